Background: an optimization exercise with open tools, aiming at small area, a short achievable clock period and few clock cycles. Do not read the settings as production practice. RTL that was checked went through simulation tests only; none was proved equivalent to the original. Order is by start time. A run may have started before the one above it ended, and the first run may already hold edits. Not every run is shown, and edits may drop behaviour that the tests do not exercise. Function not checked in runs 4, 5, 8 to 10, 14 to 30, 34, 37 to 39, 42 and 44: the RTL went through the layout flow alone. No activity file was given, so power comes from the tool's default toggle rates.

**flow/design.v**
```verilog
package art_pkg;
  localparam int unsigned ENTRIES_DEF      = 64;
  localparam int unsigned MAX_SUBJECTS_DEF = 16;
  localparam int unsigned MAX_OBJECTS_DEF  = 16;
  localparam int unsigned CFG_W = 5;
  localparam int unsigned LIST_MAX = 16;
  localparam logic [2:0] MODE_ADD  = 3'd0;
  localparam logic [2:0] MODE_REM  = 3'd1;
  localparam logic [2:0] MODE_NEW  = 3'd2;
  localparam logic [2:0] MODE_DEL  = 3'd3;
  localparam logic [2:0] MODE_OCC  = 3'd4;
  localparam logic [2:0] MODE_LIST = 3'd5;
  localparam logic [1:0] ST_DONE = 2'd0;
  localparam logic [1:0] ST_NEW  = 2'd1;
  localparam logic [1:0] ST_NONE = 2'd2;
  localparam logic [1:0] ST_FULL = 2'd3;
  localparam logic CFG_INIT_SUBJ = 1'b0;
  localparam logic CFG_OBJ_CNT   = 1'b1;
  localparam logic [1:0] RIGHTS_RW = 2'b11;
  typedef struct packed {
    logic start;     
    logic scan;      
    logic append;    
    logic finish;    
    logic emit;      
  } art_cmd_t;
  typedef struct packed {
    logic scan_done;   
    logic list_left;   
  } art_sts_t;
endpackage
module access_rights_table_unit
#(
  parameter int unsigned ENTRIES      = art_pkg::ENTRIES_DEF,
  parameter int unsigned MAX_SUBJECTS = art_pkg::MAX_SUBJECTS_DEF,
  parameter int unsigned MAX_OBJECTS  = art_pkg::MAX_OBJECTS_DEF
) (
  input  logic             clk_i,
  input  logic             rst_ni,
  input  logic             cfg_we_i,
  input  logic             cfg_idx_i,
  input  logic [art_pkg::CFG_W-1:0] cfg_data_i,
  input  logic             s_axis_tvalid,
  output logic             s_axis_tready,
  input  logic [15:0]      s_axis_tdata,   
  output logic             m_axis_tvalid,
  input  logic             m_axis_tready,
  output logic [31:0]      m_axis_tdata,   
  output logic             m_axis_tlast
);
  localparam int N = 64;
  logic        hv_q, sv_q;           
  logic [12:0] hc_q, sc_q;           
  logic        push, pop;
  assign s_axis_tready = !sv_q;
  assign push = s_axis_tvalid && !sv_q;
  logic [2:0] mode;
  logic [3:0] cs, co;
  logic [1:0] cm;
  assign mode = hc_q[2:0];
  assign cs   = hc_q[6:3];
  assign co   = hc_q[10:7];
  assign cm   = hc_q[12:11];
  logic m_add, m_rem, m_new, m_del, m_occ, m_list;
  assign m_add  = (mode == art_pkg::MODE_ADD);
  assign m_rem  = (mode == art_pkg::MODE_REM);
  assign m_new  = (mode == art_pkg::MODE_NEW);
  assign m_del  = (mode == art_pkg::MODE_DEL);
  assign m_occ  = (mode == art_pkg::MODE_OCC);
  assign m_list = (mode == art_pkg::MODE_LIST);
  logic [3:0] subj_q [0:N-1];
  logic [3:0] obj_q  [0:N-1];
  logic [1:0] rts_q  [0:N-1];
  logic [6:0] count_q;
  logic [3:0] hi_q;                  
  logic [15:0] gone_q;
  logic [4:0] added_q, init_q, objs_q;
  logic       first_q;               
  logic       dany_q;                
  logic [N-1:0] lmask_q;             
  logic        ov_q, ol_q;
  logic [31:0] od_q;
  logic step;
  assign step = hv_q && (!ov_q || m_axis_tready);
  logic       use_s, use_o;
  logic [3:0] key_s;
  assign use_s = !m_list;
  assign use_o = m_add || m_rem || m_list;
  assign key_s = m_occ ? hi_q : cs;
  logic [N-1:0] valid, mt, p;
  always_comb begin
    for (int i = 0; i < N; i++) begin
      valid[i] = (rts_q[i] != 2'b00);
      mt[i] = valid[i] && (!use_s || subj_q[i] == key_s) && (!use_o || obj_q[i] == co);
      p[i]  = mt[i] && (!m_list || first_q || lmask_q[i]);
    end
  end
  logic [N-1:0] sfx [0:6];
  always_comb begin
    sfx[0] = p;
    for (int l = 0; l < 6; l++)
      for (int i = 0; i < N; i++)
        sfx[l+1][i] = sfx[l][i] | ((i + (1 << l) < N) ? sfx[l][i + (1 << l)] : 1'b0);
  end
  logic [N-1:0] above, hsel;
  logic any_p, multi;
  always_comb begin
    for (int i = 0; i < N; i++) begin
      above[i] = (i + 1 < N) ? sfx[6][i+1] : 1'b0;
      hsel[i]  = p[i] && !above[i];
    end
    any_p = sfx[6][0];
    multi = |(p & above);
  end
  logic [N-1:0] pre [0:6];
  always_comb begin
    pre[0] = valid;
    for (int l = 0; l < 6; l++)
      for (int i = 0; i < N; i++)
        pre[l+1][i] = pre[l][i] & ((i >= (1 << l)) ? pre[l][i - (1 << l)] : 1'b1);
  end
  logic [3:0] hsubj;
  logic       remz;
  always_comb begin
    hsubj = '0;
    remz = 1'b0;
    for (int i = 0; i < N; i++) begin
      hsubj = hsubj | (hsel[i] ? subj_q[i] : 4'b0);
      remz = remz | (p[i] && ((rts_q[i] & ~cm) == 2'b00));
    end
  end
  logic [5:0] tot_raw;
  logic       tfull;
  logic [4:0] total;
  assign tot_raw = {1'b0, init_q} + {1'b0, added_q};
  assign tfull = (tot_raw >= 6'd16);
  assign total = tfull ? 5'd16 : tot_raw[4:0];
  logic sub_ok, tfull_tab, ins;
  assign sub_ok = ({1'b0, cs} < total) && !gone_q[cs];
  assign tfull_tab = count_q[6];
  assign ins = step && m_add && !any_p && sub_ok && (cm != 2'b00) && !tfull_tab;
  logic occ_done, emit, done, last;
  assign occ_done = any_p || (count_q == 7'd0);
  always_comb begin
    emit = 1'b1; done = 1'b1; last = 1'b1;
    if (m_del && multi) begin emit = 1'b0; done = 1'b0; end
    if (m_occ && !occ_done) begin emit = 1'b0; done = 1'b0; end
    if (m_list && multi) begin done = 1'b0; last = 1'b0; end
  end
  assign pop = step && done;
  logic [4:0] rows;
  logic [8:0] cells;
  logic [4:0] objc;
  assign objc = (objs_q > 5'd16) ? 5'd16 : objs_q;
  assign rows = (count_q == 7'd0) ? 5'd0 : {1'b0, hi_q} + 5'd1;
  assign cells = 9'(rows * objc);
  logic [1:0] st;
  logic [4:0] so;
  always_comb begin
    st = art_pkg::ST_NONE;
    so = '0;
    unique case (mode)
      art_pkg::MODE_ADD:
        if (any_p) st = art_pkg::ST_DONE;
        else if (sub_ok) begin
          if (cm == 2'b00) st = art_pkg::ST_DONE;
          else if (tfull_tab) st = art_pkg::ST_FULL;
          else st = art_pkg::ST_NEW;
        end
      art_pkg::MODE_REM: if (any_p) st = art_pkg::ST_DONE;
      art_pkg::MODE_NEW:
        if (tfull) begin st = art_pkg::ST_FULL; so = 5'd16; end
        else begin st = art_pkg::ST_DONE; so = total + 5'd1; end
      art_pkg::MODE_DEL: if (any_p || dany_q) st = art_pkg::ST_DONE;
      art_pkg::MODE_OCC: st = art_pkg::ST_DONE;
      art_pkg::MODE_LIST: if (any_p) begin st = art_pkg::ST_DONE; so = {1'b0, hsubj}; end
      default: ;
    endcase
  end
  logic [1:0] rorm, randm;
  assign rorm  = m_add ? cm : 2'b00;
  assign randm = m_rem ? ~cm : (m_add ? 2'b11 : 2'b00);
  always_ff @(posedge clk_i) begin
    for (int i = 0; i < N; i++) begin
      if (ins && (i == 0 || pre[6][(i == 0) ? 0 : i-1])) begin
        subj_q[i] <= (i == 0) ? cs : subj_q[(i == 0) ? 0 : i-1];
        obj_q[i]  <= (i == 0) ? co : obj_q[(i == 0) ? 0 : i-1];
      end
    end
  end
  always_ff @(posedge clk_i or negedge rst_ni) begin
    if (!rst_ni) begin
      for (int i = 0; i < N; i++) rts_q[i] <= 2'b00;
    end else begin
      for (int i = 0; i < N; i++) begin
        if (ins && (i == 0 || pre[6][(i == 0) ? 0 : i-1]))
          rts_q[i] <= (i == 0) ? cm : rts_q[(i == 0) ? 0 : i-1];
        else if (step && (((m_add || m_rem) && p[i]) || (m_del && hsel[i])))
          rts_q[i] <= (rts_q[i] | rorm) & randm;
      end
    end
  end
  always_ff @(posedge clk_i) begin
    if (step) lmask_q <= above;
  end
  always_ff @(posedge clk_i or negedge rst_ni) begin
    if (!rst_ni) begin
      hv_q <= 1'b0; sv_q <= 1'b0; hc_q <= '0; sc_q <= '0;
      count_q <= '0; hi_q <= '0; gone_q <= '0; added_q <= '0;
      init_q <= 5'd2; objs_q <= 5'd2;
      first_q <= 1'b1; dany_q <= 1'b0;
      ov_q <= 1'b0; ol_q <= 1'b0; od_q <= '0;
    end else begin
      if (cfg_we_i) begin
        if (cfg_idx_i == art_pkg::CFG_INIT_SUBJ) init_q <= cfg_data_i;
        else objs_q <= cfg_data_i;
      end
      if (pop) begin
        if (sv_q) begin
          hc_q <= sc_q;
          if (push) sc_q <= s_axis_tdata[12:0];
          else sv_q <= 1'b0;
        end else begin
          hv_q <= push;
          if (push) hc_q <= s_axis_tdata[12:0];
        end
      end else if (push) begin
        if (!hv_q) begin hv_q <= 1'b1; hc_q <= s_axis_tdata[12:0]; end
        else begin sv_q <= 1'b1; sc_q <= s_axis_tdata[12:0]; end
      end
      if (step) begin
        first_q <= done;
        dany_q <= done ? 1'b0 : (dany_q || (m_del && any_p));
      end
      if (ins) count_q <= count_q + 7'd1;
      else if (step && ((m_rem && any_p && remz) || (m_del && any_p)))
        count_q <= count_q - 7'd1;
      if (ins && cs > hi_q) hi_q <= cs;
      else if (step && m_occ && !occ_done) hi_q <= hi_q - 4'd1;
      if (step && m_new && !tfull) added_q <= added_q + 5'd1;
      if (step && m_del && !multi && (any_p || dany_q)) gone_q[cs] <= 1'b1;
      if (step && emit) begin
        ov_q <= 1'b1;
        ol_q <= last;
        od_q <= {4'b0,
                 m_occ ? count_q : 7'd0,
                 m_occ ? cells : 9'd0,
                 m_occ ? rows : 5'd0,
                 so, st};
      end else if (m_axis_tready) ov_q <= 1'b0;
    end
  end
  assign m_axis_tvalid = ov_q;
  assign m_axis_tdata  = od_q;
  assign m_axis_tlast  = ol_q;
endmodule
```
**flow/config.mk**
```make
export PLATFORM = sky130hd
export DESIGN_NAME = access_rights_table_unit
export DESIGN_NICKNAME = access_rights_table_unit
export VERILOG_FILES = /design/flow/design.v
export SDC_FILE = /design/flow/constraint.sdc
export NUM_CORES = 4
export LEC_CHECK = 0
export CAP_MARGIN = 20
export CORE_MARGIN = 2
export CORE_UTILIZATION = 40
export PLACE_DENSITY = 0.6
export SLEW_MARGIN = 20
```
**flow/run.sh**
```bash
#!/bin/bash
# synth_recipe.tcl (not shown) runs the flow's synth.tcl, then flattens the netlist and writes it again
# the make line also repeats each setting of config.mk as NAME=value (left out here)
make -C /OpenROAD-flow-scripts/flow DESIGN_CONFIG=/design/flow/config.mk WORK_HOME=/design/flow/orfs CLKGATE_MAP_FILE= SYNTH_SCRIPT=/design/flow/synth_recipe.tcl finish
```
**flow/constraint.sdc**
```tcl
create_clock -name core_clock -period 8.0 [get_ports {clk_i}]
set_input_delay 1.6000 -clock core_clock [delete_from_list [all_inputs] [get_ports {clk_i}]]
set_output_delay 1.6000 -clock core_clock [all_outputs]
set_load 0.01 [all_outputs]
```
==> out/metrics.yaml, run 1 <==
hold_violations: 0
clk_latency_ps: 700
avgSynthCellArea_um2: 11.0
dpl.hpwl_mm: 132
ys_seq_area_share_pct: 51.6
post_cts_buffers: 0
ys_top_cells_by_area: "edfxtp_1, dfrtp_1, xnor2_1"
reg2reg_from: "hc_q[2]$_DFFE_PN0P_"
p_clk_share_pct: 26.9
fillCellCount: 10200
nNetsFinal: 4273
die_width_um: 338
cp-startpoint: "hc_q[2]$_DFFE_PN0P_"
numCtsBuffers: 88
pin_count: 62
portBuffers: 54
layout_common_cells: "edfxtp_1, xnor2_1, a21oi_1, nor2_1, xor2_1"
seqCellArea_mm2: 0.0231
start_util_pct: 40.3
die-area_mm2: 0.114
drt_iter0_drc: 5597
tns_ps: 0
area_growth_pct: 14.4
yosysTopAreaCell: "edfxtp_1"
antenna_found_initial: 7
power_density_mw_per_mm2: 328
seqPwrFrac_pct: 32.6
peakVddDrop_mv: 0.218
cts_resized: 0
grt.overflow.total: 0
syn_area_mm2: 0.0447
status: "no timing/DRC/antenna violations"
power.leakage_nw: 18.7
hold_buffers: 0
critPathLaunchType: "flop"
synthArstFlopShare_pct: 28.6
syn_inst: 4047
ys_seq_elements: 805
fin_skew_ps: 33.6
rows: 122
p_int_w: 0.00991
grt_pass1_wl_mm: 258
drv_slew: 0
die_height_um: 338
clockBufferDepth: 3
instances_no_fill: 5758
cts_tree: "built"
crit_path_end_kind: "flop"
path_clk_slew_ps: 70
place_congestion: 1.06
crit_arrival_ps: 7800
worst_pin_slew_ps: 1220
fin_crit_ps: 7240
htreeDepth: 3
clock_sinks: 805
switching_share_pct: 40.7
first_pass_iters: 9
synth_warnings: 6
dp.cells: 5591
required_ps: 8560
yosysUniqueCellTypes: 100
p_comb_share_pct: 40.5
grt_start_max_net_pins: 124
grt_pass1_vias: 35300
layout_commonest_cell: "edfxtp_1"
antenna_left: 0
min_from: "obj_q[36][0]$_DFFE_PP_"
drc_errors: 0
crit_fanout: 37
wl_per_cell_um: 31.5
path_class: "reg2reg"
vias: 37200
fmax_mhz: 138
post_drt_via_cell_ratio: 6.45
synth_ff_type: "edfxtp_1"
min_path_type: "reg2reg"
final_layout_size_suffix_gt1_share_pct: 12.3
wirelength_mm: 181
grt_usage_pct: 30.8
finalSetupViolations: 0
rsz0062_at_grt: "no"
fin_crit_sh_pct: 90.5
root_buffer: "clkbuf_16"
synth_top_area_share_pct: 38.7
maxCapViolations: 0
switchingPower_w: 0.00682
slew_headroom_pct: 18.1
core_area_mm2: 0.111
synth_edf_count: 575
multiInputGateArea_mm2: 0.0201
## layer usage
metal,vias up,GRT usage [%],part of all wire [%]
met4,6,16.8,6.3
met2,2454,46.3,43
met5,-,0,0.021
li1,15500,-,-
met1,18600,41.2,39
met3,602,7.27,11
## critical path, stage by stage (launching register included)
cell       delay [ps]
dfrtp_1           740
or3b_4            630
mux2i_4           470
buf_12            350
xnor2_1           150
o21ai_0           130
and4_1            360
or4_1             730
nor4_4            660
nand3_1           200
a221oi_1          640
o2111ai_1         220
or4b_4            620
nor3_4            310
o21a_2            210
buf_12            210
mux2_2            360
## flip-flops by register name, indices dropped and copies added, names as in the netlist
signal / cells
added_q: 5
count_q: 7
dany_q: 1
first_q: 1
gone_q: 16
hc_q: 13
hi_q: 4
hv_q: 1
init_q: 5
lmask_q: 63
obj_q: 256
objs_q: 5
od_q: 28
ol_q: 1
ov_q: 1
rts_q: 128
sc_q: 13
subj_q: 256
sv_q: 1
## final timing paths
path	endpoint	slack [ps]	cells past startpoint
max	od_q[4]$_DFFE_PN0P_	760	16
min	obj_q[37][0]$_DFFE_PP_	460	0
max reg2reg	od_q[4]$_DFFE_PN0P_	760	16
min reg2reg	obj_q[37][0]$_DFFE_PP_	460	0
max in group asynchronous	rts_q[36][1]$_DFFE_PN0P_	5880	2
min in group asynchronous	od_q[19]$_DFFE_PN0P_	820	1
## cells by family (layout without fill, tap and decap cells)
| logic type | count (synthesis) | count (layout) | share of synthesized area [%] |
|---|---|---|---|
| other cells | 1 | 6 | 0.00840 |
| simple gates | 1038 | 1038 | 12.1 |
| flops | 805 | 805 | 51.6 |
| xor+xnor | 633 | 633 | 12.4 |
| mux | 122 | 122 | 3.14 |
| buf+inv | 377 | 595 | 3.78 |
| compound gates | 1018 | 1018 | 15.3 |
| fa+ha+maj | 53 | 53 | 1.65 |
## metrics by stage
step	hold slack [ps]	instance area [um^2]	utilization, %	total power [W]	setup WS, ps
final	458	51100	46.2	0.0167	756
after global routing	473	51100	46.2	0.0173	571
after CTS	461	51100	46.1	0.0166	913
after floorplan	426	44700	-	0.00955	1810
after global placement	451	47900	43.3	0.0120	1020
after detailed placement	452	47900	43.3	0.0121	1000
## synthesized netlist by cell type (all sizes together) (33+ instances only)
cell	count
edfxtp	575
xnor2	393
a21oi	296
nor2	258
xor2	240
dfrtp	227
nand2	187
inv	162
o21ai	146
nor3	129
buf	112
nand3	104
clkbuf	101
mux2	83
nand4	83
nor4	71
a221oi	70
o22ai	68
a211oi	63
a22oi	57
a21o	50
and3	45
ha	42
mux2i	34
o41ai	33
## power by group through the flow
stage | clock network (W) | registers (W) | logic (W)
global placement | 0 | 0.00553 | 0.00650
finish | 0.00450 | 0.00545 | 0.00678
detailed placement | 0 | 0.00553 | 0.00655
CTS | 0.00456 | 0.00545 | 0.00659
floorplan | 0 | 0.00513 | 0.00441
global route | 0.00471 | 0.00549 | 0.00711
## area by class of cell
class	count	share of cell area, %
Timing Repair Buffer	267	4.44
Sequential cell	805	45.1
Clock buffer	119	4.94
Antenna cell	2	0.00980
Clock inverter	45	1.26
Inverter	164	1.21
Tap cell	1488	3.64
Multi-Input combinational cell	2868	39.3
Testbench counts, summed over its fixed seeds: cycles 7,894.
==> run 2, diff against run 1 <==
--- a/flow/config.mk
+++ b/flow/config.mk
@@ -10,3 +10,4 @@
 export CORE_UTILIZATION = 40
 export PLACE_DENSITY = 0.6
+export SETUP_SLACK_MARGIN = 4.0
 export SLEW_MARGIN = 20
==> run 2 against run 1 <==
  * Sequential power is 0.7% lower
  * Die area unchanged
  * Worst setup slack better by 1500 ps
  * Largest power group unchanged
  * Critical endpoint is now od_q[5]$_DFFE_PN0P_
  * First-iteration DRC count grew 11%
  * Total power rose by 10%
==> out/metrics.yaml, run 2 <==
power_density_mw_per_mm2: 316  # was 328 mW/mm^2
yosysTopAreaCell: "edfxtp_1"  # unchanged
critPathLaunchType: "flop"  # unchanged
holdWs_ps: 466  # was 458 ps
crit_slowest_cell: "nand4_1"  # was dfrtp_1
fin_skew_ps: 42.7  # was 33.6 ps
p_total_w: 0.0184  # was 0.0167 W
synth_xor_area_share_pct: 12.4  # unchanged
slew_headroom_pct: 12.0  # was 18.1%
rows: 122  # unchanged
cpMostUsedCell: "buf_4"  # was buf_12
tns_ps: 0  # unchanged
yosysUniqueCellTypes: 100  # unchanged
dp.cells: 5574  # was 5591
final_layout_size_suffix_gt1_share_pct: 26.2  # was 12.3%
synth_top_area_share_pct: 38.7  # unchanged
start_util_pct: 40.3  # unchanged
antenna_found_initial: 11  # was 7
syn_area_mm2: 0.0447  # unchanged
htreeDepth: 3  # unchanged
drc_errors: 0  # unchanged
rrSetupSlack_ps: 2230  # was 760 ps
synth_edf_count: 575  # unchanged
synth_ff_type: "edfxtp_1"  # unchanged
grt_pass1_wl_mm: 276  # was 258 mm
instances_no_fill: 6113  # was 5758
worst_pin_slew_ps: 1320  # was 1220 ps
required_ps: 8600  # was 8560 ps
avgSynthCellArea_um2: 11.0  # unchanged
yosys-top-cells-count: "edfxtp_1, xnor2_1, a21oi_1"  # unchanged
grt_usage_pct: 33.0  # was 30.8%
grt.overflow.total: 0  # unchanged
hold_violations: 0  # unchanged
min_from: "obj_q[21][1]$_DFFE_PP_"  # was obj_q[36][0]$_DFFE_PP_
fin_crit_sh_pct: 72.1  # was 90.5%
synth_warnings: 6  # unchanged
drv_slew: 0  # unchanged
area_growth_pct: 30.6  # was 14.4%
crit_fanout: 8  # was 37
fin_crit_ps: 5770  # was 7240 ps
critical_path.max_stage_delay_ps: 470  # was 740 ps
finalSetupViolations: 0  # unchanged
first_pass_iters: 9  # unchanged
vias: 39700  # was 37200
post_drt_via_cell_ratio: 6.49  # was 6.45
ys_top_cells_by_area: "edfxtp_1, dfrtp_1, xnor2_1"  # unchanged
synthSimpleGateAreaFrac_pct: 12.1  # unchanged
core_area_mm2: 0.111  # unchanged
status: "no timing/DRC/antenna violations"  # unchanged
min_path_type: "reg2reg"  # unchanged
die_width_um: 338  # unchanged
ys_seq_area_share_pct: 51.6  # unchanged
cts_tree: "built"  # unchanged
grt_pass1_vias: 37800  # was 35300
numCtsBuffers: 91  # was 88
placed_area_mm2: 0.0484  # was 0.0479 mm^2
synthMuxAreaShare_pct: 3.14  # unchanged
crit_arrival_ps: 6370  # was 7800 ps
power.leakage_nw: 21.9  # was 18.7 nW
hold_buffers: 0  # unchanged
drt_iter0_drc: 6195  # was 5597
clockBufferDepth: 3  # unchanged
maxCapViolations: 0  # unchanged
ys_seq_elements: 805  # unchanged
layout_common_cells: "edfxtp_1, xnor2_1, buf_4, a21oi_1, xor2_1"  # was edfxtp_1, xnor2_1, a21oi_1, nor2_1, xor2_1
crit_path_end_kind: "flop"  # unchanged
reg_top3: "obj_q x256, subj_q x256, rts_q x128"  # unchanged
synthArstFlopShare_pct: 28.6  # unchanged
dpl.hpwl_mm: 132  # about the same
synth_fa_ha_area_share_pct: 1.65  # unchanged
layout_commonest_cell: "edfxtp_1"  # unchanged
critical_path.cell_chain: "buf_12, or3b_4, mux2i_4, buf_6, buf_12, buf_16, buf_4, xnor2_1, o21ai_1, nand4_1, buf_4, nand4_1, buf_4, nor4_4, buf_4, buf_6, and4_1, a22o_1, a221oi_2, nand4_1, nor4_2, buf_4, a32oi_1, mux2_1"  # was or3b_4, mux2i_4, buf_12, xnor2_1, o21ai_0, and4_1, or4_1, nor4_4, nand3_1, a221oi_1, o2111ai_1, or4b_4, nor3_4, o21a_2, buf_12, mux2_2
wl_per_cell_um: 32.3  # was 31.5 um
syn_inst: 4047  # unchanged
stdcell_area_mm2: 0.0583  # was 0.0511 mm^2
path_class: "reg2reg"  # unchanged
clock_sinks: 805  # unchanged
die-area_mm2: 0.114  # unchanged
rsz0062_at_grt: "yes"  # was no
root_buffer: "clkbuf_16"  # unchanged
clk_latency_ps: 740  # was 700 ps
grt_start_max_net_pins: 133  # was 124
r2r_end: "od_q[5]$_DFFE_PN0P_"  # was od_q[4]$_DFFE_PN0P_
synth_comb_area_leader: "compound AO/OA/AOI/OAI gates"  # unchanged
nNetsFinal: 4624  # was 4273
synth_compound_area_share_pct: 15.3  # unchanged
antenna_left: 0  # unchanged
peakVddDrop_mv: 0.283  # was 0.218 mV
endpoint: "od_q[5]$_DFFE_PN0P_"  # was od_q[4]$_DFFE_PN0P_
pin_count: 62  # unchanged
fillCellCount: 9517  # was 10200
reg2reg_from: "hc_q[0]$_DFFE_PN0P_"  # was hc_q[2]$_DFFE_PN0P_
place_congestion: 1.06  # about the same
reg2regPathDepth: 24  # was 16
wirelength_mm: 198  # was 181 mm
path_clk_slew_ps: 60  # was 70 ps
die_height_um: 338  # unchanged
cp-startpoint: "hc_q[0]$_DFFE_PN0P_"  # was hc_q[2]$_DFFE_PN0P_
portBuffers: 54  # unchanged
fmax_mhz: 173  # was 138 MHz
yosysMostFrequentCell: "edfxtp_1"  # unchanged
[run 2: cell types whose count changed in the layout (fill, tap and decap cells not counted), moves of 22 or more]
cell	change
buf_6	+118
buf_4	+107
buf_12	+71
nor2_1	-48
mux2_4	+39
nor2_4	+38
nand3_1	-36
nand2_1	-33
o21ai_0	-29
mux2_2	-27
nor3_1	-23
buf_8	+22
[run 2: routing by layer]
metal	global-route usage, %	wire (um)	vias up
met5	0	69	-
met4	20.1	15700	10
met3	10.2	25100	833
met2	48.0	82100	2973
met1	43.1	74700	19600
li1	-	-	16300
[run 2: worst min-delay path by stage]
stage,end,slack (ps),depth (start not counted)
2_1_floorplan,gone_q[8]$_DFFE_PN0P_,430,2
3_3_place_gp,obj_q[63][1]$_DFFE_PP_,450,0
3_5_place_dp,obj_q[28][3]$_DFFE_PP_,460,0
4_1_cts,obj_q[27][3]$_DFFE_PP_,460,0
5_1_grt,obj_q[31][0]$_DFFE_PP_,470,0
6_report,obj_q[22][1]$_DFFE_PP_,470,0
[run 2: logic make-up after synthesis]
logic type,count (synthesis)
fa+ha+maj,53
buf+inv,377
flops,805
xor+xnor,633
other cells,1
simple gates,1038
mux,122
compound gates,1018
[run 2: power breakdown]
group	total, W	internal (W)	switching (W)
logic	0.00864	0.00332	0.00532
registers	0.00541	0.00490	0.000514
clock network	0.00438	0.00252	0.00186
[run 2: timing repair]
action / 4_1_cts / 5_1_grt
gates cloned: 26 / 4
gates resized for setup: 458 / 251
hold endpoints to repair: 0 / 0
pin swaps: 111 / 109
setup buffers: 241 / 94
endpoints found under the setup margin: 780 / 758
[run 2: final cells by class]
class                           count  area [um^2]  share of cell area [%]
Sequential cell                   805        23100                    39.5
Multi-Input combinational cell   2872        22700                    38.9
Timing Repair Buffer              609         6810                    11.7
Clock buffer                      116         2420                    4.15
Tap cell                         1488         1860                    3.19
Inverter                          164          817                    1.40
Clock inverter                     54          639                    1.10
Timing Repair inverter              2         23.8                  0.0408
Antenna cell                        3         7.51                  0.0129
[run 2: critical path, delay by kind of cell, from the launching register on]
family                    cells  cell delay (ps)
DFF                           1              400
AOI/OAI and AO/OA             4              920
and+or+nand+nor               7             1910
muxes                         2              590
xor gates and xnor gates      1              120
buffers and inverters        10             1680
[run 2: per-stage QoR]
| step | utilization, % | setup slack, ps |
|---|---|---|
| 2_1_floorplan | - | 2860 |
| 3_3_place_gp | 43.7 | 1260 |
| 3_5_place_dp | 43.7 | 1230 |
| 4_1_cts | 50.9 | 2360 |
| 5_1_grt | 52.7 | 2210 |
| 6_report | 52.7 | 2230 |
==> run 3, diff against run 2 <==
--- a/flow/config.mk
+++ b/flow/config.mk
@@ -6,8 +6,9 @@
 export NUM_CORES = 4
 export LEC_CHECK = 0
+export ABC_CLOCK_PERIOD_IN_PS = 3000
 export CAP_MARGIN = 20
 export CORE_MARGIN = 2
-export CORE_UTILIZATION = 40
-export PLACE_DENSITY = 0.6
-export SETUP_SLACK_MARGIN = 4.0
+export CORE_UTILIZATION = 50
+export PLACE_DENSITY = 0.65
+export SETUP_SLACK_MARGIN = 4.5
 export SLEW_MARGIN = 20
==> run 3 against run 2 <==
  * Still clean
  * Worst hold slack got worse by 4.8 ps
  * Wire length increased by 1.0%
  * First-iteration DRC count increased by 3.2%
  * Critical path depth decreased by 2
  * Clock power decreased by 2%
  * Flip-flop and latch count unchanged
  * Cell count decreased by 4.6%
  * Cell area increased by 1.0%
  * Via count increased by 2.6%
  * Fmax increased by 0.14%
  * Critical path type unchanged
  * Highest routed layer unchanged
==> out/metrics.yaml, run 3 <==
power.leakage_nw: 22.4  # was 21.9 nW
first_pass_iters: 20  # was 9
post_drt_via_cell_ratio: 6.98  # was 6.49
reg_top3: "obj_q x256, subj_q x256, rts_q x128"  # unchanged
core_area_mm2: 0.0885  # was 0.111 mm^2
pin_count: 62  # unchanged
root_buffer: "clkbuf_16"  # unchanged
layout_common_cells: "edfxtp_1, xnor2_1, buf_4, a21oi_1, xor2_1"  # unchanged
syn_area_mm2: 0.0447  # unchanged
crit_arrival_ps: 6330  # was 6370 ps
hold_violations: 0  # unchanged
seqCellArea_mm2: 0.0231  # unchanged
dpl_worst_slack_ps: 864  # was 1230 ps
hold_buffers: 0  # unchanged
peakVddDrop_mv: 0.291  # was 0.283 mV
drv_slew: 0  # unchanged
synth_ff_type: "edfxtp_1"  # unchanged
fin_crit_sh_pct: 72.0  # was 72.1%
crit_slowest_cell: "or4b_4"  # was nand4_1
wirelength_mm: 200  # was 198 mm
critical_path.max_stage_delay_ps: 690  # was 470 ps
grt_pass1_wl_mm: 278  # was 276 mm
cpMostUsedCell: "buf_12"  # was buf_4
fmax_mhz: 174  # was 173 MHz
required_ps: 8570  # was 8600 ps
die_width_um: 303  # was 338 um
dpl.hpwl_mm: 129  # was 132 mm
finalWorstSetupSlack_ps: 2240  # was 2230 ps
fin_skew_ps: 41.4  # was 42.7 ps
clockBufferDepth: 3  # unchanged
path_clk_slew_ps: 60  # about the same
avgSynthCellArea_um2: 11.0  # unchanged
clk_latency_ps: 720  # was 740 ps
synth_top_area_share_pct: 38.7  # unchanged
power_density_mw_per_mm2: 327  # was 316 mW/mm^2
htreeDepth: 3  # unchanged
nNetsFinal: 4667  # was 4624
crit_path_end_kind: "flop"  # unchanged
multiInputGateArea_mm2: 0.0231  # was 0.0227 mm^2
critical_path.cell_chain: "buf_12, or3b_4, mux2i_4, buf_6, buf_12, buf_12, buf_16, xnor2_1, o21ai_0, nand3_1, buf_4, nand4_1, or2_2, a22o_1, a2111oi_2, nand4_1, or4b_4, nor3_4, o21a_4, buf_12, buf_12, mux2_4"  # was buf_12, or3b_4, mux2i_4, buf_6, buf_12, buf_16, buf_4, xnor2_1, o21ai_1, nand4_1, buf_4, nand4_1, buf_4, nor4_4, buf_4, buf_6, and4_1, a22o_1, a221oi_2, nand4_1, nor4_2, buf_4, a32oi_1, mux2_1
critPathLaunchType: "flop"  # unchanged
portBuffers: 54  # unchanged
antenna_left: 0  # unchanged
yosysTopAreaCell: "edfxtp_1"  # unchanged
die_height_um: 303  # was 338 um
fillCellCount: 6615  # was 9517
synthArstFlopShare_pct: 28.6  # unchanged
path_class: "reg2reg"  # unchanged
p_total_w: 0.0192  # was 0.0184 W
layout_commonest_cell: "edfxtp_1"  # unchanged
min_path_type: "reg2reg"  # unchanged
ys_seq_area_share_pct: 51.6  # unchanged
grt.overflow.total: 0  # unchanged
yosysMostFrequentCell: "edfxtp_1"  # unchanged
yosys-top-cells-count: "edfxtp_1, xnor2_1, a21oi_1"  # unchanged
place_congestion: 1.09  # was 1.06
rsz0062_at_grt: "yes"  # unchanged
antenna_found_initial: 8  # was 11
slew_headroom_pct: 7.51  # was 12.0%
syn_inst: 4047  # unchanged
drt_iter0_drc: 6392  # was 6195
wl_per_cell_um: 34.2  # was 32.3 um
grt_usage_pct: 42.4  # was 33.0%
ys_seq_elements: 805  # unchanged
numCtsBuffers: 90  # was 91
worst_pin_slew_ps: 1370  # was 1320 ps
synth_edf_count: 575  # unchanged
yosysUniqueCellTypes: 100  # unchanged
start_util_pct: 50.4  # was 40.3%
drc_errors: 0  # unchanged
maxCapViolations: 0  # unchanged
fin_crit_ps: 5760  # was 5770 ps
vias: 40700  # was 39700
rows: 109  # was 122
status: "no timing/DRC/antenna violations"  # unchanged
grt_pass1_vias: 38200  # was 37800
grt_start_max_net_pins: 118  # was 133
synth_warnings: 6  # unchanged
cts_tree: "built"  # unchanged
clock_sinks: 805  # unchanged
final_layout_size_suffix_gt1_share_pct: 28.0  # was 26.2%
ys_top_cells_by_area: "edfxtp_1, dfrtp_1, xnor2_1"  # unchanged
finalSetupViolations: 0  # unchanged
area_growth_pct: 32.0  # was 30.6%
crit_fanout: 7  # was 8
die-area_mm2: 0.0917  # was 0.114 mm^2
tns_ps: 0  # unchanged
run 3: changes by cell type in the layout (fill, tap and decap cells not counted), moves of 9 or more:
cell / change
buf_6: +64
buf_4: -29
a211oi_1: -9
a21oi_1: -9
xnor2_2: +9
run 3: final cells by class:
class | instances | share of cell area (%)
timing repair inverter | 3 | 0.0552
clock inverter | 50 | 0.975
tap | 1165 | 2.47
antenna | 4 | 0.0170
sequential | 805 | 39.1
clock buffer | 118 | 4.14
multi-input combinational | 2873 | 39.2
timing repair buffer | 651 | 12.5
inverter | 164 | 1.44
run 3: worst paths after layout:
check | start | endpoint | slack [ps] | cells after the start
max reg2reg | hc_q[1]$_DFFE_PN0P_ | od_q[2]$_DFFE_PN0P_ | 2240 | 22
min in group asynchronous | rst_ni | od_q[14]$_DFFE_PN0P_ | 1020 | 1
min reg2reg | obj_q[20][2]$_DFFE_PP_ | obj_q[21][2]$_DFFE_PP_ | 460 | 0
max in group asynchronous | rst_ni | hi_q[1]$_DFFE_PN0P_ | 5330 | 2
min | obj_q[20][2]$_DFFE_PP_ | obj_q[21][2]$_DFFE_PP_ | 460 | 0
max | hc_q[1]$_DFFE_PN0P_ | od_q[2]$_DFFE_PN0P_ | 2240 | 22
run 3: critical path: cells and delay by family, from the launching register on:
family	cells	cell delay (ps)
flops	1	390
simple gates	7	2360
buf+inv	8	1210
mux	2	520
compound gates	4	950
xor+xnor	1	170
run 3: what timing repair did:
action                     CTS  global route
setup endpoints to repair  784           799
hold endpoints to repair     0             0
pin swaps                  131           129
resized for setup          558           310
setup buffers              282           102
cloned                      24            10
run 3: cell families after synthesis:
kind of cell	Yosys count	share of synthesized area [%]
and+or+nand+nor	1038	12.1
other	1	0.00840
DFF	805	51.6
AOI/OAI and AO/OA	1018	15.3
buffers and inverters	377	3.78
muxes	122	3.14
adders and majority gates	53	1.65
xor gates and xnor gates	633	12.4
run 3: per-layer routing:
layer | vias to the layer above | global-route usage [%] | wire, um
li1 | 16400 | - | -
met1 | 20000 | 54.7 | 71700
met4 | 8 | 28.8 | 17800
met2 | 3330 | 61.7 | 83000
met3 | 968 | 12.5 | 27000
met5 | - | 0 | 48
run 3: metrics by stage:
step	hold slack (ps)	std cells	utilization, %	cell area [um^2]
5_1_grt	470	5830	66.6	58900
2_1_floorplan	426	4050	-	45400
4_1_cts	462	5716	63.7	56400
3_5_place_dp	454	5242	54.2	48000
3_3_place_gp	450	5240	54.2	48000
6_report	462	5833	66.6	58900
run 3: power breakdown:
| group | leakage, nW | switching (W) | internal [W] | total [W] |
|---|---|---|---|---|
| sequential | 7.82 | 0.000446 | 0.00490 | 0.00534 |
| clock | 1.47 | 0.00185 | 0.00246 | 0.00431 |
| combinational | 13.1 | 0.00572 | 0.00388 | 0.00960 |
==> run 4, diff against run 3 <==
--- a/flow/design.v
+++ b/flow/design.v
@@ -63,10 +63,12 @@
   assign cm   = hc_q[12:11];
   logic m_add, m_rem, m_new, m_del, m_occ, m_list;
-  assign m_add  = (mode == art_pkg::MODE_ADD);
-  assign m_rem  = (mode == art_pkg::MODE_REM);
-  assign m_new  = (mode == art_pkg::MODE_NEW);
-  assign m_del  = (mode == art_pkg::MODE_DEL);
-  assign m_occ  = (mode == art_pkg::MODE_OCC);
-  assign m_list = (mode == art_pkg::MODE_LIST);
+  logic [12:0] nh;
+  logic [3:0]  hi_d;
+  logic        load;
+  always_comb begin
+    nh = sv_q ? sc_q : s_axis_tdata[12:0];
+    if (nh[2:0] == art_pkg::MODE_OCC) nh[6:3] = hi_d;
+  end
+  assign load = pop || (push && !hv_q);
   logic [3:0] subj_q [0:N-1];
   logic [3:0] obj_q  [0:N-1];
@@ -79,13 +81,13 @@
   logic       dany_q;                
   logic [N-1:0] lmask_q;             
-  logic        ov_q, ol_q;
-  logic [31:0] od_q;
+  logic        o0v_q, o0l_q, o1v_q, o1l_q;
+  logic [27:0] o0d_q, o1d_q;
   logic step;
-  assign step = hv_q && (!ov_q || m_axis_tready);
+  assign step = hv_q && !o1v_q;
   logic       use_s, use_o;
   logic [3:0] key_s;
   assign use_s = !m_list;
   assign use_o = m_add || m_rem || m_list;
-  assign key_s = m_occ ? hi_q : cs;
+  assign key_s = cs;
   logic [N-1:0] valid, mt, p;
   always_comb begin
@@ -120,13 +122,29 @@
         pre[l+1][i] = pre[l][i] & ((i >= (1 << l)) ? pre[l][i - (1 << l)] : 1'b1);
   end
+  logic [3:0] tsub [0:6][0:N-1];
+  logic       tany [0:6][0:N-1];
+  always_comb begin
+    for (int i = 0; i < N; i++) begin
+      tsub[0][i] = subj_q[i];
+      tany[0][i] = p[i];
+    end
+    for (int l = 0; l < 6; l++)
+      for (int i = 0; i < (N >> (l + 1)); i++) begin
+        tany[l+1][i] = tany[l][2*i] | tany[l][2*i+1];
+        tsub[l+1][i] = tany[l][2*i+1] ? tsub[l][2*i+1] : tsub[l][2*i];
+      end
+    for (int l = 1; l < 7; l++)
+      for (int i = (N >> l); i < N; i++) begin
+        tany[l][i] = 1'b0;
+        tsub[l][i] = '0;
+      end
+  end
   logic [3:0] hsubj;
-  logic       remz;
-  always_comb begin
-    hsubj = '0;
+  assign hsubj = tsub[6][0];
+  logic remz;
+  always_comb begin
     remz = 1'b0;
-    for (int i = 0; i < N; i++) begin
-      hsubj = hsubj | (hsel[i] ? subj_q[i] : 4'b0);
+    for (int i = 0; i < N; i++)
       remz = remz | (p[i] && ((rts_q[i] & ~cm) == 2'b00));
-    end
   end
   logic [5:0] tot_raw;
@@ -153,5 +171,7 @@
   logic [4:0] objc;
   assign objc = (objs_q > 5'd16) ? 5'd16 : objs_q;
-  assign rows = (count_q == 7'd0) ? 5'd0 : {1'b0, hi_q} + 5'd1;
+  assign rows = (count_q == 7'd0) ? 5'd0 : {1'b0, cs} + 5'd1;
+  assign hi_d = (ins && cs > hi_q) ? cs :
+                (step && m_occ && !occ_done) ? cs - 4'd1 : hi_q;
   assign cells = 9'(rows * objc);
   logic [1:0] st;
@@ -178,4 +198,9 @@
     endcase
   end
+  logic [27:0] res;
+  assign res = {m_occ ? count_q : 7'd0,
+                m_occ ? cells : 9'd0,
+                m_occ ? rows : 5'd0,
+                so, st};
   logic [1:0] rorm, randm;
   assign rorm  = m_add ? cm : 2'b00;
@@ -204,11 +229,22 @@
     if (step) lmask_q <= above;
   end
+  always_ff @(posedge clk_i) begin
+    if (!o0v_q || m_axis_tready) begin
+      o0d_q <= o1v_q ? o1d_q : res;
+      o0l_q <= o1v_q ? o1l_q : last;
+    end
+    if (!o1v_q) begin
+      o1d_q <= res;
+      o1l_q <= last;
+    end
+  end
   always_ff @(posedge clk_i or negedge rst_ni) begin
     if (!rst_ni) begin
       hv_q <= 1'b0; sv_q <= 1'b0; hc_q <= '0; sc_q <= '0;
+      m_add <= 1'b0; m_rem <= 1'b0; m_new <= 1'b0; m_del <= 1'b0; m_occ <= 1'b0; m_list <= 1'b0;
       count_q <= '0; hi_q <= '0; gone_q <= '0; added_q <= '0;
       init_q <= 5'd2; objs_q <= 5'd2;
       first_q <= 1'b1; dany_q <= 1'b0;
-      ov_q <= 1'b0; ol_q <= 1'b0; od_q <= '0;
+      o0v_q <= 1'b0; o1v_q <= 1'b0;
     end else begin
       if (cfg_we_i) begin
@@ -216,15 +252,22 @@
         else objs_q <= cfg_data_i;
       end
+      if (load) begin
+        hc_q <= nh;
+        m_add  <= (nh[2:0] == art_pkg::MODE_ADD);
+        m_rem  <= (nh[2:0] == art_pkg::MODE_REM);
+        m_new  <= (nh[2:0] == art_pkg::MODE_NEW);
+        m_del  <= (nh[2:0] == art_pkg::MODE_DEL);
+        m_occ  <= (nh[2:0] == art_pkg::MODE_OCC);
+        m_list <= (nh[2:0] == art_pkg::MODE_LIST);
+      end else if (step && m_occ && !occ_done) begin
+        hc_q[6:3] <= hc_q[6:3] - 4'd1;
+      end
       if (pop) begin
         if (sv_q) begin
-          hc_q <= sc_q;
           if (push) sc_q <= s_axis_tdata[12:0];
           else sv_q <= 1'b0;
-        end else begin
-          hv_q <= push;
-          if (push) hc_q <= s_axis_tdata[12:0];
-        end
+        end else hv_q <= push;
       end else if (push) begin
-        if (!hv_q) begin hv_q <= 1'b1; hc_q <= s_axis_tdata[12:0]; end
+        if (!hv_q) hv_q <= 1'b1;
         else begin sv_q <= 1'b1; sc_q <= s_axis_tdata[12:0]; end
       end
@@ -236,21 +279,15 @@
       else if (step && ((m_rem && any_p && remz) || (m_del && any_p)))
         count_q <= count_q - 7'd1;
-      if (ins && cs > hi_q) hi_q <= cs;
-      else if (step && m_occ && !occ_done) hi_q <= hi_q - 4'd1;
+      hi_q <= hi_d;
       if (step && m_new && !tfull) added_q <= added_q + 5'd1;
       if (step && m_del && !multi && (any_p || dany_q)) gone_q[cs] <= 1'b1;
-      if (step && emit) begin
-        ov_q <= 1'b1;
-        ol_q <= last;
-        od_q <= {4'b0,
-                 m_occ ? count_q : 7'd0,
-                 m_occ ? cells : 9'd0,
-                 m_occ ? rows : 5'd0,
-                 so, st};
-      end else if (m_axis_tready) ov_q <= 1'b0;
-    end
-  end
-  assign m_axis_tvalid = ov_q;
-  assign m_axis_tdata  = od_q;
-  assign m_axis_tlast  = ol_q;
+      if (!o0v_q || m_axis_tready) begin
+        o0v_q <= o1v_q || (step && emit);
+        o1v_q <= 1'b0;
+      end else if (step && emit) o1v_q <= 1'b1;
+    end
+  end
+  assign m_axis_tvalid = o0v_q;
+  assign m_axis_tdata  = {4'b0, o0d_q};
+  assign m_axis_tlast  = o0l_q;
 endmodule
--- a/flow/config.mk
+++ b/flow/config.mk
@@ -6,9 +6,8 @@
 export NUM_CORES = 4
 export LEC_CHECK = 0
-export ABC_CLOCK_PERIOD_IN_PS = 3000
 export CAP_MARGIN = 20
 export CORE_MARGIN = 2
-export CORE_UTILIZATION = 50
-export PLACE_DENSITY = 0.65
-export SETUP_SLACK_MARGIN = 4.5
+export CORE_UTILIZATION = 40
+export PLACE_DENSITY = 0.6
+export SETUP_SLACK_MARGIN = 4.0
 export SLEW_MARGIN = 20
==> run 4 against run 3 <==
  * Via count down 16%
  * Worst hold slack worse by 13 ps
  * Count of clock-buffer cells in the layout increased by 5
  * Sequential share of layout area is 3.3 points higher
  * Flip-flop and latch count up 36
  * Die area increased by 23%
  * Critical path type unchanged
  * Critical endpoint is now sc_q[0]$_DFFE_PN0P_
  * Highest routed layer is now met4
==> out/metrics.yaml, run 4 <==
cp_num_cells: 19  # was 22
avgSynthCellArea_um2: 11.8  # was 11.0 um^2
reg_top3: "obj_q x256, subj_q x256, rts_q x128"  # unchanged
layout_commonest_cell: "edfxtp_1"  # unchanged
critical_path.max_stage_delay_ps: 520  # was 690 ps
antenna_left: 0  # unchanged
path_class: "reg2reg"  # unchanged
crit_arrival_ps: 5510  # was 6330 ps
synth_xor_area_share_pct: 10.7  # was 12.4%
layout_common_cells: "edfxtp_1, xnor2_1, a21oi_1, nand2_1, buf_4"  # was edfxtp_1, xnor2_1, buf_4, a21oi_1, xor2_1
top_usage_layer: "met2"  # unchanged
rsz0062_at_grt: "yes"  # unchanged
die_width_um: 336  # was 303 um
fmax_mhz: 203  # was 174 MHz
numCtsBuffers: 95  # was 90
syn_area_mm2: 0.0441  # was 0.0447 mm^2
wl_per_cell_um: 25.6  # was 34.2 um
endpoint: "sc_q[0]$_DFFE_PN0P_"  # was od_q[2]$_DFFE_PN0P_
drv_slew: 0  # unchanged
synthMuxAreaShare_pct: 4.77  # was 3.14%
area_growth_pct: 28.2  # was 32.0%
dpl.hpwl_mm: 92.8  # was 129 mm
power_density_mw_per_mm2: 291  # was 327 mW/mm^2
rows: 121  # was 109
die_height_um: 336  # was 303 um
required_ps: 8580  # was 8570 ps
portBuffers: 54  # unchanged
synth_ff_type: "edfxtp_1"  # unchanged
critPathLaunchType: "flop"  # unchanged
path_buf_inv: 6  # was 8
synth_compound_area_share_pct: 15.2  # was 15.3%
clock_sinks: 841  # was 805
path_clk_slew_ps: 60  # about the same
critical_path.cell_chain: "buf_12, xnor2_2, a41oi_2, nor3_2, buf_4, buf_4, nor3_1, nand3_2, nor4_4, nand3_2, a2111oi_4, o2111ai_2, nor4_4, buf_6, a21oi_4, o21ai_4, buf_6, buf_16, mux2_2"  # was buf_12, or3b_4, mux2i_4, buf_6, buf_12, buf_12, buf_16, xnor2_1, o21ai_0, nand3_1, buf_4, nand4_1, or2_2, a22o_1, a2111oi_2, nand4_1, or4b_4, nor3_4, o21a_4, buf_12, buf_12, mux2_4
fillCellCount: 9288  # was 6615
start_util_pct: 40.4  # was 50.4%
htreeDepth: 3  # unchanged
peakVddDrop_mv: 0.283  # was 0.291 mV
synthSimpleGateAreaFrac_pct: 9.90  # was 12.1%
final_layout_size_suffix_gt1_share_pct: 27.3  # was 28.0%
worst_pin_slew_ps: 1260  # was 1370 ps
grt_usage_pct: 24.9  # was 42.4%
grt_pass1_vias: 33100  # was 38200
cp-startpoint: "hc_q[9]$_DFFE_PN0N_"  # was hc_q[1]$_DFFE_PN0P_
synth_warnings: 8  # was 6
min_from: "o1d_q[18]$_DFF_P_"  # was obj_q[20][2]$_DFFE_PP_
fin_crit_ps: 4940  # was 5760 ps
crit_path_end_kind: "flop"  # unchanged
yosysTopAreaCell: "edfxtp_1"  # unchanged
grtUsageMet1_pct: 34.3  # was 54.7%
tns_ps: 0  # unchanged
ys_seq_elements: 841  # was 805
place_congestion: 0.964  # was 1.09
gr-usage-met3_pct: 4.83  # was 12.5%
crit_fanout: 38  # was 7
drt_iter0_drc: 4000  # was 6392
synth_fa_ha_area_share_pct: 1.62  # was 1.65%
cts_tree: "built"  # unchanged
maxCapViolations: 0  # unchanged
instances_no_fill: 5713  # was 5833
first_pass_iters: 6  # was 20
status: "no timing/DRC/antenna violations"  # unchanged
post_drt_via_cell_ratio: 5.99  # was 6.98
antenna_found_initial: 1  # was 8
vias: 34200  # was 40700
grt_util_met2_pct: 38.7  # was 61.7%
pin_count: 62  # unchanged
root_buffer: "clkbuf_16"  # unchanged
multiInputGateArea_mm2: 0.0216  # was 0.0231 mm^2
cp_top_family: "simple AND/OR/NAND/NOR gates"  # unchanged
synth_comb_area_leader: "compound AO/OA/AOI/OAI gates"  # unchanged
clockBufferDepth: 3  # unchanged
dp.cells: 5190  # was 5242
clk_latency_ps: 710  # was 720 ps
yosysMostFrequentCell: "edfxtp_1"  # unchanged
die-area_mm2: 0.113  # was 0.0917 mm^2
synth_edf_count: 604  # was 575
hold_buffers: 0  # unchanged
nNetsFinal: 4238  # was 4667
reg2reg_from: "hc_q[9]$_DFFE_PN0N_"  # was hc_q[1]$_DFFE_PN0P_
drc_errors: 0  # unchanged
fin_skew_ps: 39.8  # was 41.4 ps
reg2regPathDepth: 19  # was 22
grt_start_max_net_pins: 149  # was 118
slew_headroom_pct: 15.8  # was 7.51%
yosysUniqueCellTypes: 94  # was 100
ys_top_cells_by_area: "edfxtp_1, dfrtp_1, xnor2_1"  # unchanged
hold_violations: 0  # unchanged
synthArstFlopShare_pct: 24.7  # was 28.6%
fin_crit_sh_pct: 61.7  # was 72.0%
rrSetupSlack_ps: 3060  # was 2240 ps
antennaDiodeCount: 0  # was 4
ys_seq_area_share_pct: 54.3  # was 51.6%
crit_slowest_cell: "dfrtp_4"  # was or4b_4
seqCellArea_mm2: 0.0240  # was 0.0231 mm^2
synth_top_area_share_pct: 41.1  # was 38.7%
syn_inst: 3743  # was 4047
r2r_end: "sc_q[0]$_DFFE_PN0P_"  # was od_q[2]$_DFFE_PN0P_
grt.overflow.total: 0  # unchanged
grt_pass1_wl_mm: 214  # was 278 mm
yosys-top-cells-count: "edfxtp_1, xnor2_1, a21oi_1"  # unchanged
min_path_type: "reg2reg"  # unchanged
wirelength_mm: 146  # was 200 mm
finalSetupViolations: 0  # unchanged
power.leakage_nw: 20.2  # was 22.4 nW
core_area_mm2: 0.109  # was 0.0885 mm^2
## run 4: power breakdown
part | internal [W] | total (W) | switching, W
sequential | 0.00511 | 0.00540 | 0.000295
combinational | 0.00272 | 0.00668 | 0.00396
clock | 0.00251 | 0.00439 | 0.00187
## run 4: worst min path at each step
stage | end | slack (ps) | depth (start not counted)
global route | o1d_q[18]$_DFF_P_ | 470 | 2
detailed placement | o1d_q[16]$_DFF_P_ | 450 | 2
global placement | gone_q[5]$_DFFE_PN0P_ | 440 | 1
CTS | obj_q[43][0]$_DFFE_PP_ | 460 | 0
finish | o1d_q[18]$_DFF_P_ | 450 | 2
floorplan | o1d_q[3]$_DFF_P_ | 410 | 2
## run 4: per-stage QoR
stage | hold slack, ps | setup slack (ps) | cell area, um^2 | power (W) | util, %
floorplan | 415 | 3290 | 45100 | 0.00923 | -
global placement | 444 | 1590 | 47100 | 0.0105 | 43.2
detailed placement | 445 | 1530 | 47100 | 0.0105 | 43.2
CTS | 464 | 3090 | 53800 | 0.0159 | 49.3
global route | 470 | 2950 | 56500 | 0.0171 | 51.8
finish | 449 | 3060 | 56500 | 0.0165 | 51.8
## run 4: logic make-up (layout without fill, tap and decap cells)
group           count (synthesis)  after routing
buf+inv                       271            759
xor+xnor                      541            541
flops                         841            841
compound gates                984            985
other cells                     1              4
mux                           193            193
fa+ha+maj                      51             51
simple gates                  861            863
## run 4: per-layer routing
layer / share of wire [%] / vias up
li1: - / 14900
met1: 41 / 17100
met2: 45 / 1805
met3: 9.4 / 365
met4: 4.1 / 0
met5: 0 / -
## run 4: layout make-up
type / count / area share, %
clock buffer: 123 / 4.52
clock inverter: 51 / 0.901
inverter: 83 / 0.720
multi-input combinational: 2637 / 38.3
sequential: 841 / 42.4
tap: 1476 / 3.27
timing repair buffer: 497 / 9.80
timing repair inverter: 5 / 0.0664
## run 4: worst register-to-register path: stages, from the launching register on
cell       delay [ps]
dfrtp_4           520
buf_12            200
xnor2_2           310
a41oi_2           270
nor3_2             90
buf_4             170
buf_4             160
nor3_1            380
nand3_2           220
nor4_4            280
nand3_2           250
a2111oi_4         420
o2111ai_2         210
nor4_4            310
buf_6             170
a21oi_4           100
o21ai_4           200
buf_6             150
buf_16            110
mux2_2            320
## run 4: what timing repair did
item	in CTS	in global routing
gates resized for setup	298	350
setup endpoints to repair	754	718
gates cloned	14	5
pin swaps	93	129
setup buffers	207	123
endpoints found under the hold margin	0	0
==> run 5, diff against run 4 <==
--- a/flow/config.mk
+++ b/flow/config.mk
@@ -10,4 +10,4 @@
 export CORE_UTILIZATION = 40
 export PLACE_DENSITY = 0.6
-export SETUP_SLACK_MARGIN = 4.0
+export SETUP_SLACK_MARGIN = 5.0
 export SLEW_MARGIN = 20
==> run 5 against run 4 <==
  * Clock skew up 10 ps
  * Combinational power up 5.8%
  * First-iteration DRC count up 10%
  * Sequential power about the same
  * Clock power about the same
  * Fmax down 1.7%
  * Cell count up 0.93%
  * Flip-flop and latch count unchanged
  * Die area unchanged
==> out/metrics.yaml, run 5 <==
synthSimpleGateAreaFrac_pct: 9.90  # unchanged
grt_pass1_wl_mm: 220  # was 214 mm
synthMuxAreaShare_pct: 4.77  # unchanged
synth_ff_type: "edfxtp_1"  # unchanged
rows: 121  # unchanged
path_clk_slew_ps: 60  # about the same
ys_seq_area_share_pct: 54.3  # unchanged
post_drt_via_cell_ratio: 6.00  # was 5.99
min_path_type: "reg2reg"  # unchanged
clock_sinks: 841  # unchanged
rsz0062_at_grt: "yes"  # unchanged
fin_skew_ps: 50.1  # was 39.8 ps
yosysUniqueCellTypes: 94  # unchanged
drt_iter0_drc: 4418  # was 4000
final_layout_size_suffix_gt1_share_pct: 29.0  # was 27.3%
crit_path_end_kind: "flop"  # unchanged
synth_compound_area_share_pct: 15.2  # unchanged
place_congestion: 0.969  # was 0.964
antenna_found_initial: 6  # was 1
yosysTopAreaCell: "edfxtp_1"  # unchanged
dpl.hpwl_mm: 92.3  # was 92.8 mm
die_width_um: 336  # unchanged
synth_fa_ha_area_share_pct: 1.62  # unchanged
core_area_mm2: 0.109  # unchanged
tns_ps: 0  # unchanged
die_height_um: 336  # unchanged
synth_xor_area_share_pct: 10.7  # unchanged
synth_comb_area_leader: "compound AO/OA/AOI/OAI gates"  # unchanged
drv_slew: 0  # unchanged
layout_common_cells: "edfxtp_1, xnor2_1, buf_4, a21oi_1, nand2_1"  # was edfxtp_1, xnor2_1, a21oi_1, nand2_1, buf_4
wirelength_mm: 149  # was 146 mm
top_layer: "met5"  # was met4
root_buffer: "clkbuf_16"  # unchanged
synth_top_area_share_pct: 41.1  # unchanged
portBuffers: 54  # unchanged
status: "no timing/DRC/antenna violations"  # unchanged
ys_top_cells_by_area: "edfxtp_1, dfrtp_1, xnor2_1"  # unchanged
wl_per_cell_um: 25.8  # was 25.6 um
layout_commonest_cell: "edfxtp_1"  # unchanged
ys_seq_elements: 841  # unchanged
peakVddDrop_mv: 0.230  # was 0.283 mV
maxCapViolations: 0  # unchanged
area_growth_pct: 31.1  # was 28.2%
placed_area_mm2: 0.0474  # was 0.0471 mm^2
drc_errors: 0  # unchanged
cp-startpoint: "hc_q[8]$_DFFE_PN0N_"  # was hc_q[9]$_DFFE_PN0N_
grt.overflow.total: 0  # unchanged
antennaDiodeCount: 0  # unchanged
hold_buffers: 0  # unchanged
synth_edf_count: 604  # unchanged
synth_warnings: 8  # unchanged
fmax_mhz: 199  # was 203 MHz
crit_fanout: 6  # was 38
slew_headroom_pct: 9.90  # was 15.8%
worst_pin_slew_ps: 1350  # was 1260 ps
path_class: "reg2reg"  # unchanged
critical_path.cell_chain: "buf_12, buf_8, buf_4, xnor2_1, a41oi_2, nor3_4, nor4b_4, nand4b_4, buf_6, nor3_4, buf_6, buf_12, nand2_8, a221o_1, a221o_1, a221oi_4, buf_12, a21oi_4, o21ai_4, buf_6, mux2_4"  # was buf_12, xnor2_2, a41oi_2, nor3_2, buf_4, buf_4, nor3_1, nand3_2, nor4_4, nand3_2, a2111oi_4, o2111ai_2, nor4_4, buf_6, a21oi_4, o21ai_4, buf_6, buf_16, mux2_2
syn_inst: 3743  # unchanged
reg_top3: "obj_q x256, subj_q x256, rts_q x128"  # unchanged
clockBufferDepth: 3  # unchanged
p_total_w: 0.0169  # was 0.0165 W
reg2reg_from: "hc_q[8]$_DFFE_PN0N_"  # was hc_q[9]$_DFFE_PN0N_
grt_start_max_net_pins: 155  # was 149
crit_arrival_ps: 5610  # was 5510 ps
clk_latency_ps: 710  # about the same
finalSetupViolations: 0  # unchanged
antenna_left: 0  # unchanged
yosysMostFrequentCell: "edfxtp_1"  # unchanged
min_from: "obj_q[35][3]$_DFFE_PP_"  # was o1d_q[18]$_DFF_P_
start_util_pct: 40.4  # unchanged
fin_crit_sh_pct: 62.7  # was 61.7%
cts_tree: "built"  # unchanged
vias: 34600  # was 34200
first_pass_iters: 6  # unchanged
critical_path.max_stage_delay_ps: 520  # about the same
syn_area_mm2: 0.0441  # unchanged
die-area_mm2: 0.113  # unchanged
hold_violations: 0  # unchanged
numCtsBuffers: 96  # was 95
avgSynthCellArea_um2: 11.8  # unchanged
power.leakage_nw: 20.9  # was 20.2 nW
power_density_mw_per_mm2: 292  # was 291 mW/mm^2
stdcell_area_mm2: 0.0578  # was 0.0565 mm^2
synthArstFlopShare_pct: 24.7  # unchanged
crit_slowest_cell: "dfrtp_4"  # unchanged
finalWorstSetupSlack_ps: 2980  # was 3060 ps
required_ps: 8590  # was 8580 ps
grt_pass1_vias: 34100  # was 33100
wl_met1_mm: 60.8  # was 60.1 mm
yosys-top-cells-count: "edfxtp_1, xnor2_1, a21oi_1"  # unchanged
critPathLaunchType: "flop"  # unchanged
fin_crit_ps: 5020  # was 4940 ps
pin_count: 62  # unchanged
htreeDepth: 3  # unchanged
met2_length_mm: 68.2  # was 66.2 mm
dr_wl_met3_mm: 13.4  # was 13.8 mm
grt_usage_pct: 25.9  # was 24.9%
dpl_worst_slack_ps: 1550  # was 1530 ps
nNetsFinal: 4285  # was 4238
run 5: layout make-up:
class,count,area (um^2)
Inverter,83,449
Multi-Input combinational cell,2635,22100
Fill cell,9066,51400
Timing Repair Buffer,545,6250
Clock buffer,132,2620
Sequential cell,841,24000
Tap cell,1476,1850
Clock inverter,49,508
Timing Repair inverter,5,38.8
run 5: stage by stage:
stage	util, %	std cells	hold slack, ps
2_1_floorplan	-	3746	415
5_1_grt	53.0	5766	464
4_1_cts	51.8	5701	447
6_report	53.0	5766	444
3_3_place_gp	43.4	5181	439
3_5_place_dp	43.4	5181	444
run 5: what timing repair did:
action                     4_1_cts  5_1_grt
setup buffers                  317       64
setup endpoints to repair      821      780
pin swaps                      147       77
gates cloned                    22        1
gates resized for setup        597      134
run 5: path summary, 6_finish.rpt:
path / endpoint / slack [ps] / cells after the start
setup reg to reg: hc_q[10]$_DFFE_PN0N_ / 2980 / 21
hold / removal: obj_q[36][3]$_DFFE_PP_ / 440 / 0
hold reg to reg: obj_q[36][3]$_DFFE_PP_ / 440 / 0
max in group asynchronous: hc_q[10]$_DFFE_PN0N_ / 5680 / 2
min in group asynchronous: rts_q[17][0]$_DFFE_PN0P_ / 820 / 1
setup / recovery: hc_q[10]$_DFFE_PN0N_ / 2980 / 21
run 5: per-layer routing:
| layer | up-vias | track usage, % |
|---|---|---|
| met5 | - | 0 |
| met4 | 8 | 10.9 |
| met3 | 417 | 5.13 |
| met2 | 1865 | 40.8 |
| met1 | 17200 | 34.8 |
| li1 | 15100 | - |
run 5: logic make-up after synthesis:
kind of cell	count (synthesis)
buffers and inverters	271
XOR/XNOR	541
AO/OA/AOI/OAI	984
multiplexers	193
flip-flops	841
adder cells (fa/ha/maj)	51
AND/OR/NAND/NOR	861
other	1
run 5: report_power, final:
group,leakage [nW],switching (W),internal [W]
logic,11.3,0.00409,0.00298
clock network,1.51,0.00189,0.00253
registers,8.15,0.000304,0.00511
total,20.9,0.00628,0.0106
run 5: critical path: cells and delay by family, from the launching register on:
family,cells,cell delay (ps)
buffers and inverters,8,1260
XOR/XNOR,1,120
AND/OR/NAND/NOR,5,1040
multiplexers,1,300
flip-flops,1,520
AO/OA/AOI/OAI,6,1650
==> run 6, diff against run 5 <==
--- a/flow/design.v
+++ b/flow/design.v
@@ -52,7 +52,8 @@
   logic        hv_q, sv_q;           
   logic [12:0] hc_q, sc_q;           
-  logic        push, pop;
+  logic        push, pop, load;
   assign s_axis_tready = !sv_q;
   assign push = s_axis_tvalid && !sv_q;
+  assign load = pop || (push && !hv_q);
   logic [2:0] mode;
   logic [3:0] cs, co;
@@ -65,10 +66,8 @@
   logic [12:0] nh;
   logic [3:0]  hi_d;
-  logic        load;
   always_comb begin
     nh = sv_q ? sc_q : s_axis_tdata[12:0];
     if (nh[2:0] == art_pkg::MODE_OCC) nh[6:3] = hi_d;
   end
-  assign load = pop || (push && !hv_q);
   logic [3:0] subj_q [0:N-1];
   logic [3:0] obj_q  [0:N-1];
@@ -77,69 +76,51 @@
   logic [3:0] hi_q;                  
   logic [15:0] gone_q;
+  logic [15:0] allow_q;              
   logic [4:0] added_q, init_q, objs_q;
-  logic       first_q;               
   logic       dany_q;                
-  logic [N-1:0] lmask_q;             
+  logic [6:0] ptr_q;                 
   logic        o0v_q, o0l_q, o1v_q, o1l_q;
   logic [27:0] o0d_q, o1d_q;
   logic step;
   assign step = hv_q && !o1v_q;
-  logic       use_s, use_o;
-  logic [3:0] key_s;
+  logic use_s, use_o;
   assign use_s = !m_list;
   assign use_o = m_add || m_rem || m_list;
-  assign key_s = cs;
-  logic [N-1:0] valid, mt, p;
+  logic [N-1:0] valid, p;
   always_comb begin
     for (int i = 0; i < N; i++) begin
       valid[i] = (rts_q[i] != 2'b00);
-      mt[i] = valid[i] && (!use_s || subj_q[i] == key_s) && (!use_o || obj_q[i] == co);
-      p[i]  = mt[i] && (!m_list || first_q || lmask_q[i]);
-    end
-  end
-  logic [N-1:0] sfx [0:6];
-  always_comb begin
-    sfx[0] = p;
-    for (int l = 0; l < 6; l++)
-      for (int i = 0; i < N; i++)
-        sfx[l+1][i] = sfx[l][i] | ((i + (1 << l) < N) ? sfx[l][i + (1 << l)] : 1'b0);
-  end
-  logic [N-1:0] above, hsel;
-  logic any_p, multi;
-  always_comb begin
-    for (int i = 0; i < N; i++) begin
-      above[i] = (i + 1 < N) ? sfx[6][i+1] : 1'b0;
-      hsel[i]  = p[i] && !above[i];
-    end
-    any_p = sfx[6][0];
-    multi = |(p & above);
-  end
-  logic [N-1:0] pre [0:6];
-  always_comb begin
-    pre[0] = valid;
-    for (int l = 0; l < 6; l++)
-      for (int i = 0; i < N; i++)
-        pre[l+1][i] = pre[l][i] & ((i >= (1 << l)) ? pre[l][i - (1 << l)] : 1'b1);
-  end
-  logic [3:0] tsub [0:6][0:N-1];
-  logic       tany [0:6][0:N-1];
-  always_comb begin
-    for (int i = 0; i < N; i++) begin
-      tsub[0][i] = subj_q[i];
-      tany[0][i] = p[i];
+      p[i] = valid[i] && (!use_s || subj_q[i] == cs) && (!use_o || obj_q[i] == co) &&
+             (!m_list || ptr_q[6] || (6'(i) < ptr_q[5:0]));
+    end
+  end
+  logic       t_any [0:6][0:N-1];
+  logic       t_mul [0:6][0:N-1];
+  logic [5:0] t_idx [0:6][0:N-1];
+  logic [3:0] t_sub [0:6][0:N-1];
+  always_comb begin
+    for (int l = 0; l < 7; l++)
+      for (int i = 0; i < N; i++) begin
+        t_any[l][i] = 1'b0; t_mul[l][i] = 1'b0; t_idx[l][i] = '0; t_sub[l][i] = '0;
+      end
+    for (int i = 0; i < N; i++) begin
+      t_any[0][i] = p[i];
+      t_sub[0][i] = subj_q[i];
     end
     for (int l = 0; l < 6; l++)
       for (int i = 0; i < (N >> (l + 1)); i++) begin
-        tany[l+1][i] = tany[l][2*i] | tany[l][2*i+1];
-        tsub[l+1][i] = tany[l][2*i+1] ? tsub[l][2*i+1] : tsub[l][2*i];
-      end
-    for (int l = 1; l < 7; l++)
-      for (int i = (N >> l); i < N; i++) begin
-        tany[l][i] = 1'b0;
-        tsub[l][i] = '0;
-      end
-  end
+        t_any[l+1][i] = t_any[l][2*i] | t_any[l][2*i+1];
+        t_mul[l+1][i] = t_mul[l][2*i] | t_mul[l][2*i+1] | (t_any[l][2*i] & t_any[l][2*i+1]);
+        t_sub[l+1][i] = t_any[l][2*i+1] ? t_sub[l][2*i+1] : t_sub[l][2*i];
+        t_idx[l+1][i] = t_any[l][2*i+1] ? (t_idx[l][2*i+1] | 6'(1 << l)) : t_idx[l][2*i];
+      end
+  end
+  logic       any_p, multi;
+  logic [5:0] hidx;
   logic [3:0] hsubj;
-  assign hsubj = tsub[6][0];
+  assign any_p = t_any[6][0];
+  assign multi = t_mul[6][0];
+  assign hidx  = t_idx[6][0];
+  assign hsubj = t_sub[6][0];
   logic remz;
   always_comb begin
@@ -147,4 +128,15 @@
     for (int i = 0; i < N; i++)
       remz = remz | (p[i] && ((rts_q[i] & ~cm) == 2'b00));
+  end
+  logic [N-1:0] sh;
+  logic [7:0]   gall, gpre;
+  always_comb begin
+    for (int g = 0; g < 8; g++) gall[g] = &valid[8*g +: 8];
+    gpre[0] = 1'b1;
+    for (int g = 1; g < 8; g++) gpre[g] = gpre[g-1] & gall[g-1];
+    for (int i = 0; i < N; i++) begin
+      sh[i] = gpre[i / 8];
+      for (int j = 8 * (i / 8); j < i; j++) sh[i] = sh[i] & valid[j];
+    end
   end
   logic [5:0] tot_raw;
@@ -154,8 +146,9 @@
   assign tfull = (tot_raw >= 6'd16);
   assign total = tfull ? 5'd16 : tot_raw[4:0];
-  logic sub_ok, tfull_tab, ins;
-  assign sub_ok = ({1'b0, cs} < total) && !gone_q[cs];
+  logic sub_ok, tfull_tab, shift, ins;
+  assign sub_ok = allow_q[cs];
   assign tfull_tab = count_q[6];
-  assign ins = step && m_add && !any_p && sub_ok && (cm != 2'b00) && !tfull_tab;
+  assign shift = step && m_add && sub_ok && (cm != 2'b00) && !tfull_tab;
+  assign ins = shift && !any_p;
   logic occ_done, emit, done, last;
   assign occ_done = any_p || (count_q == 7'd0);
@@ -172,7 +165,7 @@
   assign objc = (objs_q > 5'd16) ? 5'd16 : objs_q;
   assign rows = (count_q == 7'd0) ? 5'd0 : {1'b0, cs} + 5'd1;
+  assign cells = 9'(rows * objc);
   assign hi_d = (ins && cs > hi_q) ? cs :
                 (step && m_occ && !occ_done) ? cs - 4'd1 : hi_q;
-  assign cells = 9'(rows * objc);
   logic [1:0] st;
   logic [4:0] so;
@@ -208,5 +201,5 @@
   always_ff @(posedge clk_i) begin
     for (int i = 0; i < N; i++) begin
-      if (ins && (i == 0 || pre[6][(i == 0) ? 0 : i-1])) begin
+      if (shift && sh[i]) begin
         subj_q[i] <= (i == 0) ? cs : subj_q[(i == 0) ? 0 : i-1];
         obj_q[i]  <= (i == 0) ? co : obj_q[(i == 0) ? 0 : i-1];
@@ -219,13 +212,22 @@
     end else begin
       for (int i = 0; i < N; i++) begin
-        if (ins && (i == 0 || pre[6][(i == 0) ? 0 : i-1]))
-          rts_q[i] <= (i == 0) ? cm : rts_q[(i == 0) ? 0 : i-1];
-        else if (step && (((m_add || m_rem) && p[i]) || (m_del && hsel[i])))
+        if (shift && sh[i]) begin
+          if (i == 0) rts_q[i] <= any_p ? 2'b00 : cm;
+          else rts_q[i] <= rts_q[(i == 0) ? 0 : i-1] | (p[(i == 0) ? 0 : i-1] ? cm : 2'b00);
+        end else if (step && (((m_add || m_rem) && p[i]) || (m_del && p[i] && hidx == 6'(i))))
           rts_q[i] <= (rts_q[i] | rorm) & randm;
       end
     end
   end
-  always_ff @(posedge clk_i) begin
-    if (step) lmask_q <= above;
+  logic [4:0]  init_d, added_d;
+  logic [15:0] gone_d, allow_d;
+  logic [5:0]  tot_d;
+  always_comb begin
+    init_d = (cfg_we_i && cfg_idx_i == art_pkg::CFG_INIT_SUBJ) ? cfg_data_i : init_q;
+    added_d = (step && m_new && !tfull) ? added_q + 5'd1 : added_q;
+    gone_d = gone_q;
+    if (step && m_del && !multi && (any_p || dany_q)) gone_d[cs] = 1'b1;
+    tot_d = {1'b0, init_d} + {1'b0, added_d};
+    for (int k = 0; k < 16; k++) allow_d[k] = (6'(k) < tot_d) && !gone_d[k];
   end
   always_ff @(posedge clk_i) begin
@@ -238,18 +240,20 @@
       o1l_q <= last;
     end
+    if (!sv_q) sc_q <= s_axis_tdata[12:0];
   end
   always_ff @(posedge clk_i or negedge rst_ni) begin
     if (!rst_ni) begin
-      hv_q <= 1'b0; sv_q <= 1'b0; hc_q <= '0; sc_q <= '0;
+      hv_q <= 1'b0; sv_q <= 1'b0; hc_q <= '0;
       m_add <= 1'b0; m_rem <= 1'b0; m_new <= 1'b0; m_del <= 1'b0; m_occ <= 1'b0; m_list <= 1'b0;
       count_q <= '0; hi_q <= '0; gone_q <= '0; added_q <= '0;
-      init_q <= 5'd2; objs_q <= 5'd2;
-      first_q <= 1'b1; dany_q <= 1'b0;
+      init_q <= 5'd2; objs_q <= 5'd2; allow_q <= 16'h0003;
+      ptr_q <= 7'd64; dany_q <= 1'b0;
       o0v_q <= 1'b0; o1v_q <= 1'b0;
     end else begin
-      if (cfg_we_i) begin
-        if (cfg_idx_i == art_pkg::CFG_INIT_SUBJ) init_q <= cfg_data_i;
-        else objs_q <= cfg_data_i;
-      end
+      if (cfg_we_i && cfg_idx_i == art_pkg::CFG_OBJ_CNT) objs_q <= cfg_data_i;
+      init_q <= init_d;
+      added_q <= added_d;
+      gone_q <= gone_d;
+      allow_q <= allow_d;
       if (load) begin
         hc_q <= nh;
@@ -264,14 +268,12 @@
       end
       if (pop) begin
-        if (sv_q) begin
-          if (push) sc_q <= s_axis_tdata[12:0];
-          else sv_q <= 1'b0;
-        end else hv_q <= push;
+        if (sv_q) sv_q <= push;
+        else hv_q <= push;
       end else if (push) begin
         if (!hv_q) hv_q <= 1'b1;
-        else begin sv_q <= 1'b1; sc_q <= s_axis_tdata[12:0]; end
+        else sv_q <= 1'b1;
       end
       if (step) begin
-        first_q <= done;
+        ptr_q <= done ? 7'd64 : {1'b0, hidx};
         dany_q <= done ? 1'b0 : (dany_q || (m_del && any_p));
       end
@@ -280,6 +282,4 @@
         count_q <= count_q - 7'd1;
       hi_q <= hi_d;
-      if (step && m_new && !tfull) added_q <= added_q + 5'd1;
-      if (step && m_del && !multi && (any_p || dany_q)) gone_q[cs] <= 1'b1;
       if (!o0v_q || m_axis_tready) begin
         o0v_q <= o1v_q || (step && emit);
--- a/flow/config.mk
+++ b/flow/config.mk
@@ -10,4 +10,4 @@
 export CORE_UTILIZATION = 40
 export PLACE_DENSITY = 0.6
-export SETUP_SLACK_MARGIN = 5.0
+export SETUP_SLACK_MARGIN = 4.0
 export SLEW_MARGIN = 20
==> run 6 against run 5 <==
  * Highest routed layer unchanged
  * Largest power group unchanged
  * Fmax up 6.5%
  * Utilization down 0.43 points
  * Via count up 14%
  * Count of clock-buffer cells in the layout down 20
  * Combinational power up 12%
==> out/metrics.yaml, run 6 <==
grt_pass1_vias: 38000  # was 34100
holdWs_ps: 428  # was 444 ps
crit_fanout: 8  # was 6
dpl_worst_slack_ps: 1410  # was 1550 ps
synthArstFlopShare_pct: 27.1  # was 24.7%
maxCapViolations: 0  # unchanged
yosys-top-cells-count: "edfxtp_1, xnor2_1, nor2_1"  # was edfxtp_1, xnor2_1, a21oi_1
drc_errors: 0  # unchanged
hold_buffers: 0  # unchanged
p_total_w: 0.0173  # was 0.0169 W
place_congestion: 1.05  # was 0.969
fin_crit_ps: 4710  # was 5020 ps
first_pass_iters: 8  # was 6
clock_sinks: 800  # was 841
nNetsFinal: 4677  # was 4285
grt_pass1_wl_mm: 262  # was 220 mm
root_buffer: "clkbuf_16"  # unchanged
die-area_mm2: 0.117  # was 0.113 mm^2
whs_path_depth: 1  # was 0
power_density_mw_per_mm2: 289  # was 292 mW/mm^2
layout_common_cells: "edfxtp_1, xnor2_1, buf_4, nand2_1, a21oi_1"  # was edfxtp_1, xnor2_1, buf_4, a21oi_1, nand2_1
yosysMostFrequentCell: "edfxtp_1"  # unchanged
crit_path_end_kind: "flop"  # unchanged
reg2regPathDepth: 19  # was 21
reg_top3: "obj_q x256, subj_q x256, rts_q x128"  # unchanged
syn_area_mm2: 0.0457  # was 0.0441 mm^2
critPathLaunchType: "flop"  # unchanged
ys_top_cells_by_area: "edfxtp_1, dfrtp_1, xnor2_1"  # unchanged
synthSimpleGateAreaFrac_pct: 11.4  # was 9.90%
vias: 39300  # was 34600
yosysTopAreaCell: "edfxtp_1"  # unchanged
rrSetupSlack_ps: 3290  # was 2980 ps
finalSetupViolations: 0  # unchanged
min_from: "gone_q[15]$_DFF_PN0_"  # was obj_q[35][3]$_DFFE_PP_
power.leakage_nw: 20.4  # was 20.9 nW
peakVddDrop_mv: 0.286  # was 0.230 mV
yosysUniqueCellTypes: 129  # was 94
numCtsBuffers: 91  # was 96
min_path_type: "reg2reg"  # unchanged
area_growth_pct: 30.8  # was 31.1%
synth_xor_area_share_pct: 10.4  # was 10.7%
fillCellCount: 9859  # was 9066
avgSynthCellArea_um2: 11.1  # was 11.8 um^2
tns_ps: 0  # unchanged
ys_seq_elements: 800  # was 841
drv_slew: 0  # unchanged
slew_headroom_pct: 13.0  # was 9.90%
die_height_um: 342  # was 336 um
rsz0062_at_grt: "yes"  # unchanged
grt_start_max_net_pins: 137  # was 155
pin_count: 62  # unchanged
synth_fa_ha_area_share_pct: 1.69  # was 1.62%
wirelength_mm: 183  # was 149 mm
final_layout_size_suffix_gt1_share_pct: 31.5  # was 29.0%
core_area_mm2: 0.114  # was 0.109 mm^2
finalWorstSetupSlack_ps: 3290  # was 2980 ps
clockBufferDepth: 3  # unchanged
seqCellArea_mm2: 0.0226  # was 0.0240 mm^2
synth_compound_area_share_pct: 18.4  # was 15.2%
synth_edf_count: 541  # was 604
r2r_end: "hc_q[10]$_DFFE_PN0N_"  # unchanged
fin_skew_ps: 47.0  # was 50.1 ps
clk_latency_ps: 730  # was 710 ps
layout_commonest_cell: "edfxtp_1"  # unchanged
synth_top_area_share_pct: 35.5  # was 41.1%
whs_endpoint: "allow_q[15]$_DFF_PN0_"  # was obj_q[36][3]$_DFFE_PP_
die_width_um: 342  # was 336 um
status: "no timing/DRC/antenna violations"  # unchanged
htreeDepth: 3  # unchanged
wl_per_cell_um: 29.7  # was 25.8 um
grt_usage_pct: 30.2  # was 25.9%
rows: 124  # was 121
postLayoutCoreUtil_pct: 52.5  # was 53.0%
synth_comb_area_leader: "compound AO/OA/AOI/OAI gates"  # unchanged
required_ps: 8590  # about the same
antenna_left: 0  # unchanged
fin_crit_sh_pct: 58.9  # was 62.7%
drt_iter0_drc: 5081  # was 4418
portBuffers: 54  # unchanged
fmax_mhz: 212  # was 199 MHz
ys_seq_area_share_pct: 49.3  # was 54.3%
reg2reg_from: "ptr_q[6]$_DFFE_PN1P_"  # was hc_q[8]$_DFFE_PN0N_
path_clk_slew_ps: 60  # about the same
crit_arrival_ps: 5310  # was 5610 ps
cts_tree: "built"  # unchanged
path_class: "reg2reg"  # unchanged
synthMuxAreaShare_pct: 4.62  # was 4.77%
grt.overflow.total: 0  # unchanged
multiInputGateArea_mm2: 0.0253  # was 0.0221 mm^2
post_drt_via_cell_ratio: 6.36  # was 6.00
dpl.hpwl_mm: 114  # was 92.3 mm
synth_warnings: 8  # unchanged
worst_pin_slew_ps: 1300  # was 1350 ps
hold_violations: 0  # unchanged
antenna_found_initial: 5  # was 6
start_util_pct: 40.2  # was 40.4%
synth_ff_type: "edfxtp_1"  # unchanged
syn_inst: 4130  # was 3743
[run 6: cell count changes in the layout (fill, tap and decap cells not counted), sizes merged, moves of 21 or more]
cell	before	now
a211oi	106	58
a22oi	81	108
edfxtp	604	541
nor2	248	282
o21ai	101	227
nor3	91	68
a31oi	7	40
buf	488	582
clkdlybuf4s15	21	0
clkdlybuf4s50	22	53
[run 6: cell type report]
class / instances / area share (%)
flip-flops and latches: 800 / 37.8
clock buffers: 112 / 4.06
repair buffers: 642 / 11.1
well taps: 1512 / 3.16
inverters: 92 / 0.642
clock inverters: 53 / 1.01
diodes: 1 / 0.00418
multi-input cells: 2968 / 42.3
[run 6: power breakdown]
part / internal (W) / switching, W
sequential: 0.00471 / 0.000337
clock: 0.00249 / 0.00184
combinational: 0.00318 / 0.00471
[run 6: stage by stage]
| step | instance area [um^2] | cells |
|---|---|---|
| 3_5_place_dp | 48300 | 5581 |
| 4_1_cts | 57500 | 6067 |
| 2_1_floorplan | 46000 | 4133 |
| 3_3_place_gp | 48300 | 5581 |
| 5_1_grt | 59800 | 6179 |
| 6_report | 59800 | 6180 |
[run 6: critical path: stages, from the launching register on]
cell       delay, ps
dfstp_4          550
buf_12           180
or4b_4           630
nor2_4           140
buf_12           140
buf_6            100
a2111oi_2         50
buf_4            170
buf_4            150
buf_4            170
a22oi_1          280
nand4_1          290
a2111oi_2        330
o2111a_1         260
and3_4           220
o21ai_4          100
o22ai_4          190
buf_6            130
buf_12           140
mux2_4           310
[run 6: cell families (layout without fill, tap and decap cells)]
| family | after synthesis | count (layout) |
|---|---|---|
| fa+ha+maj | 55 | 55 |
| xor+xnor | 541 | 541 |
| mux | 193 | 193 |
| buf+inv | 369 | 899 |
| flops | 800 | 800 |
| simple gates | 961 | 963 |
| compound gates | 1210 | 1212 |
| other cells | 1 | 5 |
[run 6: worst max path at each step]
stage,start,to,slack [ps],cells past startpoint
detailed placement,ptr_q[3]$_DFFE_PN0P_,rts_q[40][1]$_DFFE_PN0P_,1410,15
global placement,ptr_q[3]$_DFFE_PN0P_,rts_q[40][0]$_DFFE_PN0P_,1530,15
global route,hc_q[8]$_DFFE_PN0N_,count_q[6]$_DFFE_PN0P_,3310,21
CTS,ptr_q[6]$_DFFE_PN1P_,count_q[6]$_DFFE_PN0P_,3390,19
floorplan,hc_q[3]$_DFFE_PN0P_,o0d_q[20]$_DFFE_PN_,3600,21
finish,ptr_q[6]$_DFFE_PN1P_,hc_q[10]$_DFFE_PN0N_,3290,19
[run 6: routing by layer]
metal	up-vias	part of all wire [%]	GRT usage (%)
met1	19600	39	39.7
met3	708	11	9.01
met4	8	7.1	17.1
li1	16600	-	-
met2	2428	42	44.2
met5	-	0.086	0.613
[run 6: repair_timing]
item,CTS,global route
gates cloned,10,3
setup buffers,311,109
pin swaps,248,163
hold endpoints to repair,0,0
resized for setup,664,277
endpoints found under the setup margin,643,361
Testbench counts for the RTL of run 6, summed over its fixed seeds: cycles 7,894.
==> run 7, diff against run 6 <==
--- a/flow/config.mk
+++ b/flow/config.mk
@@ -9,5 +9,7 @@
 export CORE_MARGIN = 2
 export CORE_UTILIZATION = 40
+export CTS_BUF_LIST = sky130_fd_sc_hd__clkbuf_4 sky130_fd_sc_hd__clkbuf_8
+export CTS_CLUSTER_SIZE = 20
 export PLACE_DENSITY = 0.6
-export SETUP_SLACK_MARGIN = 4.0
+export SETUP_SLACK_MARGIN = 3.5
 export SLEW_MARGIN = 20
==> run 7 against run 6 <==
  * Wire length increased by 0.82%
  * Clock power decreased by 5.3%
  * First-iteration DRC count increased by 2.0%
  * Critical path type unchanged
  * Critical endpoint is now hc_q[12]$_DFFE_PN0N_
  * Largest cell class unchanged
  * Largest power group unchanged
==> out/metrics.yaml, run 7 <==
peakVddDrop_mv: 0.265  # was 0.286 mV
maxCapViolations: 0  # unchanged
reg2reg_from: "ptr_q[0]$_DFFE_PN0P_"  # was ptr_q[6]$_DFFE_PN1P_
drv_slew: 0  # unchanged
clk_latency_ps: 870  # was 730 ps
first_pass_iters: 11  # was 8
required_ps: 8750  # was 8590 ps
path_buf_inv: 9  # was 8
post_drt_via_cell_ratio: 6.27  # was 6.36
yosysTopAreaCell: "edfxtp_1"  # unchanged
synthArstFlopShare_pct: 27.1  # unchanged
drc_errors: 0  # unchanged
critical_path.max_stage_delay_ps: 710  # was 630 ps
portBuffers: 54  # unchanged
synth_ff_type: "edfxtp_1"  # unchanged
rows: 124  # unchanged
dpl.hpwl_mm: 118  # was 114 mm
fin_crit_ps: 4760  # was 4710 ps
antenna_left: 0  # unchanged
grt_pass1_vias: 37600  # was 38000
synth_top_area_share_pct: 35.5  # unchanged
fin_skew_ps: 53.6  # was 47.0 ps
tns_ps: 0  # unchanged
antenna_found_initial: 6  # was 5
place_congestion: 1.06  # was 1.05
vias: 38900  # was 39300
crit_path_end_kind: "flop"  # unchanged
critical_path.cell_chain: "or4b_4, buf_6, nor2_4, a2111oi_4, buf_4, nor4_4, buf_4, buf_6, nand4_1, buf_4, buf_6, a2111oi_4, o2111a_2, and3_4, o21ai_4, o22ai_4, buf_12, buf_12, buf_16, mux2_4"  # was buf_12, or4b_4, nor2_4, buf_12, buf_6, a2111oi_2, buf_4, buf_4, buf_4, a22oi_1, nand4_1, a2111oi_2, o2111a_1, and3_4, o21ai_4, o22ai_4, buf_6, buf_12, mux2_4
crit_fanout: 8  # unchanged
drt_iter0_drc: 5183  # was 5081
nNetsFinal: 4658  # was 4677
numCtsBuffers: 144  # was 91
ys_seq_elements: 800  # unchanged
grt_usage_pct: 30.5  # was 30.2%
path_class: "reg2reg"  # unchanged
hold_violations: 0  # unchanged
grt_pass1_wl_mm: 262  # about the same
grt.overflow.total: 0  # unchanged
grt_start_max_net_pins: 136  # was 137
min_path_type: "reg2reg"  # unchanged
worst_pin_slew_ps: 1350  # was 1300 ps
fmax_mhz: 210  # was 212 MHz
avgSynthCellArea_um2: 11.1  # unchanged
die-area_mm2: 0.117  # unchanged
rrSetupSlack_ps: 3240  # was 3290 ps
crit_slowest_cell: "or4b_4"  # unchanged
layout_commonest_cell: "edfxtp_1"  # unchanged
core_area_mm2: 0.114  # unchanged
rsz0062_at_grt: "yes"  # unchanged
endpoint: "hc_q[12]$_DFFE_PN0N_"  # was hc_q[10]$_DFFE_PN0N_
die_height_um: 342  # unchanged
clockBufferDepth: 3  # unchanged
synth_edf_count: 541  # unchanged
synth_warnings: 8  # unchanged
r2r_end: "hc_q[12]$_DFFE_PN0N_"  # was hc_q[10]$_DFFE_PN0N_
reg2regPathDepth: 20  # was 19
ys_seq_area_share_pct: 49.3  # unchanged
yosysUniqueCellTypes: 129  # unchanged
cts_tree: "built"  # unchanged
hold_buffers: 0  # unchanged
critPathLaunchType: "flop"  # unchanged
wirelength_mm: 185  # was 183 mm
pin_count: 62  # unchanged
slew_headroom_pct: 9.65  # was 13.0%
die_width_um: 342  # unchanged
power.leakage_nw: 20.0  # was 20.4 nW
cp-startpoint: "ptr_q[0]$_DFFE_PN0P_"  # was ptr_q[6]$_DFFE_PN1P_
area_growth_pct: 27.7  # was 30.8%
fin_crit_sh_pct: 59.6  # was 58.9%
finalSetupViolations: 0  # unchanged
reg_top3: "obj_q x256, subj_q x256, rts_q x128"  # unchanged
syn_area_mm2: 0.0457  # unchanged
yosys-top-cells-count: "edfxtp_1, xnor2_1, nor2_1"  # unchanged
syn_inst: 4130  # unchanged
cp_top_family: "simple AND/OR/NAND/NOR gates"  # unchanged
final_layout_size_suffix_gt1_share_pct: 29.9  # was 31.5%
layout_common_cells: "edfxtp_1, xnor2_1, buf_4, nand2_1"  # was edfxtp_1, xnor2_1, buf_4, nand2_1, a21oi_1
power_density_mw_per_mm2: 290  # was 289 mW/mm^2
wl_per_cell_um: 29.8  # was 29.7 um
start_util_pct: 40.2  # unchanged
clock_sinks: 800  # unchanged
crit_arrival_ps: 5510  # was 5310 ps
root_buffer: "clkbuf_8"  # was clkbuf_16
cp_num_cells: 20  # was 19
ys_top_cells_by_area: "edfxtp_1, dfrtp_1, xnor2_1"  # unchanged
yosysMostFrequentCell: "edfxtp_1"  # unchanged
p_total_w: 0.0169  # was 0.0173 W
path_clk_slew_ps: 60  # about the same
status: "no timing/DRC/antenna violations"  # unchanged
htreeDepth: 4  # was 3
-- run 7: kinds of logic (layout without fill, tap and decap cells) --
family | after synthesis | after routing | share of synthesized area, %
buffers and inverters | 369 | 929 | 4.29
adders and majority gates | 55 | 55 | 1.69
and+or+nand+nor | 961 | 963 | 11.4
muxes | 193 | 193 | 4.62
xor gates and xnor gates | 541 | 541 | 10.4
DFF | 800 | 800 | 49.3
AOI/OAI and AO/OA | 1210 | 1210 | 18.4
other | 1 | 7 | 0.00820
-- run 7: how the worst min path moves through the flow --
stage,slack [ps],to,start,cells after the start
2_1_floorplan,410,allow_q[13]$_DFF_PN0_,gone_q[13]$_DFF_PN0_,1
5_1_grt,440,allow_q[14]$_DFF_PN0_,gone_q[14]$_DFF_PN0_,1
3_5_place_dp,420,allow_q[7]$_DFF_PN0_,gone_q[7]$_DFF_PN0_,1
4_1_cts,420,allow_q[7]$_DFF_PN0_,gone_q[7]$_DFF_PN0_,1
3_3_place_gp,420,allow_q[7]$_DFF_PN0_,gone_q[7]$_DFF_PN0_,1
6_report,430,allow_q[14]$_DFF_PN0_,gone_q[14]$_DFF_PN0_,1
-- run 7: final cells by class --
type	instances	area [um^2]
flip-flops and latches	800	22600
clock inverters	57	424
multi-input cells	2966	24500
repair buffers	572	6030
inverters	92	372
diodes	3	7.51
fillers	10000	55500
well taps	1512	1890
clock buffers	208	2560
-- run 7: repair_timing --
item / 4_1_cts / 5_1_grt
gates cloned: 8 / 6
setup buffers: 235 / 103
resized for setup: 382 / 357
pin swaps: 125 / 183
endpoints found under the setup margin: 501 / 253
-- run 7: through the flow --
step / hold WS [ps] / cell area [um^2] / worst slack (ps) / cells / utilization (%)
floorplan: 406 / 45800 / 3390 / 4133 / -
global placement: 417 / 48300 / 1610 / 5588 / 42.4
detailed placement: 416 / 48300 / 1640 / 5589 / 42.4
CTS: 423 / 55600 / 3410 / 6097 / 48.9
global route: 436 / 58400 / 3190 / 6208 / 51.3
finish: 425 / 58400 / 3240 / 6210 / 51.3
-- run 7: per-layer routing --
metal	vias up	track usage, %	share of wire (%)
li1	16600	-	-
met1	19300	39.6	40
met2	2385	44.6	43
met3	683	9.37	11
met4	6	18.4	6.9
met5	-	0	0.022
-- run 7: power breakdown --
group | internal [W] | switching (W) | total (W)
registers | 0.00471 | 0.000312 | 0.00503
logic | 0.00318 | 0.00461 | 0.00779
clock network | 0.00223 | 0.00187 | 0.00410
==> run 8, diff against run 7 <==
--- a/flow/design.v
+++ b/flow/design.v
@@ -50,29 +50,26 @@
 );
   localparam int N = 64;
-  logic        hv_q, sv_q;           
-  logic [12:0] hc_q, sc_q;           
-  logic        push, pop, load;
+  logic        sv_q, v1_q, v2_q;
+  logic [12:0] sc_q, c1_q, c2_q;     
+  logic        push, pop, adv, ld1;
+  logic [12:0] n1;
   assign s_axis_tready = !sv_q;
   assign push = s_axis_tvalid && !sv_q;
-  assign load = pop || (push && !hv_q);
-  logic [2:0] mode;
+  assign adv  = v1_q && (!v2_q || pop);
+  assign ld1  = !v1_q || adv;
+  assign n1   = sv_q ? sc_q : s_axis_tdata[12:0];
   logic [3:0] cs, co;
   logic [1:0] cm;
-  assign mode = hc_q[2:0];
-  assign cs   = hc_q[6:3];
-  assign co   = hc_q[10:7];
-  assign cm   = hc_q[12:11];
-  logic m_add, m_rem, m_new, m_del, m_occ, m_list;
-  logic [12:0] nh;
-  logic [3:0]  hi_d;
-  always_comb begin
-    nh = sv_q ? sc_q : s_axis_tdata[12:0];
-    if (nh[2:0] == art_pkg::MODE_OCC) nh[6:3] = hi_d;
-  end
+  assign cs = c2_q[6:3];
+  assign co = c2_q[10:7];
+  assign cm = c2_q[12:11];
+  logic m_add, m_rem, m_new, m_del, m_occ, m_list;    
+  logic sub_ok_q;                    
   logic [3:0] subj_q [0:N-1];
   logic [3:0] obj_q  [0:N-1];
   logic [1:0] rts_q  [0:N-1];
+  logic [N-1:0] seq_q, oeq_q;        
   logic [6:0] count_q;
-  logic [3:0] hi_q;                  
+  logic [15:0] pres_q;               
   logic [15:0] gone_q;
   logic [15:0] allow_q;              
@@ -83,16 +80,49 @@
   logic [27:0] o0d_q, o1d_q;
   logic step;
-  assign step = hv_q && !o1v_q;
-  logic use_s, use_o;
-  assign use_s = !m_list;
-  assign use_o = m_add || m_rem || m_list;
-  logic [N-1:0] valid, p;
+  assign step = v2_q && !o1v_q;
+  logic [N-1:0] valid;
+  always_comb
+    for (int i = 0; i < N; i++) valid[i] = (rts_q[i] != 2'b00);
+  logic [N-1:0] sh;
+  logic [7:0]   gall, gpre;
   always_comb begin
+    for (int g = 0; g < 8; g++) gall[g] = &valid[8*g +: 8];
+    gpre[0] = 1'b1;
+    for (int g = 1; g < 8; g++) gpre[g] = gpre[g-1] & gall[g-1];
     for (int i = 0; i < N; i++) begin
-      valid[i] = (rts_q[i] != 2'b00);
-      p[i] = valid[i] && (!use_s || subj_q[i] == cs) && (!use_o || obj_q[i] == co) &&
-             (!m_list || ptr_q[6] || (6'(i) < ptr_q[5:0]));
+      sh[i] = gpre[i / 8];
+      for (int j = 8 * (i / 8); j < i; j++) sh[i] = sh[i] & valid[j];
     end
   end
+  logic tfull_tab, shift;
+  assign tfull_tab = count_q[6];
+  assign shift = step && m_add && sub_ok_q && (cm != 2'b00) && !tfull_tab;
+  logic [3:0] subj_d [0:N-1];
+  logic [3:0] obj_d  [0:N-1];
+  always_comb
+    for (int i = 0; i < N; i++) begin
+      subj_d[i] = subj_q[i];
+      obj_d[i]  = obj_q[i];
+      if (shift && sh[i]) begin
+        subj_d[i] = (i == 0) ? cs : subj_q[(i == 0) ? 0 : i-1];
+        obj_d[i]  = (i == 0) ? co : obj_q[(i == 0) ? 0 : i-1];
+      end
+    end
+  always_ff @(posedge clk_i)
+    for (int i = 0; i < N; i++) begin
+      subj_q[i] <= subj_d[i];
+      obj_q[i]  <= obj_d[i];
+    end
+  logic [N-1:0] seq_d, oeq_d;
+  always_comb
+    for (int i = 0; i < N; i++) begin
+      seq_d[i] = (subj_d[i] == c1_q[6:3]);
+      oeq_d[i] = (obj_d[i] == c1_q[10:7]);
+    end
+  logic [N-1:0] p;
+  always_comb
+    for (int i = 0; i < N; i++)
+      p[i] = valid[i] && (m_list || seq_q[i]) && (!(m_add || m_rem || m_list) || oeq_q[i]) &&
+             (!m_list || ptr_q[6] || (6'(i) < ptr_q[5:0]));
   logic       t_any [0:6][0:N-1];
   logic       t_mul [0:6][0:N-1];
@@ -123,19 +153,11 @@
   assign hidx  = t_idx[6][0];
   assign hsubj = t_sub[6][0];
-  logic remz;
+  logic remz, others;
   always_comb begin
     remz = 1'b0;
-    for (int i = 0; i < N; i++)
-      remz = remz | (p[i] && ((rts_q[i] & ~cm) == 2'b00));
-  end
-  logic [N-1:0] sh;
-  logic [7:0]   gall, gpre;
-  always_comb begin
-    for (int g = 0; g < 8; g++) gall[g] = &valid[8*g +: 8];
-    gpre[0] = 1'b1;
-    for (int g = 1; g < 8; g++) gpre[g] = gpre[g-1] & gall[g-1];
+    others = 1'b0;
     for (int i = 0; i < N; i++) begin
-      sh[i] = gpre[i / 8];
-      for (int j = 8 * (i / 8); j < i; j++) sh[i] = sh[i] & valid[j];
+      remz = remz | (p[i] && ((rts_q[i] & ~cm) == 2'b00));
+      others = others | (valid[i] && seq_q[i] && !oeq_q[i]);
     end
   end
@@ -146,15 +168,10 @@
   assign tfull = (tot_raw >= 6'd16);
   assign total = tfull ? 5'd16 : tot_raw[4:0];
-  logic sub_ok, tfull_tab, shift, ins;
-  assign sub_ok = allow_q[cs];
-  assign tfull_tab = count_q[6];
-  assign shift = step && m_add && sub_ok && (cm != 2'b00) && !tfull_tab;
+  logic ins;
   assign ins = shift && !any_p;
-  logic occ_done, emit, done, last;
-  assign occ_done = any_p || (count_q == 7'd0);
+  logic emit, done, last;
   always_comb begin
     emit = 1'b1; done = 1'b1; last = 1'b1;
     if (m_del && multi) begin emit = 1'b0; done = 1'b0; end
-    if (m_occ && !occ_done) begin emit = 1'b0; done = 1'b0; end
     if (m_list && multi) begin done = 1'b0; last = 1'b0; end
   end
@@ -163,9 +180,10 @@
   logic [8:0] cells;
   logic [4:0] objc;
+  always_comb begin
+    rows = 5'd0;
+    for (int k = 0; k < 16; k++) if (pres_q[k]) rows = 5'(k + 1);
+  end
   assign objc = (objs_q > 5'd16) ? 5'd16 : objs_q;
-  assign rows = (count_q == 7'd0) ? 5'd0 : {1'b0, cs} + 5'd1;
   assign cells = 9'(rows * objc);
-  assign hi_d = (ins && cs > hi_q) ? cs :
-                (step && m_occ && !occ_done) ? cs - 4'd1 : hi_q;
   logic [1:0] st;
   logic [4:0] so;
@@ -173,21 +191,20 @@
     st = art_pkg::ST_NONE;
     so = '0;
-    unique case (mode)
-      art_pkg::MODE_ADD:
-        if (any_p) st = art_pkg::ST_DONE;
-        else if (sub_ok) begin
-          if (cm == 2'b00) st = art_pkg::ST_DONE;
-          else if (tfull_tab) st = art_pkg::ST_FULL;
-          else st = art_pkg::ST_NEW;
-        end
-      art_pkg::MODE_REM: if (any_p) st = art_pkg::ST_DONE;
-      art_pkg::MODE_NEW:
-        if (tfull) begin st = art_pkg::ST_FULL; so = 5'd16; end
-        else begin st = art_pkg::ST_DONE; so = total + 5'd1; end
-      art_pkg::MODE_DEL: if (any_p || dany_q) st = art_pkg::ST_DONE;
-      art_pkg::MODE_OCC: st = art_pkg::ST_DONE;
-      art_pkg::MODE_LIST: if (any_p) begin st = art_pkg::ST_DONE; so = {1'b0, hsubj}; end
-      default: ;
-    endcase
+    if (m_add) begin
+      if (any_p) st = art_pkg::ST_DONE;
+      else if (sub_ok_q) begin
+        if (cm == 2'b00) st = art_pkg::ST_DONE;
+        else if (tfull_tab) st = art_pkg::ST_FULL;
+        else st = art_pkg::ST_NEW;
+      end
+    end
+    if (m_rem && any_p) st = art_pkg::ST_DONE;
+    if (m_new) begin
+      if (tfull) begin st = art_pkg::ST_FULL; so = 5'd16; end
+      else begin st = art_pkg::ST_DONE; so = total + 5'd1; end
+    end
+    if (m_del && (any_p || dany_q)) st = art_pkg::ST_DONE;
+    if (m_occ) st = art_pkg::ST_DONE;
+    if (m_list && any_p) begin st = art_pkg::ST_DONE; so = {1'b0, hsubj}; end
   end
   logic [27:0] res;
@@ -199,12 +216,4 @@
   assign rorm  = m_add ? cm : 2'b00;
   assign randm = m_rem ? ~cm : (m_add ? 2'b11 : 2'b00);
-  always_ff @(posedge clk_i) begin
-    for (int i = 0; i < N; i++) begin
-      if (shift && sh[i]) begin
-        subj_q[i] <= (i == 0) ? cs : subj_q[(i == 0) ? 0 : i-1];
-        obj_q[i]  <= (i == 0) ? co : obj_q[(i == 0) ? 0 : i-1];
-      end
-    end
-  end
   always_ff @(posedge clk_i or negedge rst_ni) begin
     if (!rst_ni) begin
@@ -221,5 +230,5 @@
   end
   logic [4:0]  init_d, added_d;
-  logic [15:0] gone_d, allow_d;
+  logic [15:0] gone_d, allow_d, pres_d;
   logic [5:0]  tot_d;
   always_comb begin
@@ -230,4 +239,8 @@
     tot_d = {1'b0, init_d} + {1'b0, added_d};
     for (int k = 0; k < 16; k++) allow_d[k] = (6'(k) < tot_d) && !gone_d[k];
+    pres_d = pres_q;
+    if (shift) pres_d[cs] = 1'b1;
+    if (step && m_rem && any_p && remz && !others) pres_d[cs] = 1'b0;
+    if (step && m_del && !multi) pres_d[cs] = 1'b0;
   end
   always_ff @(posedge clk_i) begin
@@ -241,10 +254,15 @@
     end
     if (!sv_q) sc_q <= s_axis_tdata[12:0];
+    if (adv) begin
+      seq_q <= seq_d;
+      oeq_q <= oeq_d;
+    end
   end
   always_ff @(posedge clk_i or negedge rst_ni) begin
     if (!rst_ni) begin
-      hv_q <= 1'b0; sv_q <= 1'b0; hc_q <= '0;
+      sv_q <= 1'b0; v1_q <= 1'b0; v2_q <= 1'b0; c1_q <= '0; c2_q <= '0;
       m_add <= 1'b0; m_rem <= 1'b0; m_new <= 1'b0; m_del <= 1'b0; m_occ <= 1'b0; m_list <= 1'b0;
-      count_q <= '0; hi_q <= '0; gone_q <= '0; added_q <= '0;
+      sub_ok_q <= 1'b0;
+      count_q <= '0; pres_q <= '0; gone_q <= '0; added_q <= '0;
       init_q <= 5'd2; objs_q <= 5'd2; allow_q <= 16'h0003;
       ptr_q <= 7'd64; dany_q <= 1'b0;
@@ -256,22 +274,22 @@
       gone_q <= gone_d;
       allow_q <= allow_d;
-      if (load) begin
-        hc_q <= nh;
-        m_add  <= (nh[2:0] == art_pkg::MODE_ADD);
-        m_rem  <= (nh[2:0] == art_pkg::MODE_REM);
-        m_new  <= (nh[2:0] == art_pkg::MODE_NEW);
-        m_del  <= (nh[2:0] == art_pkg::MODE_DEL);
-        m_occ  <= (nh[2:0] == art_pkg::MODE_OCC);
-        m_list <= (nh[2:0] == art_pkg::MODE_LIST);
-      end else if (step && m_occ && !occ_done) begin
-        hc_q[6:3] <= hc_q[6:3] - 4'd1;
-      end
-      if (pop) begin
-        if (sv_q) sv_q <= push;
-        else hv_q <= push;
-      end else if (push) begin
-        if (!hv_q) hv_q <= 1'b1;
-        else sv_q <= 1'b1;
+      pres_q <= pres_d;
+      if (!sv_q) sv_q <= push && v1_q && !adv;
+      else if (ld1) sv_q <= 1'b0;
+      if (ld1) begin
+        v1_q <= sv_q || push;
+        c1_q <= n1;
+      end
+      if (adv) begin
+        c2_q <= c1_q;
+        m_add  <= (c1_q[2:0] == art_pkg::MODE_ADD);
+        m_rem  <= (c1_q[2:0] == art_pkg::MODE_REM);
+        m_new  <= (c1_q[2:0] == art_pkg::MODE_NEW);
+        m_del  <= (c1_q[2:0] == art_pkg::MODE_DEL);
+        m_occ  <= (c1_q[2:0] == art_pkg::MODE_OCC);
+        m_list <= (c1_q[2:0] == art_pkg::MODE_LIST);
+        sub_ok_q <= allow_d[c1_q[6:3]];
       end
+      if (pop || adv) v2_q <= adv;
       if (step) begin
         ptr_q <= done ? 7'd64 : {1'b0, hidx};
@@ -281,5 +299,4 @@
       else if (step && ((m_rem && any_p && remz) || (m_del && any_p)))
         count_q <= count_q - 7'd1;
-      hi_q <= hi_d;
       if (!o0v_q || m_axis_tready) begin
         o0v_q <= o1v_q || (step && emit);
--- a/flow/config.mk
+++ b/flow/config.mk
@@ -9,6 +9,4 @@
 export CORE_MARGIN = 2
 export CORE_UTILIZATION = 40
-export CTS_BUF_LIST = sky130_fd_sc_hd__clkbuf_4 sky130_fd_sc_hd__clkbuf_8
-export CTS_CLUSTER_SIZE = 20
 export PLACE_DENSITY = 0.6
 export SETUP_SLACK_MARGIN = 3.5
==> run 8 against run 7 <==
  * Global-route usage is 1.1 points lower
  * Sequential power is 14% higher
  * Die area is 11% higher
  * Clock skew is 11 ps lower
  * Count of clock-buffer cells in the layout is 58 lower
  * First-iteration DRC count is 19% higher
  * Non-clock buffer count is 118 lower
  * Critical path type unchanged
  * Utilization is 2.2 points lower
  * Synthesized cell count is 38% higher
==> out/metrics.yaml, run 8 <==
synth_edf_count: 157  # was 541
grt_usage_pct: 29.4  # was 30.5%
htreeDepth: 3  # was 4
numCtsBuffers: 102  # was 144
clk_latency_ps: 720  # was 870 ps
post_drt_via_cell_ratio: 6.13  # was 6.27
critPathLaunchType: "flop"  # unchanged
grt.overflow.total: 0  # unchanged
r2r_end: "count_q[6]$_DFFE_PN0P_"  # was hc_q[12]$_DFFE_PN0N_
first_pass_iters: 9  # was 11
dpl.hpwl_mm: 144  # was 118 mm
core_area_mm2: 0.126  # was 0.114 mm^2
drt_iter0_drc: 6170  # was 5183
p_total_w: 0.0146  # was 0.0169 W
yosys-top-cells-count: "nand2_1, dfxtp_1, nor2_1"  # was edfxtp_1, xnor2_1, nor2_1
clock_sinks: 936  # was 800
synthArstFlopShare_pct: 24.0  # was 27.1%
synth_top_area_share_pct: 21.8  # was 35.5%
antennaDiodeCount: 0  # was 3
tns_ps: 0  # unchanged
wirelength_mm: 201  # was 185 mm
critical_path.cell_chain: "buf_12, buf_16, nor4b_4, buf_6, nand3_1, and2_2, nor4_4, nand4_1, or4_4, nor2_4, inv_4, fa_1, a21o_1, a21oi_2, nor2b_1, o21a_1, nor3_2, xnor2_1"  # was or4b_4, buf_6, nor2_4, a2111oi_4, buf_4, nor4_4, buf_4, buf_6, nand4_1, buf_4, buf_6, a2111oi_4, o2111a_2, and3_4, o21ai_4, o22ai_4, buf_12, buf_12, buf_16, mux2_4
syn_area_mm2: 0.0508  # was 0.0457 mm^2
critical_path.max_stage_delay_ps: 640  # was 710 ps
peakVddDrop_mv: 0.170  # was 0.265 mV
vias: 46900  # was 38900
status: "no timing/DRC/antenna violations"  # unchanged
min_path_type: "reg2reg"  # unchanged
drc_errors: 0  # unchanged
whs_endpoint: "gone_q[4]$_DFF_PN0_"  # was allow_q[14]$_DFF_PN0_
start_util_pct: 40.4  # was 40.2%
wl_per_cell_um: 26.3  # was 29.8 um
fin_crit_ps: 4720  # was 4760 ps
area_growth_pct: 21.6  # was 27.7%
seqCellArea_mm2: 0.0215  # was 0.0226 mm^2
reg2reg_from: "m_list$_DFFE_PN0P_"  # was ptr_q[0]$_DFFE_PN0P_
path_class: "reg2reg"  # unchanged
root_buffer: "clkbuf_16"  # was clkbuf_8
yosysUniqueCellTypes: 117  # was 129
antenna_left: 0  # unchanged
ys_seq_elements: 936  # was 800
crit_slowest_cell: "or4_4"  # was or4b_4
fillCellCount: 11800  # was 10000
grt_start_max_net_pins: 71  # was 136
reg2regPathDepth: 18  # was 20
crit_path_end_kind: "flop"  # unchanged
maxCapViolations: 0  # unchanged
ys_top_cells_by_area: "dfxtp_1, dfrtp_1, edfxtp_1"  # was edfxtp_1, dfrtp_1, xnor2_1
worst_pin_slew_ps: 1220  # was 1350 ps
cp-startpoint: "m_list$_DFFE_PN0P_"  # was ptr_q[0]$_DFFE_PN0P_
synth_warnings: 10  # was 8
yosysMostFrequentCell: "nand2_1"  # was edfxtp_1
finalSetupViolations: 0  # unchanged
min_from: "gone_q[4]$_DFF_PN0_"  # was gone_q[14]$_DFF_PN0_
power_density_mw_per_mm2: 237  # was 290 mW/mm^2
nNetsFinal: 5978  # was 4658
slew_headroom_pct: 18.1  # was 9.65%
syn_inst: 5679  # was 4130
antenna_found_initial: 8  # was 6
grt_pass1_wl_mm: 291  # was 262 mm
yosysTopAreaCell: "dfxtp_1"  # was edfxtp_1
whs_path_depth: 1  # unchanged
synth_ff_type: "dfxtp_1"  # was edfxtp_1
path_clk_slew_ps: 70  # was 60 ps
ys_seq_area_share_pct: 42.2  # was 49.3%
pin_count: 62  # unchanged
rrSetupSlack_ps: 3280  # was 3240 ps
die-area_mm2: 0.130  # was 0.117 mm^2
fin_crit_sh_pct: 59.0  # was 59.6%
hold_buffers: 0  # unchanged
clockBufferDepth: 3  # unchanged
rsz0062_at_grt: "yes"  # unchanged
reg_top3: "obj_q x256, subj_q x256, rts_q x128"  # unchanged
fmax_mhz: 212  # was 210 MHz
rows: 130  # was 124
final_layout_size_suffix_gt1_share_pct: 22.4  # was 29.9%
grt_pass1_vias: 43700  # was 37600
crit_fanout: 9  # was 8
die_width_um: 360  # was 342 um
layout_commonest_cell: "nand2_1"  # was edfxtp_1
multiInputGateArea_mm2: 0.0301  # was 0.0245 mm^2
die_height_um: 360  # was 342 um
layout_common_cells: "nand2_1, dfxtp_1, nor2_1, buf_4, xor2_1"  # was edfxtp_1, xnor2_1, buf_4, nand2_1
crit_arrival_ps: 5340  # was 5510 ps
avgSynthCellArea_um2: 8.95  # was 11.1 um^2
power.leakage_nw: 25.5  # was 20.0 nW
required_ps: 8630  # was 8750 ps
portBuffers: 54  # unchanged
cts_tree: "built"  # unchanged
fin_skew_ps: 42.6  # was 53.6 ps
place_congestion: 1.05  # was 1.06
drv_slew: 0  # unchanged
hold_violations: 0  # unchanged
-- run 8: cell types whose count changed after synthesis, moves of 103 or more --
cell	change
nand2_1	+838
dfxtp_1	+512
edfxtp_1	-384
xnor2_1	-336
xor2_1	+312
mux2_2	+246
nor4_1	+138
a41oi_1	-126
nor2_1	+125
clkbuf_1	+103
-- run 8: through the flow --
stage	std cells	util [%]	area, um^2	hold slack (ps)	setup WS, ps
global placement	7201	42.4	53400	433	1720
detailed placement	7201	42.4	53400	438	1700
CTS	7506	47.1	59300	452	3320
finish	7642	49.1	61800	451	3280
global route	7642	49.1	61800	465	3160
floorplan	5682	-	50800	414	3530
-- run 8: logic make-up (layout without fill, tap and decap cells) --
group	after synthesis	in the layout	share of synthesized area (%)
simple gates	2145	2146	19.5
compound gates	1219	1219	16.5
flops	936	936	42.2
xor+xnor	517	517	8.91
buf+inv	443	752	3.52
mux	369	369	8.07
fa+ha+maj	49	49	1.36
other cells	1	4	0.00738
-- run 8: worst max-delay path by stage --
stage                                          end  slack [ps]
after floorplan                o0d_q[20]$_DFFE_PN_        3530
after global placement    rts_q[37][0]$_DFFE_PN0P_        1720
after detailed placement      sub_ok_q$_DFFE_PN0P_        1700
after CTS                   count_q[6]$_DFFE_PN0P_        3320
after global routing           o0d_q[20]$_DFFE_PN_        3160
final                       count_q[6]$_DFFE_PN0P_        3280
-- run 8: where the power goes --
group | switching [W] | total [W] | internal (W) | leakage [nW]
Sequential | 0.000492 | 0.00575 | 0.00526 | 9.15
Combinational | 0.00250 | 0.00402 | 0.00153 | 14.6
Clock | 0.00205 | 0.00487 | 0.00282 | 1.67
-- run 8: critical path: cells and delay by family, from the launching register on --
family                   cells  cell delay, ps
AND/OR/NAND/NOR              9            2470
buffers and inverters        4             590
adder cells (fa/ha/maj)      1             400
XOR/XNOR                     1             130
AO/OA/AOI/OAI                3             540
flip-flops                   1             480
-- run 8: what timing repair did --
item / 4_1_cts / 5_1_grt
cloned: 3 / 8
setup buffers: 109 / 127
pin swaps: 81 / 143
endpoints found under the setup margin: 651 / 291
gates resized for setup: 340 / 252
-- run 8: layout make-up --
class	count	share of cell area, %
multi-input cells	4304	48.7
well taps	1650	3.34
clock buffers	150	4.84
inverters	104	0.674
repair buffers	454	6.94
repair inverters	1	0.0142
flip-flops and latches	936	34.8
clock inverters	43	0.705
-- run 8: layer usage --
layer	GRT usage (%)	wire length, um	up-vias	part of all wire, %
met5	0	80	-	0.040
met4	13.8	11400	12	5.7
met3	5.98	20500	632	10
met2	44.2	85200	2588	42
met1	40.3	83700	22800	42
li1	-	-	20900	-
==> run 9, diff against run 8 <==
--- a/flow/config.mk
+++ b/flow/config.mk
@@ -10,4 +10,4 @@
 export CORE_UTILIZATION = 40
 export PLACE_DENSITY = 0.6
-export SETUP_SLACK_MARGIN = 3.5
+export SETUP_SLACK_MARGIN = 3.0
 export SLEW_MARGIN = 20
==> run 9 against run 8 <==
  * Via count decreased by 2.3%
  * Area after synthesis did not move
  * Utilization is 2.4 points lower
  * First-iteration DRC count decreased by 16%
  * Clock power about the same
  * Flip-flop and latch count unchanged
  * Sequential power is essentially flat
  * Count of clock-buffer cells in the layout is 1 higher
  * Fmax shrank 6.5%
  * Cell area is 4.9% lower
==> out/metrics.yaml, run 9 <==
rsz0062_at_grt: "yes"  # unchanged
clockBufferDepth: 3  # unchanged
slew_headroom_pct: 19.2  # was 18.1%
finalWorstSetupSlack_ps: 2960  # was 3280 ps
dp.cells: 7196  # was 7201
finalSetupViolations: 0  # unchanged
nNetsFinal: 5831  # was 5978
maxCapViolations: 0  # unchanged
power.leakage_nw: 24.1  # was 25.5 nW
yosysMostFrequentCell: "nand2_1"  # unchanged
pin_count: 62  # unchanged
area_growth_pct: 15.6  # was 21.6%
synthMuxAreaShare_pct: 8.07  # unchanged
drc_errors: 0  # unchanged
wirelength_mm: 198  # was 201 mm
die_height_um: 360  # unchanged
synth_warnings: 10  # unchanged
htreeDepth: 3  # unchanged
grt_usage_pct: 29.6  # was 29.4%
place_congestion: 1.06  # was 1.05
vias: 45800  # was 46900
fmax_mhz: 198  # was 212 MHz
rrSetupSlack_ps: 2960  # was 3280 ps
path_clk_slew_ps: 60  # was 70 ps
synth_top_area_share_pct: 21.8  # unchanged
start_util_pct: 40.4  # unchanged
reg2regPathDepth: 14  # was 18
numCtsBuffers: 101  # was 102
reg2reg_from: "m_list$_DFFE_PN0P_"  # unchanged
tns_ps: 0  # unchanged
reg_top3: "obj_q x256, subj_q x256, rts_q x128"  # unchanged
path_class: "reg2reg"  # unchanged
worst_pin_slew_ps: 1210  # was 1220 ps
yosysTopAreaCell: "dfxtp_1"  # unchanged
die_width_um: 360  # unchanged
crit_fanout: 10  # was 9
layout_commonest_cell: "nand2_1"  # unchanged
status: "no timing/DRC/antenna violations"  # unchanged
dpl_worst_slack_ps: 1410  # was 1700 ps
drt_iter0_drc: 5213  # was 6170
endpoint: "rts_q[37][1]$_DFFE_PN0P_"  # was count_q[6]$_DFFE_PN0P_
grt_start_max_net_pins: 142  # was 71
fin_crit_ps: 5040  # was 4720 ps
first_pass_iters: 8  # was 9
core_area_mm2: 0.126  # unchanged
drv_slew: 0  # unchanged
required_ps: 8580  # was 8630 ps
ys_seq_area_share_pct: 42.2  # unchanged
crit_arrival_ps: 5630  # was 5340 ps
post_drt_via_cell_ratio: 6.11  # was 6.13
fin_skew_ps: 45.4  # was 42.6 ps
layout_common_cells: "nand2_1, dfxtp_1, nor2_1, xor2_1, mux2_2"  # was nand2_1, dfxtp_1, nor2_1, buf_4, xor2_1
yosysUniqueCellTypes: 117  # unchanged
grt.overflow.total: 0  # unchanged
root_buffer: "clkbuf_16"  # unchanged
final_layout_size_suffix_gt1_share_pct: 17.6  # was 22.4%
antenna_left: 0  # unchanged
grt_pass1_wl_mm: 291  # about the same
wl_per_cell_um: 26.5  # was 26.3 um
synth_xor_area_share_pct: 8.91  # unchanged
ys_top_cells_by_area: "dfxtp_1, dfrtp_1, edfxtp_1"  # unchanged
synth_fa_ha_area_share_pct: 1.36  # unchanged
clk_latency_ps: 710  # was 720 ps
cp-startpoint: "m_list$_DFFE_PN0P_"  # unchanged
grt_pass1_vias: 43400  # was 43700
hold_violations: 0  # unchanged
antenna_found_initial: 7  # was 8
synth_ff_type: "dfxtp_1"  # unchanged
instances_no_fill: 7497  # was 7642
crit_path_end_kind: "flop"  # unchanged
fillCellCount: 12000  # was 11800
dpl.hpwl_mm: 146  # was 144 mm
ys_seq_elements: 936  # unchanged
min_path_type: "reg2reg"  # unchanged
syn_inst: 5679  # unchanged
yosys-top-cells-count: "nand2_1, dfxtp_1, nor2_1"  # unchanged
synth_compound_area_share_pct: 16.5  # unchanged
fin_crit_sh_pct: 63.1  # was 59.0%
synthArstFlopShare_pct: 24.0  # unchanged
die-area_mm2: 0.130  # unchanged
syn_area_mm2: 0.0508  # unchanged
peakVddDrop_mv: 0.178  # was 0.170 mV
hold_buffers: 0  # unchanged
rows: 130  # unchanged
power_density_mw_per_mm2: 240  # was 237 mW/mm^2
critPathLaunchType: "flop"  # unchanged
p_total_w: 0.0141  # was 0.0146 W
portBuffers: 54  # unchanged
avgSynthCellArea_um2: 8.95  # unchanged
synth_edf_count: 157  # unchanged
synthSimpleGateAreaFrac_pct: 19.5  # unchanged
synth_comb_area_leader: "simple AND/OR/NAND/NOR gates"  # unchanged
clock_sinks: 936  # unchanged
cts_tree: "built"  # unchanged
r2r_end: "rts_q[37][1]$_DFFE_PN0P_"  # was count_q[6]$_DFFE_PN0P_
==> run 9: cell counts after synthesis <==
No cell type changed its count.
==> run 9: area by class of cell <==
cell class | instances | area, um^2 | share of cell area, %
multi-input cells | 4303 | 28700 | 48.8
flip-flops and latches | 936 | 21500 | 36.6
clock buffers | 151 | 2960 | 5.04
repair buffers | 309 | 2700 | 4.60
well taps | 1650 | 2060 | 3.51
clock inverters | 40 | 459 | 0.781
inverters | 104 | 403 | 0.686
diodes | 3 | 7.51 | 0.0128
repair inverters | 1 | 5.00 | 0.00852
==> run 9: stage by stage <==
step	hold WS, ps	utilization (%)	instance area, um^2
after floorplan	414	-	50800
after global placement	430	42.4	53400
after detailed placement	436	42.4	53400
after CTS	450	46.0	57900
after global routing	463	46.7	58800
final	452	46.7	58800
==> run 9: worst min path at each step <==
stage / start / slack (ps) / cells after the start / end
2_1_floorplan: gone_q[2]$_DFF_PN0_ / 410 / 2 / gone_q[2]$_DFF_PN0_
3_3_place_gp: gone_q[2]$_DFF_PN0_ / 430 / 2 / gone_q[2]$_DFF_PN0_
3_5_place_dp: gone_q[3]$_DFF_PN0_ / 440 / 2 / gone_q[3]$_DFF_PN0_
4_1_cts: gone_q[3]$_DFF_PN0_ / 450 / 2 / gone_q[3]$_DFF_PN0_
5_1_grt: gone_q[3]$_DFF_PN0_ / 460 / 2 / gone_q[3]$_DFF_PN0_
6_report: gone_q[3]$_DFF_PN0_ / 450 / 2 / gone_q[3]$_DFF_PN0_
==> run 9: metal layers <==
| layer | global-route usage, % | routed length (um) |
|---|---|---|
| met1 | 40.3 | 83800 |
| met2 | 45.4 | 85900 |
| met3 | 6.16 | 18500 |
| met4 | 12.7 | 10000 |
| met5 | 0 | 62 |
==> run 9: critical path, cell delays in order (launching register included) <==
cell and delay [ps]:
dfrtp_4 540, buf_4 170, or3b_4 540, o211ai_1 350
o21ai_1 330, nor4_4 420, buf_4 230, o2111ai_1 190
a31oi_2 340, o21ai_1 190, o21a_2 380, nor2_2 340
a21oi_1 140, o31ai_1 370, mux2_2 380
==> run 9: report_power, final <==
part	switching (W)	internal (W)	total, W
clock network	0.00202	0.00283	0.00484
logic	0.00231	0.00123	0.00354
registers	0.000490	0.00526	0.00575
total	0.00482	0.00931	0.0141
==> run 9: kinds of logic after synthesis <==
group                      count (synthesis)
xor gates and xnor gates                 517
buffers and inverters                    443
and+or+nand+nor                         2145
muxes                                    369
adders and majority gates                 49
DFF                                      936
other                                      1
AOI/OAI and AO/OA                       1219
==> run 9: repair_timing <==
item	4_1_cts	5_1_grt
setup endpoints to repair	580	284
setup buffers	61	42
cloned	2	1
gates resized for setup	140	109
pin swaps	23	26
==> run 10, diff against run 9 <==
--- a/flow/design.v
+++ b/flow/design.v
@@ -69,5 +69,6 @@
   logic [3:0] obj_q  [0:N-1];
   logic [1:0] rts_q  [0:N-1];
-  logic [N-1:0] seq_q, oeq_q;        
+  logic [N-1:0] mt_q;                
+  logic [N-1:0] ot_q;                
   logic [6:0] count_q;
   logic [15:0] pres_q;               
@@ -114,15 +115,18 @@
       obj_q[i]  <= obj_d[i];
     end
-  logic [N-1:0] seq_d, oeq_d;
+  logic u1_s, u1_o;
+  assign u1_s = (c1_q[2:0] != art_pkg::MODE_LIST);
+  assign u1_o = (c1_q[2:0] == art_pkg::MODE_ADD) || (c1_q[2:0] == art_pkg::MODE_REM) ||
+                (c1_q[2:0] == art_pkg::MODE_LIST);
+  logic [N-1:0] mt_d, ot_d;
   always_comb
     for (int i = 0; i < N; i++) begin
-      seq_d[i] = (subj_d[i] == c1_q[6:3]);
-      oeq_d[i] = (obj_d[i] == c1_q[10:7]);
+      mt_d[i] = (!u1_s || subj_d[i] == c1_q[6:3]) && (!u1_o || obj_d[i] == c1_q[10:7]);
+      ot_d[i] = (subj_d[i] == c1_q[6:3]) && (obj_d[i] != c1_q[10:7]);
     end
   logic [N-1:0] p;
   always_comb
     for (int i = 0; i < N; i++)
-      p[i] = valid[i] && (m_list || seq_q[i]) && (!(m_add || m_rem || m_list) || oeq_q[i]) &&
-             (!m_list || ptr_q[6] || (6'(i) < ptr_q[5:0]));
+      p[i] = valid[i] && mt_q[i] && (ptr_q[6] || (6'(i) < ptr_q[5:0]));
   logic       t_any [0:6][0:N-1];
   logic       t_mul [0:6][0:N-1];
@@ -159,5 +163,5 @@
     for (int i = 0; i < N; i++) begin
       remz = remz | (p[i] && ((rts_q[i] & ~cm) == 2'b00));
-      others = others | (valid[i] && seq_q[i] && !oeq_q[i]);
+      others = others | (valid[i] && ot_q[i]);
     end
   end
@@ -170,4 +174,7 @@
   logic ins;
   assign ins = shift && !any_p;
+  logic [6:0] cnt_inc, cnt_dec;
+  assign cnt_inc = count_q + 7'd1;
+  assign cnt_dec = count_q - 7'd1;
   logic emit, done, last;
   always_comb begin
@@ -255,6 +262,6 @@
     if (!sv_q) sc_q <= s_axis_tdata[12:0];
     if (adv) begin
-      seq_q <= seq_d;
-      oeq_q <= oeq_d;
+      mt_q <= mt_d;
+      ot_q <= ot_d;
     end
   end
@@ -296,7 +303,6 @@
         dany_q <= done ? 1'b0 : (dany_q || (m_del && any_p));
       end
-      if (ins) count_q <= count_q + 7'd1;
-      else if (step && ((m_rem && any_p && remz) || (m_del && any_p)))
-        count_q <= count_q - 7'd1;
+      if (ins) count_q <= cnt_inc;
+      else if (step && ((m_rem && any_p && remz) || (m_del && any_p))) count_q <= cnt_dec;
       if (!o0v_q || m_axis_tready) begin
         o0v_q <= o1v_q || (step && emit);
--- a/flow/config.mk
+++ b/flow/config.mk
@@ -10,4 +10,4 @@
 export CORE_UTILIZATION = 40
 export PLACE_DENSITY = 0.6
-export SETUP_SLACK_MARGIN = 3.0
+export SETUP_SLACK_MARGIN = 3.5
 export SLEW_MARGIN = 20
==> run 10 against run 9 <==
  * Non-clock buffer count up 75
  * Cell count up 5.6%
  * Via count up 4.9%
  * Die area up 2.3%
  * Sequential power down 5.4%
  * Cell area up 5.9%
  * First-iteration DRC count up 6.9%
  * Total power up 1.3%
  * Flip-flop and latch count unchanged
  * Clock power up 4.3%
  * Worst setup slack better by 400 ps
  * Combinational power up 7.9%
==> out/metrics.yaml, run 10 <==
ys_top_cells_by_area: "dfxtp_1, dfrtp_1, edfxtp_1"  # unchanged
r2r_end: "rts_q[11][1]$_DFFE_PN0P_"  # was rts_q[37][1]$_DFFE_PN0P_
die_width_um: 365  # was 360 um
whs_endpoint: "o1d_q[7]$_DFF_P_"  # was gone_q[3]$_DFF_PN0_
avgSynthCellArea_um2: 8.76  # was 8.95 um^2
synth_edf_count: 157  # unchanged
htreeDepth: 3  # unchanged
reg2reg_from: "ptr_q[0]$_DFFE_PN0P_"  # was m_list$_DFFE_PN0P_
drc_errors: 0  # unchanged
synth_top_area_share_pct: 21.3  # was 21.8%
p_total_w: 0.0143  # was 0.0141 W
drv_slew: 0  # unchanged
synth_ff_type: "dfxtp_1"  # unchanged
crit_slowest_cell: "or4_4"  # was dfrtp_4
layout_commonest_cell: "nand2_1"  # unchanged
slew_headroom_pct: 11.6  # was 19.2%
yosysMostFrequentCell: "nand2_1"  # unchanged
status: "no timing/DRC/antenna violations"  # unchanged
layout_common_cells: "nand2_1, dfxtp_1, nor2_1, xnor2_1, o21ai_0"  # was nand2_1, dfxtp_1, nor2_1, xor2_1, mux2_2
antenna_found_initial: 13  # was 7
wirelength_mm: 204  # was 198 mm
hold_violations: 0  # unchanged
fin_crit_sh_pct: 58.1  # was 63.1%
antenna_left: 0  # unchanged
start_util_pct: 40.2  # was 40.4%
tns_ps: 0  # unchanged
cts_tree: "built"  # unchanged
core_area_mm2: 0.129  # was 0.126 mm^2
grt_usage_pct: 29.7  # was 29.6%
peakVddDrop_mv: 0.198  # was 0.178 mV
hold_buffers: 0  # unchanged
power_density_mw_per_mm2: 230  # was 240 mW/mm^2
path_class: "reg2reg"  # unchanged
rsz0062_at_grt: "yes"  # unchanged
fin_skew_ps: 43.7  # was 45.4 ps
wl_per_cell_um: 25.8  # was 26.5 um
cp_top_family: "compound AO/OA/AOI/OAI gates"  # unchanged
pin_count: 62  # unchanged
ys_seq_area_share_pct: 41.2  # was 42.2%
reg_top3: "obj_q x256, subj_q x256, rts_q x128"  # unchanged
crit_path_end_kind: "flop"  # unchanged
path_clk_slew_ps: 70  # was 60 ps
numCtsBuffers: 104  # was 101
rows: 132  # was 130
grt_start_max_net_pins: 88  # was 142
die-area_mm2: 0.133  # was 0.130 mm^2
dpl_worst_slack_ps: 1850  # was 1410 ps
critPathLaunchType: "flop"  # unchanged
whs_path_depth: 1  # was 2
required_ps: 8630  # was 8580 ps
grt_pass1_vias: 45300  # was 43400
crit_arrival_ps: 5270  # was 5630 ps
cp-startpoint: "ptr_q[0]$_DFFE_PN0P_"  # was m_list$_DFFE_PN0P_
maxCapViolations: 0  # unchanged
root_buffer: "clkbuf_16"  # unchanged
clk_latency_ps: 780  # was 710 ps
finalWorstSetupSlack_ps: 3350  # was 2960 ps
drt_iter0_drc: 5571  # was 5213
worst_pin_slew_ps: 1330  # was 1210 ps
grt.overflow.total: 0  # unchanged
path_buf_inv: 5  # was 2
portBuffers: 54  # unchanged
yosysTopAreaCell: "dfxtp_1"  # unchanged
vias: 48000  # was 45800
grt_pass1_wl_mm: 296  # was 291 mm
clock_sinks: 936  # unchanged
finalSetupViolations: 0  # unchanged
reg2regPathDepth: 16  # was 14
final_layout_size_suffix_gt1_share_pct: 20.4  # was 17.6%
ys_seq_elements: 936  # unchanged
min_path_type: "reg2reg"  # unchanged
power.leakage_nw: 25.1  # was 24.1 nW
cpMostUsedCell: "buf_6"
dpl.hpwl_mm: 145  # was 146 mm
synthArstFlopShare_pct: 24.0  # unchanged
rrSetupSlack_ps: 3350  # was 2960 ps
crit_fanout: 15  # was 10
nNetsFinal: 6159  # was 5831
clockBufferDepth: 3  # unchanged
syn_inst: 5937  # was 5679
place_congestion: 1.07  # was 1.06
syn_area_mm2: 0.0520  # was 0.0508 mm^2
critical_path.cell_chain: "buf_6, nor3_4, buf_4, a21oi_1, o21a_1, or4_4, o41ai_4, a311oi_1, o31a_2, buf_6, nor3b_4, buf_6, buf_4, a31oi_4, o21ai_2, mux2_2"  # was buf_4, or3b_4, o211ai_1, o21ai_1, nor4_4, buf_4, o2111ai_1, a31oi_2, o21ai_1, o21a_2, nor2_2, a21oi_1, o31ai_1, mux2_2
min_from: "o1d_q[7]$_DFF_P_"  # was gone_q[3]$_DFF_PN0_
fmax_mhz: 215  # was 198 MHz
first_pass_iters: 7  # was 8
area_growth_pct: 19.7  # was 15.6%
fin_crit_ps: 4650  # was 5040 ps
critical_path.max_stage_delay_ps: 620  # was 540 ps
die_height_um: 365  # was 360 um
yosys-top-cells-count: "nand2_1, dfxtp_1, nor2_1"  # unchanged
post_drt_via_cell_ratio: 6.06  # was 6.11
synth_warnings: 10  # unchanged
yosysUniqueCellTypes: 117  # unchanged
[run 10: cell types whose count changed after synthesis, moves of 17 or more]
cell,change
nor2_1,-18
nor4_1,-20
xnor2_1,+158
o21ai_0,+79
nand4_1,+17
a21oi_1,+40
nor3b_1,-53
nor2b_1,+53
nand3_1,+21
xor2_1,-176
nand2_1,+91
o21bai_1,+18
o22a_1,+48
mux2_2,-20
[run 10: per-stage QoR]
step                util (%)  instance area [um^2]  hold slack [ps]  cells
floorplan                  -                 52000              423   5940
global placement        42.0                 54400              437   7507
detailed placement      42.0                 54400              445   7507
CTS                     46.4                 59900              455   7823
global route            48.1                 62200              472   7916
finish                  48.1                 62200              455   7919
[run 10: cell families (layout without fill, tap and decap cells)]
group           Yosys count  after routing  share of synthesized area (%)
buf+inv                 446            678                           3.55
xor+xnor                499            499                           8.40
compound gates         1384           1385                           17.8
mux                     370            370                           7.89
simple gates           2252           2253                           19.8
flops                   936            936                           41.2
fa+ha+maj                49             49                           1.34
other cells               1              7                        0.00721
[run 10: final cells by class]
cell class | count | area, um^2
sequential | 936 | 21500
tap | 1742 | 2180
antenna | 3 | 7.51
timing repair buffer | 384 | 3560
fill | 12300 | 67100
clock inverter | 54 | 609
timing repair inverter | 1 | 11.3
multi-input combinational | 4560 | 31000
clock buffer | 142 | 2940
inverter | 97 | 405
[run 10: worst max-delay path by stage]
stage / end / cells past startpoint
finish: rts_q[11][1]$_DFFE_PN0P_ / 16
global route: o0d_q[20]$_DFFE_PN_ / 20
CTS: mt_q[63]$_DFFE_PP_ / 15
detailed placement: ot_q[7]$_DFFE_PP_ / 15
global placement: ot_q[7]$_DFFE_PP_ / 15
floorplan: o0d_q[20]$_DFFE_PN_ / 23
[run 10: layer usage]
metal	track usage [%]	routed length [um]	vias to the layer above
li1	-	-	21600
met1	38.1	82200	23200
met2	45.8	88900	2465
met3	7.20	19800	684
met4	16.1	13000	12
met5	0	77	-
[run 10: power by group]
part	leakage, nW	switching [W]	internal [W]	total, W
logic	14.3	0.00241	0.00142	0.00382
registers	9.07	0.000276	0.00516	0.00544
clock network	1.75	0.00214	0.00291	0.00505
[run 10: timing repair]
action | 4_1_cts | 5_1_grt
resized for setup | 239 | 297
endpoints found under the setup margin | 546 | 335
cloned | 4 | 10
pin swaps | 70 | 135
setup buffers | 116 | 82
==> run 11, diff against run 10 <==
==> flow/design.v: back to that of run 6 <==
--- a/flow/config.mk
+++ b/flow/config.mk
@@ -10,4 +10,4 @@
 export CORE_UTILIZATION = 40
 export PLACE_DENSITY = 0.6
-export SETUP_SLACK_MARGIN = 3.5
+export SETUP_SLACK_MARGIN = 3.0
 export SLEW_MARGIN = 20
==> run 11 against run 10 <==
  * Critical path type unchanged
  * Critical path depth is 4 higher
  * Still clean on timing, DRC and antenna
  * Clock skew is 17 ps lower
  * Critical endpoint is now rts_q[44][0]$_DFFE_PN0P_
  * Via count down 23%
  * Cell area down 14%
  * Total power grew 12%
==> out/metrics.yaml, run 11 <==
status: "no timing/DRC/antenna violations"  # unchanged
synthMuxAreaShare_pct: 4.62  # was 7.89%
synthArstFlopShare_pct: 27.1  # was 24.0%
stdcell_area_mm2: 0.0536  # was 0.0622 mm^2
power_density_mw_per_mm2: 298  # was 230 mW/mm^2
placed_area_mm2: 0.0483  # was 0.0544 mm^2
avgSynthCellArea_um2: 11.1  # was 8.76 um^2
post_drt_via_cell_ratio: 6.27  # was 6.06
fmax_mhz: 199  # was 215 MHz
required_ps: 8570  # was 8630 ps
finalSetupViolations: 0  # unchanged
layout_common_cells: "edfxtp_1, xnor2_1, nand2_1, a21oi_1, buf_4"  # was nand2_1, dfxtp_1, nor2_1, xnor2_1, o21ai_0
crit_arrival_ps: 5590  # was 5270 ps
portBuffers: 54  # unchanged
layout_commonest_cell: "edfxtp_1"  # was nand2_1
first_pass_iters: 7  # unchanged
maxCapViolations: 0  # unchanged
fin_crit_ps: 5020  # was 4650 ps
wirelength_mm: 169  # was 204 mm
peakVddDrop_mv: 0.261  # was 0.198 mV
min_path_type: "reg2reg"  # unchanged
antenna_left: 0  # unchanged
die-area_mm2: 0.117  # was 0.133 mm^2
slew_headroom_pct: 15.6  # was 11.6%
synth_xor_area_share_pct: 10.4  # was 8.40%
synth_warnings: 8  # was 10
synth_ff_type: "edfxtp_1"  # was dfxtp_1
htreeDepth: 3  # unchanged
numCtsBuffers: 91  # was 104
p_total_w: 0.0160  # was 0.0143 W
die_height_um: 342  # was 365 um
core_area_mm2: 0.114  # was 0.129 mm^2
clockBufferDepth: 3  # unchanged
path_clk_slew_ps: 60  # was 70 ps
grt_start_max_net_pins: 90  # was 88
drt_iter0_drc: 4547  # was 5571
grt_usage_pct: 28.2  # was 29.7%
grt_pass1_wl_mm: 245  # was 296 mm
grt_pass1_vias: 36000  # was 45300
power.leakage_nw: 18.1  # was 25.1 nW
finalWorstSetupSlack_ps: 2980  # was 3350 ps
crit_path_end_kind: "flop"  # unchanged
hold_buffers: 0  # unchanged
clock_sinks: 800  # was 936
wl_per_cell_um: 28.7  # was 25.8 um
pin_count: 62  # unchanged
ys_seq_area_share_pct: 49.3  # was 41.2%
antenna_found_initial: 8  # was 13
cts_tree: "built"  # unchanged
vias: 36900  # was 48000
synthSimpleGateAreaFrac_pct: 11.4  # was 19.8%
die_width_um: 342  # was 365 um
area_growth_pct: 17.3  # was 19.7%
root_buffer: "clkbuf_16"  # unchanged
critPathLaunchType: "flop"  # unchanged
nNetsFinal: 4389  # was 6159
crit_fanout: 15  # unchanged
start_util_pct: 40.2  # about the same
fin_crit_sh_pct: 62.8  # was 58.1%
ys_seq_elements: 800  # was 936
synth_fa_ha_area_share_pct: 1.69  # was 1.34%
dpl.hpwl_mm: 115  # was 145 mm
yosysMostFrequentCell: "edfxtp_1"  # was nand2_1
worst_pin_slew_ps: 1270  # was 1330 ps
synth_compound_area_share_pct: 18.4  # was 17.8%
rsz0062_at_grt: "yes"  # unchanged
grt.overflow.total: 0  # unchanged
clk_latency_ps: 700  # was 780 ps
place_congestion: 1.04  # was 1.07
dpl_worst_slack_ps: 1750  # was 1850 ps
drv_slew: 0  # unchanged
synth_top_area_share_pct: 35.5  # was 21.3%
path_class: "reg2reg"  # unchanged
yosysUniqueCellTypes: 129  # was 117
fin_skew_ps: 26.9  # was 43.7 ps
syn_area_mm2: 0.0457  # was 0.0520 mm^2
yosysTopAreaCell: "edfxtp_1"  # was dfxtp_1
hold_violations: 0  # unchanged
drc_errors: 0  # unchanged
syn_inst: 4130  # was 5937
final_layout_size_suffix_gt1_share_pct: 18.9  # was 20.4%
reg_top3: "obj_q x256, subj_q x256, rts_q x128"  # unchanged
rows: 124  # was 132
synth_comb_area_leader: "compound AO/OA/AOI/OAI gates"  # was simple AND/OR/NAND/NOR gates
synth_edf_count: 541  # was 157
ys_top_cells_by_area: "edfxtp_1, dfrtp_1, xnor2_1"  # was dfxtp_1, dfrtp_1, edfxtp_1
tns_ps: 0  # unchanged
yosys-top-cells-count: "edfxtp_1, xnor2_1, nor2_1"  # was nand2_1, dfxtp_1, nor2_1
postLayoutCoreUtil_pct: 47.1  # was 48.1%
antennaDiodeCount: 0  # was 3
run 11: worst max-delay path, stage by stage, from the launching register on:
cell	delay [ps]
dfrtp_4	570
buf_2	220
buf_4	160
buf_12	150
xnor2_1	170
a41oi_2	210
nor3_1	80
buf_4	190
nor4_4	270
buf_4	180
buf_4	220
o211ai_1	260
a311oi_2	420
o211ai_1	210
a31oi_4	270
buf_12	230
nor3_2	80
buf_4	200
a21o_1	210
a21o_1	210
mux2_1	320
run 11: layout make-up:
class,instances,area [um^2]
Fill cell,10500,60300
Clock inverter,50,744
Sequential cell,800,22600
Clock buffer,118,2530
Tap cell,1512,1890
Timing Repair Buffer,358,3330
Inverter,92,353
Multi-Input combinational cell,2964,22200
run 11: layer usage:
layer	wire length (um)	share of wire [%]	global-route usage, %	vias up
li1	-	-	-	16000
met1	67900	40	37.8	18300
met2	72900	43	41.7	2063
met3	17400	10	6.95	530
met4	10700	6.3	15.5	12
met5	80	0.047	0	-
run 11: path summary, 6_finish.rpt:
path                                           start                       end  slack [ps]  depth (start not counted)
worst max-delay path             hc_q[4]$_DFFE_PN0P_  rts_q[44][0]$_DFFE_PN0P_        2980                         20
worst min-delay path            gone_q[13]$_DFF_PN0_     allow_q[13]$_DFF_PN0_         430                          1
worst max register to register   hc_q[4]$_DFFE_PN0P_  rts_q[44][0]$_DFFE_PN0P_        2980                         20
worst min register to register  gone_q[13]$_DFF_PN0_     allow_q[13]$_DFF_PN0_         430                          1
max in group asynchronous                     rst_ni      hc_q[12]$_DFFE_PN0N_        5440                          2
min in group asynchronous                     rst_ni       hc_q[9]$_DFFE_PN0N_         920                          1
run 11: kinds of logic (layout without fill, tap and decap cells):
kind of cell | Yosys count | after routing
compound gates | 1210 | 1210
flops | 800 | 800
fa+ha+maj | 55 | 55
buf+inv | 369 | 618
simple gates | 961 | 961
other cells | 1 | 4
mux | 193 | 193
xor+xnor | 541 | 541
run 11: power breakdown:
group	leakage [nW]	switching (W)	internal (W)
clock	1.59	0.00181	0.00282
combinational	8.77	0.00393	0.00237
sequential	7.70	0.000323	0.00471
run 11: metrics by stage:
step | hold slack [ps] | instances
2_1_floorplan | 406 | 4133
6_report | 431 | 5894
5_1_grt | 446 | 5894
4_1_cts | 432 | 5848
3_3_place_gp | 415 | 5598
3_5_place_dp | 424 | 5599
run 11: what timing repair did:
action / 4_1_cts / 5_1_grt
setup endpoints to repair: 381 / 216
cloned: 1 / 2
resized for setup: 77 / 100
setup buffers: 80 / 44
hold endpoints to repair: 0 / 0
pin swaps: 15 / 21
Testbench counts for the RTL of run 11, summed over its fixed seeds: cycles 7,894.
==> run 12, diff against run 11 <==
--- a/flow/config.mk
+++ b/flow/config.mk
@@ -10,4 +10,4 @@
 export CORE_UTILIZATION = 40
 export PLACE_DENSITY = 0.6
-export SETUP_SLACK_MARGIN = 3.0
+export SETUP_SLACK_MARGIN = 2.5
 export SLEW_MARGIN = 20
==> run 12 against run 11 <==
  * Worst setup slack got worse by 530 ps
  * Combinational power down 4.4%
  * Count of clock-buffer cells in the layout stayed put
  * Still clean
  * Die area is the same
  * Global-route usage shrank 0.55 points
  * Area after synthesis stayed put
  * Highest routed layer unchanged
  * Via count down 1.1%
  * First-iteration DRC count rose by 1.1%
  * Utilization fell by 0.93 points
  * Register-to-register slack lost 530 ps
  * Largest power group unchanged
==> out/metrics.yaml, run 12 <==
yosysMostFrequentCell: "edfxtp_1"  # unchanged
die-area_mm2: 0.117  # unchanged
crit_fanout: 15  # unchanged
clockBufferDepth: 3  # unchanged
start_util_pct: 40.2  # unchanged
syn_inst: 4130  # unchanged
wirelength_mm: 166  # was 169 mm
finalWorstSetupSlack_ps: 2450  # was 2980 ps
cts_tree: "built"  # unchanged
core_area_mm2: 0.114  # unchanged
hold_buffers: 0  # unchanged
crit_arrival_ps: 5920  # was 5590 ps
cpMostUsedCell: "buf_4"  # unchanged
grt.overflow.total: 0  # unchanged
synth_edf_count: 541  # unchanged
placed_area_mm2: 0.0483  # unchanged
reg_top3: "obj_q x256, subj_q x256, rts_q x128"  # unchanged
first_pass_iters: 8  # was 7
maxCapViolations: 0  # unchanged
grt_pass1_vias: 35600  # was 36000
hold_violations: 0  # unchanged
yosys-top-cells-count: "edfxtp_1, xnor2_1, nor2_1"  # unchanged
fin_skew_ps: 30.5  # was 26.9 ps
synth_ff_type: "edfxtp_1"  # unchanged
clk_latency_ps: 700  # about the same
tns_ps: 0  # unchanged
area_growth_pct: 15.0  # was 17.3%
vias: 36500  # was 36900
grt_start_max_net_pins: 90  # unchanged
dpl.hpwl_mm: 115  # unchanged
synthArstFlopShare_pct: 27.1  # unchanged
rsz0062_at_grt: "no"  # was yes
syn_area_mm2: 0.0457  # unchanged
worst_pin_slew_ps: 1260  # was 1270 ps
layout_commonest_cell: "edfxtp_1"  # unchanged
fin_crit_ps: 5550  # was 5020 ps
ys_seq_elements: 800  # unchanged
drc_errors: 0  # unchanged
fmax_mhz: 180  # was 199 MHz
path_class: "reg2reg"  # unchanged
status: "no timing/DRC/antenna violations"  # unchanged
place_congestion: 1.04  # unchanged
critical_path.max_stage_delay_ps: 900  # was 570 ps
ys_top_cells_by_area: "edfxtp_1, dfrtp_1, xnor2_1"  # unchanged
yosysUniqueCellTypes: 129  # unchanged
drv_slew: 0  # unchanged
nNetsFinal: 4343  # was 4389
layout_common_cells: "edfxtp_1, xnor2_1, a21oi_1, nand2_1, nor2_1"  # was edfxtp_1, xnor2_1, nand2_1, a21oi_1, buf_4
ys_seq_area_share_pct: 49.3  # unchanged
rows: 124  # unchanged
fin_crit_sh_pct: 69.3  # was 62.8%
die_height_um: 342  # unchanged
path_buf_inv: 3  # was 8
path_clk_slew_ps: 60  # about the same
numCtsBuffers: 91  # unchanged
critical_path.cell_chain: "or3b_2, nor2_2, nor4_2, buf_4, nor4_4, buf_4, buf_4, nand2_1, nor2_2, o21ai_0, o31ai_1, o211ai_1, o311ai_0"  # was buf_2, buf_4, buf_12, xnor2_1, a41oi_2, nor3_1, buf_4, nor4_4, buf_4, buf_4, o211ai_1, a311oi_2, o211ai_1, a31oi_4, buf_12, nor3_2, buf_4, a21o_1, a21o_1, mux2_1
synth_top_area_share_pct: 35.5  # unchanged
cp_top_family: "simple AND/OR/NAND/NOR gates"  # was compound AO/OA/AOI/OAI gates
power.leakage_nw: 17.7  # was 18.1 nW
drt_iter0_drc: 4598  # was 4547
grt_usage_pct: 27.6  # was 28.2%
synth_warnings: 8  # unchanged
finalSetupViolations: 0  # unchanged
critPathLaunchType: "flop"  # unchanged
htreeDepth: 3  # unchanged
portBuffers: 54  # unchanged
stdcell_area_mm2: 0.0526  # was 0.0536 mm^2
holdWs_ps: 431  # about the same
final_layout_size_suffix_gt1_share_pct: 16.6  # was 18.9%
min_path_type: "reg2reg"  # unchanged
required_ps: 8370  # was 8570 ps
antenna_left: 0  # unchanged
avgSynthCellArea_um2: 11.1  # unchanged
power_density_mw_per_mm2: 299  # was 298 mW/mm^2
p_total_w: 0.0157  # was 0.0160 W
antenna_found_initial: 12  # was 8
post_drt_via_cell_ratio: 6.24  # was 6.27
root_buffer: "clkbuf_16"  # unchanged
grt_pass1_wl_mm: 241  # was 245 mm
crit_slowest_cell: "o31ai_1"  # was dfrtp_4
pin_count: 62  # unchanged
peakVddDrop_mv: 0.269  # was 0.261 mV
die_width_um: 342  # unchanged
slew_headroom_pct: 15.9  # was 15.6%
wl_per_cell_um: 28.3  # was 28.7 um
clock_sinks: 800  # unchanged
crit_path_end_kind: "flop"  # unchanged
yosysTopAreaCell: "edfxtp_1"  # unchanged
dpl_worst_slack_ps: 1750  # unchanged
==> run 12: worst paths after layout <==
path / from / end / slack, ps / depth (start not counted)
max: m_list$_DFFE_PN0N_ / o0d_q[5]$_DFFE_PN_ / 2450 / 13
min: gone_q[13]$_DFF_PN0_ / allow_q[13]$_DFF_PN0_ / 430 / 1
max reg2reg: m_list$_DFFE_PN0N_ / o0d_q[5]$_DFFE_PN_ / 2450 / 13
min reg2reg: gone_q[13]$_DFF_PN0_ / allow_q[13]$_DFF_PN0_ / 430 / 1
max in group asynchronous: rst_ni / hc_q[12]$_DFFE_PN0N_ / 5470 / 2
min in group asynchronous: rst_ni / hc_q[9]$_DFFE_PN0N_ / 930 / 1
==> run 12: worst reg2reg max path, cell delays in order, from the launching register on <==
cell	delay, ps
dfrtp_4	650
or3b_2	770
nor2_2	410
nor4_2	100
buf_4	220
nor4_4	260
buf_4	240
buf_4	170
nand2_1	120
nor2_2	520
o21ai_0	190
o31ai_1	900
o211ai_1	370
o311ai_0	330
==> run 12: layout make-up <==
cell class                 count  area, um^2
tap                         1512        1890
fill                       10600       61300
multi-input combinational   2964       21700
antenna                        2        5.00
timing repair buffer         312        2750
clock buffer                 118        2530
clock inverter                50         744
inverter                      92         345
sequential                   800       22600
==> run 12: timing repair <==
item,CTS,global route
pin swaps,9,3
setup buffers,17,64
hold endpoints to repair,0,0
endpoints found under the setup margin,216,115
cloned,0,0
gates resized for setup,32,19
==> run 12: cell families (layout without fill, tap and decap cells) <==
group / count (synthesis) / after routing / share of synthesized area (%)
buffers and inverters: 369 / 572 / 4.29
XOR/XNOR: 541 / 541 / 10.4
AO/OA/AOI/OAI: 1210 / 1210 / 18.4
other: 1 / 6 / 0.00820
adder cells (fa/ha/maj): 55 / 55 / 1.69
multiplexers: 193 / 193 / 4.62
flip-flops: 800 / 800 / 49.3
AND/OR/NAND/NOR: 961 / 961 / 11.4
==> run 12: power breakdown <==
part / total, W / switching (W) / internal [W] / leakage (nW)
Clock: 0.00463 / 0.00181 / 0.00282 / 1.59
Combinational: 0.00602 / 0.00375 / 0.00227 / 8.37
Sequential: 0.00506 / 0.000349 / 0.00471 / 7.70
Total: 0.0157 / 0.00592 / 0.00980 / 17.7
==> run 12: per-layer routing <==
metal / part of all wire [%] / vias up / global-route usage, %
li1: - / 15900 / -
met1: 41 / 18100 / 37.1
met2: 44 / 2009 / 41.4
met3: 9.9 / 486 / 7.01
met4: 5.7 / 12 / 13.8
met5: 0.049 / - / 0
==> run 12: metrics by stage <==
stage          std cells  utilization, %
2_1_floorplan       4133               -
3_3_place_gp        5598            42.4
3_5_place_dp        5599            42.4
4_1_cts             5784            45.6
5_1_grt             5848            46.2
6_report            5850            46.2
==> run 13, diff against run 12 <==
--- a/flow/config.mk
+++ b/flow/config.mk
@@ -9,5 +9,7 @@
 export CORE_MARGIN = 2
 export CORE_UTILIZATION = 40
+export CTS_CLUSTER_DIAMETER = 60
+export CTS_CLUSTER_SIZE = 24
 export PLACE_DENSITY = 0.6
-export SETUP_SLACK_MARGIN = 2.5
+export SETUP_SLACK_MARGIN = 3.0
 export SLEW_MARGIN = 20
==> run 13 against run 12 <==
  * Still clean on timing, DRC and antenna
  * Global-route usage up 0.43 points
  * Wire length rose by 2.2%
  * Fmax is 10% higher
  * Cell area is 1.8% higher
  * Count of clock-buffer cells in the layout is 31 lower
  * Register-to-register slack improved by 510 ps
  * Critical endpoint is now rts_q[37][1]$_DFFE_PN0P_
==> out/metrics.yaml, run 13 <==
die-area_mm2: 0.117  # unchanged
grt_start_max_net_pins: 90  # unchanged
tns_ps: 0  # unchanged
maxCapViolations: 0  # unchanged
wl_per_cell_um: 28.8  # was 28.3 um
first_pass_iters: 8  # unchanged
synth_ff_type: "edfxtp_1"  # unchanged
syn_area_mm2: 0.0457  # unchanged
peakVddDrop_mv: 0.256  # was 0.269 mV
vias: 36900  # was 36500
root_buffer: "clkbuf_16"  # unchanged
layout_commonest_cell: "edfxtp_1"  # unchanged
finalWorstSetupSlack_ps: 2960  # was 2450 ps
ys_seq_elements: 800  # unchanged
crit_arrival_ps: 5600  # was 5920 ps
die_width_um: 342  # unchanged
final_layout_size_suffix_gt1_share_pct: 18.9  # was 16.6%
clock_sinks: 800  # unchanged
drt_iter0_drc: 5113  # was 4598
path_class: "reg2reg"  # unchanged
yosysMostFrequentCell: "edfxtp_1"  # unchanged
crit_path_end_kind: "flop"  # unchanged
drc_errors: 0  # unchanged
nNetsFinal: 4396  # was 4343
area_growth_pct: 17.0  # was 15.0%
cp_top_family: "simple AND/OR/NAND/NOR gates"  # unchanged
crit_slowest_cell: "or4b_1"  # was o31ai_1
avgSynthCellArea_um2: 11.1  # unchanged
holdWs_ps: 434  # was 431 ps
synth_edf_count: 541  # unchanged
ys_seq_area_share_pct: 49.3  # unchanged
path_buf_inv: 2  # was 3
worst_pin_slew_ps: 1290  # was 1260 ps
drv_slew: 0  # unchanged
fin_crit_ps: 5040  # was 5550 ps
hold_violations: 0  # unchanged
fin_skew_ps: 27.4  # was 30.5 ps
htreeDepth: 3  # unchanged
start_util_pct: 40.2  # unchanged
layout_common_cells: "edfxtp_1, xnor2_1, buf_4, nand2_1, a21oi_1"  # was edfxtp_1, xnor2_1, a21oi_1, nand2_1, nor2_1
seqCellArea_mm2: 0.0226  # about the same
core_area_mm2: 0.114  # unchanged
pin_count: 62  # unchanged
dpl.hpwl_mm: 115  # unchanged
slew_headroom_pct: 13.9  # was 15.9%
yosys-top-cells-count: "edfxtp_1, xnor2_1, nor2_1"  # unchanged
fin_crit_sh_pct: 63.0  # was 69.3%
fmax_mhz: 198  # was 180 MHz
post_drt_via_cell_ratio: 6.27  # was 6.24
critical_path.max_stage_delay_ps: 660  # was 900 ps
rows: 124  # unchanged
required_ps: 8560  # was 8370 ps
rsz0062_at_grt: "yes"  # was no
power.leakage_nw: 17.9  # was 17.7 nW
antenna_found_initial: 13  # was 12
grt_pass1_vias: 35800  # was 35600
status: "no timing/DRC/antenna violations"  # unchanged
multiInputGateArea_mm2: 0.0222  # was 0.0217 mm^2
critPathLaunchType: "flop"  # unchanged
crit_fanout: 13  # was 15
path_clk_slew_ps: 70  # was 60 ps
hold_buffers: 0  # unchanged
antenna_left: 0  # unchanged
min_path_type: "reg2reg"  # unchanged
reg_top3: "obj_q x256, subj_q x256, rts_q x128"  # unchanged
place_congestion: 1.04  # unchanged
syn_inst: 4130  # unchanged
clk_latency_ps: 690  # was 700 ps
die_height_um: 342  # unchanged
finalSetupViolations: 0  # unchanged
power_density_mw_per_mm2: 291  # was 299 mW/mm^2
synth_warnings: 8  # unchanged
numCtsBuffers: 79  # was 91
cts_tree: "built"  # unchanged
ys_top_cells_by_area: "edfxtp_1, dfrtp_1, xnor2_1"  # unchanged
clockBufferDepth: 3  # unchanged
postLayoutCoreUtil_pct: 47.0  # was 46.2%
grt_pass1_wl_mm: 244  # was 241 mm
grt.overflow.total: 0  # unchanged
synthArstFlopShare_pct: 27.1  # unchanged
critical_path.cell_chain: "buf_6, or4b_1, o32ai_2, nor4_4, or2_2, o311ai_1, a31o_2, nand4b_1, buf_4, nor2_1, a21oi_1, o21ai_1, mux2_2"  # was or3b_2, nor2_2, nor4_2, buf_4, nor4_4, buf_4, buf_4, nand2_1, nor2_2, o21ai_0, o31ai_1, o211ai_1, o311ai_0
dpl_worst_slack_ps: 1750  # unchanged
synth_top_area_share_pct: 35.5  # unchanged
portBuffers: 54  # unchanged
wirelength_mm: 169  # was 166 mm
yosysTopAreaCell: "edfxtp_1"  # unchanged
yosysUniqueCellTypes: 129  # unchanged
fillCellCount: 10500  # was 10600
grt_usage_pct: 28.0  # was 27.6%
-- run 13: changes by cell type in the layout (fill, tap and decap cells not counted), moves of 7 or more --
| cell | delta |
|---|---|
| inv_8 | +12 |
| nor2_4 | +12 |
| buf_4 | +32 |
| clkinv_2 | -9 |
| nor2_1 | -10 |
| inv_1 | -10 |
| bufinv_16 | -15 |
| buf_6 | +11 |
| clkbuf_8 | -10 |
| buf_12 | +14 |
| clkbuf_16 | -7 |
| clkbuf_1 | -11 |
| clkinv_8 | +11 |
-- run 13: final timing paths --
kind | startpoint | endpoint | slack (ps) | cells after the start
min reg2reg | gone_q[7]$_DFF_PN0_ | allow_q[7]$_DFF_PN0_ | 430 | 1
max reg2reg | ptr_q[4]$_DFFE_PN0P_ | rts_q[37][1]$_DFFE_PN0P_ | 2960 | 13
min | gone_q[7]$_DFF_PN0_ | allow_q[7]$_DFF_PN0_ | 430 | 1
max | ptr_q[4]$_DFFE_PN0P_ | rts_q[37][1]$_DFFE_PN0P_ | 2960 | 13
min in group asynchronous | rst_ni | hc_q[10]$_DFFE_PN0N_ | 900 | 1
max in group asynchronous | rst_ni | hc_q[11]$_DFFE_PN0N_ | 5500 | 2
-- run 13: layout make-up --
cell class	count	area share [%]
Clock buffer	87	3.93
Tap cell	1512	3.54
Sequential cell	800	42.2
Clock inverter	60	1.42
Inverter	92	0.681
Antenna cell	1	0.00468
Timing Repair Buffer	376	6.68
Multi-Input combinational cell	2965	41.5
-- run 13: metrics by stage --
step	area, um^2	total power, W	std cells
floorplan	45700	0.00892	4133
global placement	48300	0.0105	5598
detailed placement	48300	0.0106	5599
CTS	52400	0.0152	5826
global route	53500	0.0161	5892
finish	53500	0.0155	5893
-- run 13: kinds of logic after synthesis --
logic type / count (synthesis) / share of synthesized area [%]
AO/OA/AOI/OAI: 1210 / 18.4
XOR/XNOR: 541 / 10.4
adder cells (fa/ha/maj): 55 / 1.69
buffers and inverters: 369 / 4.29
flip-flops: 800 / 49.3
multiplexers: 193 / 4.62
other: 1 / 0.00820
AND/OR/NAND/NOR: 961 / 11.4
-- run 13: routing by layer --
layer	vias up	part of all wire, %	wire, um	track usage (%)
met5	-	0.063	106	0
met4	16	6.0	10100	14.0
met3	497	11	18000	6.90
met2	2129	43	73200	42.0
met1	18300	40	68000	37.8
li1	16000	-	-	-
-- run 13: power breakdown --
part | switching [W] | internal [W]
registers | 0.000293 | 0.00471
logic | 0.00399 | 0.00245
clock network | 0.00197 | 0.00214
total | 0.00625 | 0.00930
-- run 13: timing repair --
item	in CTS	in global routing
cloned	1	4
setup endpoints to repair	396	209
pin swaps	14	23
setup buffers	79	62
endpoints found under the hold margin	0	0
gates resized for setup	79	99
-- run 13: worst reg2reg max path: stages (launching register included) --
cell and delay, ps:
dfrtp_4 610, buf_6 230, or4b_1 670, o32ai_2 400, nor4_4 150, or2_2 340, o311ai_1 540, a31o_2 370
nand4b_1 290, buf_4 260, nor2_1 340, a21oi_1 130, o21ai_1 220, mux2_2 360
==> run 14, diff against run 13 <==
--- a/flow/design.v
+++ b/flow/design.v
@@ -51,13 +51,12 @@
   localparam int N = 64;
   logic        hv_q, sv_q;           
-  logic [12:0] hc_q, sc_q;           
+  logic [12:0] sc_q;                 
+  logic [12:3] hc_q;                 
   logic        push, pop, load;
   assign s_axis_tready = !sv_q;
   assign push = s_axis_tvalid && !sv_q;
   assign load = pop || (push && !hv_q);
-  logic [2:0] mode;
   logic [3:0] cs, co;
   logic [1:0] cm;
-  assign mode = hc_q[2:0];
   assign cs   = hc_q[6:3];
   assign co   = hc_q[10:7];
@@ -77,9 +76,10 @@
   logic [15:0] gone_q;
   logic [15:0] allow_q;              
-  logic [4:0] added_q, init_q, objs_q;
+  logic [4:0] added_q, init_q;
+  logic [4:0] objc_q;                
   logic       dany_q;                
   logic [6:0] ptr_q;                 
   logic        o0v_q, o0l_q, o1v_q, o1l_q;
-  logic [27:0] o0d_q, o1d_q;
+  logic [14:0] o0d_q, o1d_q;
   logic step;
   assign step = hv_q && !o1v_q;
@@ -161,9 +161,5 @@
   assign pop = step && done;
   logic [4:0] rows;
-  logic [8:0] cells;
-  logic [4:0] objc;
-  assign objc = (objs_q > 5'd16) ? 5'd16 : objs_q;
   assign rows = (count_q == 7'd0) ? 5'd0 : {1'b0, cs} + 5'd1;
-  assign cells = 9'(rows * objc);
   assign hi_d = (ins && cs > hi_q) ? cs :
                 (step && m_occ && !occ_done) ? cs - 4'd1 : hi_q;
@@ -173,27 +169,23 @@
     st = art_pkg::ST_NONE;
     so = '0;
-    unique case (mode)
-      art_pkg::MODE_ADD:
-        if (any_p) st = art_pkg::ST_DONE;
-        else if (sub_ok) begin
-          if (cm == 2'b00) st = art_pkg::ST_DONE;
-          else if (tfull_tab) st = art_pkg::ST_FULL;
-          else st = art_pkg::ST_NEW;
-        end
-      art_pkg::MODE_REM: if (any_p) st = art_pkg::ST_DONE;
-      art_pkg::MODE_NEW:
-        if (tfull) begin st = art_pkg::ST_FULL; so = 5'd16; end
-        else begin st = art_pkg::ST_DONE; so = total + 5'd1; end
-      art_pkg::MODE_DEL: if (any_p || dany_q) st = art_pkg::ST_DONE;
-      art_pkg::MODE_OCC: st = art_pkg::ST_DONE;
-      art_pkg::MODE_LIST: if (any_p) begin st = art_pkg::ST_DONE; so = {1'b0, hsubj}; end
-      default: ;
-    endcase
-  end
-  logic [27:0] res;
-  assign res = {m_occ ? count_q : 7'd0,
-                m_occ ? cells : 9'd0,
-                m_occ ? rows : 5'd0,
-                so, st};
+    if (m_add) begin
+      if (any_p) st = art_pkg::ST_DONE;
+      else if (sub_ok) begin
+        if (cm == 2'b00) st = art_pkg::ST_DONE;
+        else if (tfull_tab) st = art_pkg::ST_FULL;
+        else st = art_pkg::ST_NEW;
+      end
+    end
+    if (m_rem && any_p) st = art_pkg::ST_DONE;
+    if (m_new) begin
+      if (tfull) begin st = art_pkg::ST_FULL; so = 5'd16; end
+      else begin st = art_pkg::ST_DONE; so = total + 5'd1; end
+    end
+    if (m_del && (any_p || dany_q)) st = art_pkg::ST_DONE;
+    if (m_occ) st = art_pkg::ST_DONE;
+    if (m_list && any_p) begin st = art_pkg::ST_DONE; so = {1'b0, hsubj}; end
+  end
+  logic [14:0] res;
+  assign res = {m_occ, m_occ ? count_q : 7'd0, m_occ ? rows : so, st};
   logic [1:0] rorm, randm;
   assign rorm  = m_add ? cm : 2'b00;
@@ -247,9 +239,10 @@
       m_add <= 1'b0; m_rem <= 1'b0; m_new <= 1'b0; m_del <= 1'b0; m_occ <= 1'b0; m_list <= 1'b0;
       count_q <= '0; hi_q <= '0; gone_q <= '0; added_q <= '0;
-      init_q <= 5'd2; objs_q <= 5'd2; allow_q <= 16'h0003;
+      init_q <= 5'd2; objc_q <= 5'd2; allow_q <= 16'h0003;
       ptr_q <= 7'd64; dany_q <= 1'b0;
       o0v_q <= 1'b0; o1v_q <= 1'b0;
     end else begin
-      if (cfg_we_i && cfg_idx_i == art_pkg::CFG_OBJ_CNT) objs_q <= cfg_data_i;
+      if (cfg_we_i && cfg_idx_i == art_pkg::CFG_OBJ_CNT)
+        objc_q <= (cfg_data_i > 5'd16) ? 5'd16 : cfg_data_i;
       init_q <= init_d;
       added_q <= added_d;
@@ -257,5 +250,5 @@
       allow_q <= allow_d;
       if (load) begin
-        hc_q <= nh;
+        hc_q <= nh[12:3];
         m_add  <= (nh[2:0] == art_pkg::MODE_ADD);
         m_rem  <= (nh[2:0] == art_pkg::MODE_REM);
@@ -288,6 +281,13 @@
     end
   end
+  logic       o_occ;
+  logic [4:0] o_x;
+  logic [8:0] o_cells;
+  assign o_occ = o0d_q[14];
+  assign o_x = o0d_q[6:2];
+  assign o_cells = o_occ ? 9'(o_x * objc_q) : 9'd0;
   assign m_axis_tvalid = o0v_q;
-  assign m_axis_tdata  = {4'b0, o0d_q};
+  assign m_axis_tdata  = {4'b0, o0d_q[13:7], o_cells, o_occ ? o_x : 5'd0,
+                          o_occ ? 5'd0 : o_x, o0d_q[1:0]};
   assign m_axis_tlast  = o0l_q;
 endmodule
--- a/flow/config.mk
+++ b/flow/config.mk
@@ -9,6 +9,4 @@
 export CORE_MARGIN = 2
 export CORE_UTILIZATION = 40
-export CTS_CLUSTER_DIAMETER = 60
-export CTS_CLUSTER_SIZE = 24
 export PLACE_DENSITY = 0.6
 export SETUP_SLACK_MARGIN = 3.0
==> run 14 against run 13 <==
  * Still clean on timing, DRC and antenna
  * Die area down 1.9%
  * Wire length down 3.5%
  * Synthesized cell count down 0.51%
  * Cell count down 1.0%
  * Cell area down 1.8%
  * Combinational power up 16%
  * First-iteration DRC count down 9.5%
  * Sequential share of layout area down 0.63 points
  * Clock skew up 14 ps
  * Critical endpoint is now m_axis_tdata[20]
  * Largest cell class is now multi-input combinational cells
==> out/metrics.yaml, run 14 <==
synthMuxAreaShare_pct: 4.66  # was 4.62%
critPathLaunchType: "flop"  # unchanged
power.leakage_nw: 17.6  # was 17.9 nW
synth_top_area_share_pct: 35.4  # was 35.5%
synth_compound_area_share_pct: 18.7  # was 18.4%
finalSetupViolations: 0  # unchanged
required_ps: 6400  # was 8560 ps
tns_ps: 0  # unchanged
layout_commonest_cell: "edfxtp_1"  # unchanged
clock_sinks: 771  # was 800
antenna_found_initial: 10  # was 13
grt_usage_pct: 27.7  # was 28.0%
first_pass_iters: 6  # was 8
synthSimpleGateAreaFrac_pct: 11.2  # was 11.4%
synthArstFlopShare_pct: 27.8  # was 27.1%
seqPwrFrac_pct: 29.2  # was 32.2%
yosysUniqueCellTypes: 121  # was 129
ys_top_cells_by_area: "edfxtp_1, dfrtp_1, xnor2_1"  # unchanged
path_clk_slew_ps: 60  # was 70 ps
slew_headroom_pct: 21.8  # was 13.9%
final_layout_size_suffix_gt1_share_pct: 19.1  # was 18.9%
p_clk_share_pct: 25.0  # was 26.4%
layout_common_cells: "edfxtp_1, xnor2_1, nand2_1, a21oi_1, buf_4"  # was edfxtp_1, xnor2_1, buf_4, nand2_1, a21oi_1
synth_comb_area_leader: "compound AO/OA/AOI/OAI gates"  # unchanged
root_buffer: "clkbuf_16"  # unchanged
die-area_mm2: 0.115  # was 0.117 mm^2
post_drt_via_cell_ratio: 6.28  # was 6.27
fin_skew_ps: 41.7  # was 27.4 ps
die_width_um: 339  # was 342 um
finalWorstSetupSlack_ps: 2340  # was 2960 ps
p_comb_share_pct: 45.8  # was 41.4%
rsz0062_at_grt: "yes"  # unchanged
rows: 122  # was 124
clk_latency_ps: 730  # was 690 ps
place_congestion: 1.05  # was 1.04
portBuffers: 54  # unchanged
drt_iter0_drc: 4629  # was 5113
dpl.hpwl_mm: 114  # was 115 mm
instances_no_fill: 5833  # was 5893
switching_share_pct: 41.9  # was 40.2%
maxCapViolations: 0  # unchanged
worst_pin_slew_ps: 1170  # was 1290 ps
grt_start_max_net_pins: 143  # was 90
synth_fa_ha_area_share_pct: 1.74  # was 1.69%
drc_errors: 0  # unchanged
syn_area_mm2: 0.0448  # was 0.0457 mm^2
wirelength_mm: 163  # was 169 mm
start_util_pct: 40.4  # was 40.2%
ys_seq_area_share_pct: 48.6  # was 49.3%
peakVddDrop_mv: 0.285  # was 0.256 mV
die_height_um: 339  # was 342 um
numCtsBuffers: 87  # was 79
synth_edf_count: 528  # was 541
yosysMostFrequentCell: "edfxtp_1"  # unchanged
fin_crit_ps: 5660  # was 5040 ps
dpl_worst_slack_ps: 1660  # was 1750 ps
htreeDepth: 3  # unchanged
vias: 36700  # was 36900
fin_crit_sh_pct: 70.7  # was 63.0%
reg_top3: "obj_q x256, subj_q x256, rts_q x128"  # unchanged
path_class: "reg2out"  # was reg2reg
avgSynthCellArea_um2: 10.9  # was 11.1 um^2
cts_tree: "built"  # unchanged
power_density_mw_per_mm2: 312  # was 291 mW/mm^2
crit_arrival_ps: 4060  # was 5600 ps
min_path_type: "reg2reg"  # unchanged
crit_fanout: 2  # was 13
hold_violations: 0  # unchanged
grt_pass1_vias: 35600  # was 35800
clockBufferDepth: 3  # unchanged
p_int_w: 0.00952  # was 0.00930 W
status: "no timing/DRC/antenna violations"  # unchanged
grt_pass1_wl_mm: 240  # was 244 mm
synth_warnings: 8  # unchanged
ys_seq_elements: 771  # was 800
switchingPower_w: 0.00686  # was 0.00625 W
drv_slew: 0  # unchanged
yosysTopAreaCell: "edfxtp_1"  # unchanged
wl_per_cell_um: 28.0  # was 28.8 um
area_growth_pct: 17.2  # was 17.0%
syn_inst: 4109  # was 4130
grt.overflow.total: 0  # unchanged
hold_buffers: 0  # unchanged
yosys-top-cells-count: "edfxtp_1, xnor2_1, nand2_1"  # was edfxtp_1, xnor2_1, nor2_1
synth_ff_type: "edfxtp_1"  # unchanged
dp.cells: 5533  # was 5599
nNetsFinal: 4351  # was 4396
antenna_left: 0  # unchanged
pin_count: 62  # unchanged
fmax_mhz: 177  # was 198 MHz
synth_xor_area_share_pct: 10.6  # was 10.4%
crit_path_end_kind: "primary output"  # was flop
core_area_mm2: 0.111  # was 0.114 mm^2
==> run 14: changes by cell type in the layout (fill, tap and decap cells not counted), sizes merged, moves of 15 or more <==
cell	change
clkinv	+15
xor2	+22
xnor2	-19
buf	-21
nor4	+15
o21ai	+33
a211oi	-17
nor2	-37
inv	-20
o211ai	+29
==> run 14: metrics by stage <==
| step | utilization [%] | cell area, um^2 | hold slack (ps) | total power, W |
|---|---|---|---|---|
| final | 47.4 | 52500 | 428 | 0.0164 |
| after detailed placement | 42.6 | 47200 | 410 | 0.0113 |
| after floorplan | - | 44800 | 372 | 0.00923 |
| after global placement | 42.6 | 47200 | 404 | 0.0112 |
| after global routing | 47.3 | 52500 | 433 | 0.0170 |
| after CTS | 46.3 | 51400 | 418 | 0.0160 |
==> run 14: worst max-delay path, stage by stage, from the launching register on <==
cell      delay (ps)
edfxtp_1         470
nand2_1          100
fa_1             510
fa_1             440
fa_1             520
inv_2             50
ha_4             210
nor2b_4          120
o21ai_1          130
nand2b_1          90
a21o_1           170
a21oi_2          130
xnor2_1          130
and2_1           140
buf_2            130
==> run 14: area by class of cell <==
class / count / area (um^2)
antenna: 3 / 7.51
clock buffer: 102 / 2260
clock inverter: 59 / 614
fill: 10200 / 58400
inverter: 94 / 364
multi-input combinational: 2970 / 22400
sequential: 771 / 21900
tap: 1488 / 1860
timing repair buffer: 346 / 3180
==> run 14: worst paths after layout <==
path,from,endpoint,slack [ps],cells after the start
min,gone_q[1]$_DFF_PN0_,allow_q[1]$_DFF_PN1_,430,1
max in group asynchronous,rst_ni,ptr_q[4]$_DFFE_PN0P_,5740,2
max,o0d_q[3]$_DFFE_PN_,m_axis_tdata[20],2340,14
min reg2reg,gone_q[1]$_DFF_PN0_,allow_q[1]$_DFF_PN1_,430,1
min in group asynchronous,rst_ni,allow_q[11]$_DFF_PN0_,840,1
max reg2reg,ptr_q[4]$_DFFE_PN0P_,rts_q[53][0]$_DFFE_PN0P_,3010,14
==> run 14: kinds of logic (layout without fill, tap and decap cells) <==
group                    count (synthesis)  in the layout
flip-flops                             771            771
XOR/XNOR                               544            544
other                                    1              7
multiplexers                           189            189
adder cells (fa/ha/maj)                 56             56
AO/OA/AOI/OAI                         1233           1233
buffers and inverters                  371            601
AND/OR/NAND/NOR                        944            944
==> run 14: repair_timing <==
item                       in CTS  in global routing
pin swaps                      28                 49
resized for setup             151                101
setup buffers                  65                 71
setup endpoints to repair     356                210
==> run 14: power by group through the flow <==
stage / sequential (W) / combinational (W) / clock [W]
after floorplan: 0.00469 / 0.00454 / 0
after global placement: 0.00520 / 0.00600 / 0
after detailed placement: 0.00521 / 0.00609 / 0
after CTS: 0.00481 / 0.00703 / 0.00414
after global routing: 0.00481 / 0.00788 / 0.00431
final: 0.00478 / 0.00750 / 0.00409
==> run 14: routing by layer <==
| layer | global-route usage (%) | vias up | share of wire [%] |
|---|---|---|---|
| met5 | 0 | - | 0.036 |
| met4 | 13.6 | 8 | 5.7 |
| met3 | 7.30 | 545 | 11 |
| met2 | 42.0 | 2035 | 43 |
| met1 | 36.8 | 18200 | 40 |
| li1 | - | 15900 | - |
==> run 15, diff against run 14 <==
--- a/flow/design.v
+++ b/flow/design.v
@@ -81,5 +81,5 @@
   logic [6:0] ptr_q;                 
   logic        o0v_q, o0l_q, o1v_q, o1l_q;
-  logic [14:0] o0d_q, o1d_q;
+  logic [23:0] o0d_q, o1d_q;
   logic step;
   assign step = hv_q && !o1v_q;
@@ -186,6 +186,8 @@
     if (m_list && any_p) begin st = art_pkg::ST_DONE; so = {1'b0, hsubj}; end
   end
-  logic [14:0] res;
-  assign res = {m_occ, m_occ ? count_q : 7'd0, m_occ ? rows : so, st};
+  logic [8:0] cells;
+  assign cells = 9'(rows * objc_q);
+  logic [23:0] res;
+  assign res = {m_occ, m_occ ? count_q : 7'd0, m_occ ? cells : 9'd0, m_occ ? rows : so, st};
   logic [1:0] rorm, randm;
   assign rorm  = m_add ? cm : 2'b00;
@@ -283,10 +285,8 @@
   logic       o_occ;
   logic [4:0] o_x;
-  logic [8:0] o_cells;
-  assign o_occ = o0d_q[14];
+  assign o_occ = o0d_q[23];
   assign o_x = o0d_q[6:2];
-  assign o_cells = o_occ ? 9'(o_x * objc_q) : 9'd0;
   assign m_axis_tvalid = o0v_q;
-  assign m_axis_tdata  = {4'b0, o0d_q[13:7], o_cells, o_occ ? o_x : 5'd0,
+  assign m_axis_tdata  = {4'b0, o0d_q[22:7], o_occ ? o_x : 5'd0,
                           o_occ ? 5'd0 : o_x, o0d_q[1:0]};
   assign m_axis_tlast  = o0l_q;
==> run 15 against run 14 <==
  * Still clean on timing, DRC and antenna
  * Area after synthesis up 0.88%
  * First-iteration DRC count up 6.2%
  * Die area up 0.87%
  * Clock skew up 0.97 ps
  * Count of clock-buffer cells in the layout up 6
  * Critical path type is now reg2reg
==> out/metrics.yaml, run 15 <==
grt.overflow.total: 0  # unchanged
fin_crit_sh_pct: 63.0  # was 70.7%
layout_common_cells: "edfxtp_1, xnor2_1, nand2_1, nor2_1, a21oi_1"  # was edfxtp_1, xnor2_1, nand2_1, a21oi_1, buf_4
slew_headroom_pct: 14.2  # was 21.8%
crit_slowest_cell: "nor4b_4"  # was fa_1
die_height_um: 340  # was 339 um
synthArstFlopShare_pct: 27.1  # was 27.8%
fin_skew_ps: 42.7  # was 41.7 ps
critical_path.max_stage_delay_ps: 700  # was 520 ps
crit_fanout: 15  # was 2
numCtsBuffers: 90  # was 87
grt_start_max_net_pins: 133  # was 143
antenna_found_initial: 6  # was 10
power.leakage_nw: 17.7  # was 17.6 nW
yosysTopAreaCell: "edfxtp_1"  # unchanged
cp_top_family: "simple AND/OR/NAND/NOR gates"  # was adder cells
yosysUniqueCellTypes: 120  # was 121
critical_path.cell_chain: "buf_6, nor4b_4, a2111oi_2, buf_4, nor2_1, o22ai_1, nor3_1, nand4_1, or4_4, or4_4, nor3b_4, a31o_4, a21oi_2"  # was nand2_1, fa_1, fa_1, fa_1, inv_2, ha_4, nor2b_4, o21ai_1, nand2b_1, a21o_1, a21oi_2, xnor2_1, and2_1, buf_2
syn_area_mm2: 0.0452  # was 0.0448 mm^2
htreeDepth: 3  # unchanged
core_area_mm2: 0.112  # was 0.111 mm^2
min_path_type: "reg2reg"  # unchanged
ys_seq_elements: 789  # was 771
syn_inst: 4129  # was 4109
grt_pass1_vias: 34900  # was 35600
synth_warnings: 8  # unchanged
yosysMostFrequentCell: "edfxtp_1"  # unchanged
cts_tree: "built"  # unchanged
hold_violations: 0  # unchanged
status: "no timing/DRC/antenna violations"  # unchanged
clk_latency_ps: 700  # was 730 ps
area_growth_pct: 15.6  # was 17.2%
nNetsFinal: 4325  # was 4351
post_drt_via_cell_ratio: 6.28  # about the same
avgSynthCellArea_um2: 11.0  # was 10.9 um^2
instances_no_fill: 5823  # was 5833
synth_edf_count: 537  # was 528
synthSimpleGateAreaFrac_pct: 11.6  # was 11.2%
synth_top_area_share_pct: 35.7  # was 35.4%
final_layout_size_suffix_gt1_share_pct: 17.4  # was 19.1%
worst_pin_slew_ps: 1260  # was 1170 ps
die_width_um: 340  # was 339 um
dpl.hpwl_mm: 111  # was 114 mm
required_ps: 8560  # was 6400 ps
fmax_mhz: 198  # was 177 MHz
rows: 123  # was 122
root_buffer: "clkbuf_16"  # unchanged
tns_ps: 0  # unchanged
yosys-top-cells-count: "edfxtp_1, xnor2_1, nand2_1"  # unchanged
maxCapViolations: 0  # unchanged
ys_top_cells_by_area: "edfxtp_1, dfrtp_1, xnor2_1"  # unchanged
drt_iter0_drc: 4916  # was 4629
clockBufferDepth: 3  # unchanged
portBuffers: 54  # unchanged
synth_fa_ha_area_share_pct: 1.68  # was 1.74%
drv_slew: 0  # unchanged
rrSetupSlack_ps: 2960  # was 3010 ps
vias: 36600  # was 36700
reg_top3: "obj_q x256, subj_q x256, rts_q x128"  # unchanged
drc_errors: 0  # unchanged
start_util_pct: 40.2  # was 40.4%
finalSetupViolations: 0  # unchanged
crit_arrival_ps: 5600  # was 4060 ps
cpMostUsedCell: "or4_4"  # was fa_1
dp.cells: 5576  # was 5533
layout_commonest_cell: "edfxtp_1"  # unchanged
antenna_left: 0  # unchanged
synth_comb_area_leader: "compound AO/OA/AOI/OAI gates"  # unchanged
critPathLaunchType: "flop"  # unchanged
path_clk_slew_ps: 60  # about the same
peakVddDrop_mv: 0.210  # was 0.285 mV
synthMuxAreaShare_pct: 4.98  # was 4.66%
first_pass_iters: 9  # was 6
grt_usage_pct: 26.8  # was 27.7%
synth_compound_area_share_pct: 17.4  # was 18.7%
power_density_mw_per_mm2: 297  # was 312 mW/mm^2
path_class: "reg2reg"  # was reg2out
crit_path_end_kind: "flop"  # was primary output
pin_count: 62  # unchanged
clock_sinks: 789  # was 771
wirelength_mm: 160  # was 163 mm
path_buf_inv: 2  # unchanged
postLayoutCoreUtil_pct: 46.5  # was 47.4%
ys_seq_area_share_pct: 49.2  # was 48.6%
place_congestion: 1.05  # about the same
synth_ff_type: "edfxtp_1"  # unchanged
synth_xor_area_share_pct: 10.5  # was 10.6%
rsz0062_at_grt: "yes"  # unchanged
fin_crit_ps: 5040  # was 5660 ps
wl_per_cell_um: 27.5  # was 28.0 um
die-area_mm2: 0.116  # was 0.115 mm^2
grt_pass1_wl_mm: 234  # was 240 mm
-- run 15: cell count changes after synthesis, sizes merged, moves of 17 or more --
| cell | delta |
|---|---|
| a221oi | -19 |
| buf | -18 |
| clkbuf | +19 |
| mux2i | +18 |
| nand3 | +17 |
| nor2 | +23 |
| nor3 | +26 |
| o21ai | -27 |
| xnor2 | -32 |
| xor2 | +31 |
-- run 15: cell families after synthesis --
family	after synthesis
buffers and inverters	369
multiplexers	207
adder cells (fa/ha/maj)	54
XOR/XNOR	543
AO/OA/AOI/OAI	1148
flip-flops	789
other	1
AND/OR/NAND/NOR	1018
-- run 15: path summary, 6_finish.rpt --
| kind | start | to | depth (start not counted) |
|---|---|---|---|
| setup reg to reg | ptr_q[4]$_DFFE_PN0P_ | allow_q[8]$_DFF_PN0_ | 13 |
| max in group asynchronous | rst_ni | rts_q[37][0]$_DFFE_PN0P_ | 2 |
| hold / removal | gone_q[6]$_DFF_PN0_ | gone_q[6]$_DFF_PN0_ | 1 |
| hold reg to reg | gone_q[6]$_DFF_PN0_ | gone_q[6]$_DFF_PN0_ | 1 |
| setup / recovery | ptr_q[4]$_DFFE_PN0P_ | allow_q[8]$_DFF_PN0_ | 13 |
| min in group asynchronous | rst_ni | objc_q[3]$_DFFE_PN0P_ | 1 |
-- run 15: routing by layer --
layer  global-route usage (%)  vias up  part of all wire, %  wire [um]
met2                     39.8     2047                   43      68700
li1                         -    15800                    -          -
met3                     6.27      505                   10      16700
met1                     37.5    18200                   41      65900
met5                        0        -                0.018         29
met4                     11.5        4                  5.3       8550
-- run 15: where the power goes --
| group | leakage [nW] | internal (W) | switching (W) |
|---|---|---|---|
| Clock | 1.50 | 0.00253 | 0.00177 |
| Sequential | 7.59 | 0.00464 | 0.000294 |
| Combinational | 8.60 | 0.00233 | 0.00393 |
-- run 15: area by class of cell --
class	count	area, um^2
flip-flops and latches	789	22300
fillers	10400	60100
diodes	4	10.0
repair buffers	296	2760
multi-input cells	2976	21900
inverters	91	349
clock buffers	108	2400
well taps	1500	1880
clock inverters	59	638
-- run 15: repair_timing --
item	in CTS	in global routing
gates cloned	0	3
pin swaps	7	18
setup buffers	47	26
gates resized for setup	95	98
setup endpoints to repair	255	190
hold buffers	0	0
-- run 15: per-stage QoR --
stage | instance area (um^2) | power, W | setup WS, ps | hold WS [ps]
floorplan | 45200 | 0.00900 | 3000 | 420
global placement | 47500 | 0.0105 | 1670 | 428
detailed placement | 47500 | 0.0105 | 1860 | 432
CTS | 51500 | 0.0153 | 2910 | 447
global route | 52300 | 0.0161 | 2970 | 453
finish | 52300 | 0.0155 | 2960 | 445
-- run 15: worst reg2reg max path: cells and delay by family, from the launching register on --
kind            cells  cell delay (ps)
compound gates      4              650
buf+inv             2              520
simple gates        7             3210
flops               1              520
==> run 16, diff against run 15 <==
--- a/flow/config.mk
+++ b/flow/config.mk
@@ -8,6 +8,6 @@
 export CAP_MARGIN = 20
 export CORE_MARGIN = 2
-export CORE_UTILIZATION = 40
-export PLACE_DENSITY = 0.6
+export CORE_UTILIZATION = 60
+export PLACE_DENSITY = 0.75
 export SETUP_SLACK_MARGIN = 3.0
 export SLEW_MARGIN = 20
==> run 16 against run 15 <==
  * Global-route usage rose by 13 points
  * First-iteration DRC count rose by 22%
  * Sequential share of layout area rose by 0.95 points
  * Synthesized cell count did not move
  * Count of clock-buffer cells in the layout did not move
  * Utilization rose by 22 points
  * Register-to-register slack barely moved
  * Area after synthesis did not move
  * Cell count fell by 9.5%
  * Fmax fell by 0.19%
  * Flip-flop and latch count did not move
  * Critical endpoint is now rts_q[38][0]$_DFFE_PN0P_
==> out/metrics.yaml, run 16 <==
fmax_mhz: 198  # about the same
fin_crit_ps: 5050  # was 5040 ps
power_density_mw_per_mm2: 297  # about the same
power.leakage_nw: 17.5  # was 17.7 nW
antenna_left: 0  # unchanged
die-area_mm2: 0.0776  # was 0.116 mm^2
worst_pin_slew_ps: 1310  # was 1260 ps
core_area_mm2: 0.0746  # was 0.112 mm^2
area_growth_pct: 13.1  # was 15.6%
crit_arrival_ps: 5590  # was 5600 ps
hold_buffers: 0  # unchanged
critPathLaunchType: "flop"  # unchanged
root_buffer: "clkbuf_16"  # unchanged
htreeDepth: 3  # unchanged
status: "no timing/DRC/antenna violations"  # unchanged
seqCellArea_mm2: 0.0223  # unchanged
post_drt_via_cell_ratio: 7.08  # was 6.28
avgSynthCellArea_um2: 11.0  # unchanged
fin_crit_sh_pct: 63.1  # was 63.0%
rows: 100  # was 123
ys_top_cells_by_area: "edfxtp_1, dfrtp_1, xnor2_1"  # unchanged
synth_edf_count: 537  # unchanged
finalSetupViolations: 0  # unchanged
grt_pass1_wl_mm: 231  # was 234 mm
nNetsFinal: 4308  # was 4325
slew_headroom_pct: 12.5  # was 14.2%
instances_no_fill: 5268  # was 5823
drc_errors: 0  # unchanged
vias: 37300  # was 36600
clockBufferDepth: 3  # unchanged
grt.overflow.total: 0  # unchanged
start_util_pct: 60.6  # was 40.2%
final_layout_size_suffix_gt1_share_pct: 16.6  # was 17.4%
ys_seq_elements: 789  # unchanged
min_path_type: "reg2reg"  # unchanged
drv_slew: 0  # unchanged
antenna_found_initial: 5  # was 6
grt_start_max_net_pins: 78  # was 133
critical_path.max_stage_delay_ps: 590  # was 700 ps
syn_inst: 4129  # unchanged
fin_skew_ps: 28.6  # was 42.7 ps
pin_count: 62  # unchanged
dp.cells: 5037  # was 5576
ys_seq_area_share_pct: 49.2  # unchanged
rsz0062_at_grt: "yes"  # unchanged
synthArstFlopShare_pct: 27.1  # unchanged
wl_per_cell_um: 29.9  # was 27.5 um
wl_met1_mm: 58.7  # was 65.9 mm
required_ps: 8550  # was 8560 ps
yosys-top-cells-count: "edfxtp_1, xnor2_1, nand2_1"  # unchanged
drt_iter0_drc: 5985  # was 4916
place_congestion: 1.07  # was 1.05
yosysTopAreaCell: "edfxtp_1"  # unchanged
yosysMostFrequentCell: "edfxtp_1"  # unchanged
maxCapViolations: 0  # unchanged
grt_pass1_vias: 35900  # was 34900
tns_ps: 0  # unchanged
multiInputGateArea_mm2: 0.0218  # was 0.0219 mm^2
clk_latency_ps: 680  # was 700 ps
top_layer: "met5"  # unchanged
clock_sinks: 789  # unchanged
synth_warnings: 8  # unchanged
die_width_um: 279  # was 340 um
holdWs_ps: 448  # was 445 ps
path_class: "reg2reg"  # unchanged
syn_area_mm2: 0.0452  # unchanged
grt_usage_pct: 39.8  # was 26.8%
reg_top3: "obj_q x256, subj_q x256, rts_q x128"  # unchanged
crit_path_end_kind: "flop"  # unchanged
crit_fanout: 31  # was 15
met2_length_mm: 67.3  # was 68.7 mm
synth_top_area_share_pct: 35.7  # unchanged
first_pass_iters: 12  # was 9
layout_commonest_cell: "edfxtp_1"  # unchanged
critical_path.cell_chain: "buf_12, xnor2_1, a41oi_1, nor4_4, buf_4, nor4_4, nand4_2, buf_4, a211oi_1, a31o_2, and2_2, and2_1, buf_4, a21oi_1, o31ai_2, mux2_2"  # was buf_6, nor4b_4, a2111oi_2, buf_4, nor2_1, o22ai_1, nor3_1, nand4_1, or4_4, or4_4, nor3b_4, a31o_4, a21oi_2
portBuffers: 54  # unchanged
layout_common_cells: "edfxtp_1, xnor2_1, nand2_1, nor2_1, a21oi_1"  # unchanged
path_clk_slew_ps: 60  # about the same
die_height_um: 279  # was 340 um
crit_slowest_cell: "dfrtp_4"  # was nor4b_4
synth_ff_type: "edfxtp_1"  # unchanged
cts_tree: "built"  # unchanged
peakVddDrop_mv: 0.361  # was 0.210 mV
cpMostUsedCell: "buf_4"  # was or4_4
yosysUniqueCellTypes: 120  # unchanged
fillCellCount: 5440  # was 10400
rrSetupSlack_ps: 2950  # was 2960 ps
numCtsBuffers: 84  # was 90
dr_wl_met3_mm: 20.5  # was 16.7 mm
dpl.hpwl_mm: 108  # was 111 mm
wirelength_mm: 157  # was 160 mm
hold_violations: 0  # unchanged
## run 16: cell type report
| cell class | count | share of cell area (%) |
|---|---|---|
| Clock inverter | 47 | 1.07 |
| Tap cell | 969 | 2.37 |
| Timing Repair Buffer | 287 | 5.20 |
| Inverter | 91 | 0.680 |
| Multi-Input combinational cell | 2974 | 42.6 |
| Sequential cell | 789 | 43.6 |
| Clock buffer | 108 | 4.48 |
| Antenna cell | 3 | 0.0147 |
## run 16: cells by family (layout without fill, tap and decap cells)
logic type	count (synthesis)	in the layout	share of synthesized area, %
other	1	7	0.00829
buffers and inverters	369	533	4.68
AOI/OAI and AO/OA	1148	1148	17.4
DFF	789	789	49.2
xor gates and xnor gates	543	543	10.5
adders and majority gates	54	54	1.68
muxes	207	207	4.98
and+or+nand+nor	1018	1018	11.6
## run 16: layer usage
metal	vias up	GRT usage [%]
met5	-	0
met4	8	23.0
met3	677	11.1
met2	2698	58.4
met1	18100	53.2
li1	15800	-
## run 16: path summary, 6_finish.rpt
path / start / endpoint / depth (start not counted)
setup / recovery: hc_q[9]$_DFFE_PN0N_ / rts_q[38][0]$_DFFE_PN0P_ / 16
hold / removal: gone_q[7]$_DFF_PN0_ / gone_q[7]$_DFF_PN0_ / 1
setup reg to reg: hc_q[9]$_DFFE_PN0N_ / rts_q[38][0]$_DFFE_PN0P_ / 16
hold reg to reg: gone_q[7]$_DFF_PN0_ / gone_q[7]$_DFF_PN0_ / 1
max in group asynchronous: rst_ni / hc_q[6]$_DFFE_PN0P_ / 2
min in group asynchronous: rst_ni / count_q[3]$_DFFE_PN0P_ / 1
## run 16: what timing repair did
action,4_1_cts,5_1_grt
setup buffers,30,42
pin swaps,5,13
resized for setup,108,74
setup endpoints to repair,294,152
cloned,1,0
## run 16: worst max-delay path, delay by kind of cell, from the launching register on
family	cells	cell delay, ps
simple gates	5	1400
compound gates	5	1330
flops	1	590
buf+inv	4	920
xor+xnor	1	180
mux	1	380
## run 16: where the power goes
| group | leakage, nW | internal [W] | switching (W) |
|---|---|---|---|
| Clock | 1.38 | 0.00228 | 0.00175 |
| Combinational | 8.54 | 0.00232 | 0.00391 |
| Sequential | 7.59 | 0.00464 | 0.000291 |
| Total | 17.5 | 0.00924 | 0.00595 |
## run 16: stage by stage
stage | power (W) | util [%] | cell area (um^2) | setup WS, ps
after floorplan | 0.00900 | - | 45200 | 3000
after global placement | 0.0103 | 62.7 | 46700 | 1960
after detailed placement | 0.0104 | 62.7 | 46700 | 1960
after CTS | 0.0148 | 67.6 | 50400 | 3000
after global routing | 0.0157 | 68.6 | 51100 | 2930
final | 0.0152 | 68.6 | 51100 | 2950
==> run 17, diff against run 16 <==
--- a/flow/config.mk
+++ b/flow/config.mk
@@ -6,8 +6,9 @@
 export NUM_CORES = 4
 export LEC_CHECK = 0
+export ABC_AREA = 1
 export CAP_MARGIN = 20
 export CORE_MARGIN = 2
-export CORE_UTILIZATION = 60
-export PLACE_DENSITY = 0.75
+export CORE_UTILIZATION = 40
+export PLACE_DENSITY = 0.6
 export SETUP_SLACK_MARGIN = 3.0
 export SLEW_MARGIN = 20
==> run 17 against run 16 <==
  * Largest cell class is now multi-input combinational cells
  * Total power rose by 4.1%
  * Worst setup slack improved by 140 ps
  * Worst hold slack improved by 4.3 ps
  * Via count rose by 24%
  * Still clean on timing, DRC and antenna
==> out/metrics.yaml, run 17 <==
portBuffers: 54  # unchanged
drc_errors: 0  # unchanged
die-area_mm2: 0.127  # was 0.0776 mm^2
required_ps: 8660  # was 8550 ps
reg_top3: "obj_q x256, subj_q x256, rts_q x128"  # unchanged
antenna_found_initial: 4  # was 5
switching_share_pct: 42.9  # was 39.2%
ys_seq_elements: 789  # unchanged
drt_iter0_drc: 5496  # was 5985
die_width_um: 357  # was 279 um
worst_pin_slew_ps: 1050  # was 1310 ps
status: "no timing/DRC/antenna violations"  # unchanged
avgSynthCellArea_um2: 7.38  # was 11.0 um^2
rsz0062_at_grt: "no"  # was yes
hold_violations: 0  # unchanged
synthArstFlopShare_pct: 27.1  # unchanged
slew_headroom_pct: 29.8  # was 12.5%
area_growth_pct: 11.7  # was 13.1%
dpl.hpwl_mm: 128  # was 108 mm
finalSetupViolations: 0  # unchanged
yosys-top-cells-count: "nand2_1, inv_1, nor2_1"  # was edfxtp_1, xnor2_1, nand2_1
ys_seq_area_share_pct: 44.7  # was 49.2%
start_util_pct: 40.2  # was 60.6%
fin_crit_ps: 4910  # was 5050 ps
p_int_w: 0.00904  # was 0.00924 W
nNetsFinal: 6838  # was 4308
root_buffer: "clkbuf_16"  # unchanged
stdcell_area_mm2: 0.0556  # was 0.0511 mm^2
layout_commonest_cell: "nand2_1"  # was edfxtp_1
post_drt_via_cell_ratio: 5.45  # was 7.08
reg2regPathDepth: 25  # was 16
ys_top_cells_by_area: "edfxtp_1, nand2_1, dfrtp_1"  # was edfxtp_1, dfrtp_1, xnor2_1
crit_path_end_kind: "flop"  # unchanged
grt.overflow.total: 0  # unchanged
finalWorstSetupSlack_ps: 3090  # was 2950 ps
yosysUniqueCellTypes: 65  # was 120
seqPwrFrac_pct: 31.0  # was 32.5%
pin_count: 62  # unchanged
place_congestion: 1.06  # was 1.07
vias: 46200  # was 37300
antenna_left: 0  # unchanged
maxCapViolations: 0  # unchanged
clockBufferDepth: 3  # unchanged
grt_usage_pct: 28.1  # was 39.8%
power.leakage_nw: 26.2  # was 17.5 nW
wl_per_cell_um: 21.6  # was 29.9 um
fin_crit_sh_pct: 61.3  # was 63.1%
layout_common_cells: "nand2_1, inv_1, nor2_1, edfxtp_1, o21ai_0"  # was edfxtp_1, xnor2_1, nand2_1, nor2_1, a21oi_1
peakVddDrop_mv: 0.239  # was 0.361 mV
p_clk_share_pct: 28.0  # was 26.5%
yosysMostFrequentCell: "nand2_1"  # was edfxtp_1
dpl_worst_slack_ps: 1850  # was 1960 ps
placed_area_mm2: 0.0515  # was 0.0467 mm^2
htreeDepth: 3  # unchanged
tns_ps: 0  # unchanged
rows: 129  # was 100
fin_skew_ps: 44.2  # was 28.6 ps
critPathLaunchType: "flop"  # unchanged
p_total_w: 0.0158  # was 0.0152 W
clock_sinks: 789  # unchanged
crit_fanout: 13  # was 31
synth_top_area_share_pct: 32.4  # was 35.7%
fmax_mhz: 204  # was 198 MHz
path_class: "reg2reg"  # unchanged
yosysTopAreaCell: "edfxtp_1"  # unchanged
synth_warnings: 8  # unchanged
syn_inst: 6743  # was 4129
die_height_um: 357  # was 279 um
syn_area_mm2: 0.0497  # was 0.0452 mm^2
switchingPower_w: 0.00678  # was 0.00595 W
first_pass_iters: 9  # was 12
instances_no_fill: 8472  # was 5268
whs_path_depth: 2  # was 1
crit_arrival_ps: 5570  # was 5590 ps
min_path_type: "reg2reg"  # unchanged
final_layout_size_suffix_gt1_share_pct: 7.32  # was 16.6%
grt_pass1_wl_mm: 268  # was 231 mm
dp.cells: 8255  # was 5037
grt_pass1_vias: 42700  # was 35900
cts_tree: "built"  # unchanged
wirelength_mm: 183  # was 157 mm
p_comb_share_pct: 41.0  # about the same
grt_start_max_net_pins: 88  # was 78
power_density_mw_per_mm2: 285  # was 297 mW/mm^2
synth_ff_type: "edfxtp_1"  # unchanged
synth_edf_count: 537  # unchanged
hold_buffers: 0  # unchanged
drv_slew: 0  # unchanged
core_area_mm2: 0.124  # was 0.0746 mm^2
path_clk_slew_ps: 60  # about the same
numCtsBuffers: 92  # was 84
clk_latency_ps: 740  # was 680 ps
antennaDiodeCount: 0  # was 3
-- run 17: changes by cell type after synthesis, moves of 101 or more --
cell and change:
o21ai_0 +181, xnor2_1 -442, a41oi_1 -118, mux2i_1 -101, nand2_1 +2190, nand3_1 +287
nor2_1 +412, inv_1 +706
-- run 17: worst paths after layout --
path                                          from                        to  slack (ps)
worst min register to register   o1d_q[14]$_DFF_P_         o1d_q[14]$_DFF_P_         450
min in group asynchronous                   rst_ni    count_q[5]$_DFFE_PN0P_         870
worst max-delay path            m_list$_DFFE_PN0N_  rts_q[53][1]$_DFFE_PN0P_        3090
max in group asynchronous                   rst_ni  rts_q[48][1]$_DFFE_PN0P_        5530
worst min-delay path             o1d_q[14]$_DFF_P_         o1d_q[14]$_DFF_P_         450
worst max register to register  m_list$_DFFE_PN0N_  rts_q[53][1]$_DFFE_PN0P_        3090
-- run 17: repair_timing --
action / CTS / global route
pin swaps: 3 / 7
setup buffers: 21 / 22
gates resized for setup: 73 / 59
endpoints found under the setup margin: 428 / 247
cloned: 0 / 2
-- run 17: stage by stage --
step / utilization (%) / hold slack, ps
final: 45.0 / 452
after detailed placement: 41.6 / 444
after global routing: 45.0 / 469
after floorplan: - / 418
after global placement: 41.6 / 430
after CTS: 44.6 / 452
-- run 17: power by group through the flow --
stage / logic, W / registers [W] / clock network [W]
2_1_floorplan: 0.00411 / 0.00476 / 0
3_3_place_gp: 0.00572 / 0.00509 / 0
3_5_place_dp: 0.00576 / 0.00510 / 0
4_1_cts: 0.00615 / 0.00495 / 0.00449
5_1_grt: 0.00703 / 0.00493 / 0.00465
6_report: 0.00649 / 0.00491 / 0.00442
-- run 17: logic make-up after synthesis --
| logic type | count (synthesis) | share of synthesized area (%) |
|---|---|---|
| buffers and inverters | 1088 | 9.25 |
| other | 1 | 0.00754 |
| muxes | 9 | 0.186 |
| and+or+nand+nor | 3725 | 30.8 |
| AOI/OAI and AO/OA | 886 | 10.2 |
| DFF | 789 | 44.7 |
| xor gates and xnor gates | 191 | 3.36 |
| adders and majority gates | 54 | 1.52 |
-- run 17: area by class of cell --
class                      instances  area (um^2)
fill                           12400        68100
multi-input combinational       4869        23100
sequential                       789        22300
inverter                         841         3280
clock buffer                     126         2560
tap                             1637         2050
timing repair buffer             164         1690
clock inverter                    46          563
-- run 17: layer usage --
layer  vias to the layer above  share of wire [%]  global-route usage [%]
li1                      21700                  -                       -
met4                         4                5.4                    12.8
met2                      2191                 44                    44.1
met5                         -              0.014                   0.222
met3                       478                9.9                    5.93
met1                     21800                 41                    37.1
-- run 17: critical path, cell delays in order, from the launching register on --
cell,delay [ps]
dfrtp_4,500
inv_2,90
nor2_4,50
buf_12,140
buf_4,160
nand2_2,270
nand2_1,270
a21oi_1,340
nand3_2,200
nand2_2,240
inv_1,140
nand2_1,350
a21oi_1,120
nand2_1,90
nand2_1,60
nand2_1,90
nand2_2,110
nor2_4,560
inv_2,60
nor2_2,430
nand2_1,100
nand2_1,120
nand2_1,110
nand2_1,90
nand2_1,60
nand2_1,60
==> run 18, diff against run 17 <==
--- a/flow/config.mk
+++ b/flow/config.mk
@@ -6,5 +6,4 @@
 export NUM_CORES = 4
 export LEC_CHECK = 0
-export ABC_AREA = 1
 export CAP_MARGIN = 20
 export CORE_MARGIN = 2
@@ -13,2 +12,3 @@
 export SETUP_SLACK_MARGIN = 3.0
 export SLEW_MARGIN = 20
+export TNS_END_PERCENT = 20
==> run 18 against run 17 <==
  * Sequential power barely moved
  * Area after synthesis fell by 9.1%
  * Critical path depth down 6
  * Largest cell class is now sequential cells
  * Count of clock-buffer cells in the layout decreased by 18
  * Critical endpoint is now rts_q[38][1]$_DFFE_PN0P_
  * Via count fell by 21%
  * Cell area decreased by 6.2%
  * Wire length is 13% lower
  * Synthesized cell count down 39%
  * Fmax decreased by 4.4%
  * Sequential share of layout area up 2.7 points
  * Largest power group unchanged
  * Highest routed layer unchanged
  * Still clean
  * Combinational power down 4.8%
  * Clock skew decreased by 2.6 ps
==> out/metrics.yaml, run 18 <==
grt_start_max_net_pins: 133  # was 88
fin_crit_ps: 5130  # was 4910 ps
die_width_um: 340  # was 357 um
die-area_mm2: 0.116  # was 0.127 mm^2
layout_commonest_cell: "edfxtp_1"  # was nand2_1
reg2regPathDepth: 19  # was 25
wl_per_cell_um: 27.3  # was 21.6 um
rsz0062_at_grt: "yes"  # was no
worst_pin_slew_ps: 1200  # was 1050 ps
antenna_left: 0  # unchanged
vias: 36500  # was 46200
rows: 123  # was 129
min_from: "gone_q[6]$_DFF_PN0_"  # was o1d_q[14]$_DFF_P_
ys_seq_area_share_pct: 49.2  # was 44.7%
crit_path_end_kind: "flop"  # unchanged
rrSetupSlack_ps: 2870  # was 3090 ps
synth_warnings: 8  # unchanged
drc_errors: 0  # unchanged
hold_violations: 0  # unchanged
critPathLaunchType: "flop"  # unchanged
post_drt_via_cell_ratio: 6.27  # was 5.45
path_clk_slew_ps: 70  # was 60 ps
whs_endpoint: "gone_q[6]$_DFF_PN0_"  # was o1d_q[14]$_DFF_P_
postLayoutCoreUtil_pct: 46.4  # was 45.0%
whs_path_depth: 1  # was 2
finalSetupViolations: 0  # unchanged
drt_iter0_drc: 4729  # was 5496
drv_slew: 0  # unchanged
peakVddDrop_mv: 0.209  # was 0.239 mV
cts_tree: "built"  # unchanged
place_congestion: 1.05  # was 1.06
wirelength_mm: 159  # was 183 mm
avgSynthCellArea_um2: 11.0  # was 7.38 um^2
power_density_mw_per_mm2: 296  # was 285 mW/mm^2
layout_common_cells: "edfxtp_1, xnor2_1, nand2_1, nor2_1, a21oi_1"  # was nand2_1, inv_1, nor2_1, edfxtp_1, o21ai_0
numCtsBuffers: 90  # was 92
synth_ff_type: "edfxtp_1"  # unchanged
synthArstFlopShare_pct: 27.1  # unchanged
path_class: "reg2reg"  # unchanged
critical_path.max_stage_delay_ps: 370  # was 560 ps
final_layout_size_suffix_gt1_share_pct: 17.1  # was 7.32%
r2r_end: "rts_q[38][1]$_DFFE_PN0P_"  # was rts_q[53][1]$_DFFE_PN0P_
clockBufferDepth: 3  # unchanged
start_util_pct: 40.2  # about the same
ys_top_cells_by_area: "edfxtp_1, dfrtp_1, xnor2_1"  # was edfxtp_1, nand2_1, dfrtp_1
grt.overflow.total: 0  # unchanged
yosysTopAreaCell: "edfxtp_1"  # unchanged
grt_pass1_wl_mm: 234  # was 268 mm
cp-startpoint: "m_rem$_DFFE_PN0N_"  # was m_list$_DFFE_PN0N_
yosysMostFrequentCell: "edfxtp_1"  # was nand2_1
die_height_um: 340  # was 357 um
antenna_found_initial: 7  # was 4
pin_count: 62  # unchanged
power.leakage_nw: 17.6  # was 26.2 nW
hold_buffers: 0  # unchanged
fin_skew_ps: 41.5  # was 44.2 ps
dpl.hpwl_mm: 111  # was 128 mm
area_growth_pct: 15.3  # was 11.7%
synth_edf_count: 537  # unchanged
reg_top3: "obj_q x256, subj_q x256, rts_q x128"  # unchanged
fin_crit_sh_pct: 64.1  # was 61.3%
grt_pass1_vias: 34900  # was 42700
maxCapViolations: 0  # unchanged
status: "no timing/DRC/antenna violations"  # unchanged
synth_top_area_share_pct: 35.7  # was 32.4%
yosys-top-cells-count: "edfxtp_1, xnor2_1, nand2_1"  # was nand2_1, inv_1, nor2_1
crit_slowest_cell: "mux2_2"  # was nor2_4
min_path_type: "reg2reg"  # unchanged
htreeDepth: 3  # unchanged
core_area_mm2: 0.112  # was 0.124 mm^2
yosysUniqueCellTypes: 120  # was 65
tns_ps: 0  # unchanged
reg2reg_from: "m_rem$_DFFE_PN0N_"  # was m_list$_DFFE_PN0N_
crit_fanout: 14  # was 13
root_buffer: "clkbuf_16"  # unchanged
required_ps: 8580  # was 8660 ps
cpMostUsedCell: "buf_4"  # was nand2_1
grt_usage_pct: 26.8  # was 28.1%
clock_sinks: 789  # unchanged
clk_latency_ps: 700  # was 740 ps
syn_inst: 4129  # was 6743
syn_area_mm2: 0.0452  # was 0.0497 mm^2
portBuffers: 54  # unchanged
fmax_mhz: 195  # was 204 MHz
first_pass_iters: 9  # unchanged
critical_path.cell_chain: "buf_4, or3_4, buf_4, buf_4, o41ai_2, nor4bb_2, buf_4, nor4_1, buf_4, nand4_2, buf_4, a211oi_2, a31o_2, and2_4, and2_1, buf_4, a21oi_1, o31ai_2, mux2_2"
crit_arrival_ps: 5710  # was 5570 ps
ys_seq_elements: 789  # unchanged
slew_headroom_pct: 19.1  # was 29.8%
nNetsFinal: 4321  # was 6838
-- run 18: changes by cell type after synthesis, sizes merged, moves of 101 or more --
cell | previous run | this run
nand2 | 2516 | 281
inv | 837 | 91
nor2 | 726 | 268
xnor2 | 32 | 474
nand3 | 370 | 58
o21ai | 430 | 233
a41oi | 0 | 120
mux2i | 7 | 108
-- run 18: kinds of logic (layout without fill, tap and decap cells) --
| kind of cell | after synthesis | after routing | share of synthesized area, % |
|---|---|---|---|
| fa+ha+maj | 54 | 54 | 1.68 |
| xor+xnor | 543 | 543 | 10.5 |
| flops | 789 | 789 | 49.2 |
| other cells | 1 | 6 | 0.00829 |
| buf+inv | 369 | 551 | 4.68 |
| mux | 207 | 207 | 4.98 |
| simple gates | 1018 | 1019 | 11.6 |
| compound gates | 1148 | 1148 | 17.4 |
-- run 18: routing by layer --
layer | global-route usage, % | share of wire, % | vias to the layer above
met4 | 11.7 | 5.0 | 8
met3 | 6.09 | 10 | 477
met2 | 39.8 | 43 | 2055
met5 | 0 | 0.028 | -
li1 | - | - | 15800
met1 | 37.5 | 42 | 18100
-- run 18: stage by stage --
step           hold WS (ps)  std cells  area [um^2]  worst slack (ps)  total power [W]
2_1_floorplan           420       4132        45200              3000          0.00900
3_3_place_gp            428       5576        47500              1670           0.0105
3_5_place_dp            432       5576        47500              1860           0.0105
4_1_cts                 447       5785        51400              2850           0.0153
5_1_grt                 453       5815        52100              2920           0.0160
6_report                444       5817        52100              2870           0.0154
-- run 18: worst max path at each step --
stage / end / slack (ps)
CTS: count_q[6]$_DFFE_PN0P_ / 2850
detailed placement: rts_q[23][0]$_DFFE_PN0P_ / 1860
global placement: count_q[6]$_DFFE_PN0P_ / 1670
finish: rts_q[38][1]$_DFFE_PN0P_ / 2870
global route: rts_q[38][1]$_DFFE_PN0P_ / 2920
floorplan: obj_q[63][0]$_DFFE_PP_ / 3000
-- run 18: final cells by class --
type	instances	area [um^2]
fillers	10400	60200
multi-input cells	2975	21900
diodes	2	5.00
clock inverters	59	638
inverters	91	349
repair buffers	293	2700
well taps	1500	1880
flip-flops and latches	789	22300
clock buffers	108	2400
-- run 18: report_power, final --
group	switching [W]	internal, W
Clock	0.00177	0.00253
Sequential	0.000286	0.00464
Combinational	0.00389	0.00229
-- run 18: what timing repair did --
item	4_1_cts	5_1_grt
endpoints found under the setup margin	255	183
pin swaps	4	15
setup buffers	42	29
gates resized for setup	88	80
cloned	0	1
-- run 18: critical path: cells and delay by family (launching register included) --
family / cells / cell delay, ps
compound gates: 5 / 1120
buf+inv: 7 / 1620
flops: 1 / 320
mux: 1 / 370
simple gates: 6 / 1530
==> run 19, diff against run 18 <==
--- a/flow/design.v
+++ b/flow/design.v
@@ -80,8 +80,9 @@
   logic       dany_q;                
   logic [6:0] ptr_q;                 
-  logic        o0v_q, o0l_q, o1v_q, o1l_q;
-  logic [23:0] o0d_q, o1d_q;
-  logic step;
-  assign step = hv_q && !o1v_q;
+  logic        o0v_q, o0l_q;
+  logic [23:0] o0d_q;
+  logic ofree, step;
+  assign ofree = !o0v_q || m_axis_tready;
+  assign step = hv_q && ofree;
   logic use_s, use_o;
   assign use_s = !m_list;
@@ -226,11 +227,7 @@
   end
   always_ff @(posedge clk_i) begin
-    if (!o0v_q || m_axis_tready) begin
-      o0d_q <= o1v_q ? o1d_q : res;
-      o0l_q <= o1v_q ? o1l_q : last;
-    end
-    if (!o1v_q) begin
-      o1d_q <= res;
-      o1l_q <= last;
+    if (ofree) begin
+      o0d_q <= res;
+      o0l_q <= last;
     end
     if (!sv_q) sc_q <= s_axis_tdata[12:0];
@@ -243,5 +240,5 @@
       init_q <= 5'd2; objc_q <= 5'd2; allow_q <= 16'h0003;
       ptr_q <= 7'd64; dany_q <= 1'b0;
-      o0v_q <= 1'b0; o1v_q <= 1'b0;
+      o0v_q <= 1'b0;
     end else begin
       if (cfg_we_i && cfg_idx_i == art_pkg::CFG_OBJ_CNT)
@@ -277,8 +274,5 @@
         count_q <= count_q - 7'd1;
       hi_q <= hi_d;
-      if (!o0v_q || m_axis_tready) begin
-        o0v_q <= o1v_q || (step && emit);
-        o1v_q <= 1'b0;
-      end else if (step && emit) o1v_q <= 1'b1;
+      if (ofree) o0v_q <= step && emit;
     end
   end
--- a/flow/config.mk
+++ b/flow/config.mk
@@ -8,7 +8,6 @@
 export CAP_MARGIN = 20
 export CORE_MARGIN = 2
-export CORE_UTILIZATION = 40
-export PLACE_DENSITY = 0.6
+export CORE_UTILIZATION = 60
+export PLACE_DENSITY = 0.75
 export SETUP_SLACK_MARGIN = 3.0
 export SLEW_MARGIN = 20
-export TNS_END_PERCENT = 20
==> run 19 against run 18 <==
  * Still clean
  * Utilization grew 23 points
  * Sequential power is essentially flat
  * Cell area shrank 3.0%
  * Via count grew 2.1%
  * Register-to-register slack gained 30 ps
  * Clock skew shrank 3.9 ps
  * Worst setup slack gained 29 ps
  * Clock power shrank 6.3%
  * Flip-flop and latch count shrank 26
  * Synthesized cell count shrank 2.1%
  * Count of clock-buffer cells in the layout shrank 1
==> out/metrics.yaml, run 19 <==
switching_share_pct: 45.4  # was 38.6%
p_comb_share_pct: 51.9  # was 40.1%
yosysTopAreaCell: "edfxtp_1"  # unchanged
critical_path.max_stage_delay_ps: 650  # was 370 ps
stdcell_area_mm2: 0.0506  # was 0.0521 mm^2
htreeDepth: 3  # unchanged
grt_pass1_vias: 35600  # was 34900
wl_per_cell_um: 30.6  # was 27.3 um
slew_headroom_pct: 13.3  # was 19.1%
die_width_um: 276  # was 340 um
die-area_mm2: 0.0760  # was 0.116 mm^2
yosys-top-cells-count: "edfxtp_1, xnor2_1, a21oi_1"  # was edfxtp_1, xnor2_1, nand2_1
area_growth_pct: 14.2  # was 15.3%
status: "no timing/DRC/antenna violations"  # unchanged
finalSetupViolations: 0  # unchanged
syn_area_mm2: 0.0443  # was 0.0452 mm^2
critPathLaunchType: "flop"  # unchanged
synthArstFlopShare_pct: 27.9  # was 27.1%
whs_endpoint: "gone_q[1]$_DFF_PN0_"  # was gone_q[6]$_DFF_PN0_
syn_inst: 4042  # was 4129
yosysUniqueCellTypes: 111  # was 120
instances_no_fill: 5184  # was 5817
nNetsFinal: 4233  # was 4321
cp_top_family: "simple AND/OR/NAND/NOR gates"  # was buffers and inverters
whs_path_depth: 1  # unchanged
peakVddDrop_mv: 0.454  # was 0.209 mV
reg2reg_from: "ptr_q[2]$_DFFE_PN0P_"  # was m_rem$_DFFE_PN0N_
seqPwrFrac_pct: 26.5  # was 32.0%
worst_pin_slew_ps: 1300  # was 1200 ps
layout_commonest_cell: "edfxtp_1"  # unchanged
switchingPower_w: 0.00845  # was 0.00595 W
p_clk_share_pct: 21.7  # was 27.9%
place_congestion: 1.05  # about the same
r2r_end: "m_rem$_DFFE_PN0N_"  # was rts_q[38][1]$_DFFE_PN0P_
fin_crit_sh_pct: 63.8  # was 64.1%
post_drt_via_cell_ratio: 7.18  # was 6.27
root_buffer: "clkbuf_16"  # unchanged
rrSetupSlack_ps: 2900  # was 2870 ps
hold_buffers: 0  # unchanged
pin_count: 62  # unchanged
min_from: "gone_q[1]$_DFF_PN0_"  # was gone_q[6]$_DFF_PN0_
fin_crit_ps: 5100  # was 5130 ps
dp.cells: 4934  # was 5576
antenna_left: 0  # unchanged
fin_skew_ps: 37.6  # was 41.5 ps
fmax_mhz: 196  # was 195 MHz
p_int_w: 0.0102  # was 0.00946 W
critical_path.cell_chain: "buf_4, or4b_4, o32ai_4, nor4_2, buf_4, a22o_1, a221oi_2, o211ai_1, or4_1, or4_4, a211oi_4, nor2_2, o31ai_1"  # was buf_4, or3_4, buf_4, buf_4, o41ai_2, nor4bb_2, buf_4, nor4_1, buf_4, nand4_2, buf_4, a211oi_2, a31o_2, and2_4, and2_1, buf_4, a21oi_1, o31ai_2, mux2_2
drt_iter0_drc: 5761  # was 4729
antenna_found_initial: 11  # was 7
min_path_type: "reg2reg"  # unchanged
synth_top_area_share_pct: 36.4  # was 35.7%
portBuffers: 54  # unchanged
synth_ff_type: "edfxtp_1"  # unchanged
die_height_um: 276  # was 340 um
core_area_mm2: 0.0730  # was 0.112 mm^2
reg2regPathDepth: 13  # was 19
cpMostUsedCell: "buf_4"  # unchanged
rows: 99  # was 123
grt_pass1_wl_mm: 231  # was 234 mm
crit_slowest_cell: "or4_4"  # was mux2_2
path_clk_slew_ps: 60  # was 70 ps
path_buf_inv: 2  # was 7
ys_seq_area_share_pct: 49.1  # was 49.2%
ys_seq_elements: 763  # was 789
tns_ps: 0  # unchanged
crit_arrival_ps: 5650  # was 5710 ps
cts_tree: "built"  # unchanged
rsz0062_at_grt: "yes"  # unchanged
grt_start_max_net_pins: 98  # was 133
clock_sinks: 763  # was 789
start_util_pct: 60.7  # was 40.2%
first_pass_iters: 10  # was 9
path_class: "reg2reg"  # unchanged
hold_violations: 0  # unchanged
clockBufferDepth: 3  # unchanged
synth_edf_count: 537  # unchanged
final_layout_size_suffix_gt1_share_pct: 17.1  # about the same
placed_area_mm2: 0.0461  # was 0.0475 mm^2
crit_fanout: 14  # unchanged
grt.overflow.total: 0  # unchanged
crit_path_end_kind: "flop"  # unchanged
power.leakage_nw: 17.3  # was 17.6 nW
clk_latency_ps: 680  # was 700 ps
numCtsBuffers: 83  # was 90
power_density_mw_per_mm2: 368  # was 296 mW/mm^2
required_ps: 8550  # was 8580 ps
dpl.hpwl_mm: 107  # was 111 mm
reg_top3: "obj_q x256, subj_q x256, rts_q x128"  # unchanged
layout_common_cells: "edfxtp_1, xnor2_1, a21oi_1, nor2_1, nand2_1"  # was edfxtp_1, xnor2_1, nand2_1, nor2_1, a21oi_1
ys_top_cells_by_area: "edfxtp_1, dfrtp_1, xnor2_1"  # unchanged
grt_usage_pct: 41.2  # was 26.8%
synth_warnings: 8  # unchanged
wirelength_mm: 159  # about the same
drc_errors: 0  # unchanged
yosysMostFrequentCell: "edfxtp_1"  # unchanged
drv_slew: 0  # unchanged
avgSynthCellArea_um2: 11.0  # about the same
maxCapViolations: 0  # unchanged
vias: 37200  # was 36500
## run 19: changes by cell type after synthesis, sizes merged, moves of 21 or more
cell,previous run,this run
nor3,84,63
nand2,281,237
or2,11,33
dfxtp,38,13
o21ai,233,188
xor2,69,12
xnor2,474,533
## run 19: per-layer routing
metal / wire, um / part of all wire [%] / vias to the layer above / track usage (%)
met4: 11600 / 7.3 / 8 / 24.6
li1: - / - / 15600 / -
met2: 68000 / 43 / 2807 / 61.0
met5: 46 / 0.029 / - / 0
met1: 57900 / 37 / 18100 / 52.9
met3: 21000 / 13 / 788 / 13.4
## run 19: per-stage QoR
step	setup slack, ps	utilization, %	power (W)	hold WS [ps]
final	2900	69.3	0.0186	453
after global routing	2930	69.3	0.0190	462
after CTS	2940	68.6	0.0179	438
after detailed placement	1110	63.2	0.0130	421
after global placement	1290	63.2	0.0128	421
after floorplan	2890	-	0.0102	402
## run 19: cell type report
cell class | count | area (um^2)
Antenna cell | 3 | 7.51
Clock buffer | 107 | 2200
Clock inverter | 49 | 631
Fill cell | 5323 | 22400
Inverter | 113 | 460
Multi-Input combinational cell | 2896 | 21600
Sequential cell | 763 | 21800
Tap cell | 959 | 1200
Timing Repair Buffer | 294 | 2710
## run 19: timing repair
action | 4_1_cts | 5_1_grt
gates resized for setup | 102 | 60
endpoints found under the setup margin | 334 | 186
pin swaps | 20 | 13
setup buffers | 56 | 32
cloned | 1 | 2
## run 19: kinds of logic (layout without fill, tap and decap cells)
group | Yosys count | in the layout | share of synthesized area [%]
simple gates | 932 | 935 | 10.8
other cells | 1 | 7 | 0.00847
fa+ha+maj | 55 | 55 | 1.74
flops | 763 | 763 | 49.1
mux | 191 | 191 | 4.74
xor+xnor | 545 | 545 | 10.8
compound gates | 1166 | 1166 | 18.4
buf+inv | 389 | 563 | 4.50
## run 19: how the worst max path moves through the flow
stage	to	cells past startpoint	slack, ps	start
after floorplan	rts_q[30][1]$_DFFE_PN0P_	14	2890	m_axis_tready
after global placement	rts_q[32][1]$_DFFE_PN0P_	14	1290	m_axis_tready
after detailed placement	rts_q[32][1]$_DFFE_PN0P_	14	1110	m_axis_tready
after CTS	count_q[6]$_DFFE_PN0P_	19	2940	ptr_q[2]$_DFFE_PN0P_
after global routing	count_q[6]$_DFFE_PN0P_	19	2930	ptr_q[1]$_DFFE_PN0P_
final	m_rem$_DFFE_PN0N_	13	2900	ptr_q[2]$_DFFE_PN0P_
## run 19: power by group through the flow
| stage | registers, W | logic [W] | clock network, W |
|---|---|---|---|
| floorplan | 0.00475 | 0.00540 | 0 |
| global placement | 0.00533 | 0.00751 | 0 |
| detailed placement | 0.00534 | 0.00766 | 0 |
| CTS | 0.00498 | 0.00888 | 0.00404 |
| global route | 0.00495 | 0.00984 | 0.00420 |
| finish | 0.00493 | 0.00966 | 0.00404 |
## run 19: worst reg2reg max path: cells and delay by family (launching register included)
kind            cells  cell delay [ps]
compound gates      6             1810
flops               1              580
buf+inv             2              490
simple gates        5             2100
==> run 20, diff against run 19 <==
--- a/flow/config.mk
+++ b/flow/config.mk
@@ -8,6 +8,6 @@
 export CAP_MARGIN = 20
 export CORE_MARGIN = 2
-export CORE_UTILIZATION = 60
-export PLACE_DENSITY = 0.75
+export CORE_UTILIZATION = 40
+export PLACE_DENSITY = 0.6
 export SETUP_SLACK_MARGIN = 3.0
 export SLEW_MARGIN = 20
==> run 20 against run 19 <==
  * Clock skew about the same
  * Register-to-register slack better by 80 ps
  * Cell count up 11%
  * First-iteration DRC count is 19% lower
  * Total power increased by 1.1%
==> out/metrics.yaml, run 20 <==
synth_top_area_share_pct: 36.4  # unchanged
fmax_mhz: 199  # was 196 MHz
status: "no timing/DRC/antenna violations"  # unchanged
synth_ff_type: "edfxtp_1"  # unchanged
p_total_w: 0.0188  # was 0.0186 W
hold_violations: 0  # unchanged
synthArstFlopShare_pct: 27.9  # unchanged
clk_latency_ps: 710  # was 680 ps
rows: 122  # was 99
switching_share_pct: 44.6  # was 45.4%
min_path_type: "reg2reg"  # unchanged
reg2regPathDepth: 14  # was 13
min_from: "gone_q[8]$_DFF_PN0_"  # was gone_q[1]$_DFF_PN0_
wl_per_cell_um: 28.5  # was 30.6 um
root_buffer: "clkbuf_16"  # unchanged
pin_count: 62  # unchanged
synth_warnings: 8  # unchanged
dpl.hpwl_mm: 109  # was 107 mm
p_clk_share_pct: 22.6  # was 21.7%
clockBufferDepth: 3  # unchanged
finalWorstSetupSlack_ps: 2980  # was 2900 ps
path_buf_inv: 3  # was 2
yosysMostFrequentCell: "edfxtp_1"  # unchanged
place_congestion: 1.04  # was 1.05
die_width_um: 337  # was 276 um
dpl_worst_slack_ps: 1330  # was 1110 ps
avgSynthCellArea_um2: 11.0  # unchanged
crit_arrival_ps: 5620  # was 5650 ps
grt_pass1_vias: 34700  # was 35600
worst_pin_slew_ps: 1330  # was 1300 ps
tns_ps: 0  # unchanged
p_int_w: 0.0104  # was 0.0102 W
grtUsageMet1_pct: 39.2  # was 52.9%
antenna_found_initial: 6  # was 11
grt_start_max_net_pins: 79  # was 98
syn_inst: 4042  # unchanged
ys_top_cells_by_area: "edfxtp_1, dfrtp_1, xnor2_1"  # unchanged
crit_path_end_kind: "flop"  # unchanged
die_height_um: 337  # was 276 um
die-area_mm2: 0.113  # was 0.0760 mm^2
finalSetupViolations: 0  # unchanged
path_class: "reg2reg"  # unchanged
postLayoutCoreUtil_pct: 47.0  # was 69.3%
cp_top_family: "compound AO/OA/AOI/OAI gates"  # was simple AND/OR/NAND/NOR gates
layout_commonest_cell: "edfxtp_1"  # unchanged
crit_fanout: 11  # was 14
rsz0062_at_grt: "yes"  # unchanged
first_pass_iters: 6  # was 10
fillCellCount: 10100  # was 5323
ys_seq_area_share_pct: 49.1  # unchanged
numCtsBuffers: 87  # was 83
fin_skew_ps: 37.3  # was 37.6 ps
p_comb_share_pct: 51.3  # was 51.9%
grt.overflow.total: 0  # unchanged
fin_crit_ps: 5020  # was 5100 ps
grt_pass1_wl_mm: 239  # was 231 mm
required_ps: 8600  # was 8550 ps
yosysTopAreaCell: "edfxtp_1"  # unchanged
maxCapViolations: 0  # unchanged
antenna_left: 0  # unchanged
yosys-top-cells-count: "edfxtp_1, xnor2_1, a21oi_1"  # unchanged
cpMostUsedCell: "buf_4"  # unchanged
power_density_mw_per_mm2: 363  # was 368 mW/mm^2
critPathLaunchType: "flop"  # unchanged
slew_headroom_pct: 11.1  # was 13.3%
post_drt_via_cell_ratio: 6.27  # was 7.18
path_clk_slew_ps: 60  # about the same
start_util_pct: 40.2  # was 60.7%
stdcell_area_mm2: 0.0518  # was 0.0506 mm^2
reg2reg_from: "ptr_q[6]$_DFFE_PN1P_"  # was ptr_q[2]$_DFFE_PN0P_
htreeDepth: 3  # unchanged
syn_area_mm2: 0.0443  # unchanged
grt_util_met2_pct: 41.9  # was 61.0%
drc_errors: 0  # unchanged
grt_usage_pct: 28.4  # was 41.2%
synth_edf_count: 537  # unchanged
switchingPower_w: 0.00840  # was 0.00845 W
cp_num_cells: 14  # was 13
fin_crit_sh_pct: 62.8  # was 63.8%
yosysUniqueCellTypes: 111  # unchanged
drv_slew: 0  # unchanged
whs_path_depth: 1  # unchanged
crit_slowest_cell: "dfstp_4"  # was or4_4
final_layout_size_suffix_gt1_share_pct: 18.3  # was 17.1%
seqCellArea_mm2: 0.0218  # about the same
cts_tree: "built"  # unchanged
wirelength_mm: 164  # was 159 mm
layout_common_cells: "edfxtp_1, xnor2_1, a21oi_1, buf_4, nand2_1"  # was edfxtp_1, xnor2_1, a21oi_1, nor2_1, nand2_1
area_growth_pct: 17.1  # was 14.2%
gr-usage-met3_pct: 7.10  # was 13.4%
core_area_mm2: 0.110  # was 0.0730 mm^2
cp-startpoint: "ptr_q[6]$_DFFE_PN1P_"  # was ptr_q[2]$_DFFE_PN0P_
placed_area_mm2: 0.0468  # was 0.0461 mm^2
power.leakage_nw: 17.7  # was 17.3 nW
critical_path.max_stage_delay_ps: 820  # was 650 ps
vias: 36200  # was 37200
multiInputGateArea_mm2: 0.0216  # about the same
reg_top3: "obj_q x256, subj_q x256, rts_q x128"  # unchanged
seqPwrFrac_pct: 26.1  # was 26.5%
peakVddDrop_mv: 0.340  # was 0.454 mV
top_usage_layer: "met2"  # unchanged
drt_iter0_drc: 4677  # was 5761
ys_seq_elements: 763  # unchanged
clock_sinks: 763  # unchanged
critical_path.cell_chain: "or3b_4, buf_4, o22ai_2, nor4_4, buf_4, nor2b_1, o31a_1, o311ai_2, nand3_2, a211oi_4, buf_4, a41oi_1, o21ai_1, mux2_2"  # was buf_4, or4b_4, o32ai_4, nor4_2, buf_4, a22o_1, a221oi_2, o211ai_1, or4_1, or4_4, a211oi_4, nor2_2, o31ai_1
portBuffers: 54  # unchanged
nNetsFinal: 4283  # was 4233
==> run 20: cell families (layout without fill, tap and decap cells) <==
kind of cell	Yosys count	in the layout	synth area share [%]
compound gates	1166	1166	18.4
buf+inv	389	618	4.50
other cells	1	11	0.00847
simple gates	932	933	10.8
flops	763	763	49.1
mux	191	191	4.74
xor+xnor	545	545	10.8
fa+ha+maj	55	55	1.74
==> run 20: power by group through the flow <==
stage	clock, W	sequential, W	combinational (W)
floorplan	0	0.00475	0.00540
global placement	0	0.00541	0.00758
detailed placement	0	0.00542	0.00763
CTS	0.00430	0.00494	0.00908
global route	0.00446	0.00494	0.0100
finish	0.00425	0.00492	0.00967
==> run 20: worst paths after layout <==
path	to	slack, ps
hold reg to reg	allow_q[8]$_DFF_PN0_	450
setup / recovery	rts_q[3][1]$_DFFE_PN0P_	2980
max in group asynchronous	rts_q[38][0]$_DFFE_PN0P_	5540
min in group asynchronous	hc_q[11]$_DFFE_PN0N_	830
setup reg to reg	rts_q[3][1]$_DFFE_PN0P_	2980
hold / removal	allow_q[8]$_DFF_PN0_	450
==> run 20: layout make-up <==
class	instances	share of cell area, %
flip-flops and latches	763	42.0
multi-input cells	2894	41.7
repair buffers	342	5.95
clock buffers	112	4.52
well taps	1488	3.59
clock inverters	51	1.31
inverters	113	0.874
diodes	7	0.0338
==> run 20: routing by layer <==
metal / up-vias / wire length, um
met3: 402 / 16400
met4: 2 / 8430
met2: 1984 / 70500
li1: 15700 / -
met5: - / 15
met1: 18100 / 69000
==> run 20: stage by stage <==
stage | instances | hold WS [ps]
detailed placement | 5484 | 437
finish | 5770 | 447
global placement | 5484 | 421
floorplan | 4045 | 402
CTS | 5712 | 451
global route | 5763 | 460
==> run 20: timing repair <==
| item | CTS | global route |
|---|---|---|
| setup buffers | 65 | 50 |
| gates resized for setup | 109 | 65 |
| hold buffers | 0 | 0 |
| setup endpoints to repair | 433 | 206 |
| pin swaps | 17 | 24 |
| cloned | 0 | 1 |
==> run 20: worst reg2reg max path: cells and delay by family, from the launching register on <==
family	cells	cell delay, ps
compound gates	6	1810
simple gates	4	1190
buf+inv	3	750
flops	1	820
mux	1	350
==> run 21, diff against run 20 <==
--- a/flow/design.v
+++ b/flow/design.v
@@ -75,5 +75,5 @@
   logic [3:0] hi_q;                  
   logic [15:0] gone_q;
-  logic [15:0] allow_q;              
+  logic [15:0] below_q;              
   logic [4:0] added_q, init_q;
   logic [4:0] objc_q;                
@@ -148,5 +148,5 @@
   assign total = tfull ? 5'd16 : tot_raw[4:0];
   logic sub_ok, tfull_tab, shift, ins;
-  assign sub_ok = allow_q[cs];
+  assign sub_ok = below_q[cs] && !gone_q[cs];
   assign tfull_tab = count_q[6];
   assign shift = step && m_add && sub_ok && (cm != 2'b00) && !tfull_tab;
@@ -216,5 +216,5 @@
   end
   logic [4:0]  init_d, added_d;
-  logic [15:0] gone_d, allow_d;
+  logic [15:0] gone_d, below_d;
   logic [5:0]  tot_d;
   always_comb begin
@@ -224,5 +224,5 @@
     if (step && m_del && !multi && (any_p || dany_q)) gone_d[cs] = 1'b1;
     tot_d = {1'b0, init_d} + {1'b0, added_d};
-    for (int k = 0; k < 16; k++) allow_d[k] = (6'(k) < tot_d) && !gone_d[k];
+    for (int k = 0; k < 16; k++) below_d[k] = (6'(k) < tot_d);
   end
   always_ff @(posedge clk_i) begin
@@ -238,5 +238,5 @@
       m_add <= 1'b0; m_rem <= 1'b0; m_new <= 1'b0; m_del <= 1'b0; m_occ <= 1'b0; m_list <= 1'b0;
       count_q <= '0; hi_q <= '0; gone_q <= '0; added_q <= '0;
-      init_q <= 5'd2; objc_q <= 5'd2; allow_q <= 16'h0003;
+      init_q <= 5'd2; objc_q <= 5'd2; below_q <= 16'h0003;
       ptr_q <= 7'd64; dany_q <= 1'b0;
       o0v_q <= 1'b0;
@@ -247,5 +247,5 @@
       added_q <= added_d;
       gone_q <= gone_d;
-      allow_q <= allow_d;
+      below_q <= below_d;
       if (load) begin
         hc_q <= nh[12:3];
==> run 21 against run 20 <==
  * Utilization barely moved
  * Sequential share of layout area shrank 0.065 points
  * Via count increased by 1.4%
  * Count of clock-buffer cells in the layout down 5
  * Largest power group unchanged
  * Global-route usage is essentially flat
  * Critical path depth grew 2
  * Clock power is 4% lower
  * Still clean on timing, DRC and antenna
==> out/metrics.yaml, run 21 <==
min_path_type: "reg2reg"  # unchanged
rows: 122  # unchanged
switching_share_pct: 47.8  # was 44.6%
synthArstFlopShare_pct: 27.9  # unchanged
cts_tree: "built"  # unchanged
yosysUniqueCellTypes: 105  # was 111
numCtsBuffers: 85  # was 87
critPathLaunchType: "flop"  # unchanged
reg_top3: "obj_q x256, subj_q x256, rts_q x128"  # unchanged
die-area_mm2: 0.114  # was 0.113 mm^2
yosys-top-cells-count: "edfxtp_1, xnor2_1, a21oi_1"  # unchanged
wirelength_mm: 164  # about the same
grt_pass1_wl_mm: 240  # was 239 mm
drv_slew: 0  # unchanged
wl_per_cell_um: 28.4  # was 28.5 um
place_congestion: 1.04  # about the same
pin_count: 62  # unchanged
critical_path.max_stage_delay_ps: 560  # was 820 ps
p_clk_share_pct: 19.4  # was 22.6%
htreeDepth: 3  # unchanged
seqPwrFrac_pct: 23.4  # was 26.1%
clk_latency_ps: 700  # was 710 ps
layout_commonest_cell: "edfxtp_1"  # unchanged
synth_comb_area_leader: "compound AO/OA/AOI/OAI gates"  # unchanged
first_pass_iters: 6  # unchanged
rrSetupSlack_ps: 2980  # about the same
switchingPower_w: 0.0101  # was 0.00840 W
maxCapViolations: 0  # unchanged
fin_crit_ps: 5020  # about the same
power_density_mw_per_mm2: 407  # was 363 mW/mm^2
ys_seq_area_share_pct: 49.0  # was 49.1%
status: "no timing/DRC/antenna violations"  # unchanged
ys_top_cells_by_area: "edfxtp_1, dfrtp_1, xnor2_1"  # unchanged
area_growth_pct: 17.0  # was 17.1%
grt_start_max_net_pins: 92  # was 79
antenna_left: 0  # unchanged
syn_area_mm2: 0.0444  # was 0.0443 mm^2
die_height_um: 337  # about the same
antenna_found_initial: 4  # was 6
required_ps: 8570  # was 8600 ps
clock_sinks: 763  # unchanged
tns_ps: 0  # unchanged
root_buffer: "clkbuf_16"  # unchanged
synth_ff_type: "edfxtp_1"  # unchanged
worst_pin_slew_ps: 1100  # was 1330 ps
path_class: "reg2reg"  # unchanged
portBuffers: 54  # unchanged
synth_xor_area_share_pct: 10.8  # about the same
crit_fanout: 15  # was 11
grt_usage_pct: 28.4  # about the same
p_comb_share_pct: 57.3  # was 51.3%
cp_top_family: "compound AO/OA/AOI/OAI gates"  # unchanged
synth_top_area_share_pct: 36.3  # was 36.4%
slew_headroom_pct: 26.4  # was 11.1%
synth_warnings: 8  # unchanged
layout_common_cells: "edfxtp_1, xnor2_1, a21oi_1, buf_4, nand2_1"  # unchanged
crit_arrival_ps: 5590  # was 5620 ps
synth_fa_ha_area_share_pct: 1.74  # about the same
hold_buffers: 0  # unchanged
hold_violations: 0  # unchanged
yosysTopAreaCell: "edfxtp_1"  # unchanged
die_width_um: 337  # about the same
drt_iter0_drc: 5296  # was 4677
grt_pass1_vias: 35400  # was 34700
clockBufferDepth: 3  # unchanged
drc_errors: 0  # unchanged
path_clk_slew_ps: 60  # about the same
cpMostUsedCell: "buf_4"  # unchanged
core_area_mm2: 0.110  # about the same
yosysMostFrequentCell: "edfxtp_1"  # unchanged
path_buf_inv: 5  # was 3
dpl.hpwl_mm: 111  # was 109 mm
post_drt_via_cell_ratio: 6.35  # was 6.27
synthSimpleGateAreaFrac_pct: 10.7  # was 10.8%
p_int_w: 0.0110  # was 0.0104 W
avgSynthCellArea_um2: 10.9  # was 11.0 um^2
crit_path_end_kind: "flop"  # unchanged
nNetsFinal: 4301  # was 4283
synth_edf_count: 537  # unchanged
synthMuxAreaShare_pct: 5.24  # was 4.74%
start_util_pct: 40.2  # about the same
crit_slowest_cell: "dfstp_4"  # unchanged
syn_inst: 4075  # was 4042
ys_seq_elements: 763  # unchanged
grt.overflow.total: 0  # unchanged
finalSetupViolations: 0  # unchanged
final_layout_size_suffix_gt1_share_pct: 17.6  # was 18.3%
synth_compound_area_share_pct: 18.3  # was 18.4%
vias: 36700  # was 36200
rsz0062_at_grt: "yes"  # unchanged
power.leakage_nw: 17.4  # was 17.7 nW
peakVddDrop_mv: 0.474  # was 0.340 mV
fin_skew_ps: 36.8  # was 37.3 ps
fin_crit_sh_pct: 62.7  # was 62.8%
fmax_mhz: 199  # about the same
critical_path.cell_chain: "nand2b_4, buf_4, nor3_2, buf_4, a2111oi_2, buf_4, nor4_4, o311ai_0, a221oi_2, nor3_4, buf_4, a211oi_4, buf_4, a21oi_1, o31ai_1, mux2_2"  # was or3b_4, buf_4, o22ai_2, nor4_4, buf_4, nor2b_1, o31a_1, o311ai_2, nand3_2, a211oi_4, buf_4, a41oi_1, o21ai_1, mux2_2
holdWs_ps: 446  # was 447 ps
-- run 21: cell types whose count changed after synthesis, moves of 12 or more --
cell	delta
xor2_1	+13
a22oi_1	+24
nor3_1	+15
mux2_2	+26
or2_2	-21
xnor2_1	-13
a221oi_1	+14
a22o_1	-12
a211oi_1	-21
nand3_1	+13
buf_4	+16
nor4_1	-22
-- run 21: layout make-up --
cell class | count | area (um^2)
Sequential cell | 763 | 21800
Clock buffer | 107 | 2260
Multi-Input combinational cell | 2923 | 21900
Timing Repair inverter | 1 | 5.00
Tap cell | 1488 | 1860
Clock inverter | 50 | 598
Inverter | 109 | 427
Antenna cell | 3 | 7.51
Fill cell | 10000 | 58400
Timing Repair Buffer | 336 | 3120
-- run 21: logic make-up after synthesis --
| logic type | count (synthesis) |
|---|---|
| flip-flops | 763 |
| AND/OR/NAND/NOR | 941 |
| XOR/XNOR | 545 |
| multiplexers | 214 |
| AO/OA/AOI/OAI | 1164 |
| other | 1 |
| adder cells (fa/ha/maj) | 55 |
| buffers and inverters | 392 |
-- run 21: timing repair --
item                                    CTS  global route
endpoints found under the setup margin  374           160
pin swaps                                17            11
resized for setup                       124            57
hold endpoints to repair                  0             0
setup buffers                            63            36
cloned                                    1             2
-- run 21: stage by stage --
stage	instance area [um^2]	power [W]	util [%]	setup WS, ps	std cells
after global placement	47000	0.0149	42.6	1330	5518
after global routing	51900	0.0217	47.0	2940	5777
after detailed placement	47000	0.0150	42.6	1430	5518
after CTS	51300	0.0203	46.5	3000	5739
after floorplan	44400	0.0112	-	2900	4078
final	51900	0.0211	47.1	2980	5780
-- run 21: power by group through the flow --
stage	Clock [W]	Combinational, W	Sequential (W)
after floorplan	0	0.00648	0.00473
after global placement	0	0.00950	0.00542
after detailed placement	0	0.00959	0.00542
after CTS	0.00415	0.0111	0.00501
after global routing	0.00428	0.0125	0.00496
final	0.00409	0.0121	0.00494
-- run 21: routing by layer --
metal / up-vias / global-route usage [%] / part of all wire [%] / wire [um]
met3: 485 / 7.87 / 11 / 18400
met4: 6 / 13.7 / 5.2 / 8600
met1: 18200 / 38.1 / 40 / 66000
li1: 15800 / - / - / -
met5: - / 0 / 0.027 / 45
met2: 2231 / 42.3 / 43 / 71100
-- run 21: worst paths after layout --
path | cells past startpoint | startpoint | end
min in group asynchronous | 1 | rst_ni | hc_q[7]$_DFFE_PN0N_
worst min register to register | 1 | gone_q[5]$_DFFE_PN0P_ | gone_q[5]$_DFFE_PN0P_
max in group asynchronous | 2 | rst_ni | ptr_q[3]$_DFFE_PN0P_
worst min-delay path | 1 | gone_q[5]$_DFFE_PN0P_ | gone_q[5]$_DFFE_PN0P_
worst max-delay path | 16 | ptr_q[6]$_DFFE_PN1P_ | rts_q[35][0]$_DFFE_PN0P_
worst max register to register | 16 | ptr_q[6]$_DFFE_PN1P_ | rts_q[35][0]$_DFFE_PN0P_
==> run 22, diff against run 21 <==
--- a/flow/config.mk
+++ b/flow/config.mk
@@ -6,4 +6,5 @@
 export NUM_CORES = 4
 export LEC_CHECK = 0
+export ABC_CLOCK_PERIOD_IN_PS = 5000
 export CAP_MARGIN = 20
 export CORE_MARGIN = 2
==> run 22 against run 21 <==
  * Cell area unchanged
  * Non-clock buffer count is the same
  * Area after synthesis unchanged
  * Highest routed layer unchanged
==> out/metrics.yaml, run 22 <==
yosysTopAreaCell: "edfxtp_1"  # unchanged
numCtsBuffers: 85  # unchanged
ys_seq_elements: 763  # unchanged
cts_tree: "built"  # unchanged
place_congestion: 1.04  # unchanged
tns_ps: 0  # unchanged
area_growth_pct: 17.0  # unchanged
fillCellCount: 10000  # unchanged
met2_length_mm: 71.1  # unchanged
dpl.hpwl_mm: 111  # unchanged
htreeDepth: 3  # unchanged
slew_headroom_pct: 26.4  # unchanged
power_density_mw_per_mm2: 407  # unchanged
nNetsFinal: 4301  # unchanged
grt_pass1_vias: 35400  # unchanged
pin_count: 62  # unchanged
hold_buffers: 0  # unchanged
path_clk_slew_ps: 60  # about the same
cp_top_family: "compound AO/OA/AOI/OAI gates"  # unchanged
syn_area_mm2: 0.0444  # unchanged
die-area_mm2: 0.114  # unchanged
top_layer: "met5"  # unchanged
clk_latency_ps: 700  # about the same
multiInputGateArea_mm2: 0.0219  # unchanged
wl_per_cell_um: 28.4  # unchanged
crit_arrival_ps: 5590  # about the same
dr_wl_met3_mm: 18.4  # unchanged
p_total_w: 0.0211  # unchanged
placed_area_mm2: 0.0470  # unchanged
critical_path.max_stage_delay_ps: 560  # about the same
fin_skew_ps: 36.8  # unchanged
peakVddDrop_mv: 0.474  # unchanged
rows: 122  # unchanged
core_area_mm2: 0.110  # unchanged
die_height_um: 337  # unchanged
wirelength_mm: 164  # unchanged
power.leakage_nw: 17.4  # unchanged
clock_sinks: 763  # unchanged
drc_errors: 0  # unchanged
layout_common_cells: "edfxtp_1, xnor2_1, a21oi_1, buf_4, nand2_1"  # unchanged
required_ps: 8570  # about the same
maxCapViolations: 0  # unchanged
layout_commonest_cell: "edfxtp_1"  # unchanged
crit_path_end_kind: "flop"  # unchanged
clockBufferDepth: 3  # unchanged
grt_pass1_wl_mm: 240  # unchanged
synth_edf_count: 537  # unchanged
final_layout_size_suffix_gt1_share_pct: 17.6  # unchanged
fin_crit_ps: 5020  # unchanged
reg_top3: "obj_q x256, subj_q x256, rts_q x128"  # unchanged
synth_warnings: 8  # unchanged
yosysMostFrequentCell: "edfxtp_1"  # unchanged
root_buffer: "clkbuf_16"  # unchanged
drv_slew: 0  # unchanged
stdcell_area_mm2: 0.0519  # unchanged
min_path_type: "reg2reg"  # unchanged
rsz0062_at_grt: "yes"  # unchanged
fin_crit_sh_pct: 62.7  # unchanged
synthArstFlopShare_pct: 27.9  # unchanged
ys_seq_area_share_pct: 49.0  # unchanged
yosys-top-cells-count: "edfxtp_1, xnor2_1, a21oi_1"  # unchanged
avgSynthCellArea_um2: 10.9  # unchanged
drt_iter0_drc: 5296  # unchanged
post_drt_via_cell_ratio: 6.35  # unchanged
syn_inst: 4075  # unchanged
grt_start_max_net_pins: 92  # unchanged
ys_top_cells_by_area: "edfxtp_1, dfrtp_1, xnor2_1"  # unchanged
seqCellArea_mm2: 0.0218  # unchanged
grt_usage_pct: 28.4  # unchanged
path_buf_inv: 5  # unchanged
critical_path.cell_chain: "nand2b_4, buf_4, nor3_2, buf_4, a2111oi_2, buf_4, nor4_4, o311ai_0, a221oi_2, nor3_4, buf_4, a211oi_4, buf_4, a21oi_1, o31ai_1, mux2_2"  # unchanged
antenna_found_initial: 4  # unchanged
worst_pin_slew_ps: 1100  # unchanged
wl_met1_mm: 66.0  # unchanged
antenna_left: 0  # unchanged
crit_fanout: 15  # unchanged
path_class: "reg2reg"  # unchanged
hold_violations: 0  # unchanged
grt.overflow.total: 0  # unchanged
vias: 36700  # unchanged
critPathLaunchType: "flop"  # unchanged
cpMostUsedCell: "buf_4"  # unchanged
synth_top_area_share_pct: 36.3  # unchanged
finalSetupViolations: 0  # unchanged
die_width_um: 337  # unchanged
portBuffers: 54  # unchanged
status: "no timing/DRC/antenna violations"  # unchanged
synth_ff_type: "edfxtp_1"  # unchanged
crit_slowest_cell: "dfstp_4"  # unchanged
start_util_pct: 40.2  # unchanged
fmax_mhz: 199  # unchanged
yosysUniqueCellTypes: 105  # unchanged
first_pass_iters: 6  # unchanged
==> run 22: cell counts in the layout (fill, tap and decap cells not counted) <==
No cell type changed its count.
==> run 22: logic make-up after synthesis <==
kind of cell               after synthesis  synth area share [%]
muxes                                  214                  5.24
xor gates and xnor gates               545                  10.8
buffers and inverters                  392                  4.31
AOI/OAI and AO/OA                     1164                  18.3
DFF                                    763                  49.0
and+or+nand+nor                        941                  10.7
other                                    1               0.00845
adders and majority gates               55                  1.74
==> run 22: path summary, 6_finish.rpt <==
check | cells past startpoint | to | slack (ps) | startpoint
max | 16 | rts_q[35][0]$_DFFE_PN0P_ | 2980 | ptr_q[6]$_DFFE_PN1P_
min | 1 | gone_q[5]$_DFFE_PN0P_ | 450 | gone_q[5]$_DFFE_PN0P_
max reg2reg | 16 | rts_q[35][0]$_DFFE_PN0P_ | 2980 | ptr_q[6]$_DFFE_PN1P_
min reg2reg | 1 | gone_q[5]$_DFFE_PN0P_ | 450 | gone_q[5]$_DFFE_PN0P_
max in group asynchronous | 2 | ptr_q[3]$_DFFE_PN0P_ | 5530 | rst_ni
min in group asynchronous | 1 | hc_q[7]$_DFFE_PN0N_ | 900 | rst_ni
==> run 22: per-stage QoR <==
step / setup slack (ps) / hold WS [ps] / util [%] / cells
2_1_floorplan: 2900 / 419 / - / 4078
3_3_place_gp: 1330 / 430 / 42.6 / 5518
3_5_place_dp: 1430 / 436 / 42.6 / 5518
4_1_cts: 3000 / 449 / 46.5 / 5739
5_1_grt: 2940 / 465 / 47.0 / 5777
6_report: 2980 / 446 / 47.1 / 5780
==> run 22: layout make-up <==
class,instances,share of cell area [%]
clock inverter,50,1.15
clock buffer,107,4.35
multi-input combinational,2923,42.1
timing repair inverter,1,0.00964
tap,1488,3.59
antenna,3,0.0145
inverter,109,0.822
timing repair buffer,336,6.01
sequential,763,41.9
==> run 22: layer usage <==
layer  vias to the layer above  track usage, %
met4                         6            13.7
met2                      2231            42.3
met5                         -               0
met1                     18200            38.1
met3                       485            7.87
li1                      15800               -
==> run 22: timing repair <==
action / 4_1_cts / 5_1_grt
pin swaps: 17 / 11
setup endpoints to repair: 374 / 160
endpoints found under the hold margin: 0 / 0
gates cloned: 1 / 2
resized for setup: 124 / 57
setup buffers: 63 / 36
==> run 22: where the power goes <==
| group | internal [W] | switching [W] |
|---|---|---|
| sequential | 0.00453 | 0.000401 |
| clock | 0.00237 | 0.00172 |
| combinational | 0.00412 | 0.00798 |
==> run 23, diff against run 22 <==
--- a/flow/config.mk
+++ b/flow/config.mk
@@ -6,9 +6,8 @@
 export NUM_CORES = 4
 export LEC_CHECK = 0
-export ABC_CLOCK_PERIOD_IN_PS = 5000
 export CAP_MARGIN = 20
 export CORE_MARGIN = 2
 export CORE_UTILIZATION = 40
 export PLACE_DENSITY = 0.6
-export SETUP_SLACK_MARGIN = 3.0
+export SETUP_SLACK_MARGIN = 3.3
 export SLEW_MARGIN = 20
==> run 23 against run 22 <==
  * Sequential power is essentially flat
  * Critical path depth grew 1
  * Wire length grew 3.0%
  * Total power grew 4.9%
  * Utilization grew 1.3 points
  * Fmax grew 5.4%
  * Clock skew grew 4.3 ps
  * Global-route usage grew 0.31 points
  * Flip-flop and latch count is the same
  * Worst setup slack gained 260 ps
  * Critical path type unchanged
==> out/metrics.yaml, run 23 <==
power_density_mw_per_mm2: 415  # was 407 mW/mm^2
die_width_um: 337  # unchanged
path_class: "reg2reg"  # unchanged
min_from: "gone_q[5]$_DFFE_PN0P_"  # unchanged
holdWs_ps: 445  # was 446 ps
worst_pin_slew_ps: 1130  # was 1100 ps
vias: 37200  # was 36700
peakVddDrop_mv: 0.430  # was 0.474 mV
clock_sinks: 763  # unchanged
post_drt_via_cell_ratio: 6.35  # about the same
grt_start_max_net_pins: 112  # was 92
crit_path_end_kind: "flop"  # unchanged
clockBufferDepth: 3  # unchanged
synth_edf_count: 537  # unchanged
fin_crit_ps: 4760  # was 5020 ps
yosysUniqueCellTypes: 105  # unchanged
portBuffers: 54  # unchanged
drc_errors: 0  # unchanged
power.leakage_nw: 17.9  # was 17.4 nW
area_growth_pct: 20.3  # was 17.0%
antenna_left: 0  # unchanged
synth_fa_ha_area_share_pct: 1.74  # unchanged
critical_path.cell_chain: "buf_12, nor3_4, buf_12, buf_16, a41oi_2, or4_1, a211oi_1, o311ai_2, a221oi_2, nor4_4, buf_4, a211oi_4, buf_4, buf_8, a21oi_1, o31ai_2, mux2_2"  # was nand2b_4, buf_4, nor3_2, buf_4, a2111oi_2, buf_4, nor4_4, o311ai_0, a221oi_2, nor3_4, buf_4, a211oi_4, buf_4, a21oi_1, o31ai_1, mux2_2
synth_ff_type: "edfxtp_1"  # unchanged
required_ps: 8590  # was 8570 ps
path_clk_slew_ps: 60  # about the same
crit_arrival_ps: 5350  # was 5590 ps
die-area_mm2: 0.114  # unchanged
synthMuxAreaShare_pct: 5.24  # unchanged
synth_comb_area_leader: "compound AO/OA/AOI/OAI gates"  # unchanged
grt_pass1_wl_mm: 241  # was 240 mm
reg2reg_from: "m_list$_DFFE_PN0N_"  # was ptr_q[6]$_DFFE_PN1P_
nNetsFinal: 4383  # was 4301
final_layout_size_suffix_gt1_share_pct: 21.2  # was 17.6%
whs_endpoint: "gone_q[5]$_DFFE_PN0P_"  # unchanged
whs_path_depth: 1  # unchanged
syn_inst: 4075  # unchanged
fmax_mhz: 210  # was 199 MHz
avgSynthCellArea_um2: 10.9  # unchanged
synthSimpleGateAreaFrac_pct: 10.7  # unchanged
die_height_um: 337  # unchanged
slew_headroom_pct: 24.1  # was 26.4%
fin_crit_sh_pct: 59.5  # was 62.7%
grt_pass1_vias: 35300  # was 35400
postLayoutCoreUtil_pct: 48.4  # was 47.1%
grt_usage_pct: 28.7  # was 28.4%
synth_compound_area_share_pct: 18.3  # unchanged
rows: 122  # unchanged
layout_common_cells: "edfxtp_1, xnor2_1, buf_4, a21oi_1, nand2_1"  # was edfxtp_1, xnor2_1, a21oi_1, buf_4, nand2_1
place_congestion: 1.06  # was 1.04
drv_slew: 0  # unchanged
numCtsBuffers: 86  # was 85
finalSetupViolations: 0  # unchanged
crit_slowest_cell: "dfrtp_4"  # was dfstp_4
ys_seq_area_share_pct: 49.0  # unchanged
status: "no timing/DRC/antenna violations"  # unchanged
crit_fanout: 15  # unchanged
drt_iter0_drc: 5276  # was 5296
reg2regPathDepth: 17  # was 16
antenna_found_initial: 5  # was 4
syn_area_mm2: 0.0444  # unchanged
htreeDepth: 3  # unchanged
wl_per_cell_um: 28.9  # was 28.4 um
rsz0062_at_grt: "yes"  # unchanged
layout_commonest_cell: "edfxtp_1"  # unchanged
tns_ps: 0  # unchanged
reg_top3: "obj_q x256, subj_q x256, rts_q x128"  # unchanged
root_buffer: "clkbuf_16"  # unchanged
fillCellCount: 9952  # was 10000
hold_violations: 0  # unchanged
yosysMostFrequentCell: "edfxtp_1"  # unchanged
maxCapViolations: 0  # unchanged
core_area_mm2: 0.110  # unchanged
dpl.hpwl_mm: 111  # about the same
cts_tree: "built"  # unchanged
ys_seq_elements: 763  # unchanged
synthArstFlopShare_pct: 27.9  # unchanged
synth_warnings: 8  # unchanged
critical_path.max_stage_delay_ps: 550  # was 560 ps
critPathLaunchType: "flop"  # unchanged
cp-startpoint: "m_list$_DFFE_PN0N_"  # was ptr_q[6]$_DFFE_PN1P_
yosys-top-cells-count: "edfxtp_1, xnor2_1, a21oi_1"  # unchanged
pin_count: 62  # unchanged
r2r_end: "rts_q[3][0]$_DFFE_PN0P_"  # was rts_q[35][0]$_DFFE_PN0P_
synth_xor_area_share_pct: 10.8  # unchanged
fin_skew_ps: 41.1  # was 36.8 ps
clk_latency_ps: 710  # was 700 ps
yosysTopAreaCell: "edfxtp_1"  # unchanged
ys_top_cells_by_area: "edfxtp_1, dfrtp_1, xnor2_1"  # unchanged
synth_top_area_share_pct: 36.3  # unchanged
min_path_type: "reg2reg"  # unchanged
first_pass_iters: 7  # was 6
rrSetupSlack_ps: 3240  # was 2980 ps
start_util_pct: 40.2  # unchanged
wirelength_mm: 169  # was 164 mm
grt.overflow.total: 0  # unchanged
-- run 23: final cells by class --
class	count	area, um^2	share of cell area, %
sequential	763	21800	40.8
tap	1488	1860	3.49
timing repair inverter	1	5.00	0.00938
clock inverter	46	534	1.00
antenna	2	5.00	0.00938
inverter	109	453	0.849
clock buffer	113	2300	4.32
timing repair buffer	414	3930	7.37
multi-input combinational	2926	22500	42.1
-- run 23: cells by family after synthesis --
kind of cell,count (synthesis)
XOR/XNOR,545
other,1
AO/OA/AOI/OAI,1164
multiplexers,214
buffers and inverters,392
flip-flops,763
AND/OR/NAND/NOR,941
adder cells (fa/ha/maj),55
-- run 23: where the power goes --
| part | total, W | internal [W] | leakage [nW] | switching, W |
|---|---|---|---|---|
| clock | 0.00409 | 0.00234 | 1.36 | 0.00175 |
| sequential | 0.00494 | 0.00454 | 7.30 | 0.000402 |
| combinational | 0.0131 | 0.00467 | 9.28 | 0.00847 |
-- run 23: metrics by stage --
stage          area (um^2)  instances  setup WS (ps)  total power (W)
3_5_place_dp         47100       5502           1690           0.0151
6_report             53400       5862           3240           0.0222
5_1_grt              53400       5860           3200           0.0227
4_1_cts              51800       5747           3180           0.0207
2_1_floorplan        44500       4078           3240           0.0112
3_3_place_gp         47000       5502           1330           0.0150
-- run 23: worst max-delay path, delay by kind of cell, from the launching register on --
| family | cells | cell delay [ps] |
|---|---|---|
| compound gates | 7 | 1780 |
| buf+inv | 6 | 1110 |
| flops | 1 | 550 |
| mux | 1 | 370 |
| simple gates | 3 | 820 |
-- run 23: per-layer routing --
metal	global-route usage (%)	share of wire, %	vias to the layer above
met5	0	0.020	-
met1	38.6	40	18300
li1	-	-	15900
met2	42.3	42	2340
met4	14.7	6.6	6
met3	7.82	12	604
-- run 23: worst max-delay path by stage --
stage | to | slack, ps | cells past startpoint
floorplan | rts_q[63][0]$_DFFE_PN0P_ | 3240 | 13
global placement | hc_q[8]$_DFFE_PN0N_ | 1330 | 12
detailed placement | hc_q[8]$_DFFE_PN0N_ | 1690 | 12
CTS | rts_q[42][0]$_DFFE_PN0P_ | 3180 | 14
global route | count_q[6]$_DFFE_PN0P_ | 3200 | 20
finish | rts_q[3][0]$_DFFE_PN0P_ | 3240 | 17
-- run 23: timing repair --
item	in CTS	in global routing
cloned	4	5
setup buffers	82	108
setup endpoints to repair	382	222
resized for setup	175	130
pin swaps	19	41
hold buffers	0	0
==> run 24, diff against run 23 <==
--- a/flow/config.mk
+++ b/flow/config.mk
@@ -9,5 +9,7 @@
 export CORE_MARGIN = 2
 export CORE_UTILIZATION = 40
+export CTS_CLUSTER_DIAMETER = 80
+export CTS_CLUSTER_SIZE = 30
 export PLACE_DENSITY = 0.6
-export SETUP_SLACK_MARGIN = 3.3
+export SETUP_SLACK_MARGIN = 3.0
 export SLEW_MARGIN = 20
==> run 24 against run 23 <==
  * Non-clock buffer count fell by 65
  * First-iteration DRC count down 2.5%
  * Highest routed layer unchanged
  * Worst hold slack improved by 8.6 ps
==> out/metrics.yaml, run 24 <==
layout_common_cells: "edfxtp_1, xnor2_1, buf_4, a21oi_1, nand2_1"  # unchanged
required_ps: 8550  # was 8590 ps
finalSetupViolations: 0  # unchanged
yosys-top-cells-count: "edfxtp_1, xnor2_1, a21oi_1"  # unchanged
path_class: "reg2reg"  # unchanged
slew_headroom_pct: 26.5  # was 24.1%
clockBufferDepth: 3  # unchanged
dpl_worst_slack_ps: 1430  # was 1690 ps
htreeDepth: 2  # was 3
avgSynthCellArea_um2: 10.9  # unchanged
root_buffer: "clkbuf_16"  # unchanged
numCtsBuffers: 41  # was 86
drv_slew: 0  # unchanged
peakVddDrop_mv: 0.511  # was 0.430 mV
grt_pass1_vias: 34800  # was 35300
die-area_mm2: 0.114  # unchanged
path_buf_inv: 3  # was 6
portBuffers: 54  # unchanged
synth_edf_count: 537  # unchanged
synthArstFlopShare_pct: 27.9  # unchanged
synth_top_area_share_pct: 36.3  # unchanged
clk_latency_ps: 670  # was 710 ps
yosysUniqueCellTypes: 105  # unchanged
crit_slowest_cell: "or4_1"  # was dfrtp_4
grt_usage_pct: 28.1  # was 28.7%
wl_per_cell_um: 28.5  # was 28.9 um
critPathLaunchType: "flop"  # unchanged
worst_pin_slew_ps: 1100  # was 1130 ps
hold_buffers: 0  # unchanged
ys_seq_area_share_pct: 49.0  # unchanged
power.leakage_nw: 16.8  # was 17.9 nW
ys_seq_elements: 763  # unchanged
crit_fanout: 19  # was 15
cp_top_family: "simple AND/OR/NAND/NOR gates"  # was compound AO/OA/AOI/OAI gates
syn_area_mm2: 0.0444  # unchanged
grt_start_max_net_pins: 92  # was 112
rsz0062_at_grt: "yes"  # unchanged
first_pass_iters: 7  # unchanged
tns_ps: 0  # unchanged
place_congestion: 1.04  # was 1.06
p_comb_share_pct: 62.1  # was 59.3%
seqPwrFrac_pct: 24.6  # was 22.3%
grt_pass1_wl_mm: 238  # was 241 mm
final_layout_size_suffix_gt1_share_pct: 17.0  # was 21.2%
grt.overflow.total: 0  # unchanged
clock_sinks: 763  # unchanged
ys_top_cells_by_area: "edfxtp_1, dfrtp_1, xnor2_1"  # unchanged
drc_errors: 0  # unchanged
hold_violations: 0  # unchanged
maxCapViolations: 0  # unchanged
die_width_um: 337  # unchanged
rows: 122  # unchanged
reg_top3: "obj_q x256, subj_q x256, rts_q x128"  # unchanged
synth_ff_type: "edfxtp_1"  # unchanged
layout_commonest_cell: "edfxtp_1"  # unchanged
post_drt_via_cell_ratio: 6.36  # was 6.35
fin_crit_sh_pct: 62.8  # was 59.5%
area_growth_pct: 14.3  # was 20.3%
pin_count: 62  # unchanged
fin_crit_ps: 5030  # was 4760 ps
p_clk_share_pct: 13.2  # was 18.4%
start_util_pct: 40.2  # unchanged
path_clk_slew_ps: 110  # was 60 ps
drt_iter0_drc: 5142  # was 5276
crit_path_end_kind: "flop"  # unchanged
antenna_found_initial: 4  # was 5
cts_tree: "built"  # unchanged
crit_arrival_ps: 5580  # was 5350 ps
fillCellCount: 10200  # was 9952
finalWorstSetupSlack_ps: 2970  # was 3240 ps
vias: 36300  # was 37200
switching_share_pct: 50.2  # was 47.9%
status: "no timing/DRC/antenna violations"  # unchanged
core_area_mm2: 0.110  # unchanged
synth_warnings: 8  # unchanged
yosysTopAreaCell: "edfxtp_1"  # unchanged
syn_inst: 4075  # unchanged
power_density_mw_per_mm2: 394  # was 415 mW/mm^2
fin_skew_ps: 36.2  # was 41.1 ps
die_height_um: 337  # unchanged
critical_path.max_stage_delay_ps: 620  # was 550 ps
wirelength_mm: 163  # was 169 mm
dpl.hpwl_mm: 111  # about the same
fmax_mhz: 199  # was 210 MHz
yosysMostFrequentCell: "edfxtp_1"  # unchanged
antenna_left: 0  # unchanged
p_int_w: 0.00997  # was 0.0115 W
cpMostUsedCell: "buf_4"
nNetsFinal: 4270  # was 4383
switchingPower_w: 0.0100  # was 0.0106 W
critical_path.cell_chain: "nand2b_4, nor3_2, buf_4, a2111oi_4, buf_4, or4_1, o211ai_1, a311o_1, nand2_4, nor4_2, buf_4, a31oi_1, o21ai_1, mux2_2"  # was buf_12, nor3_4, buf_12, buf_16, a41oi_2, or4_1, a211oi_1, o311ai_2, a221oi_2, nor4_4, buf_4, a211oi_4, buf_4, buf_8, a21oi_1, o31ai_2, mux2_2
min_path_type: "reg2reg"  # unchanged
-- run 24: worst paths after layout --
path / start / end / slack (ps) / cells past startpoint
worst min register to register: gone_q[5]$_DFFE_PN0P_ / gone_q[5]$_DFFE_PN0P_ / 450 / 1
worst max-delay path: ptr_q[6]$_DFFE_PN1P_ / rts_q[18][0]$_DFFE_PN0P_ / 2970 / 14
worst min-delay path: gone_q[5]$_DFFE_PN0P_ / gone_q[5]$_DFFE_PN0P_ / 450 / 1
max in group asynchronous: rst_ni / ptr_q[1]$_DFFE_PN0P_ / 5500 / 2
worst max register to register: ptr_q[6]$_DFFE_PN1P_ / rts_q[18][0]$_DFFE_PN0P_ / 2970 / 14
min in group asynchronous: rst_ni / hc_q[7]$_DFFE_PN0N_ / 910 / 1
-- run 24: per-stage QoR --
step | cell area (um^2) | utilization [%] | total power (W) | hold slack (ps) | cells
after global placement | 47000 | 42.6 | 0.0149 | 430 | 5518
after CTS | 50000 | 45.3 | 0.0189 | 457 | 5659
after floorplan | 44400 | - | 0.0112 | 419 | 4078
after global routing | 50700 | 46.0 | 0.0205 | 473 | 5709
after detailed placement | 47000 | 42.6 | 0.0150 | 436 | 5518
final | 50700 | 46.0 | 0.0200 | 454 | 5710
-- run 24: cell families after synthesis --
group | after synthesis | synth area share [%]
buffers and inverters | 392 | 4.31
AND/OR/NAND/NOR | 941 | 10.7
flip-flops | 763 | 49.0
other | 1 | 0.00845
AO/OA/AOI/OAI | 1164 | 18.3
adder cells (fa/ha/maj) | 55 | 1.74
XOR/XNOR | 545 | 10.8
multiplexers | 214 | 5.24
-- run 24: repair_timing --
item,4_1_cts,5_1_grt
pin swaps,16,17
setup endpoints to repair,366,199
setup buffers,64,48
gates resized for setup,124,59
gates cloned,1,2
-- run 24: layout make-up --
type                            count  area [um^2]  share of cell area [%]
Clock buffer                       48         1090                    2.16
Timing Repair Buffer              349         3290                    6.48
Tap cell                         1488         1860                    3.67
Antenna cell                        1         2.50                 0.00493
Multi-Input combinational cell   2923        21900                    43.1
Clock inverter                     28          383                   0.755
Sequential cell                   763        21800                    42.9
Inverter                          109          445                   0.878
Timing Repair inverter              1         5.00                 0.00987
-- run 24: worst register-to-register path: cells and delay by family, from the launching register on --
| kind | cells | cell delay (ps) |
|---|---|---|
| AOI/OAI and AO/OA | 5 | 1070 |
| buffers and inverters | 3 | 770 |
| DFF | 1 | 580 |
| muxes | 1 | 370 |
| and+or+nand+nor | 5 | 2140 |
-- run 24: power by group through the flow --
stage	registers, W	clock network (W)	logic (W)
6_report	0.00492	0.00265	0.0124
5_1_grt	0.00495	0.00280	0.0128
4_1_cts	0.00495	0.00268	0.0113
3_5_place_dp	0.00542	0	0.00959
3_3_place_gp	0.00542	0	0.00950
2_1_floorplan	0.00473	0	0.00648
-- run 24: routing by layer --
layer  wire (um)  global-route usage, %  vias up
met4        9130                   13.3        4
met2       69900                   42.1     2117
met1       65800                   37.8    18100
met3       18000                   7.38      431
met5          26                      0        -
li1            -                      -    15600
==> run 25, diff against run 24 <==
--- a/flow/design.v
+++ b/flow/design.v
@@ -96,32 +96,51 @@
     end
   end
-  logic       t_any [0:6][0:N-1];
-  logic       t_mul [0:6][0:N-1];
-  logic [5:0] t_idx [0:6][0:N-1];
-  logic [3:0] t_sub [0:6][0:N-1];
-  always_comb begin
-    for (int l = 0; l < 7; l++)
-      for (int i = 0; i < N; i++) begin
-        t_any[l][i] = 1'b0; t_mul[l][i] = 1'b0; t_idx[l][i] = '0; t_sub[l][i] = '0;
-      end
-    for (int i = 0; i < N; i++) begin
-      t_any[0][i] = p[i];
-      t_sub[0][i] = subj_q[i];
-    end
-    for (int l = 0; l < 6; l++)
-      for (int i = 0; i < (N >> (l + 1)); i++) begin
-        t_any[l+1][i] = t_any[l][2*i] | t_any[l][2*i+1];
-        t_mul[l+1][i] = t_mul[l][2*i] | t_mul[l][2*i+1] | (t_any[l][2*i] & t_any[l][2*i+1]);
-        t_sub[l+1][i] = t_any[l][2*i+1] ? t_sub[l][2*i+1] : t_sub[l][2*i];
-        t_idx[l+1][i] = t_any[l][2*i+1] ? (t_idx[l][2*i+1] | 6'(1 << l)) : t_idx[l][2*i];
-      end
-  end
+  logic [7:0] g_any, g_mul;
+  logic [2:0] g_idx [0:7];
+  logic [3:0] g_sub [0:7];
+  always_comb
+    for (int g = 0; g < 8; g++) begin
+      logic [7:0] pg, hot;
+      logic       seen;
+      pg = p[8*g +: 8];
+      seen = 1'b0;
+      for (int j = 7; j >= 0; j--) begin
+        hot[j] = pg[j] && !seen;
+        seen = seen || pg[j];
+      end
+      g_any[g] = |pg;
+      g_mul[g] = 1'b0;
+      for (int j = 0; j < 8; j++)
+        for (int k = j + 1; k < 8; k++) g_mul[g] = g_mul[g] | (pg[j] & pg[k]);
+      g_idx[g] = '0;
+      g_sub[g] = '0;
+      for (int j = 0; j < 8; j++) begin
+        g_idx[g] = g_idx[g] | (hot[j] ? 3'(j) : 3'd0);
+        g_sub[g] = g_sub[g] | (hot[j] ? subj_q[8*g+j] : 4'd0);
+      end
+    end
   logic       any_p, multi;
   logic [5:0] hidx;
   logic [3:0] hsubj;
-  assign any_p = t_any[6][0];
-  assign multi = t_mul[6][0];
-  assign hidx  = t_idx[6][0];
-  assign hsubj = t_sub[6][0];
+  always_comb begin
+    logic [7:0] ghot;
+    logic       seen, two;
+    seen = 1'b0;
+    for (int g = 7; g >= 0; g--) begin
+      ghot[g] = g_any[g] && !seen;
+      seen = seen || g_any[g];
+    end
+    any_p = |g_any;
+    two = 1'b0;
+    for (int g = 0; g < 8; g++)
+      for (int k = g + 1; k < 8; k++) two = two | (g_any[g] & g_any[k]);
+    multi = two || (|g_mul);
+    hidx = '0;
+    hsubj = '0;
+    for (int g = 0; g < 8; g++) begin
+      hidx = hidx | (ghot[g] ? {3'(g), g_idx[g]} : 6'd0);
+      hsubj = hsubj | (ghot[g] ? g_sub[g] : 4'd0);
+    end
+  end
   logic remz;
   always_comb begin
--- a/flow/config.mk
+++ b/flow/config.mk
@@ -9,7 +9,5 @@
 export CORE_MARGIN = 2
 export CORE_UTILIZATION = 40
-export CTS_CLUSTER_DIAMETER = 80
-export CTS_CLUSTER_SIZE = 30
 export PLACE_DENSITY = 0.6
-export SETUP_SLACK_MARGIN = 3.0
+export SETUP_SLACK_MARGIN = 3.3
 export SLEW_MARGIN = 20
==> run 25 against run 24 <==
  * Critical path type unchanged
  * Combinational power increased by 14%
  * Clock skew is 15 ps higher
  * Highest routed layer is now met4
  * Sequential power grew 2%
  * Still clean
  * Total power up 15%
  * Critical path depth rose by 6
==> out/metrics.yaml, run 25 <==
dpl.hpwl_mm: 117  # was 111 mm
grt_usage_pct: 29.6  # was 28.1%
holdWs_ps: 459  # was 454 ps
hold_buffers: 0  # unchanged
core_area_mm2: 0.109  # was 0.110 mm^2
ys_top_cells_by_area: "edfxtp_1, dfrtp_1, xnor2_1"  # unchanged
tns_ps: 0  # unchanged
required_ps: 8540  # was 8550 ps
grt_pass1_vias: 35400  # was 34800
path_class: "reg2reg"  # unchanged
portBuffers: 54  # unchanged
final_layout_size_suffix_gt1_share_pct: 23.8  # was 17.0%
whs_endpoint: "gone_q[14]$_DFFE_PN0P_"  # was gone_q[5]$_DFFE_PN0P_
fmax_mhz: 205  # was 199 MHz
hold_violations: 0  # unchanged
power.leakage_nw: 18.4  # was 16.8 nW
status: "no timing/DRC/antenna violations"  # unchanged
nNetsFinal: 4351  # was 4270
place_congestion: 1.07  # was 1.04
rsz0062_at_grt: "yes"  # unchanged
synth_edf_count: 537  # unchanged
htreeDepth: 3  # was 2
layout_commonest_cell: "edfxtp_1"  # unchanged
reg_top3: "obj_q x256, subj_q x256, rts_q x128"  # unchanged
peakVddDrop_mv: 0.427  # was 0.511 mV
wirelength_mm: 171  # was 163 mm
postLayoutCoreUtil_pct: 49.4  # was 46.0%
ys_seq_elements: 763  # unchanged
crit_fanout: 13  # was 19
path_clk_slew_ps: 60  # was 110 ps
finalSetupViolations: 0  # unchanged
syn_inst: 4002  # was 4075
die_height_um: 335  # was 337 um
seqCellArea_mm2: 0.0218  # about the same
maxCapViolations: 0  # unchanged
clockBufferDepth: 3  # unchanged
antenna_found_initial: 4  # unchanged
r2r_end: "hc_q[8]$_DFFE_PN0N_"  # was rts_q[18][0]$_DFFE_PN0P_
layout_common_cells: "edfxtp_1, xnor2_1, buf_4, nor2_1, a21oi_1"  # was edfxtp_1, xnor2_1, buf_4, a21oi_1, nand2_1
reg2reg_from: "m_list$_DFFE_PN0N_"  # was ptr_q[6]$_DFFE_PN1P_
post_drt_via_cell_ratio: 6.47  # was 6.36
fin_crit_sh_pct: 61.1  # was 62.8%
grt.overflow.total: 0  # unchanged
die-area_mm2: 0.112  # was 0.114 mm^2
rrSetupSlack_ps: 3110  # was 2970 ps
area_growth_pct: 22.6  # was 14.3%
vias: 37300  # was 36300
rows: 121  # was 122
yosysMostFrequentCell: "edfxtp_1"  # unchanged
avgSynthCellArea_um2: 11.0  # was 10.9 um^2
multiInputGateArea_mm2: 0.0227  # was 0.0219 mm^2
synth_ff_type: "edfxtp_1"  # unchanged
ys_seq_area_share_pct: 49.5  # was 49.0%
clock_sinks: 763  # unchanged
crit_arrival_ps: 5430  # was 5580 ps
start_util_pct: 40.3  # was 40.2%
cts_tree: "built"  # unchanged
synthArstFlopShare_pct: 27.9  # unchanged
reg2regPathDepth: 20  # was 14
antenna_left: 0  # unchanged
yosysTopAreaCell: "edfxtp_1"  # unchanged
fillCellCount: 9783  # was 10200
clk_latency_ps: 710  # was 670 ps
drv_slew: 0  # unchanged
critPathLaunchType: "flop"  # unchanged
synth_warnings: 6  # was 8
fin_crit_ps: 4890  # was 5030 ps
drt_iter0_drc: 4732  # was 5142
slew_headroom_pct: 9.27  # was 26.5%
die_width_um: 335  # was 337 um
wl_per_cell_um: 29.6  # was 28.5 um
min_path_type: "reg2reg"  # unchanged
yosysUniqueCellTypes: 112  # was 105
syn_area_mm2: 0.0439  # was 0.0444 mm^2
first_pass_iters: 6  # was 7
power_density_mw_per_mm2: 428  # was 394 mW/mm^2
drc_errors: 0  # unchanged
min_from: "gone_q[14]$_DFFE_PN0P_"  # was gone_q[5]$_DFFE_PN0P_
worst_pin_slew_ps: 1360  # was 1100 ps
numCtsBuffers: 85  # was 41
crit_path_end_kind: "flop"  # unchanged
grt_pass1_wl_mm: 246  # was 238 mm
grt_start_max_net_pins: 124  # was 92
root_buffer: "clkbuf_16"  # unchanged
synth_top_area_share_pct: 36.8  # was 36.3%
yosys-top-cells-count: "edfxtp_1, xnor2_1, nor2_1"  # was edfxtp_1, xnor2_1, a21oi_1
fin_skew_ps: 51.3  # was 36.2 ps
whs_path_depth: 1  # unchanged
pin_count: 62  # unchanged
run 25: power breakdown:
group | internal [W] | switching [W]
registers | 0.00455 | 0.000449
clock network | 0.00216 | 0.00170
logic | 0.00545 | 0.00869
total | 0.0122 | 0.0108
run 25: how the worst max path moves through the flow:
stage / startpoint / end / slack (ps)
final: m_list$_DFFE_PN0N_ / hc_q[8]$_DFFE_PN0N_ / 3110
after global routing: ptr_q[4]$_DFFE_PN0P_ / hc_q[8]$_DFFE_PN0N_ / 3140
after CTS: m_list$_DFFE_PN0N_ / hc_q[10]$_DFFE_PN0N_ / 3180
after detailed placement: m_axis_tready / rts_q[36][0]$_DFFE_PN0P_ / 1420
after global placement: m_axis_tready / rts_q[36][0]$_DFFE_PN0P_ / 1500
after floorplan: m_axis_tready / rts_q[63][1]$_DFFE_PN0P_ / 3060
run 25: metrics by stage:
stage / std cells / power [W] / setup slack, ps / area, um^2
finish: 5759 / 0.0230 / 3110 / 53800
global route: 5755 / 0.0236 / 3140 / 53800
CTS: 5637 / 0.0209 / 3180 / 51700
detailed placement: 5344 / 0.0148 / 1420 / 46300
global placement: 5344 / 0.0147 / 1500 / 46300
floorplan: 4005 / 0.0110 / 3060 / 44100
run 25: repair_timing:
action,CTS,global route
cloned,6,3
endpoints found under the setup margin,509,214
setup buffers,128,113
pin swaps,63,75
hold endpoints to repair,0,0
gates resized for setup,302,197
run 25: cells by family (layout without fill, tap and decap cells):
group	count (synthesis)	count (layout)	share of synthesized area (%)
fa+ha+maj	56	56	1.78
other cells	1	8	0.00855
xor+xnor	544	544	10.9
mux	143	143	3.53
flops	763	763	49.5
simple gates	939	941	11.1
buf+inv	375	709	4.23
compound gates	1181	1181	19.0
run 25: cell type report:
class / instances / area share [%]
diodes: 4 / 0.0186
clock buffers: 110 / 4.32
clock inverters: 49 / 0.686
inverters: 103 / 0.814
multi-input cells: 2869 / 42.2
flip-flops and latches: 763 / 40.5
well taps: 1414 / 3.29
repair buffers: 446 / 8.17
repair inverters: 1 / 0.00931
run 25: worst max-delay path, stage by stage, from the launching register on:
cell and delay, ps:
dfrtp_4 510, buf_6 150, nor3_4 40, buf_12 170
buf_16 160, buf_4 150, buf_12 130, buf_4 130
a41oi_1 290, nor3_2 110, buf_4 240, a22oi_2 250
o211ai_1 210, a21oi_1 310, and3_1 240, nand4_1 170
or4_4 530, a21boi_4 230, o2bb2ai_4 170, buf_12 180
mux2_4 310
run 25: metal layers:
metal / track usage, % / wire length [um] / part of all wire, % / vias up
li1: - / - / - / 15800
met1: 40.2 / 69600 / 41 / 18700
met2: 43.5 / 72400 / 42 / 2206
met3: 7.70 / 18200 / 11 / 537
met4: 15.4 / 10500 / 6.2 / 0
met5: 0 / 0 / 0 / -
==> run 26, diff against run 25 <==
--- a/flow/config.mk
+++ b/flow/config.mk
@@ -9,4 +9,6 @@
 export CORE_MARGIN = 2
 export CORE_UTILIZATION = 40
+export CTS_CLUSTER_DIAMETER = 80
+export CTS_CLUSTER_SIZE = 30
 export PLACE_DENSITY = 0.6
 export SETUP_SLACK_MARGIN = 3.3
==> run 26 against run 25 <==
  * Still clean on timing, DRC and antenna
  * Critical path depth shrank 5
  * Cell area shrank 1.8%
  * Wire length shrank 0.24%
  * Non-clock buffer count shrank 9
  * Utilization shrank 0.87 points
  * Synthesized cell count is the same
  * Sequential power is essentially flat
  * Sequential share of layout area grew 0.72 points
  * Via count shrank 1.5%
  * Clock power shrank 26%
  * Flip-flop and latch count is the same
  * Count of clock-buffer cells in the layout shrank 62
  * Critical path type unchanged
==> out/metrics.yaml, run 26 <==
p_comb_share_pct: 63.9  # was 61.5%
rsz0062_at_grt: "yes"  # unchanged
whs_endpoint: "obj_q[14][2]$_DFFE_PP_"  # was gone_q[14]$_DFFE_PN0P_
ys_seq_elements: 763  # unchanged
power.leakage_nw: 17.9  # was 18.4 nW
switchingPower_w: 0.0108  # about the same
slew_headroom_pct: 11.7  # was 9.27%
synth_ff_type: "edfxtp_1"  # unchanged
portBuffers: 54  # unchanged
reg_top3: "obj_q x256, subj_q x256, rts_q x128"  # unchanged
die-area_mm2: 0.112  # unchanged
crit_path_end_kind: "flop"  # unchanged
path_clk_slew_ps: 110  # was 60 ps
yosys-top-cells-count: "edfxtp_1, xnor2_1, nor2_1"  # unchanged
drv_slew: 0  # unchanged
final_layout_size_suffix_gt1_share_pct: 23.2  # was 23.8%
stdcell_area_mm2: 0.0528  # was 0.0538 mm^2
grt_pass1_vias: 34900  # was 35400
avgSynthCellArea_um2: 11.0  # unchanged
critPathLaunchType: "flop"  # unchanged
syn_inst: 4002  # unchanged
power_density_mw_per_mm2: 412  # was 428 mW/mm^2
hold_violations: 0  # unchanged
dr_wl_met3_mm: 17.5  # was 18.2 mm
reg2reg_from: "m_list$_DFFE_PN0N_"  # unchanged
grt_usage_pct: 29.4  # was 29.6%
htreeDepth: 2  # was 3
clk_latency_ps: 690  # was 710 ps
pin_count: 62  # unchanged
synth_edf_count: 537  # unchanged
p_clk_share_pct: 13.1  # was 16.8%
cts_tree: "built"  # unchanged
placed_area_mm2: 0.0463  # unchanged
dpl.hpwl_mm: 117  # unchanged
wl_per_cell_um: 30.0  # was 29.6 um
vias: 36700  # was 37300
finalWorstSetupSlack_ps: 3170  # was 3110 ps
grt.overflow.total: 0  # unchanged
yosysMostFrequentCell: "edfxtp_1"  # unchanged
clock_sinks: 763  # unchanged
worst_pin_slew_ps: 1320  # was 1360 ps
yosysUniqueCellTypes: 112  # unchanged
fin_skew_ps: 42.7  # was 51.3 ps
first_pass_iters: 8  # was 6
min_from: "obj_q[13][2]$_DFFE_PP_"  # was gone_q[14]$_DFFE_PN0P_
seqPwrFrac_pct: 23.0  # was 21.8%
maxCapViolations: 0  # unchanged
ys_seq_area_share_pct: 49.5  # unchanged
antenna_left: 0  # unchanged
finalSetupViolations: 0  # unchanged
synthArstFlopShare_pct: 27.9  # unchanged
core_area_mm2: 0.109  # unchanged
required_ps: 8540  # about the same
start_util_pct: 40.3  # unchanged
fin_crit_sh_pct: 60.4  # was 61.1%
r2r_end: "hc_q[8]$_DFFE_PN0N_"  # unchanged
drt_iter0_drc: 4871  # was 4732
tns_ps: 0  # unchanged
root_buffer: "clkbuf_16"  # unchanged
place_congestion: 1.07  # unchanged
status: "no timing/DRC/antenna violations"  # unchanged
ys_top_cells_by_area: "edfxtp_1, dfrtp_1, xnor2_1"  # unchanged
top_layer: "met5"  # was met4
crit_arrival_ps: 5370  # was 5430 ps
post_drt_via_cell_ratio: 6.47  # about the same
area_growth_pct: 20.4  # was 22.6%
met2_length_mm: 72.6  # was 72.4 mm
wl_met1_mm: 70.0  # was 69.6 mm
crit_fanout: 7  # was 13
numCtsBuffers: 44  # was 85
fmax_mhz: 207  # was 205 MHz
holdWs_ps: 456  # was 459 ps
fillCellCount: 9903  # was 9783
clockBufferDepth: 3  # unchanged
rrSetupSlack_ps: 3170  # was 3110 ps
die_height_um: 335  # unchanged
die_width_um: 335  # unchanged
layout_commonest_cell: "edfxtp_1"  # unchanged
path_class: "reg2reg"  # unchanged
synth_warnings: 6  # unchanged
rows: 121  # unchanged
dpl_worst_slack_ps: 1420  # unchanged
syn_area_mm2: 0.0439  # unchanged
grt_start_max_net_pins: 124  # unchanged
yosysTopAreaCell: "edfxtp_1"  # unchanged
drc_errors: 0  # unchanged
min_path_type: "reg2reg"  # unchanged
grt_pass1_wl_mm: 244  # was 246 mm
switching_share_pct: 49.7  # was 47.1%
reg2regPathDepth: 15  # was 20
antenna_found_initial: 7  # was 4
postLayoutCoreUtil_pct: 48.5  # was 49.4%
layout_common_cells: "edfxtp_1, xnor2_1, buf_4, nor2_1, nand2_1"  # was edfxtp_1, xnor2_1, buf_4, nor2_1, a21oi_1
nNetsFinal: 4303  # was 4351
p_int_w: 0.0109  # was 0.0122 W
whs_path_depth: 0  # was 1
peakVddDrop_mv: 0.492  # was 0.427 mV
wirelength_mm: 170  # was 171 mm
synth_top_area_share_pct: 36.8  # unchanged
fin_crit_ps: 4830  # was 4890 ps
-- run 26: per-layer routing --
layer	vias to the layer above	track usage, %
met4	10	14.1
met2	2095	43.8
met3	505	6.13
met1	18400	40.6
met5	-	0
li1	15700	-
-- run 26: power groups by stage --
stage	clock network, W	registers (W)	logic, W
6_report	0.00285	0.00500	0.0139
5_1_grt	0.00303	0.00503	0.0142
4_1_cts	0.00289	0.00500	0.0119
3_5_place_dp	0	0.00539	0.00941
3_3_place_gp	0	0.00539	0.00935
2_1_floorplan	0	0.00477	0.00624
-- run 26: area by class of cell --
class | count | area [um^2] | area share [%]
Antenna cell | 3 | 7.51 | 0.0142
Clock buffer | 48 | 1160 | 2.19
Clock inverter | 34 | 508 | 0.962
Inverter | 103 | 440 | 0.834
Multi-Input combinational cell | 2872 | 22900 | 43.4
Sequential cell | 763 | 21800 | 41.2
Tap cell | 1414 | 1770 | 3.35
Timing Repair Buffer | 437 | 4220 | 7.99
-- run 26: worst max-delay path by stage --
stage | slack [ps] | cells past startpoint | startpoint | endpoint
after floorplan | 3060 | 12 | m_axis_tready | rts_q[63][1]$_DFFE_PN0P_
after global placement | 1500 | 16 | m_axis_tready | rts_q[36][0]$_DFFE_PN0P_
after detailed placement | 1420 | 16 | m_axis_tready | rts_q[36][0]$_DFFE_PN0P_
after CTS | 3210 | 15 | ptr_q[4]$_DFFE_PN0P_ | hc_q[10]$_DFFE_PN0N_
after global routing | 3100 | 15 | m_list$_DFFE_PN0N_ | hc_q[8]$_DFFE_PN0N_
final | 3170 | 15 | m_list$_DFFE_PN0N_ | hc_q[8]$_DFFE_PN0N_
-- run 26: kinds of logic after synthesis --
logic type	after synthesis	synth area share, %
DFF	763	49.5
and+or+nand+nor	939	11.1
xor gates and xnor gates	544	10.9
adders and majority gates	56	1.78
AOI/OAI and AO/OA	1181	19.0
other	1	0.00855
muxes	143	3.53
buffers and inverters	375	4.23
-- run 26: worst max-delay path, cell delays in order, from the launching register on --
cell and delay [ps]:
dfrtp_4 550, buf_12 150, buf_6 100, or3b_4 460, a21oi_4 200, o32ai_2 110, a221o_2 410, or4b_4 630
nor3_4 240, inv_2 60, maj3_2 300, or4_4 560, a21boi_4 230, o2bb2ai_4 180, buf_12 170, mux2_4 310
-- run 26: repair_timing --
action	4_1_cts	5_1_grt
resized for setup	318	197
hold buffers	0	0
setup buffers	131	104
gates cloned	5	4
pin swaps	58	87
setup endpoints to repair	496	210
-- run 26: per-stage QoR --
stage	cells	total power, W
3_5_place_dp	5344	0.0148
6_report	5674	0.0217
4_1_cts	5562	0.0198
3_3_place_gp	5344	0.0147
2_1_floorplan	4005	0.0110
5_1_grt	5671	0.0223
==> run 27, diff against run 26 <==
--- a/flow/config.mk
+++ b/flow/config.mk
@@ -9,7 +9,5 @@
 export CORE_MARGIN = 2
 export CORE_UTILIZATION = 40
-export CTS_CLUSTER_DIAMETER = 80
-export CTS_CLUSTER_SIZE = 30
 export PLACE_DENSITY = 0.6
-export SETUP_SLACK_MARGIN = 3.3
+export SETUP_SLACK_MARGIN = 3.6
 export SLEW_MARGIN = 20
==> run 27 against run 26 <==
  * Count of clock-buffer cells in the layout grew 62
  * Worst hold slack gained 3.9 ps
  * Wire length up 3.2%
  * Fmax rose by 0.51%
  * Largest cell class unchanged
  * First-iteration DRC count rose by 14%
  * Worst setup slack better by 24 ps
  * Clock power increased by about 50%
  * Combinational power up 19%
  * Still clean on timing, DRC and antenna
  * Area after synthesis unchanged
  * Total power increased by 18%
==> out/metrics.yaml, run 27 <==
status: "no timing/DRC/antenna violations"  # unchanged
first_pass_iters: 7  # was 8
numCtsBuffers: 88  # was 44
slew_headroom_pct: 23.5  # was 11.7%
synth_ff_type: "edfxtp_1"  # unchanged
grt_start_max_net_pins: 109  # was 124
p_comb_share_pct: 64.0  # was 63.9%
die_width_um: 335  # unchanged
seqPwrFrac_pct: 19.4  # was 23.0%
fin_crit_ps: 4810  # was 4830 ps
die-area_mm2: 0.112  # unchanged
crit_path_end_kind: "flop"  # unchanged
finalSetupViolations: 0  # unchanged
grt_usage_pct: 30.2  # was 29.4%
whs_path_depth: 1  # was 0
crit_slowest_cell: "dfrtp_4"  # was or4b_4
synthArstFlopShare_pct: 27.9  # unchanged
start_util_pct: 40.3  # unchanged
critPathLaunchType: "flop"  # unchanged
die_height_um: 335  # unchanged
grt.overflow.total: 0  # unchanged
p_clk_share_pct: 16.6  # was 13.1%
yosys-top-cells-count: "edfxtp_1, xnor2_1, nor2_1"  # unchanged
dp.cells: 5343  # was 5344
avgSynthCellArea_um2: 11.0  # unchanged
post_drt_via_cell_ratio: 6.48  # was 6.47
rrSetupSlack_ps: 3190  # was 3170 ps
critical_path.max_stage_delay_ps: 620  # was 630 ps
htreeDepth: 3  # was 2
switching_share_pct: 46.0  # was 49.7%
cts_tree: "built"  # unchanged
reg_top3: "obj_q x256, subj_q x256, rts_q x128"  # unchanged
power_density_mw_per_mm2: 453  # was 412 mW/mm^2
crit_arrival_ps: 5410  # was 5370 ps
wirelength_mm: 176  # was 170 mm
rows: 121  # unchanged
clockBufferDepth: 3  # unchanged
nNetsFinal: 4475  # was 4303
placed_area_mm2: 0.0464  # was 0.0463 mm^2
drc_errors: 0  # unchanged
syn_inst: 4002  # unchanged
wl_per_cell_um: 29.9  # was 30.0 um
portBuffers: 54  # unchanged
synth_compound_area_share_pct: 19.0  # unchanged
drv_slew: 0  # unchanged
cpMostUsedCell: "buf_6"  # was buf_12
synth_xor_area_share_pct: 10.9  # unchanged
required_ps: 8600  # was 8540 ps
grt_pass1_wl_mm: 251  # was 244 mm
clk_latency_ps: 710  # was 690 ps
rsz0062_at_grt: "yes"  # unchanged
switchingPower_w: 0.0118  # was 0.0108 W
p_total_w: 0.0257  # was 0.0217 W
p_int_w: 0.0139  # was 0.0109 W
final_layout_size_suffix_gt1_share_pct: 29.6  # was 23.2%
power.leakage_nw: 19.6  # was 17.9 nW
dpl.hpwl_mm: 115  # was 117 mm
critical_path.cell_chain: "buf_4, or2_4, a21oi_4, buf_6, nor4_1, a221o_2, or4b_4, buf_6, buf_6, or2_4, nor3_4, and2_4, o211ai_1, buf_4, buf_12, buf_6, nand4bb_1, o311a_1, o21a_1"  # was buf_12, buf_6, or3b_4, a21oi_4, o32ai_2, a221o_2, or4b_4, nor3_4, inv_2, maj3_2, or4_4, a21boi_4, o2bb2ai_4, buf_12, mux2_4
dr_wl_met3_mm: 19.5  # was 17.5 mm
synth_warnings: 6  # unchanged
yosysTopAreaCell: "edfxtp_1"  # unchanged
synth_comb_area_leader: "compound AO/OA/AOI/OAI gates"  # unchanged
ys_seq_elements: 763  # unchanged
peakVddDrop_mv: 0.450  # was 0.492 mV
synth_fa_ha_area_share_pct: 1.78  # unchanged
path_class: "reg2reg"  # unchanged
root_buffer: "clkbuf_16"  # unchanged
core_area_mm2: 0.109  # unchanged
stdcell_area_mm2: 0.0568  # was 0.0528 mm^2
tns_ps: 0  # unchanged
syn_area_mm2: 0.0439  # unchanged
antenna_left: 0  # unchanged
antenna_found_initial: 11  # was 7
pin_count: 62  # unchanged
fmax_mhz: 208  # was 207 MHz
yosysUniqueCellTypes: 112  # unchanged
reg2regPathDepth: 19  # was 15
maxCapViolations: 0  # unchanged
place_congestion: 1.07  # about the same
hold_violations: 0  # unchanged
fin_crit_sh_pct: 60.1  # was 60.4%
clock_sinks: 763  # unchanged
grt_pass1_vias: 36300  # was 34900
wl_met1_mm: 70.2  # was 70.0 mm
synth_edf_count: 537  # unchanged
min_path_type: "reg2reg"  # unchanged
worst_pin_slew_ps: 1140  # was 1320 ps
vias: 38100  # was 36700
met2_length_mm: 75.2  # was 72.6 mm
holdWs_ps: 460  # was 456 ps
ys_seq_area_share_pct: 49.5  # unchanged
layout_common_cells: "edfxtp_1, xnor2_1, buf_4, nor2_1, nand2_1"  # unchanged
top_layer: "met5"  # unchanged
instances_no_fill: 5884  # was 5674
drt_iter0_drc: 5561  # was 4871
synthMuxAreaShare_pct: 3.53  # unchanged
fin_skew_ps: 36.2  # was 42.7 ps
path_clk_slew_ps: 70  # was 110 ps
hold_buffers: 0  # unchanged
synthSimpleGateAreaFrac_pct: 11.1  # unchanged
area_growth_pct: 29.5  # was 20.4%
yosysMostFrequentCell: "edfxtp_1"  # unchanged
ys_top_cells_by_area: "edfxtp_1, dfrtp_1, xnor2_1"  # unchanged
crit_fanout: 6  # was 7
synth_top_area_share_pct: 36.8  # unchanged
layout_commonest_cell: "edfxtp_1"  # unchanged
[run 27: cell counts after synthesis]
Identical to the previous run, type by type.
[run 27: layer usage]
metal / global-route usage, % / vias up
met5: 0 / -
met2: 44.4 / 2350
met1: 40.7 / 19100
met4: 15.6 / 14
met3: 8.18 / 609
li1: - / 16100
[run 27: timing repair]
action                     4_1_cts  5_1_grt
cloned                           6        7
gates resized for setup        484      314
setup buffers                  229      131
setup endpoints to repair      551      261
pin swaps                      123      147
[run 27: through the flow]
step / worst slack (ps) / util (%)
global placement: 1560 / 42.6
floorplan: 3060 / -
detailed placement: 1550 / 42.6
CTS: 3310 / 49.7
global route: 3190 / 52.2
finish: 3190 / 52.2
[run 27: final timing paths]
path | from | end
worst max-delay path | ptr_q[2]$_DFFE_PN0P_ | rts_q[58][0]$_DFFE_PN0P_
worst min-delay path | gone_q[6]$_DFFE_PN0P_ | gone_q[6]$_DFFE_PN0P_
worst max register to register | ptr_q[2]$_DFFE_PN0P_ | rts_q[58][0]$_DFFE_PN0P_
worst min register to register | gone_q[6]$_DFFE_PN0P_ | gone_q[6]$_DFFE_PN0P_
max in group asynchronous | rst_ni | rts_q[31][0]$_DFFE_PN0P_
min in group asynchronous | rst_ni | init_q[2]$_DFF_PN0_
[run 27: kinds of logic after synthesis]
kind of cell	count (synthesis)
flip-flops	763
adder cells (fa/ha/maj)	56
AO/OA/AOI/OAI	1181
multiplexers	143
buffers and inverters	375
AND/OR/NAND/NOR	939
XOR/XNOR	544
other	1
[run 27: worst max-delay path: cells and delay by family, from the launching register on]
kind | cells | cell delay [ps]
buffers and inverters | 7 | 1130
flip-flops | 1 | 620
AND/OR/NAND/NOR | 7 | 1760
AO/OA/AOI/OAI | 5 | 1160
[run 27: cell type report]
cell class / count / area (um^2)
clock inverter: 53 / 656
inverter: 103 / 433
multi-input combinational: 2871 / 24100
timing repair buffer: 566 / 5720
tap: 1414 / 1770
fill: 9309 / 52100
sequential: 763 / 21800
antenna: 4 / 10.0
clock buffer: 110 / 2360
[run 27: power groups by stage]
| stage | sequential (W) | clock [W] | combinational [W] |
|---|---|---|---|
| floorplan | 0.00477 | 0 | 0.00625 |
| global placement | 0.00540 | 0 | 0.00929 |
| detailed placement | 0.00542 | 0 | 0.00937 |
| CTS | 0.00496 | 0.00432 | 0.0137 |
| global route | 0.00502 | 0.00449 | 0.0168 |
| finish | 0.00499 | 0.00428 | 0.0165 |
==> run 28, diff against run 27 <==
--- a/flow/config.mk
+++ b/flow/config.mk
@@ -9,5 +9,7 @@
 export CORE_MARGIN = 2
 export CORE_UTILIZATION = 40
+export CTS_CLUSTER_DIAMETER = 80
+export CTS_CLUSTER_SIZE = 30
 export PLACE_DENSITY = 0.6
-export SETUP_SLACK_MARGIN = 3.6
+export SETUP_SLACK_MARGIN = 3.5
 export SLEW_MARGIN = 20
==> run 28 against run 27 <==
  * Area after synthesis stayed put
  * Global-route usage is 1.6 points higher
  * Highest routed layer unchanged
  * Critical path depth stayed put
==> out/metrics.yaml, run 28 <==
clockBufferDepth: 3  # unchanged
critical_path.max_stage_delay_ps: 470  # was 620 ps
antenna_found_initial: 9  # was 11
syn_inst: 4002  # unchanged
power_density_mw_per_mm2: 437  # was 453 mW/mm^2
final_layout_size_suffix_gt1_share_pct: 27.6  # was 29.6%
start_util_pct: 40.3  # unchanged
cp_top_family: "simple AND/OR/NAND/NOR gates"  # unchanged
drt_iter0_drc: 5301  # was 5561
synthSimpleGateAreaFrac_pct: 11.1  # unchanged
worst_pin_slew_ps: 1380  # was 1140 ps
die_height_um: 335  # unchanged
hold_violations: 0  # unchanged
grt_pass1_wl_mm: 260  # was 251 mm
grt_start_max_net_pins: 126  # was 109
critical_path.cell_chain: "buf_12, nor3_4, buf_12, buf_12, clkbuf_16, a41oi_1, nor4_2, buf_4, buf_4, or2_2, a22oi_1, nand2_1, nor4_1, nand4_1, or4_4, a21boi_4, o2bb2ai_4, buf_12, mux2_4"  # was buf_4, or2_4, a21oi_4, buf_6, nor4_1, a221o_2, or4b_4, buf_6, buf_6, or2_4, nor3_4, and2_4, o211ai_1, buf_4, buf_12, buf_6, nand4bb_1, o311a_1, o21a_1
avgSynthCellArea_um2: 11.0  # unchanged
antenna_left: 0  # unchanged
place_congestion: 1.10  # was 1.07
pin_count: 62  # unchanged
critPathLaunchType: "flop"  # unchanged
crit_path_end_kind: "flop"  # unchanged
grt.overflow.total: 0  # unchanged
first_pass_iters: 7  # unchanged
numCtsBuffers: 44  # was 88
status: "no timing/DRC/antenna violations"  # unchanged
wl_per_cell_um: 32.0  # was 29.9 um
die_width_um: 335  # unchanged
reg_top3: "obj_q x256, subj_q x256, rts_q x128"  # unchanged
ys_seq_area_share_pct: 49.5  # unchanged
dpl.hpwl_mm: 124  # was 115 mm
path_class: "reg2reg"  # unchanged
wirelength_mm: 185  # was 176 mm
grt_pass1_vias: 36100  # was 36300
root_buffer: "clkbuf_16"  # unchanged
required_ps: 8590  # was 8600 ps
min_path_type: "reg2reg"  # unchanged
finalSetupViolations: 0  # unchanged
path_clk_slew_ps: 110  # was 70 ps
peakVddDrop_mv: 0.398  # was 0.450 mV
synthArstFlopShare_pct: 27.9  # unchanged
crit_fanout: 13  # was 6
fin_crit_sh_pct: 59.5  # was 60.1%
ys_top_cells_by_area: "edfxtp_1, dfrtp_1, xnor2_1"  # unchanged
grt_usage_pct: 31.8  # was 30.2%
synth_edf_count: 537  # unchanged
path_buf_inv: 7  # unchanged
die-area_mm2: 0.112  # unchanged
core_area_mm2: 0.109  # unchanged
fin_crit_ps: 4760  # was 4810 ps
htreeDepth: 2  # was 3
postLayoutCoreUtil_pct: 50.6  # was 52.2%
portBuffers: 54  # unchanged
crit_slowest_cell: "or4_4"  # was dfrtp_4
fillCellCount: 9509  # was 9309
rsz0062_at_grt: "yes"  # unchanged
drc_errors: 0  # unchanged
synth_compound_area_share_pct: 19.0  # unchanged
yosysUniqueCellTypes: 112  # unchanged
fmax_mhz: 210  # was 208 MHz
yosysMostFrequentCell: "edfxtp_1"  # unchanged
slew_headroom_pct: 7.74  # was 23.5%
synth_fa_ha_area_share_pct: 1.78  # unchanged
synth_ff_type: "edfxtp_1"  # unchanged
area_growth_pct: 25.5  # was 29.5%
maxCapViolations: 0  # unchanged
tns_ps: 0  # unchanged
holdWs_ps: 471  # was 460 ps
synthMuxAreaShare_pct: 3.53  # unchanged
clk_latency_ps: 710  # about the same
cts_tree: "built"  # unchanged
rows: 121  # unchanged
fin_skew_ps: 59.3  # was 36.2 ps
synth_top_area_share_pct: 36.8  # unchanged
yosysTopAreaCell: "edfxtp_1"  # unchanged
layout_common_cells: "edfxtp_1, xnor2_1, buf_4, nor2_1, nand2_1"  # unchanged
clock_sinks: 763  # unchanged
power.leakage_nw: 18.8  # was 19.6 nW
nNetsFinal: 4400  # was 4475
drv_slew: 0  # unchanged
synth_xor_area_share_pct: 10.9  # unchanged
synth_warnings: 6  # unchanged
layout_commonest_cell: "edfxtp_1"  # unchanged
synth_comb_area_leader: "compound AO/OA/AOI/OAI gates"  # unchanged
syn_area_mm2: 0.0439  # unchanged
crit_arrival_ps: 5350  # was 5410 ps
vias: 38200  # was 38100
post_drt_via_cell_ratio: 6.61  # was 6.48
ys_seq_elements: 763  # unchanged
yosys-top-cells-count: "edfxtp_1, xnor2_1, nor2_1"  # unchanged
cpMostUsedCell: "buf_12"  # was buf_6
[run 28: worst paths after layout]
path	from	to	slack [ps]	depth (start not counted)
min in group asynchronous	rst_ni	init_q[3]$_DFF_PN0_	870	1
max in group asynchronous	rst_ni	ptr_q[1]$_DFFE_PN0P_	5740	2
max reg2reg	m_list$_DFFE_PN0N_	hc_q[7]$_DFFE_PN0N_	3240	19
min	obj_q[6][1]$_DFFE_PP_	obj_q[7][1]$_DFFE_PP_	470	0
max	m_list$_DFFE_PN0N_	hc_q[7]$_DFFE_PN0N_	3240	19
min reg2reg	obj_q[6][1]$_DFFE_PP_	obj_q[7][1]$_DFFE_PP_	470	0
[run 28: metrics by stage]
stage               setup slack [ps]  area (um^2)  total power [W]  cells
floorplan                       3060        44200           0.0110   4005
global placement                1380        46400           0.0148   5353
detailed placement              1290        46400           0.0149   5353
CTS                             3350        52100           0.0209   5640
global route                    3220        55000           0.0246   5767
finish                          3240        55100           0.0241   5775
[run 28: where the power goes]
part,leakage (nW),total [W],internal [W],switching [W]
Combinational,10.6,0.0162,0.00656,0.00968
Clock,0.782,0.00284,0.00118,0.00166
Sequential,7.35,0.00498,0.00455,0.000429
Total,18.8,0.0241,0.0123,0.0118
[run 28: what timing repair did]
action | 4_1_cts | 5_1_grt
setup buffers | 201 | 121
hold buffers | 0 | 0
pin swaps | 94 | 158
gates resized for setup | 405 | 366
cloned | 5 | 6
endpoints found under the setup margin | 535 | 229
[run 28: cell families after synthesis]
kind of cell,count (synthesis)
compound gates,1181
xor+xnor,544
fa+ha+maj,56
buf+inv,375
flops,763
mux,143
other cells,1
simple gates,939
[run 28: routing by layer]
metal / track usage [%] / vias to the layer above / wire (um)
met5: 0.695 / - / 26
met2: 46.6 / 2501 / 78400
met3: 9.88 / 626 / 21300
met4: 17.9 / 4 / 12900
li1: - / 15900 / -
met1: 41.4 / 19100 / 71900
[run 28: final cells by class]
class,count,area [um^2],area share [%]
multi-input combinational,2870,24000,43.5
clock inverter,35,527,0.957
clock buffer,46,1110,2.01
timing repair buffer,536,5450,9.90
tap,1414,1770,3.21
inverter,103,424,0.770
antenna,8,20.0,0.0364
sequential,763,21800,39.6
[run 28: worst register-to-register path: stages, from the launching register on]
cell and delay [ps]:
dfrtp_4 460, buf_12 160, nor3_4 60, buf_12 160, buf_12 150, clkbuf_16 200
a41oi_1 250, nor4_2 90, buf_4 190, buf_4 230, or2_2 340, a22oi_1 450
nand2_1 190, nor4_1 250, nand4_1 130, or4_4 470, a21boi_4 200, o2bb2ai_4 170
buf_12 180, mux2_4 310
==> run 29, diff against run 28 <==
--- a/flow/config.mk
+++ b/flow/config.mk
@@ -6,5 +6,5 @@
 export NUM_CORES = 4
 export LEC_CHECK = 0
-export CAP_MARGIN = 20
+export CAP_MARGIN = 5
 export CORE_MARGIN = 2
 export CORE_UTILIZATION = 40
@@ -12,4 +12,4 @@
 export CTS_CLUSTER_SIZE = 30
 export PLACE_DENSITY = 0.6
-export SETUP_SLACK_MARGIN = 3.5
-export SLEW_MARGIN = 20
+export SETUP_SLACK_MARGIN = 3.3
+export SLEW_MARGIN = 5
==> run 29 against run 28 <==
  * Cell count is 1.5% lower
  * Largest cell class unchanged
  * Still clean
  * Combinational power is 15% lower
  * Wire length is 7.7% lower
  * Clock power about the same
  * Utilization down 2.2 points
  * Worst setup slack got worse by 150 ps
  * Die area unchanged
  * Clock skew down 13 ps
  * Sequential share of layout area up 1.8 points
==> out/metrics.yaml, run 29 <==
clockBufferDepth: 3  # unchanged
core_area_mm2: 0.109  # unchanged
drv_slew: 0  # unchanged
fin_crit_sh_pct: 61.3  # was 59.5%
path_class: "reg2reg"  # unchanged
slew_headroom_pct: 11.0  # was 7.74%
pin_count: 62  # unchanged
die-area_mm2: 0.112  # unchanged
synth_warnings: 6  # unchanged
wirelength_mm: 170  # was 185 mm
crit_arrival_ps: 5440  # was 5350 ps
min_path_type: "reg2reg"  # unchanged
fmax_mhz: 204  # was 210 MHz
cp_top_family: "compound AO/OA/AOI/OAI gates"  # was simple AND/OR/NAND/NOR gates
tns_ps: 0  # unchanged
power_density_mw_per_mm2: 409  # was 437 mW/mm^2
yosysTopAreaCell: "edfxtp_1"  # unchanged
hold_violations: 0  # unchanged
grt_pass1_wl_mm: 244  # was 260 mm
cts_tree: "built"  # unchanged
synth_edf_count: 537  # unchanged
reg_top3: "obj_q x256, subj_q x256, rts_q x128"  # unchanged
grt_pass1_vias: 35000  # was 36100
dpl.hpwl_mm: 117  # was 124 mm
min_from: "obj_q[13][2]$_DFFE_PP_"  # was obj_q[6][1]$_DFFE_PP_
synth_ff_type: "edfxtp_1"  # unchanged
place_congestion: 1.07  # was 1.10
whs_path_depth: 0  # unchanged
whs_endpoint: "obj_q[14][2]$_DFFE_PP_"  # was obj_q[7][1]$_DFFE_PP_
reg2regPathDepth: 16  # was 19
ys_seq_elements: 763  # unchanged
die_width_um: 335  # unchanged
yosysMostFrequentCell: "edfxtp_1"  # unchanged
layout_common_cells: "edfxtp_1, xnor2_1, buf_4, nor2_1, nand2_1"  # unchanged
avgSynthCellArea_um2: 11.0  # unchanged
wl_per_cell_um: 29.9  # was 32.0 um
critical_path.cell_chain: "buf_12, buf_6, or3b_4, a21oi_2, nor4_4, buf_4, o21ai_1, o21ai_0, a211o_1, nor4_2, nand4_1, or4_4, a21boi_4, o2bb2ai_4, buf_12, mux2_4"  # was buf_12, nor3_4, buf_12, buf_12, clkbuf_16, a41oi_1, nor4_2, buf_4, buf_4, or2_2, a22oi_1, nand2_1, nor4_1, nand4_1, or4_4, a21boi_4, o2bb2ai_4, buf_12, mux2_4
root_buffer: "clkbuf_16"  # unchanged
yosysUniqueCellTypes: 112  # unchanged
required_ps: 8540  # was 8590 ps
syn_area_mm2: 0.0439  # unchanged
stdcell_area_mm2: 0.0527  # was 0.0551 mm^2
nNetsFinal: 4317  # was 4400
grt.overflow.total: 0  # unchanged
clk_latency_ps: 700  # was 710 ps
status: "no timing/DRC/antenna violations"  # unchanged
cpMostUsedCell: "buf_12"  # unchanged
fin_skew_ps: 46.0  # was 59.3 ps
layout_commonest_cell: "edfxtp_1"  # unchanged
numCtsBuffers: 44  # unchanged
rows: 121  # unchanged
crit_fanout: 7  # was 13
path_buf_inv: 4  # was 7
antenna_left: 0  # unchanged
portBuffers: 54  # unchanged
critPathLaunchType: "flop"  # unchanged
worst_pin_slew_ps: 1330  # was 1380 ps
final_layout_size_suffix_gt1_share_pct: 23.1  # was 27.6%
clock_sinks: 763  # unchanged
ys_top_cells_by_area: "edfxtp_1, dfrtp_1, xnor2_1"  # unchanged
path_clk_slew_ps: 110  # about the same
rrSetupSlack_ps: 3100  # was 3240 ps
power.leakage_nw: 17.9  # was 18.8 nW
grt_usage_pct: 29.4  # was 31.8%
die_height_um: 335  # unchanged
htreeDepth: 2  # unchanged
crit_slowest_cell: "dfrtp_4"  # was or4_4
critical_path.max_stage_delay_ps: 550  # was 470 ps
reg2reg_from: "m_list$_DFFE_PN0N_"  # unchanged
drt_iter0_drc: 4816  # was 5301
vias: 36700  # was 38200
grt_start_max_net_pins: 124  # was 126
maxCapViolations: 0  # unchanged
synthArstFlopShare_pct: 27.9  # unchanged
fin_crit_ps: 4900  # was 4760 ps
peakVddDrop_mv: 0.491  # was 0.398 mV
met2_length_mm: 72.9  # was 78.4 mm
area_growth_pct: 20.2  # was 25.5%
first_pass_iters: 6  # was 7
top_layer: "met5"  # unchanged
dr_wl_met3_mm: 17.8  # was 21.3 mm
synth_top_area_share_pct: 36.8  # unchanged
wl_met1_mm: 69.6  # was 71.9 mm
yosys-top-cells-count: "edfxtp_1, xnor2_1, nor2_1"  # unchanged
fillCellCount: 9895  # was 9509
ys_seq_area_share_pct: 49.5  # unchanged
syn_inst: 4002  # unchanged
post_drt_via_cell_ratio: 6.46  # was 6.61
crit_path_end_kind: "flop"  # unchanged
r2r_end: "hc_q[8]$_DFFE_PN0N_"  # was hc_q[7]$_DFFE_PN0N_
finalSetupViolations: 0  # unchanged
placed_area_mm2: 0.0463  # was 0.0464 mm^2
drc_errors: 0  # unchanged
antenna_found_initial: 6  # was 9
start_util_pct: 40.3  # unchanged
rsz0062_at_grt: "yes"  # unchanged
run 29: worst max-delay path by stage:
| stage | end | startpoint | cells after the start |
|---|---|---|---|
| final | hc_q[8]$_DFFE_PN0N_ | m_list$_DFFE_PN0N_ | 16 |
| after global placement | rts_q[36][0]$_DFFE_PN0P_ | m_axis_tready | 16 |
| after CTS | hc_q[10]$_DFFE_PN0N_ | ptr_q[4]$_DFFE_PN0P_ | 15 |
| after global routing | hc_q[8]$_DFFE_PN0N_ | m_list$_DFFE_PN0N_ | 15 |
| after detailed placement | rts_q[36][0]$_DFFE_PN0P_ | m_axis_tready | 16 |
| after floorplan | rts_q[63][1]$_DFFE_PN0P_ | m_axis_tready | 12 |
run 29: cell families after synthesis:
kind of cell	after synthesis	share of synthesized area, %
multiplexers	143	3.53
buffers and inverters	375	4.23
adder cells (fa/ha/maj)	56	1.78
other	1	0.00855
XOR/XNOR	544	10.9
flip-flops	763	49.5
AND/OR/NAND/NOR	939	11.1
AO/OA/AOI/OAI	1181	19.0
run 29: area by class of cell:
class	instances	area [um^2]	area share [%]
Sequential cell	763	21800	41.3
Antenna cell	2	5.00	0.00950
Multi-Input combinational cell	2872	22700	43.1
Tap cell	1414	1770	3.36
Timing Repair Buffer	451	4320	8.20
Inverter	103	442	0.838
Clock inverter	34	508	0.964
Clock buffer	48	1160	2.20
run 29: through the flow:
stage | setup slack, ps | total power (W) | util, % | instances | hold WS (ps)
after global placement | 1500 | 0.0147 | 42.5 | 5344 | 441
final | 3100 | 0.0215 | 48.4 | 5687 | 457
after floorplan | 3060 | 0.0110 | - | 4005 | 423
after detailed placement | 1420 | 0.0148 | 42.5 | 5344 | 448
after global routing | 3110 | 0.0221 | 48.4 | 5685 | 467
after CTS | 3210 | 0.0198 | 46.6 | 5562 | 455
run 29: routing by layer:
| layer | vias up | global-route usage, % |
|---|---|---|
| li1 | 15700 | - |
| met1 | 18300 | 40.5 |
| met2 | 2152 | 44.0 |
| met3 | 510 | 6.36 |
| met4 | 2 | 14.0 |
| met5 | - | 0 |
run 29: repair_timing:
action / 4_1_cts / 5_1_grt
gates cloned: 5 / 3
setup buffers: 131 / 120
pin swaps: 58 / 85
resized for setup: 318 / 177
hold buffers: 0 / 0
hold endpoints to repair: 0 / 0
setup endpoints to repair: 496 / 213
run 29: where the power goes:
group	leakage (nW)	internal [W]	total (W)	switching (W)
Combinational	9.76	0.00508	0.0137	0.00858
Sequential	7.34	0.00454	0.00501	0.000468
Clock	0.806	0.00119	0.00285	0.00166
Total	17.9	0.0108	0.0215	0.0107
==> run 30, diff against run 29 <==
--- a/flow/config.mk
+++ b/flow/config.mk
@@ -6,10 +6,10 @@
 export NUM_CORES = 4
 export LEC_CHECK = 0
-export CAP_MARGIN = 5
+export CAP_MARGIN = 20
 export CORE_MARGIN = 2
-export CORE_UTILIZATION = 40
+export CORE_UTILIZATION = 55
 export CTS_CLUSTER_DIAMETER = 80
 export CTS_CLUSTER_SIZE = 30
-export PLACE_DENSITY = 0.6
+export PLACE_DENSITY = 0.7
 export SETUP_SLACK_MARGIN = 3.3
-export SLEW_MARGIN = 5
+export SLEW_MARGIN = 20
==> run 30 against run 29 <==
  * Wire length is 0.26% higher
  * Worst hold slack improved by 15 ps
  * Sequential share of layout area grew 0.65 points
  * Flip-flop and latch count stayed put
  * Non-clock buffer count fell by 3
  * First-iteration DRC count rose by 9.5%
  * Count of clock-buffer cells in the layout is 5 higher
  * Critical endpoint is now hc_q[10]$_DFFE_PN0N_
  * Clock skew shrank 6.7 ps
  * Area after synthesis did not move
  * Register-to-register slack better by 30 ps
  * Critical path depth up 2
==> out/metrics.yaml, run 30 <==
status: "no timing/DRC/antenna violations"  # unchanged
grt_pass1_vias: 35500  # was 35000
finalWorstSetupSlack_ps: 3130  # was 3100 ps
portBuffers: 54  # unchanged
clk_latency_ps: 650  # was 700 ps
cp-startpoint: "ptr_q[6]$_DFFE_PN1P_"  # was m_list$_DFFE_PN0N_
cts_tree: "built"  # unchanged
power.leakage_nw: 17.8  # was 17.9 nW
synth_edf_count: 537  # unchanged
first_pass_iters: 8  # was 6
slew_headroom_pct: 11.0  # about the same
nNetsFinal: 4309  # was 4317
hold_buffers: 0  # unchanged
critPathLaunchType: "flop"  # unchanged
pin_count: 62  # unchanged
power_density_mw_per_mm2: 405  # was 409 mW/mm^2
required_ps: 8520  # was 8540 ps
ys_seq_elements: 763  # unchanged
layout_commonest_cell: "edfxtp_1"  # unchanged
drv_slew: 0  # unchanged
path_clk_slew_ps: 110  # about the same
post_drt_via_cell_ratio: 7.03  # was 6.46
min_from: "gone_q[11]$_DFFE_PN0P_"  # was obj_q[13][2]$_DFFE_PP_
dpl_worst_slack_ps: 1200  # was 1420 ps
crit_fanout: 7  # unchanged
synth_ff_type: "edfxtp_1"  # unchanged
yosysTopAreaCell: "edfxtp_1"  # unchanged
drt_iter0_drc: 5273  # was 4816
ys_seq_area_share_pct: 49.5  # unchanged
antenna_left: 0  # unchanged
synth_top_area_share_pct: 36.8  # unchanged
finalSetupViolations: 0  # unchanged
grt.overflow.total: 0  # unchanged
numCtsBuffers: 42  # was 44
die-area_mm2: 0.0820  # was 0.112 mm^2
reg_top3: "obj_q x256, subj_q x256, rts_q x128"  # unchanged
rows: 103  # was 121
synth_warnings: 6  # unchanged
area_growth_pct: 18.3  # was 20.2%
maxCapViolations: 0  # unchanged
seqCellArea_mm2: 0.0218  # unchanged
fmax_mhz: 205  # was 204 MHz
die_height_um: 286  # was 335 um
start_util_pct: 55.5  # was 40.3%
clock_sinks: 763  # unchanged
reg2reg_from: "ptr_q[6]$_DFFE_PN1P_"  # was m_list$_DFFE_PN0N_
peakVddDrop_mv: 0.369  # was 0.491 mV
yosysMostFrequentCell: "edfxtp_1"  # unchanged
avgSynthCellArea_um2: 11.0  # unchanged
tns_ps: 0  # unchanged
yosysUniqueCellTypes: 112  # unchanged
worst_pin_slew_ps: 1330  # about the same
p_total_w: 0.0210  # was 0.0215 W
grt_usage_pct: 40.7  # was 29.4%
crit_path_end_kind: "flop"  # unchanged
wl_per_cell_um: 32.1  # was 29.9 um
wirelength_mm: 171  # was 170 mm
fillCellCount: 6035  # was 9895
stdcell_area_mm2: 0.0519  # was 0.0527 mm^2
grt_pass1_wl_mm: 245  # was 244 mm
antenna_found_initial: 11  # was 6
vias: 37400  # was 36700
dpl.hpwl_mm: 117  # about the same
grt_start_max_net_pins: 135  # was 124
htreeDepth: 2  # unchanged
syn_area_mm2: 0.0439  # unchanged
multiInputGateArea_mm2: 0.0225  # was 0.0227 mm^2
layout_common_cells: "edfxtp_1, xnor2_1, buf_4, nor2_1, a21oi_1"  # was edfxtp_1, xnor2_1, buf_4, nor2_1, nand2_1
core_area_mm2: 0.0790  # was 0.109 mm^2
clockBufferDepth: 3  # unchanged
hold_violations: 0  # unchanged
root_buffer: "clkbuf_16"  # unchanged
ys_top_cells_by_area: "edfxtp_1, dfrtp_1, xnor2_1"  # unchanged
rsz0062_at_grt: "yes"  # unchanged
min_path_type: "reg2reg"  # unchanged
drc_errors: 0  # unchanged
die_width_um: 286  # was 335 um
crit_arrival_ps: 5390  # was 5440 ps
yosys-top-cells-count: "edfxtp_1, xnor2_1, nor2_1"  # unchanged
place_congestion: 1.11  # was 1.07
path_class: "reg2reg"  # unchanged
final_layout_size_suffix_gt1_share_pct: 22.6  # was 23.1%
placed_area_mm2: 0.0459  # was 0.0463 mm^2
fin_crit_ps: 4870  # was 4900 ps
fin_crit_sh_pct: 60.9  # was 61.3%
fin_skew_ps: 39.4  # was 46.0 ps
syn_inst: 4002  # unchanged
synthArstFlopShare_pct: 27.9  # unchanged
run 30: cell counts after synthesis:
No cell type changed its count.
run 30: per-layer routing:
| layer | share of wire [%] | global-route usage, % |
|---|---|---|
| met4 | 7.4 | 23.5 |
| met3 | 12 | 10.5 |
| met5 | 0.019 | 0 |
| met1 | 38 | 53.4 |
| met2 | 43 | 61.2 |
run 30: power by group:
group,internal (W),switching [W],leakage [nW]
Clock,0.00118,0.00154,0.763
Sequential,0.00455,0.000473,7.35
Combinational,0.00488,0.00837,9.69
Total,0.0106,0.0104,17.8
run 30: final cells by class:
cell class / instances / area share, %
antenna: 6 / 0.0289
tap: 1050 / 2.53
inverter: 103 / 0.856
timing repair buffer: 448 / 8.14
sequential: 763 / 42.0
clock inverter: 25 / 0.810
clock buffer: 53 / 2.25
multi-input combinational: 2869 / 43.4
run 30: logic make-up after synthesis:
logic type	share of synthesized area, %
compound gates	19.0
simple gates	11.1
fa+ha+maj	1.78
xor+xnor	10.9
other cells	0.00855
buf+inv	4.23
flops	49.5
mux	3.53
run 30: path summary, 6_finish.rpt:
kind,to,slack [ps],depth (start not counted)
max,hc_q[10]$_DFFE_PN0N_,3130,18
min,gone_q[11]$_DFFE_PN0P_,470,1
max reg2reg,hc_q[10]$_DFFE_PN0N_,3130,18
min reg2reg,gone_q[11]$_DFFE_PN0P_,470,1
max in group asynchronous,ptr_q[4]$_DFFE_PN0P_,5600,2
min in group asynchronous,init_q[4]$_DFF_PN0_,950,1
run 30: per-stage QoR:
step,utilization [%],cells,hold WS [ps]
6_report,65.7,5317,472
5_1_grt,65.7,5311,484
4_1_cts,63.1,5208,470
3_5_place_dp,58.1,4998,447
3_3_place_gp,58.1,4998,439
2_1_floorplan,-,4005,423
run 30: critical path, stage by stage (launching register included):
cell and delay [ps]:
dfstp_4 520, buf_12 160, or4b_4 590, buf_6 170, buf_8 130, o22ai_4 130, nor4_2 50, buf_4 180
buf_12 130, a22oi_2 330, o211ai_1 320, a21oi_1 240, and3_4 240, nand4_1 90, or4_4 560, a21boi_4 190
o2bb2ai_4 160, buf_12 180, mux2_1 330
run 30: what timing repair did:
item                                    4_1_cts  5_1_grt
setup buffers                               131       99
cloned                                        1        3
gates resized for setup                     219      231
pin swaps                                    56       81
endpoints found under the setup margin      533      224
==> run 31, diff against run 30 <==
--- a/flow/design.v
+++ b/flow/design.v
@@ -93,5 +93,5 @@
       valid[i] = (rts_q[i] != 2'b00);
       p[i] = valid[i] && (!use_s || subj_q[i] == cs) && (!use_o || obj_q[i] == co) &&
-             (!m_list || ptr_q[6] || (6'(i) < ptr_q[5:0]));
+             (ptr_q[6] || (6'(i) < ptr_q[5:0]));
     end
   end
@@ -175,5 +175,5 @@
   always_comb begin
     emit = 1'b1; done = 1'b1; last = 1'b1;
-    if (m_del && multi) begin emit = 1'b0; done = 1'b0; end
+    if (m_del && any_p) begin emit = 1'b0; done = 1'b0; end
     if (m_occ && !occ_done) begin emit = 1'b0; done = 1'b0; end
     if (m_list && multi) begin done = 1'b0; last = 1'b0; end
@@ -202,5 +202,5 @@
       else begin st = art_pkg::ST_DONE; so = total + 5'd1; end
     end
-    if (m_del && (any_p || dany_q)) st = art_pkg::ST_DONE;
+    if (m_del && dany_q) st = art_pkg::ST_DONE;
     if (m_occ) st = art_pkg::ST_DONE;
     if (m_list && any_p) begin st = art_pkg::ST_DONE; so = {1'b0, hsubj}; end
@@ -229,5 +229,5 @@
           if (i == 0) rts_q[i] <= any_p ? 2'b00 : cm;
           else rts_q[i] <= rts_q[(i == 0) ? 0 : i-1] | (p[(i == 0) ? 0 : i-1] ? cm : 2'b00);
-        end else if (step && (((m_add || m_rem) && p[i]) || (m_del && p[i] && hidx == 6'(i))))
+        end else if (step && (((m_add || m_rem) && p[i]) || (m_del && !ptr_q[6] && ptr_q[5:0] == 6'(i))))
           rts_q[i] <= (rts_q[i] | rorm) & randm;
       end
@@ -241,5 +241,5 @@
     added_d = (step && m_new && !tfull) ? added_q + 5'd1 : added_q;
     gone_d = gone_q;
-    if (step && m_del && !multi && (any_p || dany_q)) gone_d[cs] = 1'b1;
+    if (step && m_del && !any_p && dany_q) gone_d[cs] = 1'b1;
     tot_d = {1'b0, init_d} + {1'b0, added_d};
     for (int k = 0; k < 16; k++) below_d[k] = (6'(k) < tot_d);
@@ -286,9 +286,9 @@
       end
       if (step) begin
-        ptr_q <= done ? 7'd64 : {1'b0, hidx};
+        ptr_q <= (done || m_occ) ? 7'd64 : {1'b0, hidx};
         dany_q <= done ? 1'b0 : (dany_q || (m_del && any_p));
       end
       if (ins) count_q <= count_q + 7'd1;
-      else if (step && ((m_rem && any_p && remz) || (m_del && any_p)))
+      else if (step && ((m_rem && any_p && remz) || (m_del && !ptr_q[6])))
         count_q <= count_q - 7'd1;
       hi_q <= hi_d;
--- a/flow/config.mk
+++ b/flow/config.mk
@@ -8,8 +8,8 @@
 export CAP_MARGIN = 20
 export CORE_MARGIN = 2
-export CORE_UTILIZATION = 55
+export CORE_UTILIZATION = 40
 export CTS_CLUSTER_DIAMETER = 80
 export CTS_CLUSTER_SIZE = 30
-export PLACE_DENSITY = 0.7
+export PLACE_DENSITY = 0.6
 export SETUP_SLACK_MARGIN = 3.3
 export SLEW_MARGIN = 20
==> run 31 against run 30 <==
  * Still clean on timing, DRC and antenna
  * Clock skew grew 6.6 ps
  * Clock power shrank 2%
  * Via count shrank 10%
  * Non-clock buffer count shrank 114
  * Total power shrank 34%
  * Critical endpoint is now o0d_q[2]$_DFFE_PN_
  * Largest cell class is now sequential cells
  * Largest power group unchanged
  * Highest routed layer unchanged
==> out/metrics.yaml, run 31 <==
status: "no timing/DRC/antenna violations"  # unchanged
grt_pass1_vias: 31900  # was 35500
crit_path_end_kind: "flop"  # unchanged
ys_top_cells_by_area: "edfxtp_1, dfrtp_1, xnor2_1"  # unchanged
synth_edf_count: 537  # unchanged
syn_area_mm2: 0.0426  # was 0.0439 mm^2
clock_sinks: 763  # unchanged
fmax_mhz: 210  # was 205 MHz
die_width_um: 330  # was 286 um
instances_no_fill: 5453  # was 5317
postLayoutCoreUtil_pct: 46.5  # was 65.7%
yosysTopAreaCell: "edfxtp_1"  # unchanged
synth_ff_type: "edfxtp_1"  # unchanged
yosys-top-cells-count: "edfxtp_1, xnor2_1, a21oi_1"  # was edfxtp_1, xnor2_1, nor2_1
pin_count: 62  # unchanged
clk_latency_ps: 690  # was 650 ps
hold_violations: 0  # unchanged
portBuffers: 54  # unchanged
drc_errors: 0  # unchanged
root_buffer: "clkbuf_16"  # unchanged
die_height_um: 330  # was 286 um
crit_slowest_cell: "dfrtp_4"  # was or4b_4
ys_seq_elements: 763  # unchanged
stdcell_area_mm2: 0.0490  # was 0.0519 mm^2
wirelength_mm: 148  # was 171 mm
area_growth_pct: 15.1  # was 18.3%
slew_headroom_pct: 20.9  # was 11.0%
ys_seq_area_share_pct: 51.0  # was 49.5%
cpMostUsedCell: "buf_4"  # was buf_12
critical_path.cell_chain: "buf_4, buf_12, xnor2_1, a41oi_1, or3_1, nand4_1, buf_4, or4_4, and4bb_4, or3b_4, buf_4, a31oi_4, a211oi_1, a31o_2, o221ai_1"  # was buf_12, or4b_4, buf_6, buf_8, o22ai_4, nor4_2, buf_4, buf_12, a22oi_2, o211ai_1, a21oi_1, and3_4, nand4_1, or4_4, a21boi_4, o2bb2ai_4, buf_12, mux2_1
path_clk_slew_ps: 120  # was 110 ps
dp.cells: 5224  # was 4998
crit_arrival_ps: 5270  # was 5390 ps
final_layout_size_suffix_gt1_share_pct: 16.7  # was 22.6%
min_path_type: "reg2reg"  # unchanged
critPathLaunchType: "flop"  # unchanged
path_class: "reg2reg"  # unchanged
antenna_found_initial: 2  # was 11
synth_warnings: 6  # unchanged
tns_ps: 0  # unchanged
start_util_pct: 40.4  # was 55.5%
first_pass_iters: 7  # was 8
dpl.hpwl_mm: 99.7  # was 117 mm
drv_slew: 0  # unchanged
finalSetupViolations: 0  # unchanged
vias: 33600  # was 37400
post_drt_via_cell_ratio: 6.16  # was 7.03
numCtsBuffers: 42  # unchanged
syn_inst: 3898  # was 4002
fin_crit_sh_pct: 59.5  # was 60.9%
cts_tree: "built"  # unchanged
reg_top3: "obj_q x256, subj_q x256, rts_q x128"  # unchanged
layout_commonest_cell: "edfxtp_1"  # unchanged
nNetsFinal: 4109  # was 4309
synthArstFlopShare_pct: 27.9  # unchanged
grt_start_max_net_pins: 84  # was 135
htreeDepth: 2  # unchanged
power_density_mw_per_mm2: 284  # was 405 mW/mm^2
yosysMostFrequentCell: "edfxtp_1"  # unchanged
grt_usage_pct: 26.4  # was 40.7%
placed_area_mm2: 0.0449  # was 0.0459 mm^2
p_total_w: 0.0139  # was 0.0210 W
drt_iter0_drc: 3892  # was 5273
die-area_mm2: 0.109  # was 0.0820 mm^2
antenna_left: 0  # unchanged
peakVddDrop_mv: 0.292  # was 0.369 mV
crit_fanout: 16  # was 7
hold_buffers: 0  # unchanged
avgSynthCellArea_um2: 10.9  # was 11.0 um^2
wl_per_cell_um: 27.1  # was 32.1 um
maxCapViolations: 0  # unchanged
rsz0062_at_grt: "yes"  # unchanged
worst_pin_slew_ps: 1180  # was 1330 ps
rows: 119  # was 103
fin_skew_ps: 45.9  # was 39.4 ps
power.leakage_nw: 16.4  # was 17.8 nW
place_congestion: 1.02  # was 1.11
grt_pass1_wl_mm: 216  # was 245 mm
clockBufferDepth: 3  # unchanged
grt.overflow.total: 0  # unchanged
core_area_mm2: 0.105  # was 0.0790 mm^2
required_ps: 8510  # was 8520 ps
yosysUniqueCellTypes: 102  # was 112
synth_top_area_share_pct: 37.9  # was 36.8%
layout_common_cells: "edfxtp_1, xnor2_1, a21oi_1, nor2_1, buf_4"  # was edfxtp_1, xnor2_1, buf_4, nor2_1, a21oi_1
critical_path.max_stage_delay_ps: 590  # about the same
fin_crit_ps: 4760  # was 4870 ps
[run 31: cell count changes after synthesis, moves of 38 or more]
| cell | previous run | this run |
|---|---|---|
| a21oi_1 | 224 | 470 |
| mux2_2 | 87 | 32 |
| a22oi_1 | 127 | 176 |
| a211oi_1 | 54 | 12 |
| o31ai_1 | 44 | 3 |
| a22o_1 | 17 | 55 |
[run 31: metrics by stage]
step	setup WS, ps	hold slack (ps)
3_3_place_gp	1580	431
6_report	3240	452
4_1_cts	3220	458
5_1_grt	3120	479
3_5_place_dp	1430	436
2_1_floorplan	3030	419
[run 31: cells by family (layout without fill, tap and decap cells)]
family / Yosys count / count (layout) / synth area share, %
adders and majority gates: 55 / 55 / 1.81
xor gates and xnor gates: 543 / 543 / 11.2
DFF: 763 / 763 / 51.0
other: 1 / 5 / 0.00881
buffers and inverters: 359 / 518 / 4.57
muxes: 76 / 76 / 2.03
AOI/OAI and AO/OA: 1257 / 1257 / 19.3
and+or+nand+nor: 844 / 845 / 10.1
[run 31: cell type report]
| type | instances | area (um^2) |
|---|---|---|
| clock inverter | 34 | 449 |
| antenna | 1 | 2.50 |
| timing repair buffer | 334 | 3240 |
| fill | 9737 | 56400 |
| clock buffer | 44 | 1080 |
| sequential | 763 | 21800 |
| multi-input combinational | 2780 | 20300 |
| tap | 1391 | 1740 |
| inverter | 106 | 443 |
[run 31: routing by layer]
metal | part of all wire, % | global-route usage (%) | up-vias
met2 | 44 | 40.0 | 1707
met5 | 0.0047 | 0 | -
li1 | - | - | 14800
met3 | 9.0 | 4.70 | 355
met4 | 5.3 | 12.2 | 2
met1 | 42 | 36.9 | 16700
[run 31: final timing paths]
path,startpoint,end,slack (ps),cells after the start
setup / recovery,hc_q[7]$_DFFE_PN0N_,o0d_q[2]$_DFFE_PN_,3240,15
hold / removal,gone_q[1]$_DFFE_PN0P_,gone_q[1]$_DFFE_PN0P_,450,1
setup reg to reg,hc_q[7]$_DFFE_PN0N_,o0d_q[2]$_DFFE_PN_,3240,15
hold reg to reg,gone_q[1]$_DFFE_PN0P_,gone_q[1]$_DFFE_PN0P_,450,1
max in group asynchronous,rst_ni,rts_q[42][1]$_DFFE_PN0P_,5810,2
min in group asynchronous,rst_ni,rts_q[1][1]$_DFFE_PN0P_,920,1
[run 31: critical path, delay by kind of cell (launching register included)]
family	cells	cell delay, ps
AOI/OAI and AO/OA	5	1230
xor gates and xnor gates	1	150
buffers and inverters	4	730
DFF	1	590
and+or+nand+nor	5	1890
[run 31: power by group]
group / total (W) / switching, W / internal, W
combinational: 0.00638 / 0.00384 / 0.00254
clock: 0.00267 / 0.00157 / 0.00110
sequential: 0.00484 / 0.000392 / 0.00445
total: 0.0139 / 0.00581 / 0.00809
[run 31: repair_timing]
action                                  in CTS  in global routing
setup buffers                               87                 57
pin swaps                                   32                 34
gates cloned                                 3                  1
endpoints found under the setup margin     500                180
hold endpoints to repair                     0                  0
resized for setup                          135                 76
Testbench counts for the RTL of run 31, summed over its fixed seeds: cycles 7,924.
==> run 32, diff against run 31 <==
--- a/flow/config.mk
+++ b/flow/config.mk
@@ -12,4 +12,4 @@
 export CTS_CLUSTER_SIZE = 30
 export PLACE_DENSITY = 0.6
-export SETUP_SLACK_MARGIN = 3.3
+export SETUP_SLACK_MARGIN = 3.6
 export SLEW_MARGIN = 20
==> run 32 against run 31 <==
  * Still clean on timing, DRC and antenna
  * Clock skew grew 3.5 ps
  * Total power rose by 3.8%
  * Utilization grew 1.3 points
  * Wire length increased by 1.0%
  * Via count is 1.2% higher
  * Sequential power shrank 2%
  * Cell area rose by 2.7%
  * Count of clock-buffer cells in the layout grew 5
  * Critical endpoint is now count_q[5]$_DFFE_PN0P_
==> out/metrics.yaml, run 32 <==
layout_commonest_cell: "edfxtp_1"  # unchanged
pin_count: 62  # unchanged
numCtsBuffers: 44  # was 42
ys_top_cells_by_area: "edfxtp_1, dfrtp_1, xnor2_1"  # unchanged
core_area_mm2: 0.105  # unchanged
synth_comb_area_leader: "compound AO/OA/AOI/OAI gates"  # unchanged
antenna_found_initial: 2  # unchanged
die_height_um: 330  # unchanged
yosysTopAreaCell: "edfxtp_1"  # unchanged
tns_ps: 0  # unchanged
wirelength_mm: 149  # was 148 mm
grt_start_max_net_pins: 140  # was 84
yosysMostFrequentCell: "edfxtp_1"  # unchanged
drc_errors: 0  # unchanged
post_drt_via_cell_ratio: 6.17  # was 6.16
clock_sinks: 763  # unchanged
portBuffers: 54  # unchanged
grt_pass1_wl_mm: 217  # was 216 mm
drt_iter0_drc: 3962  # was 3892
place_congestion: 1.01  # was 1.02
status: "no timing/DRC/antenna violations"  # unchanged
critPathLaunchType: "flop"  # unchanged
antennaDiodeCount: 0  # was 1
min_path_type: "reg2reg"  # unchanged
fin_crit_sh_pct: 59.5  # about the same
synth_compound_area_share_pct: 19.3  # unchanged
fmax_mhz: 210  # about the same
vias: 34000  # was 33600
instances_no_fill: 5506  # was 5453
fillCellCount: 9627  # was 9737
rows: 119  # unchanged
nNetsFinal: 4161  # was 4109
synthSimpleGateAreaFrac_pct: 10.1  # unchanged
syn_inst: 3898  # unchanged
synthArstFlopShare_pct: 27.9  # unchanged
dpl_worst_slack_ps: 1720  # was 1430 ps
crit_arrival_ps: 5330  # was 5270 ps
whs_path_depth: 0  # was 1
die_width_um: 330  # unchanged
maxCapViolations: 0  # unchanged
die-area_mm2: 0.109  # unchanged
crit_fanout: 32  # was 16
finalSetupViolations: 0  # unchanged
fin_skew_ps: 49.4  # was 45.9 ps
required_ps: 8580  # was 8510 ps
synth_top_area_share_pct: 37.9  # unchanged
worst_pin_slew_ps: 1200  # was 1180 ps
synth_xor_area_share_pct: 11.2  # unchanged
synthMuxAreaShare_pct: 2.03  # unchanged
clk_latency_ps: 690  # about the same
seqCellArea_mm2: 0.0218  # about the same
r2r_end: "count_q[5]$_DFFE_PN0P_"  # was o0d_q[2]$_DFFE_PN_
root_buffer: "clkbuf_16"  # unchanged
final_layout_size_suffix_gt1_share_pct: 20.1  # was 16.7%
dp.cells: 5228  # was 5224
synth_ff_type: "edfxtp_1"  # unchanged
power_density_mw_per_mm2: 287  # was 284 mW/mm^2
multiInputGateArea_mm2: 0.0209  # was 0.0203 mm^2
synth_fa_ha_area_share_pct: 1.81  # unchanged
min_from: "obj_q[30][1]$_DFFE_PP_"  # was gone_q[1]$_DFFE_PN0P_
synth_warnings: 6  # unchanged
ys_seq_area_share_pct: 51.0  # unchanged
synth_edf_count: 537  # unchanged
area_growth_pct: 18.2  # was 15.1%
reg2reg_from: "ptr_q[3]$_DFFE_PN0P_"  # was hc_q[7]$_DFFE_PN0N_
wl_per_cell_um: 27.1  # about the same
cts_tree: "built"  # unchanged
ys_seq_elements: 763  # unchanged
layout_common_cells: "edfxtp_1, xnor2_1, a21oi_1, nor2_1, buf_4"  # unchanged
path_clk_slew_ps: 110  # was 120 ps
rsz0062_at_grt: "yes"  # unchanged
first_pass_iters: 6  # was 7
yosys-top-cells-count: "edfxtp_1, xnor2_1, a21oi_1"  # unchanged
avgSynthCellArea_um2: 10.9  # unchanged
reg_top3: "obj_q x256, subj_q x256, rts_q x128"  # unchanged
hold_buffers: 0  # unchanged
finalWorstSetupSlack_ps: 3240  # about the same
whs_endpoint: "obj_q[31][1]$_DFFE_PP_"  # was gone_q[1]$_DFFE_PN0P_
reg2regPathDepth: 20  # was 15
grt_usage_pct: 26.6  # was 26.4%
peakVddDrop_mv: 0.259  # was 0.292 mV
drv_slew: 0  # unchanged
antenna_left: 0  # unchanged
start_util_pct: 40.4  # unchanged
clockBufferDepth: 3  # unchanged
power.leakage_nw: 16.9  # was 16.4 nW
htreeDepth: 2  # unchanged
hold_violations: 0  # unchanged
fin_crit_ps: 4760  # about the same
path_class: "reg2reg"  # unchanged
slew_headroom_pct: 20.0  # was 20.9%
grt.overflow.total: 0  # unchanged
syn_area_mm2: 0.0426  # unchanged
rrSetupSlack_ps: 3240  # about the same
crit_path_end_kind: "flop"  # unchanged
yosysUniqueCellTypes: 102  # unchanged
postLayoutCoreUtil_pct: 47.7  # was 46.5%
dpl.hpwl_mm: 100  # was 99.7 mm
grt_pass1_vias: 31900  # about the same
holdWs_ps: 446  # was 452 ps
==> run 32: critical path, stage by stage (launching register included) <==
cell and delay, ps:
dfrtp_1 420, buf_8 210, nor2_4 430, a311o_1 340, nor3_1 80, buf_4 180
or2_2 340, or4_4 580, nor4_4 260, buf_6 180, nand2_8 60, nor3_4 230
inv_4 90, buf_6 130, ha_4 190, a21o_1 160, a21oi_2 130, o21bai_1 80
a21oi_1 180, xnor2_1 100, mux2_4 260
==> run 32: area by class of cell <==
cell class / instances / area share [%]
sequential: 763 / 43.3
multi-input combinational: 2780 / 41.5
timing repair buffer: 384 / 7.51
tap: 1391 / 3.46
clock buffer: 49 / 2.27
clock inverter: 33 / 0.987
inverter: 106 / 0.975
==> run 32: power by group <==
part           switching (W)  internal (W)  leakage, nW
registers           0.000271       0.00445         7.38
clock network        0.00161       0.00118        0.784
logic                0.00410       0.00280         8.68
==> run 32: through the flow <==
step                      area, um^2  total power, W
after floorplan                43200         0.00884
after global placement         45100          0.0102
after detailed placement       45100          0.0103
after CTS                      48900          0.0139
after global routing           50300          0.0150
final                          50300          0.0144
==> run 32: layer usage <==
layer	part of all wire [%]	global-route usage, %	up-vias
li1	-	-	14900
met1	42	37.4	17000
met2	43	39.8	1704
met3	8.6	4.60	357
met4	5.7	12.7	2
met5	0.0087	0	-
==> run 32: cells by family after synthesis <==
logic type / count (synthesis)
XOR/XNOR: 543
flip-flops: 763
AO/OA/AOI/OAI: 1257
other: 1
multiplexers: 76
buffers and inverters: 359
adder cells (fa/ha/maj): 55
AND/OR/NAND/NOR: 844
==> run 32: worst max path at each step <==
stage,endpoint,slack [ps],cells after the start,from
3_5_place_dp,o0d_q[5]$_DFFE_PN_,1720,13,ptr_q[4]$_DFFE_PN0P_
5_1_grt,count_q[5]$_DFFE_PN0P_,3170,21,hc_q[7]$_DFFE_PN0N_
2_1_floorplan,obj_q[63][0]$_DFFE_PP_,3030,10,m_axis_tready
4_1_cts,count_q[6]$_DFFE_PN0P_,3240,20,hc_q[7]$_DFFE_PN0N_
6_report,count_q[5]$_DFFE_PN0P_,3240,20,ptr_q[3]$_DFFE_PN0P_
3_3_place_gp,o0d_q[5]$_DFFE_PN_,1780,13,ptr_q[4]$_DFFE_PN0P_
==> run 32: repair_timing <==
action,4_1_cts,5_1_grt
cloned,3,3
pin swaps,63,70
resized for setup,193,119
setup buffers,103,87
setup endpoints to repair,452,244
==> run 33, diff against run 32 <==
--- a/flow/config.mk
+++ b/flow/config.mk
@@ -12,4 +12,4 @@
 export CTS_CLUSTER_SIZE = 30
 export PLACE_DENSITY = 0.6
-export SETUP_SLACK_MARGIN = 3.6
+export SETUP_SLACK_MARGIN = 3.0
 export SLEW_MARGIN = 20
==> run 33 against run 32 <==
  * Non-clock buffer count is 149 lower
  * Critical path depth is 7 lower
  * Sequential share of layout area is 2.5 points higher
  * Critical endpoint is now o0d_q[3]$_DFFE_PN_
  * Largest cell class unchanged
  * Via count is 2.4% lower
  * Global-route usage is 1.0 points lower
  * Critical path type unchanged
==> out/metrics.yaml, run 33 <==
maxCapViolations: 0  # unchanged
die-area_mm2: 0.109  # unchanged
drt_iter0_drc: 4270  # was 3962
fin_skew_ps: 32.9  # was 49.4 ps
worst_pin_slew_ps: 1200  # about the same
synthMuxAreaShare_pct: 2.03  # unchanged
wl_per_cell_um: 26.6  # was 27.1 um
synth_xor_area_share_pct: 11.2  # unchanged
fmax_mhz: 196  # was 210 MHz
dr_wl_met3_mm: 12.9  # about the same
wirelength_mm: 142  # was 149 mm
finalSetupViolations: 0  # unchanged
antenna_left: 0  # unchanged
core_area_mm2: 0.105  # unchanged
synth_top_area_share_pct: 37.9  # unchanged
required_ps: 8390  # was 8580 ps
ys_seq_area_share_pct: 51.0  # unchanged
crit_arrival_ps: 5510  # was 5330 ps
synth_comb_area_leader: "compound AO/OA/AOI/OAI gates"  # unchanged
fin_crit_sh_pct: 63.9  # was 59.5%
fin_crit_ps: 5110  # was 4760 ps
synth_compound_area_share_pct: 19.3  # unchanged
pin_count: 62  # unchanged
place_congestion: 1.04  # was 1.01
portBuffers: 54  # unchanged
yosys-top-cells-count: "edfxtp_1, xnor2_1, a21oi_1"  # unchanged
grt_start_max_net_pins: 84  # was 140
clk_latency_ps: 660  # was 690 ps
fillCellCount: 9755  # was 9627
first_pass_iters: 8  # was 6
finalWorstSetupSlack_ps: 2890  # was 3240 ps
status: "no timing/DRC/antenna violations"  # unchanged
power_density_mw_per_mm2: 280  # was 287 mW/mm^2
yosysMostFrequentCell: "edfxtp_1"  # unchanged
hold_buffers: 0  # unchanged
antenna_found_initial: 3  # was 2
post_drt_via_cell_ratio: 6.20  # was 6.17
path_clk_slew_ps: 100  # was 110 ps
final_layout_size_suffix_gt1_share_pct: 12.6  # was 20.1%
drc_errors: 0  # unchanged
peakVddDrop_mv: 0.412  # was 0.259 mV
synthSimpleGateAreaFrac_pct: 10.1  # unchanged
hold_violations: 0  # unchanged
met2_length_mm: 63.7  # was 64.9 mm
yosysUniqueCellTypes: 102  # unchanged
critical_path.max_stage_delay_ps: 820  # was 580 ps
cp_top_family: "compound AO/OA/AOI/OAI gates"  # was simple AND/OR/NAND/NOR gates
rrSetupSlack_ps: 2890  # was 3240 ps
synth_warnings: 6  # unchanged
slew_headroom_pct: 19.9  # was 20.0%
rows: 119  # unchanged
die_height_um: 330  # unchanged
crit_path_end_kind: "flop"  # unchanged
start_util_pct: 40.4  # unchanged
grt_usage_pct: 25.6  # was 26.6%
yosysTopAreaCell: "edfxtp_1"  # unchanged
ys_top_cells_by_area: "edfxtp_1, dfrtp_1, xnor2_1"  # unchanged
critPathLaunchType: "flop"  # unchanged
clock_sinks: 763  # unchanged
area_growth_pct: 11.6  # was 18.2%
synthArstFlopShare_pct: 27.9  # unchanged
layout_common_cells: "edfxtp_1, xnor2_1, a21oi_1, nor2_1, dfrtp_1"  # was edfxtp_1, xnor2_1, a21oi_1, nor2_1, buf_4
tns_ps: 0  # unchanged
die_width_um: 330  # unchanged
htreeDepth: 2  # unchanged
wl_met1_mm: 58.8  # was 63.0 mm
crit_slowest_cell: "a2111oi_1"  # was or4_4
synth_fa_ha_area_share_pct: 1.81  # unchanged
vias: 33200  # was 34000
numCtsBuffers: 41  # was 44
crit_fanout: 12  # was 32
grt.overflow.total: 0  # unchanged
rsz0062_at_grt: "yes"  # unchanged
dpl_worst_slack_ps: 1580  # was 1720 ps
path_buf_inv: 2  # was 5
reg_top3: "obj_q x256, subj_q x256, rts_q x128"  # unchanged
syn_inst: 3898  # unchanged
ys_seq_elements: 763  # unchanged
cts_tree: "built"  # unchanged
syn_area_mm2: 0.0426  # unchanged
avgSynthCellArea_um2: 10.9  # unchanged
path_class: "reg2reg"  # unchanged
nNetsFinal: 4009  # was 4161
grt_pass1_vias: 31700  # was 31900
min_path_type: "reg2reg"  # unchanged
critical_path.cell_chain: "nor2_1, buf_4, or3_1, or3_1, nand4_1, buf_4, or2_2, nor2_1, and2_1, a221o_1, a2111oi_1, a31oi_2, a221o_1"  # was buf_8, nor2_4, a311o_1, nor3_1, buf_4, or2_2, or4_4, nor4_4, buf_6, nand2_8, nor3_4, inv_4, buf_6, ha_4, a21o_1, a21oi_2, o21bai_1, a21oi_1, xnor2_1, mux2_4
power.leakage_nw: 15.7  # was 16.9 nW
layout_commonest_cell: "edfxtp_1"  # unchanged
synth_ff_type: "edfxtp_1"  # unchanged
drv_slew: 0  # unchanged
root_buffer: "clkbuf_16"  # unchanged
synth_edf_count: 537  # unchanged
dpl.hpwl_mm: 97.2  # was 100 mm
top_layer: "met5"  # unchanged
grt_pass1_wl_mm: 211  # was 217 mm
clockBufferDepth: 3  # unchanged
-- run 33: area by class of cell --
| type | instances | area, um^2 | area share, % |
|---|---|---|---|
| sequential | 763 | 21800 | 45.8 |
| multi-input combinational | 2780 | 19700 | 41.6 |
| timing repair buffer | 235 | 2330 | 4.90 |
| tap | 1391 | 1740 | 3.66 |
| clock buffer | 45 | 1100 | 2.33 |
| inverter | 106 | 415 | 0.875 |
| clock inverter | 29 | 387 | 0.814 |
| antenna | 2 | 5.00 | 0.0105 |
-- run 33: metal layers --
| metal | vias to the layer above | GRT usage (%) |
|---|---|---|
| li1 | 14600 | - |
| met1 | 16400 | 35.1 |
| met2 | 1763 | 39.9 |
| met3 | 364 | 4.72 |
| met4 | 2 | 10.7 |
| met5 | - | 0 |
-- run 33: worst reg2reg max path, stage by stage, from the launching register on --
cell	delay (ps)
dfstp_4	810
nor2_1	170
buf_4	210
or3_1	400
or3_1	470
nand4_1	130
buf_4	190
or2_2	250
nor2_1	70
and2_1	180
a221o_1	480
a2111oi_1	820
a31oi_2	330
a221o_1	350
-- run 33: kinds of logic (layout without fill, tap and decap cells) --
kind of cell,count (synthesis),count (layout)
AO/OA/AOI/OAI,1257,1257
XOR/XNOR,543,543
adder cells (fa/ha/maj),55,55
buffers and inverters,359,415
flip-flops,763,763
multiplexers,76,76
other,1,6
AND/OR/NAND/NOR,844,845
-- run 33: through the flow --
| step | instance area [um^2] | cells | utilization [%] | power (W) | hold WS [ps] |
|---|---|---|---|---|---|
| 5_1_grt | 47500 | 5349 | 45.1 | 0.0139 | 473 |
| 6_report | 47500 | 5351 | 45.1 | 0.0133 | 457 |
| 4_1_cts | 47200 | 5343 | 44.7 | 0.0132 | 458 |
| 3_5_place_dp | 44600 | 5212 | 42.4 | 0.0101 | 436 |
| 3_3_place_gp | 44600 | 5212 | 42.3 | 0.00998 | 430 |
| 2_1_floorplan | 42700 | 3901 | - | 0.00877 | 419 |
-- run 33: worst paths after layout --
path / endpoint / start / cells past startpoint
setup / recovery: o0d_q[3]$_DFFE_PN_ / ptr_q[6]$_DFFE_PN1P_ / 13
setup reg to reg: o0d_q[3]$_DFFE_PN_ / ptr_q[6]$_DFFE_PN1P_ / 13
max in group asynchronous: hc_q[4]$_DFFE_PN0P_ / rst_ni / 2
hold reg to reg: gone_q[1]$_DFFE_PN0P_ / gone_q[1]$_DFFE_PN0P_ / 1
min in group asynchronous: count_q[1]$_DFFE_PN0P_ / rst_ni / 1
hold / removal: gone_q[1]$_DFFE_PN0P_ / gone_q[1]$_DFFE_PN0P_ / 1
-- run 33: power by group --
group          internal, W  total [W]  leakage, nW  switching [W]
Sequential         0.00445    0.00475         7.38       0.000309
Clock              0.00110    0.00263        0.710        0.00153
Combinational      0.00226    0.00590         7.64        0.00364
-- run 33: what timing repair did --
action	CTS	global route
setup endpoints to repair	404	88
pin swaps	9	6
gates cloned	1	1
setup buffers	56	5
resized for setup	73	49
==> run 34, diff against run 33 <==
--- a/flow/design.v
+++ b/flow/design.v
@@ -72,5 +72,6 @@
   logic [3:0] obj_q  [0:N-1];
   logic [1:0] rts_q  [0:N-1];
-  logic [6:0] count_q;
+  logic [6:0] count_q;               
+  logic       cinc_q, cdec_q;        
   logic [3:0] hi_q;                  
   logic [15:0] gone_q;
@@ -168,9 +169,11 @@
   logic sub_ok, tfull_tab, shift, ins;
   assign sub_ok = below_q[cs] && !gone_q[cs];
-  assign tfull_tab = count_q[6];
+  assign tfull_tab = gpre[7] && gall[7];
   assign shift = step && m_add && sub_ok && (cm != 2'b00) && !tfull_tab;
   assign ins = shift && !any_p;
   logic occ_done, emit, done, last;
-  assign occ_done = any_p || (count_q == 7'd0);
+  logic empty;
+  assign empty = !(|valid);
+  assign occ_done = any_p || empty;
   always_comb begin
     emit = 1'b1; done = 1'b1; last = 1'b1;
@@ -181,5 +184,7 @@
   assign pop = step && done;
   logic [4:0] rows;
-  assign rows = (count_q == 7'd0) ? 5'd0 : {1'b0, cs} + 5'd1;
+  assign rows = empty ? 5'd0 : {1'b0, cs} + 5'd1;
+  logic [6:0] count;
+  assign count = cinc_q ? count_q + 7'd1 : (cdec_q ? count_q - 7'd1 : count_q);
   assign hi_d = (ins && cs > hi_q) ? cs :
                 (step && m_occ && !occ_done) ? cs - 4'd1 : hi_q;
@@ -209,5 +214,5 @@
   assign cells = 9'(rows * objc_q);
   logic [23:0] res;
-  assign res = {m_occ, m_occ ? count_q : 7'd0, m_occ ? cells : 9'd0, m_occ ? rows : so, st};
+  assign res = {m_occ, m_occ ? count : 7'd0, m_occ ? cells : 9'd0, m_occ ? rows : so, st};
   logic [1:0] rorm, randm;
   assign rorm  = m_add ? cm : 2'b00;
@@ -256,5 +261,5 @@
       hv_q <= 1'b0; sv_q <= 1'b0; hc_q <= '0;
       m_add <= 1'b0; m_rem <= 1'b0; m_new <= 1'b0; m_del <= 1'b0; m_occ <= 1'b0; m_list <= 1'b0;
-      count_q <= '0; hi_q <= '0; gone_q <= '0; added_q <= '0;
+      count_q <= '0; cinc_q <= 1'b0; cdec_q <= 1'b0; hi_q <= '0; gone_q <= '0; added_q <= '0;
       init_q <= 5'd2; objc_q <= 5'd2; below_q <= 16'h0003;
       ptr_q <= 7'd64; dany_q <= 1'b0;
@@ -289,7 +294,7 @@
         dany_q <= done ? 1'b0 : (dany_q || (m_del && any_p));
       end
-      if (ins) count_q <= count_q + 7'd1;
-      else if (step && ((m_rem && any_p && remz) || (m_del && !ptr_q[6])))
-        count_q <= count_q - 7'd1;
+      count_q <= count;
+      cinc_q <= ins;
+      cdec_q <= step && ((m_rem && any_p && remz) || (m_del && !ptr_q[6]));
       hi_q <= hi_d;
       if (ofree) o0v_q <= step && emit;
--- a/flow/config.mk
+++ b/flow/config.mk
@@ -12,4 +12,4 @@
 export CTS_CLUSTER_SIZE = 30
 export PLACE_DENSITY = 0.6
-export SETUP_SLACK_MARGIN = 3.0
+export SETUP_SLACK_MARGIN = 3.3
 export SLEW_MARGIN = 20
==> run 34 against run 33 <==
  * Clock skew up 13 ps
  * Fmax up 5.9%
  * Critical path type unchanged
  * Largest cell class unchanged
  * Cell area up 2.7%
  * Area after synthesis up 1.3%
  * Register-to-register slack better by 280 ps
  * Flip-flop and latch count up 2
  * Non-clock buffer count up 61
  * Die area up 1.3%
  * Sequential share of layout area down 1.1 points
  * Utilization up 0.58 points
  * Highest routed layer unchanged
==> out/metrics.yaml, run 34 <==
cts_tree: "built"  # unchanged
drc_errors: 0  # unchanged
wirelength_mm: 153  # was 142 mm
yosys-top-cells-count: "edfxtp_1, xnor2_1, a21oi_1"  # unchanged
status: "no timing/DRC/antenna violations"  # unchanged
die_width_um: 332  # was 330 um
worst_pin_slew_ps: 1260  # was 1200 ps
synthArstFlopShare_pct: 28.1  # was 27.9%
htreeDepth: 2  # unchanged
reg2regPathDepth: 21  # was 13
crit_arrival_ps: 5230  # was 5510 ps
layout_common_cells: "edfxtp_1, xnor2_1, a21oi_1, nor2_1, buf_4"  # was edfxtp_1, xnor2_1, a21oi_1, nor2_1, dfrtp_1
holdWs_ps: 459  # was 457 ps
wl_per_cell_um: 28.1  # was 26.6 um
fin_crit_ps: 4830  # was 5110 ps
ys_seq_elements: 765  # was 763
grt.overflow.total: 0  # unchanged
synthMuxAreaShare_pct: 1.77  # was 2.03%
crit_slowest_cell: "fa_1"  # was a2111oi_1
nNetsFinal: 4093  # was 4009
path_class: "reg2reg"  # unchanged
placed_area_mm2: 0.0451  # was 0.0446 mm^2
synthSimpleGateAreaFrac_pct: 11.5  # was 10.1%
start_util_pct: 40.3  # was 40.4%
path_clk_slew_ps: 110  # was 100 ps
syn_inst: 3936  # was 3898
pin_count: 62  # unchanged
fin_crit_sh_pct: 60.4  # was 63.9%
rsz0062_at_grt: "yes"  # unchanged
crit_fanout: 4  # was 12
drt_iter0_drc: 4577  # was 4270
final_layout_size_suffix_gt1_share_pct: 15.9  # was 12.6%
stdcell_area_mm2: 0.0488  # was 0.0475 mm^2
die_height_um: 332  # was 330 um
clk_latency_ps: 670  # was 660 ps
grt_pass1_vias: 32700  # was 31700
area_growth_pct: 13.2  # was 11.6%
endpoint: "o0d_q[13]$_SDFFCE_PN0N_"  # was o0d_q[3]$_DFFE_PN_
finalSetupViolations: 0  # unchanged
cpMostUsedCell: "buf_6"
core_area_mm2: 0.107  # was 0.105 mm^2
syn_area_mm2: 0.0431  # was 0.0426 mm^2
antenna_found_initial: 6  # was 3
yosysUniqueCellTypes: 112  # was 102
tns_ps: 0  # unchanged
crit_path_end_kind: "flop"  # unchanged
numCtsBuffers: 43  # was 41
fin_skew_ps: 45.9  # was 32.9 ps
root_buffer: "clkbuf_16"  # unchanged
first_pass_iters: 6  # was 8
slew_headroom_pct: 15.9  # was 19.9%
peakVddDrop_mv: 0.444  # was 0.412 mV
vias: 34400  # was 33200
fillCellCount: 9906  # was 9755
clockBufferDepth: 3  # unchanged
finalWorstSetupSlack_ps: 3170  # was 2890 ps
r2r_end: "o0d_q[13]$_SDFFCE_PN0N_"  # was o0d_q[3]$_DFFE_PN_
rows: 120  # was 119
yosysMostFrequentCell: "edfxtp_1"  # unchanged
grt_pass1_wl_mm: 225  # was 211 mm
synth_xor_area_share_pct: 11.0  # was 11.2%
ys_top_cells_by_area: "edfxtp_1, dfrtp_1, xnor2_1"  # unchanged
grt_start_max_net_pins: 139  # was 84
avgSynthCellArea_um2: 11.0  # was 10.9 um^2
synth_compound_area_share_pct: 18.6  # was 19.3%
min_path_type: "reg2reg"  # unchanged
critPathLaunchType: "flop"  # unchanged
maxCapViolations: 0  # unchanged
synth_fa_ha_area_share_pct: 1.68  # was 1.81%
clock_sinks: 765  # was 763
die-area_mm2: 0.110  # was 0.109 mm^2
dpl_worst_slack_ps: 1560  # was 1580 ps
p_total_w: 0.0135  # was 0.0133 W
hold_violations: 0  # unchanged
critical_path.cell_chain: "nor2_4, nand4_1, nor4_4, nand4_1, buf_6, and2_4, nand2_2, fa_1, fa_1, fa_1, inv_2, ha_4, a21oi_2, nor2_1, nor2_1, buf_4, buf_6, buf_6, buf_6, xnor2_2, and2_1"  # was nor2_1, buf_4, or3_1, or3_1, nand4_1, buf_4, or2_2, nor2_1, and2_1, a221o_1, a2111oi_1, a31oi_2, a221o_1
dpl.hpwl_mm: 108  # was 97.2 mm
cp-startpoint: "rts_q[41][0]$_DFFE_PN0P_"  # was ptr_q[6]$_DFFE_PN1P_
place_congestion: 1.07  # was 1.04
synth_ff_type: "edfxtp_1"  # unchanged
portBuffers: 54  # unchanged
grt_usage_pct: 27.1  # was 25.6%
hold_buffers: 0  # unchanged
drv_slew: 0  # unchanged
yosysTopAreaCell: "edfxtp_1"  # unchanged
synth_comb_area_leader: "compound AO/OA/AOI/OAI gates"  # unchanged
layout_commonest_cell: "edfxtp_1"  # unchanged
required_ps: 8400  # was 8390 ps
reg2reg_from: "rts_q[41][0]$_DFFE_PN0P_"  # was ptr_q[6]$_DFFE_PN1P_
fmax_mhz: 207  # was 196 MHz
power.leakage_nw: 16.3  # was 15.7 nW
critical_path.max_stage_delay_ps: 500  # was 820 ps
reg_top3: "obj_q x256, subj_q x256, rts_q x128"  # unchanged
rrSetupSlack_ps: 3170  # was 2890 ps
ys_seq_area_share_pct: 50.5  # was 51.0%
synth_top_area_share_pct: 37.4  # was 37.9%
synth_warnings: 6  # unchanged
synth_edf_count: 537  # unchanged
post_drt_via_cell_ratio: 6.30  # was 6.20
antenna_left: 0  # unchanged
power_density_mw_per_mm2: 276  # was 280 mW/mm^2
run 34: cell count changes after synthesis, moves of 23 or more:
cell and change:
a21oi_1 -26, nand4_1 +23, a22o_1 -37, o21ai_0 -25, nor2_1 +48
run 34: timing repair:
action | CTS | global route
setup buffers | 79 | 27
gates cloned | 0 | 1
endpoints found under the setup margin | 327 | 214
pin swaps | 40 | 31
resized for setup | 145 | 93
hold endpoints to repair | 0 | 0
run 34: area by class of cell:
class / instances / area, um^2 / share of cell area [%]
flip-flops and latches: 765 / 21800 / 44.8
multi-input cells: 2818 / 20400 / 41.8
repair buffers: 296 / 2820 / 5.78
well taps: 1403 / 1760 / 3.60
clock buffers: 46 / 1130 / 2.32
clock inverters: 32 / 500 / 1.03
inverters: 91 / 359 / 0.736
diodes: 4 / 10.0 / 0.0205
run 34: through the flow:
stage / std cells / util (%)
floorplan: 3939 / -
detailed placement: 5265 / 42.2
global route: 5451 / 45.6
global placement: 5263 / 42.2
CTS: 5422 / 45.0
finish: 5455 / 45.6
run 34: kinds of logic after synthesis:
kind of cell / after synthesis
AOI/OAI and AO/OA: 1206
muxes: 67
xor gates and xnor gates: 543
buffers and inverters: 357
DFF: 765
adders and majority gates: 52
other: 1
and+or+nand+nor: 945
run 34: how the worst min path moves through the flow:
stage	endpoint	cells after the start	slack (ps)	from
floorplan	gone_q[10]$_DFFE_PN0P_	1	420	gone_q[10]$_DFFE_PN0P_
global placement	gone_q[9]$_DFFE_PN0P_	1	430	gone_q[9]$_DFFE_PN0P_
detailed placement	gone_q[10]$_DFFE_PN0P_	1	440	gone_q[10]$_DFFE_PN0P_
CTS	gone_q[10]$_DFFE_PN0P_	1	460	gone_q[10]$_DFFE_PN0P_
global route	gone_q[10]$_DFFE_PN0P_	1	490	gone_q[10]$_DFFE_PN0P_
finish	gone_q[10]$_DFFE_PN0P_	1	460	gone_q[10]$_DFFE_PN0P_
run 34: layer usage:
layer / GRT usage, % / vias to the layer above / part of all wire, %
li1: - / 14900 / -
met1: 38.1 / 17200 / 42
met2: 39.5 / 1853 / 42
met3: 6.25 / 378 / 10
met4: 12.5 / 8 / 5.2
met5: 0 / - / 0.031
run 34: worst max-delay path: cells and delay by family (launching register included):
family	cells	cell delay, ps
AOI/OAI and AO/OA	1	50
xor gates and xnor gates	1	120
adders and majority gates	4	1650
buffers and inverters	6	660
DFF	1	420
and+or+nand+nor	9	1660
run 34: power breakdown:
group	total (W)	internal, W	switching [W]
registers	0.00470	0.00443	0.000275
logic	0.00594	0.00226	0.00368
clock network	0.00281	0.00121	0.00160
==> run 35, diff against run 34 <==
--- a/flow/design.v
+++ b/flow/design.v
@@ -72,6 +72,5 @@
   logic [3:0] obj_q  [0:N-1];
   logic [1:0] rts_q  [0:N-1];
-  logic [6:0] count_q;               
-  logic       cinc_q, cdec_q;        
+  logic [6:0] count_q;
   logic [3:0] hi_q;                  
   logic [15:0] gone_q;
@@ -169,11 +168,9 @@
   logic sub_ok, tfull_tab, shift, ins;
   assign sub_ok = below_q[cs] && !gone_q[cs];
-  assign tfull_tab = gpre[7] && gall[7];
+  assign tfull_tab = count_q[6];
   assign shift = step && m_add && sub_ok && (cm != 2'b00) && !tfull_tab;
   assign ins = shift && !any_p;
   logic occ_done, emit, done, last;
-  logic empty;
-  assign empty = !(|valid);
-  assign occ_done = any_p || empty;
+  assign occ_done = any_p || (count_q == 7'd0);
   always_comb begin
     emit = 1'b1; done = 1'b1; last = 1'b1;
@@ -184,7 +181,5 @@
   assign pop = step && done;
   logic [4:0] rows;
-  assign rows = empty ? 5'd0 : {1'b0, cs} + 5'd1;
-  logic [6:0] count;
-  assign count = cinc_q ? count_q + 7'd1 : (cdec_q ? count_q - 7'd1 : count_q);
+  assign rows = (count_q == 7'd0) ? 5'd0 : {1'b0, cs} + 5'd1;
   assign hi_d = (ins && cs > hi_q) ? cs :
                 (step && m_occ && !occ_done) ? cs - 4'd1 : hi_q;
@@ -214,5 +209,5 @@
   assign cells = 9'(rows * objc_q);
   logic [23:0] res;
-  assign res = {m_occ, m_occ ? count : 7'd0, m_occ ? cells : 9'd0, m_occ ? rows : so, st};
+  assign res = {m_occ, m_occ ? count_q : 7'd0, m_occ ? cells : 9'd0, m_occ ? rows : so, st};
   logic [1:0] rorm, randm;
   assign rorm  = m_add ? cm : 2'b00;
@@ -261,5 +256,5 @@
       hv_q <= 1'b0; sv_q <= 1'b0; hc_q <= '0;
       m_add <= 1'b0; m_rem <= 1'b0; m_new <= 1'b0; m_del <= 1'b0; m_occ <= 1'b0; m_list <= 1'b0;
-      count_q <= '0; cinc_q <= 1'b0; cdec_q <= 1'b0; hi_q <= '0; gone_q <= '0; added_q <= '0;
+      count_q <= '0; hi_q <= '0; gone_q <= '0; added_q <= '0;
       init_q <= 5'd2; objc_q <= 5'd2; below_q <= 16'h0003;
       ptr_q <= 7'd64; dany_q <= 1'b0;
@@ -294,7 +289,7 @@
         dany_q <= done ? 1'b0 : (dany_q || (m_del && any_p));
       end
-      count_q <= count;
-      cinc_q <= ins;
-      cdec_q <= step && ((m_rem && any_p && remz) || (m_del && !ptr_q[6]));
+      if (ins) count_q <= count_q + 7'd1;
+      else if (step && ((m_rem && any_p && remz) || (m_del && !ptr_q[6])))
+        count_q <= count_q - 7'd1;
       hi_q <= hi_d;
       if (ofree) o0v_q <= step && emit;
--- a/flow/config.mk
+++ b/flow/config.mk
@@ -8,8 +8,8 @@
 export CAP_MARGIN = 20
 export CORE_MARGIN = 2
-export CORE_UTILIZATION = 40
+export CORE_UTILIZATION = 55
 export CTS_CLUSTER_DIAMETER = 80
 export CTS_CLUSTER_SIZE = 30
-export PLACE_DENSITY = 0.6
+export PLACE_DENSITY = 0.7
 export SETUP_SLACK_MARGIN = 3.3
 export SLEW_MARGIN = 20
==> run 35 against run 34 <==
  * Fmax shrank 1.4%
  * Synthesized cell count shrank 0.97%
  * Global-route usage grew 8.6 points
  * Non-clock buffer count grew 31
  * Clock power shrank 7.8%
  * Critical path type unchanged
  * Critical endpoint is now o0d_q[5]$_DFFE_PN_
  * Largest power group unchanged
==> out/metrics.yaml, run 35 <==
status: "no timing/DRC/antenna violations"  # unchanged
yosysTopAreaCell: "edfxtp_1"  # unchanged
synthArstFlopShare_pct: 27.9  # was 28.1%
power_density_mw_per_mm2: 286  # was 276 mW/mm^2
die_height_um: 282  # was 332 um
vias: 34400  # about the same
hold_violations: 0  # unchanged
met2_length_mm: 61.3  # was 64.8 mm
fin_crit_ps: 4900  # was 4830 ps
antenna_found_initial: 2  # was 6
fmax_mhz: 204  # was 207 MHz
path_buf_inv: 3  # was 6
instances_no_fill: 5091  # was 5455
dp.cells: 4875  # was 5265
syn_area_mm2: 0.0426  # was 0.0431 mm^2
place_congestion: 1.06  # was 1.07
post_drt_via_cell_ratio: 6.76  # was 6.30
clk_latency_ps: 660  # was 670 ps
crit_fanout: 11  # was 4
drc_errors: 0  # unchanged
placed_area_mm2: 0.0444  # was 0.0451 mm^2
ys_seq_area_share_pct: 51.0  # was 50.5%
start_util_pct: 55.2  # was 40.3%
multiInputGateArea_mm2: 0.0203  # was 0.0204 mm^2
ys_seq_elements: 763  # was 765
root_buffer: "clkbuf_16"  # unchanged
first_pass_iters: 10  # was 6
layout_common_cells: "edfxtp_1, xnor2_1, a21oi_1, nor2_1, buf_4"  # unchanged
min_path_type: "reg2reg"  # unchanged
tns_ps: 0  # unchanged
fillCellCount: 6168  # was 9906
critical_path.cell_chain: "buf_4, o211a_4, buf_12, a31oi_4, or4_4, nand4_1, buf_4, or4_4, and4bb_4, or3b_2, a31oi_4, a2111oi_2, a31oi_2, a221o_1"  # was nor2_4, nand4_1, nor4_4, nand4_1, buf_6, and2_4, nand2_2, fa_1, fa_1, fa_1, inv_2, ha_4, a21oi_2, nor2_1, nor2_1, buf_4, buf_6, buf_6, buf_6, xnor2_2, and2_1
synth_top_area_share_pct: 37.9  # was 37.4%
crit_slowest_cell: "or3b_2"  # was fa_1
avgSynthCellArea_um2: 10.9  # was 11.0 um^2
wl_met1_mm: 56.8  # was 64.9 mm
area_growth_pct: 13.7  # was 13.2%
path_clk_slew_ps: 110  # about the same
nNetsFinal: 4102  # was 4093
yosys-top-cells-count: "edfxtp_1, xnor2_1, a21oi_1"  # unchanged
crit_path_end_kind: "flop"  # unchanged
die_width_um: 282  # was 332 um
numCtsBuffers: 41  # was 43
worst_pin_slew_ps: 1290  # was 1260 ps
grt_pass1_vias: 32800  # was 32700
fin_crit_sh_pct: 61.2  # was 60.4%
rsz0062_at_grt: "yes"  # unchanged
clockBufferDepth: 3  # unchanged
yosysUniqueCellTypes: 102  # was 112
htreeDepth: 2  # unchanged
maxCapViolations: 0  # unchanged
cp_top_family: "simple AND/OR/NAND/NOR gates"  # unchanged
p_total_w: 0.0138  # was 0.0135 W
synth_ff_type: "edfxtp_1"  # unchanged
dr_wl_met3_mm: 15.5  # was 15.7 mm
peakVddDrop_mv: 0.336  # was 0.444 mV
critPathLaunchType: "flop"  # unchanged
core_area_mm2: 0.0771  # was 0.107 mm^2
pin_count: 62  # unchanged
dpl.hpwl_mm: 96.6  # was 108 mm
wl_per_cell_um: 28.2  # was 28.1 um
drt_iter0_drc: 5723  # was 4577
yosysMostFrequentCell: "edfxtp_1"  # unchanged
fin_skew_ps: 65.8  # was 45.9 ps
final_layout_size_suffix_gt1_share_pct: 16.5  # was 15.9%
path_class: "reg2reg"  # unchanged
crit_arrival_ps: 5420  # was 5230 ps
synth_warnings: 6  # unchanged
grt_usage_pct: 35.7  # was 27.1%
cts_tree: "built"  # unchanged
die-area_mm2: 0.0796  # was 0.110 mm^2
grt_start_max_net_pins: 88  # was 139
critical_path.max_stage_delay_ps: 660  # was 500 ps
holdWs_ps: 454  # was 459 ps
rows: 102  # was 120
ys_top_cells_by_area: "edfxtp_1, dfrtp_1, xnor2_1"  # unchanged
wirelength_mm: 144  # was 153 mm
slew_headroom_pct: 14.2  # was 15.9%
grt.overflow.total: 0  # unchanged
stdcell_area_mm2: 0.0484  # was 0.0488 mm^2
seqCellArea_mm2: 0.0218  # about the same
reg_top3: "obj_q x256, subj_q x256, rts_q x128"  # unchanged
syn_inst: 3898  # was 3936
portBuffers: 54  # unchanged
finalSetupViolations: 0  # unchanged
power.leakage_nw: 16.3  # about the same
required_ps: 8530  # was 8400 ps
synth_edf_count: 537  # unchanged
layout_commonest_cell: "edfxtp_1"  # unchanged
top_layer: "met5"  # unchanged
antenna_left: 0  # unchanged
drv_slew: 0  # unchanged
clock_sinks: 763  # was 765
grt_pass1_wl_mm: 212  # was 225 mm
run 35: worst paths after layout:
kind,from,to,slack [ps],cells after the start
max in group asynchronous,rst_ni,ptr_q[5]$_DFFE_PN0P_,5530,2
worst min-delay path,gone_q[5]$_DFFE_PN0P_,gone_q[5]$_DFFE_PN0P_,450,1
worst min register to register,gone_q[5]$_DFFE_PN0P_,gone_q[5]$_DFFE_PN0P_,450,1
worst max-delay path,ptr_q[1]$_DFFE_PN0P_,o0d_q[5]$_DFFE_PN_,3100,14
worst max register to register,ptr_q[1]$_DFFE_PN0P_,o0d_q[5]$_DFFE_PN_,3100,14
min in group asynchronous,rst_ni,count_q[5]$_DFFE_PN0P_,900,1
run 35: per-layer routing:
layer	up-vias	track usage, %
met3	450	7.32
met2	2188	52.5
li1	14800	-
met4	2	20.4
met5	-	0
met1	16900	49.3
run 35: per-stage QoR:
stage | setup slack (ps) | utilization (%)
after floorplan | 3030 | -
after global placement | 1880 | 57.6
after detailed placement | 1860 | 57.6
after CTS | 3210 | 62.0
after global routing | 3120 | 62.8
final | 3100 | 62.8
run 35: report_power, final:
part | switching, W | internal [W] | total (W)
registers | 0.000328 | 0.00445 | 0.00477
logic | 0.00390 | 0.00255 | 0.00645
clock network | 0.00152 | 0.00108 | 0.00259
run 35: layout make-up:
cell class	count	area share, %
Antenna cell	1	0.00517
Clock buffer	45	2.15
Clock inverter	28	0.874
Inverter	106	0.913
Multi-Input combinational cell	2781	41.8
Sequential cell	763	45.0
Tap cell	1040	2.69
Timing Repair Buffer	327	6.51
run 35: logic make-up after synthesis:
kind of cell / after synthesis / synth area share, %
DFF: 763 / 51.0
buffers and inverters: 359 / 4.57
other: 1 / 0.00881
and+or+nand+nor: 844 / 10.1
muxes: 76 / 2.03
xor gates and xnor gates: 543 / 11.2
AOI/OAI and AO/OA: 1257 / 19.3
adders and majority gates: 55 / 1.81
run 35: repair_timing:
item | 4_1_cts | 5_1_grt
setup buffers | 111 | 28
hold endpoints to repair | 0 | 0
gates cloned | 2 | 1
resized for setup | 158 | 61
pin swaps | 36 | 22
endpoints found under the setup margin | 394 | 143
hold buffers | 0 | 0
Testbench counts for the RTL of run 35, summed over its fixed seeds: cycles 7,924.
==> run 36, diff against run 35 <==
--- a/flow/design.v
+++ b/flow/design.v
@@ -72,5 +72,6 @@
   logic [3:0] obj_q  [0:N-1];
   logic [1:0] rts_q  [0:N-1];
-  logic [6:0] count_q;
+  logic [6:0] count_q;               
+  logic       cinc_q, cdec_q;        
   logic [3:0] hi_q;                  
   logic [15:0] gone_q;
@@ -168,9 +169,11 @@
   logic sub_ok, tfull_tab, shift, ins;
   assign sub_ok = below_q[cs] && !gone_q[cs];
-  assign tfull_tab = count_q[6];
+  assign tfull_tab = gpre[7] && gall[7];
   assign shift = step && m_add && sub_ok && (cm != 2'b00) && !tfull_tab;
   assign ins = shift && !any_p;
   logic occ_done, emit, done, last;
-  assign occ_done = any_p || (count_q == 7'd0);
+  logic empty;
+  assign empty = !(|valid);
+  assign occ_done = any_p || empty;
   always_comb begin
     emit = 1'b1; done = 1'b1; last = 1'b1;
@@ -181,5 +184,7 @@
   assign pop = step && done;
   logic [4:0] rows;
-  assign rows = (count_q == 7'd0) ? 5'd0 : {1'b0, cs} + 5'd1;
+  assign rows = empty ? 5'd0 : {1'b0, cs} + 5'd1;
+  logic [6:0] count;
+  assign count = cinc_q ? count_q + 7'd1 : (cdec_q ? count_q - 7'd1 : count_q);
   assign hi_d = (ins && cs > hi_q) ? cs :
                 (step && m_occ && !occ_done) ? cs - 4'd1 : hi_q;
@@ -207,7 +212,7 @@
   end
   logic [8:0] cells;
-  assign cells = 9'(rows * objc_q);
+  assign cells = empty ? 9'd0 : 9'(cs * objc_q) + 9'(objc_q);
   logic [23:0] res;
-  assign res = {m_occ, m_occ ? count_q : 7'd0, m_occ ? cells : 9'd0, m_occ ? rows : so, st};
+  assign res = {m_occ, m_occ ? count : 7'd0, m_occ ? cells : 9'd0, m_occ ? rows : so, st};
   logic [1:0] rorm, randm;
   assign rorm  = m_add ? cm : 2'b00;
@@ -256,5 +261,5 @@
       hv_q <= 1'b0; sv_q <= 1'b0; hc_q <= '0;
       m_add <= 1'b0; m_rem <= 1'b0; m_new <= 1'b0; m_del <= 1'b0; m_occ <= 1'b0; m_list <= 1'b0;
-      count_q <= '0; hi_q <= '0; gone_q <= '0; added_q <= '0;
+      count_q <= '0; cinc_q <= 1'b0; cdec_q <= 1'b0; hi_q <= '0; gone_q <= '0; added_q <= '0;
       init_q <= 5'd2; objc_q <= 5'd2; below_q <= 16'h0003;
       ptr_q <= 7'd64; dany_q <= 1'b0;
@@ -289,7 +294,7 @@
         dany_q <= done ? 1'b0 : (dany_q || (m_del && any_p));
       end
-      if (ins) count_q <= count_q + 7'd1;
-      else if (step && ((m_rem && any_p && remz) || (m_del && !ptr_q[6])))
-        count_q <= count_q - 7'd1;
+      count_q <= count;
+      cinc_q <= ins;
+      cdec_q <= step && ((m_rem && any_p && remz) || (m_del && !ptr_q[6]));
       hi_q <= hi_d;
       if (ofree) o0v_q <= step && emit;
--- a/flow/config.mk
+++ b/flow/config.mk
@@ -8,8 +8,9 @@
 export CAP_MARGIN = 20
 export CORE_MARGIN = 2
-export CORE_UTILIZATION = 55
+export CORE_UTILIZATION = 40
 export CTS_CLUSTER_DIAMETER = 80
 export CTS_CLUSTER_SIZE = 30
-export PLACE_DENSITY = 0.7
+export GPL_TIMING_DRIVEN = 0
+export PLACE_DENSITY = 0.6
 export SETUP_SLACK_MARGIN = 3.3
 export SLEW_MARGIN = 20
==> run 36 against run 35 <==
  * Still clean on timing, DRC and antenna
  * Non-clock buffer count is 328 higher
  * Synthesized cell count is 1.2% higher
  * Die area is 38% higher
  * Count of clock-buffer cells in the layout is 3 higher
  * Utilization is 12 points lower
  * Largest power group unchanged
==> out/metrics.yaml, run 36 <==
status: "no timing/DRC/antenna violations"  # unchanged
cpMostUsedCell: "or4_4"
fin_crit_sh_pct: 63.7  # was 61.2%
syn_inst: 3946  # was 3898
power.leakage_nw: 18.5  # was 16.3 nW
slew_headroom_pct: 8.02  # was 14.2%
drt_iter0_drc: 4853  # was 5723
wirelength_mm: 202  # was 144 mm
antenna_found_initial: 11  # was 2
synthMuxAreaShare_pct: 2.02  # was 2.03%
grt_pass1_vias: 35700  # was 32800
hold_violations: 0  # unchanged
maxCapViolations: 0  # unchanged
finalSetupViolations: 0  # unchanged
fin_skew_ps: 58.5  # was 65.8 ps
grt_usage_pct: 35.5  # was 35.7%
ys_seq_area_share_pct: 50.7  # was 51.0%
rows: 120  # was 102
synthSimpleGateAreaFrac_pct: 11.0  # was 10.1%
critical_path.cell_chain: "clkbuf_4, or3_1, a31oi_1, nor4_2, or4_4, or4_4, or4_4, or4_4, buf_8, a41oi_4, a2111oi_2, and3_4, o32ai_4"  # was buf_4, o211a_4, buf_12, a31oi_4, or4_4, nand4_1, buf_4, or4_4, and4bb_4, or3b_2, a31oi_4, a2111oi_2, a31oi_2, a221o_1
portBuffers: 54  # unchanged
peakVddDrop_mv: 0.223  # was 0.336 mV
start_util_pct: 40.2  # was 55.2%
vias: 37400  # was 34400
path_clk_slew_ps: 110  # about the same
drc_errors: 0  # unchanged
nNetsFinal: 4481  # was 4102
synth_xor_area_share_pct: 11.1  # was 11.2%
rsz0062_at_grt: "yes"  # unchanged
die_height_um: 332  # was 282 um
required_ps: 8490  # was 8530 ps
grt.overflow.total: 0  # unchanged
fmax_mhz: 196  # was 204 MHz
p_comb_share_pct: 54.7  # was 46.7%
synth_ff_type: "edfxtp_1"  # unchanged
finalWorstSetupSlack_ps: 2910  # was 3100 ps
synth_edf_count: 537  # unchanged
critPathLaunchType: "flop"  # unchanged
pin_count: 62  # unchanged
instances_no_fill: 5851  # was 5091
die-area_mm2: 0.110  # was 0.0796 mm^2
wl_per_cell_um: 34.5  # was 28.2 um
synth_warnings: 6  # unchanged
seqCellArea_mm2: 0.0218  # about the same
yosysMostFrequentCell: "edfxtp_1"  # unchanged
fillCellCount: 9451  # was 6168
die_width_um: 332  # was 282 um
dp.cells: 5459  # was 4875
ys_top_cells_by_area: "edfxtp_1, dfrtp_1, xnor2_1"  # unchanged
crit_path_end_kind: "flop"  # unchanged
place_congestion: 1.10  # was 1.06
antenna_left: 0  # unchanged
layout_commonest_cell: "edfxtp_1"  # unchanged
numCtsBuffers: 47  # was 41
layout_common_cells: "edfxtp_1, xnor2_1, a21oi_1, nor2_1, buf_4"  # unchanged
p_total_w: 0.0169  # was 0.0138 W
yosys-top-cells-count: "edfxtp_1, xnor2_1, a21oi_1"  # unchanged
postLayoutCoreUtil_pct: 50.8  # was 62.8%
cts_tree: "built"  # unchanged
crit_arrival_ps: 5580  # was 5420 ps
switching_share_pct: 44.3  # was 41.5%
p_clk_share_pct: 17.9  # was 18.8%
yosysUniqueCellTypes: 96  # was 102
syn_area_mm2: 0.0429  # was 0.0426 mm^2
htreeDepth: 2  # unchanged
power_density_mw_per_mm2: 311  # was 286 mW/mm^2
path_class: "reg2reg"  # unchanged
ys_seq_elements: 765  # was 763
final_layout_size_suffix_gt1_share_pct: 24.0  # was 16.5%
clock_sinks: 765  # was 763
tns_ps: 0  # unchanged
worst_pin_slew_ps: 1380  # was 1290 ps
synth_compound_area_share_pct: 18.5  # was 19.3%
switchingPower_w: 0.00748  # was 0.00574 W
critical_path.max_stage_delay_ps: 610  # was 660 ps
drv_slew: 0  # unchanged
hold_buffers: 0  # unchanged
clockBufferDepth: 3  # unchanged
crit_fanout: 10  # was 11
area_growth_pct: 26.5  # was 13.7%
first_pass_iters: 7  # was 10
reg_top3: "obj_q x256, subj_q x256, rts_q x128"  # unchanged
p_int_w: 0.00938  # was 0.00808 W
post_drt_via_cell_ratio: 6.40  # was 6.76
avgSynthCellArea_um2: 10.9  # about the same
core_area_mm2: 0.107  # was 0.0771 mm^2
crit_slowest_cell: "or4_4"  # was or3b_2
synth_top_area_share_pct: 37.6  # was 37.9%
synthArstFlopShare_pct: 28.1  # was 27.9%
seqPwrFrac_pct: 27.5  # was 34.5%
yosysTopAreaCell: "edfxtp_1"  # unchanged
dpl_worst_slack_ps: 693  # was 1860 ps
synth_fa_ha_area_share_pct: 1.73  # was 1.81%
dpl.hpwl_mm: 148  # was 96.6 mm
clk_latency_ps: 720  # was 660 ps
grt_pass1_wl_mm: 277  # was 212 mm
multiInputGateArea_mm2: 0.0221  # was 0.0203 mm^2
min_path_type: "reg2reg"  # unchanged
synth_comb_area_leader: "compound AO/OA/AOI/OAI gates"  # unchanged
fin_crit_ps: 5090  # was 4900 ps
root_buffer: "clkbuf_16"  # unchanged
grt_start_max_net_pins: 82  # was 88
==> run 36: cell families (layout without fill, tap and decap cells) <==
group           after synthesis  in the layout
other cells                   1             11
simple gates                958            959
fa+ha+maj                    52             52
flops                       765            765
xor+xnor                    542            542
mux                          73             73
compound gates             1205           1205
buf+inv                     350            841
==> run 36: layout make-up <==
class                           count  share of cell area (%)
Tap cell                         1403                    3.23
Inverter                           97                   0.795
Clock buffer                       48                    2.21
Buffer                            253                    4.43
Timing Repair Buffer              402                    7.20
Multi-Input combinational cell   2835                    40.8
Timing Repair inverter              1                 0.00922
Sequential cell                   765                    40.1
Antenna cell                        7                  0.0323
Clock inverter                     40                    1.17
==> run 36: power groups by stage <==
stage               Sequential (W)  Combinational, W  Clock, W
detailed placement         0.00471           0.00668         0
CTS                        0.00462           0.00825   0.00304
global placement           0.00472           0.00654         0
floorplan                  0.00461           0.00410         0
global route               0.00465           0.00942   0.00318
finish                     0.00463           0.00921   0.00301
==> run 36: per-layer routing <==
metal | up-vias | wire length [um] | GRT usage (%)
met5 | - | 54 | 0
met4 | 8 | 15800 | 22.3
met3 | 588 | 21600 | 9.91
met2 | 2407 | 85900 | 52.8
met1 | 18700 | 78300 | 45.8
li1 | 15700 | - | -
==> run 36: critical path, delay by kind of cell (launching register included) <==
family	cells	cell delay, ps
flip-flops	1	370
AO/OA/AOI/OAI	4	1050
AND/OR/NAND/NOR	7	3060
buffers and inverters	2	370
==> run 36: what timing repair did <==
action | in CTS | in global routing
pin swaps | 100 | 101
hold endpoints to repair | 0 | 0
setup buffers | 186 | 95
setup endpoints to repair | 667 | 359
gates resized for setup | 489 | 238
cloned | 10 | 4
==> run 36: path summary, 6_finish.rpt <==
path / depth (start not counted) / from / to / slack [ps]
worst max-delay path: 13 / ptr_q[2]$_DFFE_PN0P_ / o0d_q[5]$_DFFE_PN_ / 2910
worst min-delay path: 0 / obj_q[31][3]$_DFFE_PP_ / obj_q[32][3]$_DFFE_PP_ / 450
worst max register to register: 13 / ptr_q[2]$_DFFE_PN0P_ / o0d_q[5]$_DFFE_PN_ / 2910
worst min register to register: 0 / obj_q[31][3]$_DFFE_PP_ / obj_q[32][3]$_DFFE_PP_ / 450
max in group asynchronous: 3 / rst_ni / ptr_q[6]$_DFFE_PN1P_ / 5880
min in group asynchronous: 1 / rst_ni / hc_q[9]$_DFFE_PN0N_ / 860
==> run 36: through the flow <==
step / hold WS, ps / area [um^2]
2_1_floorplan: 419 / 43100
3_3_place_gp: 430 / 45400
3_5_place_dp: 435 / 46100
4_1_cts: 461 / 52300
5_1_grt: 469 / 54300
6_report: 453 / 54300
Testbench counts for the RTL of run 36, summed over its fixed seeds: cycles 7,924.
==> run 37, diff against run 36 <==
--- a/flow/design.v
+++ b/flow/design.v
@@ -86,7 +86,5 @@
   assign ofree = !o0v_q || m_axis_tready;
   assign step = hv_q && ofree;
-  logic use_s, use_o;
-  assign use_s = !m_list;
-  assign use_o = m_add || m_rem || m_list;
+  logic use_s, use_o;                
   logic [N-1:0] valid, p;
   always_comb begin
@@ -261,4 +259,5 @@
       hv_q <= 1'b0; sv_q <= 1'b0; hc_q <= '0;
       m_add <= 1'b0; m_rem <= 1'b0; m_new <= 1'b0; m_del <= 1'b0; m_occ <= 1'b0; m_list <= 1'b0;
+      use_s <= 1'b0; use_o <= 1'b0;
       count_q <= '0; cinc_q <= 1'b0; cdec_q <= 1'b0; hi_q <= '0; gone_q <= '0; added_q <= '0;
       init_q <= 5'd2; objc_q <= 5'd2; below_q <= 16'h0003;
@@ -280,4 +279,7 @@
         m_occ  <= (nh[2:0] == art_pkg::MODE_OCC);
         m_list <= (nh[2:0] == art_pkg::MODE_LIST);
+        use_s  <= (nh[2:0] != art_pkg::MODE_LIST);
+        use_o  <= (nh[2:0] == art_pkg::MODE_ADD) || (nh[2:0] == art_pkg::MODE_REM) ||
+                  (nh[2:0] == art_pkg::MODE_LIST);
       end else if (step && m_occ && !occ_done) begin
         hc_q[6:3] <= hc_q[6:3] - 4'd1;
--- a/flow/config.mk
+++ b/flow/config.mk
@@ -11,5 +11,4 @@
 export CTS_CLUSTER_DIAMETER = 80
 export CTS_CLUSTER_SIZE = 30
-export GPL_TIMING_DRIVEN = 0
 export PLACE_DENSITY = 0.6
 export SETUP_SLACK_MARGIN = 3.3
==> run 37 against run 36 <==
  * Sequential share of layout area is 5.1 points higher
  * Critical path depth stayed put
  * Cell count is 6.7% lower
  * Still clean on timing, DRC and antenna
  * Wire length is 22% lower
  * Critical path type unchanged
  * Fmax is 7.6% higher
  * Clock power is 13% lower
  * Non-clock buffer count is 383 lower
  * Total power is 22% lower
  * Worst hold slack better by 4.2 ps
  * Via count is 7.6% lower
  * Count of clock-buffer cells in the layout is 3 lower
==> out/metrics.yaml, run 37 <==
reg_top3: "obj_q x256, subj_q x256, rts_q x128"  # unchanged
clockBufferDepth: 3  # unchanged
path_class: "reg2reg"  # unchanged
drc_errors: 0  # unchanged
hold_violations: 0  # unchanged
numCtsBuffers: 41  # was 47
synth_top_area_share_pct: 37.5  # was 37.6%
post_drt_via_cell_ratio: 6.34  # was 6.40
dpl_worst_slack_ps: 1710  # was 693 ps
endpoint: "o0d_q[5]$_DFFE_PN_"  # unchanged
start_util_pct: 40.2  # about the same
yosys-top-cells-count: "edfxtp_1, xor2_1, a21oi_1"  # was edfxtp_1, xnor2_1, a21oi_1
path_clk_slew_ps: 120  # was 110 ps
ys_seq_area_share_pct: 50.7  # about the same
avgSynthCellArea_um2: 10.8  # was 10.9 um^2
syn_area_mm2: 0.0430  # was 0.0429 mm^2
tns_ps: 0  # unchanged
synth_ff_type: "edfxtp_1"  # unchanged
finalSetupViolations: 0  # unchanged
antenna_left: 0  # unchanged
ys_top_cells_by_area: "edfxtp_1, dfrtp_1, xor2_1"  # was edfxtp_1, dfrtp_1, xnor2_1
grt_pass1_wl_mm: 226  # was 277 mm
drt_iter0_drc: 4778  # was 4853
peakVddDrop_mv: 0.190  # was 0.223 mV
root_buffer: "clkbuf_16"  # unchanged
fmax_mhz: 211  # was 196 MHz
crit_arrival_ps: 5290  # was 5580 ps
pin_count: 62  # unchanged
first_pass_iters: 8  # was 7
area_growth_pct: 12.5  # was 26.5%
crit_fanout: 11  # was 10
yosysMostFrequentCell: "edfxtp_1"  # unchanged
grt_start_max_net_pins: 92  # was 82
die-area_mm2: 0.110  # about the same
critPathLaunchType: "flop"  # unchanged
grt.overflow.total: 0  # unchanged
power.leakage_nw: 17.2  # was 18.5 nW
yosysUniqueCellTypes: 104  # was 96
cp-startpoint: "rts_q[53][1]$_DFFE_PN0P_"  # was ptr_q[2]$_DFFE_PN0P_
finalWorstSetupSlack_ps: 3270  # was 2910 ps
instances_no_fill: 5459  # was 5851
synth_edf_count: 537  # unchanged
die_width_um: 332  # about the same
cts_tree: "built"  # unchanged
antenna_found_initial: 9  # was 11
fin_skew_ps: 50.9  # was 58.5 ps
die_height_um: 332  # about the same
dpl.hpwl_mm: 110  # was 148 mm
layout_common_cells: "edfxtp_1, xor2_1, a21oi_1, nor2_1, nand2_1"  # was edfxtp_1, xnor2_1, a21oi_1, nor2_1, buf_4
syn_inst: 3983  # was 3946
rrSetupSlack_ps: 3270  # was 2910 ps
reg2reg_from: "rts_q[53][1]$_DFFE_PN0P_"  # was ptr_q[2]$_DFFE_PN0P_
multiInputGateArea_mm2: 0.0203  # was 0.0221 mm^2
wl_per_cell_um: 28.7  # was 34.5 um
place_congestion: 1.07  # was 1.10
ys_seq_elements: 767  # was 765
maxCapViolations: 0  # unchanged
wirelength_mm: 157  # was 202 mm
core_area_mm2: 0.107  # about the same
synth_warnings: 6  # unchanged
synthArstFlopShare_pct: 28.3  # was 28.1%
grt_pass1_vias: 32800  # was 35700
nNetsFinal: 4101  # was 4481
grt_usage_pct: 27.5  # was 35.5%
clock_sinks: 767  # was 765
dp.cells: 5260  # was 5459
rows: 120  # unchanged
fillCellCount: 9900  # was 9451
yosysTopAreaCell: "edfxtp_1"  # unchanged
whs_path_depth: 1  # was 0
min_path_type: "reg2reg"  # unchanged
drv_slew: 0  # unchanged
status: "no timing/DRC/antenna violations"  # unchanged
power_density_mw_per_mm2: 270  # was 311 mW/mm^2
p_total_w: 0.0131  # was 0.0169 W
htreeDepth: 2  # unchanged
final_layout_size_suffix_gt1_share_pct: 14.3  # was 24.0%
fin_crit_ps: 4730  # was 5090 ps
rsz0062_at_grt: "yes"  # unchanged
clk_latency_ps: 700  # was 720 ps
r2r_end: "o0d_q[5]$_DFFE_PN_"  # unchanged
required_ps: 8560  # was 8490 ps
seqCellArea_mm2: 0.0219  # was 0.0218 mm^2
reg2regPathDepth: 13  # unchanged
crit_path_end_kind: "flop"  # unchanged
slew_headroom_pct: 17.4  # was 8.02%
layout_commonest_cell: "edfxtp_1"  # unchanged
min_from: "gone_q[12]$_DFFE_PN0P_"  # was obj_q[31][3]$_DFFE_PP_
vias: 34600  # was 37400
worst_pin_slew_ps: 1230  # was 1380 ps
fin_crit_sh_pct: 59.2  # was 63.7%
holdWs_ps: 457  # was 453 ps
portBuffers: 54  # unchanged
run 37: cell count changes after synthesis, sizes merged, moves of 31 or more:
| cell | previous run | this run |
|---|---|---|
| a21oi | 447 | 402 |
| a221oi | 21 | 65 |
| a22oi | 200 | 142 |
| a41oi | 130 | 9 |
| and3 | 13 | 50 |
| nand3 | 23 | 54 |
| nor2 | 347 | 314 |
| o41ai | 3 | 115 |
| xnor2 | 523 | 62 |
| xor2 | 19 | 480 |
run 37: routing by layer:
layer,up-vias,share of wire [%],track usage [%]
met1,17300,40,36.5
li1,15000,-,-
met4,10,5.7,13.7
met5,-,0.036,0
met3,423,10,6.70
met2,1875,44,41.9
run 37: metrics by stage:
step | util [%] | area [um^2]
floorplan | - | 43100
global placement | 41.8 | 44700
detailed placement | 41.8 | 44700
CTS | 44.4 | 47400
global route | 45.3 | 48400
finish | 45.3 | 48400
run 37: worst min path at each step:
stage                                   to  slack, ps
detailed placement  gone_q[12]$_DFFE_PN0P_        440
floorplan           gone_q[12]$_DFFE_PN0P_        420
CTS                 gone_q[12]$_DFFE_PN0P_        460
finish              gone_q[12]$_DFFE_PN0P_        460
global placement    gone_q[12]$_DFFE_PN0P_        440
global route          count_q[6]$_DFF_PN0_        470
run 37: logic make-up after synthesis:
group	Yosys count	synth area share (%)
compound gates	1193	18.5
buf+inv	376	4.56
mux	78	2.01
flops	767	50.7
other cells	1	0.00872
simple gates	973	11.4
fa+ha+maj	53	1.74
xor+xnor	542	11.0
run 37: worst max-delay path, cell delays in order (launching register included):
cell      delay [ps]
dfrtp_1          440
nor2_1           870
a311oi_4         140
nand3_1          130
buf_4            190
or4b_4           590
nor4_2           280
buf_4            210
nand4_1          210
or4_4            610
a21oi_2          290
nor3_2           110
nand4_1          300
a41o_1           240
run 37: final cells by class:
type                            count  area share (%)
Clock inverter                     31           0.855
Sequential cell                   767            45.2
Antenna cell                        1         0.00517
Tap cell                         1403            3.63
Multi-Input combinational cell   2844            41.9
Clock buffer                       45            2.17
Timing Repair Buffer              272            5.48
Inverter                           96           0.799
run 37: power by group:
group | total [W] | switching (W) | internal (W)
logic | 0.00573 | 0.00365 | 0.00208
clock network | 0.00262 | 0.00156 | 0.00106
registers | 0.00473 | 0.000249 | 0.00448
run 37: what timing repair did:
| item | in CTS | in global routing |
|---|---|---|
| setup buffers | 77 | 43 |
| pin swaps | 15 | 26 |
| gates cloned | 1 | 1 |
| hold buffers | 0 | 0 |
| setup endpoints to repair | 438 | 224 |
| gates resized for setup | 110 | 127 |
==> run 38, diff against run 37 <==
--- a/flow/design.v
+++ b/flow/design.v
@@ -86,5 +86,7 @@
   assign ofree = !o0v_q || m_axis_tready;
   assign step = hv_q && ofree;
-  logic use_s, use_o;                
+  logic use_s, use_o;
+  assign use_s = !m_list;
+  assign use_o = m_add || m_rem || m_list;
   logic [N-1:0] valid, p;
   always_comb begin
@@ -101,11 +103,6 @@
     for (int g = 0; g < 8; g++) begin
       logic [7:0] pg, hot;
-      logic       seen;
       pg = p[8*g +: 8];
-      seen = 1'b0;
-      for (int j = 7; j >= 0; j--) begin
-        hot[j] = pg[j] && !seen;
-        seen = seen || pg[j];
-      end
+      for (int j = 0; j < 8; j++) hot[j] = pg[j] && !(|(pg >> (j + 1)));
       g_any[g] = |pg;
       g_mul[g] = 1'b0;
@@ -124,10 +121,6 @@
   always_comb begin
     logic [7:0] ghot;
-    logic       seen, two;
-    seen = 1'b0;
-    for (int g = 7; g >= 0; g--) begin
-      ghot[g] = g_any[g] && !seen;
-      seen = seen || g_any[g];
-    end
+    logic       two;
+    for (int g = 0; g < 8; g++) ghot[g] = g_any[g] && !(|(g_any >> (g + 1)));
     any_p = |g_any;
     two = 1'b0;
@@ -259,5 +252,4 @@
       hv_q <= 1'b0; sv_q <= 1'b0; hc_q <= '0;
       m_add <= 1'b0; m_rem <= 1'b0; m_new <= 1'b0; m_del <= 1'b0; m_occ <= 1'b0; m_list <= 1'b0;
-      use_s <= 1'b0; use_o <= 1'b0;
       count_q <= '0; cinc_q <= 1'b0; cdec_q <= 1'b0; hi_q <= '0; gone_q <= '0; added_q <= '0;
       init_q <= 5'd2; objc_q <= 5'd2; below_q <= 16'h0003;
@@ -279,7 +271,4 @@
         m_occ  <= (nh[2:0] == art_pkg::MODE_OCC);
         m_list <= (nh[2:0] == art_pkg::MODE_LIST);
-        use_s  <= (nh[2:0] != art_pkg::MODE_LIST);
-        use_o  <= (nh[2:0] == art_pkg::MODE_ADD) || (nh[2:0] == art_pkg::MODE_REM) ||
-                  (nh[2:0] == art_pkg::MODE_LIST);
       end else if (step && m_occ && !occ_done) begin
         hc_q[6:3] <= hc_q[6:3] - 4'd1;
==> run 38 against run 37 <==
  * Worst setup slack got worse by 67 ps
  * Flip-flop and latch count down 2
  * Sequential power grew 0.8%
  * Non-clock buffer count is 20 higher
  * Highest routed layer unchanged
  * Die area shrank 0.42%
  * Fmax decreased by 1.4%
  * Wire length up 0.16%
  * Clock skew grew 11 ps
  * Combinational power increased by 14%
==> out/metrics.yaml, run 38 <==
status: "no timing/DRC/antenna violations"  # unchanged
clock_sinks: 765  # was 767
root_buffer: "clkbuf_16"  # unchanged
slew_headroom_pct: 20.9  # was 17.4%
post_drt_via_cell_ratio: 6.29  # was 6.34
die_width_um: 331  # was 332 um
whs_path_depth: 0  # was 1
grt_pass1_vias: 32400  # was 32800
switchingPower_w: 0.00605  # was 0.00546 W
rsz0062_at_grt: "yes"  # unchanged
rows: 120  # unchanged
nNetsFinal: 4095  # was 4101
crit_fanout: 51  # was 11
die_height_um: 331  # was 332 um
ys_seq_elements: 765  # was 767
ys_top_cells_by_area: "edfxtp_1, dfrtp_1, xnor2_1"  # was edfxtp_1, dfrtp_1, xor2_1
p_clk_share_pct: 19.6  # was 20.1%
cts_tree: "built"  # unchanged
die-area_mm2: 0.110  # about the same
dpl.hpwl_mm: 108  # was 110 mm
hold_buffers: 0  # unchanged
required_ps: 8510  # was 8560 ps
min_path_type: "reg2reg"  # unchanged
tns_ps: 0  # unchanged
finalSetupViolations: 0  # unchanged
seqPwrFrac_pct: 33.9  # was 36.1%
yosysMostFrequentCell: "edfxtp_1"  # unchanged
critical_path.cell_chain: "inv_2, buf_4, a22oi_1, a22oi_1, nand4_1, or4_1, nor4_1, nand4b_1, a21oi_1, nor2_1"  # was nor2_1, a311oi_4, nand3_1, buf_4, or4b_4, nor4_2, buf_4, nand4_1, or4_4, a21oi_2, nor3_2, nand4_1, a41o_1
layout_commonest_cell: "edfxtp_1"  # unchanged
clockBufferDepth: 3  # unchanged
antenna_found_initial: 2  # was 9
clk_latency_ps: 690  # was 700 ps
drv_slew: 0  # unchanged
peakVddDrop_mv: 0.331  # was 0.190 mV
vias: 34300  # was 34600
cp_num_cells: 10  # was 13
antenna_left: 0  # unchanged
critical_path.max_stage_delay_ps: 770  # was 870 ps
critPathLaunchType: "flop"  # unchanged
syn_area_mm2: 0.0428  # was 0.0430 mm^2
met2_length_mm: 68.5  # was 69.2 mm
reg2regPathDepth: 10  # was 13
yosysUniqueCellTypes: 99  # was 104
whs_endpoint: "obj_q[19][1]$_DFFE_PP_"  # was gone_q[12]$_DFFE_PN0P_
holdWs_ps: 471  # was 457 ps
crit_slowest_cell: "inv_2"  # was nor2_1
syn_inst: 3932  # was 3983
htreeDepth: 2  # unchanged
power.leakage_nw: 16.2  # was 17.2 nW
hold_violations: 0  # unchanged
fin_crit_sh_pct: 60.0  # was 59.2%
fmax_mhz: 208  # was 211 MHz
fin_crit_ps: 4800  # was 4730 ps
path_class: "reg2reg"  # unchanged
yosys-top-cells-count: "edfxtp_1, xnor2_1, a21oi_1"  # was edfxtp_1, xor2_1, a21oi_1
area_growth_pct: 14.2  # was 12.5%
layout_common_cells: "edfxtp_1, xnor2_1, a21oi_1, nor2_1, nand2_1"  # was edfxtp_1, xor2_1, a21oi_1, nor2_1, nand2_1
final_layout_size_suffix_gt1_share_pct: 16.0  # was 14.3%
dr_wl_met3_mm: 15.3  # was 15.7 mm
reg_top3: "obj_q x256, subj_q x256, rts_q x128"  # unchanged
fillCellCount: 9951  # was 9900
drt_iter0_drc: 4905  # was 4778
wirelength_mm: 157  # about the same
synth_ff_type: "edfxtp_1"  # unchanged
switching_share_pct: 43.0  # was 41.7%
p_int_w: 0.00803  # was 0.00763 W
synth_warnings: 6  # unchanged
pin_count: 62  # unchanged
synthArstFlopShare_pct: 28.1  # was 28.3%
grt_usage_pct: 27.6  # was 27.5%
stdcell_area_mm2: 0.0489  # was 0.0484 mm^2
p_comb_share_pct: 46.5  # was 43.8%
path_clk_slew_ps: 110  # was 120 ps
top_layer: "met5"  # unchanged
numCtsBuffers: 43  # was 41
portBuffers: 54  # unchanged
grt_start_max_net_pins: 137  # was 92
cpMostUsedCell: "a22oi_1"
grt.overflow.total: 0  # unchanged
start_util_pct: 40.2  # about the same
synth_edf_count: 537  # unchanged
core_area_mm2: 0.107  # about the same
grt_pass1_wl_mm: 227  # was 226 mm
placed_area_mm2: 0.0448  # was 0.0447 mm^2
maxCapViolations: 0  # unchanged
min_from: "obj_q[18][1]$_DFFE_PP_"  # was gone_q[12]$_DFFE_PN0P_
rrSetupSlack_ps: 3200  # was 3270 ps
fin_skew_ps: 62.4  # was 50.9 ps
yosysTopAreaCell: "edfxtp_1"  # unchanged
crit_arrival_ps: 5320  # was 5290 ps
wl_per_cell_um: 28.8  # was 28.7 um
wl_met1_mm: 63.8  # was 63.0 mm
cp_top_family: "simple AND/OR/NAND/NOR gates"  # unchanged
synth_top_area_share_pct: 37.6  # was 37.5%
avgSynthCellArea_um2: 10.9  # was 10.8 um^2
crit_path_end_kind: "flop"  # unchanged
place_congestion: 1.06  # was 1.07
r2r_end: "cdec_q$_DFF_PN0_"  # was o0d_q[5]$_DFFE_PN_
power_density_mw_per_mm2: 288  # was 270 mW/mm^2
first_pass_iters: 6  # was 8
ys_seq_area_share_pct: 50.8  # was 50.7%
reg2reg_from: "hc_q[12]$_DFFE_PN0N_"  # was rts_q[53][1]$_DFFE_PN0P_
worst_pin_slew_ps: 1190  # was 1230 ps
drc_errors: 0  # unchanged
path_buf_inv: 2  # unchanged
==> run 38: changes by cell type after synthesis, sizes merged, moves of 19 or more <==
| cell | change |
|---|---|
| a221oi | -40 |
| a22oi | +45 |
| a41oi | +119 |
| and3 | -30 |
| clkbuf | -21 |
| nand3 | -21 |
| nand4 | -19 |
| nor4 | +43 |
| o41ai | -108 |
| xnor2 | +451 |
| xor2 | -455 |
==> run 38: stage by stage <==
stage | cells | power, W | util [%] | worst slack [ps]
floorplan | 3935 | 0.00870 | - | 3150
global placement | 5258 | 0.0100 | 42.1 | 1940
detailed placement | 5258 | 0.0101 | 42.1 | 1800
CTS | 5394 | 0.0136 | 44.7 | 3240
global route | 5453 | 0.0146 | 45.9 | 3200
finish | 5455 | 0.0141 | 45.9 | 3200
==> run 38: kinds of logic (layout without fill, tap and decap cells) <==
| logic type | after synthesis | after routing | share of synthesized area, % |
|---|---|---|---|
| adder cells (fa/ha/maj) | 54 | 54 | 1.78 |
| AO/OA/AOI/OAI | 1197 | 1197 | 18.5 |
| multiplexers | 75 | 75 | 2.08 |
| other | 1 | 6 | 0.00875 |
| XOR/XNOR | 538 | 538 | 11.0 |
| buffers and inverters | 352 | 465 | 4.60 |
| flip-flops | 765 | 765 | 50.8 |
| AND/OR/NAND/NOR | 950 | 952 | 11.2 |
==> run 38: final cells by class <==
type / instances / area, um^2 / area share [%]
Sequential cell: 765 / 21800 / 44.6
Multi-Input combinational cell: 2820 / 20500 / 42.0
Timing Repair Buffer: 292 / 2830 / 5.79
Tap cell: 1403 / 1760 / 3.59
Clock buffer: 46 / 1110 / 2.27
Clock inverter: 33 / 472 / 0.964
Inverter: 94 / 379 / 0.775
Antenna cell: 2 / 5.00 / 0.0102
==> run 38: power by group through the flow <==
stage          Combinational [W]  Sequential [W]  Clock [W]
2_1_floorplan            0.00408         0.00461          0
6_report                 0.00654         0.00477    0.00276
3_5_place_dp             0.00495         0.00516          0
3_3_place_gp             0.00488         0.00516          0
4_1_cts                  0.00600         0.00479    0.00280
5_1_grt                  0.00688         0.00480    0.00292
==> run 38: worst max path at each step <==
stage                     slack (ps)                 endpoint            startpoint
after detailed placement        1800     hc_q[12]$_DFFE_PN0N_  ptr_q[3]$_DFFE_PN0P_
after CTS                       3240     hc_q[12]$_DFFE_PN0N_    m_list$_DFFE_PN0N_
after floorplan                 3150   obj_q[38][0]$_DFFE_PP_         m_axis_tready
final                           3200         cdec_q$_DFF_PN0_  hc_q[12]$_DFFE_PN0N_
after global routing            3200  subj_q[58][0]$_DFFE_PP_  hc_q[11]$_DFFE_PN0N_
after global placement          1940        m_occ$_DFFE_PN0N_  ptr_q[3]$_DFFE_PN0P_
==> run 38: repair_timing <==
| action | CTS | global route |
|---|---|---|
| gates resized for setup | 137 | 136 |
| setup buffers | 54 | 57 |
| endpoints found under the setup margin | 388 | 234 |
| cloned | 3 | 2 |
| pin swaps | 12 | 39 |
==> run 38: per-layer routing <==
metal	global-route usage [%]	vias up
met3	5.84	394
li1	-	14900
met4	14.5	4
met5	0	-
met1	37.4	17100
met2	41.5	1928
==> run 39, diff against run 38 <==
--- a/flow/config.mk
+++ b/flow/config.mk
@@ -12,4 +12,4 @@
 export CTS_CLUSTER_SIZE = 30
 export PLACE_DENSITY = 0.6
-export SETUP_SLACK_MARGIN = 3.3
+export SETUP_SLACK_MARGIN = 3.45
 export SLEW_MARGIN = 20
==> run 39 against run 38 <==
  * Utilization rose by 0.64 points
  * Cell count up 0.75%
  * Cell area increased by 1.4%
  * Total power decreased by 0.51%
  * Count of clock-buffer cells in the layout is 1 lower
  * Area after synthesis unchanged
==> out/metrics.yaml, run 39 <==
status: "no timing/DRC/antenna violations"  # unchanged
finalSetupViolations: 0  # unchanged
syn_inst: 3932  # unchanged
htreeDepth: 2  # unchanged
ys_seq_area_share_pct: 50.8  # unchanged
maxCapViolations: 0  # unchanged
power.leakage_nw: 16.5  # was 16.2 nW
min_path_type: "reg2reg"  # unchanged
grt_pass1_vias: 33100  # was 32400
synth_edf_count: 537  # unchanged
yosysMostFrequentCell: "edfxtp_1"  # unchanged
root_buffer: "clkbuf_16"  # unchanged
nNetsFinal: 4134  # was 4095
pin_count: 62  # unchanged
tns_ps: 0  # unchanged
post_drt_via_cell_ratio: 6.26  # was 6.29
dpl.hpwl_mm: 114  # was 108 mm
die_height_um: 331  # unchanged
antenna_found_initial: 3  # was 2
fillCellCount: 9856  # was 9951
grt_usage_pct: 28.6  # was 27.6%
vias: 34400  # was 34300
grt_pass1_wl_mm: 233  # was 227 mm
fin_crit_sh_pct: 60.1  # was 60.0%
required_ps: 8590  # was 8510 ps
rsz0062_at_grt: "yes"  # unchanged
fin_crit_ps: 4810  # was 4800 ps
rows: 120  # unchanged
avgSynthCellArea_um2: 10.9  # unchanged
first_pass_iters: 6  # unchanged
placed_area_mm2: 0.0450  # was 0.0448 mm^2
antenna_left: 0  # unchanged
grt_start_max_net_pins: 157  # was 137
numCtsBuffers: 43  # unchanged
dpl_worst_slack_ps: 1860  # was 1800 ps
core_area_mm2: 0.107  # unchanged
clock_sinks: 765  # unchanged
instances_no_fill: 5496  # was 5455
dp.cells: 5271  # was 5258
synthArstFlopShare_pct: 28.1  # unchanged
ys_seq_elements: 765  # unchanged
die_width_um: 331  # unchanged
critPathLaunchType: "flop"  # unchanged
peakVddDrop_mv: 0.405  # was 0.331 mV
yosysTopAreaCell: "edfxtp_1"  # unchanged
clk_latency_ps: 710  # was 690 ps
layout_common_cells: "edfxtp_1, xnor2_1, a21oi_1, nor2_1, buf_4"  # was edfxtp_1, xnor2_1, a21oi_1, nor2_1, nand2_1
yosys-top-cells-count: "edfxtp_1, xnor2_1, a21oi_1"  # unchanged
synth_top_area_share_pct: 37.6  # unchanged
portBuffers: 54  # unchanged
synth_ff_type: "edfxtp_1"  # unchanged
drv_slew: 0  # unchanged
whs_path_depth: 0  # unchanged
start_util_pct: 40.2  # unchanged
finalWorstSetupSlack_ps: 3190  # was 3200 ps
path_class: "reg2reg"  # unchanged
fin_skew_ps: 60.5  # was 62.4 ps
stdcell_area_mm2: 0.0496  # was 0.0489 mm^2
wirelength_mm: 161  # was 157 mm
reg_top3: "obj_q x256, subj_q x256, rts_q x128"  # unchanged
p_total_w: 0.0140  # was 0.0141 W
place_congestion: 1.11  # was 1.06
slew_headroom_pct: 19.8  # was 20.9%
yosysUniqueCellTypes: 99  # unchanged
drt_iter0_drc: 4245  # was 4905
layout_commonest_cell: "edfxtp_1"  # unchanged
worst_pin_slew_ps: 1200  # was 1190 ps
crit_arrival_ps: 5390  # was 5320 ps
area_growth_pct: 15.8  # was 14.2%
path_clk_slew_ps: 110  # about the same
power_density_mw_per_mm2: 282  # was 288 mW/mm^2
syn_area_mm2: 0.0428  # unchanged
drc_errors: 0  # unchanged
die-area_mm2: 0.110  # unchanged
clockBufferDepth: 3  # unchanged
cts_tree: "built"  # unchanged
reg2regPathDepth: 11  # was 10
final_layout_size_suffix_gt1_share_pct: 17.7  # was 16.0%
crit_path_end_kind: "flop"  # unchanged
fmax_mhz: 208  # about the same
crit_fanout: 10  # was 51
wl_per_cell_um: 29.4  # was 28.8 um
hold_violations: 0  # unchanged
ys_top_cells_by_area: "edfxtp_1, dfrtp_1, xnor2_1"  # unchanged
grt.overflow.total: 0  # unchanged
synth_warnings: 6  # unchanged
run 39: path summary, 6_finish.rpt:
check                                        start                     end  slack (ps)
max                        rts_q[7][1]$_DFFE_PN0P_    hc_q[12]$_DFFE_PN0N_        3190
min                         obj_q[31][1]$_DFFE_PP_  obj_q[32][1]$_DFFE_PP_         460
max reg2reg                rts_q[7][1]$_DFFE_PN0P_    hc_q[12]$_DFFE_PN0N_        3190
min reg2reg                 obj_q[31][1]$_DFFE_PP_  obj_q[32][1]$_DFFE_PP_         460
max in group asynchronous                   rst_ni    ptr_q[3]$_DFFE_PN0P_        5540
min in group asynchronous                   rst_ni    below_q[5]$_DFF_PN0_         810
run 39: per-layer routing:
metal  wire [um]  vias up  global-route usage, %
met4       11300        4                   16.3
met5          26        -                      0
met2       69100     1884                   42.9
met1       64400    17100                   37.5
met3       16500      460                   7.23
li1            -    15000                      -
run 39: power breakdown:
group	internal, W	switching [W]	total [W]
sequential	0.00444	0.000373	0.00481
combinational	0.00242	0.00392	0.00634
clock	0.00126	0.00159	0.00285
total	0.00811	0.00589	0.0140
run 39: through the flow:
stage / util [%] / hold slack (ps)
after global routing: 46.5 / 483
after CTS: 45.6 / 461
after floorplan: - / 428
after detailed placement: 42.2 / 445
after global placement: 42.2 / 438
final: 46.5 / 464
run 39: worst max-delay path: stages (launching register included):
cell and delay (ps):
dfrtp_1 420, nor2_1 730, nand4_1 350, nor4_1 640, nand4_1 530, nand2_1 570, inv_1 330, mux2i_4 290
nand2_4 120, o21ai_4 200, buf_12 160, mux2_2 330
run 39: what timing repair did:
action,4_1_cts,5_1_grt
setup buffers,92,44
resized for setup,198,137
gates cloned,5,1
hold endpoints to repair,0,0
pin swaps,26,40
hold buffers,0,0
setup endpoints to repair,423,271
run 39: area by class of cell:
class                      instances  area, um^2  area share, %
antenna                            3        7.51         0.0151
multi-input combinational       2820       20700           41.7
tap                             1403        1760           3.54
timing repair buffer             331        3270           6.60
clock buffer                      45        1080           2.18
inverter                          94         387          0.780
clock inverter                    35         562           1.13
sequential                       765       21800           44.0
run 39: cells by family (layout without fill, tap and decap cells):
logic type / count (synthesis) / in the layout / share of synthesized area (%)
muxes: 75 / 75 / 2.08
other: 1 / 7 / 0.00875
AOI/OAI and AO/OA: 1197 / 1197 / 18.5
buffers and inverters: 352 / 505 / 4.60
xor gates and xnor gates: 538 / 538 / 11.0
adders and majority gates: 54 / 54 / 1.78
DFF: 765 / 765 / 50.8
and+or+nand+nor: 950 / 952 / 11.2
==> run 40, diff against run 39 <==
--- a/flow/design.v
+++ b/flow/design.v
@@ -103,6 +103,11 @@
     for (int g = 0; g < 8; g++) begin
       logic [7:0] pg, hot;
+      logic       seen;
       pg = p[8*g +: 8];
-      for (int j = 0; j < 8; j++) hot[j] = pg[j] && !(|(pg >> (j + 1)));
+      seen = 1'b0;
+      for (int j = 7; j >= 0; j--) begin
+        hot[j] = pg[j] && !seen;
+        seen = seen || pg[j];
+      end
       g_any[g] = |pg;
       g_mul[g] = 1'b0;
@@ -121,6 +126,10 @@
   always_comb begin
     logic [7:0] ghot;
-    logic       two;
-    for (int g = 0; g < 8; g++) ghot[g] = g_any[g] && !(|(g_any >> (g + 1)));
+    logic       seen, two;
+    seen = 1'b0;
+    for (int g = 7; g >= 0; g--) begin
+      ghot[g] = g_any[g] && !seen;
+      seen = seen || g_any[g];
+    end
     any_p = |g_any;
     two = 1'b0;
--- a/flow/config.mk
+++ b/flow/config.mk
@@ -12,4 +12,4 @@
 export CTS_CLUSTER_SIZE = 30
 export PLACE_DENSITY = 0.6
-export SETUP_SLACK_MARGIN = 3.45
+export SETUP_SLACK_MARGIN = 3.3
 export SLEW_MARGIN = 20
==> run 40 against run 39 <==
  * Still clean on timing, DRC and antenna
  * Cell area is 1.7% lower
  * Worst setup slack improved by 87 ps
  * Worst hold slack got worse by 9.3 ps
  * Count of clock-buffer cells in the layout grew 1
  * Wire length down 6.7%
  * Utilization fell by 0.85 points
  * Via count is 0.83% lower
  * Cell count decreased by 0.22%
  * Sequential power is 0.8% lower
  * Global-route usage fell by 1.7 points
  * Area after synthesis increased by 0.14%
  * Critical endpoint is now o0d_q[4]$_DFFE_PN_
  * Largest power group unchanged
==> out/metrics.yaml, run 40 <==
pin_count: 62  # unchanged
layout_commonest_cell: "edfxtp_1"  # unchanged
avgSynthCellArea_um2: 10.9  # about the same
p_comb_share_pct: 43.8  # was 45.3%
path_class: "reg2reg"  # unchanged
ys_seq_elements: 765  # unchanged
drt_iter0_drc: 4561  # was 4245
drc_errors: 0  # unchanged
fin_crit_sh_pct: 59.0  # was 60.1%
seqPwrFrac_pct: 35.7  # was 34.4%
synth_warnings: 6  # unchanged
worst_pin_slew_ps: 1260  # was 1200 ps
critPathLaunchType: "flop"  # unchanged
drv_slew: 0  # unchanged
peakVddDrop_mv: 0.362  # was 0.405 mV
first_pass_iters: 6  # unchanged
fmax_mhz: 212  # was 208 MHz
die_width_um: 332  # was 331 um
nNetsFinal: 4119  # was 4134
grt_start_max_net_pins: 90  # was 157
antenna_left: 0  # unchanged
rsz0062_at_grt: "yes"  # unchanged
area_growth_pct: 13.6  # was 15.8%
grt_pass1_wl_mm: 224  # was 233 mm
min_path_type: "reg2reg"  # unchanged
crit_fanout: 9  # was 10
antenna_found_initial: 4  # was 3
die_height_um: 332  # was 331 um
yosysUniqueCellTypes: 96  # was 99
finalSetupViolations: 0  # unchanged
p_clk_share_pct: 20.5  # was 20.4%
grt.overflow.total: 0  # unchanged
maxCapViolations: 0  # unchanged
clockBufferDepth: 3  # unchanged
syn_inst: 3946  # was 3932
post_drt_via_cell_ratio: 6.23  # was 6.26
ys_seq_area_share_pct: 50.7  # was 50.8%
hold_buffers: 0  # unchanged
yosysMostFrequentCell: "edfxtp_1"  # unchanged
die-area_mm2: 0.110  # about the same
cpMostUsedCell: "or4_4"  # was nand4_1
tns_ps: 0  # unchanged
clock_sinks: 765  # unchanged
place_congestion: 1.07  # was 1.11
cp_top_family: "simple AND/OR/NAND/NOR gates"  # unchanged
switching_share_pct: 41.4  # was 42.0%
rows: 120  # unchanged
clk_latency_ps: 700  # was 710 ps
portBuffers: 54  # unchanged
slew_headroom_pct: 15.0  # was 19.8%
final_layout_size_suffix_gt1_share_pct: 15.3  # was 17.7%
critical_path.max_stage_delay_ps: 570  # was 730 ps
yosysTopAreaCell: "edfxtp_1"  # unchanged
power_density_mw_per_mm2: 275  # was 282 mW/mm^2
dpl.hpwl_mm: 107  # was 114 mm
path_clk_slew_ps: 110  # about the same
cts_tree: "built"  # unchanged
p_int_w: 0.00785  # was 0.00811 W
critical_path.cell_chain: "buf_6, a2111oi_4, buf_4, or3_1, nor3_1, or4_4, or4_4, or4_4, or4_4, buf_6, a41oi_4, a21oi_4, o2111ai_4, a32o_1"  # was nor2_1, nand4_1, nor4_1, nand4_1, nand2_1, inv_1, mux2i_4, nand2_4, o21ai_4, buf_12, mux2_2
crit_path_end_kind: "flop"  # unchanged
required_ps: 8580  # was 8590 ps
wirelength_mm: 151  # was 161 mm
synth_top_area_share_pct: 37.6  # about the same
yosys-top-cells-count: "edfxtp_1, xnor2_1, a21oi_1"  # unchanged
numCtsBuffers: 44  # was 43
reg_top3: "obj_q x256, subj_q x256, rts_q x128"  # unchanged
dp.cells: 5279  # was 5271
root_buffer: "clkbuf_16"  # unchanged
synthArstFlopShare_pct: 28.1  # unchanged
syn_area_mm2: 0.0429  # was 0.0428 mm^2
power.leakage_nw: 16.0  # was 16.5 nW
wl_per_cell_um: 27.5  # was 29.4 um
layout_common_cells: "edfxtp_1, xnor2_1, a21oi_1, nor2_1, a22oi_1"  # was edfxtp_1, xnor2_1, a21oi_1, nor2_1, buf_4
crit_slowest_cell: "or4_4"  # was nor2_1
synth_ff_type: "edfxtp_1"  # unchanged
htreeDepth: 2  # unchanged
instances_no_fill: 5484  # was 5496
grt_pass1_vias: 33200  # was 33100
path_buf_inv: 3  # was 2
postLayoutCoreUtil_pct: 45.7  # was 46.5%
switchingPower_w: 0.00554  # was 0.00589 W
ys_top_cells_by_area: "edfxtp_1, dfrtp_1, xnor2_1"  # unchanged
crit_arrival_ps: 5300  # was 5390 ps
vias: 34100  # was 34400
hold_violations: 0  # unchanged
fin_crit_ps: 4720  # was 4810 ps
status: "no timing/DRC/antenna violations"  # unchanged
core_area_mm2: 0.107  # about the same
synth_edf_count: 537  # unchanged
start_util_pct: 40.2  # about the same
fin_skew_ps: 54.4  # was 60.5 ps
grt_usage_pct: 26.8  # was 28.6%
-- run 40: cell types whose count changed after synthesis, sizes merged, moves of 9 or more --
cell,delta
or4,+13
xnor2,+10
a22oi,+13
nor4,-19
a21oi,+30
nand3,-10
and2,-11
a32oi,-16
nand4,+17
o21ai,-25
nor2b,-11
buf,-9
nor2,+19
a22o,+21
-- run 40: power groups by stage --
stage               clock network [W]  registers (W)  logic, W
floorplan                           0        0.00461   0.00410
global placement                    0        0.00510   0.00476
detailed placement                  0        0.00511   0.00483
CTS                           0.00280        0.00478   0.00566
global route                  0.00294        0.00480   0.00625
finish                        0.00275        0.00477   0.00587
-- run 40: layout make-up --
| cell class | instances | area (um^2) |
|---|---|---|
| Clock buffer | 46 | 1110 |
| Timing Repair Buffer | 295 | 2840 |
| Tap cell | 1403 | 1760 |
| Inverter | 97 | 392 |
| Fill cell | 9908 | 58000 |
| Antenna cell | 5 | 12.5 |
| Multi-Input combinational cell | 2837 | 20300 |
| Sequential cell | 765 | 21800 |
| Clock inverter | 36 | 484 |
-- run 40: cell families (layout without fill, tap and decap cells) --
logic type / Yosys count / in the layout / synth area share [%]
compound gates: 1205 / 1205 / 18.5
simple gates: 958 / 961 / 11.0
flops: 765 / 765 / 50.7
xor+xnor: 542 / 542 / 11.1
buf+inv: 350 / 474 / 4.92
mux: 73 / 73 / 2.02
fa+ha+maj: 52 / 52 / 1.73
other cells: 1 / 9 / 0.00874
-- run 40: layer usage --
layer  part of all wire (%)  global-route usage [%]  vias to the layer above
met5                  0.018                       0                        -
met3                    9.0                    5.37                      354
met4                    4.8                    11.6                        4
li1                       -                       -                    15000
met2                     45                    41.9                     1732
met1                     41                    36.3                    17100
-- run 40: timing repair --
item                                    4_1_cts  5_1_grt
cloned                                        2        2
pin swaps                                    35       26
setup buffers                                79       34
hold endpoints to repair                      0        0
gates resized for setup                     152       65
endpoints found under the setup margin      489      214
-- run 40: worst register-to-register path: stages, from the launching register on --
cell,delay [ps]
dfrtp_4,510
buf_6,170
a2111oi_4,380
buf_4,210
or3_1,160
nor3_1,80
or4_4,570
or4_4,560
or4_4,560
or4_4,510
buf_6,160
a41oi_4,230
a21oi_4,90
o2111ai_4,220
a32o_1,230
-- run 40: final timing paths --
check / start / end / slack, ps / cells after the start
max: ptr_q[1]$_DFFE_PN0P_ / o0d_q[4]$_DFFE_PN_ / 3280 / 14
min: gone_q[3]$_DFFE_PN0P_ / gone_q[3]$_DFFE_PN0P_ / 450 / 1
max reg2reg: ptr_q[1]$_DFFE_PN0P_ / o0d_q[4]$_DFFE_PN_ / 3280 / 14
min reg2reg: gone_q[3]$_DFFE_PN0P_ / gone_q[3]$_DFFE_PN0P_ / 450 / 1
max in group asynchronous: rst_ni / ptr_q[1]$_DFFE_PN0P_ / 5430 / 2
min in group asynchronous: rst_ni / hc_q[9]$_DFFE_PN0N_ / 880 / 1
-- run 40: through the flow --
step	worst slack, ps	hold slack [ps]	power, W	area [um^2]
CTS	3290	459	0.0132	48100
global route	3240	479	0.0140	48700
detailed placement	1520	435	0.00994	44900
finish	3280	455	0.0134	48800
global placement	1580	428	0.00986	44900
floorplan	3270	419	0.00871	43100
Testbench counts for the RTL of run 40, summed over its fixed seeds: cycles 7,924.
==> run 41, diff against run 40 <==
--- a/flow/config.mk
+++ b/flow/config.mk
@@ -12,4 +12,4 @@
 export CTS_CLUSTER_SIZE = 30
 export PLACE_DENSITY = 0.6
-export SETUP_SLACK_MARGIN = 3.3
+export SETUP_SLACK_MARGIN = 3.2
 export SLEW_MARGIN = 20
==> run 41 against run 40 <==
  * Worst setup slack lost 220 ps
  * Cell area shrank 0.64%
  * Critical path type unchanged
  * Global-route usage grew 0.22 points
  * Count of clock-buffer cells in the layout grew 2
  * Clock skew shrank 3.1 ps
  * Critical path depth is the same
  * Die area is the same
  * Critical endpoint unchanged
  * Register-to-register slack lost 220 ps
  * Utilization shrank 0.29 points
  * First-iteration DRC count shrank 6.5%
==> out/metrics.yaml, run 41 <==
synth_top_area_share_pct: 37.6  # unchanged
power.leakage_nw: 15.9  # was 16.0 nW
postLayoutCoreUtil_pct: 45.4  # was 45.7%
reg_top3: "obj_q x256, subj_q x256, rts_q x128"  # unchanged
synth_edf_count: 537  # unchanged
p_total_w: 0.0134  # about the same
path_class: "reg2reg"  # unchanged
root_buffer: "clkbuf_16"  # unchanged
crit_fanout: 14  # was 9
rsz0062_at_grt: "yes"  # unchanged
ys_seq_elements: 765  # unchanged
drv_slew: 0  # unchanged
yosysMostFrequentCell: "edfxtp_1"  # unchanged
pin_count: 62  # unchanged
yosys-top-cells-count: "edfxtp_1, xnor2_1, a21oi_1"  # unchanged
hold_buffers: 0  # unchanged
syn_inst: 3946  # unchanged
crit_path_end_kind: "flop"  # unchanged
crit_arrival_ps: 5500  # was 5300 ps
min_path_type: "reg2reg"  # unchanged
slew_headroom_pct: 17.9  # was 15.0%
switchingPower_w: 0.00557  # was 0.00554 W
required_ps: 8560  # was 8580 ps
tns_ps: 0  # unchanged
fin_crit_sh_pct: 61.8  # was 59.0%
fin_crit_ps: 4940  # was 4720 ps
maxCapViolations: 0  # unchanged
core_area_mm2: 0.107  # unchanged
peakVddDrop_mv: 0.312  # was 0.362 mV
finalSetupViolations: 0  # unchanged
htreeDepth: 2  # unchanged
ys_seq_area_share_pct: 50.7  # unchanged
grt.overflow.total: 0  # unchanged
vias: 34100  # about the same
synth_ff_type: "edfxtp_1"  # unchanged
layout_common_cells: "edfxtp_1, xnor2_1, a21oi_1, nor2_1, nand2_1"  # was edfxtp_1, xnor2_1, a21oi_1, nor2_1, a22oi_1
p_comb_share_pct: 44.2  # was 43.8%
switching_share_pct: 41.5  # was 41.4%
antenna_left: 0  # unchanged
path_clk_slew_ps: 110  # about the same
die_height_um: 332  # unchanged
place_congestion: 1.05  # was 1.07
avgSynthCellArea_um2: 10.9  # unchanged
p_int_w: 0.00786  # was 0.00785 W
grt_pass1_wl_mm: 224  # about the same
clock_sinks: 765  # unchanged
cts_tree: "built"  # unchanged
die-area_mm2: 0.110  # unchanged
dpl_worst_slack_ps: 1480  # was 1520 ps
grt_pass1_vias: 32400  # was 33200
yosysTopAreaCell: "edfxtp_1"  # unchanged
dpl.hpwl_mm: 108  # was 107 mm
finalWorstSetupSlack_ps: 3060  # was 3280 ps
p_clk_share_pct: 20.3  # was 20.5%
area_growth_pct: 12.9  # was 13.6%
die_width_um: 332  # unchanged
wl_per_cell_um: 28.1  # was 27.5 um
fin_skew_ps: 51.3  # was 54.4 ps
drt_iter0_drc: 4266  # was 4561
seqPwrFrac_pct: 35.5  # was 35.7%
holdWs_ps: 458  # was 455 ps
grt_usage_pct: 27.1  # was 26.8%
numCtsBuffers: 42  # was 44
syn_area_mm2: 0.0429  # unchanged
power_density_mw_per_mm2: 277  # was 275 mW/mm^2
critPathLaunchType: "flop"  # unchanged
worst_pin_slew_ps: 1230  # was 1260 ps
clk_latency_ps: 690  # was 700 ps
wirelength_mm: 153  # was 151 mm
synth_warnings: 6  # unchanged
start_util_pct: 40.2  # unchanged
rows: 120  # unchanged
final_layout_size_suffix_gt1_share_pct: 14.5  # was 15.3%
clockBufferDepth: 3  # unchanged
grt_start_max_net_pins: 82  # was 90
status: "no timing/DRC/antenna violations"  # unchanged
hold_violations: 0  # unchanged
fmax_mhz: 202  # was 212 MHz
first_pass_iters: 8  # was 6
yosysUniqueCellTypes: 96  # unchanged
antenna_found_initial: 2  # was 4
synthArstFlopShare_pct: 28.1  # unchanged
layout_commonest_cell: "edfxtp_1"  # unchanged
reg2regPathDepth: 14  # unchanged
nNetsFinal: 4106  # was 4119
ys_top_cells_by_area: "edfxtp_1, dfrtp_1, xnor2_1"  # unchanged
portBuffers: 54  # unchanged
post_drt_via_cell_ratio: 6.23  # about the same
whs_path_depth: 1  # unchanged
drc_errors: 0  # unchanged
==> run 41: changes by cell type in the layout (fill, tap and decap cells not counted), sizes merged <==
| cell | before | now |
|---|---|---|
| bufinv | 0 | 2 |
| and2 | 39 | 38 |
| diode | 5 | 1 |
| clkbuf | 46 | 49 |
| clkinvlp | 6 | 3 |
| bufbuf | 1 | 0 |
| nor2 | 348 | 347 |
| inv | 113 | 108 |
| buf | 241 | 232 |
==> run 41: final cells by class <==
| type | count | area, um^2 |
|---|---|---|
| Antenna cell | 1 | 2.50 |
| Sequential cell | 765 | 21800 |
| Inverter | 97 | 379 |
| Multi-Input combinational cell | 2835 | 20200 |
| Fill cell | 9853 | 58300 |
| Clock buffer | 48 | 1100 |
| Tap cell | 1403 | 1760 |
| Clock inverter | 30 | 468 |
| Timing Repair Buffer | 286 | 2750 |
==> run 41: repair_timing <==
item,CTS,global route
setup buffers,57,37
gates resized for setup,98,94
pin swaps,14,15
gates cloned,0,1
setup endpoints to repair,490,223
hold endpoints to repair,0,0
==> run 41: per-layer routing <==
layer | part of all wire, % | track usage (%) | wire length (um)
met1 | 41 | 37.0 | 63500
met2 | 44 | 41.3 | 67900
met3 | 9.3 | 5.76 | 14200
met4 | 5.1 | 12.0 | 7750
met5 | 0.0085 | 0 | 13
==> run 41: worst max-delay path: stages (launching register included) <==
cell       delay (ps)
dfrtp_4           600
buf_4             250
nand2_2           240
a211o_1           220
nor3_1             70
buf_4             180
or4_4             580
or4_4             600
or4_4             580
or4_4             560
buf_4             170
a41oi_2           210
a21oi_2           120
o2111ai_4         210
a32o_1            230
==> run 41: final timing paths <==
path	to	from	slack [ps]
hold reg to reg	gone_q[1]$_DFFE_PN0P_	gone_q[1]$_DFFE_PN0P_	460
setup reg to reg	o0d_q[4]$_DFFE_PN_	ptr_q[1]$_DFFE_PN0P_	3060
hold / removal	gone_q[1]$_DFFE_PN0P_	gone_q[1]$_DFFE_PN0P_	460
setup / recovery	o0d_q[4]$_DFFE_PN_	ptr_q[1]$_DFFE_PN0P_	3060
max in group asynchronous	rts_q[39][0]$_DFFE_PN0P_	rst_ni	5640
min in group asynchronous	rts_q[8][0]$_DFFE_PN0P_	rst_ni	910
==> run 41: power by group through the flow <==
| stage | Sequential (W) | Clock (W) | Combinational [W] |
|---|---|---|---|
| after floorplan | 0.00461 | 0 | 0.00409 |
| final | 0.00476 | 0.00273 | 0.00594 |
| after CTS | 0.00477 | 0.00277 | 0.00572 |
| after detailed placement | 0.00521 | 0 | 0.00475 |
| after global placement | 0.00521 | 0 | 0.00469 |
| after global routing | 0.00479 | 0.00289 | 0.00630 |
==> run 41: metrics by stage <==
stage | instances | area [um^2]
final | 5465 | 48400
after global routing | 5464 | 48400
after CTS | 5426 | 47600
after detailed placement | 5291 | 44900
after global placement | 5291 | 44900
after floorplan | 3949 | 43000
==> run 41: cells by family (layout without fill, tap and decap cells) <==
kind of cell | count (synthesis) | in the layout | share of synthesized area (%)
other | 1 | 5 | 0.00874
AND/OR/NAND/NOR | 958 | 959 | 11.0
XOR/XNOR | 542 | 542 | 11.1
multiplexers | 73 | 73 | 2.02
flip-flops | 765 | 765 | 50.7
buffers and inverters | 350 | 461 | 4.92
adder cells (fa/ha/maj) | 52 | 52 | 1.73
AO/OA/AOI/OAI | 1205 | 1205 | 18.5
==> run 42, diff against run 41 <==
--- a/flow/design.v
+++ b/flow/design.v
@@ -64,8 +64,8 @@
   logic m_add, m_rem, m_new, m_del, m_occ, m_list;
   logic [12:0] nh;
-  logic [3:0]  hi_d;
+  logic [3:0]  hi_d, hi_l;
   always_comb begin
     nh = sv_q ? sc_q : s_axis_tdata[12:0];
-    if (nh[2:0] == art_pkg::MODE_OCC) nh[6:3] = hi_d;
+    if (nh[2:0] == art_pkg::MODE_OCC) nh[6:3] = hi_l;
   end
   logic [3:0] subj_q [0:N-1];
@@ -86,7 +86,5 @@
   assign ofree = !o0v_q || m_axis_tready;
   assign step = hv_q && ofree;
-  logic use_s, use_o;
-  assign use_s = !m_list;
-  assign use_o = m_add || m_rem || m_list;
+  logic use_s, use_o;                
   logic [N-1:0] valid, p;
   always_comb begin
@@ -103,11 +101,6 @@
     for (int g = 0; g < 8; g++) begin
       logic [7:0] pg, hot;
-      logic       seen;
       pg = p[8*g +: 8];
-      seen = 1'b0;
-      for (int j = 7; j >= 0; j--) begin
-        hot[j] = pg[j] && !seen;
-        seen = seen || pg[j];
-      end
+      for (int j = 0; j < 8; j++) hot[j] = pg[j] && !(|(pg >> (j + 1)));
       g_any[g] = |pg;
       g_mul[g] = 1'b0;
@@ -126,10 +119,6 @@
   always_comb begin
     logic [7:0] ghot;
-    logic       seen, two;
-    seen = 1'b0;
-    for (int g = 7; g >= 0; g--) begin
-      ghot[g] = g_any[g] && !seen;
-      seen = seen || g_any[g];
-    end
+    logic       two;
+    for (int g = 0; g < 8; g++) ghot[g] = g_any[g] && !(|(g_any >> (g + 1)));
     any_p = |g_any;
     two = 1'b0;
@@ -187,6 +176,6 @@
   logic [6:0] count;
   assign count = cinc_q ? count_q + 7'd1 : (cdec_q ? count_q - 7'd1 : count_q);
-  assign hi_d = (ins && cs > hi_q) ? cs :
-                (step && m_occ && !occ_done) ? cs - 4'd1 : hi_q;
+  assign hi_l = (shift && cs > hi_q) ? cs : hi_q;
+  assign hi_d = (step && m_occ && !occ_done) ? cs - 4'd1 : hi_l;
   logic [1:0] st;
   logic [4:0] so;
@@ -261,4 +250,5 @@
       hv_q <= 1'b0; sv_q <= 1'b0; hc_q <= '0;
       m_add <= 1'b0; m_rem <= 1'b0; m_new <= 1'b0; m_del <= 1'b0; m_occ <= 1'b0; m_list <= 1'b0;
+      use_s <= 1'b0; use_o <= 1'b0;
       count_q <= '0; cinc_q <= 1'b0; cdec_q <= 1'b0; hi_q <= '0; gone_q <= '0; added_q <= '0;
       init_q <= 5'd2; objc_q <= 5'd2; below_q <= 16'h0003;
@@ -280,4 +270,7 @@
         m_occ  <= (nh[2:0] == art_pkg::MODE_OCC);
         m_list <= (nh[2:0] == art_pkg::MODE_LIST);
+        use_s  <= (nh[2:0] != art_pkg::MODE_LIST);
+        use_o  <= (nh[2:0] == art_pkg::MODE_ADD) || (nh[2:0] == art_pkg::MODE_REM) ||
+                  (nh[2:0] == art_pkg::MODE_LIST);
       end else if (step && m_occ && !occ_done) begin
         hc_q[6:3] <= hc_q[6:3] - 4'd1;
--- a/flow/config.mk
+++ b/flow/config.mk
@@ -12,4 +12,4 @@
 export CTS_CLUSTER_SIZE = 30
 export PLACE_DENSITY = 0.6
-export SETUP_SLACK_MARGIN = 3.2
+export SETUP_SLACK_MARGIN = 3.3
 export SLEW_MARGIN = 20
==> run 42 against run 41 <==
  * Count of clock-buffer cells in the layout shrank 1
  * First-iteration DRC count grew 7.9%
  * Register-to-register slack better by 130 ps
  * Clock skew about the same
  * Cell area is 0.19% higher
  * Worst setup slack better by 130 ps
  * Synthesized cell count increased by 2.6%
  * Global-route usage shrank 0.11 points
  * Critical path depth did not move
  * Non-clock buffer count down 23
  * Combinational power increased by 5.1%
  * Area after synthesis increased by 1.2%
==> out/metrics.yaml, run 42 <==
status: "no timing/DRC/antenna violations"  # unchanged
yosys-top-cells-count: "edfxtp_1, xor2_1, a21oi_1"  # was edfxtp_1, xnor2_1, a21oi_1
syn_inst: 4050  # was 3946
drv_slew: 0  # unchanged
rows: 120  # unchanged
worst_pin_slew_ps: 1240  # was 1230 ps
synth_xor_area_share_pct: 10.8  # was 11.1%
die_height_um: 333  # was 332 um
antenna_found_initial: 4  # was 2
crit_fanout: 17  # was 14
start_util_pct: 40.4  # was 40.2%
portBuffers: 54  # unchanged
pin_count: 62  # unchanged
crit_path_end_kind: "flop"  # unchanged
die_width_um: 333  # was 332 um
hold_violations: 0  # unchanged
nNetsFinal: 4153  # was 4106
avgSynthCellArea_um2: 10.7  # was 10.9 um^2
power_density_mw_per_mm2: 284  # was 277 mW/mm^2
clock_sinks: 767  # was 765
clk_latency_ps: 670  # was 690 ps
grt_pass1_wl_mm: 225  # was 224 mm
yosysMostFrequentCell: "edfxtp_1"  # unchanged
grt_pass1_vias: 32900  # was 32400
place_congestion: 1.06  # was 1.05
rsz0062_at_grt: "yes"  # unchanged
synth_compound_area_share_pct: 18.3  # was 18.5%
maxCapViolations: 0  # unchanged
ys_seq_elements: 767  # was 765
synthMuxAreaShare_pct: 1.97  # was 2.02%
peakVddDrop_mv: 0.249  # was 0.312 mV
synth_ff_type: "edfxtp_1"  # unchanged
crit_arrival_ps: 5310  # was 5500 ps
min_path_type: "reg2reg"  # unchanged
path_class: "reg2reg"  # unchanged
final_layout_size_suffix_gt1_share_pct: 13.9  # was 14.5%
clockBufferDepth: 3  # unchanged
critPathLaunchType: "flop"  # unchanged
grt.overflow.total: 0  # unchanged
reg_top3: "obj_q x256, subj_q x256, rts_q x128"  # unchanged
tns_ps: 0  # unchanged
fin_crit_ps: 4810  # was 4940 ps
area_growth_pct: 11.8  # was 12.9%
path_clk_slew_ps: 100  # was 110 ps
dp.cells: 5314  # was 5291
yosysUniqueCellTypes: 104  # was 96
drt_iter0_drc: 4604  # was 4266
synth_fa_ha_area_share_pct: 1.73  # about the same
core_area_mm2: 0.107  # about the same
rrSetupSlack_ps: 3190  # was 3060 ps
syn_area_mm2: 0.0434  # was 0.0429 mm^2
yosysTopAreaCell: "edfxtp_1"  # unchanged
ys_seq_area_share_pct: 50.3  # was 50.7%
layout_common_cells: "edfxtp_1, xor2_1, a21oi_1, nor2_1, nand2_1"  # was edfxtp_1, xnor2_1, a21oi_1, nor2_1, nand2_1
postLayoutCoreUtil_pct: 45.2  # was 45.4%
die-area_mm2: 0.111  # was 0.110 mm^2
fin_skew_ps: 50.9  # was 51.3 ps
finalSetupViolations: 0  # unchanged
root_buffer: "clkbuf_16"  # unchanged
synth_comb_area_leader: "compound AO/OA/AOI/OAI gates"  # unchanged
grt_usage_pct: 26.9  # was 27.1%
layout_commonest_cell: "edfxtp_1"  # unchanged
first_pass_iters: 6  # was 8
cts_tree: "built"  # unchanged
synthSimpleGateAreaFrac_pct: 12.0  # was 11.0%
fmax_mhz: 208  # was 202 MHz
synth_warnings: 6  # unchanged
vias: 34700  # was 34100
synth_edf_count: 537  # unchanged
dpl.hpwl_mm: 110  # was 108 mm
numCtsBuffers: 41  # was 42
drc_errors: 0  # unchanged
power.leakage_nw: 17.4  # was 15.9 nW
antennaDiodeCount: 0  # was 1
required_ps: 8500  # was 8560 ps
wirelength_mm: 155  # was 153 mm
htreeDepth: 2  # unchanged
post_drt_via_cell_ratio: 6.30  # was 6.23
grt_start_max_net_pins: 101  # was 82
wl_per_cell_um: 28.1  # about the same
synth_top_area_share_pct: 37.1  # was 37.6%
fin_crit_sh_pct: 60.1  # was 61.8%
antenna_left: 0  # unchanged
instances_no_fill: 5510  # was 5465
synthArstFlopShare_pct: 28.3  # was 28.1%
ys_top_cells_by_area: "edfxtp_1, dfrtp_1, xor2_1"  # was edfxtp_1, dfrtp_1, xnor2_1
slew_headroom_pct: 15.9  # was 17.9%
[run 42: changes by cell type after synthesis, moves of 15 or more]
| cell | before | now |
|---|---|---|
| a211oi_1 | 15 | 36 |
| a221oi_1 | 21 | 39 |
| xor2_1 | 19 | 497 |
| a41oi_1 | 128 | 4 |
| clkbuf_1 | 137 | 152 |
| and4_1 | 3 | 18 |
| xnor2_1 | 523 | 40 |
| nand3_1 | 23 | 77 |
| a211o_1 | 22 | 5 |
| o41ai_1 | 3 | 121 |
| and3_1 | 13 | 50 |
| a22oi_1 | 200 | 151 |
| a21oi_1 | 446 | 429 |
[run 42: cells by family (layout without fill, tap and decap cells)]
| kind of cell | after synthesis | after routing |
|---|---|---|
| buf+inv | 390 | 441 |
| compound gates | 1196 | 1196 |
| flops | 767 | 767 |
| simple gates | 1032 | 1035 |
| mux | 74 | 74 |
| fa+ha+maj | 53 | 53 |
| other cells | 1 | 4 |
| xor+xnor | 537 | 537 |
[run 42: metal layers]
layer,vias up,GRT usage (%),wire length (um)
li1,15200,-,-
met1,17400,38.4,65900
met2,1831,40.1,67200
met5,-,0,15
met4,2,11.5,7310
met3,342,4.97,14500
[run 42: where the power goes]
group / internal (W) / switching, W / total, W
Combinational: 0.00224 / 0.00400 / 0.00624
Sequential: 0.00449 / 0.000382 / 0.00487
Clock: 0.00116 / 0.00153 / 0.00269
[run 42: stage by stage]
step                worst slack (ps)  power [W]  area (um^2)  hold slack, ps
floorplan                       3310    0.00864        43500             414
global placement                1640     0.0101        45000             433
detailed placement              1630     0.0102        45000             436
CTS                             3280     0.0135        47700             459
global route                    3280     0.0144        48500             479
finish                          3190     0.0138        48500             451
[run 42: final timing paths]
kind                                       start                     to  cells after the start
min reg2reg                gone_q[3]$_DFFE_PN0P_  gone_q[3]$_DFFE_PN0P_                      2
max reg2reg                 ptr_q[1]$_DFFE_PN0P_     o0d_q[5]$_DFFE_PN_                     14
min                        gone_q[3]$_DFFE_PN0P_  gone_q[3]$_DFFE_PN0P_                      2
min in group asynchronous                 rst_ni   below_q[4]$_DFF_PN0_                      1
max in group asynchronous                 rst_ni      use_s$_DFFE_PN0N_                      2
max                         ptr_q[1]$_DFFE_PN0P_     o0d_q[5]$_DFFE_PN_                     14
[run 42: timing repair]
action | 4_1_cts | 5_1_grt
pin swaps | 15 | 19
endpoints found under the setup margin | 442 | 171
resized for setup | 132 | 67
cloned | 2 | 1
hold buffers | 0 | 0
setup buffers | 49 | 68
[run 42: layout make-up]
cell class                 count  area, um^2
fill                        9972       58800
sequential                   767       21900
multi-input combinational   2899       20400
timing repair buffer         263        2560
tap                         1403        1760
clock buffer                  47        1100
clock inverter                29         439
inverter                     102         404
[run 42: worst max-delay path: stages, from the launching register on]
cell and delay [ps]:
dfrtp_4 580, buf_4 260, nor4b_4 370, a21oi_1 150
and4_1 210, buf_4 210, or4_1 600, nor4_4 380
buf_4 180, and4_2 320, nand3_1 290, a41oi_2 420
a211oi_2 120, o2111ai_2 230, a32o_1 280
==> run 43, diff against run 42 <==
==> flow/design.v: back to that of run 36 <==
--- a/flow/config.mk
+++ b/flow/config.mk
@@ -8,8 +8,8 @@
 export CAP_MARGIN = 20
 export CORE_MARGIN = 2
-export CORE_UTILIZATION = 40
+export CORE_UTILIZATION = 45
 export CTS_CLUSTER_DIAMETER = 80
 export CTS_CLUSTER_SIZE = 30
-export PLACE_DENSITY = 0.6
+export PLACE_DENSITY = 0.65
 export SETUP_SLACK_MARGIN = 3.3
 export SLEW_MARGIN = 20
==> run 43 against run 42 <==
  * Area after synthesis down 1.2%
  * First-iteration DRC count decreased by 3.8%
  * Sequential power is 3% lower
  * Via count down 0.64%
  * Register-to-register slack worse by 70 ps
  * Flip-flop and latch count is 2 lower
  * Critical endpoint unchanged
==> out/metrics.yaml, run 43 <==
root_buffer: "clkbuf_16"  # unchanged
synth_warnings: 6  # unchanged
die_width_um: 313  # was 333 um
antenna_left: 0  # unchanged
synth_top_area_share_pct: 37.6  # was 37.1%
synth_edf_count: 537  # unchanged
hold_violations: 0  # unchanged
clock_sinks: 765  # was 767
grt_pass1_vias: 33400  # was 32900
dpl.hpwl_mm: 103  # was 110 mm
path_class: "reg2reg"  # unchanged
slew_headroom_pct: 14.9  # was 15.9%
fin_crit_ps: 4880  # was 4810 ps
fin_skew_ps: 52.5  # was 50.9 ps
clockBufferDepth: 3  # unchanged
area_growth_pct: 13.2  # was 11.8%
grt_usage_pct: 29.7  # was 26.9%
status: "no timing/DRC/antenna violations"  # unchanged
fin_crit_sh_pct: 61.0  # was 60.1%
die-area_mm2: 0.0978  # was 0.111 mm^2
ys_top_cells_by_area: "edfxtp_1, dfrtp_1, xnor2_1"  # was edfxtp_1, dfrtp_1, xor2_1
drt_iter0_drc: 4431  # was 4604
pin_count: 62  # unchanged
critical_path.max_stage_delay_ps: 590  # was 600 ps
portBuffers: 54  # unchanged
nNetsFinal: 4116  # was 4153
place_congestion: 1.06  # about the same
syn_area_mm2: 0.0429  # was 0.0434 mm^2
dp.cells: 5135  # was 5314
critPathLaunchType: "flop"  # unchanged
whs_path_depth: 1  # was 2
vias: 34500  # was 34700
power_density_mw_per_mm2: 273  # was 284 mW/mm^2
grt.overflow.total: 0  # unchanged
grt_start_max_net_pins: 118  # was 101
yosys-top-cells-count: "edfxtp_1, xnor2_1, a21oi_1"  # was edfxtp_1, xor2_1, a21oi_1
cp_num_cells: 15  # was 14
crit_fanout: 47  # was 17
reg2regPathDepth: 15  # was 14
htreeDepth: 2  # unchanged
rsz0062_at_grt: "yes"  # unchanged
start_util_pct: 45.3  # was 40.4%
cp_top_family: "simple AND/OR/NAND/NOR gates"  # unchanged
first_pass_iters: 6  # unchanged
synthArstFlopShare_pct: 28.1  # was 28.3%
layout_common_cells: "edfxtp_1, xnor2_1, a21oi_1, nor2_1, a22oi_1"  # was edfxtp_1, xor2_1, a21oi_1, nor2_1, nand2_1
drv_slew: 0  # unchanged
path_buf_inv: 4  # was 3
crit_path_end_kind: "flop"  # unchanged
clk_latency_ps: 660  # was 670 ps
min_path_type: "reg2reg"  # unchanged
crit_slowest_cell: "or4_4"  # was or4_1
drc_errors: 0  # unchanged
die_height_um: 313  # was 333 um
final_layout_size_suffix_gt1_share_pct: 15.2  # was 13.9%
critical_path.cell_chain: "buf_4, buf_12, xnor2_4, a41oi_2, nor4b_1, buf_4, or2_2, or4_4, or4_4, or4_4, a41oi_4, a2111oi_2, buf_4, and3_4, o32ai_2"  # was buf_4, nor4b_4, a21oi_1, and4_1, buf_4, or4_1, nor4_4, buf_4, and4_2, nand3_1, a41oi_2, a211oi_2, o2111ai_2, a32o_1
instances_no_fill: 5336  # was 5510
rows: 113  # was 120
post_drt_via_cell_ratio: 6.47  # was 6.30
synth_ff_type: "edfxtp_1"  # unchanged
peakVddDrop_mv: 0.393  # was 0.249 mV
yosysTopAreaCell: "edfxtp_1"  # unchanged
wirelength_mm: 148  # was 155 mm
reg_top3: "obj_q x256, subj_q x256, rts_q x128"  # unchanged
syn_inst: 3946  # was 4050
yosysUniqueCellTypes: 96  # was 104
required_ps: 8490  # was 8500 ps
finalSetupViolations: 0  # unchanged
fmax_mhz: 205  # was 208 MHz
layout_commonest_cell: "edfxtp_1"  # unchanged
ys_seq_area_share_pct: 50.7  # was 50.3%
core_area_mm2: 0.0947  # was 0.107 mm^2
worst_pin_slew_ps: 1270  # was 1240 ps
path_clk_slew_ps: 110  # was 100 ps
numCtsBuffers: 41  # unchanged
maxCapViolations: 0  # unchanged
yosysMostFrequentCell: "edfxtp_1"  # unchanged
avgSynthCellArea_um2: 10.9  # was 10.7 um^2
p_total_w: 0.0132  # was 0.0138 W
ys_seq_elements: 765  # was 767
wl_per_cell_um: 27.8  # was 28.1 um
cts_tree: "built"  # unchanged
crit_arrival_ps: 5360  # was 5310 ps
tns_ps: 0  # unchanged
antenna_found_initial: 5  # was 4
power.leakage_nw: 16.1  # was 17.4 nW
grt_pass1_wl_mm: 220  # was 225 mm
## run 43: cell types whose count changed after synthesis, sizes merged, moves of 16 or more
cell     change
clkbuf      -16
xnor2      +483
nand3       -55
a211o       +17
a2111oi     +17
a221oi      -18
and3        -37
a22oi       +49
buf         -19
a41oi      +126
a211oi      -21
a21oi       +18
o41ai      -118
xor2       -478
## run 43: where the power goes
part           total (W)  internal (W)  switching [W]
Combinational    0.00592       0.00225        0.00367
Clock            0.00258       0.00109        0.00149
Sequential       0.00474       0.00445       0.000295
Total             0.0132       0.00778        0.00546
## run 43: metrics by stage
stage,setup WS [ps],utilization (%),area (um^2),hold slack (ps)
floorplan,3270,-,43100,419
global placement,1600,47.2,44700,429
detailed placement,1440,47.2,44700,436
CTS,3270,50.7,48000,461
global route,3120,51.3,48600,473
finish,3120,51.3,48600,457
## run 43: kinds of logic after synthesis
logic type               share of synthesized area (%)
AND/OR/NAND/NOR                                   11.0
multiplexers                                      2.02
flip-flops                                        50.7
buffers and inverters                             4.92
adder cells (fa/ha/maj)                           1.73
XOR/XNOR                                          11.1
AO/OA/AOI/OAI                                     18.5
other                                          0.00874
## run 43: final cells by class
type | instances | area (um^2)
sequential | 765 | 21800
clock inverter | 29 | 389
fill | 8500 | 46200
timing repair buffer | 297 | 2940
tap | 1265 | 1580
clock buffer | 45 | 1050
inverter | 97 | 392
antenna | 3 | 7.51
multi-input combinational | 2835 | 20400
## run 43: repair_timing
item | in CTS | in global routing
cloned | 1 | 0
gates resized for setup | 145 | 64
endpoints found under the hold margin | 0 | 0
setup endpoints to repair | 474 | 215
pin swaps | 31 | 14
setup buffers | 103 | 19
hold buffers | 0 | 0
## run 43: path summary, 6_finish.rpt
path                                        from                        to  slack (ps)
max                          hc_q[7]$_DFFE_PN0N_        o0d_q[5]$_DFFE_PN_        3120
min reg2reg                gone_q[1]$_DFFE_PN0P_     gone_q[1]$_DFFE_PN0P_         460
max reg2reg                  hc_q[7]$_DFFE_PN0N_        o0d_q[5]$_DFFE_PN_        3120
min in group asynchronous                 rst_ni       hc_q[7]$_DFFE_PN0N_         940
max in group asynchronous                 rst_ni  rts_q[35][1]$_DFFE_PN0P_        5820
min                        gone_q[1]$_DFFE_PN0P_     gone_q[1]$_DFFE_PN0P_         460
## run 43: per-layer routing
layer | wire length [um] | GRT usage, % | vias to the layer above
li1 | - | - | 14900
met1 | 58900 | 40.4 | 17000
met2 | 65000 | 45.1 | 2081
met3 | 15400 | 6.33 | 451
met4 | 8750 | 14.7 | 0
met5 | 0 | 0 | -
Testbench counts for the RTL of run 43, summed over its fixed seeds: cycles 7,924.
==> run 44, diff against run 43 <==
--- a/flow/design.v
+++ b/flow/design.v
@@ -86,7 +86,5 @@
   assign ofree = !o0v_q || m_axis_tready;
   assign step = hv_q && ofree;
-  logic use_s, use_o;
-  assign use_s = !m_list;
-  assign use_o = m_add || m_rem || m_list;
+  logic use_s, use_o;                
   logic [N-1:0] valid, p;
   always_comb begin
@@ -261,4 +259,5 @@
       hv_q <= 1'b0; sv_q <= 1'b0; hc_q <= '0;
       m_add <= 1'b0; m_rem <= 1'b0; m_new <= 1'b0; m_del <= 1'b0; m_occ <= 1'b0; m_list <= 1'b0;
+      use_s <= 1'b0; use_o <= 1'b0;
       count_q <= '0; cinc_q <= 1'b0; cdec_q <= 1'b0; hi_q <= '0; gone_q <= '0; added_q <= '0;
       init_q <= 5'd2; objc_q <= 5'd2; below_q <= 16'h0003;
@@ -280,4 +279,7 @@
         m_occ  <= (nh[2:0] == art_pkg::MODE_OCC);
         m_list <= (nh[2:0] == art_pkg::MODE_LIST);
+        use_s  <= (nh[2:0] != art_pkg::MODE_LIST);
+        use_o  <= (nh[2:0] == art_pkg::MODE_ADD) || (nh[2:0] == art_pkg::MODE_REM) ||
+                  (nh[2:0] == art_pkg::MODE_LIST);
       end else if (step && m_occ && !occ_done) begin
         hc_q[6:3] <= hc_q[6:3] - 4'd1;
--- a/flow/config.mk
+++ b/flow/config.mk
@@ -8,8 +8,8 @@
 export CAP_MARGIN = 20
 export CORE_MARGIN = 2
-export CORE_UTILIZATION = 45
+export CORE_UTILIZATION = 40
 export CTS_CLUSTER_DIAMETER = 80
 export CTS_CLUSTER_SIZE = 30
-export PLACE_DENSITY = 0.65
-export SETUP_SLACK_MARGIN = 3.3
+export PLACE_DENSITY = 0.6
+export SETUP_SLACK_MARGIN = 3.4
 export SLEW_MARGIN = 20
==> run 44 against run 43 <==
  * Still clean
  * Worst setup slack improved by 97 ps
  * Area after synthesis rose by 0.28%
  * Global-route usage fell by 0.89 points
  * Largest power group unchanged
  * Highest routed layer is now met5
==> out/metrics.yaml, run 44 <==
vias: 34800  # was 34500
crit_fanout: 11  # was 47
yosys-top-cells-count: "edfxtp_1, xor2_1, a21oi_1"  # was edfxtp_1, xnor2_1, a21oi_1
htreeDepth: 2  # unchanged
synth_warnings: 6  # unchanged
worst_pin_slew_ps: 1240  # was 1270 ps
path_class: "reg2reg"  # unchanged
slew_headroom_pct: 17.6  # was 14.9%
grt_start_max_net_pins: 142  # was 118
grt_pass1_wl_mm: 235  # was 220 mm
endpoint: "o0d_q[5]$_DFFE_PN_"  # unchanged
fin_crit_sh_pct: 59.8  # was 61.0%
path_clk_slew_ps: 110  # about the same
yosysUniqueCellTypes: 104  # was 96
cts_tree: "built"  # unchanged
layout_common_cells: "edfxtp_1, xor2_1, a21oi_1, nor2_1, nand2_1"  # was edfxtp_1, xnor2_1, a21oi_1, nor2_1, a22oi_1
path_buf_inv: 2  # was 4
critical_path.cell_chain: "buf_4, buf_12, xor2_1, o41ai_1, and3_2, nor2_1, a22oi_1, nor2_1, a221oi_1, a21oi_4, nor3_4, nand4_1, a41o_1"  # was buf_4, buf_12, xnor2_4, a41oi_2, nor4b_1, buf_4, or2_2, or4_4, or4_4, or4_4, a41oi_4, a2111oi_2, buf_4, and3_4, o32ai_2
drv_slew: 0  # unchanged
r2r_end: "o0d_q[5]$_DFFE_PN_"  # unchanged
fin_crit_ps: 4780  # was 4880 ps
drt_iter0_drc: 5062  # was 4431
antenna_found_initial: 6  # was 5
clock_sinks: 767  # was 765
ys_seq_elements: 767  # was 765
crit_path_end_kind: "flop"  # unchanged
post_drt_via_cell_ratio: 6.34  # was 6.47
multiInputGateArea_mm2: 0.0204  # about the same
dpl.hpwl_mm: 113  # was 103 mm
portBuffers: 54  # unchanged
rsz0062_at_grt: "yes"  # unchanged
synth_ff_type: "edfxtp_1"  # unchanged
fillCellCount: 9908  # was 8500
tns_ps: 0  # unchanged
dp.cells: 5273  # was 5135
root_buffer: "clkbuf_16"  # unchanged
yosysMostFrequentCell: "edfxtp_1"  # unchanged
yosysTopAreaCell: "edfxtp_1"  # unchanged
syn_area_mm2: 0.0430  # was 0.0429 mm^2
reg2regPathDepth: 13  # was 15
avgSynthCellArea_um2: 10.8  # was 10.9 um^2
clockBufferDepth: 3  # unchanged
numCtsBuffers: 42  # was 41
first_pass_iters: 9  # was 6
core_area_mm2: 0.107  # was 0.0947 mm^2
cp_num_cells: 13  # was 15
cpMostUsedCell: "nor2_1"
synthArstFlopShare_pct: 28.3  # was 28.1%
critPathLaunchType: "flop"  # unchanged
peakVddDrop_mv: 0.208  # was 0.393 mV
start_util_pct: 40.2  # was 45.3%
final_layout_size_suffix_gt1_share_pct: 15.5  # was 15.2%
clk_latency_ps: 660  # about the same
power_density_mw_per_mm2: 275  # was 273 mW/mm^2
place_congestion: 1.06  # about the same
die-area_mm2: 0.110  # was 0.0978 mm^2
reg_top3: "obj_q x256, subj_q x256, rts_q x128"  # unchanged
fmax_mhz: 209  # was 205 MHz
crit_arrival_ps: 5200  # was 5360 ps
cp-startpoint: "hc_q[8]$_DFFE_PN0N_"  # was hc_q[7]$_DFFE_PN0N_
cp_top_family: "compound AO/OA/AOI/OAI gates"  # was simple AND/OR/NAND/NOR gates
die_width_um: 332  # was 313 um
crit_slowest_cell: "o41ai_1"  # was or4_4
rows: 120  # was 113
hold_buffers: 0  # unchanged
ys_seq_area_share_pct: 50.7  # about the same
wl_per_cell_um: 29.8  # was 27.8 um
required_ps: 8420  # was 8490 ps
min_path_type: "reg2reg"  # unchanged
layout_commonest_cell: "edfxtp_1"  # unchanged
grt_usage_pct: 28.8  # was 29.7%
fin_skew_ps: 30.5  # was 52.5 ps
pin_count: 62  # unchanged
die_height_um: 332  # was 313 um
status: "no timing/DRC/antenna violations"  # unchanged
finalSetupViolations: 0  # unchanged
grt.overflow.total: 0  # unchanged
grt_pass1_vias: 33200  # was 33400
nNetsFinal: 4138  # was 4116
synth_edf_count: 537  # unchanged
drc_errors: 0  # unchanged
power.leakage_nw: 17.5  # was 16.1 nW
ys_top_cells_by_area: "edfxtp_1, dfrtp_1, xor2_1"  # was edfxtp_1, dfrtp_1, xnor2_1
antenna_left: 0  # unchanged
synth_top_area_share_pct: 37.5  # was 37.6%
maxCapViolations: 0  # unchanged
reg2reg_from: "hc_q[8]$_DFFE_PN0N_"  # was hc_q[7]$_DFFE_PN0N_
wirelength_mm: 164  # was 148 mm
rrSetupSlack_ps: 3220  # was 3120 ps
instances_no_fill: 5497  # was 5336
hold_violations: 0  # unchanged
area_growth_pct: 13.9  # was 13.2%
syn_inst: 3983  # was 3946
seqCellArea_mm2: 0.0219  # was 0.0218 mm^2
critical_path.max_stage_delay_ps: 710  # was 590 ps
==> run 44: changes by cell type in the layout (fill, tap and decap cells not counted), moves of 18 or more <==
cell,before,now
a41oi_2,24,1
and3_1,11,33
o21ai_0,139,172
a22oi_1,200,142
nor2_1,324,286
a221oi_1,21,61
xnor2_1,521,62
xor2_1,18,477
nand3_1,23,41
a41oi_1,104,7
o41ai_1,3,98
a21oi_1,436,396
==> run 44: worst min path at each step <==
| stage | slack [ps] | cells after the start | from | endpoint |
|---|---|---|---|---|
| after floorplan | 420 | 1 | gone_q[12]$_DFFE_PN0P_ | gone_q[12]$_DFFE_PN0P_ |
| after global placement | 430 | 1 | gone_q[15]$_DFFE_PN0P_ | gone_q[15]$_DFFE_PN0P_ |
| after detailed placement | 440 | 1 | gone_q[6]$_DFFE_PN0P_ | gone_q[6]$_DFFE_PN0P_ |
| after CTS | 460 | 0 | obj_q[0][3]$_DFFE_PP_ | obj_q[1][3]$_DFFE_PP_ |
| after global routing | 460 | 0 | obj_q[0][0]$_DFFE_PP_ | obj_q[1][0]$_DFFE_PP_ |
| final | 460 | 1 | gone_q[11]$_DFFE_PN0P_ | gone_q[11]$_DFFE_PN0P_ |
==> run 44: area by class of cell <==
| type | count | area share, % |
|---|---|---|
| inverter | 96 | 0.812 |
| multi-input combinational | 2845 | 41.7 |
| clock inverter | 30 | 0.893 |
| sequential | 767 | 44.6 |
| antenna | 2 | 0.0102 |
| tap | 1403 | 3.58 |
| timing repair buffer | 307 | 6.15 |
| clock buffer | 47 | 2.25 |
==> run 44: worst reg2reg max path, cell delays in order, from the launching register on <==
cell and delay (ps):
dfrtp_4 520, buf_4 170, buf_12 180, xor2_1 200, o41ai_1 710, and3_2 570
nor2_1 170, a22oi_1 230, nor2_1 60, a221oi_1 450, a21oi_4 160, nor3_4 400
nand4_1 370, a41o_1 360
==> run 44: stage by stage <==
step / area (um^2) / utilization (%) / power [W] / hold slack [ps] / worst slack [ps]
after detailed placement: 44800 / 41.9 / 0.00970 / 436 / 1580
after floorplan: 43100 / - / 0.00827 / 419 / 3410
after global routing: 49000 / 45.8 / 0.0140 / 463 / 3210
after CTS: 48100 / 45.0 / 0.0132 / 456 / 3340
final: 49000 / 45.8 / 0.0135 / 455 / 3220
after global placement: 44800 / 41.9 / 0.00963 / 434 / 1690
==> run 44: repair_timing <==
item                                    CTS  global route
endpoints found under the setup margin  531           221
gates resized for setup                 154           110
setup buffers                            94            48
pin swaps                                28            24
hold endpoints to repair                  0             0
cloned                                    2             0
==> run 44: cells by family after synthesis <==
family,share of synthesized area [%]
AO/OA/AOI/OAI,18.5
AND/OR/NAND/NOR,11.4
flip-flops,50.7
XOR/XNOR,11.0
buffers and inverters,4.56
multiplexers,2.01
adder cells (fa/ha/maj),1.74
other,0.00872
==> run 44: per-layer routing <==
metal	track usage (%)	up-vias	part of all wire, %
met2	42.9	1920	43
met3	6.03	417	9.7
met1	39.5	17400	41
met5	0	-	0.014
li1	-	15100	-
met4	15.0	4	6.1
==> run 44: power breakdown <==
group	switching [W]	total (W)	internal, W
combinational	0.00380	0.00594	0.00215
clock	0.00158	0.00272	0.00114
sequential	0.000315	0.00480	0.00448
total	0.00569	0.0135	0.00777
==> run 45, diff against run 44 <==
--- a/flow/design.v
+++ b/flow/design.v
@@ -86,5 +86,7 @@
   assign ofree = !o0v_q || m_axis_tready;
   assign step = hv_q && ofree;
-  logic use_s, use_o;                
+  logic use_s, use_o;
+  assign use_s = !m_list;
+  assign use_o = m_add || m_rem || m_list;
   logic [N-1:0] valid, p;
   always_comb begin
@@ -259,5 +261,4 @@
       hv_q <= 1'b0; sv_q <= 1'b0; hc_q <= '0;
       m_add <= 1'b0; m_rem <= 1'b0; m_new <= 1'b0; m_del <= 1'b0; m_occ <= 1'b0; m_list <= 1'b0;
-      use_s <= 1'b0; use_o <= 1'b0;
       count_q <= '0; cinc_q <= 1'b0; cdec_q <= 1'b0; hi_q <= '0; gone_q <= '0; added_q <= '0;
       init_q <= 5'd2; objc_q <= 5'd2; below_q <= 16'h0003;
@@ -279,7 +280,4 @@
         m_occ  <= (nh[2:0] == art_pkg::MODE_OCC);
         m_list <= (nh[2:0] == art_pkg::MODE_LIST);
-        use_s  <= (nh[2:0] != art_pkg::MODE_LIST);
-        use_o  <= (nh[2:0] == art_pkg::MODE_ADD) || (nh[2:0] == art_pkg::MODE_REM) ||
-                  (nh[2:0] == art_pkg::MODE_LIST);
       end else if (step && m_occ && !occ_done) begin
         hc_q[6:3] <= hc_q[6:3] - 4'd1;
==> run 45 against run 44 <==
  * Global-route usage fell by 2.0 points
  * Clock skew increased by 35 ps
  * Register-to-register slack lost 50 ps
  * Clock power is 4% higher
  * First-iteration DRC count decreased by 13%
  * Combinational power about the same
  * Critical path type unchanged
  * Sequential share of layout area hardly changed
  * Worst setup slack worse by 53 ps
  * Non-clock buffer count shrank 24
==> out/metrics.yaml, run 45 <==
synth_top_area_share_pct: 37.6  # was 37.5%
r2r_end: "o0d_q[5]$_DFFE_PN_"  # unchanged
syn_area_mm2: 0.0429  # was 0.0430 mm^2
grt_usage_pct: 26.8  # was 28.8%
critPathLaunchType: "flop"  # unchanged
worst_pin_slew_ps: 1160  # was 1240 ps
syn_inst: 3946  # was 3983
p_total_w: 0.0135  # about the same
cts_tree: "built"  # unchanged
layout_commonest_cell: "edfxtp_1"  # unchanged
htreeDepth: 2  # unchanged
area_growth_pct: 13.8  # was 13.9%
peakVddDrop_mv: 0.252  # was 0.208 mV
die_width_um: 332  # about the same
dpl.hpwl_mm: 107  # was 113 mm
endpoint: "o0d_q[5]$_DFFE_PN_"  # unchanged
core_area_mm2: 0.107  # about the same
pin_count: 62  # unchanged
vias: 34000  # was 34800
nNetsFinal: 4105  # was 4138
ys_seq_elements: 765  # was 767
portBuffers: 54  # unchanged
synth_warnings: 6  # unchanged
status: "no timing/DRC/antenna violations"  # unchanged
reg_top3: "obj_q x256, subj_q x256, rts_q x128"  # unchanged
drv_slew: 0  # unchanged
slew_headroom_pct: 22.2  # was 17.6%
synth_ff_type: "edfxtp_1"  # unchanged
dpl_worst_slack_ps: 1700  # was 1580 ps
fmax_mhz: 207  # was 209 MHz
crit_arrival_ps: 5360  # was 5200 ps
yosys-top-cells-count: "edfxtp_1, xnor2_1, a21oi_1"  # was edfxtp_1, xor2_1, a21oi_1
numCtsBuffers: 44  # was 42
path_class: "reg2reg"  # unchanged
avgSynthCellArea_um2: 10.9  # was 10.8 um^2
fin_skew_ps: 65.8  # was 30.5 ps
min_path_type: "reg2reg"  # unchanged
crit_path_end_kind: "flop"  # unchanged
place_congestion: 1.05  # was 1.06
grt_pass1_vias: 32500  # was 33200
path_clk_slew_ps: 110  # about the same
post_drt_via_cell_ratio: 6.23  # was 6.34
die-area_mm2: 0.110  # about the same
synth_edf_count: 537  # unchanged
drt_iter0_drc: 4405  # was 5062
ys_seq_area_share_pct: 50.7  # about the same
fin_crit_sh_pct: 60.4  # was 59.8%
power.leakage_nw: 16.1  # was 17.5 nW
holdWs_ps: 453  # was 455 ps
fillCellCount: 9836  # was 9908
rsz0062_at_grt: "yes"  # unchanged
yosysTopAreaCell: "edfxtp_1"  # unchanged
maxCapViolations: 0  # unchanged
finalWorstSetupSlack_ps: 3170  # was 3220 ps
clockBufferDepth: 3  # unchanged
antenna_found_initial: 6  # unchanged
wirelength_mm: 151  # was 164 mm
antennaDiodeCount: 0  # was 2
root_buffer: "clkbuf_16"  # unchanged
wl_per_cell_um: 27.7  # was 29.8 um
layout_common_cells: "edfxtp_1, xnor2_1, a21oi_1, nor2_1, a22oi_1"  # was edfxtp_1, xor2_1, a21oi_1, nor2_1, nand2_1
rrSetupSlack_ps: 3170  # was 3220 ps
finalSetupViolations: 0  # unchanged
grt_pass1_wl_mm: 222  # was 235 mm
reg2reg_from: "ptr_q[1]$_DFFE_PN0P_"  # was hc_q[8]$_DFFE_PN0N_
clock_sinks: 765  # was 767
drc_errors: 0  # unchanged
fin_crit_ps: 4830  # was 4780 ps
start_util_pct: 40.2  # about the same
yosysUniqueCellTypes: 96  # was 104
required_ps: 8520  # was 8420 ps
grt.overflow.total: 0  # unchanged
power_density_mw_per_mm2: 277  # was 275 mW/mm^2
clk_latency_ps: 710  # was 660 ps
yosysMostFrequentCell: "edfxtp_1"  # unchanged
cp-startpoint: "ptr_q[1]$_DFFE_PN0P_"  # was hc_q[8]$_DFFE_PN0N_
final_layout_size_suffix_gt1_share_pct: 15.1  # was 15.5%
reg2regPathDepth: 13  # unchanged
crit_fanout: 19  # was 11
hold_violations: 0  # unchanged
die_height_um: 332  # about the same
tns_ps: 0  # unchanged
placed_area_mm2: 0.0449  # was 0.0448 mm^2
synthArstFlopShare_pct: 28.1  # was 28.3%
stdcell_area_mm2: 0.0488  # was 0.0490 mm^2
grt_start_max_net_pins: 78  # was 142
antenna_left: 0  # unchanged
first_pass_iters: 6  # was 9
hold_buffers: 0  # unchanged
rows: 120  # unchanged
ys_top_cells_by_area: "edfxtp_1, dfrtp_1, xnor2_1"  # was edfxtp_1, dfrtp_1, xor2_1
[run 45: cell type report]
type                       count  area (um^2)  share of cell area, %
clock buffer                  49         1170                   2.40
timing repair buffer         283         2830                   5.80
tap                         1403         1760                   3.59
clock inverter                33          508                   1.04
inverter                      97          397                  0.812
sequential                   765        21800                   44.7
multi-input combinational   2835        20300                   41.7
[run 45: worst min-delay path by stage]
stage	start	depth (start not counted)	slack (ps)	end
6_report	gone_q[6]$_DFFE_PN0P_	1	450	gone_q[6]$_DFFE_PN0P_
4_1_cts	gone_q[6]$_DFFE_PN0P_	1	460	gone_q[6]$_DFFE_PN0P_
5_1_grt	gone_q[6]$_DFFE_PN0P_	1	470	gone_q[6]$_DFFE_PN0P_
2_1_floorplan	gone_q[10]$_DFFE_PN0P_	1	420	gone_q[10]$_DFFE_PN0P_
3_3_place_gp	gone_q[6]$_DFFE_PN0P_	1	430	gone_q[6]$_DFFE_PN0P_
3_5_place_dp	gone_q[6]$_DFFE_PN0P_	1	440	gone_q[6]$_DFFE_PN0P_
[run 45: where the power goes]
part / leakage (nW) / switching, W / total (W) / internal [W]
sequential: 7.43 / 0.000309 / 0.00475 / 0.00444
clock: 0.802 / 0.00163 / 0.00282 / 0.00119
combinational: 7.86 / 0.00368 / 0.00594 / 0.00226
[run 45: timing repair]
action / 4_1_cts / 5_1_grt
pin swaps: 27 / 18
endpoints found under the setup margin: 536 / 220
cloned: 1 / 0
setup buffers: 78 / 20
gates resized for setup: 130 / 85
[run 45: through the flow]
stage	utilization (%)	std cells
2_1_floorplan	-	3949
3_3_place_gp	42.1	5283
3_5_place_dp	42.1	5284
4_1_cts	45.1	5445
5_1_grt	45.8	5465
6_report	45.8	5465
[run 45: metal layers]
layer / GRT usage, % / part of all wire (%)
met5: 0 / 0.034
met4: 11.0 / 4.9
met3: 5.33 / 9.1
met2: 41.9 / 45
met1: 36.4 / 41
[run 45: cells by family after synthesis]
group                    count (synthesis)  synth area share, %
AND/OR/NAND/NOR                        958                 11.0
adder cells (fa/ha/maj)                 52                 1.73
XOR/XNOR                               542                 11.1
AO/OA/AOI/OAI                         1205                 18.5
flip-flops                             765                 50.7
buffers and inverters                  350                 4.92
other                                    1              0.00874
multiplexers                            73                 2.02
[run 45: worst max-delay path: stages (launching register included)]
cell and delay (ps):
dfrtp_2 620, buf_4 270, nand2_1 170, a31oi_1 170, nor4b_2 200, buf_6 180
or4_4 480, or4_4 590, or4_4 580, or4_4 600, a41oi_4 230, a2111oi_4 70
and3_4 210, o32ai_4 270
Testbench counts for the RTL of run 45, summed over its fixed seeds: cycles 7,924.

[separate check: timing with driven ports]
The results above use ideal ports. As a check the final layouts listed here were re-extracted and re-timed, cells and wires unchanged. Step 1, drivers: a clkbuf_16 drives clk_i and a buf_2 each remaining input, both assumed. Step 2 adds t to the input delays and takes it off the output delays; t is the mean of the earliest and latest rising clock arrival at the registers after step 1. Input paths then give back, and output paths get back, about the clock's delay inside the block. a / b / c = ideal / step 1 / step 2; a / b = the first two.
run	t (ns)	setup WS [ns]	hold slack, ns	worst data-port slew with drivers (ns)
run 1	0.760	0.756 / 0.756 / 0.756	0.458 / 0.458 / 0.458	0.05
run 2	0.805	2.232 / 2.232 / 2.232	0.466 / 0.466 / 0.466	0.05
run 3	0.770	2.240 / 2.240 / 2.240	0.462 / 0.462 / 0.462	0.05
run 4	0.758	3.064 / 3.064 / 3.064	0.449 / 0.449 / 0.449	0.06
run 5	0.759	2.980 / 2.980 / 2.980	0.444 / 0.444 / 0.444	0.07
run 6	0.782	3.286 / 3.286 / 3.263	0.428 / 0.428 / 0.428	0.07
run 7	0.925	3.236 / 3.236 / 3.201	0.425 / 0.425 / 0.425	0.07
run 8	0.772	3.282 / 3.282 / 2.839	0.451 / 0.451 / 0.451	0.05
run 9	0.764	2.955 / 2.955 / 2.915	0.452 / 0.452 / 0.452	0.05
run 10	0.837	3.352 / 3.352 / 3.043	0.455 / 0.455 / 0.455	0.05
run 11	0.758	2.980 / 2.980 / 2.980	0.431 / 0.431 / 0.431	0.08
run 12	0.758	2.453 / 2.453 / 2.453	0.431 / 0.431 / 0.431	0.08
run 13	0.752	2.961 / 2.961 / 2.961	0.434 / 0.434 / 0.434	0.08
run 14	0.782	2.342 / 2.265 / 3.013	0.428 / 0.428 / 0.428	0.05
run 15	0.755	2.961 / 2.961 / 2.961	0.445 / 0.445 / 0.445	0.05
run 16	0.741	2.952 / 2.952 / 2.952	0.448 / 0.448 / 0.448	0.05
run 17	0.792	3.094 / 3.094 / 2.888	0.452 / 0.452 / 0.452	0.07
run 18	0.755	2.869 / 2.869 / 2.869	0.444 / 0.444 / 0.444	0.05
run 19	0.732	2.899 / 2.899 / 2.364	0.453 / 0.453 / 0.453	0.05
run 20	0.768	2.977 / 2.977 / 2.412	0.447 / 0.447 / 0.447	0.09
run 21	0.757	2.982 / 2.982 / 2.429	0.446 / 0.446 / 0.446	0.06
run 22	0.757	2.982 / 2.982 / 2.429	0.446 / 0.446 / 0.446	0.06
run 23	0.760	3.237 / 3.237 / 2.670	0.445 / 0.445 / 0.445	0.06
run 24	0.724	2.974 / 2.974 / 2.471	0.454 / 0.454 / 0.454	0.06
run 25	0.760	3.110 / 3.110 / 2.780	0.459 / 0.459 / 0.459	0.05
run 26	0.748	3.168 / 3.168 / 2.732	0.456 / 0.456 / 0.456	0.05
run 27	0.763	3.192 / 3.192 / 2.908	0.460 / 0.460 / 0.460	0.05
run 28	0.757	3.242 / 3.242 / 2.778	0.471 / 0.471 / 0.471	0.06
run 29	0.751	3.097 / 3.097 / 2.728	0.457 / 0.457 / 0.457	0.05
run 30	0.710	3.128 / 3.128 / 2.879	0.472 / 0.472 / 0.472	0.05
run 31	0.736	3.239 / 3.239 / 2.819	0.452 / 0.452 / 0.452	0.05
run 32	0.739	3.243 / 3.243 / 2.956	0.446 / 0.446 / 0.446	0.05
run 33	0.712	2.886 / 2.886 / 2.484	0.457 / 0.457 / 0.457	0.06
run 34	0.719	3.170 / 3.170 / 2.708	0.459 / 0.459 / 0.459	0.06
run 35	0.703	3.104 / 3.104 / 2.795	0.454 / 0.454 / 0.454	0.05
run 36	0.770	2.906 / 2.906 / 2.716	0.453 / 0.453 / 0.453	0.05
run 37	0.746	3.265 / 3.265 / 2.774	0.457 / 0.457 / 0.457	0.05
run 38	0.730	3.198 / 3.198 / 2.859	0.471 / 0.471 / 0.471	0.05
run 39	0.750	3.195 / 3.195 / 2.839	0.464 / 0.464 / 0.464	0.05
run 40	0.754	3.282 / 3.282 / 2.707	0.455 / 0.455 / 0.455	0.07
run 41	0.738	3.057 / 3.057 / 2.652	0.458 / 0.458 / 0.458	0.09
run 42	0.715	3.189 / 3.189 / 2.761	0.451 / 0.451 / 0.451	0.07
run 43	0.712	3.123 / 3.123 / 2.755	0.457 / 0.457 / 0.457	0.05
run 44	0.714	3.220 / 3.220 / 2.857	0.455 / 0.455 / 0.455	0.05
run 45	0.748	3.167 / 3.167 / 2.745	0.453 / 0.453 / 0.453	0.08
After both steps every run listed still meets setup and hold. The setup slack of run 40, which loses most, moves by 0.000 ns with the drivers and by -0.575 ns with both steps.
